Source: an optimization exercise on an open RTL-to-GDS flow (aim: small area). Production flows keep margins and buffers that such runs may drop. Where RTL was checked, it was by simulation tests only, not by an equivalence proof against the original. The runs stand in the order in which they began. Some may have run side by side, so a run need not build on the results above it, and the first need not be the original design. Not every run is shown, and edits may drop behaviour that the tests do not exercise. For runs 3, 5, 12 and 32 to 41, only the layout was checked, not whether the RTL still works.

==> flow/design.v <==
`timescale 1ns/1ps
package dac_spi_pkg;
  localparam logic [3:0] CMD_WR_IN      = 4'h0;
  localparam logic [3:0] CMD_UPD        = 4'h1;
  localparam logic [3:0] CMD_WR_UPD_ALL = 4'h2;
  localparam logic [3:0] CMD_WR_UPD     = 4'h3;
  localparam int DAC_FRAME_BITS = 24;
  localparam int COMM_MSB       = 23;
  localparam int ADDR_MSB       = 19;
  localparam int DATA_MSB       = 15;
  typedef enum logic [1:0] {
    ST_IDLE  = 2'd0,
    ST_SHIFT = 2'd1,
    ST_DONE  = 2'd2
  } rx_state_e;
endpackage
`timescale 1ns/1ps
module spi_in_sync #(
  parameter int   STAGES  = 2,
  parameter logic RST_VAL = 1'b0
) (
  input  logic clk,
  input  logic rst,
  input  logic din,
  output logic dout,
  output logic rise,
  output logic fall
);
  logic [STAGES-1:0] sync_q, sync_d;
  logic              prev_q, prev_d;
  always_comb begin
    sync_d = {sync_q[STAGES-2:0], din};
    prev_d = sync_q[STAGES-1];
  end
  always_ff @(posedge clk or negedge rst) begin
    if (!rst) begin
      sync_q <= {STAGES{RST_VAL}};
      prev_q <= RST_VAL;
    end else begin
      sync_q <= sync_d;
      prev_q <= prev_d;
    end
  end
  assign dout = sync_q[STAGES-1];
  assign rise = dout & ~prev_q;
  assign fall = ~dout & prev_q;
endmodule
`timescale 1ns/1ps
module dac_spi_rx #(
  parameter int SYNC_STAGES = 2,
  parameter int NBITS       = 24,
  parameter int NCH         = 16
) (
  input  logic        clk,
  input  logic        rst,
  input  logic        spi_sync,
  input  logic        spi_sclk,
  input  logic        spi_data,
  input  logic [3:0]  rd_addr,
  output logic [15:0] rd_data,
  output logic        rx_valid,
  output logic [3:0]  rx_comm,
  output logic [3:0]  rx_addr,
  output logic [15:0] rx_data,
  output logic        frame_err,
  output logic        busy
);
  logic sync_s, sync_rise, sync_fall;
  logic sclk_s, sclk_rise, sclk_fall;
  logic data_s, data_rise, data_fall;
  logic unused_edges;
  spi_in_sync #(.STAGES(SYNC_STAGES), .RST_VAL(1'b1)) u_sync_sync (
    .clk(clk), .rst(rst), .din(spi_sync), .dout(sync_s), .rise(sync_rise), .fall(sync_fall));
  spi_in_sync #(.STAGES(SYNC_STAGES), .RST_VAL(1'b1)) u_sclk_sync (
    .clk(clk), .rst(rst), .din(spi_sclk), .dout(sclk_s), .rise(sclk_rise), .fall(sclk_fall));
  spi_in_sync #(.STAGES(SYNC_STAGES), .RST_VAL(1'b0)) u_data_sync (
    .clk(clk), .rst(rst), .din(spi_data), .dout(data_s), .rise(data_rise), .fall(data_fall));
  assign unused_edges = ^{sync_s, sclk_s, sclk_rise, data_rise, data_fall};
  dac_spi_pkg::rx_state_e                 state_q, state_d;
  logic [dac_spi_pkg::DAC_FRAME_BITS-1:0] sr_q, sr_d;
  logic [4:0]                cnt_q, cnt_d;
  logic                      rx_valid_q, rx_valid_d;
  logic                      frame_err_q, frame_err_d;
  logic [3:0]                rx_comm_q, rx_comm_d;
  logic [3:0]                rx_addr_q, rx_addr_d;
  logic [15:0]               rx_data_q, rx_data_d;
  logic [NCH-1:0][15:0]      in_q;
  logic [NCH-1:0][15:0]      in_d;
  logic [NCH-1:0][15:0]      out_q;
  logic [NCH-1:0][15:0]      out_d;
  logic [3:0]                f_comm, f_addr;
  logic [15:0]               f_data;
  assign f_comm = sr_q[dac_spi_pkg::COMM_MSB -: 4];
  assign f_addr = sr_q[dac_spi_pkg::ADDR_MSB -: 4];
  assign f_data = sr_q[dac_spi_pkg::DATA_MSB -: 16];
  always_comb begin
    state_d     = state_q;
    sr_d        = sr_q;
    cnt_d       = cnt_q;
    rx_valid_d  = 1'b0;
    frame_err_d = 1'b0;
    rx_comm_d   = rx_comm_q;
    rx_addr_d   = rx_addr_q;
    rx_data_d   = rx_data_q;
    in_d        = in_q;
    out_d       = out_q;
    case (state_q)
      dac_spi_pkg::ST_IDLE: begin
        if (sync_fall) begin
          state_d = dac_spi_pkg::ST_SHIFT;
          sr_d    = '0;
          cnt_d   = '0;
        end
      end
      dac_spi_pkg::ST_SHIFT: begin
        if (sclk_fall) begin
          sr_d = {sr_q[dac_spi_pkg::DAC_FRAME_BITS-2:0], data_s};
          if (cnt_q != 5'd31) cnt_d = cnt_q + 5'd1;
        end
        if (sync_rise) state_d = dac_spi_pkg::ST_DONE;
      end
      dac_spi_pkg::ST_DONE: begin
        state_d = dac_spi_pkg::ST_IDLE;
        if (cnt_q == 5'(NBITS)) begin
          rx_valid_d = 1'b1;
          rx_comm_d  = f_comm;
          rx_addr_d  = f_addr;
          rx_data_d  = f_data;
          case (f_comm)
            dac_spi_pkg::CMD_WR_IN: in_d[f_addr] = f_data;
            dac_spi_pkg::CMD_UPD:   out_d[f_addr] = in_q[f_addr];
            dac_spi_pkg::CMD_WR_UPD_ALL: begin
              in_d[f_addr] = f_data;
              for (int i = 0; i < NCH; i++) out_d[i] = in_d[i];
            end
            dac_spi_pkg::CMD_WR_UPD: begin
              in_d[f_addr]  = f_data;
              out_d[f_addr] = f_data;
            end
            default: ;
          endcase
        end else begin
          frame_err_d = 1'b1;
        end
      end
      default: state_d = dac_spi_pkg::ST_IDLE;
    endcase
  end
  always_ff @(posedge clk or negedge rst) begin
    if (!rst) begin
      state_q     <= dac_spi_pkg::ST_IDLE;
      sr_q        <= '0;
      cnt_q       <= '0;
      rx_valid_q  <= 1'b0;
      frame_err_q <= 1'b0;
      rx_comm_q   <= '0;
      rx_addr_q   <= '0;
      rx_data_q   <= '0;
      in_q        <= '0;
      out_q       <= '0;
    end else begin
      state_q     <= state_d;
      sr_q        <= sr_d;
      cnt_q       <= cnt_d;
      rx_valid_q  <= rx_valid_d;
      frame_err_q <= frame_err_d;
      rx_comm_q   <= rx_comm_d;
      rx_addr_q   <= rx_addr_d;
      rx_data_q   <= rx_data_d;
      in_q        <= in_d;
      out_q       <= out_d;
    end
  end
  assign rd_data   = out_q[rd_addr];
  assign rx_valid  = rx_valid_q;
  assign frame_err = frame_err_q;
  assign rx_comm   = rx_comm_q;
  assign rx_addr   = rx_addr_q;
  assign rx_data   = rx_data_q;
  assign busy      = (state_q == dac_spi_pkg::ST_SHIFT);
endmodule
==> flow/run.sh <==
#!/bin/bash
# synth_recipe.tcl (not shown) runs the flow's synth.tcl, then flattens the netlist and writes it again
# the make line also repeats each setting of config.mk as NAME=value (left out here)
make -C /OpenROAD-flow-scripts/flow DESIGN_CONFIG=/design/flow/config.mk WORK_HOME=/design/flow/orfs CLKGATE_MAP_FILE= SYNTH_SCRIPT=/design/flow/synth_recipe.tcl finish
==> flow/config.mk <==
export PLATFORM = sky130hd
export DESIGN_NAME = dac_spi_rx
export DESIGN_NICKNAME = dac_spi_rx
export VERILOG_FILES = /design/flow/design.v
export SDC_FILE = /design/flow/constraint.sdc
export NUM_CORES = 4
export LEC_CHECK = 0
export CAP_MARGIN = 20
export CORE_MARGIN = 2
export CORE_UTILIZATION = 40
export SLEW_MARGIN = 20
==> flow/constraint.sdc <==
create_clock -name core_clock -period 5.0 [get_ports {clk}]
set_input_delay 1.0000 -clock core_clock [delete_from_list [all_inputs] [get_ports {clk}]]
set_output_delay 1.0000 -clock core_clock [all_outputs]
set_load 0.01 [all_outputs]
==> metrics.md, run 1 <==
| Metric | Value |
|---|---|
| DR vias | `30.7k` |
| Die Wd | `290 µm` |
| Longest Clk Path Bufs | `3` |
| Compound-Gate Fraction of Synth Area | `19.7%` |
| Inserted Clock Buffers | `72` |
| Final setup vio count | `0` |
| CP dominant cell by count | `mux4_2` |
| DP HPWL | `119,000 µm` |
| GPL Wtd Cong | `1.02` |
| CTS clock-pin slew for the worst setup and hold paths | `0.06 ns` |
| Data arrival, critical path | `3.28 ns` |
| CTS HTree Levels | `3` |
| Cell chain of the critical path | `buf_4 > buf_12 > mux4_2 > mux4_2 > clkdlybuf4s50_1` |
| Post-DRT Antenna Nets | `0` |
| Port Buffer Count | `51` |
| Vias in the first global route | `29.2k` |
| Fill cell count | `7,426` |
| CTS resizes | `0` |
| Initial Util | `40.5%` |
| Worst-Margin Slew | `1.31 ns` |
| FMAX | `234 MHz` |
| DRT Pass-1 Iters | `6` |
| Setup bufs post-CTS | `0` |
| Adder-cell share of the synthesized area | `0.191%` |
| Multiplexer share of the synthesized area | `20.8%` |
| Reg2reg end | `in_q[46]$_DFFE_PN0P_` |
| Worst skew pair latency | `0.64 ns` |
| Top cell type's share of synthesized area | `43.6%` |
| Post-CTS Hold Buffers | `0` |
| Routed WL | `171,000 µm` |
| CTS tree | `done` |
| Async SR Flop Fraction | `100%` |
| First-pass GRT wire length | `238,000 µm` |
| Endpoints failing hold | `0` |
| WP buf/inv | `3` |
| Setup crit start | `rd_addr[1]` |
| Vias per inst | `7.21` |
| Final min period | `4.28 ns` |
| GRT Util Overall | `40.0%` |
| Worst Hold Depth | `0` |
| Setup TNS | `0 ns` |
| Number of synthesized flops with an enable pin | `0` |
| P&R area growth vs syn | `14.2%` |
| RSZ-0062 raised after global routing | `no` |
| Cell taking the most area after synthesis | `dfrtp_1` |
| Total gr overflow | `0` |
| Final nets | `3,147` |
| Num Clock Sinks | `577` |
| Largest net degree at the start of global routing | `102` |
| Syn avg cell area | `10.5 µm²` |
| Die area | `84,200 µm²` |
| Cells after Synth | `3,126` |
| DRC Markers | `0` |
| Main area contributors after synthesis | `dfrtp_1 (44%), mux4_2 (9.6%), mux2_2 (8.0%)` |
| HP Class | `reg -> reg` |
| Crit end category | `output port` |
| Register area share after synthesis | `44.1%` |
| Synthesis-stage register bit count | `577` |
| Post-synthesis simple-gate area fraction | `10.9%` |
| Most common cell after layout, fill and taps aside | `dfrtp_1` |
| CP peak stage delay | `0.60 ns` |
| Placement Rows | `104` |
| Crit path kind | `in -> out` |
| Initial antenna violation count | `9` |
| Worst reg2reg path depth | `9` |
| Synthesis Warnings | `3` |
| Final Max Tran Viols | `0` |
| Crit-path slowest cell | `mux4_2` |
| Worst Setup Start Kind | `input port` |
| Most frequent cells in the layout | `dfrtp_1 (566), nand2_1 (339), a21oi_1 (234)` |
| Yosys cell types | `89` |
| CP top delay family | `buffers and inverters` |
| Die Height | `290 µm` |
| Crit path max fanout | `20` |
| Hold endpoint | `u_sync_sync.sync_q[1]$_DFF_PN1_` |
| Required @ worst endpoint | `4.00 ns` |
| Reg2reg setup slack | `0.98 ns` |
| Crit Reg-Reg Startpoint | `cnt_q[0]$_DFFE_PN0P_` |
| Main combinational cell family by area after synthesis | `multiplexers` |
| Root buffer cell | `clkbuf_16` |
| Clock Skew | `0.0342 ns` |
| Tcrit/Tclk final | `85.5%` |
| Share of layout cells above drive strength 1 | `23.5%` |
| Synth Cell Area | `32,700 µm²` |
| Post-DR wirelength/cell | `40.1 µm` |
| 1st-iter DRT viols | `4,757` |
| Core area | `80,800 µm²` |
| I/O pin count | `52` |
| Prevailing post-synth register cell | `dfrtp_1` |
| Slew HR | `11.4%` |
| Xor/xnor share of the synthesized area | `0.0535%` |
| Status | `timing/DRC/antenna clean` |
| Total of max-cap violations | `0` |
| Hold Startpoint | `u_sync_sync.sync_q[0]$_DFF_PN1_` |
-- registers in the layout, indices dropped and copies added, names as in the netlist --
signal and cells:
u_data_sync.sync_q 2, frame_err_q 1, u_sync_sync.prev_q 1, sr_q 24, rx_valid_q 1, u_sclk_sync.sync_q 2
u_sclk_sync.prev_q 1, rx_addr_q 4, rx_data_q 16, u_sync_sync.sync_q 2, rx_comm_q 4, cnt_q 5
out_q 256, state_q 2, in_q 256
-- how the worst max path moves through the flow --
stage / end / slack (ns) / cells after the start
after floorplan: rd_data[1] / 1.11 / 5
after global placement: rd_data[12] / 0.79 / 5
after detailed placement: rd_data[10] / 0.74 / 5
after CTS: rd_data[10] / 0.74 / 5
after global routing: rd_data[10] / 0.65 / 5
final: rd_data[3] / 0.72 / 5
-- metrics by stage --
step | cells | hold slack (ns) | area [µm²] | util, % | setup slack, ns
floorplan | 3126 | 0.331 | 32700 | - | 1.11
detailed placement | 4118 | 0.350 | 35000 | 43.3 | 0.738
CTS | 4248 | 0.359 | 37400 | 46.3 | 0.738
global placement | 4118 | 0.348 | 35000 | 43.3 | 0.792
global route | 4250 | 0.361 | 37400 | 46.3 | 0.650
finish | 4259 | 0.358 | 37400 | 46.3 | 0.723
-- cells by family after synthesis --
group / Yosys count
AND/OR/NAND/NOR: 775
flip-flops: 577
AO/OA/AOI/OAI: 971
buffers and inverters: 319
XOR/XNOR: 2
multiplexers: 477
adder cells (fa/ha/maj): 5
-- synth_stat cells (all sizes together) (11+ instances only) --
cell type,instances
o211ai,12
nor3,45
clkbuf,168
mux2i,105
nand2,344
and2,11
o221ai,18
o21ai,230
buf,140
a32oi,23
a221oi,26
a21oi,236
a221o,56
a22oi,159
a22o,43
nand3b,28
dfrtp,571
mux4,140
a211oi,21
nand3,42
o22ai,46
nor2,212
and3,26
nor2b,24
mux2,232
a31oi,33
-- routing by layer --
layer / vias to the layer above / global-route usage, % / routed length, µm
li1: 11869 / - / -
met1: 15674 / 52.5 / 64200
met2: 2492 / 58.3 / 71800
met3: 650 / 10.2 / 20000
met4: 10 / 26.8 / 15000
met5: - / 0 / 68
-- layout make-up --
| cell class | instances | area [µm²] | area share, % |
|---|---|---|---|
| diodes | 10 | 25.0 | 0.0669 |
| clock buffers | 106 | 2140 | 5.73 |
| clock inverters | 24 | 277 | 0.739 |
| inverters | 11 | 41.3 | 0.110 |
| multi-input cells | 2230 | 17000 | 45.4 |
| flip-flops and latches | 577 | 14500 | 38.7 |
| well taps | 1060 | 1330 | 3.55 |
| repair buffers | 241 | 2150 | 5.75 |
Power of run 1 is not shown: the default activity estimate is doubtful for this run.
==> inputs of run 2 (changes only) <==
--- a/flow/design.v
+++ b/flow/design.v
@@ -84,31 +84,17 @@
   logic [3:0]                rx_comm_q, rx_comm_d;
   logic [3:0]                rx_addr_q, rx_addr_d;
   logic [15:0]               rx_data_q, rx_data_d;
-  logic [NCH-1:0][15:0]      in_q;
-  logic [NCH-1:0][15:0]      in_d;
-  logic [NCH-1:0][15:0]      out_q;
-  logic [NCH-1:0][15:0]      out_d;
-  logic [3:0]                f_comm, f_addr;
-  logic [15:0]               f_data;
-  assign f_comm = sr_q[dac_spi_pkg::COMM_MSB -: 4];
-  assign f_addr = sr_q[dac_spi_pkg::ADDR_MSB -: 4];
-  assign f_data = sr_q[dac_spi_pkg::DATA_MSB -: 16];
+  logic                      good;
   always_comb begin
     state_d     = state_q;
     sr_d        = sr_q;
     cnt_d       = cnt_q;
-    rx_valid_d  = 1'b0;
+    good        = 1'b0;
     frame_err_d = 1'b0;
-    rx_comm_d   = rx_comm_q;
-    rx_addr_d   = rx_addr_q;
-    rx_data_d   = rx_data_q;
-    in_d        = in_q;
-    out_d       = out_q;
     case (state_q)
       dac_spi_pkg::ST_IDLE: begin
         if (sync_fall) begin
           state_d = dac_spi_pkg::ST_SHIFT;
-          sr_d    = '0;
           cnt_d   = '0;
         end
       end
@@ -121,57 +107,91 @@
       end
       dac_spi_pkg::ST_DONE: begin
         state_d = dac_spi_pkg::ST_IDLE;
-        if (cnt_q == 5'(NBITS)) begin
-          rx_valid_d = 1'b1;
-          rx_comm_d  = f_comm;
-          rx_addr_d  = f_addr;
-          rx_data_d  = f_data;
-          case (f_comm)
-            dac_spi_pkg::CMD_WR_IN: in_d[f_addr] = f_data;
-            dac_spi_pkg::CMD_UPD:   out_d[f_addr] = in_q[f_addr];
-            dac_spi_pkg::CMD_WR_UPD_ALL: begin
-              in_d[f_addr] = f_data;
-              for (int i = 0; i < NCH; i++) out_d[i] = in_d[i];
-            end
-            dac_spi_pkg::CMD_WR_UPD: begin
-              in_d[f_addr]  = f_data;
-              out_d[f_addr] = f_data;
-            end
-            default: ;
-          endcase
-        end else begin
-          frame_err_d = 1'b1;
-        end
+        if (cnt_q == 5'(NBITS)) good = 1'b1;
+        else                    frame_err_d = 1'b1;
       end
       default: state_d = dac_spi_pkg::ST_IDLE;
     endcase
+    rx_valid_d = good;
+    rx_comm_d  = good ? sr_q[dac_spi_pkg::COMM_MSB -: 4]  : rx_comm_q;
+    rx_addr_d  = good ? sr_q[dac_spi_pkg::ADDR_MSB -: 4]  : rx_addr_q;
+    rx_data_d  = good ? sr_q[dac_spi_pkg::DATA_MSB -: 16] : rx_data_q;
   end
   always_ff @(posedge clk or negedge rst) begin
     if (!rst) begin
       state_q     <= dac_spi_pkg::ST_IDLE;
-      sr_q        <= '0;
       cnt_q       <= '0;
       rx_valid_q  <= 1'b0;
       frame_err_q <= 1'b0;
       rx_comm_q   <= '0;
       rx_addr_q   <= '0;
       rx_data_q   <= '0;
-      in_q        <= '0;
-      out_q       <= '0;
     end else begin
       state_q     <= state_d;
-      sr_q        <= sr_d;
       cnt_q       <= cnt_d;
       rx_valid_q  <= rx_valid_d;
       frame_err_q <= frame_err_d;
       rx_comm_q   <= rx_comm_d;
       rx_addr_q   <= rx_addr_d;
       rx_data_q   <= rx_data_d;
-      in_q        <= in_d;
-      out_q       <= out_d;
     end
   end
-  assign rd_data   = out_q[rd_addr];
+  always_ff @(posedge clk) sr_q <= sr_d;
+  logic [NCH-1:0][15:0] in_r, out_r;      
+  logic [3:0]           ptr_q;            
+  logic                 ready_q;          
+  logic                 pend_q;           
+  logic                 run_q;            
+  logic                 act;              
+  logic                 c_wr;             
+  logic                 p_hit, p_upd;
+  logic [15:0]          in_new, out_new;
+  assign c_wr  = (rx_comm_q[1:0] != 2'd1);
+  assign act   = pend_q & (run_q | (ptr_q == 4'd0));
+  assign p_hit = (ptr_q == rx_addr_q);
+  assign p_upd = (rx_comm_q[1:0] == 2'd2) | (rx_comm_q[0] & p_hit);
+  assign in_new  = (act & c_wr & p_hit) ? rx_data_q : in_r[0];
+  assign out_new = (act & p_upd) ? in_new : out_r[0];
+  always_ff @(posedge clk) begin
+    in_r  <= {in_new  & {16{ready_q}}, in_r[NCH-1:1]};
+    out_r <= {out_new & {16{ready_q}}, out_r[NCH-1:1]};
+  end
+  always_ff @(posedge clk or negedge rst) begin
+    if (!rst) begin
+      ptr_q   <= '0;
+      ready_q <= 1'b0;
+      pend_q  <= 1'b0;
+      run_q   <= 1'b0;
+    end else begin
+      ptr_q <= ptr_q + 4'd1;
+      if (ptr_q == 4'd15) ready_q <= 1'b1;
+      if (good) begin
+        pend_q <= (sr_q[dac_spi_pkg::COMM_MSB -: 2] == 2'd0);
+      end else if (act) begin
+        if (ptr_q == 4'd15) begin
+          pend_q <= 1'b0;
+          run_q  <= 1'b0;
+        end else begin
+          run_q  <= 1'b1;
+        end
+      end
+    end
+  end
+  logic [3:0]  r_idx;
+  logic        r_hit, r_upd, r_new;
+  logic [15:0] r_out, r_in;
+  assign r_idx = rd_addr - ptr_q;
+  assign r_out = out_r[r_idx];
+  assign r_in  = in_r[r_idx];
+  assign r_hit = (rd_addr == rx_addr_q);
+  assign r_upd = (rx_comm_q[1:0] == 2'd2) | (rx_comm_q[0] & r_hit);
+  assign r_new = pend_q & ~(run_q & (rd_addr < ptr_q)) & r_upd;
+  always_comb begin
+    if (!ready_q)              rd_data = '0;
+    else if (!r_new)           rd_data = r_out;
+    else if (c_wr & r_hit)     rd_data = rx_data_q;
+    else                       rd_data = r_in;
+  end
   assign rx_valid  = rx_valid_q;
   assign frame_err = frame_err_q;
   assign rx_comm   = rx_comm_q;
==> run 2 against run 1 <==
Still clean; die area shrank 44%; highest routed layer is now met4; synthesized cell count fell by 62%; core utilization increased by 3.3 points; clock skew decreased by 0.016 ns; count of clock-buffer cells in the layout fell by 32; largest cell class is now sequential cells.
==> metrics.md, run 2 <==
| Metric | Value |
|---|---|
| Longest Clk Path Bufs | `3` |
| DRC Markers | `0` |
| Top cell type's share of synthesized area | `56.7%` |
| Die Wd | `217 µm` |
| Post-DRT Antenna Nets | `0` |
| Syn avg cell area | `15.4 µm²` |
| DR vias | `9,550` |
| Setup WS post-layout | `0.0775 ns` |
| Post-DR wirelength/cell | `19.1 µm` |
| Most frequent cell after synthesis | `dfxtp_1` |
| Worst Setup Start Kind | `input port` |
| I/O pin count | `52` |
| Share of layout cells above drive strength 1 | `26.4%` |
| FMAX | `203 MHz` |
| Register area share after synthesis | `67.3%` |
| Prevailing post-synth register cell | `dfxtp_1` |
| Initial Util | `40.7%` |
| Crit end category | `output port` |
| CTS clock-pin slew for the worst setup and hold paths | `0.06 ns` |
| Final nets | `1,326` |
| Data arrival, critical path | `3.92 ns` |
| Crit-path slowest cell | `fa_4` |
| Crit path max fanout | `9` |
| Top cells by count, synth | `dfxtp_1 (512), mux4_2 (128), nand2_1 (127), mux2i_1 (50), dfrtp_1 (42)` |
| P&R area growth vs syn | `21.8%` |
| Async SR Flop Fraction | `8.22%` |
| Largest net degree at the start of global routing | `49` |
| Placement Rows | `77` |
| Placement Setup Slack | `-0.502 ns` |
| Worst Hold Depth | `0` |
| Most frequent cells in the layout | `dfxtp_1 (512), mux4_2 (128), nand2_1 (126)` |
| Crit path kind | `in -> out` |
| Routed WL | `37,100 µm` |
| First-pass GRT wire length | `59,700 µm` |
| Worst skew pair latency | `0.58 ns` |
| Slew HR | `30.7%` |
| Cells after Synth | `1,175` |
| Synth Cell Area | `18,100 µm²` |
| Inserted Clock Buffers | `56` |
| DRT Pass-1 Iters | `7` |
| Seq. cell area | `12,200 µm²` |
| 1st-iter DRT viols | `426` |
| Worst reg2reg path depth | `9` |
| Cell chain of the critical path | `clkdlybuf4s15_2 > inv_2 > ha_4 > fa_4 > buf_6 > bufbuf_16 > mux4_2 > nor2_1 > mux2_2 > a211oi_1 > o311a_1 > dlygate4sd2_1` |
| Vias in the first global route | `10.3k` |
| DP HPWL | `22,200 µm` |
| Root buffer cell | `clkbuf_16` |
| CTS tree | `done` |
| HP Class | `reg -> reg` |
| Crit Reg-Reg Startpoint | `ptr_q[1]$_DFF_PN0_` |
| CTS HTree Levels | `2` |
| Setup TNS | `0 ns` |
| Hold Startpoint | `out_r[145]$_DFF_P_` |
| Core area | `44,400 µm²` |
| Total of max-cap violations | `0` |
| CP peak stage delay | `0.82 ns` |
| Initial antenna violation count | `0` |
| Multi-input logic area | `5600 µm²` |
| Die area | `46,900 µm²` |
| Num Clock Sinks | `584` |
| Vias per inst | `4.91` |
| Number of synthesized flops with an enable pin | `24` |
| GRT Util Overall | `16.3%` |
| Port Buffer Count | `51` |
| GPL Wtd Cong | `0.717` |
| Worst-Margin Slew | `1.03 ns` |
| Ant. Diodes | `0` |
| Clock Skew | `0.0180 ns` |
| Most common cell after layout, fill and taps aside | `dfxtp_1` |
| Final setup vio count | `0` |
| Total gr overflow | `0` |
| Reg2reg setup slack | `2.48 ns` |
| Required @ worst endpoint | `4.00 ns` |
| Synthesis-stage register bit count | `584` |
| Tcrit/Tclk final | `98.5%` |
| Synthesis Warnings | `3` |
| Endpoints failing hold | `0` |
| Main area contributors after synthesis | `dfxtp_1 (57%), mux4_2 (16%), dfrtp_1 (5.8%)` |
| Top flop regs | `in_r: 256 flops, out_r: 256 flops, sr_q: 24 flops` |
| Fill cell count | `3,688` |
| Fin util | `49.6%` |
| Die Height | `217 µm` |
| Cell taking the most area after synthesis | `dfxtp_1` |
| Hold endpoint | `out_r[129]$_DFF_P_` |
| Reg2reg end | `out_r[253]$_DFF_P_` |
| Final Max Tran Viols | `0` |
| Status | `timing/DRC/antenna clean` |
| Yosys cell types | `47` |
| Final min period | `4.92 ns` |
==> run 2: changes by cell type after synthesis, sizes merged, moves of 138 or more <==
cell,previous run,this run
a21oi,236,2
a22oi,159,0
clkbuf,168,30
dfrtp,571,42
dfxtp,0,512
mux2,232,16
nand2,344,127
nor2,212,36
o21ai,230,8
==> run 2: how the worst max path moves through the flow <==
stage / startpoint / end / slack [ns] / depth (start not counted)
6_report: rd_addr[0] / rd_data[2] / 0.08 / 12
5_1_grt: rd_addr[2] / rd_data[8] / -0.01 / 12
4_1_cts: rd_addr[0] / rd_data[2] / 0.002 / 12
3_5_place_dp: rd_addr[0] / rd_data[6] / -0.50 / 11
3_3_place_gp: rd_addr[0] / rd_data[0] / -0.49 / 11
2_1_floorplan: rd_addr[0] / rd_data[5] / 0.83 / 9
==> run 2: cell type report <==
type | instances | share of cell area, %
sequential | 584 | 55.3
multi-input combinational | 517 | 25.4
clock buffer | 74 | 7.23
timing repair buffer | 137 | 7.02
tap | 592 | 3.36
clock inverter | 31 | 1.50
inverter | 11 | 0.187
==> run 2: worst max-delay path, delay by kind of cell <==
kind,cells,cell delay [ns]
compound gates,2,0.40
fa+ha+maj,2,0.97
buf+inv,5,0.99
mux,2,0.46
simple gates,1,0.10
==> run 2: repair_timing <==
item,4_1_cts,5_1_grt
setup buffers,6,4
hold endpoints to repair,0,0
resized for setup,36,10
pin swaps,4,1
gates cloned,4,0
hold buffers,0,0
setup endpoints to repair,16,12
==> run 2: metal layers <==
metal	track usage (%)	up-vias	wire [µm]
met5	0	-	0
met4	3.65	0	554
met3	2.74	42	1260
met2	26.8	132	17600
met1	22.6	4855	17700
li1	-	4521	-
==> run 2: logic make-up after synthesis <==
logic type / Yosys count / share of synthesized area [%]
AO/OA/AOI/OAI: 80 / 3.74
XOR/XNOR: 14 / 0.761
adder cells (fa/ha/maj): 10 / 0.733
buffers and inverters: 74 / 2.35
flip-flops: 584 / 67.3
multiplexers: 194 / 19.7
AND/OR/NAND/NOR: 219 / 5.39
==> run 2: stage by stage <==
stage | cells | cell area (µm²) | hold WS (ns)
4_1_cts | 1942 | 22000 | 0.345
2_1_floorplan | 1175 | 18100 | 0.326
5_1_grt | 1946 | 22000 | 0.340
3_5_place_dp | 1827 | 19800 | 0.331
6_report | 1946 | 22000 | 0.343
3_3_place_gp | 1827 | 19800 | 0.328
Power of run 2 is not shown: the default activity estimate is doubtful for this run.
==> inputs of run 3 (changes only) <==
--- a/flow/design.v
+++ b/flow/design.v
@@ -150,11 +150,11 @@
   assign act   = pend_q & (run_q | (ptr_q == 4'd0));
   assign p_hit = (ptr_q == rx_addr_q);
   assign p_upd = (rx_comm_q[1:0] == 2'd2) | (rx_comm_q[0] & p_hit);
-  assign in_new  = (act & c_wr & p_hit) ? rx_data_q : in_r[0];
-  assign out_new = (act & p_upd) ? in_new : out_r[0];
+  assign in_new  = (~ready_q | (act & c_wr & p_hit)) ? rx_data_q : in_r[0];
+  assign out_new = (~ready_q | (act & p_upd)) ? in_new : out_r[0];
   always_ff @(posedge clk) begin
-    in_r  <= {in_new  & {16{ready_q}}, in_r[NCH-1:1]};
-    out_r <= {out_new & {16{ready_q}}, out_r[NCH-1:1]};
+    in_r  <= {in_new,  in_r[NCH-1:1]};
+    out_r <= {out_new, out_r[NCH-1:1]};
   end
   always_ff @(posedge clk or negedge rst) begin
     if (!rst) begin
@@ -178,19 +178,23 @@
     end
   end
   logic [3:0]  r_idx;
-  logic        r_hit, r_upd, r_new;
-  logic [15:0] r_out, r_in;
+  logic        r_hit, r_upd, r_new, use_rx, use_in, use_out;
+  logic [15:0] r_oh;
   assign r_idx = rd_addr - ptr_q;
-  assign r_out = out_r[r_idx];
-  assign r_in  = in_r[r_idx];
   assign r_hit = (rd_addr == rx_addr_q);
   assign r_upd = (rx_comm_q[1:0] == 2'd2) | (rx_comm_q[0] & r_hit);
   assign r_new = pend_q & ~(run_q & (rd_addr < ptr_q)) & r_upd;
+  assign use_rx  = ~ready_q | (r_new & c_wr & r_hit);
+  assign use_in  = ready_q & r_new & ~(c_wr & r_hit);
+  assign use_out = ready_q & ~r_new;
   always_comb begin
-    if (!ready_q)              rd_data = '0;
-    else if (!r_new)           rd_data = r_out;
-    else if (c_wr & r_hit)     rd_data = rx_data_q;
-    else                       rd_data = r_in;
+    r_oh = '0;
+    r_oh[r_idx] = 1'b1;
+    rd_data = rx_data_q & {16{use_rx}};
+    for (int k = 0; k < NCH; k++) begin
+      rd_data = rd_data | (out_r[k] & {16{r_oh[k] & use_out}})
+                        | (in_r[k]  & {16{r_oh[k] & use_in}});
+    end
   end
   assign rx_valid  = rx_valid_q;
   assign frame_err = frame_err_q;
==> run 3 against run 2 <==
Now fails the layout checks on negative setup slack; design area up 6.6%; synthesized cell count increased by 18%; register-to-register slack lost 0.09 ns; die area is 2.3% lower; count of clock-buffer cells in the layout rose by 6.
==> metrics.md, run 3 <==
| Metric | Value |
|---|---|
| Status | `complete, but fails checks` |
| SO Viols | `negative setup slack` |
| Worst Setup Start Kind | `input port` |
| Die Height | `214 µm` |
| CTS clock-pin slew for the worst setup and hold paths | `0.06 ns` |
| Placement Rows | `76` |
| Share of layout cells above drive strength 1 | `30.9%` |
| Adder-cell share of the synthesized area | `0.822%` |
| Compound-Gate Fraction of Synth Area | `12.6%` |
| Slew HR | `52.7%` |
| Crit. path cell count | `17` |
| GPL Wtd Cong | `0.935` |
| Number of synthesized flops with an enable pin | `24` |
| Required @ worst endpoint | `4.00 ns` |
| CTS tree | `done` |
| Crit-path slowest cell | `nor3_2` |
| Vias per inst | `5.38` |
| DRC Markers | `0` |
| Final setup vio count | `6` |
| Post-DRT Antenna Nets | `0` |
| CP top delay family | `buffers and inverters` |
| DR WL met3 | `4400 µm` |
| DR vias | `12.6k` |
| Worst skew pair latency | `0.61 ns` |
| Most common cell after layout, fill and taps aside | `dfxtp_1` |
| Initial Util | `40.7%` |
| Total gr overflow | `0` |
| Top cells by count, synth | `dfxtp_1 (512), nand2_1 (190), a22oi_1 (74), a22o_1 (43)` |
| Total of max-cap violations | `0` |
| Ant. Diodes | `0` |
| Reg2reg setup slack | `2.39 ns` |
| Most frequent cell after synthesis | `dfxtp_1` |
| Most frequent cells in the layout | `dfxtp_1 (512), buf_4 (216), nand2_1 (186)` |
| Die area | `45,800 µm²` |
| Design area | `23,500 µm²` |
| Tcrit/Tclk final | `102%` |
| Cell taking the most area after synthesis | `dfxtp_1` |
| CP dominant cell by count | `buf_4` |
| Synth Cell Area | `17,700 µm²` |
| Die Wd | `214 µm` |
| Routed WL | `57,400 µm` |
| Final Max Tran Viols | `0` |
| Synthesis-stage register bit count | `584` |
| Yosys cell types | `83` |
| Main area contributors after synthesis | `dfxtp_1 (58%), dfrtp_1 (6.0%), edfxtp_1 (4.1%)` |
| WP buf/inv | `7` |
| Top cell type's share of synthesized area | `58.0%` |
| Largest net degree at the start of global routing | `49` |
| Post-synthesis simple-gate area fraction | `10.4%` |
| Initial antenna violation count | `1` |
| Syn avg cell area | `12.7 µm²` |
| HP Class | `reg -> reg` |
| Register area share after synthesis | `69.0%` |
| Xor/xnor share of the synthesized area | `1.48%` |
| FMAX | `196 MHz` |
| Crit path max fanout | `5` |
| Worst Hold Depth | `0` |
| Crit end category | `output port` |
| P&R area growth vs syn | `33.0%` |
| Async SR Flop Fraction | `8.22%` |
| I/O pin count | `52` |
| Root buffer cell | `clkbuf_16` |
| DP HPWL | `39,900 µm` |
| Worst reg2reg path depth | `9` |
| Cell chain of the critical path | `buf_8 > inv_4 > ha_4 > fa_2 > and3b_2 > buf_4 > o311ai_4 > mux2_4 > buf_4 > buf_4 > nor3_2 > buf_4 > a22o_1 > a221oi_1 > and3_1 > nand4_1 > buf_2` |
| Metal2 WL | `25,700 µm` |
| Area after DPL | `20,500 µm²` |
| Port Buffer Count | `51` |
| Length of routed wiring on met1 | `24,500 µm` |
| Post-CTS Hold Buffers | `0` |
| Main combinational cell family by area after synthesis | `compound AO/OA/AOI/OAI gates` |
| Data arrival, critical path | `4.10 ns` |
| Crit path kind | `in -> out` |
| CP peak stage delay | `0.37 ns` |
| Inserted Clock Buffers | `56` |
| Cells after Synth | `1,390` |
| Core area | `43,400 µm²` |
| Top flop regs | `in_r: 256 flops, out_r: 256 flops, sr_q: 24 flops` |
| Vias in the first global route | `12.9k` |
| Uppermost layer routed | `met4` |
| Synthesis Warnings | `3` |
| DRT Pass-1 Iters | `6` |
| Longest Clk Path Bufs | `3` |
| Setup WS post-layout | `-0.0994 ns` |
| RSZ-0062 raised after global routing | `yes` |
| Final nets | `1,737` |
| Setup TNS | `-0.326 ns` |
| Worst-Margin Slew | `0.705 ns` |
| Post-DR wirelength/cell | `24.5 µm` |
| Prevailing post-synth register cell | `dfxtp_1` |
| GRT Util Overall | `24.5%` |
| Final min period | `5.10 ns` |
| 1st-iter DRT viols | `1,264` |
| Clock Skew | `0.0115 ns` |
| CTS HTree Levels | `2` |
| Endpoints failing hold | `0` |
| First-pass GRT wire length | `83,500 µm` |
| Multiplexer share of the synthesized area | `3.74%` |
| Num Clock Sinks | `584` |
==> run 3: cell types whose count changed in the layout (fill, tap and decap cells not counted), moves of 21 or more <==
cell     delta
a21oi_1    +41
a22o_1     +43
a22oi_1    +64
buf_4     +161
buf_6      +36
mux2i_1    -26
mux4_2    -128
nand2_1    +60
nand3_1    +26
nand4_1    +23
nor2_1     -21
==> run 3: final timing paths <==
path / startpoint / endpoint
max: rd_addr[0] / rd_data[10]
min: out_r[240]$_DFF_P_ / out_r[224]$_DFF_P_
max reg2reg: ptr_q[0]$_DFF_PN0_ / out_r[240]$_DFF_P_
min reg2reg: out_r[240]$_DFF_P_ / out_r[224]$_DFF_P_
max in group asynchronous: rst / ptr_q[2]$_DFF_PN0_
min in group asynchronous: rst / u_data_sync.sync_q[0]$_DFF_PN0_
==> run 3: routing by layer <==
metal,vias up,global-route usage (%)
met5,-,0
li1,5730,-
met4,0,11.9
met2,546,38.6
met1,6191,32.7
met3,148,4.51
==> run 3: cell type report <==
cell class | count | area [µm²]
timing repair buffer | 325 | 2910
multi-input combinational | 738 | 5720
sequential | 584 | 12200
fill | 3658 | 19900
clock buffer | 80 | 1670
inverter | 12 | 47.5
tap | 585 | 732
clock inverter | 20 | 229
==> run 3: cell families after synthesis <==
family	after synthesis
compound gates	287
xor+xnor	20
fa+ha+maj	11
buf+inv	68
flops	584
mux	60
simple gates	360
==> run 3: metrics by stage <==
stage / util, % / cells / worst slack (ns) / hold slack, ns
after global placement: 47.4 / 2196 / -1.33 / 0.332
final: 54.2 / 2344 / -0.0994 / 0.343
after CTS: 53.2 / 2333 / -0.199 / 0.348
after global routing: 54.2 / 2344 / -0.139 / 0.349
after floorplan: - / 1390 / 0.169 / 0.323
after detailed placement: 47.4 / 2196 / -1.28 / 0.334
==> run 3: what timing repair did <==
action | 4_1_cts | 5_1_grt
gates cloned | 0 | 0
gates resized for setup | 163 | 51
pin swaps | 48 | 46
setup buffers | 38 | 13
endpoints found under the setup margin | 16 | 16
==> run 3: worst reg2reg max path, delay by kind of cell (launching register included) <==
| kind | cells | cell delay, ns |
|---|---|---|
| buffers and inverters | 3 | 0.61 |
| muxes | 2 | 0.70 |
| adders and majority gates | 1 | 0.15 |
| and+or+nand+nor | 1 | 0.18 |
| AOI/OAI and AO/OA | 2 | 0.44 |
| DFF | 1 | 0.41 |
Power of run 3 is not shown: the default activity estimate is doubtful for this run.
==> inputs of run 4 (changes only) <==
--- a/flow/design.v
+++ b/flow/design.v
@@ -150,11 +150,11 @@
   assign act   = pend_q & (run_q | (ptr_q == 4'd0));
   assign p_hit = (ptr_q == rx_addr_q);
   assign p_upd = (rx_comm_q[1:0] == 2'd2) | (rx_comm_q[0] & p_hit);
-  assign in_new  = (~ready_q | (act & c_wr & p_hit)) ? rx_data_q : in_r[0];
-  assign out_new = (~ready_q | (act & p_upd)) ? in_new : out_r[0];
+  assign in_new  = (act & c_wr & p_hit) ? rx_data_q : in_r[0];
+  assign out_new = (act & p_upd) ? in_new : out_r[0];
   always_ff @(posedge clk) begin
-    in_r  <= {in_new,  in_r[NCH-1:1]};
-    out_r <= {out_new, out_r[NCH-1:1]};
+    in_r  <= {in_new  & {16{ready_q}}, in_r[NCH-1:1]};
+    out_r <= {out_new & {16{ready_q}}, out_r[NCH-1:1]};
   end
   always_ff @(posedge clk or negedge rst) begin
     if (!rst) begin
@@ -178,23 +178,19 @@
     end
   end
   logic [3:0]  r_idx;
-  logic        r_hit, r_upd, r_new, use_rx, use_in, use_out;
-  logic [15:0] r_oh;
+  logic        r_hit, r_upd, r_new;
+  logic [15:0] r_out, r_in;
   assign r_idx = rd_addr - ptr_q;
+  assign r_out = out_r[r_idx];
+  assign r_in  = in_r[r_idx];
   assign r_hit = (rd_addr == rx_addr_q);
   assign r_upd = (rx_comm_q[1:0] == 2'd2) | (rx_comm_q[0] & r_hit);
   assign r_new = pend_q & ~(run_q & (rd_addr < ptr_q)) & r_upd;
-  assign use_rx  = ~ready_q | (r_new & c_wr & r_hit);
-  assign use_in  = ready_q & r_new & ~(c_wr & r_hit);
-  assign use_out = ready_q & ~r_new;
   always_comb begin
-    r_oh = '0;
-    r_oh[r_idx] = 1'b1;
-    rd_data = rx_data_q & {16{use_rx}};
-    for (int k = 0; k < NCH; k++) begin
-      rd_data = rd_data | (out_r[k] & {16{r_oh[k] & use_out}})
-                        | (in_r[k]  & {16{r_oh[k] & use_in}});
-    end
+    if (!ready_q)              rd_data = '0;
+    else if (!r_new)           rd_data = r_out;
+    else if (c_wr & r_hit)     rd_data = rx_data_q;
+    else                       rd_data = r_in;
   end
   assign rx_valid  = rx_valid_q;
   assign frame_err = frame_err_q;
--- a/flow/config.mk
+++ b/flow/config.mk
@@ -8,4 +8,7 @@
 export CAP_MARGIN = 20
 export CORE_MARGIN = 2
 export CORE_UTILIZATION = 40
+export CTS_BUF_LIST = sky130_fd_sc_hd__clkbuf_8
+export CTS_CLUSTER_DIAMETER = 50
+export CTS_CLUSTER_SIZE = 20
 export SLEW_MARGIN = 20
==> run 4 against run 3 <==
Now clean on timing, DRC and antenna; wire length shrank 37%; sequential share of layout area grew 6.1 points; die area grew 2.4%; hold slack lost 0.0053 ns; global-route usage shrank 8.6 points; final cell count shrank 18%; core utilization shrank 6.9 points.
==> metrics.md, run 4 <==
| Metric | Value |
|---|---|
| Status | `timing/DRC/antenna clean` |
| Most frequent cells in the layout | `dfxtp_1 (512), mux4_2 (128), nand2_1 (126)` |
| Setup WS post-layout | `0.116 ns` |
| Main area contributors after synthesis | `dfxtp_1 (57%), mux4_2 (16%), dfrtp_1 (5.8%)` |
| I/O pin count | `52` |
| Die Wd | `217 µm` |
| Cell taking the most area after synthesis | `dfxtp_1` |
| Synthesis-stage register bit count | `584` |
| Worst Setup Start Kind | `input port` |
| Final min period | `4.88 ns` |
| Core area | `44,400 µm²` |
| DR vias | `9,462` |
| Setup crit start | `rd_addr[0]` |
| Final nets | `1,311` |
| Placed cells | `1,827` |
| CTS tree | `done` |
| Longest Clk Path Bufs | `3` |
| Largest net degree at the start of global routing | `49` |
| Worst skew pair latency | `0.62 ns` |
| Vias per inst | `4.94` |
| Fill cell count | `3,809` |
| Area after DPL | `19,800 µm²` |
| Data arrival, critical path | `3.88 ns` |
| Synth Cell Area | `18,100 µm²` |
| Tcrit/Tclk final | `97.7%` |
| Slew HR | `30.6%` |
| Final Max Tran Viols | `0` |
| DRC Markers | `0` |
| DP HPWL | `22,200 µm` |
| Crit end category | `output port` |
| DRT Pass-1 Iters | `4` |
| Initial Util | `40.7%` |
| Cells after Synth | `1,175` |
| Num Clock Sinks | `584` |
| Inserted Clock Buffers | `42` |
| Die Height | `217 µm` |
| Port Buffer Count | `51` |
| HP Class | `reg -> reg` |
| First-pass GRT wire length | `58,300 µm` |
| Final setup vio count | `0` |
| FMAX | `205 MHz` |
| Crit Reg-Reg Startpoint | `ptr_q[0]$_DFF_PN0_` |
| Worst Hold Depth | `0` |
| Setup TNS | `0 ns` |
| GPL Wtd Cong | `0.717` |
| Endpoints failing hold | `0` |
| Total gr overflow | `0` |
| RSZ-0062 raised after global routing | `no` |
| Most common cell after layout, fill and taps aside | `dfxtp_1` |
| Die area | `46,900 µm²` |
| Initial antenna violation count | `0` |
| Most frequent cell after synthesis | `dfxtp_1` |
| Top cells by count, synth | `dfxtp_1 (512), mux4_2 (128), nand2_1 (127), mux2i_1 (50), dfrtp_1 (42)` |
| Post-CTS Hold Buffers | `0` |
| Routed WL | `36,300 µm` |
| Synthesis Warnings | `3` |
| Hold Startpoint | `out_r[194]$_DFF_P_` |
| Crit path max fanout | `9` |
| Crit path kind | `in -> out` |
| Worst-Margin Slew | `1.03 ns` |
| Share of layout cells above drive strength 1 | `24.9%` |
| Placement Rows | `77` |
| Number of synthesized flops with an enable pin | `24` |
| Async SR Flop Fraction | `8.22%` |
| Syn avg cell area | `15.4 µm²` |
| P&R area growth vs syn | `16.1%` |
| Ant. Diodes | `0` |
| Prevailing post-synth register cell | `dfxtp_1` |
| GRT Util Overall | `15.9%` |
| 1st-iter DRT viols | `429` |
| Post-DRT Antenna Nets | `0` |
| Clock Skew | `0.0415 ns` |
| Total of max-cap violations | `0` |
| Post-DR wirelength/cell | `18.9 µm` |
| Required @ worst endpoint | `4.00 ns` |
| Root buffer cell | `clkbuf_8` |
| Placement Setup Slack | `-0.502 ns` |
| Worst reg2reg path depth | `9` |
| Register area share after synthesis | `67.3%` |
| Vias in the first global route | `10.0k` |
| Yosys cell types | `47` |
| CTS HTree Levels | `2` |
| Top cell type's share of synthesized area | `56.7%` |
| CTS clock-pin slew for the worst setup and hold paths | `0.11 ns` |
| Design area | `21,000 µm²` |
| Top flop regs | `in_r: 256 flops, out_r: 256 flops, sr_q: 24 flops` |
| Non-Filler Instances | `1,915` |
run 4: cell types whose count changed after synthesis, moves of 18 or more:
cell / before / now
a21oi_1: 42 / 2
a221oi_1: 30 / 0
a22o_1: 43 / 0
a22oi_1: 74 / 0
mux2_2: 34 / 16
mux2i_1: 24 / 50
mux4_2: 0 / 128
nand2_1: 190 / 127
nand3_1: 31 / 3
nand4_1: 25 / 2
nor2_1: 15 / 36
nor3_1: 18 / 0
run 4: final timing paths:
check,endpoint,slack (ns)
setup / recovery,rd_data[0],0.12
hold / removal,out_r[178]$_DFF_P_,0.34
setup reg to reg,out_r[253]$_DFF_P_,2.51
hold reg to reg,out_r[178]$_DFF_P_,0.34
max in group asynchronous,ready_q$_DFFE_PN0P_,3.99
min in group asynchronous,rx_data_q[10]$_DFFE_PN0P_,0.51
run 4: stage by stage:
step | hold slack [ns] | utilization [%]
6_report | 0.338 | 47.3
5_1_grt | 0.334 | 47.3
4_1_cts | 0.337 | 47.1
3_5_place_dp | 0.331 | 44.6
3_3_place_gp | 0.328 | 44.6
2_1_floorplan | 0.326 | -
run 4: logic make-up after synthesis:
logic type | after synthesis | synth area share (%)
AOI/OAI and AO/OA | 80 | 3.74
xor gates and xnor gates | 14 | 0.761
adders and majority gates | 10 | 0.733
buffers and inverters | 74 | 2.35
DFF | 584 | 67.3
muxes | 194 | 19.7
and+or+nand+nor | 219 | 5.39
run 4: critical path, cell delays in order:
cell             delay, ns
clkdlybuf4s15_2       0.20
inv_2                 0.05
ha_4                  0.15
fa_4                  0.83
buf_4                 0.14
buf_12                0.11
bufbuf_16             0.28
buf_8                 0.14
mux4_2                0.30
mux2i_1               0.15
a32oi_1               0.07
o311a_1               0.15
dlygate4sd2_1         0.30
run 4: cell type report:
cell class	instances	area [µm²]	share of cell area, %
Multi-Input combinational cell	517	5600	26.7
Clock buffer	43	592	2.82
Inverter	11	41.3	0.197
Tap cell	592	741	3.53
Timing Repair Buffer	136	1530	7.30
Clock inverter	32	314	1.50
Sequential cell	584	12200	58.0
run 4: what timing repair did:
item	in CTS	in global routing
resized for setup	40	9
setup buffers	5	4
pin swaps	5	2
setup endpoints to repair	16	13
gates cloned	4	0
run 4: metal layers:
metal  vias up  wire (µm)  track usage (%)
met2       125      17200             26.2
met3        42       1290             2.55
li1       4469          -                -
met5         -          0                0
met1      4826      17200             22.3
met4         0        565             3.61
Power of run 4 is not shown: the default activity estimate is doubtful for this run.
==> inputs of run 5 (changes only) <==
--- a/flow/design.v
+++ b/flow/design.v
@@ -150,11 +150,11 @@
   assign act   = pend_q & (run_q | (ptr_q == 4'd0));
   assign p_hit = (ptr_q == rx_addr_q);
   assign p_upd = (rx_comm_q[1:0] == 2'd2) | (rx_comm_q[0] & p_hit);
-  assign in_new  = (act & c_wr & p_hit) ? rx_data_q : in_r[0];
-  assign out_new = (act & p_upd) ? in_new : out_r[0];
+  assign in_new  = (~ready_q | (act & c_wr & p_hit)) ? rx_data_q : in_r[0];
+  assign out_new = (~ready_q | (act & p_upd)) ? in_new : out_r[0];
   always_ff @(posedge clk) begin
-    in_r  <= {in_new  & {16{ready_q}}, in_r[NCH-1:1]};
-    out_r <= {out_new & {16{ready_q}}, out_r[NCH-1:1]};
+    in_r  <= {in_new,  in_r[NCH-1:1]};
+    out_r <= {out_new, out_r[NCH-1:1]};
   end
   always_ff @(posedge clk or negedge rst) begin
     if (!rst) begin
@@ -177,20 +177,31 @@
       end
     end
   end
-  logic [3:0]  r_idx;
-  logic        r_hit, r_upd, r_new;
+  logic [1:0]  r_lo, r_hi;
+  logic        r_borrow;
+  logic        r_hit, r_upd, r_new, use_rx, use_in;
+  logic [3:0][15:0] r_out4, r_in4;
   logic [15:0] r_out, r_in;
-  assign r_idx = rd_addr - ptr_q;
-  assign r_out = out_r[r_idx];
-  assign r_in  = in_r[r_idx];
+  assign r_lo     = rd_addr[1:0] - ptr_q[1:0];
+  assign r_borrow = (rd_addr[1:0] < ptr_q[1:0]);
+  assign r_hi     = rd_addr[3:2] - ptr_q[3:2] - {1'b0, r_borrow};
+  always_comb begin
+    for (int g = 0; g < 4; g++) begin
+      r_out4[g] = out_r[4*g + r_lo];
+      r_in4[g]  = in_r[4*g + r_lo];
+    end
+  end
+  assign r_out = r_out4[r_hi];
+  assign r_in  = r_in4[r_hi];
   assign r_hit = (rd_addr == rx_addr_q);
   assign r_upd = (rx_comm_q[1:0] == 2'd2) | (rx_comm_q[0] & r_hit);
   assign r_new = pend_q & ~(run_q & (rd_addr < ptr_q)) & r_upd;
-  always_comb begin
-    if (!ready_q)              rd_data = '0;
-    else if (!r_new)           rd_data = r_out;
-    else if (c_wr & r_hit)     rd_data = rx_data_q;
-    else                       rd_data = r_in;
+  assign use_rx = ~ready_q | (r_new & c_wr & r_hit);
+  assign use_in = r_new;
+  always_comb begin
+    if (use_rx)      rd_data = rx_data_q;
+    else if (use_in) rd_data = r_in;
+    else             rd_data = r_out;
   end
   assign rx_valid  = rx_valid_q;
   assign frame_err = frame_err_q;
--- a/flow/config.mk
+++ b/flow/config.mk
@@ -8,7 +8,4 @@
 export CAP_MARGIN = 20
 export CORE_MARGIN = 2
 export CORE_UTILIZATION = 40
-export CTS_BUF_LIST = sky130_fd_sc_hd__clkbuf_8
-export CTS_CLUSTER_DIAMETER = 50
-export CTS_CLUSTER_SIZE = 20
 export SLEW_MARGIN = 20
==> run 5 against run 4 <==
Now fails the layout checks on negative setup slack; synthesized cell count rose by 22%; setup slack got worse by 0.16 ns; count of clock-buffer cells in the layout rose by 47; die area rose by 2.7%; clock skew fell by 0.031 ns; synthesized area rose by 2.7%; non-clock buffer count rose by 72; register-to-register slack got worse by 0.54 ns; critical endpoint unchanged; design area rose by 9.8%; sequential share of layout area fell by 5.2 points; core utilization rose by 3.3 points; wire length rose by 28%.
==> metrics.md, run 5 <==
| Metric | Value |
|---|---|
| I/O pin count | `52` |
| CP peak stage delay | `0.58 ns` |
| Share of layout cells above drive strength 1 | `26.1%` |
| Placement Setup Slack | `-0.967 ns` |
| Post-CTS Hold Buffers | `0` |
| Syn avg cell area | `12.9 µm²` |
| Most frequent cell after synthesis | `dfxtp_1` |
| CP top delay family | `adder cells` |
| Crit-path slowest cell | `fa_2` |
| Crit end category | `output port` |
| Most frequent cells in the layout | `dfxtp_1 (512), buf_4 (115), mux2i_1 (99)` |
| Non-Filler Instances | `2,248` |
| Async SR Flop Fraction | `8.22%` |
| Slew HR | `32.2%` |
| Cells after Synth | `1,437` |
| Post-DRT Antenna Nets | `0` |
| Status | `complete, but fails checks` |
| Final setup vio count | `3` |
| Synthesis Warnings | `3` |
| Num Clock Sinks | `584` |
| Worst Setup Start Kind | `input port` |
| CTS clock-pin slew for the worst setup and hold paths | `0.06 ns` |
| Core area | `45,600 µm²` |
| Crit path max fanout | `7` |
| Top flop regs | `in_r: 256 flops, out_r: 256 flops, sr_q: 24 flops` |
| Inserted Clock Buffers | `57` |
| Initial Util | `40.8%` |
| Yosys cell types | `50` |
| Seq. cell area | `12,200 µm²` |
| Post-DR wirelength/cell | `20.6 µm` |
| Longest Clk Path Bufs | `3` |
| Top cell type's share of synthesized area | `55.2%` |
| Cell chain of the critical path | `buf_8 > inv_4 > ha_4 > inv_2 > fa_2 > fa_2 > ha_4 > xor2_4 > buf_6 > buf_12 > buf_6 > mux4_2 > a21oi_2 > o21a_1 > a211oi_2 > buf_2` |
| Top cells by count, synth | `dfxtp_1 (512), mux2i_1 (99), a21oi_1 (94), nand2_1 (79), clkbuf_1 (73)` |
| HP Class | `reg -> reg` |
| CTS tree | `done` |
| Main area contributors after synthesis | `dfxtp_1 (55%), dfrtp_1 (5.7%), mux2i_1 (5.3%)` |
| Endpoints failing hold | `0` |
| Data arrival, critical path | `4.05 ns` |
| DR vias | `12.0k` |
| P&R area growth vs syn | `24.1%` |
| Fill cell count | `3,897` |
| Crit path kind | `in -> out` |
| 1st-iter DRT viols | `809` |
| Final nets | `1,622` |
| DP HPWL | `28,100 µm` |
| Synthesis-stage register bit count | `584` |
| WP buf/inv | `7` |
| Setup WS post-layout | `-0.0486 ns` |
| Fin util | `50.6%` |
| FMAX | `198 MHz` |
| Largest net degree at the start of global routing | `65` |
| GPL Wtd Cong | `0.763` |
| DRC Markers | `0` |
| Final min period | `5.05 ns` |
| Vias in the first global route | `12.4k` |
| Vias per inst | `5.32` |
| Final Max Tran Viols | `0` |
| Register area share after synthesis | `65.5%` |
| Most common cell after layout, fill and taps aside | `dfxtp_1` |
| Total gr overflow | `0` |
| Cell taking the most area after synthesis | `dfxtp_1` |
| GRT Util Overall | `19.2%` |
| Tcrit/Tclk final | `101%` |
| Placed cells | `2,126` |
| Total of max-cap violations | `0` |
| Die Height | `220 µm` |
| SO Viols | `negative setup slack` |
| Initial antenna violation count | `0` |
| RSZ-0062 raised after global routing | `yes` |
| Root buffer cell | `clkbuf_16` |
| Die Wd | `220 µm` |
| Worst-Margin Slew | `1.01 ns` |
| Placement Rows | `78` |
| Ant. Diodes | `0` |
| Prevailing post-synth register cell | `dfxtp_1` |
| DRT Pass-1 Iters | `5` |
| Clock Skew | `0.0102 ns` |
| Number of synthesized flops with an enable pin | `24` |
| Synth Cell Area | `18,600 µm²` |
| First-pass GRT wire length | `71,200 µm` |
| Multi-input logic area | `6080 µm²` |
| Routed WL | `46,300 µm` |
| Worst skew pair latency | `0.61 ns` |
| Die area | `48,200 µm²` |
| Required @ worst endpoint | `4.00 ns` |
| Port Buffer Count | `51` |
| CTS HTree Levels | `2` |
==> run 5: logic make-up (layout without fill, tap and decap cells) <==
family,Yosys count,in the layout,synth area share (%)
buffers and inverters,117,328,3.13
AO/OA/AOI/OAI,323,323,11.6
XOR/XNOR,16,16,0.754
adder cells (fa/ha/maj),12,12,0.889
AND/OR/NAND/NOR,192,192,5.10
flip-flops,584,584,65.5
multiplexers,193,193,13.0
==> run 5: stage by stage <==
stage / TNS, ns / cell area [µm²] / hold WS [ns]
6_report: -0.0727 / 23100 / 0.341
5_1_grt: -1.31 / 23100 / 0.347
4_1_cts: -1.49 / 23000 / 0.342
3_5_place_dp: -14.35 / 20800 / 0.333
3_3_place_gp: -14.02 / 20800 / 0.329
2_1_floorplan: 0 / 18600 / 0.326
==> run 5: timing repair <==
item / in CTS / in global routing
setup buffers: 14 / 3
endpoints found under the setup margin: 16 / 16
pin swaps: 34 / 19
resized for setup: 130 / 19
gates cloned: 3 / 1
==> run 5: metal layers <==
| layer | vias to the layer above | GRT usage (%) | part of all wire (%) |
|---|---|---|---|
| met4 | 0 | 6.82 | 2.7 |
| met5 | - | 0 | 0 |
| met3 | 94 | 4.20 | 5.4 |
| li1 | 5596 | - | - |
| met1 | 5921 | 26.5 | 47 |
| met2 | 339 | 29.9 | 45 |
==> run 5: cell type report <==
cell class / instances / share of cell area [%]
Clock inverter: 16 / 0.835
Inverter: 14 / 0.239
Sequential cell: 584 / 52.8
Tap cell: 600 / 3.25
Timing Repair Buffer: 208 / 8.93
Multi-Input combinational cell: 736 / 26.4
Clock buffer: 90 / 7.57
==> run 5: worst paths after layout <==
check	from	end	slack (ns)	cells after the start
max reg2reg	ptr_q[0]$_DFF_PN0_	out_r[250]$_DFF_P_	1.97	7
max in group asynchronous	rst	cnt_q[1]$_DFFE_PN0P_	4.06	2
min in group asynchronous	rst	rx_addr_q[1]$_DFFE_PN0P_	0.50	2
min reg2reg	in_r[44]$_DFF_P_	in_r[28]$_DFF_P_	0.34	0
max	rd_addr[0]	rd_data[0]	-0.05	16
min	in_r[44]$_DFF_P_	in_r[28]$_DFF_P_	0.34	0
Power of run 5 is not shown: the default activity estimate is doubtful for this run.
==> inputs of run 6 (changes only) <==
--- a/flow/design.v
+++ b/flow/design.v
@@ -177,14 +177,33 @@
       end
     end
   end
+  logic [3:0]  nq;       
   logic [1:0]  r_lo, r_hi;
-  logic        r_borrow;
+  logic        r_c2, r_done;
   logic        r_hit, r_upd, r_new, use_rx, use_in;
   logic [3:0][15:0] r_out4, r_in4;
   logic [15:0] r_out, r_in;
-  assign r_lo     = rd_addr[1:0] - ptr_q[1:0];
-  assign r_borrow = (rd_addr[1:0] < ptr_q[1:0]);
-  assign r_hi     = rd_addr[3:2] - ptr_q[3:2] - {1'b0, r_borrow};
+  logic [3:0]  h0, h1;   
+  assign nq = 4'd0 - ptr_q;
+  assign r_lo[0] = rd_addr[0] ? ~nq[0] : nq[0];
+  assign r_lo[1] = rd_addr[1] ? ~(rd_addr[0] ? (nq[1] ^ nq[0]) : nq[1])
+                              :  (rd_addr[0] ? (nq[1] ^ nq[0]) : nq[1]);
+  assign r_c2 = rd_addr[1] ? (nq[1] | (rd_addr[0] & nq[0])) : (nq[1] & rd_addr[0] & nq[0]);
+  assign h0 = {2'b00, nq[3:2]};
+  assign h1 = {2'b00, nq[3:2] + 2'd1};
+  always_comb begin
+    logic [1:0] e;
+    e = r_c2 ? h1[1:0] : h0[1:0];
+    r_hi[0] = rd_addr[2] ? ~e[0] : e[0];
+    r_hi[1] = rd_addr[3] ? ~(rd_addr[2] ? (e[1] ^ e[0]) : e[1])
+                         :  (rd_addr[2] ? (e[1] ^ e[0]) : e[1]);
+  end
+  always_comb begin
+    logic lt1, lt2;
+    lt1    = rd_addr[1] ? (ptr_q[1] & ~rd_addr[0] & ptr_q[0]) : (ptr_q[1] | (~rd_addr[0] & ptr_q[0]));
+    lt2    = rd_addr[2] ? (ptr_q[2] & lt1) : (ptr_q[2] | lt1);
+    r_done = rd_addr[3] ? (ptr_q[3] & lt2) : (ptr_q[3] | lt2);
+  end
   always_comb begin
     for (int g = 0; g < 4; g++) begin
       r_out4[g] = out_r[4*g + r_lo];
@@ -195,7 +214,7 @@
   assign r_in  = r_in4[r_hi];
   assign r_hit = (rd_addr == rx_addr_q);
   assign r_upd = (rx_comm_q[1:0] == 2'd2) | (rx_comm_q[0] & r_hit);
-  assign r_new = pend_q & ~(run_q & (rd_addr < ptr_q)) & r_upd;
+  assign r_new = pend_q & ~(run_q & r_done) & r_upd;
   assign use_rx = ~ready_q | (r_new & c_wr & r_hit);
   assign use_in = r_new;
   always_comb begin
--- a/flow/config.mk
+++ b/flow/config.mk
@@ -8,4 +8,7 @@
 export CAP_MARGIN = 20
 export CORE_MARGIN = 2
 export CORE_UTILIZATION = 40
+export CTS_BUF_LIST = sky130_fd_sc_hd__clkbuf_8
+export CTS_CLUSTER_DIAMETER = 50
+export CTS_CLUSTER_SIZE = 20
 export SLEW_MARGIN = 20
==> run 6 against run 5 <==
Now clean on timing, DRC and antenna; core utilization is 2.6 points lower; synthesized area is 3.7% lower; die area is 3.6% lower; critical endpoint is now rd_data[6].
==> metrics.md, run 6 <==
| Metric | Value |
|---|---|
| Status | `timing/DRC/antenna clean` |
| Die Wd | `215 µm` |
| DRT Pass-1 Iters | `6` |
| 1st-iter DRT viols | `523` |
| Most frequent cells in the layout | `dfxtp_1 (512), buf_4 (92), mux4_2 (76)` |
| Async SR Flop Fraction | `8.22%` |
| Longest Clk Path Bufs | `3` |
| Main area contributors after synthesis | `dfxtp_1 (57%), mux4_2 (9.4%), dfrtp_1 (5.9%)` |
| Die area | `46,400 µm²` |
| DR WL met3 | `1300 µm` |
| I/O pin count | `52` |
| Post-CTS Hold Buffers | `0` |
| Initial Util | `40.5%` |
| P&R area growth vs syn | `18.6%` |
| Vias per inst | `5.00` |
| Total gr overflow | `0` |
| Root buffer cell | `clkbuf_8` |
| Most frequent cell after synthesis | `dfxtp_1` |
| Die Height | `215 µm` |
| Top flop regs | `in_r: 256 flops, out_r: 256 flops, sr_q: 24 flops` |
| Metal2 WL | `18,600 µm` |
| GPL Wtd Cong | `0.765` |
| DR vias | `9,587` |
| Main combinational cell family by area after synthesis | `multiplexers` |
| Syn avg cell area | `15.8 µm²` |
| Worst skew pair latency | `0.63 ns` |
| Routed WL | `39,000 µm` |
| Post-DRT Antenna Nets | `0` |
| Prevailing post-synth register cell | `dfxtp_1` |
| CTS HTree Levels | `2` |
| Final setup vio count | `0` |
| Final Max Tran Viols | `0` |
| First-pass GRT wire length | `60,500 µm` |
| Xor/xnor share of the synthesized area | `1.08%` |
| GRT Util Overall | `16.9%` |
| Inserted Clock Buffers | `43` |
| DRC Markers | `0` |
| Cells after Synth | `1,131` |
| Slew HR | `30.1%` |
| Worst-Margin Slew | `1.04 ns` |
| Synth Cell Area | `17,900 µm²` |
| Ant. Diodes | `0` |
| Register area share after synthesis | `68.1%` |
| Placement Rows | `77` |
| Synthesis-stage register bit count | `584` |
| Hold Startpoint | `out_r[165]$_DFF_P_` |
| Crit end category | `output port` |
| FMAX | `206 MHz` |
| Largest net degree at the start of global routing | `49` |
| Synthesis Warnings | `3` |
| Share of layout cells above drive strength 1 | `30.0%` |
| Port Buffer Count | `51` |
| Setup crit start | `rd_addr[2]` |
| Vias in the first global route | `10.1k` |
| Total of max-cap violations | `0` |
| Data arrival, critical path | `3.86 ns` |
| Most common cell after layout, fill and taps aside | `dfxtp_1` |
| Cell taking the most area after synthesis | `dfxtp_1` |
| Multiplexer share of the synthesized area | `19.1%` |
| CTS clock-pin slew for the worst setup and hold paths | `0.10 ns` |
| HP Class | `reg -> reg` |
| Adder-cell share of the synthesized area | `0.545%` |
| Clock Skew | `0.0274 ns` |
| Top cells by count, synth | `dfxtp_1 (512), mux4_2 (75), mux2i_1 (64), mux2_2 (55), dfrtp_1 (42)` |
| Yosys cell types | `64` |
| DP HPWL | `24,700 µm` |
| Crit path kind | `in -> out` |
| Final min period | `4.86 ns` |
| Core area | `44,200 µm²` |
| Post-synthesis simple-gate area fraction | `2.50%` |
| RSZ-0062 raised after global routing | `yes` |
| Tcrit/Tclk final | `97.1%` |
| Uppermost layer routed | `met4` |
| Post-DR wirelength/cell | `20.3 µm` |
| Final nets | `1,310` |
| Worst Setup Start Kind | `input port` |
| Crit path max fanout | `6` |
| Crit Reg-Reg Startpoint | `ptr_q[3]$_DFF_PN0_` |
| Number of synthesized flops with an enable pin | `24` |
| Setup TNS | `0 ns` |
| Num Clock Sinks | `584` |
| Required @ worst endpoint | `4.00 ns` |
| Endpoints failing hold | `0` |
| Initial antenna violation count | `0` |
| CTS tree | `done` |
| Compound-Gate Fraction of Synth Area | `6.29%` |
| Length of routed wiring on met1 | `17,900 µm` |
| Top cell type's share of synthesized area | `57.3%` |
## run 6: repair_timing
action | CTS | global route
gates cloned | 2 | 2
setup buffers | 9 | 7
pin swaps | 4 | 14
hold endpoints to repair | 0 | 0
resized for setup | 50 | 54
endpoints found under the setup margin | 16 | 16
## run 6: stage by stage
stage / setup slack, ns / instance area [µm²] / util [%] / hold slack [ns] / instances
floorplan: 0.717 / 17900 / - / 0.323 / 1131
global placement: -0.568 / 19900 / 45.0 / 0.325 / 1822
detailed placement: -0.588 / 19900 / 45.0 / 0.328 / 1822
CTS: 0.00933 / 21100 / 47.7 / 0.332 / 1911
global route: -0.0234 / 21200 / 48.0 / 0.334 / 1919
finish: 0.145 / 21200 / 48.0 / 0.332 / 1919
## run 6: kinds of logic (layout without fill, tap and decap cells)
| logic type | after synthesis | after routing |
|---|---|---|
| AO/OA/AOI/OAI | 155 | 155 |
| buffers and inverters | 69 | 265 |
| AND/OR/NAND/NOR | 81 | 81 |
| XOR/XNOR | 22 | 22 |
| multiplexers | 212 | 212 |
| adder cells (fa/ha/maj) | 8 | 8 |
| flip-flops | 584 | 584 |
## run 6: worst max-delay path: stages
cell and delay (ns):
dlygate4sd2_1 0.27, buf_4 0.15, xnor2_2 0.14, nand4_1 0.16, o21ai_1 0.16, buf_4 0.13
o211a_4 0.19, buf_12 0.14, clkbuf_16 0.16, mux4_2 0.49, a22o_1 0.26, a211oi_2 0.22
a211oi_2 0.10, clkdlybuf4s15_1 0.26
## run 6: final cells by class
type	count	area (µm²)
Multi-Input combinational cell	478	5520
Inverter	12	45.0
Tap cell	592	741
Timing Repair Buffer	175	1790
Clock inverter	31	303
Clock buffer	47	647
Sequential cell	584	12200
Fill cell	3804	23000
## run 6: metal layers
layer  vias up  GRT usage, %
li1       4502             -
met1      4869          22.9
met2       150          28.2
met3        66          2.26
met4         0          5.22
met5         -             0
## run 6: path summary, 6_finish.rpt
check	cells past startpoint	slack, ns	end
max	14	0.14	rd_data[6]
min	0	0.33	out_r[149]$_DFF_P_
max reg2reg	6	2.06	out_r[245]$_DFF_P_
min reg2reg	0	0.33	out_r[149]$_DFF_P_
max in group asynchronous	2	4.02	rx_data_q[6]$_DFFE_PN0P_
min in group asynchronous	2	0.50	cnt_q[3]$_DFFE_PN0P_
Power of run 6 is not shown: the default activity estimate is doubtful for this run.
==> inputs of run 7 (changes only) <==
--- a/flow/config.mk
+++ b/flow/config.mk
@@ -8,7 +8,4 @@
 export CAP_MARGIN = 20
 export CORE_MARGIN = 2
 export CORE_UTILIZATION = 40
-export CTS_BUF_LIST = sky130_fd_sc_hd__clkbuf_8
-export CTS_CLUSTER_DIAMETER = 50
-export CTS_CLUSTER_SIZE = 20
 export SLEW_MARGIN = 20
==> run 7 against run 6 <==
Still clean on timing, DRC and antenna; flip-flop and latch count did not move; critical path type unchanged; synthesized area did not move; highest routed layer unchanged; design area rose by 4.2%.
==> metrics.md, run 7 <==
| Metric | Value |
|---|---|
| CTS clock-pin slew for the worst setup and hold paths | `0.06 ns` |
| Initial Util | `40.5%` |
| P&R area growth vs syn | `23.6%` |
| Initial antenna violation count | `0` |
| Die area | `46,400 µm²` |
| 1st-iter DRT viols | `543` |
| Top cell type's share of synthesized area | `57.3%` |
| Reg2reg setup slack | `2.05 ns` |
| Most frequent cell after synthesis | `dfxtp_1` |
| Multi-input logic area | `5510 µm²` |
| Vias in the first global route | `10.3k` |
| CTS tree | `done` |
| Die Height | `215 µm` |
| Slew HR | `28.1%` |
| Longest Clk Path Bufs | `3` |
| Top flop regs | `in_r: 256 flops, out_r: 256 flops, sr_q: 24 flops` |
| Area after DPL | `19,900 µm²` |
| Seq. cell area | `12,200 µm²` |
| Worst skew pair latency | `0.59 ns` |
| Crit Reg-Reg Startpoint | `ptr_q[0]$_DFF_PN0_` |
| Placement Rows | `77` |
| CTS HTree Levels | `2` |
| Design area | `22,100 µm²` |
| Fin util | `50.0%` |
| Endpoints failing hold | `0` |
| Vias per inst | `4.99` |
| Main area contributors after synthesis | `dfxtp_1 (57%), mux4_2 (9.4%), dfrtp_1 (5.9%)` |
| Synth Cell Area | `17,900 µm²` |
| DP HPWL | `24,700 µm` |
| GRT Util Overall | `17.2%` |
| Async SR Flop Fraction | `8.22%` |
| Post-DR wirelength/cell | `20.3 µm` |
| Synthesis Warnings | `3` |
| Post-CTS Hold Buffers | `0` |
| Die Wd | `215 µm` |
| Status | `timing/DRC/antenna clean` |
| Yosys cell types | `64` |
| Cells after Synth | `1,131` |
| Inserted Clock Buffers | `55` |
| Tcrit/Tclk final | `97.3%` |
| Crit path to | `rd_data[6]` |
| Data arrival, critical path | `3.86 ns` |
| DRT Pass-1 Iters | `5` |
| Non-Filler Instances | `1,940` |
| Number of synthesized flops with an enable pin | `24` |
| Required @ worst endpoint | `4.00 ns` |
| Post-DRT Antenna Nets | `0` |
| Setup crit start | `rd_addr[2]` |
| FMAX | `206 MHz` |
| Register area share after synthesis | `68.1%` |
| Worst-Margin Slew | `1.07 ns` |
| Cell taking the most area after synthesis | `dfxtp_1` |
| Total gr overflow | `0` |
| Final min period | `4.86 ns` |
| Share of layout cells above drive strength 1 | `30.6%` |
| Routed WL | `39,500 µm` |
| I/O pin count | `52` |
| Worst Setup Start Kind | `input port` |
| Crit path max fanout | `6` |
| DRC Markers | `0` |
| Final Max Tran Viols | `0` |
| Ant. Diodes | `0` |
| Most frequent cells in the layout | `dfxtp_1 (512), buf_4 (93), mux4_2 (77)` |
| Reg2reg end | `out_r[240]$_DFF_P_` |
| Fill cell count | `3,674` |
| Clock Skew | `0.0184 ns` |
| First-pass GRT wire length | `61,400 µm` |
| Final setup vio count | `0` |
| Worst reg2reg path depth | `7` |
| Most common cell after layout, fill and taps aside | `dfxtp_1` |
| HP Class | `reg -> reg` |
| Crit path kind | `in -> out` |
| Core area | `44,200 µm²` |
| Largest net degree at the start of global routing | `49` |
| Port Buffer Count | `51` |
| Syn avg cell area | `15.8 µm²` |
| Crit end category | `output port` |
| RSZ-0062 raised after global routing | `yes` |
| Root buffer cell | `clkbuf_16` |
| Synthesis-stage register bit count | `584` |
| Placed cells | `1,822` |
| Num Clock Sinks | `584` |
| DR vias | `9,676` |
| GPL Wtd Cong | `0.765` |
| Prevailing post-synth register cell | `dfxtp_1` |
| Total of max-cap violations | `0` |
| Top cells by count, synth | `dfxtp_1 (512), mux4_2 (75), mux2i_1 (64), mux2_2 (55), dfrtp_1 (42)` |
| Final nets | `1,322` |
## run 7: how the worst min path moves through the flow
stage	start	end	slack (ns)	depth (start not counted)
floorplan	in_r[126]$_DFF_P_	in_r[110]$_DFF_P_	0.32	0
global route	in_r[245]$_DFF_P_	in_r[229]$_DFF_P_	0.35	0
detailed placement	in_r[182]$_DFF_P_	in_r[166]$_DFF_P_	0.33	0
CTS	out_r[180]$_DFF_P_	out_r[164]$_DFF_P_	0.34	0
finish	out_r[44]$_DFF_P_	out_r[28]$_DFF_P_	0.34	0
global placement	in_r[126]$_DFF_P_	in_r[110]$_DFF_P_	0.32	0
## run 7: cell type report
class	count	share of cell area (%)
Clock buffer	82	7.41
Tap cell	592	3.35
Inverter	12	0.204
Multi-Input combinational cell	478	24.9
Timing Repair Buffer	175	8.03
Sequential cell	584	55.1
Clock inverter	17	1.02
## run 7: timing repair
action                                  CTS  global route
pin swaps                                 4            12
hold endpoints to repair                  0             0
cloned                                    2             2
gates resized for setup                  47            55
setup buffers                             9             7
endpoints found under the setup margin   16            16
## run 7: cells by family (layout without fill, tap and decap cells)
family,after synthesis,in the layout,share of synthesized area (%)
mux,212,212,19.1
compound gates,155,155,6.29
simple gates,81,81,2.50
xor+xnor,22,22,1.08
buf+inv,69,286,2.39
fa+ha+maj,8,8,0.545
flops,584,584,68.1
## run 7: through the flow
step                      setup slack [ns]  hold slack (ns)  TNS [ns]
after floorplan                      0.717            0.323         0
after global routing               -0.0202            0.346   -0.0202
after global placement              -0.568            0.325     -8.24
after CTS                          0.00117            0.341         0
after detailed placement            -0.588            0.328     -8.32
final                                0.136            0.340         0
## run 7: layer usage
metal	GRT usage, %	up-vias	part of all wire (%)
met5	0	-	0
met4	5.17	0	2.5
met3	2.69	59	2.9
met2	28.6	141	49
met1	23.1	4931	46
li1	-	4545	-
## run 7: worst max-delay path: stages
cell and delay [ns]:
dlygate4sd2_1 0.27, buf_4 0.15, xnor2_2 0.14, nand4_1 0.16, o21ai_1 0.16, buf_4 0.13
o211a_4 0.20, buf_12 0.15, buf_16 0.15, buf_4 0.12, mux4_2 0.48, a22o_1 0.21
a21oi_2 0.14, a211oi_2 0.12, clkdlybuf4s15_1 0.26
Power of run 7 is not shown: the default activity estimate is doubtful for this run.
==> inputs of run 8 (changes only) <==
==> flow/design.v: back to that of run 2 <==
--- a/flow/config.mk
+++ b/flow/config.mk
@@ -8,4 +8,8 @@
 export CAP_MARGIN = 20
 export CORE_MARGIN = 2
 export CORE_UTILIZATION = 40
+export CTS_BUF_LIST = sky130_fd_sc_hd__clkbuf_8
+export CTS_CLUSTER_DIAMETER = 50
+export CTS_CLUSTER_SIZE = 20
+export GPL_TIMING_DRIVEN = 0
 export SLEW_MARGIN = 20
==> run 8 against run 7 <==
Non-clock buffer count decreased by 47; clock skew grew 0.0060 ns; synthesized cell count grew 3.9%; setup slack worse by 0.072 ns; wire length increased by 1.6%; still clean on timing, DRC and antenna; global-route usage is 0.30 points higher; flip-flop and latch count unchanged; via count down 1.3%.
==> metrics.md, run 8 <==
| Metric | Value |
|---|---|
| Share of layout cells above drive strength 1 | `25.3%` |
| Required @ worst endpoint | `4.00 ns` |
| Final min period | `4.94 ns` |
| Setup TNS | `0 ns` |
| CTS clock-pin slew for the worst setup and hold paths | `0.11 ns` |
| Total gr overflow | `0` |
| Number of synthesized flops with an enable pin | `24` |
| RSZ-0062 raised after global routing | `no` |
| DP HPWL | `26,700 µm` |
| GRT Util Overall | `17.4%` |
| Hold Startpoint | `out_r[84]$_DFF_P_` |
| Synth Cell Area | `18,100 µm²` |
| Final nets | `1,303` |
| Final setup vio count | `0` |
| Longest Clk Path Bufs | `3` |
| CTS tree | `done` |
| Data arrival, critical path | `3.94 ns` |
| Most common cell after layout, fill and taps aside | `dfxtp_1` |
| Worst skew pair latency | `0.65 ns` |
| Vias in the first global route | `10.1k` |
| Die Height | `217 µm` |
| Slew HR | `49.4%` |
| Worst Hold Depth | `0` |
| Yosys cell types | `47` |
| Syn avg cell area | `15.4 µm²` |
| Hold endpoint | `out_r[68]$_DFF_P_` |
| Final Max Tran Viols | `0` |
| I/O pin count | `52` |
| Crit path max fanout | `10` |
| Worst reg2reg path depth | `10` |
| Post-DR wirelength/cell | `21.1 µm` |
| Placement Rows | `77` |
| Initial Util | `40.7%` |
| Top flop regs | `in_r: 256 flops, out_r: 256 flops, sr_q: 24 flops` |
| Vias per inst | `5.02` |
| Root buffer cell | `clkbuf_8` |
| 1st-iter DRT viols | `504` |
| Prevailing post-synth register cell | `dfxtp_1` |
| Clock Skew | `0.0244 ns` |
| Crit end category | `output port` |
| Most frequent cell after synthesis | `dfxtp_1` |
| Initial antenna violation count | `0` |
| Die area | `46,900 µm²` |
| HP Class | `reg -> reg` |
| Register area share after synthesis | `67.3%` |
| CTS HTree Levels | `2` |
| Post-DRT Antenna Nets | `0` |
| DRC Markers | `0` |
| Worst Setup Start Kind | `input port` |
| Largest net degree at the start of global routing | `49` |
| Tcrit/Tclk final | `98.7%` |
| Post-CTS Hold Buffers | `0` |
| Inserted Clock Buffers | `42` |
| Async SR Flop Fraction | `8.22%` |
| Crit Reg-Reg Startpoint | `ptr_q[1]$_DFF_PN0_` |
| Synthesis-stage register bit count | `584` |
| First-pass GRT wire length | `61,900 µm` |
| P&R area growth vs syn | `16.1%` |
| GPL Wtd Cong | `0.782` |
| Die Wd | `217 µm` |
| Status | `timing/DRC/antenna clean` |
| Ant. Diodes | `0` |
| FMAX | `203 MHz` |
| Top cells by count, synth | `dfxtp_1 (512), mux4_2 (128), nand2_1 (127), mux2i_1 (50), dfrtp_1 (42)` |
| Routed WL | `40,100 µm` |
| Most frequent cells in the layout | `dfxtp_1 (512), mux4_2 (128), nand2_1 (126)` |
| Cell taking the most area after synthesis | `dfxtp_1` |
| Reg2reg setup slack | `2.47 ns` |
| Num Clock Sinks | `584` |
| Port Buffer Count | `51` |
| Fill cell count | `3,818` |
| Main area contributors after synthesis | `dfxtp_1 (57%), mux4_2 (16%), dfrtp_1 (5.8%)` |
| Cells after Synth | `1,175` |
| Total of max-cap violations | `0` |
| Worst-Margin Slew | `0.759 ns` |
| Reg2reg end | `out_r[245]$_DFF_P_` |
| Core area | `44,400 µm²` |
| Top cell type's share of synthesized area | `56.7%` |
| DRT Pass-1 Iters | `4` |
| Synthesis Warnings | `3` |
| Endpoints failing hold | `0` |
| DR vias | `9,555` |
| Crit path kind | `in -> out` |
[run 8: area by class of cell]
cell class                      instances  area [µm²]  share of cell area [%]
Multi-Input combinational cell        517        5830                    27.8
Timing Repair Buffer                   65         628                    2.99
Clock inverter                         28         263                    1.25
Buffer                                 63         701                    3.34
Clock buffer                           45         619                    2.95
Tap cell                              592         741                    3.53
Inverter                               11        41.3                   0.197
Sequential cell                       584       12200                    58.0
[run 8: worst max path at each step]
stage / from / to / slack, ns / depth (start not counted)
2_1_floorplan: rd_addr[0] / rd_data[5] / 0.83 / 9
3_3_place_gp: rd_addr[0] / rd_data[3] / -1.25 / 12
3_5_place_dp: rd_addr[0] / rd_data[3] / -1.24 / 12
4_1_cts: rd_addr[2] / rd_data[6] / 0.02 / 11
5_1_grt: rd_addr[0] / rd_data[6] / 0.007 / 12
6_report: rd_addr[0] / rd_data[6] / 0.06 / 12
[run 8: cells by family after synthesis]
group,synth area share (%)
simple gates,5.39
xor+xnor,0.761
flops,67.3
fa+ha+maj,0.733
mux,19.7
compound gates,3.74
buf+inv,2.35
[run 8: critical path: stages]
cell           delay (ns)
dlygate4sd2_1        0.26
inv_2                0.07
ha_4                 0.16
fa_2                 0.57
buf_8                0.16
buf_12               0.11
clkbuf_8             0.17
mux4_2               0.33
mux2i_1              0.25
a211oi_4             0.12
o311a_1              0.42
dlygate4sd2_1        0.31
[run 8: stage by stage]
| step | setup slack, ns | hold WS, ns | area, µm² | util (%) | instances |
|---|---|---|---|---|---|
| 4_1_cts | 0.0190 | 0.335 | 21000 | 47.2 | 1904 |
| 3_5_place_dp | -1.24 | 0.332 | 19300 | 43.5 | 1818 |
| 6_report | 0.0640 | 0.336 | 21000 | 47.3 | 1905 |
| 5_1_grt | 0.00743 | 0.343 | 21000 | 47.3 | 1905 |
| 3_3_place_gp | -1.25 | 0.328 | 19300 | 43.5 | 1818 |
| 2_1_floorplan | 0.828 | 0.326 | 18100 | - | 1175 |
[run 8: repair_timing]
item                       in CTS  in global routing
setup endpoints to repair      16                 10
setup buffers                  13                  0
pin swaps                      21                  7
resized for setup             169                  7
gates cloned                    0                  1
[run 8: metal layers]
layer | wire (µm) | part of all wire (%) | track usage, % | up-vias
met1 | 19000 | 47 | 24.5 | 4915
met2 | 18700 | 47 | 28.0 | 166
met5 | 0 | 0 | 0 | -
met3 | 1550 | 3.9 | 2.79 | 53
met4 | 819 | 2.0 | 5.18 | 0
li1 | - | - | - | 4421
Power of run 8 is not shown: the default activity estimate is doubtful for this run.
==> inputs of run 9 (changes only) <==
==> flow/design.v: back to that of run 6 <==
==> run 9 against run 8 <==
Non-clock buffer count rose by 12; first-iteration DRC count rose by 18%; highest routed layer unchanged; critical endpoint is now rd_data[4]; still clean on timing, DRC and antenna; core utilization rose by 0.10 points; count of clock-buffer cells in the layout did not move; synthesized cell count fell by 3.7%; flip-flop and latch count did not move; wire length rose by 8.2%; setup slack improved by 0.044 ns; sequential share of layout area rose by 0.14 points.
==> metrics.md, run 9 <==
| Metric | Value |
|---|---|
| Status | `timing/DRC/antenna clean` |
| Data arrival, critical path | `3.89 ns` |
| GRT Util Overall | `18.7%` |
| DRC Markers | `0` |
| Port Buffer Count | `51` |
| DRT Pass-1 Iters | `4` |
| Prevailing post-synth register cell | `dfxtp_1` |
| Num Clock Sinks | `584` |
| Total gr overflow | `0` |
| Core area | `44,200 µm²` |
| Top cells by count, synth | `dfxtp_1 (512), mux4_2 (75), mux2i_1 (64), mux2_2 (55), dfrtp_1 (42)` |
| Top cell type's share of synthesized area | `57.3%` |
| Number of synthesized flops with an enable pin | `24` |
| Most common cell after layout, fill and taps aside | `dfxtp_1` |
| Share of layout cells above drive strength 1 | `27.2%` |
| HP Class | `in -> async` |
| Longest Clk Path Bufs | `3` |
| Initial antenna violation count | `0` |
| GPL Wtd Cong | `0.784` |
| Final setup vio count | `0` |
| DR vias | `9,653` |
| Synthesis-stage register bit count | `584` |
| Post-CTS Hold Buffers | `0` |
| Final nets | `1,275` |
| Largest net degree at the start of global routing | `26` |
| Synth Cell Area | `17,900 µm²` |
| Yosys cell types | `64` |
| Most frequent cell after synthesis | `dfxtp_1` |
| Async SR Flop Fraction | `8.22%` |
| Crit path max fanout | `8` |
| Final Max Tran Viols | `0` |
| Fin util | `47.4%` |
| Crit path kind | `in -> out` |
| DP HPWL | `28,300 µm` |
| CTS HTree Levels | `2` |
| Endpoints failing hold | `0` |
| Syn avg cell area | `15.8 µm²` |
| Die area | `46,400 µm²` |
| Worst-Margin Slew | `1.05 ns` |
| Inserted Clock Buffers | `43` |
| Multi-input logic area | `5570 µm²` |
| Fill cell count | `3,806` |
| Top flop regs | `in_r: 256 flops, out_r: 256 flops, sr_q: 24 flops` |
| Worst skew pair latency | `0.64 ns` |
| Routed WL | `43,400 µm` |
| CTS tree | `done` |
| Slew HR | `29.4%` |
| Seq. cell area | `12,200 µm²` |
| Root buffer cell | `clkbuf_8` |
| Crit end category | `output port` |
| Die Wd | `215 µm` |
| P&R area growth vs syn | `17.1%` |
| Final min period | `4.89 ns` |
| Tcrit/Tclk final | `97.8%` |
| Die Height | `215 µm` |
| Initial Util | `40.5%` |
| Most frequent cells in the layout | `dfxtp_1 (512), mux4_2 (75), mux2i_1 (64)` |
| Total of max-cap violations | `0` |
| I/O pin count | `52` |
| Placement Rows | `77` |
| Vias per inst | `5.12` |
| First-pass GRT wire length | `64,800 µm` |
| CTS clock-pin slew for the worst setup and hold paths | `0.10 ns` |
| Worst Setup Start Kind | `input port` |
| Cell taking the most area after synthesis | `dfxtp_1` |
| 1st-iter DRT viols | `593` |
| Register area share after synthesis | `68.1%` |
| Post-DR wirelength/cell | `23.0 µm` |
| Cells after Synth | `1,131` |
| Vias in the first global route | `10.2k` |
| Post-DRT Antenna Nets | `0` |
| FMAX | `204 MHz` |
| Synthesis Warnings | `3` |
| Main area contributors after synthesis | `dfxtp_1 (57%), mux4_2 (9.4%), dfrtp_1 (5.9%)` |
| Required @ worst endpoint | `4.00 ns` |
| Clock Skew | `0.0419 ns` |
==> run 9: layout make-up <==
| cell class | count | area share, % |
|---|---|---|
| well taps | 592 | 3.53 |
| plain buffers | 55 | 2.55 |
| diodes | 1 | 0.0119 |
| inverters | 12 | 0.215 |
| clock buffers | 45 | 2.95 |
| repair buffers | 85 | 4.18 |
| flip-flops and latches | 584 | 58.1 |
| multi-input cells | 478 | 26.6 |
| clock inverters | 33 | 1.86 |
==> run 9: timing repair <==
action                                  4_1_cts  5_1_grt
pin swaps                                     7       10
gates cloned                                  1        1
endpoints found under the setup margin       16       16
setup buffers                                21        8
gates resized for setup                     154       23
==> run 9: layer usage <==
layer / track usage, % / wire length (µm) / vias up
met5: 0 / 0 / -
met3: 3.42 / 1940 / 73
met4: 6.02 / 1210 / 0
met2: 29.9 / 20100 / 206
li1: - / - / 4442
met1: 26.0 / 20100 / 4932
==> run 9: critical path: stages <==
cell and delay [ns]:
dlygate4sd2_1 0.29, inv_1 0.13, a2111oi_4 0.42, o211a_1 0.24, buf_8 0.16, buf_12 0.16
buf_12 0.11, mux4_2 0.50, a22o_1 0.26, a211oi_2 0.23, a211oi_2 0.09, dlygate4sd2_1 0.30
==> run 9: worst paths after layout <==
check	start	end	slack (ns)	cells after the start
min in group core_clock	out_r[122]$_DFF_P_	out_r[106]$_DFF_P_	0.33	0
worst min-delay path	rst	cnt_q[1]$_DFFE_PN0P_	0.30	1
worst max register to register	ptr_q[0]$_DFF_PN0_	out_r[246]$_DFF_P_	1.13	8
worst max-delay path	rd_addr[3]	rd_data[4]	0.11	12
worst min register to register	out_r[122]$_DFF_P_	out_r[106]$_DFF_P_	0.33	0
max in group asynchronous	rst	u_sclk_sync.prev_q$_DFF_PN1_	4.15	2
==> run 9: logic make-up after synthesis <==
family                   synth area share (%)
XOR/XNOR                                 1.08
AND/OR/NAND/NOR                          2.50
buffers and inverters                    2.39
multiplexers                             19.1
adder cells (fa/ha/maj)                 0.545
AO/OA/AOI/OAI                            6.29
flip-flops                               68.1
==> run 9: per-stage QoR <==
step	hold WS (ns)	setup TNS (ns)	worst slack, ns	area [µm²]	instances
after floorplan	0.323	0	0.717	17900	1131
after global placement	0.324	-24.48	-1.82	19100	1774
after detailed placement	0.331	-24.15	-1.84	19200	1777
after CTS	0.267	0	0.00380	20800	1876
after global routing	0.269	-0.0156	-0.00574	21000	1884
final	0.296	0	0.108	21000	1885
Power of run 9 is not shown: the default activity estimate is doubtful for this run.
==> inputs of run 10 (changes only) <==
--- a/flow/config.mk
+++ b/flow/config.mk
@@ -7,9 +7,9 @@
 export LEC_CHECK = 0
 export CAP_MARGIN = 20
 export CORE_MARGIN = 2
-export CORE_UTILIZATION = 40
+export CORE_UTILIZATION = 60
 export CTS_BUF_LIST = sky130_fd_sc_hd__clkbuf_8
-export CTS_CLUSTER_DIAMETER = 50
-export CTS_CLUSTER_SIZE = 20
+export CTS_CLUSTER_DIAMETER = 40
+export CTS_CLUSTER_SIZE = 16
 export GPL_TIMING_DRIVEN = 0
 export SLEW_MARGIN = 20
==> run 10 against run 9 <==
Register-to-register slack improved by 0.24 ns; design area decreased by 1.2%; first-iteration DRC count decreased by 3.5%; non-clock buffer count decreased by 10; global-route usage increased by 7.9 points; maximum frequency increased by 0.92%; wire length decreased by 7.3%.
==> metrics.md, run 10 <==
| Metric | Value |
|---|---|
| Routed WL | `40,200 µm` |
| CTS HTree Levels | `2` |
| Post-DRT Antenna Nets | `0` |
| Synthesis-stage register bit count | `584` |
| Inserted Clock Buffers | `52` |
| Post-synthesis simple-gate area fraction | `2.50%` |
| Root buffer cell | `clkbuf_8` |
| Crit end category | `output port` |
| Initial Util | `60.7%` |
| P&R area growth vs syn | `15.8%` |
| Worst skew pair latency | `0.61 ns` |
| Share of layout cells above drive strength 1 | `26.8%` |
| Fill cell count | `2,043` |
| Compound-Gate Fraction of Synth Area | `6.29%` |
| Prevailing post-synth register cell | `dfxtp_1` |
| Worst-Margin Slew | `0.998 ns` |
| Multiplexer share of the synthesized area | `19.1%` |
| Top cell type's share of synthesized area | `57.3%` |
| DRC Markers | `0` |
| Clock Skew | `0.0340 ns` |
| Yosys cell types | `64` |
| Async SR Flop Fraction | `8.22%` |
| Synthesis Warnings | `3` |
| 1st-iter DRT viols | `572` |
| Xor/xnor share of the synthesized area | `1.08%` |
| Top flop regs | `in_r: 256 flops, out_r: 256 flops, sr_q: 24 flops` |
| Total of max-cap violations | `0` |
| Adder-cell share of the synthesized area | `0.545%` |
| Multi-input logic area | `5560 µm²` |
| Main area contributors after synthesis | `dfxtp_1 (57%), mux4_2 (9.4%), dfrtp_1 (5.9%)` |
| Worst Setup Start Kind | `input port` |
| DR vias | `9,534` |
| Largest net degree at the start of global routing | `49` |
| Status | `timing/DRC/antenna clean` |
| Final Max Tran Viols | `0` |
| Required @ worst endpoint | `4.00 ns` |
| Final nets | `1,274` |
| Final setup vio count | `0` |
| Total gr overflow | `0` |
| Endpoints failing hold | `0` |
| Register area share after synthesis | `68.1%` |
| FMAX | `206 MHz` |
| CTS clock-pin slew for the worst setup and hold paths | `0.10 ns` |
| Post-DR wirelength/cell | `23.8 µm` |
| Longest Clk Path Bufs | `3` |
| Design area | `20,700 µm²` |
| First-pass GRT wire length | `61,100 µm` |
| Port Buffer Count | `51` |
| RSZ-0062 raised after global routing | `yes` |
| CTS tree | `done` |
| Cell taking the most area after synthesis | `dfxtp_1` |
| Crit path kind | `in -> out` |
| Setup TNS | `0 ns` |
| Final min period | `4.85 ns` |
| Most common cell after layout, fill and taps aside | `dfxtp_1` |
| Crit path max fanout | `10` |
| Placement Rows | `63` |
| Num Clock Sinks | `584` |
| Cells after Synth | `1,131` |
| Seq. cell area | `12,200 µm²` |
| Initial antenna violation count | `2` |
| DP HPWL | `25,400 µm` |
| Most frequent cell after synthesis | `dfxtp_1` |
| Synth Cell Area | `17,900 µm²` |
| Core area | `29,500 µm²` |
| Worst reg2reg path depth | `9` |
| Top cells by count, synth | `dfxtp_1 (512), mux4_2 (75), mux2i_1 (64), mux2_2 (55), dfrtp_1 (42)` |
| Ant. Diodes | `0` |
| HP Class | `reg -> reg` |
| Slew HR | `33.5%` |
| Vias per inst | `5.64` |
| Most frequent cells in the layout | `dfxtp_1 (512), mux4_2 (75), mux2i_1 (64)` |
| DRT Pass-1 Iters | `5` |
| Data arrival, critical path | `3.85 ns` |
| Syn avg cell area | `15.8 µm²` |
| Main combinational cell family by area after synthesis | `multiplexers` |
| I/O pin count | `52` |
| Area after DPL | `18,900 µm²` |
| GRT Util Overall | `26.7%` |
| Worst Hold Depth | `0` |
| Vias in the first global route | `10.0k` |
| Die Wd | `177 µm` |
| Tcrit/Tclk final | `97.0%` |
| GPL Wtd Cong | `0.806` |
| Number of synthesized flops with an enable pin | `24` |
| Die area | `31,200 µm²` |
| Die Height | `177 µm` |
## run 10: cell counts after synthesis
Identical to the previous run, type by type.
## run 10: cell families (layout without fill, tap and decap cells)
logic type / after synthesis / after routing
AO/OA/AOI/OAI: 155 / 155
flip-flops: 584 / 584
AND/OR/NAND/NOR: 81 / 81
multiplexers: 212 / 212
XOR/XNOR: 22 / 22
adder cells (fa/ha/maj): 8 / 8
buffers and inverters: 69 / 237
## run 10: final cells by class
cell class	instances	share of cell area (%)
plain buffers	56	2.56
well taps	390	2.36
clock inverters	33	1.58
flip-flops and latches	584	58.8
repair buffers	74	3.55
inverters	12	0.217
multi-input cells	478	26.8
clock buffers	62	4.12
## run 10: worst max-delay path, stage by stage
cell           delay (ns)
clkbuf_4             0.16
inv_1                0.05
ha_1                 0.18
nor3b_2              0.17
a2111oi_4            0.25
o211a_1              0.23
buf_12               0.17
buf_4                0.13
buf_6                0.21
mux4_2               0.54
a22o_1               0.20
a21oi_1              0.13
a211oi_1             0.12
dlygate4sd2_1        0.30
## run 10: worst paths after layout
kind,slack (ns),from,endpoint
min,0.34,out_r[109]$_DFF_P_,out_r[93]$_DFF_P_
min in group asynchronous,0.39,rst,rx_data_q[11]$_DFFE_PN0P_
max reg2reg,1.37,ptr_q[0]$_DFF_PN0_,out_r[248]$_DFF_P_
min reg2reg,0.34,out_r[109]$_DFF_P_,out_r[93]$_DFF_P_
max in group asynchronous,4.13,rst,ptr_q[1]$_DFF_PN0_
max,0.15,rd_addr[0],rd_data[6]
## run 10: metrics by stage
step | setup slack, ns | utilization, % | cells | hold WS, ns
floorplan | 0.717 | - | 1131 | 0.323
global placement | -1.75 | 64.1 | 1572 | 0.324
detailed placement | -1.54 | 64.1 | 1573 | 0.329
CTS | -0.0958 | 69.7 | 1679 | 0.343
global route | -0.0145 | 70.3 | 1689 | 0.342
finish | 0.152 | 70.3 | 1689 | 0.341
## run 10: per-layer routing
layer  global-route usage [%]  vias up  part of all wire, %
li1                         -     4444                    -
met1                     38.8     4818                   47
met2                     41.7      214                   46
met3                     5.35       58                  5.1
met4                     6.30        0                  1.9
met5                        0        -                    0
## run 10: what timing repair did
action	CTS	global route
setup buffers	11	10
cloned	1	0
pin swaps	6	9
hold buffers	0	0
endpoints found under the setup margin	16	16
resized for setup	119	31
Power of run 10 is not shown: the default activity estimate is doubtful for this run.
==> inputs of run 11 (changes only) <==
==> flow/config.mk (replaced) <==
export PLATFORM = sky130hd
export DESIGN_NAME = dac_spi_rx
export DESIGN_NICKNAME = dac_spi_rx
export VERILOG_FILES = /design/flow/design.v
export SDC_FILE = /design/flow/constraint.sdc
export NUM_CORES = 4
export LEC_CHECK = 0
export CAP_MARGIN = 20
export CORE_MARGIN = 2
export CORE_UTILIZATION = 40
export CTS_BUF_LIST = sky130_fd_sc_hd__clkbuf_16
export CTS_CLUSTER_DIAMETER = 60
export CTS_CLUSTER_SIZE = 40
export GPL_TIMING_DRIVEN = 0
export SLEW_MARGIN = 20
==> run 11 against run 10 <==
Non-clock buffer count increased by 1; highest routed layer unchanged; register-to-register slack got worse by 0.26 ns; wire length increased by 7.0%.
==> metrics.md, run 11 <==
| Metric | Value |
|---|---|
| First-pass GRT wire length | `64,500 µm` |
| Post-CTS Hold Buffers | `0` |
| Fill cell count | `3,806` |
| Num Clock Sinks | `584` |
| Routed WL | `43,000 µm` |
| Final nets | `1,257` |
| DRT Pass-1 Iters | `5` |
| WP buf/inv | `6` |
| Die area | `46,400 µm²` |
| Largest net degree at the start of global routing | `30` |
| Core area | `44,200 µm²` |
| GRT Util Overall | `18.7%` |
| Share of layout cells above drive strength 1 | `26.0%` |
| Total of max-cap violations | `0` |
| Placed cells | `1,777` |
| CTS HTree Levels | `2` |
| CP peak stage delay | `0.48 ns` |
| Setup TNS | `0 ns` |
| Post-DR wirelength/cell | `23.2 µm` |
| Yosys cell types | `64` |
| Longest Clk Path Bufs | `3` |
| 1st-iter DRT viols | `661` |
| Most frequent cells in the layout | `dfxtp_1 (512), mux4_2 (75), mux2i_1 (64)` |
| Non-Filler Instances | `1,859` |
| Cell taking the most area after synthesis | `dfxtp_1` |
| P&R area growth vs syn | `17.1%` |
| Synth Cell Area | `17,900 µm²` |
| Crit end category | `output port` |
| GPL Wtd Cong | `0.784` |
| Worst Setup Start Kind | `input port` |
| CP top delay family | `compound AO/OA/AOI/OAI gates` |
| Clock Skew | `0.0260 ns` |
| Final min period | `4.90 ns` |
| Total gr overflow | `0` |
| FMAX | `204 MHz` |
| Cell chain of the critical path | `clkbuf_4 > inv_1 > ha_1 > nor3b_2 > a2111oi_4 > o211a_1 > buf_12 > buf_12 > buf_4 > mux4_2 > a22o_1 > a211oi_2 > a211oi_2 > dlygate4sd2_1` |
| Final Max Tran Viols | `0` |
| Prevailing post-synth register cell | `dfxtp_1` |
| Initial Util | `40.5%` |
| Number of synthesized flops with an enable pin | `24` |
| Worst-Margin Slew | `1.06 ns` |
| Die Wd | `215 µm` |
| Setup WS post-layout | `0.102 ns` |
| Async SR Flop Fraction | `8.22%` |
| Top flop regs | `in_r: 256 flops, out_r: 256 flops, sr_q: 24 flops` |
| Post-DRT Antenna Nets | `0` |
| Synthesis Warnings | `3` |
| CTS clock-pin slew for the worst setup and hold paths | `0.10 ns` |
| Placement Setup Slack | `-1.84 ns` |
| Crit path max fanout | `8` |
| Vias per inst | `5.14` |
| Status | `timing/DRC/antenna clean` |
| Vias in the first global route | `10.0k` |
| Synthesis-stage register bit count | `584` |
| Main area contributors after synthesis | `dfxtp_1 (57%), mux4_2 (9.4%), dfrtp_1 (5.9%)` |
| Final setup vio count | `0` |
| DR vias | `9,553` |
| CTS tree | `done` |
| DRC Markers | `0` |
| Root buffer cell | `clkbuf_16` |
| Register area share after synthesis | `68.1%` |
| Data arrival, critical path | `3.90 ns` |
| Cells after Synth | `1,131` |
| Slew HR | `29.1%` |
| Most common cell after layout, fill and taps aside | `dfxtp_1` |
| Most frequent cell after synthesis | `dfxtp_1` |
| Syn avg cell area | `15.8 µm²` |
| Die Height | `215 µm` |
| Tcrit/Tclk final | `98.0%` |
| Crit-path slowest cell | `mux4_2` |
| Required @ worst endpoint | `4.00 ns` |
| Top cell type's share of synthesized area | `57.3%` |
| Endpoints failing hold | `0` |
| Top cells by count, synth | `dfxtp_1 (512), mux4_2 (75), mux2i_1 (64), mux2_2 (55), dfrtp_1 (42)` |
| Placement Rows | `77` |
| RSZ-0062 raised after global routing | `no` |
| DP HPWL | `28,300 µm` |
| HP Class | `reg -> reg` |
| Crit path kind | `in -> out` |
| I/O pin count | `52` |
| Fin util | `47.4%` |
| Inserted Clock Buffers | `34` |
| Initial antenna violation count | `0` |
| Worst skew pair latency | `0.55 ns` |
| Port Buffer Count | `51` |
run 11: cell count changes in the layout (fill, tap and decap cells not counted), sizes merged:
| cell | previous run | this run |
|---|---|---|
| diode | 0 | 1 |
| bufinv | 4 | 0 |
| dlygate4sd2 | 7 | 8 |
| dlymetal6s2s | 10 | 1 |
| inv | 26 | 23 |
| clkbuf | 85 | 61 |
| bufbuf | 0 | 1 |
| clkdlybuf4s15 | 5 | 10 |
| buf | 55 | 57 |
| clkinv | 8 | 9 |
| clkinvlp | 7 | 4 |
run 11: final cells by class:
cell class	instances	area, µm²	area share (%)
Clock inverter	24	254	1.21
Inverter	12	45.0	0.215
Sequential cell	584	12200	58.1
Antenna cell	1	2.50	0.0119
Buffer	55	514	2.45
Clock buffer	37	926	4.42
Timing Repair Buffer	76	727	3.47
Tap cell	592	741	3.53
Multi-Input combinational cell	478	5570	26.6
run 11: timing repair:
action / CTS / global route
gates cloned: 1 / 0
setup buffers: 17 / 4
pin swaps: 12 / 10
gates resized for setup: 144 / 22
hold endpoints to repair: 0 / 0
setup endpoints to repair: 16 / 16
run 11: final timing paths:
path / start / endpoint / slack (ns) / cells past startpoint
setup reg to reg: ptr_q[0]$_DFF_PN0_ / out_r[246]$_DFF_P_ / 1.11 / 8
max in group asynchronous: rst / u_sclk_sync.prev_q$_DFF_PN1_ / 4.11 / 2
min in group asynchronous: rst / cnt_q[1]$_DFFE_PN0P_ / 0.36 / 1
hold reg to reg: out_r[161]$_DFF_P_ / out_r[145]$_DFF_P_ / 0.34 / 0
setup / recovery: rd_addr[0] / rd_data[3] / 0.10 / 14
hold / removal: out_r[161]$_DFF_P_ / out_r[145]$_DFF_P_ / 0.34 / 0
run 11: kinds of logic (layout without fill, tap and decap cells):
group	after synthesis	in the layout	share of synthesized area, %
XOR/XNOR	22	22	1.08
other	0	1	0
AND/OR/NAND/NOR	81	81	2.50
AO/OA/AOI/OAI	155	155	6.29
adder cells (fa/ha/maj)	8	8	0.545
multiplexers	212	212	19.1
buffers and inverters	69	204	2.39
flip-flops	584	584	68.1
run 11: metrics by stage:
step	cell area, µm²	hold slack (ns)
2_1_floorplan	17900	0.323
3_3_place_gp	19100	0.324
3_5_place_dp	19200	0.331
4_1_cts	20900	0.338
5_1_grt	21000	0.344
6_report	21000	0.338
run 11: per-layer routing:
layer	GRT usage (%)	wire (µm)	vias to the layer above
met5	0	0	-
met1	26.2	20300	4936
met3	2.80	1580	58
met4	5.36	948	0
met2	30.2	20200	167
li1	-	-	4392
Power of run 11 is not shown: the default activity estimate is doubtful for this run.
==> inputs of run 12 (changes only) <==
--- a/flow/design.v
+++ b/flow/design.v
@@ -177,12 +177,12 @@
       end
     end
   end
+  logic [3:0]  r_idx;
+  logic        r_hit, r_upd, r_new, use_rx, use_in, use_out;
+  logic [15:0] r_oh;
   logic [3:0]  nq;       
   logic [1:0]  r_lo, r_hi;
   logic        r_c2, r_done;
-  logic        r_hit, r_upd, r_new, use_rx, use_in;
-  logic [3:0][15:0] r_out4, r_in4;
-  logic [15:0] r_out, r_in;
   logic [3:0]  h0, h1;   
   assign nq = 4'd0 - ptr_q;
   assign r_lo[0] = rd_addr[0] ? ~nq[0] : nq[0];
@@ -204,23 +204,21 @@
     lt2    = rd_addr[2] ? (ptr_q[2] & lt1) : (ptr_q[2] | lt1);
     r_done = rd_addr[3] ? (ptr_q[3] & lt2) : (ptr_q[3] | lt2);
   end
-  always_comb begin
-    for (int g = 0; g < 4; g++) begin
-      r_out4[g] = out_r[4*g + r_lo];
-      r_in4[g]  = in_r[4*g + r_lo];
-    end
-  end
-  assign r_out = r_out4[r_hi];
-  assign r_in  = r_in4[r_hi];
+  assign r_idx = {r_hi, r_lo};
   assign r_hit = (rd_addr == rx_addr_q);
   assign r_upd = (rx_comm_q[1:0] == 2'd2) | (rx_comm_q[0] & r_hit);
   assign r_new = pend_q & ~(run_q & r_done) & r_upd;
-  assign use_rx = ~ready_q | (r_new & c_wr & r_hit);
-  assign use_in = r_new;
-  always_comb begin
-    if (use_rx)      rd_data = rx_data_q;
-    else if (use_in) rd_data = r_in;
-    else             rd_data = r_out;
+  assign use_rx  = ~ready_q | (r_new & c_wr & r_hit);
+  assign use_in  = ready_q & r_new & ~(c_wr & r_hit);
+  assign use_out = ready_q & ~r_new;
+  always_comb begin
+    r_oh = '0;
+    r_oh[r_idx] = 1'b1;
+    rd_data = rx_data_q & {16{use_rx}};
+    for (int k = 0; k < NCH; k++) begin
+      rd_data = rd_data | (out_r[k] & {16{r_oh[k] & use_out}})
+                        | (in_r[k]  & {16{r_oh[k] & use_in}});
+    end
   end
   assign rx_valid  = rx_valid_q;
   assign frame_err = frame_err_q;
==> run 12 against run 11 <==
Now fails the layout checks on negative setup slack; first-iteration DRC count up 140%; synthesized area shrank 0.26%; wire length grew 36%; final cell count increased by 20%; count of clock-buffer cells in the layout decreased by 6; largest cell class unchanged; synthesized cell count grew 26%.
==> metrics.md, run 12 <==
| Metric | Value |
|---|---|
| Most frequent cell after synthesis | `dfxtp_1` |
| Total gr overflow | `0` |
| Most common cell after layout, fill and taps aside | `dfxtp_1` |
| Initial antenna violation count | `1` |
| FMAX | `182 MHz` |
| I/O pin count | `52` |
| Top flop regs | `in_r: 256 flops, out_r: 256 flops, sr_q: 24 flops` |
| Cell taking the most area after synthesis | `dfxtp_1` |
| First-pass GRT wire length | `84,000 µm` |
| Worst skew pair latency | `0.61 ns` |
| DP HPWL | `37,100 µm` |
| Async SR Flop Fraction | `8.22%` |
| RSZ-0062 raised after global routing | `yes` |
| 1st-iter DRT viols | `1,603` |
| Met3 usage | `4.76%` |
| Root buffer cell | `clkbuf_16` |
| Longest Clk Path Bufs | `3` |
| Synthesis-stage register bit count | `584` |
| Largest net degree at the start of global routing | `36` |
| Crit Reg-Reg Startpoint | `ptr_q[0]$_DFF_PN0_` |
| Crit end category | `output port` |
| Register area share after synthesis | `68.2%` |
| Met1 Usage GRT | `33.1%` |
| Post-DR wirelength/cell | `26.2 µm` |
| Worst-Margin Slew | `0.980 ns` |
| Hold Startpoint | `out_r[147]$_DFF_P_` |
| Port Buffer Count | `49` |
| Worst Hold Depth | `0` |
| Final nets | `1,631` |
| Endpoints failing hold | `0` |
| Setup WS post-layout | `-0.495 ns` |
| M2 GR Usage | `38.5%` |
| Die area | `46,300 µm²` |
| Multi-input logic area | `6090 µm²` |
| CTS resizes | `324` |
| Cells after Synth | `1,421` |
| Inserted Clock Buffers | `30` |
| CTS tree | `done` |
| Grt peak-use layer | `met2` |
| Worst Setup Start Kind | `flop` |
| Ant. Diodes | `0` |
| P&R area growth vs syn | `26.8%` |
| Final min period | `5.50 ns` |
| Reg2reg end | `out_r[253]$_DFF_P_` |
| Num Clock Sinks | `584` |
| Setup bufs post-CTS | `72` |
| Worst reg2reg path depth | `9` |
| Data arrival, critical path | `4.50 ns` |
| Die Height | `215 µm` |
| DRC Markers | `0` |
| Synthesis Warnings | `3` |
| Yosys cell types | `82` |
| Reg2reg setup slack | `1.63 ns` |
| Top cells by count, synth | `dfxtp_1 (512), nand2_1 (148), a22oi_1 (64), a21oi_1 (56), mux2_2 (54)` |
| Final Max Tran Viols | `0` |
| Post-CTS Hold Buffers | `0` |
| CTS clock-pin slew for the worst setup and hold paths | `0.12 ns` |
| Synth Cell Area | `17,800 µm²` |
| Number of synthesized flops with an enable pin | `24` |
| Tcrit/Tclk final | `110%` |
| Post-DRT Antenna Nets | `0` |
| Initial Util | `40.4%` |
| Placement Setup Slack | `-2.77 ns` |
| HP Class | `reg -> reg` |
| Syn avg cell area | `12.6 µm²` |
| GRT Util Overall | `24.3%` |
| Placement Rows | `77` |
| Crit path kind | `reg -> out` |
| Die Wd | `215 µm` |
| Crit path max fanout | `6` |
| DRT Pass-1 Iters | `6` |
| Slew HR | `34.7%` |
| Seq. cell area | `12,200 µm²` |
| Most frequent cells in the layout | `dfxtp_1 (512), nand2_1 (143), buf_4 (101)` |
| Final setup vio count | `16` |
| Required @ worst endpoint | `4.00 ns` |
| Top cell type's share of synthesized area | `57.4%` |
| Total of max-cap violations | `0` |
| Core area | `44,100 µm²` |
| Share of layout cells above drive strength 1 | `27.1%` |
| Vias per inst | `5.83` |
| Setup TNS | `-5.47 ns` |
| Prevailing post-synth register cell | `dfxtp_1` |
| GPL Wtd Cong | `0.909` |
| Status | `complete, but fails checks` |
| SO Viols | `negative setup slack` |
| Routed WL | `58,500 µm` |
| Vias in the first global route | `12.8k` |
| DR vias | `13.0k` |
| CTS HTree Levels | `1` |
| Fill cell count | `3,809` |
| Clock Skew | `0.0381 ns` |
| Hold endpoint | `out_r[131]$_DFF_P_` |
| Main area contributors after synthesis | `dfxtp_1 (57%), dfrtp_1 (5.9%), edfxtp_1 (4.0%)` |
## run 12: cell types whose count changed after synthesis, sizes merged, moves of 19 or more
| cell | delta |
|---|---|
| and3 | +19 |
| nand3 | +25 |
| a222oi | +36 |
| mux2i | -47 |
| nand2 | +133 |
| a221oi | +42 |
| mux4 | -93 |
| a22oi | +62 |
| a211oi | -23 |
| a21oi | +25 |
## run 12: metrics by stage
stage	hold slack, ns	cell area, µm²	utilization (%)	std cells
final	0.346	22600	51.3	2230
after global routing	0.345	22600	51.3	2230
after CTS	0.342	22000	49.9	2195
after detailed placement	0.329	19200	43.5	2068
after global placement	0.328	19100	43.3	2062
after floorplan	0.322	17900	-	1421
## run 12: kinds of logic (layout without fill, tap and decap cells)
| family | after synthesis | in the layout | share of synthesized area [%] |
|---|---|---|---|
| compound gates | 327 | 327 | 14.2 |
| mux | 72 | 72 | 4.47 |
| xor+xnor | 22 | 22 | 1.58 |
| buf+inv | 91 | 308 | 2.19 |
| fa+ha+maj | 8 | 8 | 0.561 |
| flops | 584 | 584 | 68.2 |
| simple gates | 317 | 317 | 8.72 |
## run 12: how the worst max path moves through the flow
stage | cells past startpoint | startpoint | to | slack, ns
after floorplan | 16 | rd_addr[0] | rd_data[14] | 0.003
after global placement | 15 | rd_addr[0] | rd_data[5] | -2.97
after detailed placement | 16 | rd_addr[0] | rd_data[3] | -2.77
after CTS | 19 | ptr_q[0]$_DFF_PN0_ | rd_data[5] | -0.42
after global routing | 19 | ptr_q[0]$_DFF_PN0_ | rd_data[5] | -0.59
final | 19 | ptr_q[0]$_DFF_PN0_ | rd_data[7] | -0.50
## run 12: routing by layer
layer  up-vias  routed length (µm)
met2       729               26400
li1       5645                   -
met5         -                   0
met3       142                5380
met1      6474               24200
met4         0                2510
## run 12: area by class of cell
type,count,share of cell area (%)
sequential,584,53.8
tap,592,3.27
buffer,70,3.44
timing repair buffer,170,6.94
multi-input combinational,746,26.9
clock buffer,31,3.43
clock inverter,25,1.95
inverter,12,0.238
## run 12: critical path: stages, from the launching register on
cell and delay, ns:
dfrtp_1 0.42, buf_6 0.14, inv_4 0.05, ha_4 0.21, xnor2_4 0.14, xnor2_2 0.16, ha_4 0.19, buf_8 0.12
nor2b_4 0.12, o211ai_1 0.14, mux2_4 0.21, o211ai_1 0.15, buf_4 0.19, and3_4 0.19, buf_8 0.14, buf_4 0.14
o221a_1 0.21, or4_4 0.41, or4_4 0.44, buf_6 0.14
Power of run 12 is not shown: the default activity estimate is doubtful for this run.
==> inputs of run 13 (changes only) <==
--- a/flow/design.v
+++ b/flow/design.v
@@ -177,12 +177,12 @@
       end
     end
   end
-  logic [3:0]  r_idx;
-  logic        r_hit, r_upd, r_new, use_rx, use_in, use_out;
-  logic [15:0] r_oh;
   logic [3:0]  nq;       
   logic [1:0]  r_lo, r_hi;
   logic        r_c2, r_done;
+  logic        r_hit, r_upd, r_new, use_rx, use_in;
+  logic [3:0][15:0] r_out4, r_in4;
+  logic [15:0] r_out, r_in;
   logic [3:0]  h0, h1;   
   assign nq = 4'd0 - ptr_q;
   assign r_lo[0] = rd_addr[0] ? ~nq[0] : nq[0];
@@ -204,21 +204,23 @@
     lt2    = rd_addr[2] ? (ptr_q[2] & lt1) : (ptr_q[2] | lt1);
     r_done = rd_addr[3] ? (ptr_q[3] & lt2) : (ptr_q[3] | lt2);
   end
-  assign r_idx = {r_hi, r_lo};
+  always_comb begin
+    for (int g = 0; g < 4; g++) begin
+      r_out4[g] = out_r[4*g + r_lo];
+      r_in4[g]  = in_r[4*g + r_lo];
+    end
+  end
+  assign r_out = r_out4[r_hi];
+  assign r_in  = r_in4[r_hi];
   assign r_hit = (rd_addr == rx_addr_q);
   assign r_upd = (rx_comm_q[1:0] == 2'd2) | (rx_comm_q[0] & r_hit);
   assign r_new = pend_q & ~(run_q & r_done) & r_upd;
-  assign use_rx  = ~ready_q | (r_new & c_wr & r_hit);
-  assign use_in  = ready_q & r_new & ~(c_wr & r_hit);
-  assign use_out = ready_q & ~r_new;
-  always_comb begin
-    r_oh = '0;
-    r_oh[r_idx] = 1'b1;
-    rd_data = rx_data_q & {16{use_rx}};
-    for (int k = 0; k < NCH; k++) begin
-      rd_data = rd_data | (out_r[k] & {16{r_oh[k] & use_out}})
-                        | (in_r[k]  & {16{r_oh[k] & use_in}});
-    end
+  assign use_rx = ~ready_q | (r_new & c_wr & r_hit);
+  assign use_in = r_new;
+  always_comb begin
+    if (use_rx)      rd_data = rx_data_q;
+    else if (use_in) rd_data = r_in;
+    else             rd_data = r_out;
   end
   assign rx_valid  = rx_valid_q;
   assign frame_err = frame_err_q;
--- a/flow/config.mk
+++ b/flow/config.mk
@@ -7,9 +7,10 @@
 export LEC_CHECK = 0
 export CAP_MARGIN = 20
 export CORE_MARGIN = 2
-export CORE_UTILIZATION = 40
+export CORE_UTILIZATION = 70
 export CTS_BUF_LIST = sky130_fd_sc_hd__clkbuf_16
 export CTS_CLUSTER_DIAMETER = 60
 export CTS_CLUSTER_SIZE = 40
 export GPL_TIMING_DRIVEN = 0
+export PLACE_DENSITY = 0.8
 export SLEW_MARGIN = 20
==> run 13 against run 12 <==
The run now finishes clean; synthesized cell count is 20% lower; hold slack worse by 0.0060 ns; non-clock buffer count is 108 lower; highest routed layer unchanged; largest cell class unchanged; maximum frequency is 12% higher; synthesized area is 0.26% higher.
==> metrics.md, run 13 <==
| Metric | Value |
|---|---|
| Top cell type's share of synthesized area | `57.3%` |
| GPL Wtd Cong | `0.825` |
| Core area | `25,100 µm²` |
| Final Max Tran Viols | `0` |
| I/O pin count | `52` |
| Initial antenna violation count | `0` |
| Share of layout cells above drive strength 1 | `25.1%` |
| CTS HTree Levels | `2` |
| Ant. Diodes | `0` |
| Crit path max fanout | `10` |
| Xor/xnor share of the synthesized area | `1.08%` |
| DR vias | `9,885` |
| Syn avg cell area | `15.8 µm²` |
| Yosys cell types | `64` |
| Longest Clk Path Bufs | `3` |
| Top cells by count, synth | `dfxtp_1 (512), mux4_2 (75), mux2i_1 (64), mux2_2 (55), dfrtp_1 (42)` |
| Post-DR wirelength/cell | `25.7 µm` |
| Worst-Margin Slew | `1.09 ns` |
| Reg2reg setup slack | `1.33 ns` |
| Total of max-cap violations | `0` |
| Final nets | `1,259` |
| Post-CTS Hold Buffers | `0` |
| Crit path kind | `reg -> out` |
| Die area | `26,900 µm²` |
| Data arrival, critical path | `3.93 ns` |
| DRC Markers | `0` |
| Fin util | `82.4%` |
| Routed WL | `41,200 µm` |
| Number of synthesized flops with an enable pin | `24` |
| Endpoints failing hold | `0` |
| Largest net degree at the start of global routing | `35` |
| DRT Pass-1 Iters | `5` |
| DP HPWL | `25,300 µm` |
| Die Wd | `164 µm` |
| Worst skew pair latency | `0.55 ns` |
| Port Buffer Count | `51` |
| FMAX | `203 MHz` |
| CTS tree | `done` |
| Cells after Synth | `1,131` |
| Die Height | `164 µm` |
| Worst Setup Start Kind | `flop` |
| Slew HR | `27.2%` |
| Register area share after synthesis | `68.1%` |
| Initial Util | `71.3%` |
| Most frequent cell after synthesis | `dfxtp_1` |
| Most common cell after layout, fill and taps aside | `dfxtp_1` |
| Synth Cell Area | `17,900 µm²` |
| Synthesis-stage register bit count | `584` |
| Placement Rows | `58` |
| Most frequent cells in the layout | `dfxtp_1 (512), mux4_2 (75), mux2i_1 (64)` |
| Main area contributors after synthesis | `dfxtp_1 (57%), mux4_2 (9.4%), dfrtp_1 (5.9%)` |
| First-pass GRT wire length | `62,100 µm` |
| Adder-cell share of the synthesized area | `0.545%` |
| GRT Util Overall | `31.7%` |
| CTS clock-pin slew for the worst setup and hold paths | `0.09 ns` |
| Setup TNS | `0 ns` |
| Prevailing post-synth register cell | `dfxtp_1` |
| Required @ worst endpoint | `4.00 ns` |
| Post-synthesis simple-gate area fraction | `2.50%` |
| Final min period | `4.93 ns` |
| Crit end category | `output port` |
| Final setup vio count | `0` |
| Synthesis Warnings | `3` |
| Async SR Flop Fraction | `8.22%` |
| Total gr overflow | `0` |
| Clock Skew | `0.0310 ns` |
| Top flop regs | `in_r: 256 flops, out_r: 256 flops, sr_q: 24 flops` |
| P&R area growth vs syn | `15.6%` |
| Vias per inst | `6.18` |
| Num Clock Sinks | `584` |
| Inserted Clock Buffers | `35` |
| Cell taking the most area after synthesis | `dfxtp_1` |
| Post-DRT Antenna Nets | `0` |
| 1st-iter DRT viols | `698` |
| Status | `timing/DRC/antenna clean` |
| Main combinational cell family by area after synthesis | `multiplexers` |
| Compound-Gate Fraction of Synth Area | `6.29%` |
| Root buffer cell | `clkbuf_16` |
| HP Class | `reg -> reg` |
| Tcrit/Tclk final | `98.5%` |
| Vias in the first global route | `10.5k` |
| Multiplexer share of the synthesized area | `19.1%` |
==> run 13: timing repair <==
action                                  CTS  global route
resized for setup                       123            12
cloned                                    1             0
endpoints found under the setup margin   16            13
pin swaps                                 9             3
setup buffers                            16             8
==> run 13: logic make-up (layout without fill, tap and decap cells) <==
group | count (synthesis) | count (layout)
DFF | 584 | 584
buffers and inverters | 69 | 207
muxes | 212 | 212
AOI/OAI and AO/OA | 155 | 155
adders and majority gates | 8 | 8
xor gates and xnor gates | 22 | 22
and+or+nand+nor | 81 | 81
==> run 13: stage by stage <==
step | std cells | hold slack, ns | area [µm²] | setup slack (ns)
finish | 1599 | 0.340 | 20700 | 0.0739
global placement | 1512 | 0.324 | 18800 | -1.50
global route | 1599 | 0.345 | 20700 | -0.00785
detailed placement | 1513 | 0.327 | 18800 | -1.52
CTS | 1591 | 0.342 | 20600 | 0.0180
floorplan | 1131 | 0.323 | 17900 | 0.717
==> run 13: area by class of cell <==
cell class                      instances  area, µm²
Buffer                                 55        497
Multi-Input combinational cell        478       5540
Timing Repair Buffer                   77        752
Tap cell                              330        413
Clock buffer                           37        926
Sequential cell                       584      12200
Clock inverter                         26        330
Inverter                               12       45.0
Fill cell                            1309       4430
==> run 13: final timing paths <==
kind	start	to	cells after the start
worst max-delay path	ptr_q[1]$_DFF_PN0_	rd_data[12]	12
min in group asynchronous	rst	cnt_q[3]$_DFFE_PN0P_	1
worst max register to register	ptr_q[0]$_DFF_PN0_	out_r[249]$_DFF_P_	8
max in group asynchronous	rst	u_sync_sync.sync_q[1]$_DFF_PN1_	2
worst min-delay path	out_r[176]$_DFF_P_	out_r[160]$_DFF_P_	0
worst min register to register	out_r[176]$_DFF_P_	out_r[160]$_DFF_P_	0
==> run 13: metal layers <==
layer / vias to the layer above / global-route usage, % / routed length (µm)
met2: 348 / 51.9 / 19800
met4: 0 / 11.0 / 1290
li1: 4405 / - / -
met1: 5038 / 43.0 / 17500
met3: 94 / 6.24 / 2570
met5: - / 0 / 0
==> run 13: critical path: stages, from the launching register on <==
cell           delay (ns)
dfrtp_2              0.43
inv_1                0.09
ha_1                 0.24
xnor2_1              0.34
xor2_2               0.20
buf_4                0.16
xor2_4               0.33
nand2_2              0.24
clkbuf_2             0.32
o221ai_1             0.27
a211oi_2             0.08
a211oi_1             0.35
dlygate4sd2_1        0.33
Power of run 13 is not shown: the default activity estimate is doubtful for this run.
==> inputs of run 14 (changes only) <==
--- a/flow/config.mk
+++ b/flow/config.mk
@@ -10,7 +10,7 @@
 export CORE_UTILIZATION = 70
 export CTS_BUF_LIST = sky130_fd_sc_hd__clkbuf_16
 export CTS_CLUSTER_DIAMETER = 60
-export CTS_CLUSTER_SIZE = 40
+export CTS_CLUSTER_SIZE = 50
 export GPL_TIMING_DRIVEN = 0
 export PLACE_DENSITY = 0.8
 export SLEW_MARGIN = 20
==> run 14 against run 13 <==
Non-clock buffer count shrank 1; final cell count is essentially flat; wire length grew 0.18%; largest cell class unchanged.
==> metrics.md, run 14 <==
| Metric | Value |
|---|---|
| Top cells by count, synth | `dfxtp_1 (512), mux4_2 (75), mux2i_1 (64), mux2_2 (55), dfrtp_1 (42)` |
| Setup TNS | `0 ns` |
| Placement Rows | `58` |
| Vias in the first global route | `10.5k` |
| DR vias | `9,890` |
| Die area | `26,900 µm²` |
| Total of max-cap violations | `0` |
| Final setup vio count | `0` |
| Clock Skew | `0.0267 ns` |
| Top flop regs | `in_r: 256 flops, out_r: 256 flops, sr_q: 24 flops` |
| Most common cell after layout, fill and taps aside | `dfxtp_1` |
| Share of layout cells above drive strength 1 | `25.0%` |
| Yosys cell types | `64` |
| Setup crit start | `rd_addr[0]` |
| FMAX | `204 MHz` |
| Async SR Flop Fraction | `8.22%` |
| 1st-iter DRT viols | `750` |
| Initial antenna violation count | `0` |
| Post-DR wirelength/cell | `25.8 µm` |
| P&R area growth vs syn | `15.4%` |
| Cells after Synth | `1,131` |
| Total gr overflow | `0` |
| First-pass GRT wire length | `62,600 µm` |
| Routed WL | `41,200 µm` |
| Placement Setup Slack | `-1.52 ns` |
| Fill cell count | `1,323` |
| Crit path kind | `in -> out` |
| Longest Clk Path Bufs | `3` |
| DP HPWL | `25,300 µm` |
| Top cell type's share of synthesized area | `57.3%` |
| Reg2reg setup slack | `1.34 ns` |
| Worst skew pair latency | `0.56 ns` |
| Die Wd | `164 µm` |
| Syn avg cell area | `15.8 µm²` |
| Synthesis-stage register bit count | `584` |
| Endpoints failing hold | `0` |
| Fin util | `82.3%` |
| Crit Reg-Reg Startpoint | `ptr_q[0]$_DFF_PN0_` |
| Main area contributors after synthesis | `dfxtp_1 (57%), mux4_2 (9.4%), dfrtp_1 (5.9%)` |
| Final nets | `1,258` |
| Required @ worst endpoint | `4.00 ns` |
| Cell taking the most area after synthesis | `dfxtp_1` |
| Final min period | `4.91 ns` |
| Most frequent cells in the layout | `dfxtp_1 (512), mux4_2 (75), mux2i_1 (64)` |
| I/O pin count | `52` |
| Core area | `25,100 µm²` |
| Min Hold Slack | `0.339 ns` |
| CTS tree | `done` |
| Worst-Margin Slew | `1.07 ns` |
| Register area share after synthesis | `68.1%` |
| Number of synthesized flops with an enable pin | `24` |
| Worst Setup Start Kind | `input port` |
| Post-DRT Antenna Nets | `0` |
| Final Max Tran Viols | `0` |
| Synthesis Warnings | `3` |
| Tcrit/Tclk final | `98.3%` |
| GPL Wtd Cong | `0.825` |
| Num Clock Sinks | `584` |
| Prevailing post-synth register cell | `dfxtp_1` |
| GRT Util Overall | `31.9%` |
| Initial Util | `71.3%` |
| Crit path max fanout | `8` |
| CTS HTree Levels | `2` |
| DRC Markers | `0` |
| Crit end category | `output port` |
| Slew HR | `28.2%` |
| CTS clock-pin slew for the worst setup and hold paths | `0.09 ns` |
| DRT Pass-1 Iters | `5` |
| Synth Cell Area | `17,900 µm²` |
| Die Height | `164 µm` |
| Root buffer cell | `clkbuf_16` |
| HP Class | `reg -> reg` |
| Ant. Diodes | `0` |
| Hold Startpoint | `out_r[180]$_DFF_P_` |
| Status | `timing/DRC/antenna clean` |
| Data arrival, critical path | `3.91 ns` |
| Port Buffer Count | `51` |
| RSZ-0062 raised after global routing | `no` |
| Most frequent cell after synthesis | `dfxtp_1` |
| Setup WS post-layout | `0.0869 ns` |
| Vias per inst | `6.19` |
| Largest net degree at the start of global routing | `35` |
| Inserted Clock Buffers | `35` |
==> run 14: worst paths after layout <==
| kind | to | depth (start not counted) |
|---|---|---|
| max reg2reg | out_r[249]$_DFF_P_ | 8 |
| min reg2reg | out_r[164]$_DFF_P_ | 0 |
| min | out_r[164]$_DFF_P_ | 0 |
| max | rd_data[13] | 14 |
| min in group asynchronous | cnt_q[3]$_DFFE_PN0P_ | 1 |
| max in group asynchronous | u_sclk_sync.sync_q[0]$_DFF_PN1_ | 2 |
==> run 14: routing by layer <==
metal	GRT usage (%)	share of wire, %	vias up
met5	0	0	-
met4	10.8	3.1	0
met3	4.52	5.5	87
met2	51.9	48	356
met1	44.7	43	5042
li1	-	-	4405
==> run 14: area by class of cell <==
class                           count  area (µm²)  area share (%)
Buffer                             55         494            2.39
Clock buffer                       37         926            4.48
Clock inverter                     26         320            1.55
Inverter                           12        45.0           0.218
Multi-Input combinational cell    478        5530            26.8
Sequential cell                   584       12200            59.0
Tap cell                          330         413            2.00
Timing Repair Buffer               76         746            3.61
==> run 14: worst max-delay path, stage by stage <==
cell and delay, ns:
clkbuf_4 0.16, inv_1 0.05, ha_1 0.20, nor3b_2 0.17, a2111oi_4 0.25, o211a_1 0.23, buf_12 0.17, buf_12 0.14
buf_4 0.14, mux4_2 0.49, a22o_1 0.25, a211oi_2 0.30, a211oi_2 0.11, clkdlybuf4s15_1 0.25
==> run 14: logic make-up (layout without fill, tap and decap cells) <==
| group | count (synthesis) | count (layout) | synth area share (%) |
|---|---|---|---|
| xor+xnor | 22 | 22 | 1.08 |
| simple gates | 81 | 81 | 2.50 |
| flops | 584 | 584 | 68.1 |
| compound gates | 155 | 155 | 6.29 |
| buf+inv | 69 | 206 | 2.39 |
| fa+ha+maj | 8 | 8 | 0.545 |
| mux | 212 | 212 | 19.1 |
==> run 14: through the flow <==
step	cells	cell area, µm²
floorplan	1131	17900
global placement	1512	18800
detailed placement	1513	18800
CTS	1591	20600
global route	1598	20700
finish	1598	20700
==> run 14: what timing repair did <==
item,CTS,global route
pin swaps,9,4
gates cloned,1,0
hold buffers,0,0
endpoints found under the setup margin,16,14
setup buffers,16,7
gates resized for setup,125,13
Power of run 14 is not shown: the default activity estimate is doubtful for this run.
==> inputs of run 15 (changes only) <==
==> flow/flow/run.sh (new file) <==
#!/bin/bash
# Own layout flow: the standard synthesis and ORFS steps, with three changes:
#  - port buffers use a small buffer cell instead of the default one,
#  - clock tree synthesis inserts no dummy balancing loads,
#  - after global routing, repair_timing recovers area on paths with positive slack.
set -euo pipefail
cd "$(dirname "$0")/.."
bash standard.sh synth > synth.log 2>&1
bash standard.sh \
  "BUFFER_PORTS_ARGS=-buffer_cell sky130_fd_sc_hd__buf_2" \
  "CTS_ARGS=-sink_clustering_enable -repair_clock_nets -sink_clustering_size 40 -sink_clustering_max_diameter 60 -buf_list sky130_fd_sc_hd__clkbuf_16 -dont_use_dummy_load" \
  "RECOVER_POWER=100" \
  finish > layout.log 2>&1
==> flow/standard.sh (new file) <==
#!/bin/bash
# synth_recipe.tcl (not shown) runs the flow's synth.tcl, then flattens the netlist and writes it again
# the make line also repeats each setting of config.mk as NAME=value (left out here)
make -C /OpenROAD-flow-scripts/flow DESIGN_CONFIG=/design/flow/config.mk WORK_HOME=/design/flow/orfs CLKGATE_MAP_FILE= SYNTH_SCRIPT=/design/flow/synth_recipe.tcl "${@:-finish}"
==> flow/config.mk (replaced) <==
export PLATFORM = sky130hd
export DESIGN_NAME = dac_spi_rx
export DESIGN_NICKNAME = dac_spi_rx
export VERILOG_FILES = /design/flow/design.v
export SDC_FILE = /design/flow/constraint.sdc
export NUM_CORES = 4
export LEC_CHECK = 0
export CAP_MARGIN = 20
export CORE_MARGIN = 2
export CORE_UTILIZATION = 40
export GPL_TIMING_DRIVEN = 0
export SLEW_MARGIN = 20
removed: flow/run.sh
==> run 15 against run 14 <==
Now fails the layout checks on max-capacitance violations, max-slew violations; core utilization is 37 points lower; clock skew is 0.012 ns higher; count of clock-buffer cells in the layout is 3 lower; register-to-register slack worse by 0.80 ns.
==> metrics.md, run 15 <==
| Metric | Value |
|---|---|
| Ant. Diodes | `0` |
| Most frequent cells in the layout | `dfxtp_1 (512), mux4_2 (75), mux2i_1 (64)` |
| Inserted Clock Buffers | `34` |
| CTS tree | `done` |
| Data arrival, critical path | `3.88 ns` |
| Endpoints failing hold | `0` |
| Cell chain of the critical path | `buf_2 > inv_1 > ha_1 > clkbuf_1 > clkdlybuf4s15_2 > clkdlybuf4s15_2 > mux4_2 > a21oi_1 > a211oi_2 > clkbuf_2` |
| Top cell type's share of synthesized area | `57.3%` |
| Placement Setup Slack | `-0.988 ns` |
| Die area | `46,400 µm²` |
| Final min period | `4.88 ns` |
| GRT Util Overall | `18.3%` |
| Most common cell after layout, fill and taps aside | `dfxtp_1` |
| Required @ worst endpoint | `4.00 ns` |
| Top cells by count, synth | `dfxtp_1 (512), mux4_2 (75), mux2i_1 (64), mux2_2 (55), dfrtp_1 (42)` |
| WP buf/inv | `6` |
| Synth Cell Area | `17,900 µm²` |
| Status | `complete, but fails checks` |
| Clock Skew | `0.0387 ns` |
| First-pass GRT wire length | `62,900 µm` |
| Longest Clk Path Bufs | `3` |
| Worst Setup Start Kind | `input port` |
| Synthesis-stage register bit count | `584` |
| CP peak stage delay | `0.59 ns` |
| 1st-iter DRT viols | `554` |
| Largest net degree at the start of global routing | `49` |
| Post-DRT Antenna Nets | `0` |
| DR vias | `9,437` |
| Fin util | `45.6%` |
| Cell taking the most area after synthesis | `dfxtp_1` |
| Slew HR | `-102%` |
| SO Viols | `max-capacitance violations, max-slew violations` |
| Tcrit/Tclk final | `97.6%` |
| Main area contributors after synthesis | `dfxtp_1 (57%), mux4_2 (9.4%), dfrtp_1 (5.9%)` |
| Cells after Synth | `1,131` |
| Synthesis Warnings | `3` |
| I/O pin count | `52` |
| CP dominant cell by count | `clkdlybuf4s15_2` |
| Die Wd | `215 µm` |
| Final Max Tran Viols | `57` |
| Post-DR wirelength/cell | `23.4 µm` |
| Vias in the first global route | `9,787` |
| CTS clock-pin slew for the worst setup and hold paths | `0.10 ns` |
| Register area share after synthesis | `68.1%` |
| Routed WL | `42,500 µm` |
| Share of layout cells above drive strength 1 | `22.6%` |
| Worst-Margin Slew | `3.03 ns` |
| Crit path max fanout | `10` |
| Top flop regs | `in_r: 256 flops, out_r: 256 flops, sr_q: 24 flops` |
| Total of max-cap violations | `2` |
| Final nets | `1,242` |
| FMAX | `205 MHz` |
| Crit-path slowest cell | `clkdlybuf4s15_2` |
| Total gr overflow | `0` |
| Placement Rows | `77` |
| Initial Util | `40.5%` |
| Setup WS post-layout | `0.120 ns` |
| CTS HTree Levels | `2` |
| Worst skew pair latency | `0.54 ns` |
| Syn avg cell area | `15.8 µm²` |
| Final setup vio count | `0` |
| CP top delay family | `buffers and inverters` |
| Crit path kind | `in -> out` |
| Root buffer cell | `clkbuf_16` |
| Async SR Flop Fraction | `8.22%` |
| Prevailing post-synth register cell | `dfxtp_1` |
| Vias per inst | `5.20` |
| Core area | `44,200 µm²` |
| Die Height | `215 µm` |
| HP Class | `reg -> reg` |
| DP HPWL | `28,000 µm` |
| DRT Pass-1 Iters | `4` |
| GPL Wtd Cong | `0.781` |
| Crit end category | `output port` |
| Number of synthesized flops with an enable pin | `24` |
| Initial antenna violation count | `0` |
| Post-CTS Hold Buffers | `0` |
| Num Clock Sinks | `584` |
| Port Buffer Count | `51` |
| Most frequent cell after synthesis | `dfxtp_1` |
| DRC Markers | `0` |
| Yosys cell types | `64` |
| P&R area growth vs syn | `12.8%` |
## run 15: cell types whose count changed in the layout (fill, tap and decap cells not counted), moves of 5 or more
cell / delta
inv_6: -5
clkbuf_1: +31
buf_2: +15
inv_12: -6
a211oi_2: +8
buf_4: -15
clkdlybuf4s50_1: -30
dlygate4sd2_1: -14
clkbuf_2: +9
mux2_2: -17
mux2_1: +17
a211oi_1: -8
## run 15: cell families (layout without fill, tap and decap cells)
family	count (synthesis)	count (layout)	synth area share, %
AOI/OAI and AO/OA	155	155	6.29
xor gates and xnor gates	22	22	1.08
muxes	212	212	19.1
and+or+nand+nor	81	81	2.50
DFF	584	584	68.1
adders and majority gates	8	8	0.545
buffers and inverters	69	162	2.39
## run 15: cell type report
class,count,area (µm²)
well taps,592,741
inverters,12,45.0
fillers,3892,24000
clock buffers,34,851
flip-flops and latches,584,12200
repair buffers,61,339
plain buffers,55,492
multi-input cells,478,5540
## run 15: final timing paths
check | from | to | slack [ns] | cells after the start
hold reg to reg | in_r[161]$_DFF_P_ | in_r[145]$_DFF_P_ | 0.31 | 0
setup reg to reg | ptr_q[2]$_DFF_PN0_ | out_r[246]$_DFF_P_ | 0.54 | 8
min in group asynchronous | rst | rx_data_q[3]$_DFFE_PN0P_ | 1.47 | 1
hold / removal | in_r[161]$_DFF_P_ | in_r[145]$_DFF_P_ | 0.31 | 0
setup / recovery | rd_addr[0] | rd_data[12] | 0.12 | 10
max in group asynchronous | rst | ptr_q[0]$_DFF_PN0_ | 1.58 | 1
## run 15: per-stage QoR
step,instances,TNS (ns),hold slack [ns],instance area (µm²)
3_3_place_gp,1774,-10.70,0.325,18900
6_report,1816,0,0.314,20200
2_1_floorplan,1131,0,0.323,17900
5_1_grt,1816,-0.000661,0.316,20200
4_1_cts,1814,0,0.318,19900
3_5_place_dp,1775,-9.81,0.329,18900
## run 15: timing repair
item,CTS,global route
setup buffers,6,1
gates resized for setup,38,70
setup endpoints to repair,16,16
cloned,0,2
pin swaps,3,7
## run 15: routing by layer
metal / global-route usage (%) / routed length [µm] / vias to the layer above / part of all wire, %
met5: 0 / 0 / - / 0
met4: 6.09 / 1220 / 0 / 2.9
met3: 3.31 / 1900 / 63 / 4.5
met2: 29.7 / 20100 / 220 / 47
met1: 24.8 / 19300 / 4831 / 45
li1: - / - / 4323 / -
Power of run 15 is not shown: the default activity estimate is doubtful for this run.
==> inputs of run 16 (changes only) <==
--- a/flow/flow/run.sh
+++ b/flow/flow/run.sh
@@ -9,5 +9,5 @@
 bash standard.sh \
   "BUFFER_PORTS_ARGS=-buffer_cell sky130_fd_sc_hd__buf_2" \
   "CTS_ARGS=-sink_clustering_enable -repair_clock_nets -sink_clustering_size 40 -sink_clustering_max_diameter 60 -buf_list sky130_fd_sc_hd__clkbuf_16 -dont_use_dummy_load" \
-  "RECOVER_POWER=100" \
+  "RECOVER_POWER=100" "MATCH_CELL_FOOTPRINT=0" \
   finish > layout.log 2>&1
==> run 16 against run 15 <==
The layout still fails its checks (max-capacitance violations, max-slew violations); hold slack improved by 0.00060 ns; synthesized area unchanged; flip-flop and latch count unchanged; final cell count stayed put; first-iteration DRC count rose by 6.3%; setup slack better by 0.0054 ns; critical path depth rose by 1; design area shrank 0.31%; core utilization shrank 0.14 points; largest cell class unchanged; highest routed layer unchanged.
==> metrics.md, run 16 <==
| Metric | Value |
|---|---|
| Crit end category | `output port` |
| Crit path max fanout | `10` |
| Worst-Margin Slew | `3.01 ns` |
| Number of synthesized flops with an enable pin | `24` |
| Status | `complete, but fails checks` |
| Crit-path slowest cell | `clkbuf_2` |
| Synthesis Warnings | `3` |
| CTS clock-pin slew for the worst setup and hold paths | `0.10 ns` |
| Hold Startpoint | `in_r[161]$_DFF_P_` |
| Final Max Tran Viols | `57` |
| Worst Setup Start Kind | `input port` |
| Synthesis-stage register bit count | `584` |
| Largest net degree at the start of global routing | `49` |
| CP top delay family | `buffers and inverters` |
| Port Buffer Count | `51` |
| Vias in the first global route | `9,768` |
| Die Height | `215 µm` |
| Final nets | `1,242` |
| CTS HTree Levels | `2` |
| CP dominant cell by count | `buf_2` |
| Num Clock Sinks | `584` |
| First-pass GRT wire length | `62,900 µm` |
| Placed cells | `1,775` |
| Die area | `46,400 µm²` |
| Worst Hold Depth | `0` |
| Most frequent cell after synthesis | `dfxtp_1` |
| Total of max-cap violations | `2` |
| SO Viols | `max-capacitance violations, max-slew violations` |
| Crit Reg-Reg Startpoint | `ptr_q[2]$_DFF_PN0_` |
| Async SR Flop Fraction | `8.22%` |
| Initial antenna violation count | `0` |
| Root buffer cell | `clkbuf_16` |
| Initial Util | `40.5%` |
| Top cells by count, synth | `dfxtp_1 (512), mux4_2 (75), mux2i_1 (64), mux2_2 (55), dfrtp_1 (42)` |
| Main area contributors after synthesis | `dfxtp_1 (57%), mux4_2 (9.4%), dfrtp_1 (5.9%)` |
| Ant. Diodes | `0` |
| Seq. cell area | `12,200 µm²` |
| Design area | `20,100 µm²` |
| Placement Rows | `77` |
| Yosys cell types | `64` |
| WP buf/inv | `6` |
| Tcrit/Tclk final | `97.5%` |
| Syn avg cell area | `15.8 µm²` |
| FMAX | `205 MHz` |
| Post-CTS Hold Buffers | `0` |
| Most frequent cells in the layout | `dfxtp_1 (512), mux4_2 (75), mux2i_1 (64)` |
| Cells after Synth | `1,131` |
| Register area share after synthesis | `68.1%` |
| Reg2reg setup slack | `0.60 ns` |
| Hold endpoint | `in_r[145]$_DFF_P_` |
| Vias per inst | `5.21` |
| Share of layout cells above drive strength 1 | `22.6%` |
| I/O pin count | `52` |
| Prevailing post-synth register cell | `dfxtp_1` |
| Total gr overflow | `0` |
| Crit path kind | `in -> out` |
| Routed WL | `42,600 µm` |
| Longest Clk Path Bufs | `3` |
| Worst reg2reg path depth | `8` |
| Required @ worst endpoint | `4.00 ns` |
| Setup crit start | `rd_addr[0]` |
| Cell chain of the critical path | `buf_2 > inv_1 > ha_1 > clkbuf_1 > clkbuf_2 > nand2_1 > buf_2 > o22ai_1 > a21oi_1 > a211oi_2 > buf_2` |
| Top flop regs | `in_r: 256 flops, out_r: 256 flops, sr_q: 24 flops` |
| Top cell type's share of synthesized area | `57.3%` |
| Core area | `44,200 µm²` |
| Die Wd | `215 µm` |
| Multi-input logic area | `5520 µm²` |
| Cell taking the most area after synthesis | `dfxtp_1` |
| P&R area growth vs syn | `12.5%` |
| 1st-iter DRT viols | `589` |
| RSZ-0062 raised after global routing | `yes` |
| Non-Filler Instances | `1,816` |
| CTS tree | `done` |
| Data arrival, critical path | `3.87 ns` |
| DRT Pass-1 Iters | `5` |
| Fill cell count | `3,897` |
| DRC Markers | `0` |
| Final min period | `4.87 ns` |
| GPL Wtd Cong | `0.781` |
| Synth Cell Area | `17,900 µm²` |
| Most common cell after layout, fill and taps aside | `dfxtp_1` |
| DP HPWL | `28,000 µm` |
| HP Class | `reg -> reg` |
| Inserted Clock Buffers | `34` |
| Worst skew pair latency | `0.54 ns` |
| Endpoints failing hold | `0` |
| Slew HR | `-101%` |
| DR vias | `9,468` |
| GRT Util Overall | `18.3%` |
| Area after DPL | `18,900 µm²` |
| CP peak stage delay | `0.40 ns` |
| Clock Skew | `0.0390 ns` |
| Reg2reg end | `out_r[246]$_DFF_P_` |
| Post-DR wirelength/cell | `23.4 µm` |
| Final setup vio count | `0` |
| Post-DRT Antenna Nets | `0` |
-- run 16: cell counts after synthesis --
No cell type changed its count.
-- run 16: worst max path at each step --
stage / end / cells past startpoint
floorplan: rd_data[10] / 8
global placement: rd_data[12] / 10
detailed placement: rd_data[12] / 10
CTS: rd_data[3] / 14
global route: rd_data[12] / 14
finish: rd_data[12] / 11
-- run 16: cell families after synthesis --
logic type                 after synthesis  synth area share [%]
AOI/OAI and AO/OA                      155                  6.29
and+or+nand+nor                         81                  2.50
buffers and inverters                   69                  2.39
xor gates and xnor gates                22                  1.08
DFF                                    584                  68.1
adders and majority gates                8                 0.545
muxes                                  212                  19.1
-- run 16: metal layers --
| layer | track usage [%] | share of wire (%) | wire, µm |
|---|---|---|---|
| met5 | 0 | 0 | 0 |
| met4 | 6.00 | 2.7 | 1150 |
| met3 | 3.28 | 4.2 | 1780 |
| met2 | 29.7 | 47 | 20200 |
| met1 | 24.8 | 46 | 19500 |
-- run 16: worst register-to-register path: cells and delay by family (launching register included) --
| family | cells | cell delay (ns) |
|---|---|---|
| AND/OR/NAND/NOR | 1 | 0.29 |
| flip-flops | 1 | 0.32 |
| XOR/XNOR | 1 | 0.13 |
| multiplexers | 2 | 0.79 |
| buffers and inverters | 2 | 1.22 |
| AO/OA/AOI/OAI | 2 | 1.55 |
-- run 16: through the flow --
| stage | utilization [%] | hold slack, ns | worst slack (ns) | TNS, ns |
|---|---|---|---|---|
| after floorplan | - | 0.323 | 0.717 | 0 |
| after global placement | 42.7 | 0.325 | -0.941 | -10.70 |
| after detailed placement | 42.8 | 0.329 | -0.988 | -9.81 |
| after CTS | 44.9 | 0.318 | 0.0219 | 0 |
| after global routing | 45.5 | 0.316 | -0.0133 | -0.0383 |
| final | 45.5 | 0.314 | 0.125 | 0 |
-- run 16: cell type report --
type / count / share of cell area, %
sequential: 584 / 60.5
tap: 592 / 3.68
buffer: 56 / 2.29
multi-input combinational: 478 / 27.5
clock buffer: 34 / 4.23
inverter: 12 / 0.224
timing repair buffer: 60 / 1.59
-- run 16: what timing repair did --
action | CTS | global route
setup endpoints to repair | 16 | 16
endpoints found under the hold margin | 0 | 0
gates cloned | 0 | 2
pin swaps | 3 | 8
setup buffers | 4 | 2
resized for setup | 49 | 67
Power of run 16 is not shown: the default activity estimate is doubtful for this run.
==> inputs of run 17 (changes only) <==
--- a/flow/flow/run.sh
+++ b/flow/flow/run.sh
@@ -9,5 +9,5 @@
 bash standard.sh \
   "BUFFER_PORTS_ARGS=-buffer_cell sky130_fd_sc_hd__buf_2" \
   "CTS_ARGS=-sink_clustering_enable -repair_clock_nets -sink_clustering_size 40 -sink_clustering_max_diameter 60 -buf_list sky130_fd_sc_hd__clkbuf_16 -dont_use_dummy_load" \
-  "RECOVER_POWER=100" "MATCH_CELL_FOOTPRINT=0" \
+  "MATCH_CELL_FOOTPRINT=0" \
   finish > layout.log 2>&1
==> run 17 against run 16 <==
Now clean on timing, DRC and antenna; design area increased by 0.38%; first-iteration DRC count up 4.8%; synthesized area stayed put; global-route usage is the same; core utilization rose by 0.17 points; synthesized cell count did not move; critical endpoint unchanged; largest cell class unchanged.
==> metrics.md, run 17 <==
| Metric | Value |
|---|---|
| Status | `timing/DRC/antenna clean` |
| Crit end category | `output port` |
| Top flop regs | `in_r: 256 flops, out_r: 256 flops, sr_q: 24 flops` |
| Final Max Tran Viols | `0` |
| Worst-Margin Slew | `1.13 ns` |
| Ant. Diodes | `0` |
| HP Class | `reg -> reg` |
| Cells after Synth | `1,131` |
| Final nets | `1,242` |
| Final min period | `4.85 ns` |
| Tcrit/Tclk final | `97.0%` |
| Die Wd | `215 µm` |
| Slew HR | `24.1%` |
| Yosys cell types | `64` |
| Total gr overflow | `0` |
| CTS clock-pin slew for the worst setup and hold paths | `0.10 ns` |
| Post-DR wirelength/cell | `23.4 µm` |
| Largest net degree at the start of global routing | `49` |
| Register area share after synthesis | `68.1%` |
| Most frequent cells in the layout | `dfxtp_1 (512), mux4_2 (75), mux2i_1 (64)` |
| Clock Skew | `0.0383 ns` |
| Fill cell count | `3,878` |
| Async SR Flop Fraction | `8.22%` |
| Worst skew pair latency | `0.54 ns` |
| Initial Util | `40.5%` |
| Cell chain of the critical path | `buf_2 > inv_1 > ha_1 > nor3b_1 > a2111oi_2 > o211ai_1 > buf_2 > clkbuf_4 > buf_4 > mux2i_1 > o22ai_1 > a21oi_1 > a211oi_2 > buf_2` |
| First-pass GRT wire length | `62,900 µm` |
| Placement Rows | `77` |
| Post-DRT Antenna Nets | `0` |
| Synthesis Warnings | `3` |
| Area after DPL | `18,900 µm²` |
| Final setup vio count | `0` |
| Vias per inst | `5.17` |
| Initial antenna violation count | `0` |
| Main area contributors after synthesis | `dfxtp_1 (57%), mux4_2 (9.4%), dfrtp_1 (5.9%)` |
| Total of max-cap violations | `0` |
| DRC Markers | `0` |
| Top cell type's share of synthesized area | `57.3%` |
| Most frequent cell after synthesis | `dfxtp_1` |
| Core area | `44,200 µm²` |
| Longest Clk Path Bufs | `3` |
| Crit path kind | `in -> out` |
| DRT Pass-1 Iters | `5` |
| Syn avg cell area | `15.8 µm²` |
| GPL Wtd Cong | `0.781` |
| Vias in the first global route | `9,768` |
| Die area | `46,400 µm²` |
| Reg2reg setup slack | `1.23 ns` |
| Endpoints failing hold | `0` |
| Worst Setup Start Kind | `input port` |
| CTS tree | `done` |
| Crit path max fanout | `10` |
| Most common cell after layout, fill and taps aside | `dfxtp_1` |
| Synth Cell Area | `17,900 µm²` |
| Design area | `20,200 µm²` |
| Synthesis-stage register bit count | `584` |
| Die Height | `215 µm` |
| I/O pin count | `52` |
| Share of layout cells above drive strength 1 | `26.7%` |
| Routed WL | `42,500 µm` |
| Cell taking the most area after synthesis | `dfxtp_1` |
| Data arrival, critical path | `3.85 ns` |
| Root buffer cell | `clkbuf_16` |
| DP HPWL | `28,000 µm` |
| RSZ-0062 raised after global routing | `yes` |
| P&R area growth vs syn | `12.9%` |
| Top cells by count, synth | `dfxtp_1 (512), mux4_2 (75), mux2i_1 (64), mux2_2 (55), dfrtp_1 (42)` |
| Prevailing post-synth register cell | `dfxtp_1` |
| Port Buffer Count | `51` |
| Crit-path slowest cell | `a2111oi_2` |
| CP peak stage delay | `0.38 ns` |
| GRT Util Overall | `18.3%` |
| CP dominant cell by count | `buf_2` |
| Number of synthesized flops with an enable pin | `24` |
| DR vias | `9,394` |
| 1st-iter DRT viols | `617` |
| Required @ worst endpoint | `4.00 ns` |
| Num Clock Sinks | `584` |
| CTS HTree Levels | `2` |
| FMAX | `206 MHz` |
| Inserted Clock Buffers | `34` |
run 17: cell counts after synthesis:
Identical to the previous run, type by type.
run 17: cells by family after synthesis:
kind of cell	Yosys count	share of synthesized area, %
AO/OA/AOI/OAI	155	6.29
XOR/XNOR	22	1.08
adder cells (fa/ha/maj)	8	0.545
buffers and inverters	69	2.39
flip-flops	584	68.1
multiplexers	212	19.1
AND/OR/NAND/NOR	81	2.50
run 17: repair_timing:
action | CTS | global route
setup buffers | 4 | 2
pin swaps | 3 | 8
hold buffers | 0 | 0
cloned | 0 | 2
gates resized for setup | 49 | 67
endpoints found under the setup margin | 16 | 16
run 17: critical path: cells and delay by family:
family,cells,cell delay [ns]
compound gates,5,1.18
buf+inv,6,1.16
fa+ha+maj,1,0.19
mux,1,0.15
simple gates,1,0.14
run 17: per-stage QoR:
step | hold slack, ns | setup slack, ns | instances | utilization (%) | TNS [ns]
after floorplan | 0.323 | 0.717 | 1131 | - | 0
after global placement | 0.325 | -0.941 | 1774 | 42.7 | -10.70
after detailed placement | 0.329 | -0.988 | 1775 | 42.8 | -9.81
after CTS | 0.318 | 0.0219 | 1812 | 44.9 | 0
after global routing | 0.316 | -0.0133 | 1816 | 45.7 | -0.0383
final | 0.314 | 0.149 | 1816 | 45.7 | 0
run 17: final timing paths:
check | from | endpoint | cells past startpoint
setup / recovery | rd_addr[0] | rd_data[12] | 14
hold / removal | in_r[161]$_DFF_P_ | in_r[145]$_DFF_P_ | 0
setup reg to reg | rx_addr_q[0]$_DFFE_PN0P_ | out_r[246]$_DFF_P_ | 7
hold reg to reg | in_r[161]$_DFF_P_ | in_r[145]$_DFF_P_ | 0
max in group asynchronous | rst | ptr_q[0]$_DFF_PN0_ | 1
min in group asynchronous | rst | rx_data_q[3]$_DFFE_PN0P_ | 1
run 17: area by class of cell:
type | instances | area (µm²) | share of cell area [%]
Tap cell | 592 | 741 | 3.67
Inverter | 12 | 45.0 | 0.223
Timing Repair Buffer | 60 | 380 | 1.88
Clock buffer | 34 | 851 | 4.21
Sequential cell | 584 | 12200 | 60.3
Multi-Input combinational cell | 478 | 5530 | 27.4
Buffer | 56 | 468 | 2.32
run 17: metal layers:
| layer | global-route usage, % | wire (µm) | vias up |
|---|---|---|---|
| met5 | 0 | 0 | - |
| met4 | 6.00 | 1160 | 0 |
| met3 | 3.28 | 1770 | 63 |
| met2 | 29.7 | 20100 | 207 |
| met1 | 24.8 | 19500 | 4795 |
| li1 | - | - | 4329 |
Power of run 17 is not shown: the default activity estimate is doubtful for this run.
==> inputs of run 18 (changes only) <==
--- a/flow/flow/run.sh
+++ b/flow/flow/run.sh
@@ -8,6 +8,6 @@
 bash standard.sh synth > synth.log 2>&1
 bash standard.sh \
   "BUFFER_PORTS_ARGS=-buffer_cell sky130_fd_sc_hd__buf_2" \
-  "CTS_ARGS=-sink_clustering_enable -repair_clock_nets -sink_clustering_size 40 -sink_clustering_max_diameter 60 -buf_list sky130_fd_sc_hd__clkbuf_16 -dont_use_dummy_load" \
+  "CTS_ARGS=-sink_clustering_enable -repair_clock_nets -sink_clustering_size 60 -sink_clustering_max_diameter 60 -buf_list sky130_fd_sc_hd__clkbuf_16 -dont_use_dummy_load" \
   "MATCH_CELL_FOOTPRINT=0" \
   finish > layout.log 2>&1
==> run 18 against run 17 <==
Die area unchanged; critical endpoint unchanged; hold slack stayed put; register-to-register slack about the same; maximum frequency unchanged; non-clock buffer count unchanged; still clean; wire length unchanged; highest routed layer unchanged.
==> metrics.md, run 18 <==
| Metric | Value |
|---|---|
| Status | `timing/DRC/antenna clean` |
| Worst skew pair latency | `0.54 ns` |
| Most frequent cell after synthesis | `dfxtp_1` |
| Top flop regs | `in_r: 256 flops, out_r: 256 flops, sr_q: 24 flops` |
| Top cells by count, synth | `dfxtp_1 (512), mux4_2 (75), mux2i_1 (64), mux2_2 (55), dfrtp_1 (42)` |
| Cells after Synth | `1,131` |
| Register area share after synthesis | `68.1%` |
| Setup crit start | `rd_addr[0]` |
| DP HPWL | `28,000 µm` |
| FMAX | `206 MHz` |
| Routed WL | `42,500 µm` |
| Main combinational cell family by area after synthesis | `multiplexers` |
| HP Class | `reg -> reg` |
| Total gr overflow | `0` |
| Crit path kind | `in -> out` |
| Top cell type's share of synthesized area | `57.3%` |
| Num Clock Sinks | `584` |
| Compound-Gate Fraction of Synth Area | `6.29%` |
| CTS tree | `done` |
| Slew HR | `24.1%` |
| Fill cell count | `3,878` |
| Number of synthesized flops with an enable pin | `24` |
| Total of max-cap violations | `0` |
| Clock Skew | `0.0383 ns` |
| Syn avg cell area | `15.8 µm²` |
| Die Height | `215 µm` |
| Tcrit/Tclk final | `97.0%` |
| Post-synthesis simple-gate area fraction | `2.50%` |
| Xor/xnor share of the synthesized area | `1.08%` |
| DRT Pass-1 Iters | `5` |
| Worst reg2reg path depth | `7` |
| DR vias | `9,394` |
| Placement Rows | `77` |
| Post-DRT Antenna Nets | `0` |
| CTS HTree Levels | `2` |
| Seq. cell area | `12,200 µm²` |
| Vias in the first global route | `9,768` |
| Worst-Margin Slew | `1.13 ns` |
| Crit end category | `output port` |
| Crit path max fanout | `10` |
| P&R area growth vs syn | `12.9%` |
| Vias per inst | `5.17` |
| Crit path to | `rd_data[12]` |
| Min Hold Slack | `0.314 ns` |
| Reg2reg setup slack | `1.23 ns` |
| Synth Cell Area | `17,900 µm²` |
| Main area contributors after synthesis | `dfxtp_1 (57%), mux4_2 (9.4%), dfrtp_1 (5.9%)` |
| Worst Setup Start Kind | `input port` |
| Prevailing post-synth register cell | `dfxtp_1` |
| Ant. Diodes | `0` |
| Longest Clk Path Bufs | `3` |
| First-pass GRT wire length | `62,900 µm` |
| Cell taking the most area after synthesis | `dfxtp_1` |
| Post-DR wirelength/cell | `23.4 µm` |
| Most frequent cells in the layout | `dfxtp_1 (512), mux4_2 (75), mux2i_1 (64)` |
| Die Wd | `215 µm` |
| Share of layout cells above drive strength 1 | `26.7%` |
| Required @ worst endpoint | `4.00 ns` |
| GRT Util Overall | `18.3%` |
| Initial antenna violation count | `0` |
| Yosys cell types | `64` |
| Endpoints failing hold | `0` |
| Final Max Tran Viols | `0` |
| Final nets | `1,242` |
| Reg2reg end | `out_r[246]$_DFF_P_` |
| Die area | `46,400 µm²` |
| Synthesis Warnings | `3` |
| DRC Markers | `0` |
| RSZ-0062 raised after global routing | `yes` |
| CTS clock-pin slew for the worst setup and hold paths | `0.10 ns` |
| Final min period | `4.85 ns` |
| Synthesis-stage register bit count | `584` |
| Initial Util | `40.5%` |
| GPL Wtd Cong | `0.781` |
| Multi-input logic area | `5530 µm²` |
| Async SR Flop Fraction | `8.22%` |
| Core area | `44,200 µm²` |
| Multiplexer share of the synthesized area | `19.1%` |
| 1st-iter DRT viols | `617` |
| Most common cell after layout, fill and taps aside | `dfxtp_1` |
| Inserted Clock Buffers | `34` |
| Crit Reg-Reg Startpoint | `rx_addr_q[0]$_DFFE_PN0P_` |
| Port Buffer Count | `51` |
| I/O pin count | `52` |
| Root buffer cell | `clkbuf_16` |
| Data arrival, critical path | `3.85 ns` |
| Final setup vio count | `0` |
| Largest net degree at the start of global routing | `49` |
| Adder-cell share of the synthesized area | `0.545%` |
-- run 18: cell counts after synthesis --
Identical to the previous run, type by type.
-- run 18: worst min path at each step --
stage	start	end	slack [ns]	cells past startpoint
after floorplan	in_r[126]$_DFF_P_	in_r[110]$_DFF_P_	0.32	0
after global placement	in_r[221]$_DFF_P_	in_r[205]$_DFF_P_	0.33	0
after detailed placement	in_r[191]$_DFF_P_	in_r[175]$_DFF_P_	0.33	0
after CTS	in_r[162]$_DFF_P_	in_r[146]$_DFF_P_	0.32	0
after global routing	in_r[161]$_DFF_P_	in_r[145]$_DFF_P_	0.32	0
final	in_r[161]$_DFF_P_	in_r[145]$_DFF_P_	0.31	0
-- run 18: cell type report --
cell class,instances,share of cell area (%)
buffer,56,2.32
multi-input combinational,478,27.4
timing repair buffer,60,1.88
clock buffer,34,4.21
tap,592,3.67
inverter,12,0.223
sequential,584,60.3
-- run 18: through the flow --
stage                     util [%]  setup slack, ns  TNS, ns  std cells  area [µm²]
final                         45.7            0.149        0       1816       20200
after global routing          45.7          -0.0133  -0.0383       1816       20200
after CTS                     44.9           0.0219        0       1812       19900
after detailed placement      42.8           -0.988    -9.81       1775       18900
after global placement        42.7           -0.941   -10.70       1774       18900
after floorplan                  -            0.717        0       1131       17900
-- run 18: kinds of logic (layout without fill, tap and decap cells) --
logic type                 after synthesis  after routing
and+or+nand+nor                         81             81
buffers and inverters                   69            162
adders and majority gates                8              8
AOI/OAI and AO/OA                      155            155
xor gates and xnor gates                22             22
muxes                                  212            212
DFF                                    584            584
-- run 18: critical path, cell delays in order --
cell and delay, ns:
buf_2 0.15, inv_1 0.06, ha_1 0.19, nor3b_1 0.14
a2111oi_2 0.38, o211ai_1 0.16, buf_2 0.20, clkbuf_4 0.25
buf_4 0.28, mux2i_1 0.15, o22ai_1 0.19, a21oi_1 0.12
a211oi_2 0.33, buf_2 0.22
-- run 18: what timing repair did --
action                                  4_1_cts  5_1_grt
endpoints found under the setup margin       16       16
setup buffers                                 4        2
resized for setup                            49       67
pin swaps                                     3        8
cloned                                        0        2
hold buffers                                  0        0
hold endpoints to repair                      0        0
-- run 18: layer usage --
layer | GRT usage (%) | routed length [µm]
met5 | 0 | 0
met4 | 6.00 | 1160
met3 | 3.28 | 1770
met2 | 29.7 | 20100
met1 | 24.8 | 19500
Power of run 18 is not shown: the default activity estimate is doubtful for this run.
==> inputs of run 19 (changes only) <==
--- a/flow/flow/run.sh
+++ b/flow/flow/run.sh
@@ -8,6 +8,6 @@
 bash standard.sh synth > synth.log 2>&1
 bash standard.sh \
   "BUFFER_PORTS_ARGS=-buffer_cell sky130_fd_sc_hd__buf_2" \
-  "CTS_ARGS=-sink_clustering_enable -repair_clock_nets -sink_clustering_size 60 -sink_clustering_max_diameter 60 -buf_list sky130_fd_sc_hd__clkbuf_16 -dont_use_dummy_load" \
+  "CTS_ARGS=-sink_clustering_enable -repair_clock_nets -sink_clustering_size 24 -sink_clustering_max_diameter 40 -buf_list sky130_fd_sc_hd__clkbuf_8 -dont_use_dummy_load" \
   "MATCH_CELL_FOOTPRINT=0" \
   finish > layout.log 2>&1
==> run 19 against run 18 <==
Critical path type unchanged; synthesized area is the same; global-route usage grew 0.14 points; design area shrank 0.29%; hold slack lost 0.0070 ns; maximum frequency shrank 0.75%; die area is the same; via count grew 1.6%; still clean on timing, DRC and antenna; non-clock buffer count is the same; core utilization shrank 0.13 points.
==> metrics.md, run 19 <==
| Metric | Value |
|---|---|
| Status | `timing/DRC/antenna clean` |
| GRT Util Overall | `18.4%` |
| Vias in the first global route | `10.0k` |
| Final nets | `1,264` |
| Placement Rows | `77` |
| Vias per inst | `5.19` |
| Port Buffer Count | `51` |
| Area after DPL | `18,900 µm²` |
| Inserted Clock Buffers | `56` |
| Final setup vio count | `0` |
| Cell chain of the critical path | `buf_2 > inv_1 > ha_1 > nor3b_1 > a2111oi_2 > o211ai_1 > buf_2 > clkbuf_4 > buf_4 > mux2i_1 > o22ai_1 > a21oi_1 > a211oi_2 > buf_2` |
| Top cells by count, synth | `dfxtp_1 (512), mux4_2 (75), mux2i_1 (64), mux2_2 (55), dfrtp_1 (42)` |
| Total gr overflow | `0` |
| Longest Clk Path Bufs | `3` |
| Largest net degree at the start of global routing | `49` |
| Top flop regs | `in_r: 256 flops, out_r: 256 flops, sr_q: 24 flops` |
| Crit-path slowest cell | `a2111oi_2` |
| Fin util | `45.5%` |
| Synthesis-stage register bit count | `584` |
| Post-CTS Hold Buffers | `0` |
| Data arrival, critical path | `3.89 ns` |
| Syn avg cell area | `15.8 µm²` |
| FMAX | `205 MHz` |
| Placed cells | `1,775` |
| Crit path max fanout | `10` |
| First-pass GRT wire length | `63,500 µm` |
| P&R area growth vs syn | `12.6%` |
| I/O pin count | `52` |
| CTS tree | `done` |
| Worst skew pair latency | `0.63 ns` |
| Worst Setup Start Kind | `input port` |
| Reg2reg setup slack | `1.21 ns` |
| CTS clock-pin slew for the worst setup and hold paths | `0.10 ns` |
| Die Height | `215 µm` |
| Main area contributors after synthesis | `dfxtp_1 (57%), mux4_2 (9.4%), dfrtp_1 (5.9%)` |
| Slew HR | `22.3%` |
| CP top delay family | `compound AO/OA/AOI/OAI gates` |
| DRC Markers | `0` |
| Clock Skew | `0.0451 ns` |
| Root buffer cell | `clkbuf_8` |
| WP buf/inv | `6` |
| CP dominant cell by count | `buf_2` |
| Cell taking the most area after synthesis | `dfxtp_1` |
| Ant. Diodes | `0` |
| Cells after Synth | `1,131` |
| DRT Pass-1 Iters | `5` |
| Die area | `46,400 µm²` |
| Yosys cell types | `64` |
| Post-DR wirelength/cell | `23.4 µm` |
| Crit path kind | `in -> out` |
| Required @ worst endpoint | `4.00 ns` |
| Worst-Margin Slew | `1.16 ns` |
| CP peak stage delay | `0.39 ns` |
| Initial antenna violation count | `0` |
| 1st-iter DRT viols | `516` |
| Most common cell after layout, fill and taps aside | `dfxtp_1` |
| Synthesis Warnings | `3` |
| RSZ-0062 raised after global routing | `yes` |
| CTS HTree Levels | `2` |
| Register area share after synthesis | `68.1%` |
| Endpoints failing hold | `0` |
| HP Class | `reg -> reg` |
| Synth Cell Area | `17,900 µm²` |
| DP HPWL | `28,000 µm` |
| Most frequent cells in the layout | `dfxtp_1 (512), mux4_2 (75), mux2i_1 (64)` |
| Async SR Flop Fraction | `8.22%` |
| Tcrit/Tclk final | `97.7%` |
| Prevailing post-synth register cell | `dfxtp_1` |
| DR vias | `9,544` |
| Number of synthesized flops with an enable pin | `24` |
| GPL Wtd Cong | `0.781` |
| Final Max Tran Viols | `0` |
| Initial Util | `40.5%` |
| Non-Filler Instances | `1,838` |
| Top cell type's share of synthesized area | `57.3%` |
| Num Clock Sinks | `584` |
| Share of layout cells above drive strength 1 | `28.1%` |
| Total of max-cap violations | `0` |
| Final min period | `4.89 ns` |
| Most frequent cell after synthesis | `dfxtp_1` |
| Die Wd | `215 µm` |
| Crit end category | `output port` |
| Core area | `44,200 µm²` |
| Design area | `20,100 µm²` |
| Fill cell count | `3,905` |
| Routed WL | `42,900 µm` |
| Post-DRT Antenna Nets | `0` |
run 19: worst register-to-register path, cell delays in order (launching register included):
cell and delay, ns:
dfrtp_1 0.46, xor2_1 0.19, nor4_1 0.38, o21ai_0 0.19, o21ai_1 0.92, clkbuf_1 0.77, mux2_2 0.46, mux2_2 0.30
run 19: worst paths after layout:
path	depth (start not counted)	to	from
worst max-delay path	14	rd_data[2]	rd_addr[0]
worst min-delay path	0	in_r[209]$_DFF_P_	in_r[225]$_DFF_P_
worst max register to register	7	out_r[246]$_DFF_P_	rx_addr_q[0]$_DFFE_PN0P_
worst min register to register	0	in_r[209]$_DFF_P_	in_r[225]$_DFF_P_
max in group asynchronous	1	ptr_q[0]$_DFF_PN0_	rst
min in group asynchronous	1	rx_comm_q[0]$_DFFE_PN0P_	rst
run 19: metal layers:
layer / GRT usage (%) / vias to the layer above / part of all wire, %
li1: - / 4369 / -
met1: 24.6 / 4847 / 45
met2: 29.6 / 242 / 47
met3: 3.78 / 86 / 5.3
met4: 7.03 / 0 / 3.3
met5: 0 / - / 0
run 19: cells by family after synthesis:
family / Yosys count / synth area share, %
flops: 584 / 68.1
fa+ha+maj: 8 / 0.545
compound gates: 155 / 6.29
buf+inv: 69 / 2.39
mux: 212 / 19.1
simple gates: 81 / 2.50
xor+xnor: 22 / 1.08
run 19: what timing repair did:
action | 4_1_cts | 5_1_grt
cloned | 0 | 2
setup endpoints to repair | 16 | 16
pin swaps | 3 | 8
gates resized for setup | 55 | 68
setup buffers | 6 | 1
run 19: final cells by class:
cell class                      instances  area, µm²  share of cell area, %
Buffer                                 55        475                   2.36
Multi-Input combinational cell        478       5540                   27.5
Inverter                               12       45.0                  0.224
Timing Repair Buffer                   61        388                   1.93
Clock buffer                           56        771                   3.83
Tap cell                              592        741                   3.68
Sequential cell                       584      12200                   60.5
run 19: metrics by stage:
step / hold WS [ns] / worst slack [ns] / TNS, ns
2_1_floorplan: 0.323 / 0.717 / 0
3_3_place_gp: 0.325 / -0.941 / -10.70
3_5_place_dp: 0.329 / -0.988 / -9.81
4_1_cts: 0.308 / 0.00621 / 0
5_1_grt: 0.304 / -0.00699 / -0.00915
6_report: 0.307 / 0.113 / 0
Power of run 19 is not shown: the default activity estimate is doubtful for this run.
==> inputs of run 20 (changes only) <==
--- a/flow/flow/run.sh
+++ b/flow/flow/run.sh
@@ -8,6 +8,6 @@
 bash standard.sh synth > synth.log 2>&1
 bash standard.sh \
   "BUFFER_PORTS_ARGS=-buffer_cell sky130_fd_sc_hd__buf_2" \
-  "CTS_ARGS=-sink_clustering_enable -repair_clock_nets -sink_clustering_size 24 -sink_clustering_max_diameter 40 -buf_list sky130_fd_sc_hd__clkbuf_8 -dont_use_dummy_load" \
+  "CTS_ARGS=-sink_clustering_enable -repair_clock_nets -sink_clustering_size 12 -sink_clustering_max_diameter 30 -buf_list sky130_fd_sc_hd__clkbuf_4 -dont_use_dummy_load" \
   "MATCH_CELL_FOOTPRINT=0" \
   finish > layout.log 2>&1
==> run 20 against run 19 <==
Non-clock buffer count up 4; die area unchanged; flip-flop and latch count unchanged; via count up 1.1%; first-iteration DRC count up 7.6%; core utilization down 0.29 points; count of clock-buffer cells in the layout up 35; still clean on timing, DRC and antenna; critical path depth down 1; register-to-register slack better by 0.03 ns; hold slack worse by 0.040 ns.
==> metrics.md, run 20 <==
| Metric | Value |
|---|---|
| Status | `timing/DRC/antenna clean` |
| Post-DR wirelength/cell | `22.7 µm` |
| Setup TNS | `0 ns` |
| Crit Reg-Reg Startpoint | `ptr_q[0]$_DFF_PN0_` |
| Inserted Clock Buffers | `91` |
| Main area contributors after synthesis | `dfxtp_1 (57%), mux4_2 (9.4%), dfrtp_1 (5.9%)` |
| Endpoints failing hold | `0` |
| Synthesis Warnings | `3` |
| Synth Cell Area | `17,900 µm²` |
| Yosys cell types | `64` |
| Cell taking the most area after synthesis | `dfxtp_1` |
| Vias in the first global route | `10.3k` |
| Top flop regs | `in_r: 256 flops, out_r: 256 flops, sr_q: 24 flops` |
| Required @ worst endpoint | `4.00 ns` |
| Placement Rows | `77` |
| Die area | `46,400 µm²` |
| Synthesis-stage register bit count | `584` |
| GPL Wtd Cong | `0.781` |
| DRT Pass-1 Iters | `4` |
| Num Clock Sinks | `584` |
| Routed WL | `42,700 µm` |
| Syn avg cell area | `15.8 µm²` |
| Setup crit start | `rd_addr[0]` |
| Number of synthesized flops with an enable pin | `24` |
| Final Max Tran Viols | `0` |
| Total gr overflow | `0` |
| DRC Markers | `0` |
| Crit end category | `output port` |
| Most frequent cell after synthesis | `dfxtp_1` |
| Fill cell count | `3,946` |
| Final nets | `1,303` |
| Data arrival, critical path | `3.86 ns` |
| Cells after Synth | `1,131` |
| Register area share after synthesis | `68.1%` |
| Total of max-cap violations | `0` |
| Worst Setup Start Kind | `input port` |
| Clock Skew | `0.0947 ns` |
| Largest net degree at the start of global routing | `49` |
| I/O pin count | `52` |
| 1st-iter DRT viols | `555` |
| Initial antenna violation count | `2` |
| Area after DPL | `18,900 µm²` |
| Die Wd | `215 µm` |
| Tcrit/Tclk final | `97.2%` |
| Crit path kind | `in -> out` |
| Crit path max fanout | `10` |
| CTS HTree Levels | `3` |
| Post-DRT Antenna Nets | `0` |
| Top cell type's share of synthesized area | `57.3%` |
| DR vias | `9,649` |
| FMAX | `206 MHz` |
| Worst skew pair latency | `0.81 ns` |
| Initial Util | `40.5%` |
| Slew HR | `25.6%` |
| CTS tree | `done` |
| Core area | `44,200 µm²` |
| Final setup vio count | `0` |
| Worst reg2reg path depth | `8` |
| Root buffer cell | `clkbuf_4` |
| Final min period | `4.86 ns` |
| P&R area growth vs syn | `11.8%` |
| Most frequent cells in the layout | `dfxtp_1 (512), clkbuf_4 (93), mux4_2 (75)` |
| Die Height | `215 µm` |
| Most common cell after layout, fill and taps aside | `dfxtp_1` |
| Post-CTS Hold Buffers | `0` |
| Crit-path slowest cell | `mux4_2` |
| CTS clock-pin slew for the worst setup and hold paths | `0.09 ns` |
| Longest Clk Path Bufs | `3` |
| Design area | `20,000 µm²` |
| Cell chain of the critical path | `buf_2 > inv_1 > ha_1 > nor3b_1 > a2111oi_2 > o211a_1 > buf_6 > buf_6 > buf_12 > mux4_2 > a211oi_1 > a211oi_1 > buf_2` |
| Share of layout cells above drive strength 1 | `29.9%` |
| DP HPWL | `28,000 µm` |
| Top cells by count, synth | `dfxtp_1 (512), mux4_2 (75), mux2i_1 (64), mux2_2 (55), dfrtp_1 (42)` |
| GRT Util Overall | `18.8%` |
| Port Buffer Count | `51` |
| Multi-input logic area | `5510 µm²` |
| Prevailing post-synth register cell | `dfxtp_1` |
| HP Class | `in -> async` |
| Worst-Margin Slew | `1.11 ns` |
| First-pass GRT wire length | `64,400 µm` |
| Async SR Flop Fraction | `8.22%` |
| Vias per inst | `5.13` |
| Reg2reg setup slack | `1.24 ns` |
| Seq. cell area | `12,200 µm²` |
| CP peak stage delay | `0.52 ns` |
-- run 20: cell counts after synthesis --
Identical to the previous run, type by type.
-- run 20: kinds of logic after synthesis --
family,count (synthesis),share of synthesized area (%)
xor+xnor,22,1.08
buf+inv,69,2.39
fa+ha+maj,8,0.545
simple gates,81,2.50
mux,212,19.1
flops,584,68.1
compound gates,155,6.29
-- run 20: final timing paths --
kind,end
worst max-delay path,rd_data[11]
worst min-delay path,rx_data_q[14]$_DFFE_PN0P_
worst max register to register,out_r[246]$_DFF_P_
worst min register to register,in_r[34]$_DFF_P_
max in group asynchronous,ptr_q[1]$_DFF_PN0_
min in group core_clock,in_r[34]$_DFF_P_
-- run 20: metrics by stage --
step	hold slack (ns)	setup WS, ns	util (%)	std cells
after floorplan	0.323	0.717	-	1131
after CTS	0.217	0.00994	44.9	1872
final	0.268	0.139	45.2	1881
after detailed placement	0.329	-0.988	42.8	1775
after global routing	0.246	-0.0235	45.2	1881
after global placement	0.325	-0.941	42.7	1774
-- run 20: final cells by class --
type | count | area share, %
tap | 592 | 3.70
antenna | 4 | 0.0500
timing repair buffer | 65 | 1.98
multi-input combinational | 478 | 27.5
buffer | 55 | 2.22
clock buffer | 91 | 3.41
sequential | 584 | 60.9
inverter | 12 | 0.225
-- run 20: repair_timing --
item / CTS / global route
cloned: 0 / 0
endpoints found under the setup margin: 16 / 16
setup buffers: 8 / 5
pin swaps: 6 / 6
gates resized for setup: 82 / 37
-- run 20: worst max-delay path, delay by kind of cell --
kind                       cells  cell delay [ns]
AOI/OAI and AO/OA              4             1.00
buffers and inverters          6             0.99
muxes                          1             0.52
adders and majority gates      1             0.19
and+or+nand+nor                1             0.14
-- run 20: per-layer routing --
| layer | vias up | track usage [%] | part of all wire [%] |
|---|---|---|---|
| li1 | 4484 | - | - |
| met1 | 4862 | 24.6 | 45 |
| met2 | 236 | 30.1 | 48 |
| met3 | 67 | 4.50 | 4.9 |
| met4 | 0 | 7.36 | 2.3 |
| met5 | - | 0 | 0 |
Power of run 20 is not shown: the default activity estimate is doubtful for this run.
==> inputs of run 21 (changes only) <==
--- a/flow/flow/run.sh
+++ b/flow/flow/run.sh
@@ -8,6 +8,6 @@
 bash standard.sh synth > synth.log 2>&1
 bash standard.sh \
   "BUFFER_PORTS_ARGS=-buffer_cell sky130_fd_sc_hd__buf_2" \
-  "CTS_ARGS=-sink_clustering_enable -repair_clock_nets -sink_clustering_size 12 -sink_clustering_max_diameter 30 -buf_list sky130_fd_sc_hd__clkbuf_4 -dont_use_dummy_load" \
+  "CTS_ARGS=-sink_clustering_enable -repair_clock_nets -sink_clustering_size 16 -sink_clustering_max_diameter 40 -buf_list {sky130_fd_sc_hd__clkbuf_4 sky130_fd_sc_hd__clkbuf_8} -dont_use_dummy_load" \
   "MATCH_CELL_FOOTPRINT=0" \
   finish > layout.log 2>&1
==> run 21 against run 20 <==
Setup slack worse by 0.013 ns; via count down 1.0%; critical path depth fell by 2; design area is 0.69% higher; first-iteration DRC count fell by 3.4%; flip-flop and latch count unchanged; global-route usage fell by 0.32 points; count of clock-buffer cells in the layout shrank 35; hold slack better by 0.043 ns; register-to-register slack improved by 0.03 ns; clock skew is 0.058 ns lower; sequential share of layout area down 0.43 points; critical endpoint is now rd_data[12].
==> metrics.md, run 21 <==
| Metric | Value |
|---|---|
| Placement Setup Slack | `-0.988 ns` |
| DP HPWL | `28,000 µm` |
| Required @ worst endpoint | `4.00 ns` |
| CTS tree | `done` |
| Crit Reg-Reg Startpoint | `rx_addr_q[0]$_DFFE_PN0P_` |
| Worst skew pair latency | `0.62 ns` |
| Prevailing post-synth register cell | `dfxtp_1` |
| Fin util | `45.6%` |
| First-pass GRT wire length | `63,400 µm` |
| Most common cell after layout, fill and taps aside | `dfxtp_1` |
| Post-CTS Hold Buffers | `0` |
| Total gr overflow | `0` |
| Crit end category | `output port` |
| Die area | `46,400 µm²` |
| DR vias | `9,549` |
| Vias per inst | `5.19` |
| Syn avg cell area | `15.8 µm²` |
| Synth Cell Area | `17,900 µm²` |
| Top flop regs | `in_r: 256 flops, out_r: 256 flops, sr_q: 24 flops` |
| Yosys cell types | `64` |
| CTS clock-pin slew for the worst setup and hold paths | `0.08 ns` |
| CTS HTree Levels | `2` |
| Clock Skew | `0.0367 ns` |
| Uppermost layer routed | `met4` |
| Slew HR | `25.9%` |
| Reg2reg end | `out_r[246]$_DFF_P_` |
| P&R area growth vs syn | `12.6%` |
| Post-DRT Antenna Nets | `0` |
| Initial Util | `40.5%` |
| Total of max-cap violations | `0` |
| Synthesis-stage register bit count | `584` |
| Async SR Flop Fraction | `8.22%` |
| Tcrit/Tclk final | `97.5%` |
| DR WL met3 | `2260 µm` |
| Cells after Synth | `1,131` |
| Cell taking the most area after synthesis | `dfxtp_1` |
| Share of layout cells above drive strength 1 | `28.0%` |
| Number of synthesized flops with an enable pin | `24` |
| GRT Util Overall | `18.4%` |
| Data arrival, critical path | `3.87 ns` |
| Fill cell count | `3,898` |
| Die Wd | `215 µm` |
| Metal2 WL | `20,100 µm` |
| Setup WS post-layout | `0.127 ns` |
| Final nets | `1,264` |
| Top cell type's share of synthesized area | `57.3%` |
| Largest net degree at the start of global routing | `49` |
| Reg2reg setup slack | `1.27 ns` |
| Crit path max fanout | `10` |
| Longest Clk Path Bufs | `3` |
| Worst-Margin Slew | `1.10 ns` |
| Most frequent cell after synthesis | `dfxtp_1` |
| DRC Markers | `0` |
| DRT Pass-1 Iters | `5` |
| Register area share after synthesis | `68.1%` |
| Vias in the first global route | `10.0k` |
| Root buffer cell | `clkbuf_8` |
| FMAX | `205 MHz` |
| Initial antenna violation count | `1` |
| I/O pin count | `52` |
| Synthesis Warnings | `3` |
| Final Max Tran Viols | `0` |
| Inserted Clock Buffers | `56` |
| Die Height | `215 µm` |
| Num Clock Sinks | `584` |
| Worst Hold Depth | `0` |
| Final min period | `4.87 ns` |
| Top cells by count, synth | `dfxtp_1 (512), mux4_2 (75), mux2i_1 (64), mux2_2 (55), dfrtp_1 (42)` |
| Placement Rows | `77` |
| GPL Wtd Cong | `0.781` |
| Length of routed wiring on met1 | `19,000 µm` |
| Main area contributors after synthesis | `dfxtp_1 (57%), mux4_2 (9.4%), dfrtp_1 (5.9%)` |
| Setup crit start | `rd_addr[0]` |
| Port Buffer Count | `51` |
| Final setup vio count | `0` |
| Worst reg2reg path depth | `7` |
| Endpoints failing hold | `0` |
| Status | `timing/DRC/antenna clean` |
| Crit path to | `rd_data[12]` |
| Core area | `44,200 µm²` |
| Post-DR wirelength/cell | `23.3 µm` |
| Crit path kind | `in -> out` |
| Worst Setup Start Kind | `input port` |
| Most frequent cells in the layout | `dfxtp_1 (512), mux4_2 (75), mux2i_1 (64)` |
| HP Class | `reg -> reg` |
| 1st-iter DRT viols | `536` |
| Routed WL | `42,800 µm` |
run 21: cell counts after synthesis:
Identical to the previous run, type by type.
run 21: layout make-up:
cell class / count / area (µm²) / area share (%)
inverter: 12 / 45.0 / 0.224
buffer: 55 / 485 / 2.41
multi-input combinational: 478 / 5530 / 27.5
clock buffer: 56 / 771 / 3.83
antenna: 1 / 2.50 / 0.0124
sequential: 584 / 12200 / 60.5
timing repair buffer: 61 / 388 / 1.93
tap: 592 / 741 / 3.68
run 21: how the worst min path moves through the flow:
stage	startpoint	endpoint	slack (ns)
floorplan	in_r[126]$_DFF_P_	in_r[110]$_DFF_P_	0.32
global placement	in_r[221]$_DFF_P_	in_r[205]$_DFF_P_	0.33
detailed placement	in_r[191]$_DFF_P_	in_r[175]$_DFF_P_	0.33
CTS	out_r[223]$_DFF_P_	out_r[207]$_DFF_P_	0.31
global route	in_r[130]$_DFF_P_	in_r[114]$_DFF_P_	0.30
finish	out_r[223]$_DFF_P_	out_r[207]$_DFF_P_	0.31
run 21: repair_timing:
| action | 4_1_cts | 5_1_grt |
|---|---|---|
| setup endpoints to repair | 16 | 16 |
| gates resized for setup | 54 | 68 |
| setup buffers | 6 | 1 |
| cloned | 0 | 2 |
| pin swaps | 3 | 9 |
run 21: per-layer routing:
layer | vias up | global-route usage (%)
li1 | 4368 | -
met1 | 4862 | 24.5
met2 | 234 | 29.7
met3 | 85 | 3.65
met4 | 0 | 7.33
met5 | - | 0
run 21: critical path: stages:
cell and delay (ns):
buf_2 0.16, inv_1 0.06, ha_1 0.29, clkbuf_1 0.28, clkbuf_2 0.40, nand2_1 0.34
buf_2 0.38, o22ai_1 0.26, a21oi_1 0.12, a211oi_2 0.34, buf_2 0.22
run 21: metrics by stage:
| stage | TNS, ns | area (µm²) | instances | hold WS (ns) |
|---|---|---|---|---|
| finish | 0 | 20100 | 1839 | 0.311 |
| detailed placement | -9.81 | 18900 | 1775 | 0.329 |
| floorplan | 0 | 17900 | 1131 | 0.323 |
| global placement | -10.70 | 18900 | 1774 | 0.325 |
| global route | -0.000238 | 20100 | 1839 | 0.305 |
| CTS | 0 | 19800 | 1835 | 0.307 |
run 21: cell families after synthesis:
group | after synthesis | synth area share [%]
DFF | 584 | 68.1
AOI/OAI and AO/OA | 155 | 6.29
muxes | 212 | 19.1
adders and majority gates | 8 | 0.545
xor gates and xnor gates | 22 | 1.08
and+or+nand+nor | 81 | 2.50
buffers and inverters | 69 | 2.39
Power of run 21 is not shown: the default activity estimate is doubtful for this run.
==> inputs of run 22 (changes only) <==
--- a/flow/flow/run.sh
+++ b/flow/flow/run.sh
@@ -8,6 +8,6 @@
 bash standard.sh synth > synth.log 2>&1
 bash standard.sh \
   "BUFFER_PORTS_ARGS=-buffer_cell sky130_fd_sc_hd__buf_2" \
-  "CTS_ARGS=-sink_clustering_enable -repair_clock_nets -sink_clustering_size 16 -sink_clustering_max_diameter 40 -buf_list {sky130_fd_sc_hd__clkbuf_4 sky130_fd_sc_hd__clkbuf_8} -dont_use_dummy_load" \
+  "CTS_ARGS=-sink_clustering_enable -repair_clock_nets -sink_clustering_size 10 -sink_clustering_max_diameter 30 -buf_list {sky130_fd_sc_hd__clkbuf_4} -dont_use_dummy_load" \
   "MATCH_CELL_FOOTPRINT=0" \
   finish > layout.log 2>&1
==> run 22 against run 21 <==
Register-to-register slack got worse by 0.02 ns; hold slack got worse by 0.054 ns; critical endpoint unchanged; setup slack improved by 0.018 ns; count of clock-buffer cells in the layout increased by 35; design area decreased by 0.70%; maximum frequency increased by 0.37%; die area unchanged; critical path type unchanged; first-iteration DRC count decreased by 0.56%; core utilization decreased by 0.32 points; critical path depth increased by 4.
==> metrics.md, run 22 <==
| Metric | Value |
|---|---|
| Crit end category | `output port` |
| Longest Clk Path Bufs | `3` |
| P&R area growth vs syn | `11.8%` |
| Synthesis Warnings | `3` |
| Crit Reg-Reg Startpoint | `ptr_q[0]$_DFF_PN0_` |
| Setup bufs post-CTS | `8` |
| Worst skew pair latency | `0.81 ns` |
| Syn avg cell area | `15.8 µm²` |
| Required @ worst endpoint | `4.00 ns` |
| Top cell type's share of synthesized area | `57.3%` |
| Top flop regs | `in_r: 256 flops, out_r: 256 flops, sr_q: 24 flops` |
| Total of max-cap violations | `0` |
| Fin util | `45.2%` |
| Die Wd | `215 µm` |
| DR vias | `9,676` |
| Reg2reg end | `out_r[248]$_DFF_P_` |
| Register area share after synthesis | `68.1%` |
| Final Max Tran Viols | `0` |
| Crit path kind | `in -> out` |
| Die Height | `215 µm` |
| I/O pin count | `52` |
| HP Class | `in -> async` |
| Worst-Margin Slew | `1.11 ns` |
| Most common cell after layout, fill and taps aside | `dfxtp_1` |
| Tcrit/Tclk final | `97.1%` |
| Die area | `46,400 µm²` |
| Clock Skew | `0.0786 ns` |
| CTS HTree Levels | `3` |
| CTS resizes | `82` |
| Final min period | `4.86 ns` |
| Most frequent cells in the layout | `dfxtp_1 (512), clkbuf_4 (93), mux4_2 (75)` |
| Final setup vio count | `0` |
| Status | `timing/DRC/antenna clean` |
| DP HPWL | `28,000 µm` |
| Reg2reg setup slack | `1.25 ns` |
| Yosys cell types | `64` |
| CTS clock-pin slew for the worst setup and hold paths | `0.09 ns` |
| Async SR Flop Fraction | `8.22%` |
| Initial antenna violation count | `2` |
| Prevailing post-synth register cell | `dfxtp_1` |
| Setup WS post-layout | `0.145 ns` |
| Placement Setup Slack | `-0.988 ns` |
| Slew HR | `25.7%` |
| Placement Rows | `77` |
| Num Clock Sinks | `584` |
| Vias per inst | `5.15` |
| Data arrival, critical path | `3.86 ns` |
| GRT Util Overall | `18.8%` |
| Number of synthesized flops with an enable pin | `24` |
| DRC Markers | `0` |
| Final nets | `1,303` |
| Synthesis-stage register bit count | `584` |
| CTS tree | `done` |
| Worst Setup Start Kind | `input port` |
| Port Buffer Count | `51` |
| Cells after Synth | `1,131` |
| Root buffer cell | `clkbuf_4` |
| Most frequent cell after synthesis | `dfxtp_1` |
| Fill cell count | `3,952` |
| Largest net degree at the start of global routing | `49` |
| Post-DRT Antenna Nets | `0` |
| Post-CTS Hold Buffers | `0` |
| Main area contributors after synthesis | `dfxtp_1 (57%), mux4_2 (9.4%), dfrtp_1 (5.9%)` |
| Vias in the first global route | `10.3k` |
| Initial Util | `40.5%` |
| Crit path max fanout | `10` |
| Worst reg2reg path depth | `8` |
| Routed WL | `42,700 µm` |
| 1st-iter DRT viols | `533` |
| Top cells by count, synth | `dfxtp_1 (512), mux4_2 (75), mux2i_1 (64), mux2_2 (55), dfrtp_1 (42)` |
| Share of layout cells above drive strength 1 | `29.9%` |
| DRT Pass-1 Iters | `4` |
| Cell taking the most area after synthesis | `dfxtp_1` |
| Synth Cell Area | `17,900 µm²` |
| First-pass GRT wire length | `64,400 µm` |
| Post-DR wirelength/cell | `22.7 µm` |
| GPL Wtd Cong | `0.781` |
| FMAX | `206 MHz` |
| Endpoints failing hold | `0` |
| Core area | `44,200 µm²` |
| Inserted Clock Buffers | `91` |
| Total gr overflow | `0` |
run 22: cell counts after synthesis:
No cell type changed its count.
run 22: per-stage QoR:
| stage | TNS (ns) | hold slack [ns] | std cells | instance area, µm² |
|---|---|---|---|---|
| floorplan | 0 | 0.323 | 1131 | 17900 |
| global placement | -10.70 | 0.325 | 1774 | 18900 |
| detailed placement | -9.81 | 0.329 | 1775 | 18900 |
| CTS | 0 | 0.228 | 1872 | 19800 |
| global route | -0.0392 | 0.248 | 1880 | 20000 |
| finish | 0 | 0.256 | 1880 | 20000 |
run 22: final cells by class:
| class | count | area (µm²) | share of cell area, % |
|---|---|---|---|
| diodes | 3 | 7.51 | 0.0375 |
| plain buffers | 55 | 444 | 2.22 |
| multi-input cells | 478 | 5510 | 27.5 |
| inverters | 12 | 45.0 | 0.225 |
| clock buffers | 91 | 683 | 3.41 |
| well taps | 592 | 741 | 3.70 |
| flip-flops and latches | 584 | 12200 | 60.9 |
| repair buffers | 65 | 395 | 1.98 |
run 22: how the worst max path moves through the flow:
stage | startpoint | to | slack, ns | cells past startpoint
floorplan | rd_addr[0] | rd_data[10] | 0.72 | 8
global placement | rd_addr[0] | rd_data[12] | -0.94 | 10
detailed placement | rd_addr[0] | rd_data[12] | -0.99 | 10
CTS | ptr_q[0]$_DFF_PN0_ | rd_data[13] | 0.01 | 12
global route | ptr_q[1]$_DFF_PN0_ | rd_data[9] | -0.03 | 12
finish | rd_addr[0] | rd_data[12] | 0.14 | 15
run 22: cell families (layout without fill, tap and decap cells):
| group | after synthesis | after routing | synth area share [%] |
|---|---|---|---|
| adders and majority gates | 8 | 8 | 0.545 |
| other | 0 | 3 | 0 |
| muxes | 212 | 212 | 19.1 |
| buffers and inverters | 69 | 223 | 2.39 |
| AOI/OAI and AO/OA | 155 | 155 | 6.29 |
| xor gates and xnor gates | 22 | 22 | 1.08 |
| DFF | 584 | 584 | 68.1 |
| and+or+nand+nor | 81 | 81 | 2.50 |
run 22: layer usage:
metal	part of all wire, %	vias to the layer above	routed length (µm)	global-route usage, %
met5	0	-	0	0
met4	2.0	0	874	6.64
met3	5.2	54	2220	4.57
met2	47	236	20300	30.3
met1	45	4891	19300	24.7
li1	-	4495	-	-
run 22: critical path, cell delays in order:
cell and delay [ns]:
buf_2 0.16, inv_1 0.06, ha_1 0.19, nor3b_1 0.14
a2111oi_2 0.34, buf_4 0.18, o211ai_1 0.10, buf_2 0.20
buf_4 0.23, buf_6 0.20, mux2i_1 0.13, o22ai_1 0.20
a21oi_1 0.13, a211oi_2 0.35, buf_2 0.22
Power of run 22 is not shown: the default activity estimate is doubtful for this run.
==> inputs of run 23 (changes only) <==
==> flow/flow/run.sh (replaced) <==
#!/bin/bash
# Own layout flow: the standard synthesis, then the standard ORFS steps with:
#  - port buffers of a plain buffer cell (sky130_fd_sc_hd__buf_2) that the resizer may resize
#    freely (MATCH_CELL_FOOTPRINT=0), instead of a delay-buffer footprint,
#  - clock tree synthesis with small clock buffers and small sink clusters, and no dummy
#    balancing loads.
# Each tool's output goes to synth.log / layout.log in the work folder.
set -euo pipefail
cd "$(dirname "$0")/.."
bash standard.sh synth > synth.log 2>&1
bash standard.sh \
  "BUFFER_PORTS_ARGS=-buffer_cell sky130_fd_sc_hd__buf_2" \
  "CTS_ARGS=-sink_clustering_enable -repair_clock_nets -sink_clustering_size 10 -sink_clustering_max_diameter 30 -buf_list {sky130_fd_sc_hd__clkbuf_4} -dont_use_dummy_load" \
  "MATCH_CELL_FOOTPRINT=0" \
  finish > layout.log 2>&1
==> run 23 against run 22 <==
Clock skew unchanged; die area stayed put; largest cell class unchanged; maximum frequency unchanged; final cell count stayed put; critical path type unchanged; critical endpoint unchanged; core utilization unchanged; via count did not move.
==> metrics.md, run 23 <==
| Metric | Value |
|---|---|
| Die Wd | `215 µm` |
| Placed cells | `1,775` |
| Required @ worst endpoint | `4.00 ns` |
| DR vias | `9,676` |
| Die area | `46,400 µm²` |
| Total gr overflow | `0` |
| Post-DR wirelength/cell | `22.7 µm` |
| Crit-path slowest cell | `a211oi_2` |
| Final Max Tran Viols | `0` |
| DRC Markers | `0` |
| Worst Setup Start Kind | `input port` |
| Routed WL | `42,700 µm` |
| Vias in the first global route | `10.3k` |
| HP Class | `in -> async` |
| Async SR Flop Fraction | `8.22%` |
| P&R area growth vs syn | `11.8%` |
| Post-CTS Hold Buffers | `0` |
| CTS HTree Levels | `3` |
| Crit path max fanout | `10` |
| Total of max-cap violations | `0` |
| Cells after Synth | `1,131` |
| Worst-Margin Slew | `1.11 ns` |
| Cell chain of the critical path | `buf_2 > inv_1 > ha_1 > nor3b_1 > a2111oi_2 > buf_4 > o211ai_1 > buf_2 > buf_4 > buf_6 > mux2i_1 > o22ai_1 > a21oi_1 > a211oi_2 > buf_2` |
| Top cell type's share of synthesized area | `57.3%` |
| Initial antenna violation count | `2` |
| Area after DPL | `18,900 µm²` |
| Final min period | `4.86 ns` |
| Post-DRT Antenna Nets | `0` |
| Slew HR | `25.7%` |
| Final nets | `1,303` |
| Longest Clk Path Bufs | `3` |
| Endpoints failing hold | `0` |
| Data arrival, critical path | `3.86 ns` |
| Status | `timing/DRC/antenna clean` |
| Crit end category | `output port` |
| Cell taking the most area after synthesis | `dfxtp_1` |
| First-pass GRT wire length | `64,400 µm` |
| Inserted Clock Buffers | `91` |
| Root buffer cell | `clkbuf_4` |
| Design area | `20,000 µm²` |
| Top flop regs | `in_r: 256 flops, out_r: 256 flops, sr_q: 24 flops` |
| DP HPWL | `28,000 µm` |
| FMAX | `206 MHz` |
| Syn avg cell area | `15.8 µm²` |
| Most common cell after layout, fill and taps aside | `dfxtp_1` |
| Worst skew pair latency | `0.81 ns` |
| Clock Skew | `0.0786 ns` |
| Vias per inst | `5.15` |
| Die Height | `215 µm` |
| I/O pin count | `52` |
| Main area contributors after synthesis | `dfxtp_1 (57%), mux4_2 (9.4%), dfrtp_1 (5.9%)` |
| CP peak stage delay | `0.35 ns` |
| Initial Util | `40.5%` |
| Non-Filler Instances | `1,880` |
| Synth Cell Area | `17,900 µm²` |
| Port Buffer Count | `51` |
| Tcrit/Tclk final | `97.1%` |
| Min Hold Slack | `0.256 ns` |
| Prevailing post-synth register cell | `dfxtp_1` |
| 1st-iter DRT viols | `533` |
| CP dominant cell by count | `buf_2` |
| Fill cell count | `3,952` |
| Number of synthesized flops with an enable pin | `24` |
| DRT Pass-1 Iters | `4` |
| Most frequent cells in the layout | `dfxtp_1 (512), clkbuf_4 (93), mux4_2 (75)` |
| Num Clock Sinks | `584` |
| Synthesis-stage register bit count | `584` |
| Synthesis Warnings | `3` |
| Register area share after synthesis | `68.1%` |
| Share of layout cells above drive strength 1 | `29.9%` |
| Setup crit start | `rd_addr[0]` |
| CTS clock-pin slew for the worst setup and hold paths | `0.09 ns` |
| GPL Wtd Cong | `0.781` |
| Top cells by count, synth | `dfxtp_1 (512), mux4_2 (75), mux2i_1 (64), mux2_2 (55), dfrtp_1 (42)` |
| Yosys cell types | `64` |
| Crit path kind | `in -> out` |
| Final setup vio count | `0` |
| CTS tree | `done` |
| Most frequent cell after synthesis | `dfxtp_1` |
| GRT Util Overall | `18.8%` |
| Core area | `44,200 µm²` |
| Largest net degree at the start of global routing | `49` |
| Crit Reg-Reg Startpoint | `ptr_q[0]$_DFF_PN0_` |
| Placement Rows | `77` |
run 23: routing by layer:
layer  global-route usage (%)  routed length (µm)
met5                        0                   0
met4                     6.64                 874
met3                     4.57                2220
met2                     30.3               20300
met1                     24.7               19300
run 23: timing repair:
action | 4_1_cts | 5_1_grt
gates resized for setup | 82 | 37
pin swaps | 6 | 6
setup buffers | 8 | 5
endpoints found under the setup margin | 16 | 16
endpoints found under the hold margin | 0 | 0
run 23: stage by stage:
step	setup TNS [ns]	setup slack, ns	utilization [%]
2_1_floorplan	0	0.717	-
3_3_place_gp	-10.70	-0.941	42.7
3_5_place_dp	-9.81	-0.988	42.8
4_1_cts	0	0.0101	44.9
5_1_grt	-0.0392	-0.0271	45.2
6_report	0	0.145	45.2
run 23: final cells by class:
cell class | instances | area, µm² | area share, %
Inverter | 12 | 45.0 | 0.225
Multi-Input combinational cell | 478 | 5510 | 27.5
Sequential cell | 584 | 12200 | 60.9
Tap cell | 592 | 741 | 3.70
Clock buffer | 91 | 683 | 3.41
Timing Repair Buffer | 65 | 395 | 1.98
Buffer | 55 | 444 | 2.22
Antenna cell | 3 | 7.51 | 0.0375
run 23: kinds of logic after synthesis:
logic type / after synthesis / synth area share, %
multiplexers: 212 / 19.1
AO/OA/AOI/OAI: 155 / 6.29
adder cells (fa/ha/maj): 8 / 0.545
buffers and inverters: 69 / 2.39
AND/OR/NAND/NOR: 81 / 2.50
flip-flops: 584 / 68.1
XOR/XNOR: 22 / 1.08
run 23: worst paths after layout:
kind                                             end  slack [ns]  cells past startpoint
hold reg to reg                     in_r[34]$_DFF_P_        0.31                      0
min in group core_clock             in_r[34]$_DFF_P_        0.31                      0
setup reg to reg                  out_r[248]$_DFF_P_        1.25                      8
hold / removal             rx_data_q[14]$_DFFE_PN0P_        0.26                      1
setup / recovery                         rd_data[12]        0.14                     15
max in group asynchronous         ptr_q[1]$_DFF_PN0_        4.17                      1
run 23: worst max-delay path: cells and delay by family:
kind,cells,cell delay [ns]
compound gates,5,1.12
simple gates,1,0.14
mux,1,0.13
fa+ha+maj,1,0.19
buf+inv,7,1.25
Power of run 23 is not shown: the default activity estimate is doubtful for this run.
==> inputs of run 24 (changes only) <==
--- a/flow/config.mk
+++ b/flow/config.mk
@@ -7,6 +7,6 @@
 export LEC_CHECK = 0
 export CAP_MARGIN = 20
 export CORE_MARGIN = 2
-export CORE_UTILIZATION = 40
+export CORE_UTILIZATION = 60
 export GPL_TIMING_DRIVEN = 0
 export SLEW_MARGIN = 20
==> run 24 against run 23 <==
Flip-flop and latch count is the same; critical path depth shrank 3; clock skew grew 0.016 ns; synthesized cell count is the same; wire length shrank 6.3%; die area shrank 33%; register-to-register slack lost 0.03 ns; non-clock buffer count shrank 3; highest routed layer unchanged; hold slack lost 0.0021 ns; critical path type unchanged; setup slack lost 0.0051 ns; maximum frequency shrank 0.11%.
==> metrics.md, run 24 <==
| Metric | Value |
|---|---|
| CP top delay family | `compound AO/OA/AOI/OAI gates` |
| P&R area growth vs syn | `10.1%` |
| Multi-input logic area | `5480 µm²` |
| Routed WL | `40,000 µm` |
| DRC Markers | `0` |
| Crit Reg-Reg Startpoint | `ptr_q[0]$_DFF_PN0_` |
| Post-DR wirelength/cell | `23.8 µm` |
| HP Class | `in -> async` |
| Main area contributors after synthesis | `dfxtp_1 (57%), mux4_2 (9.4%), dfrtp_1 (5.9%)` |
| CTS clock-pin slew for the worst setup and hold paths | `0.09 ns` |
| Die Height | `177 µm` |
| Cells after Synth | `1,131` |
| Slew HR | `26.6%` |
| Die Wd | `177 µm` |
| CP peak stage delay | `0.39 ns` |
| Most common cell after layout, fill and taps aside | `dfxtp_1` |
| Num Clock Sinks | `584` |
| FMAX | `206 MHz` |
| Fin util | `66.8%` |
| Crit-path slowest cell | `a2111oi_2` |
| DRT Pass-1 Iters | `4` |
| Final nets | `1,307` |
| Cell taking the most area after synthesis | `dfxtp_1` |
| Seq. cell area | `12,200 µm²` |
| Worst skew pair latency | `0.78 ns` |
| Post-DRT Antenna Nets | `0` |
| Most frequent cell after synthesis | `dfxtp_1` |
| Core area | `29,500 µm²` |
| Endpoints failing hold | `0` |
| Final Max Tran Viols | `0` |
| Share of layout cells above drive strength 1 | `29.7%` |
| Most frequent cells in the layout | `dfxtp_1 (512), clkbuf_4 (106), mux4_2 (75)` |
| Initial antenna violation count | `1` |
| Vias per inst | `5.75` |
| Required @ worst endpoint | `4.00 ns` |
| I/O pin count | `52` |
| DP HPWL | `25,800 µm` |
| Fill cell count | `2,212` |
| Port Buffer Count | `51` |
| Longest Clk Path Bufs | `3` |
| Status | `timing/DRC/antenna clean` |
| Non-Filler Instances | `1,680` |
| Inserted Clock Buffers | `98` |
| Crit path kind | `in -> out` |
| 1st-iter DRT viols | `589` |
| Setup crit start | `rd_addr[0]` |
| Prevailing post-synth register cell | `dfxtp_1` |
| Crit end category | `output port` |
| Top cell type's share of synthesized area | `57.3%` |
| Worst-Margin Slew | `1.09 ns` |
| Total of max-cap violations | `0` |
| Setup TNS | `0 ns` |
| GRT Util Overall | `26.5%` |
| Placed cells | `1,573` |
| WP buf/inv | `4` |
| CTS tree | `done` |
| Vias in the first global route | `10.1k` |
| Tcrit/Tclk final | `97.2%` |
| Synthesis-stage register bit count | `584` |
| Total gr overflow | `0` |
| First-pass GRT wire length | `59,800 µm` |
| Die area | `31,200 µm²` |
| Synthesis Warnings | `3` |
| Yosys cell types | `64` |
| RSZ-0062 raised after global routing | `yes` |
| Final setup vio count | `0` |
| CP dominant cell by count | `buf_2` |
| Register area share after synthesis | `68.1%` |
| Synth Cell Area | `17,900 µm²` |
| Root buffer cell | `clkbuf_4` |
| Number of synthesized flops with an enable pin | `24` |
| Placement Rows | `63` |
| Final min period | `4.86 ns` |
| Clock Skew | `0.0948 ns` |
| Syn avg cell area | `15.8 µm²` |
| Crit path max fanout | `10` |
| Async SR Flop Fraction | `8.22%` |
| CTS HTree Levels | `3` |
| Largest net degree at the start of global routing | `49` |
| Top flop regs | `in_r: 256 flops, out_r: 256 flops, sr_q: 24 flops` |
| DR vias | `9,659` |
| Top cells by count, synth | `dfxtp_1 (512), mux4_2 (75), mux2i_1 (64), mux2_2 (55), dfrtp_1 (42)` |
| Area after DPL | `18,700 µm²` |
| GPL Wtd Cong | `0.815` |
| Cell chain of the critical path | `buf_2 > inv_1 > ha_1 > nor3b_1 > a2111oi_2 > or2_2 > a21o_1 > nand2b_2 > clkbuf_4 > a21oi_1 > a211oi_1 > buf_2` |
| Worst Setup Start Kind | `input port` |
| Design area | `19,700 µm²` |
| Initial Util | `60.7%` |
| Data arrival, critical path | `3.86 ns` |
==> run 24: cell counts after synthesis <==
No cell type changed its count.
==> run 24: final cells by class <==
class / instances / share of cell area (%)
Inverter: 12 / 0.229
Buffer: 55 / 2.17
Tap cell: 390 / 2.48
Timing Repair Buffer: 62 / 1.73
Multi-Input combinational cell: 478 / 27.8
Sequential cell: 584 / 61.8
Clock buffer: 98 / 3.74
Antenna cell: 1 / 0.0127
==> run 24: through the flow <==
| step | hold WS (ns) | worst slack (ns) |
|---|---|---|
| 2_1_floorplan | 0.323 | 0.717 |
| 3_3_place_gp | 0.325 | -0.954 |
| 4_1_cts | 0.282 | -0.0103 |
| 6_report | 0.254 | 0.140 |
| 5_1_grt | 0.262 | -0.0279 |
| 3_5_place_dp | 0.328 | -0.673 |
==> run 24: final timing paths <==
path / endpoint / slack, ns / cells past startpoint
max in group asynchronous: ptr_q[0]$_DFF_PN0_ / 4.22 / 1
hold / removal: rx_data_q[7]$_DFFE_PN0P_ / 0.25 / 1
setup / recovery: rd_data[5] / 0.14 / 12
min in group core_clock: out_r[100]$_DFF_P_ / 0.28 / 0
hold reg to reg: out_r[100]$_DFF_P_ / 0.28 / 0
setup reg to reg: out_r[250]$_DFF_P_ / 1.22 / 8
==> run 24: logic make-up after synthesis <==
kind of cell               count (synthesis)  synth area share, %
buffers and inverters                     69                 2.39
DFF                                      584                 68.1
adders and majority gates                  8                0.545
AOI/OAI and AO/OA                        155                 6.29
xor gates and xnor gates                  22                 1.08
and+or+nand+nor                           81                 2.50
muxes                                    212                 19.1
==> run 24: what timing repair did <==
| action | 4_1_cts | 5_1_grt |
|---|---|---|
| hold buffers | 0 | 0 |
| setup buffers | 4 | 6 |
| gates resized for setup | 60 | 40 |
| pin swaps | 3 | 4 |
| endpoints found under the setup margin | 16 | 16 |
==> run 24: worst register-to-register path, delay by kind of cell (launching register included) <==
| family | cells | cell delay, ns |
|---|---|---|
| and+or+nand+nor | 1 | 0.36 |
| AOI/OAI and AO/OA | 2 | 1.02 |
| xor gates and xnor gates | 1 | 0.14 |
| DFF | 1 | 0.44 |
| muxes | 2 | 0.74 |
| buffers and inverters | 2 | 0.98 |
==> run 24: layer usage <==
layer  GRT usage, %  up-vias  part of all wire [%]
li1               -     4478                     -
met1           37.3     4860                    47
met2           41.2      243                    46
met3           5.61       78                   4.7
met4           8.95        0                   2.4
met5              0        -                     0
Power of run 24 is not shown: the default activity estimate is doubtful for this run.
==> inputs of run 25 (changes only) <==
--- a/flow/flow/run.sh
+++ b/flow/flow/run.sh
@@ -11,5 +11,5 @@
 bash standard.sh \
   "BUFFER_PORTS_ARGS=-buffer_cell sky130_fd_sc_hd__buf_2" \
   "CTS_ARGS=-sink_clustering_enable -repair_clock_nets -sink_clustering_size 10 -sink_clustering_max_diameter 30 -buf_list {sky130_fd_sc_hd__clkbuf_4} -dont_use_dummy_load" \
-  "MATCH_CELL_FOOTPRINT=0" \
+  "MATCH_CELL_FOOTPRINT=0" "REMOVE_ABC_BUFFERS=1" \
   finish > layout.log 2>&1
--- a/flow/config.mk
+++ b/flow/config.mk
@@ -7,6 +7,6 @@
 export LEC_CHECK = 0
 export CAP_MARGIN = 20
 export CORE_MARGIN = 2
-export CORE_UTILIZATION = 60
+export CORE_UTILIZATION = 40
 export GPL_TIMING_DRIVEN = 0
 export SLEW_MARGIN = 20
==> run 25 against run 24 <==
Still clean; maximum frequency is 0.11% higher; synthesized area unchanged; count of clock-buffer cells in the layout rose by 5; critical path depth rose by 1; sequential share of layout area fell by 2.2 points; setup slack improved by 0.0053 ns; via count is 1.9% lower; critical path type unchanged; critical endpoint is now rd_data[11].
==> metrics.md, run 25 <==
| Metric | Value |
|---|---|
| GPL Wtd Cong | `0.695` |
| Most common cell after layout, fill and taps aside | `dfxtp_1` |
| Vias per inst | `5.03` |
| DRC Markers | `0` |
| Most frequent cell after synthesis | `dfxtp_1` |
| I/O pin count | `52` |
| Share of layout cells above drive strength 1 | `31.4%` |
| Root buffer cell | `clkbuf_4` |
| CTS HTree Levels | `3` |
| First-pass GRT wire length | `58,000 µm` |
| Final min period | `4.86 ns` |
| Setup TNS | `0 ns` |
| Crit path kind | `in -> out` |
| Routed WL | `37,500 µm` |
| Final setup vio count | `0` |
| FMAX | `206 MHz` |
| Total gr overflow | `0` |
| Async SR Flop Fraction | `8.22%` |
| Initial Util | `40.5%` |
| Tcrit/Tclk final | `97.1%` |
| Min Hold Slack | `0.262 ns` |
| P&R area growth vs syn | `14.1%` |
| Synth Cell Area | `17,900 µm²` |
| Slew HR | `42.8%` |
| Top flop regs | `in_r: 256 flops, out_r: 256 flops, sr_q: 24 flops` |
| Register area share after synthesis | `68.1%` |
| Total of max-cap violations | `0` |
| Longest Clk Path Bufs | `3` |
| CTS tree | `done` |
| Synthesis Warnings | `3` |
| Main area contributors after synthesis | `dfxtp_1 (57%), mux4_2 (9.4%), dfrtp_1 (5.9%)` |
| Area after DPL | `19,100 µm²` |
| DRT Pass-1 Iters | `5` |
| Core area | `44,200 µm²` |
| Cell taking the most area after synthesis | `dfxtp_1` |
| Die Wd | `215 µm` |
| Worst-Margin Slew | `0.852 ns` |
| Top cells by count, synth | `dfxtp_1 (512), mux4_2 (75), mux2i_1 (64), mux2_2 (55), dfrtp_1 (42)` |
| Inserted Clock Buffers | `103` |
| Post-DR wirelength/cell | `19.9 µm` |
| Worst skew pair latency | `0.78 ns` |
| Largest net degree at the start of global routing | `49` |
| Final nets | `1,309` |
| Top cell type's share of synthesized area | `57.3%` |
| Number of synthesized flops with an enable pin | `24` |
| Worst Setup Start Kind | `input port` |
| DP HPWL | `22,700 µm` |
| Num Clock Sinks | `584` |
| Status | `timing/DRC/antenna clean` |
| Endpoints failing hold | `0` |
| Crit path max fanout | `16` |
| Die Height | `215 µm` |
| Cells after Synth | `1,131` |
| Port Buffer Count | `51` |
| Final Max Tran Viols | `0` |
| CTS clock-pin slew for the worst setup and hold paths | `0.10 ns` |
| Vias in the first global route | `10.3k` |
| DR vias | `9,473` |
| GRT Util Overall | `16.3%` |
| Synthesis-stage register bit count | `584` |
| Placement Setup Slack | `-0.853 ns` |
| Initial antenna violation count | `1` |
| Post-DRT Antenna Nets | `0` |
| Die area | `46,400 µm²` |
| Data arrival, critical path | `3.86 ns` |
| Clock Skew | `0.103 ns` |
| Prevailing post-synth register cell | `dfxtp_1` |
| Crit end category | `output port` |
| HP Class | `in -> async` |
| Syn avg cell area | `15.8 µm²` |
| Setup WS post-layout | `0.145 ns` |
| Design area | `20,400 µm²` |
| 1st-iter DRT viols | `388` |
| Yosys cell types | `64` |
| Required @ worst endpoint | `4.00 ns` |
| Most frequent cells in the layout | `dfxtp_1 (512), clkbuf_4 (107), mux4_2 (75)` |
| Placement Rows | `77` |
## run 25: stage by stage
step / cells / utilization, %
after global placement: 1717 / 41.8
after CTS: 1871 / 45.7
final: 1884 / 46.2
after detailed placement: 1750 / 43.3
after global routing: 1884 / 46.2
after floorplan: 1074 / -
## run 25: cell type report
| type | instances | area (µm²) |
|---|---|---|
| antenna | 1 | 2.50 |
| clock buffer | 103 | 773 |
| fill | 3843 | 23800 |
| inverter | 12 | 45.0 |
| multi-input combinational | 478 | 5590 |
| sequential | 584 | 12200 |
| tap | 592 | 741 |
| timing repair buffer | 114 | 1080 |
## run 25: cell families (layout without fill, tap and decap cells)
logic type | count (synthesis) | after routing | share of synthesized area (%)
adders and majority gates | 8 | 8 | 0.545
DFF | 584 | 584 | 68.1
buffers and inverters | 69 | 229 | 2.39
AOI/OAI and AO/OA | 155 | 155 | 6.29
muxes | 212 | 212 | 19.1
and+or+nand+nor | 81 | 81 | 2.50
xor gates and xnor gates | 22 | 22 | 1.08
other | 0 | 1 | 0
## run 25: final timing paths
| path | from | end | slack (ns) | cells after the start |
|---|---|---|---|---|
| max | rd_addr[0] | rd_data[11] | 0.14 | 13 |
| min | rst | rx_data_q[11]$_DFFE_PN0P_ | 0.26 | 1 |
| max reg2reg | ptr_q[0]$_DFF_PN0_ | out_r[249]$_DFF_P_ | 2.11 | 8 |
| min reg2reg | out_r[84]$_DFF_P_ | out_r[68]$_DFF_P_ | 0.29 | 0 |
| max in group asynchronous | rst | ptr_q[2]$_DFF_PN0_ | 4.20 | 1 |
| min in group core_clock | out_r[84]$_DFF_P_ | out_r[68]$_DFF_P_ | 0.29 | 0 |
## run 25: worst max-delay path: stages
cell and delay (ns):
buf_2 0.15, inv_1 0.09, ha_4 0.16, nor3b_2 0.16, a2111oi_4 0.27, o211a_4 0.31
buf_4 0.20, buf_16 0.19, mux4_2 0.51, a22o_1 0.23, a211oi_1 0.28, a211oi_1 0.12
buf_2 0.16
## run 25: what timing repair did
item	CTS	global route
resized for setup	26	16
pin swaps	6	13
setup endpoints to repair	16	16
gates cloned	0	2
setup buffers	18	12
hold buffers	0	0
## run 25: layer usage
| layer | vias to the layer above | global-route usage (%) | part of all wire (%) |
|---|---|---|---|
| met3 | 66 | 3.75 | 4.7 |
| met1 | 4716 | 20.2 | 44 |
| li1 | 4486 | - | - |
| met2 | 205 | 27.5 | 49 |
| met5 | - | 0 | 0 |
| met4 | 0 | 6.44 | 2.4 |
Power of run 25 is not shown: the default activity estimate is doubtful for this run.
==> inputs of run 26 (changes only) <==
--- a/flow/flow/run.sh
+++ b/flow/flow/run.sh
@@ -10,6 +10,6 @@
 bash standard.sh synth > synth.log 2>&1
 bash standard.sh \
   "BUFFER_PORTS_ARGS=-buffer_cell sky130_fd_sc_hd__buf_2" \
-  "CTS_ARGS=-sink_clustering_enable -repair_clock_nets -sink_clustering_size 10 -sink_clustering_max_diameter 30 -buf_list {sky130_fd_sc_hd__clkbuf_4} -dont_use_dummy_load" \
-  "MATCH_CELL_FOOTPRINT=0" "REMOVE_ABC_BUFFERS=1" \
+  "CTS_ARGS=-sink_clustering_enable -repair_clock_nets -sink_clustering_size 8 -sink_clustering_max_diameter 25 -buf_list {sky130_fd_sc_hd__clkbuf_2 sky130_fd_sc_hd__clkbuf_4 sky130_fd_sc_hd__clkbuf_8} -dont_use_dummy_load" \
+  "MATCH_CELL_FOOTPRINT=0" \
   finish > layout.log 2>&1
==> run 26 against run 25 <==
First-iteration DRC count rose by 46%; sequential share of layout area fell by 1.4 points; final cell count rose by 0.58%; synthesized cell count did not move; via count rose by 3.9%; critical path type unchanged; highest routed layer is now met5.
==> metrics.md, run 26 <==
| Metric | Value |
|---|---|
| DP HPWL | `28,000 µm` |
| I/O pin count | `52` |
| Compound-Gate Fraction of Synth Area | `6.29%` |
| Final setup vio count | `0` |
| 1st-iter DRT viols | `568` |
| Root buffer cell | `clkbuf_8` |
| DRT Pass-1 Iters | `5` |
| CP dominant cell by count | `buf_2` |
| CTS HTree Levels | `3` |
| Total gr overflow | `0` |
| Synthesis-stage register bit count | `584` |
| Worst skew pair latency | `0.67 ns` |
| Syn avg cell area | `15.8 µm²` |
| Largest net degree at the start of global routing | `49` |
| Vias per inst | `5.19` |
| Number of synthesized flops with an enable pin | `24` |
| Slew HR | `24.8%` |
| WP buf/inv | `6` |
| Adder-cell share of the synthesized area | `0.545%` |
| First-pass GRT wire length | `64,700 µm` |
| Final Max Tran Viols | `0` |
| Total of max-cap violations | `0` |
| Prevailing post-synth register cell | `dfxtp_1` |
| Die Wd | `215 µm` |
| Worst reg2reg path depth | `7` |
| DR vias | `9,840` |
| Register area share after synthesis | `68.1%` |
| DRC Markers | `0` |
| Longest Clk Path Bufs | `3` |
| Crit path kind | `in -> out` |
| Most frequent cell after synthesis | `dfxtp_1` |
| Tcrit/Tclk final | `97.3%` |
| Synthesis Warnings | `3` |
| Worst Setup Start Kind | `input port` |
| CTS clock-pin slew for the worst setup and hold paths | `0.05 ns` |
| Grt peak-use layer | `met2` |
| Post-DRT Antenna Nets | `0` |
| CP top delay family | `compound AO/OA/AOI/OAI gates` |
| Multiplexer share of the synthesized area | `19.1%` |
| Final nets | `1,320` |
| Synth Cell Area | `17,900 µm²` |
| Post-synthesis simple-gate area fraction | `2.50%` |
| Routed WL | `43,300 µm` |
| Top cells by count, synth | `dfxtp_1 (512), mux4_2 (75), mux2i_1 (64), mux2_2 (55), dfrtp_1 (42)` |
| Num Clock Sinks | `584` |
| Status | `timing/DRC/antenna clean` |
| Data arrival, critical path | `3.86 ns` |
| Top flop regs | `in_r: 256 flops, out_r: 256 flops, sr_q: 24 flops` |
| Met3 usage | `4.83%` |
| Crit end category | `output port` |
| Met1 Usage GRT | `24.4%` |
| Placement Rows | `77` |
| Final min period | `4.86 ns` |
| Crit path max fanout | `10` |
| Share of layout cells above drive strength 1 | `31.1%` |
| CP peak stage delay | `0.39 ns` |
| Inserted Clock Buffers | `114` |
| Main combinational cell family by area after synthesis | `multiplexers` |
| Xor/xnor share of the synthesized area | `1.08%` |
| GRT Util Overall | `18.8%` |
| Worst-Margin Slew | `1.12 ns` |
| P&R area growth vs syn | `16.8%` |
| GPL Wtd Cong | `0.781` |
| Vias in the first global route | `10.5k` |
| Most common cell after layout, fill and taps aside | `dfxtp_1` |
| Cells after Synth | `1,131` |
| Endpoints failing hold | `0` |
| Worst Hold Depth | `0` |
| Top cell type's share of synthesized area | `57.3%` |
| Die area | `46,400 µm²` |
| FMAX | `206 MHz` |
| Initial Util | `40.5%` |
| Port Buffer Count | `51` |
| Fin util | `47.3%` |
| Main area contributors after synthesis | `dfxtp_1 (57%), mux4_2 (9.4%), dfrtp_1 (5.9%)` |
| Most frequent cells in the layout | `dfxtp_1 (512), clkbuf_8 (114), mux4_2 (75)` |
| Async SR Flop Fraction | `8.22%` |
| M2 GR Usage | `30.1%` |
| Crit. path cell count | `14` |
| Cell taking the most area after synthesis | `dfxtp_1` |
| Initial antenna violation count | `1` |
| Yosys cell types | `64` |
| Post-DR wirelength/cell | `22.9 µm` |
| Clock Skew | `0.0825 ns` |
| HP Class | `reg -> reg` |
| Die Height | `215 µm` |
| CTS tree | `done` |
| Crit-path slowest cell | `a2111oi_2` |
| Required @ worst endpoint | `4.00 ns` |
| Cell chain of the critical path | `buf_2 > inv_1 > ha_1 > nor3b_1 > a2111oi_2 > o211ai_1 > buf_2 > clkbuf_4 > buf_4 > mux2i_1 > o22ai_1 > a21oi_1 > a211oi_2 > buf_2` |
| Core area | `44,200 µm²` |
## run 26: cell counts after synthesis
Identical to the previous run, type by type.
## run 26: through the flow
step	hold slack, ns	worst slack, ns	cell area [µm²]	std cells	setup TNS, ns
5_1_grt	0.286	-0.000853	20900	1895	-0.00153
6_report	0.278	0.137	20900	1895	0
2_1_floorplan	0.323	0.717	17900	1131	0
4_1_cts	0.277	0.00865	20600	1891	0
3_3_place_gp	0.325	-0.941	18900	1774	-10.70
3_5_place_dp	0.329	-0.988	18900	1775	-9.81
## run 26: area by class of cell
| type | instances | area (µm²) |
|---|---|---|
| Tap cell | 592 | 741 |
| Inverter | 12 | 45.0 |
| Antenna cell | 1 | 2.50 |
| Timing Repair Buffer | 59 | 373 |
| Clock buffer | 114 | 1570 |
| Buffer | 55 | 464 |
| Sequential cell | 584 | 12200 |
| Multi-Input combinational cell | 478 | 5530 |
| Fill cell | 3845 | 23300 |
## run 26: what timing repair did
item / 4_1_cts / 5_1_grt
endpoints found under the setup margin: 16 / 16
setup buffers: 4 / 1
gates cloned: 0 / 2
pin swaps: 3 / 7
gates resized for setup: 65 / 53
hold buffers: 0 / 0
## run 26: layer usage
layer	routed length (µm)	vias up
li1	-	4485
met1	19200	4987
met2	20400	274
met3	2410	91
met4	1240	3
met5	109	-
## run 26: kinds of logic after synthesis
| family | count (synthesis) |
|---|---|
| flip-flops | 584 |
| multiplexers | 212 |
| AO/OA/AOI/OAI | 155 |
| buffers and inverters | 69 |
| adder cells (fa/ha/maj) | 8 |
| AND/OR/NAND/NOR | 81 |
| XOR/XNOR | 22 |
## run 26: worst paths after layout
check,start,end,slack (ns)
max,rd_addr[0],rd_data[2],0.14
min,out_r[90]$_DFF_P_,out_r[74]$_DFF_P_,0.28
max reg2reg,rx_addr_q[0]$_DFFE_PN0P_,out_r[246]$_DFF_P_,1.25
min reg2reg,out_r[90]$_DFF_P_,out_r[74]$_DFF_P_,0.28
max in group asynchronous,rst,ptr_q[0]$_DFF_PN0_,4.03
min in group asynchronous,rst,cnt_q[0]$_DFFE_PN0P_,0.42
Power of run 26 is not shown: the default activity estimate is doubtful for this run.
==> inputs of run 27 (changes only) <==
--- a/flow/flow/run.sh
+++ b/flow/flow/run.sh
@@ -10,6 +10,6 @@
 bash standard.sh synth > synth.log 2>&1
 bash standard.sh \
   "BUFFER_PORTS_ARGS=-buffer_cell sky130_fd_sc_hd__buf_2" \
-  "CTS_ARGS=-sink_clustering_enable -repair_clock_nets -sink_clustering_size 8 -sink_clustering_max_diameter 25 -buf_list {sky130_fd_sc_hd__clkbuf_2 sky130_fd_sc_hd__clkbuf_4 sky130_fd_sc_hd__clkbuf_8} -dont_use_dummy_load" \
+  "CTS_ARGS=-sink_clustering_enable -repair_clock_nets -sink_clustering_size 6 -sink_clustering_max_diameter 20 -buf_list {sky130_fd_sc_hd__clkbuf_2} -dont_use_dummy_load" \
   "MATCH_CELL_FOOTPRINT=0" \
   finish > layout.log 2>&1
==> run 27 against run 26 <==
Wire length is 3.6% higher; setup slack worse by 0.070 ns; final cell count is 3.0% higher; maximum frequency is 1.4% lower; die area stayed put; critical endpoint is now rd_data[12]; synthesized area stayed put; critical path depth is 3 lower; global-route usage is 0.90 points higher; clock skew is 0.040 ns higher.
==> metrics.md, run 27 <==
| Metric | Value |
|---|---|
| Endpoints failing hold | `0` |
| Synth Cell Area | `17,900 µm²` |
| Ant. Diodes | `1` |
| Multi-input logic area | `5670 µm²` |
| DR vias | `10.1k` |
| Multi-input logic portion of the cell area | `27.6%` |
| DRC Markers | `0` |
| Inserted Clock Buffers | `154` |
| Non-clock buffers | `131` |
| Fin util | `46.5%` |
| Clk cell area share | `3.75%` |
| Async SR Flop Fraction | `8.22%` |
| Share of layout cells above drive strength 1 | `37.2%` |
| Hold endpoint | `u_sync_sync.sync_q[0]$_DFF_PN1_` |
| Yosys cell types | `64` |
| Port Buffer Count | `51` |
| CTS clock-pin slew for the worst setup and hold paths | `0.06 ns` |
| DRT Pass-1 Iters | `5` |
| HP Class | `in -> reg` |
| TAP cells | `592` |
| Crit path max fanout | `6` |
| Final Max Tran Viols | `0` |
| Top cells by count, synth | `dfxtp_1 (512), mux4_2 (75), mux2i_1 (64), mux2_2 (55), dfrtp_1 (42)` |
| I/O pin count | `52` |
| Fill cell count | `3,928` |
| CLK BUF | `154` |
| Final min period | `4.93 ns` |
| Number of synthesized flops with an enable pin | `24` |
| Hold Startpoint | `spi_sync` |
| Reg2reg end | `out_r[246]$_DFF_P_` |
| Top cell type's share of synthesized area | `57.3%` |
| Required @ worst endpoint | `4.00 ns` |
| Most common cell after layout, fill and taps aside | `dfxtp_1` |
| Multi-input gates | `478` |
| Crit Reg-Reg Startpoint | `ptr_q[0]$_DFF_PN0_` |
| Worst reg2reg path depth | `8` |
| 1st-iter DRT viols | `636` |
| Non-clock buffering overhead | `5.63%` |
| Worst-Margin Slew | `1.16 ns` |
| Largest net degree at the start of global routing | `49` |
| Syn avg cell area | `15.8 µm²` |
| Crit path kind | `reg -> out` |
| Slew HR | `22.4%` |
| Root buffer cell | `clkbuf_2` |
| Sequential cell area share | `59.2%` |
| Initial Util | `40.5%` |
| Most frequent cell after synthesis | `dfxtp_1` |
| Worst skew pair latency | `1.12 ns` |
| Vias in the first global route | `11.1k` |
| Prevailing post-synth register cell | `dfxtp_1` |
| Clock Skew | `0.122 ns` |
| Vias per inst | `5.19` |
| Final setup vio count | `0` |
| Synthesis-stage register bit count | `584` |
| Worst Hold Depth | `1` |
| Non-clock inverter count in the final layout | `12` |
| GPL Wtd Cong | `0.781` |
| Placement Rows | `77` |
| Die Wd | `215 µm` |
| Most frequent cells in the layout | `dfxtp_1 (512), clkbuf_2 (162), mux4_2 (86)` |
| Seq cells | `584` |
| Seq. cell area | `12,200 µm²` |
| Die Height | `215 µm` |
| Total gr overflow | `0` |
| Final nets | `1,377` |
| Tcrit/Tclk final | `98.7%` |
| Initial antenna violation count | `1` |
| Data arrival, critical path | `3.93 ns` |
| Core area | `44,200 µm²` |
| Worst Setup Start Kind | `flop` |
| Cells after Synth | `1,131` |
| First-pass GRT wire length | `67,600 µm` |
| Cell taking the most area after synthesis | `dfxtp_1` |
| Routed WL | `44,900 µm` |
| RSZ-0062 raised after global routing | `yes` |
| Post-DRT Antenna Nets | `0` |
| Top class by area | `sequential cells` |
| Register area share after synthesis | `68.1%` |
| DP HPWL | `28,000 µm` |
| P&R area growth vs syn | `15.0%` |
| Die area | `46,400 µm²` |
| Main area contributors after synthesis | `dfxtp_1 (57%), mux4_2 (9.4%), dfrtp_1 (5.9%)` |
| Crit end category | `output port` |
| Longest Clk Path Bufs | `3` |
| Top flop regs | `in_r: 256 flops, out_r: 256 flops, sr_q: 24 flops` |
| Reg2reg setup slack | `1.12 ns` |
| Post-DR wirelength/cell | `23.0 µm` |
| Synthesis Warnings | `3` |
| CTS tree | `done` |
| CTS HTree Levels | `4` |
| GRT Util Overall | `19.7%` |
| Num Clock Sinks | `584` |
| Total of max-cap violations | `0` |
| Status | `timing/DRC/antenna clean` |
| FMAX | `203 MHz` |
[run 27: cell types whose count changed in the layout (fill, tap and decap cells not counted), moves of 4 or more]
cell	previous run	this run
buf_6	3	10
buf_2	60	55
mux4_1	18	7
buf_16	2	7
clkbuf_8	114	0
a21oi_1	29	19
clkbuf_16	2	6
mux4_2	75	86
clkbuf_2	11	162
buf_4	11	21
a211oi_1	5	1
a21oi_2	3	13
[run 27: timing repair]
| item | 4_1_cts | 5_1_grt |
|---|---|---|
| setup endpoints to repair | 16 | 16 |
| hold endpoints to repair | 38 | 0 |
| resized for setup | 182 | 35 |
| gates cloned | 7 | 0 |
| pin swaps | 37 | 21 |
| setup buffers | 14 | 2 |
| hold buffers | 2 | 0 |
[run 27: cells by family (layout without fill, tap and decap cells)]
kind of cell / count (synthesis) / count (layout) / synth area share (%)
flip-flops: 584 / 584 / 68.1
buffers and inverters: 69 / 297 / 2.39
XOR/XNOR: 22 / 22 / 1.08
adder cells (fa/ha/maj): 8 / 8 / 0.545
AO/OA/AOI/OAI: 155 / 155 / 6.29
AND/OR/NAND/NOR: 81 / 81 / 2.50
other: 0 / 1 / 0
multiplexers: 212 / 212 / 19.1
[run 27: worst max-delay path: stages, from the launching register on]
cell and delay [ns]:
dfrtp_2 0.44, and2b_2 0.22, a2111oi_4 0.38, o211a_4 0.25
buf_12 0.16, buf_12 0.16, buf_16 0.15, mux4_2 0.49
a22o_1 0.23, a21oi_2 0.11, a211oi_2 0.11, buf_2 0.17
[run 27: worst max path at each step]
stage | end | cells past startpoint | start | slack, ns
2_1_floorplan | rd_data[10] | 8 | rd_addr[0] | 0.72
5_1_grt | rd_data[14] | 9 | ptr_q[2]$_DFF_PN0_ | -0.12
6_report | rd_data[12] | 11 | ptr_q[2]$_DFF_PN0_ | 0.07
4_1_cts | rd_data[2] | 11 | ptr_q[2]$_DFF_PN0_ | -0.06
3_5_place_dp | rd_data[12] | 10 | rd_addr[0] | -0.99
3_3_place_gp | rd_data[12] | 10 | rd_addr[0] | -0.94
[run 27: metal layers]
metal  wire length, µm  track usage (%)
met5                 0                0
met4              1420             9.15
met1             20300             25.8
met3              2250             4.61
met2             20900             31.3
[run 27: metrics by stage]
step                      hold WS [ns]  std cells  setup WS, ns  TNS (ns)  area (µm²)
after floorplan                  0.323       1131         0.717         0       17900
after global placement           0.325       1774        -0.941    -10.70       18900
after detailed placement         0.329       1775        -0.988     -9.81       18900
after CTS                      0.00459       1950       -0.0608    -0.485       20500
after global routing            0.0198       1952        -0.123     -1.11       20600
final                            0.116       1952        0.0668         0       20600
Power of run 27 is not shown: the default activity estimate is doubtful for this run.
==> inputs of run 28 (changes only) <==
--- a/flow/flow/run.sh
+++ b/flow/flow/run.sh
@@ -10,6 +10,6 @@
 bash standard.sh synth > synth.log 2>&1
 bash standard.sh \
   "BUFFER_PORTS_ARGS=-buffer_cell sky130_fd_sc_hd__buf_2" \
-  "CTS_ARGS=-sink_clustering_enable -repair_clock_nets -sink_clustering_size 6 -sink_clustering_max_diameter 20 -buf_list {sky130_fd_sc_hd__clkbuf_2} -dont_use_dummy_load" \
+  "CTS_ARGS=-sink_clustering_enable -repair_clock_nets -sink_clustering_size 10 -sink_clustering_max_diameter 30 -buf_list {sky130_fd_sc_hd__clkbuf_4} -dont_use_dummy_load" \
   "MATCH_CELL_FOOTPRINT=0" \
   finish > layout.log 2>&1
--- a/flow/config.mk
+++ b/flow/config.mk
@@ -7,6 +7,6 @@
 export LEC_CHECK = 0
 export CAP_MARGIN = 20
 export CORE_MARGIN = 2
-export CORE_UTILIZATION = 40
+export CORE_UTILIZATION = 50
 export GPL_TIMING_DRIVEN = 0
 export SLEW_MARGIN = 20
==> run 28 against run 27 <==
Wire length down 8.8%; largest cell class unchanged; synthesized area unchanged; synthesized cell count unchanged; non-clock buffer count down 17; count of clock-buffer cells in the layout down 53; first-iteration DRC count down 28%; critical path depth up 1.
==> metrics.md, run 28 <==
| Metric | Value |
|---|---|
| Syn avg cell area | `15.8 µm²` |
| Vias in the first global route | `10.2k` |
| Share of layout cells above drive strength 1 | `29.8%` |
| Port Buffer Count | `51` |
| Crit end category | `output port` |
| Longest Clk Path Bufs | `3` |
| Worst skew pair latency | `0.80 ns` |
| Main combinational cell family by area after synthesis | `multiplexers` |
| Total gr overflow | `0` |
| Yosys cell types | `64` |
| Final nets | `1,307` |
| Clock Skew | `0.0857 ns` |
| CTS HTree Levels | `3` |
| DP HPWL | `26,400 µm` |
| CP peak stage delay | `0.42 ns` |
| Most frequent cells in the layout | `dfxtp_1 (512), clkbuf_4 (106), mux4_2 (75)` |
| Die Height | `193 µm` |
| Post-DR wirelength/cell | `23.4 µm` |
| CTS tree | `done` |
| DRT Pass-1 Iters | `5` |
| P&R area growth vs syn | `10.7%` |
| CTS clock-pin slew for the worst setup and hold paths | `0.08 ns` |
| CP top delay family | `XOR/XNOR gates` |
| Initial antenna violation count | `1` |
| Top cells by count, synth | `dfxtp_1 (512), mux4_2 (75), mux2i_1 (64), mux2_2 (55), dfrtp_1 (42)` |
| Crit path max fanout | `10` |
| Total of max-cap violations | `0` |
| Core area | `35,400 µm²` |
| FMAX | `208 MHz` |
| 1st-iter DRT viols | `455` |
| Async SR Flop Fraction | `8.22%` |
| I/O pin count | `52` |
| Fin util | `56.0%` |
| Final min period | `4.81 ns` |
| Crit Reg-Reg Startpoint | `ptr_q[0]$_DFF_PN0_` |
| Slew HR | `20.4%` |
| GPL Wtd Cong | `0.780` |
| Root buffer cell | `clkbuf_4` |
| Status | `timing/DRC/antenna clean` |
| Top flop regs | `in_r: 256 flops, out_r: 256 flops, sr_q: 24 flops` |
| Data arrival, critical path | `3.81 ns` |
| First-pass GRT wire length | `61,500 µm` |
| Final setup vio count | `0` |
| Most frequent cell after synthesis | `dfxtp_1` |
| Die area | `37,300 µm²` |
| Cell taking the most area after synthesis | `dfxtp_1` |
| Most common cell after layout, fill and taps aside | `dfxtp_1` |
| Final Max Tran Viols | `0` |
| Main area contributors after synthesis | `dfxtp_1 (57%), mux4_2 (9.4%), dfrtp_1 (5.9%)` |
| Die Wd | `193 µm` |
| Placement Rows | `69` |
| Synth Cell Area | `17,900 µm²` |
| Grt peak-use layer | `met2` |
| Xor/xnor share of the synthesized area | `1.08%` |
| GRT Util Overall | `22.9%` |
| Endpoints failing hold | `0` |
| Multiplexer share of the synthesized area | `19.1%` |
| Number of synthesized flops with an enable pin | `24` |
| Worst Setup Start Kind | `flop` |
| Worst-Margin Slew | `1.19 ns` |
| Post-synthesis simple-gate area fraction | `2.50%` |
| WP buf/inv | `4` |
| Register area share after synthesis | `68.1%` |
| Cells after Synth | `1,131` |
| Largest net degree at the start of global routing | `49` |
| Synthesis Warnings | `3` |
| Adder-cell share of the synthesized area | `0.545%` |
| Worst reg2reg path depth | `8` |
| DR vias | `9,617` |
| HP Class | `in -> async` |
| Crit path kind | `reg -> out` |
| Prevailing post-synth register cell | `dfxtp_1` |
| Top cell type's share of synthesized area | `57.3%` |
| Crit-path slowest cell | `dfrtp_2` |
| Cell chain of the critical path | `inv_1 > ha_1 > xnor2_2 > xor2_4 > xor2_4 > buf_4 > nor2_4 > buf_4 > a22o_1 > a211oi_2 > a211oi_1 > buf_2` |
| Tcrit/Tclk final | `96.1%` |
| Post-DRT Antenna Nets | `0` |
| Vias per inst | `5.49` |
| Synthesis-stage register bit count | `584` |
| Met1 Usage GRT | `32.6%` |
| Routed WL | `41,000 µm` |
| Compound-Gate Fraction of Synth Area | `6.29%` |
| Reg2reg setup slack | `1.34 ns` |
| Inserted Clock Buffers | `101` |
| Met3 usage | `5.03%` |
| Initial Util | `50.5%` |
| DRC Markers | `0` |
| Required @ worst endpoint | `4.00 ns` |
| Reg2reg end | `out_r[254]$_DFF_P_` |
| Num Clock Sinks | `584` |
| M2 GR Usage | `35.8%` |
## run 28: cell types whose count changed in the layout (fill, tap and decap cells not counted), sizes merged
cell,delta
clkbuf,-56
buf,-12
dlymetal6s4s,+1
dlymetal6s2s,-1
dlygate4sd3,-2
## run 28: worst max-delay path by stage
stage / cells past startpoint / endpoint / from / slack (ns)
after detailed placement: 10 / rd_data[6] / rd_addr[0] / -0.70
final: 12 / rd_data[12] / ptr_q[1]$_DFF_PN0_ / 0.19
after global placement: 12 / rd_data[13] / rd_addr[0] / -0.91
after global routing: 13 / rd_data[13] / ptr_q[2]$_DFF_PN0_ / -0.03
after floorplan: 8 / rd_data[10] / rd_addr[0] / 0.72
after CTS: 9 / rd_data[4] / ptr_q[0]$_DFF_PN0_ / 0.0004
## run 28: worst register-to-register path, stage by stage, from the launching register on
cell and delay (ns):
dfrtp_2 0.45, buf_4 0.17, xor2_1 0.13, nor4_1 0.32, o21ai_0 0.15, o21ai_1 0.93, clkbuf_1 0.71, mux2_2 0.43
mux2_2 0.26
## run 28: area by class of cell
cell class / instances / area [µm²]
inverters: 12 / 45.0
multi-input cells: 478 / 5510
plain buffers: 55 / 420
flip-flops and latches: 584 / 12200
diodes: 1 / 2.50
fillers: 2938 / 15600
repair buffers: 59 / 318
clock buffers: 101 / 758
well taps: 461 / 577
## run 28: cell families after synthesis
| group | after synthesis |
|---|---|
| DFF | 584 |
| muxes | 212 |
| AOI/OAI and AO/OA | 155 |
| and+or+nand+nor | 81 |
| buffers and inverters | 69 |
| xor gates and xnor gates | 22 |
| adders and majority gates | 8 |
## run 28: what timing repair did
item,4_1_cts,5_1_grt
endpoints found under the setup margin,16,16
setup buffers,5,2
resized for setup,81,22
hold buffers,0,0
pin swaps,4,3
## run 28: per-layer routing
metal  vias up  part of all wire, %
met5         -                    0
met4         0                  1.2
met3        40                  5.4
met2       226                   46
met1      4852                   47
li1       4499                    -
## run 28: through the flow
step / setup WS, ns / cell area [µm²] / TNS [ns] / cells / hold slack, ns
floorplan: 0.717 / 17900 / 0 / 1131 / 0.323
global placement: -0.911 / 18700 / -10.61 / 1643 / 0.325
detailed placement: -0.695 / 18700 / -8.11 / 1644 / 0.328
CTS: 0.000422 / 19700 / 0 / 1748 / 0.283
global route: -0.0330 / 19800 / -0.0343 / 1751 / 0.227
finish: 0.194 / 19800 / 0 / 1751 / 0.223
Power of run 28 is not shown: the default activity estimate is doubtful for this run.
==> inputs of run 29 (changes only) <==
--- a/flow/flow/run.sh
+++ b/flow/flow/run.sh
@@ -9,7 +9,7 @@
 cd "$(dirname "$0")/.."
 bash standard.sh synth > synth.log 2>&1
 bash standard.sh \
-  "BUFFER_PORTS_ARGS=-buffer_cell sky130_fd_sc_hd__buf_2" \
+  "BUFFER_PORTS_ARGS=-buffer_cell sky130_fd_sc_hd__buf_1" \
   "CTS_ARGS=-sink_clustering_enable -repair_clock_nets -sink_clustering_size 10 -sink_clustering_max_diameter 30 -buf_list {sky130_fd_sc_hd__clkbuf_4} -dont_use_dummy_load" \
   "MATCH_CELL_FOOTPRINT=0" \
   finish > layout.log 2>&1
--- a/flow/config.mk
+++ b/flow/config.mk
@@ -7,6 +7,6 @@
 export LEC_CHECK = 0
 export CAP_MARGIN = 20
 export CORE_MARGIN = 2
-export CORE_UTILIZATION = 50
+export CORE_UTILIZATION = 60
 export GPL_TIMING_DRIVEN = 0
 export SLEW_MARGIN = 20
==> run 29 against run 28 <==
Highest routed layer unchanged; sequential share of layout area grew 0.49 points; largest cell class unchanged; synthesized cell count is the same; count of clock-buffer cells in the layout shrank 2; wire length shrank 1.1%; clock skew is essentially flat; global-route usage grew 3.8 points; critical path depth is the same; hold slack lost 0.13 ns; final cell count shrank 3.9%; flip-flop and latch count is the same; core utilization grew 11 points.
==> metrics.md, run 29 <==
| Metric | Value |
|---|---|
| Endpoints failing hold | `0` |
| Synth Cell Area | `17,900 µm²` |
| Final nets | `1,308` |
| HP Class | `in -> async` |
| Min Hold Slack | `0.0938 ns` |
| Initial Util | `60.7%` |
| Top flop regs | `in_r: 256 flops, out_r: 256 flops, sr_q: 24 flops` |
| FMAX | `208 MHz` |
| Crit Reg-Reg Startpoint | `ptr_q[0]$_DFF_PN0_` |
| Number of synthesized flops with an enable pin | `24` |
| Num Clock Sinks | `584` |
| Prevailing post-synth register cell | `dfxtp_1` |
| DRC Markers | `0` |
| Data arrival, critical path | `3.81 ns` |
| CTS tree | `done` |
| Top cells by count, synth | `dfxtp_1 (512), mux4_2 (75), mux2i_1 (64), mux2_2 (55), dfrtp_1 (42)` |
| 1st-iter DRT viols | `529` |
| RSZ-0062 raised after global routing | `yes` |
| P&R area growth vs syn | `9.83%` |
| Total of max-cap violations | `0` |
| GRT Util Overall | `26.7%` |
| Crit path max fanout | `10` |
| Placement Setup Slack | `-0.805 ns` |
| Crit path kind | `in -> out` |
| Post-DR wirelength/cell | `24.1 µm` |
| Register area share after synthesis | `68.1%` |
| Cells after Synth | `1,131` |
| Setup TNS | `0 ns` |
| Die Wd | `177 µm` |
| Final min period | `4.81 ns` |
| Die Height | `177 µm` |
| Status | `timing/DRC/antenna clean` |
| CTS clock-pin slew for the worst setup and hold paths | `0.07 ns` |
| Longest Clk Path Bufs | `3` |
| CTS HTree Levels | `3` |
| Async SR Flop Fraction | `8.22%` |
| Crit end category | `output port` |
| Most frequent cell after synthesis | `dfxtp_1` |
| First-pass GRT wire length | `60,400 µm` |
| Clock Skew | `0.0857 ns` |
| Post-DRT Antenna Nets | `0` |
| Vias per inst | `5.72` |
| Inserted Clock Buffers | `99` |
| Required @ worst endpoint | `4.00 ns` |
| Final Max Tran Viols | `0` |
| Setup WS post-layout | `0.193 ns` |
| Total gr overflow | `0` |
| Worst-Margin Slew | `1.00 ns` |
| DRT Pass-1 Iters | `5` |
| Syn avg cell area | `15.8 µm²` |
| Worst Setup Start Kind | `input port` |
| Root buffer cell | `clkbuf_4` |
| Routed WL | `40,500 µm` |
| Vias in the first global route | `10.1k` |
| Top cell type's share of synthesized area | `57.3%` |
| DR vias | `9,618` |
| Slew HR | `32.6%` |
| Share of layout cells above drive strength 1 | `25.9%` |
| Placement Rows | `63` |
| Final setup vio count | `0` |
| Synthesis-stage register bit count | `584` |
| Tcrit/Tclk final | `96.1%` |
| Core area | `29,500 µm²` |
| Yosys cell types | `64` |
| Initial antenna violation count | `1` |
| Placed cells | `1,575` |
| Worst skew pair latency | `0.76 ns` |
| Synthesis Warnings | `3` |
| Fill cell count | `2,198` |
| Die area | `31,200 µm²` |
| Main area contributors after synthesis | `dfxtp_1 (57%), mux4_2 (9.4%), dfrtp_1 (5.9%)` |
| Post-CTS Hold Buffers | `0` |
| Non-Filler Instances | `1,682` |
| DP HPWL | `25,900 µm` |
| Port Buffer Count | `51` |
| Cell taking the most area after synthesis | `dfxtp_1` |
| I/O pin count | `52` |
| Most frequent cells in the layout | `dfxtp_1 (512), clkbuf_4 (103), mux4_2 (75)` |
| Largest net degree at the start of global routing | `30` |
| Setup crit start | `rd_addr[2]` |
| Most common cell after layout, fill and taps aside | `dfxtp_1` |
| GPL Wtd Cong | `0.818` |
==> run 29: path summary, 6_finish.rpt <==
kind                                                end  slack [ns]  cells past startpoint
min in group core_clock              out_r[230]$_DFF_P_        0.29                      0
setup / recovery                            rd_data[13]        0.19                     12
hold / removal                 rx_data_q[8]$_DFFE_PN0P_        0.09                      1
max in group asynchronous  u_sclk_sync.prev_q$_DFF_PN1_        4.30                      3
hold reg to reg                      out_r[230]$_DFF_P_        0.29                      0
setup reg to reg                     out_r[250]$_DFF_P_        1.63                      8
==> run 29: cell families after synthesis <==
logic type      count (synthesis)  synth area share [%]
compound gates                155                  6.29
xor+xnor                       22                  1.08
fa+ha+maj                       8                 0.545
buf+inv                        69                  2.39
flops                         584                  68.1
mux                           212                  19.1
simple gates                   81                  2.50
==> run 29: worst max-delay path, cell delays in order <==
cell       delay (ns)
clkbuf_2         0.18
nor2b_4          0.19
a211oi_2         0.07
a2111oi_4        0.37
o211a_1          0.23
buf_6            0.15
buf_6            0.26
buf_8            0.23
mux4_2           0.54
a211oi_2         0.33
a211oi_2         0.10
buf_1            0.14
==> run 29: final cells by class <==
type                    count  area, µm²  area share [%]
multi-input cells         478       5480            27.9
repair buffers             62        312            1.59
diodes                      2       5.00          0.0255
inverters                  12       45.0           0.229
flip-flops and latches    584      12200            62.0
plain buffers              55        402            2.04
well taps                 390        488            2.48
clock buffers              99        743            3.78
==> run 29: timing repair <==
item / in CTS / in global routing
pin swaps: 2 / 2
setup buffers: 6 / 2
gates cloned: 0 / 0
resized for setup: 61 / 34
setup endpoints to repair: 16 / 16
==> run 29: stage by stage <==
stage / util (%) / instance area (µm²)
after CTS: 66.1 / 19500
after global routing: 66.6 / 19600
after global placement: 63.0 / 18600
after floorplan: - / 17900
final: 66.7 / 19700
after detailed placement: 63.2 / 18600
==> run 29: metal layers <==
metal  vias up  routed length, µm  GRT usage [%]
li1       4494                  -              -
met1      4797              18600           37.0
met2       264              18800           42.6
met3        63               2170           5.67
met4         0                897           8.44
met5         -                  0              0
Power of run 29 is not shown: the default activity estimate is doubtful for this run.
==> inputs of run 30 (changes only) <==
--- a/flow/flow/run.sh
+++ b/flow/flow/run.sh
@@ -1,6 +1,6 @@
 #!/bin/bash
 # Own layout flow: the standard synthesis, then the standard ORFS steps with:
-#  - port buffers of a plain buffer cell (sky130_fd_sc_hd__buf_2) that the resizer may resize
+#  - port buffers of a plain buffer cell (sky130_fd_sc_hd__buf_1) that the resizer may resize
 #    freely (MATCH_CELL_FOOTPRINT=0), instead of a delay-buffer footprint,
 #  - clock tree synthesis with small clock buffers and small sink clusters, and no dummy
 #    balancing loads.
==> run 30 against run 29 <==
Die area is the same; flip-flop and latch count is the same; critical path type unchanged; synthesized cell count is the same; register-to-register slack is essentially flat; critical endpoint unchanged; maximum frequency is the same; final cell count is the same; setup slack is the same; wire length is the same.
==> metrics.md, run 30 <==
| Metric | Value |
|---|---|
| Status | `timing/DRC/antenna clean` |
| CTS tree | `done` |
| Largest net degree at the start of global routing | `30` |
| Clock Skew | `0.0857 ns` |
| Core area | `29,500 µm²` |
| Slew HR | `32.6%` |
| Required @ worst endpoint | `4.00 ns` |
| Most frequent cell after synthesis | `dfxtp_1` |
| P&R area growth vs syn | `9.83%` |
| Final setup vio count | `0` |
| Final min period | `4.81 ns` |
| Main area contributors after synthesis | `dfxtp_1 (57%), mux4_2 (9.4%), dfrtp_1 (5.9%)` |
| Syn avg cell area | `15.8 µm²` |
| DRT Pass-1 Iters | `5` |
| Cell taking the most area after synthesis | `dfxtp_1` |
| Number of synthesized flops with an enable pin | `24` |
| FMAX | `208 MHz` |
| DR vias | `9,618` |
| Post-DRT Antenna Nets | `0` |
| Most frequent cells in the layout | `dfxtp_1 (512), clkbuf_4 (103), mux4_2 (75)` |
| Crit path max fanout | `10` |
| GRT Util Overall | `26.7%` |
| Crit Reg-Reg Startpoint | `ptr_q[0]$_DFF_PN0_` |
| Most common cell after layout, fill and taps aside | `dfxtp_1` |
| Multi-input logic area | `5480 µm²` |
| CP peak stage delay | `0.54 ns` |
| Fill cell count | `2,198` |
| Crit path kind | `in -> out` |
| Initial antenna violation count | `1` |
| Crit-path slowest cell | `mux4_2` |
| Tcrit/Tclk final | `96.1%` |
| Top flop regs | `in_r: 256 flops, out_r: 256 flops, sr_q: 24 flops` |
| Die Height | `177 µm` |
| Yosys cell types | `64` |
| RSZ-0062 raised after global routing | `yes` |
| Final Max Tran Viols | `0` |
| Inserted Clock Buffers | `99` |
| Reg2reg setup slack | `1.63 ns` |
| Share of layout cells above drive strength 1 | `25.9%` |
| Top cell type's share of synthesized area | `57.3%` |
| Worst skew pair latency | `0.76 ns` |
| Placed cells | `1,575` |
| Non-Filler Instances | `1,682` |
| Longest Clk Path Bufs | `3` |
| Die area | `31,200 µm²` |
| Root buffer cell | `clkbuf_4` |
| Top cells by count, synth | `dfxtp_1 (512), mux4_2 (75), mux2i_1 (64), mux2_2 (55), dfrtp_1 (42)` |
| Reg2reg end | `out_r[250]$_DFF_P_` |
| Port Buffer Count | `51` |
| Vias in the first global route | `10.1k` |
| Synth Cell Area | `17,900 µm²` |
| Async SR Flop Fraction | `8.22%` |
| Total of max-cap violations | `0` |
| GPL Wtd Cong | `0.818` |
| Register area share after synthesis | `68.1%` |
| Final nets | `1,308` |
| DRC Markers | `0` |
| CTS HTree Levels | `3` |
| Placement Rows | `63` |
| CP dominant cell by count | `a211oi_2` |
| Synthesis Warnings | `3` |
| Die Wd | `177 µm` |
| Initial Util | `60.7%` |
| Worst Setup Start Kind | `input port` |
| HP Class | `in -> async` |
| Worst-Margin Slew | `1.00 ns` |
| Cells after Synth | `1,131` |
| Total gr overflow | `0` |
| CTS clock-pin slew for the worst setup and hold paths | `0.07 ns` |
| Seq. cell area | `12,200 µm²` |
| Num Clock Sinks | `584` |
| I/O pin count | `52` |
| DP HPWL | `25,900 µm` |
| Data arrival, critical path | `3.81 ns` |
| Vias per inst | `5.72` |
| Post-DR wirelength/cell | `24.1 µm` |
| First-pass GRT wire length | `60,400 µm` |
| 1st-iter DRT viols | `529` |
| Post-CTS Hold Buffers | `0` |
| Routed WL | `40,500 µm` |
| Synthesis-stage register bit count | `584` |
| Prevailing post-synth register cell | `dfxtp_1` |
| Endpoints failing hold | `0` |
| Cell chain of the critical path | `clkbuf_2 > nor2b_4 > a211oi_2 > a2111oi_4 > o211a_1 > buf_6 > buf_6 > buf_8 > mux4_2 > a211oi_2 > a211oi_2 > buf_1` |
| Worst reg2reg path depth | `8` |
| Crit end category | `output port` |
==> run 30: cell counts after synthesis <==
No cell type changed its count.
==> run 30: area by class of cell <==
class / instances / share of cell area [%]
Sequential cell: 584 / 62.0
Multi-Input combinational cell: 478 / 27.9
Clock buffer: 99 / 3.78
Tap cell: 390 / 2.48
Buffer: 55 / 2.04
Timing Repair Buffer: 62 / 1.59
Inverter: 12 / 0.229
Antenna cell: 2 / 0.0255
==> run 30: worst max-delay path by stage <==
stage | from | to | slack [ns] | cells past startpoint
after floorplan | rd_addr[0] | rd_data[10] | 0.72 | 8
after global placement | rd_addr[0] | rd_data[7] | -1.13 | 12
after detailed placement | rd_addr[0] | rd_data[13] | -0.81 | 10
after CTS | rd_addr[2] | rd_data[7] | 0.007 | 12
after global routing | ptr_q[0]$_DFF_PN0_ | rd_data[6] | -0.03 | 12
final | rd_addr[2] | rd_data[13] | 0.19 | 12
==> run 30: per-layer routing <==
metal | vias to the layer above | wire (µm) | GRT usage, %
li1 | 4494 | - | -
met1 | 4797 | 18600 | 37.0
met2 | 264 | 18800 | 42.6
met3 | 63 | 2170 | 5.67
met4 | 0 | 897 | 8.44
met5 | - | 0 | 0
==> run 30: cells by family (layout without fill, tap and decap cells) <==
group | after synthesis | in the layout | share of synthesized area [%]
DFF | 584 | 584 | 68.1
muxes | 212 | 212 | 19.1
AOI/OAI and AO/OA | 155 | 155 | 6.29
and+or+nand+nor | 81 | 81 | 2.50
buffers and inverters | 69 | 228 | 2.39
xor gates and xnor gates | 22 | 22 | 1.08
adders and majority gates | 8 | 8 | 0.545
other | 0 | 2 | 0
==> run 30: worst max-delay path, delay by kind of cell <==
family,cells,cell delay (ns)
buffers and inverters,5,0.96
muxes,1,0.54
and+or+nand+nor,1,0.19
AOI/OAI and AO/OA,5,1.10
==> run 30: what timing repair did <==
item / in CTS / in global routing
pin swaps: 2 / 2
gates resized for setup: 61 / 34
setup endpoints to repair: 16 / 16
setup buffers: 6 / 2
==> run 30: metrics by stage <==
stage | setup TNS [ns] | util (%) | hold slack, ns | area, µm² | setup slack (ns)
floorplan | 0 | - | 0.323 | 17900 | 0.717
global placement | -13.56 | 63.0 | 0.324 | 18600 | -1.13
detailed placement | -9.54 | 63.2 | 0.331 | 18600 | -0.805
CTS | 0 | 66.1 | 0.0344 | 19500 | 0.00671
global route | -0.0812 | 66.6 | 0.0321 | 19600 | -0.0287
finish | 0 | 66.7 | 0.0938 | 19700 | 0.193
Power of run 30 is not shown: the default activity estimate is doubtful for this run.
==> inputs of run 31 (changes only) <==
--- a/flow/flow/run.sh
+++ b/flow/flow/run.sh
@@ -1,6 +1,6 @@
 #!/bin/bash
 # Own layout flow: the standard synthesis, then the standard ORFS steps with:
-#  - port buffers of a plain buffer cell (sky130_fd_sc_hd__buf_1) that the resizer may resize
+#  - port buffers of a plain buffer cell (sky130_fd_sc_hd__buf_2) that the resizer may resize
 #    freely (MATCH_CELL_FOOTPRINT=0), instead of a delay-buffer footprint,
 #  - clock tree synthesis with small clock buffers and small sink clusters, and no dummy
 #    balancing loads.
--- a/flow/config.mk
+++ b/flow/config.mk
@@ -9,4 +9,5 @@
 export CORE_MARGIN = 2
 export CORE_UTILIZATION = 60
 export GPL_TIMING_DRIVEN = 0
+export SETUP_SLACK_MARGIN = -0.1
 export SLEW_MARGIN = 20
==> run 31 against run 30 <==
Still clean on timing, DRC and antenna; synthesized cell count unchanged; synthesized area unchanged; first-iteration DRC count down 9.1%; wire length down 0.30%; clock skew down 0.0078 ns; sequential share of layout area up 0.24 points; register-to-register slack worse by 0.04 ns; count of clock-buffer cells in the layout unchanged; via count up 0.15%; maximum frequency down 2.0%; non-clock buffer count down 3; largest cell class unchanged.
==> metrics.md, run 31 <==
| Metric | Value |
|---|---|
| Root buffer cell | `clkbuf_4` |
| Crit-path slowest cell | `clkbuf_2` |
| Final nets | `1,305` |
| Area after DPL | `18,600 µm²` |
| Final min period | `4.91 ns` |
| Final Max Tran Viols | `0` |
| Synth Cell Area | `17,900 µm²` |
| Die Height | `177 µm` |
| Routed WL | `40,400 µm` |
| Number of synthesized flops with an enable pin | `24` |
| Multi-input logic portion of the cell area | `27.8%` |
| Status | `timing/DRC/antenna clean` |
| Num Clock Sinks | `584` |
| Final setup vio count | `0` |
| Clock Skew | `0.0779 ns` |
| Design area | `19,600 µm²` |
| Worst-Margin Slew | `0.990 ns` |
| Slew HR | `33.5%` |
| Crit Reg-Reg Startpoint | `ptr_q[0]$_DFF_PN0_` |
| Non-clock buffering overhead | `3.47%` |
| Core area | `29,500 µm²` |
| Longest Clk Path Bufs | `3` |
| Top flop regs | `in_r: 256 flops, out_r: 256 flops, sr_q: 24 flops` |
| Sequential cell area share | `62.2%` |
| Main area contributors after synthesis | `dfxtp_1 (57%), mux4_2 (9.4%), dfrtp_1 (5.9%)` |
| WP buf/inv | `6` |
| DRC Markers | `0` |
| FMAX | `204 MHz` |
| Worst skew pair latency | `0.75 ns` |
| Synthesis-stage register bit count | `584` |
| Post-DRT Antenna Nets | `0` |
| Seq cells | `584` |
| Total gr overflow | `0` |
| Crit path kind | `in -> out` |
| Prevailing post-synth register cell | `dfxtp_1` |
| TAP cells | `390` |
| Required @ worst endpoint | `4.00 ns` |
| HP Class | `in -> async` |
| First-pass GRT wire length | `60,400 µm` |
| DR vias | `9,632` |
| CTS HTree Levels | `3` |
| CP dominant cell by count | `clkbuf_2` |
| Top cells by count, synth | `dfxtp_1 (512), mux4_2 (75), mux2i_1 (64), mux2_2 (55), dfrtp_1 (42)` |
| Seq. cell area | `12,200 µm²` |
| Vias per inst | `5.73` |
| Non-clock inverter count in the final layout | `12` |
| GRT Util Overall | `26.7%` |
| Top cell type's share of synthesized area | `57.3%` |
| Most common cell after layout, fill and taps aside | `dfxtp_1` |
| Die Wd | `177 µm` |
| I/O pin count | `52` |
| Die area | `31,200 µm²` |
| Non-clock buffers | `114` |
| Worst Setup Start Kind | `input port` |
| 1st-iter DRT viols | `481` |
| Async SR Flop Fraction | `8.22%` |
| Cells after Synth | `1,131` |
| CLK BUF | `99` |
| Setup crit start | `rd_addr[0]` |
| Data arrival, critical path | `3.91 ns` |
| Register area share after synthesis | `68.1%` |
| Reg2reg setup slack | `1.59 ns` |
| Crit. path cell count | `11` |
| Endpoints failing hold | `0` |
| Yosys cell types | `64` |
| Largest net degree at the start of global routing | `30` |
| GPL Wtd Cong | `0.818` |
| P&R area growth vs syn | `9.41%` |
| Tcrit/Tclk final | `98.1%` |
| CTS clock-pin slew for the worst setup and hold paths | `0.07 ns` |
| CTS tree | `done` |
| Initial antenna violation count | `1` |
| Inserted Clock Buffers | `99` |
| Cell taking the most area after synthesis | `dfxtp_1` |
| DRT Pass-1 Iters | `7` |
| Most frequent cells in the layout | `dfxtp_1 (512), clkbuf_4 (104), mux4_2 (75)` |
| Multi-input gates | `478` |
| Fill cell count | `2,214` |
| Vias in the first global route | `10.1k` |
| CP top delay family | `buffers and inverters` |
| Top class by area | `sequential cells` |
| Multi-input logic area | `5430 µm²` |
| Post-DR wirelength/cell | `24.0 µm` |
| CP peak stage delay | `0.42 ns` |
| Crit path max fanout | `10` |
| Worst reg2reg path depth | `8` |
| Syn avg cell area | `15.8 µm²` |
| Reg2reg end | `out_r[250]$_DFF_P_` |
| Crit end category | `output port` |
| Clk cell area share | `3.80%` |
| DP HPWL | `25,900 µm` |
| Port Buffer Count | `51` |
| Initial Util | `60.7%` |
| Ant. Diodes | `3` |
| Placement Rows | `63` |
| Synthesis Warnings | `3` |
| Total of max-cap violations | `0` |
| Cell chain of the critical path | `clkbuf_2 > inv_1 > ha_1 > clkbuf_1 > clkbuf_2 > nand2_1 > clkbuf_2 > o22ai_1 > a21oi_1 > a211oi_1 > buf_1` |
| Share of layout cells above drive strength 1 | `24.7%` |
| Most frequent cell after synthesis | `dfxtp_1` |
| Crit path to | `rd_data[7]` |
[run 31: changes by cell type in the layout (fill, tap and decap cells not counted), moves of 2 or more]
| cell | before | now |
|---|---|---|
| buf_2 | 13 | 10 |
| buf_6 | 6 | 9 |
| buf_4 | 17 | 12 |
| a211oi_1 | 16 | 25 |
| buf_8 | 2 | 0 |
| clkbuf_2 | 11 | 14 |
| a211oi_2 | 14 | 5 |
[run 31: per-stage QoR]
stage	setup TNS, ns	hold slack, ns	cells	worst slack, ns	util (%)
after floorplan	0	0.323	1131	0.717	-
after global placement	-13.56	0.324	1572	-1.13	63.0
after detailed placement	-9.54	0.331	1575	-0.805	63.2
after CTS	-0.297	0.0344	1677	-0.0603	66.1
after global routing	-0.706	0.0321	1678	-0.103	66.4
final	0	0.0998	1680	0.0946	66.4
[run 31: layer usage]
metal  vias to the layer above  global-route usage [%]  wire length (µm)
met5                         -                       0                 0
met4                         0                    8.44               822
met3                        62                    5.67              2250
met2                       277                    42.5             18900
met1                      4808                    37.0             18400
li1                       4485                       -                 -
[run 31: logic make-up after synthesis]
family,Yosys count,synth area share (%)
AOI/OAI and AO/OA,155,6.29
and+or+nand+nor,81,2.50
xor gates and xnor gates,22,1.08
DFF,584,68.1
adders and majority gates,8,0.545
buffers and inverters,69,2.39
muxes,212,19.1
[run 31: how the worst min path moves through the flow]
| stage | startpoint | endpoint | slack [ns] | cells after the start |
|---|---|---|---|---|
| floorplan | in_r[126]$_DFF_P_ | in_r[110]$_DFF_P_ | 0.32 | 0 |
| global route | rst | rx_data_q[8]$_DFFE_PN0P_ | 0.03 | 1 |
| global placement | in_r[177]$_DFF_P_ | in_r[161]$_DFF_P_ | 0.32 | 0 |
| finish | rst | rx_data_q[8]$_DFFE_PN0P_ | 0.1 | 1 |
| detailed placement | out_r[182]$_DFF_P_ | out_r[166]$_DFF_P_ | 0.33 | 0 |
| CTS | rst | rx_data_q[8]$_DFFE_PN0P_ | 0.03 | 1 |
[run 31: worst register-to-register path: stages, from the launching register on]
cell and delay (ns):
dfrtp_2 0.48, inv_1 0.10, ha_1 0.20, nor3b_1 0.20, o21ai_0 0.19, o21ai_2 0.64
clkbuf_1 0.75, mux2_2 0.45, mux2_2 0.29
[run 31: repair_timing]
item | in CTS | in global routing
gates cloned | 0 | 0
setup buffers | 5 | 0
resized for setup | 47 | 24
endpoints found under the setup margin | 16 | 16
pin swaps | 2 | 3
hold buffers | 0 | 0
Power of run 31 is not shown: the default activity estimate is doubtful for this run.
==> inputs of run 32 (changes only) <==
--- a/flow/design.v
+++ b/flow/design.v
@@ -181,8 +181,7 @@
   logic [1:0]  r_lo, r_hi;
   logic        r_c2, r_done;
   logic        r_hit, r_upd, r_new, use_rx, use_in;
-  logic [3:0][15:0] r_out4, r_in4;
-  logic [15:0] r_out, r_in;
+  logic        use_out;
   logic [3:0]  h0, h1;   
   assign nq = 4'd0 - ptr_q;
   assign r_lo[0] = rd_addr[0] ? ~nq[0] : nq[0];
@@ -204,23 +203,35 @@
     lt2    = rd_addr[2] ? (ptr_q[2] & lt1) : (ptr_q[2] | lt1);
     r_done = rd_addr[3] ? (ptr_q[3] & lt2) : (ptr_q[3] | lt2);
   end
-  always_comb begin
-    for (int g = 0; g < 4; g++) begin
-      r_out4[g] = out_r[4*g + r_lo];
-      r_in4[g]  = in_r[4*g + r_lo];
-    end
-  end
-  assign r_out = r_out4[r_hi];
-  assign r_in  = r_in4[r_hi];
   assign r_hit = (rd_addr == rx_addr_q);
   assign r_upd = (rx_comm_q[1:0] == 2'd2) | (rx_comm_q[0] & r_hit);
   assign r_new = pend_q & ~(run_q & r_done) & r_upd;
-  assign use_rx = ~ready_q | (r_new & c_wr & r_hit);
-  assign use_in = r_new;
-  always_comb begin
-    if (use_rx)      rd_data = rx_data_q;
-    else if (use_in) rd_data = r_in;
-    else             rd_data = r_out;
+  assign use_rx  = ~ready_q | (r_new & c_wr & r_hit);
+  assign use_in  = ~use_rx & r_new;
+  assign use_out = ~use_rx & ~r_new;
+  logic [NCH-1:0] r_so, r_si;
+  always_comb begin
+    for (int k = 0; k < NCH; k++) begin
+      r_so[k] = (r_hi == 2'(k / 4)) & (r_lo == 2'(k % 4)) & use_out;
+      r_si[k] = (r_hi == 2'(k / 4)) & (r_lo == 2'(k % 4)) & use_in;
+    end
+  end
+  for (genvar b = 0; b < 16; b++) begin : g_rd
+    logic [32:0] d, s;
+    logic [10:0] y;
+    for (genvar k = 0; k < NCH; k++) begin : g_k
+      assign d[k]       = out_r[k][b];
+      assign s[k]       = r_so[k];
+      assign d[NCH + k] = in_r[k][b];
+      assign s[NCH + k] = r_si[k];
+    end
+    assign d[32] = rx_data_q[b];
+    assign s[32] = use_rx;
+    for (genvar j = 0; j < 11; j++) begin : g_j
+      dac_spi_aoi222 u_aoi (.a0(d[3*j]), .b0(s[3*j]), .a1(d[3*j+1]), .b1(s[3*j+1]),
+                            .a2(d[3*j+2]), .b2(s[3*j+2]), .y(y[j]));
+    end
+    assign rd_data[b] = ~&y;
   end
   assign rx_valid  = rx_valid_q;
   assign frame_err = frame_err_q;
@@ -229,3 +240,9 @@
   assign rx_data   = rx_data_q;
   assign busy      = (state_q == dac_spi_pkg::ST_SHIFT);
 endmodule
+module dac_spi_aoi222 (
+  input  logic a0, b0, a1, b1, a2, b2,
+  output logic y
+);
+  assign y = ~((a0 & b0) | (a1 & b1) | (a2 & b2));
+endmodule
--- a/flow/flow/run.sh
+++ b/flow/flow/run.sh
@@ -1,6 +1,6 @@
 #!/bin/bash
 # Own layout flow: the standard synthesis, then the standard ORFS steps with:
-#  - port buffers of a plain buffer cell (sky130_fd_sc_hd__buf_2) that the resizer may resize
+#  - port buffers of a plain buffer cell (sky130_fd_sc_hd__buf_1) that the resizer may resize
 #    freely (MATCH_CELL_FOOTPRINT=0), instead of a delay-buffer footprint,
 #  - clock tree synthesis with small clock buffers and small sink clusters, and no dummy
 #    balancing loads.
--- a/flow/config.mk
+++ b/flow/config.mk
@@ -9,5 +9,6 @@
 export CORE_MARGIN = 2
 export CORE_UTILIZATION = 60
 export GPL_TIMING_DRIVEN = 0
-export SETUP_SLACK_MARGIN = -0.1
 export SLEW_MARGIN = 20
+export SYNTH_HIERARCHICAL = 1
+export SYNTH_MINIMUM_KEEP_SIZE = 0
==> run 32 against run 31 <==
The layout now fails its checks (negative setup slack); design area down 4.2%; clock skew up 0.028 ns; sequential share of layout area up 2.7 points; critical path type unchanged; largest cell class unchanged.
==> metrics.md, run 32 <==
| Metric | Value |
|---|---|
| Status | `complete, but fails checks` |
| SO Viols | `negative setup slack` |
| Largest net degree at the start of global routing | `27` |
| Crit path max fanout | `10` |
| Routed WL | `41,200 µm` |
| Die Height | `169 µm` |
| GPL Wtd Cong | `0.782` |
| Endpoints failing hold | `0` |
| Crit end category | `output port` |
| RSZ-0062 raised after global routing | `yes` |
| Root buffer cell | `clkbuf_4` |
| Top flop regs | `in_r: 256 flops, out_r: 256 flops, sr_q: 24 flops` |
| Tcrit/Tclk final | `101%` |
| GRT Util Overall | `28.3%` |
| HP Class | `in -> async` |
| DRC Markers | `0` |
| Most frequent cells in the layout | `dfxtp_1 (512), a222oi_1 (176), clkbuf_4 (84)` |
| Design area | `18,800 µm²` |
| Core area | `26,800 µm²` |
| Final setup vio count | `6` |
| Worst Setup Start Kind | `input port` |
| CTS clock-pin slew for the worst setup and hold paths | `0.10 ns` |
| Share of layout cells above drive strength 1 | `25.8%` |
| Port Buffer Count | `51` |
| Crit path kind | `in -> out` |
| Fin util | `70.0%` |
| Inserted Clock Buffers | `84` |
| Most common cell after layout, fill and taps aside | `dfxtp_1` |
| Setup WS post-layout | `-0.0529 ns` |
| Synth Cell Area | `16,300 µm²` |
| Final min period | `5.05 ns` |
| Total gr overflow | `0` |
| Worst skew pair latency | `0.73 ns` |
| Worst reg2reg path depth | `9` |
| Initial antenna violation count | `1` |
| Die Wd | `169 µm` |
| Crit Reg-Reg Startpoint | `ptr_q[0]$_DFF_PN0_` |
| 1st-iter DRT viols | `1,428` |
| Area after DPL | `17,400 µm²` |
| Reg2reg setup slack | `2.32 ns` |
| Required @ worst endpoint | `4.00 ns` |
| Cells after Synth | `1,065` |
| DR vias | `10.3k` |
| Post-DR wirelength/cell | `25.4 µm` |
| I/O pin count | `52` |
| P&R area growth vs syn | `15.3%` |
| Post-DRT Antenna Nets | `0` |
| Final Max Tran Viols | `0` |
| Vias per inst | `6.36` |
| Num Clock Sinks | `584` |
| Slew HR | `27.9%` |
| Data arrival, critical path | `4.05 ns` |
| DRT Pass-1 Iters | `7` |
| CTS HTree Levels | `3` |
| Vias in the first global route | `10.3k` |
| Clock Skew | `0.106 ns` |
| Initial Util | `60.7%` |
| Reg2reg end | `out_r[250]$_DFF_P_` |
| CTS tree | `done` |
| Worst-Margin Slew | `1.08 ns` |
| Post-CTS Hold Buffers | `0` |
| Longest Clk Path Bufs | `3` |
| Die area | `28,500 µm²` |
| Total of max-cap violations | `0` |
| First-pass GRT wire length | `60,800 µm` |
| DP HPWL | `27,700 µm` |
| FMAX | `198 MHz` |
| Final nets | `1,296` |
| Placement Rows | `60` |
| Syn avg cell area | `15.3 µm²` |
| Synthesis Warnings | `9` |
| Setup TNS | `-0.115 ns` |
-- run 32: how the worst max path moves through the flow --
stage	from	endpoint	cells after the start	slack, ns
after floorplan	rd_addr[0]	rd_data[0]	10	0.84
after global placement	rd_addr[0]	rd_data[14]	12	-1.35
after detailed placement	rd_addr[1]	rd_data[14]	12	-0.64
after CTS	ptr_q[2]$_DFF_PN0_	rd_data[13]	12	0.05
after global routing	ptr_q[0]$_DFF_PN0_	rd_data[14]	14	-0.16
final	rd_addr[0]	rd_data[9]	12	-0.05
-- run 32: critical path, stage by stage --
cell      delay (ns)
clkbuf_2        0.17
inv_1           0.06
ha_1            0.19
nor2_1          0.10
o221ai_1        0.17
a41oi_1         0.49
nand3_1         0.41
nor2_2          0.72
buf_6           0.25
a222oi_1        0.11
nand4_1         0.20
clkbuf_2        0.17
-- run 32: area by class of cell --
cell class	count	area, µm²
well taps	341	427
fillers	1837	8050
clock buffers	84	631
plain buffers	25	204
diodes	1	2.50
inverters	6	25.0
flip-flops and latches	584	12200
repair buffers	128	1020
multi-input cells	451	4270
-- run 32: stage by stage --
step / worst slack, ns / cells / hold WS (ns)
floorplan: 0.845 / 1065 / 0.330
global placement: -1.35 / 1457 / 0.331
detailed placement: -0.635 / 1489 / 0.336
CTS: 0.0479 / 1595 / 0.213
global route: -0.159 / 1620 / 0.249
finish: -0.0529 / 1620 / 0.263
-- run 32: layer usage --
metal	track usage (%)	up-vias	routed length [µm]
met2	43.6	469	18300
met5	0	-	0
met3	7.46	109	3790
met4	8.92	0	1230
li1	-	4635	-
met1	39.6	5095	17900
-- run 32: repair_timing --
| action | CTS | global route |
|---|---|---|
| resized for setup | 44 | 34 |
| setup buffers | 22 | 23 |
| setup endpoints to repair | 16 | 16 |
| pin swaps | 16 | 25 |
| gates cloned | 0 | 2 |
Power of run 32 is not shown: the default activity estimate is doubtful for this run.
==> inputs of run 33 (changes only) <==
--- a/flow/design.v
+++ b/flow/design.v
@@ -209,29 +209,27 @@
   assign use_rx  = ~ready_q | (r_new & c_wr & r_hit);
   assign use_in  = ~use_rx & r_new;
   assign use_out = ~use_rx & ~r_new;
-  logic [NCH-1:0] r_so, r_si;
-  always_comb begin
-    for (int k = 0; k < NCH; k++) begin
-      r_so[k] = (r_hi == 2'(k / 4)) & (r_lo == 2'(k % 4)) & use_out;
-      r_si[k] = (r_hi == 2'(k / 4)) & (r_lo == 2'(k % 4)) & use_in;
-    end
+  logic [NCH-1:0] r_oh;
+  always_comb begin
+    for (int k = 0; k < NCH; k++) r_oh[k] = (r_hi == 2'(k / 4)) & (r_lo == 2'(k % 4));
   end
   for (genvar b = 0; b < 16; b++) begin : g_rd
-    logic [32:0] d, s;
-    logic [10:0] y;
-    for (genvar k = 0; k < NCH; k++) begin : g_k
-      assign d[k]       = out_r[k][b];
-      assign s[k]       = r_so[k];
-      assign d[NCH + k] = in_r[k][b];
-      assign s[NCH + k] = r_si[k];
-    end
-    assign d[32] = rx_data_q[b];
-    assign s[32] = use_rx;
-    for (genvar j = 0; j < 11; j++) begin : g_j
-      dac_spi_aoi222 u_aoi (.a0(d[3*j]), .b0(s[3*j]), .a1(d[3*j+1]), .b1(s[3*j+1]),
-                            .a2(d[3*j+2]), .b2(s[3*j+2]), .y(y[j]));
-    end
-    assign rd_data[b] = ~&y;
+    logic [5:0] yo, yi;
+    logic       po, pi;
+    for (genvar j = 0; j < 5; j++) begin : g_j
+      dac_spi_aoi222 u_o (.a0(out_r[3*j][b]), .b0(r_oh[3*j]), .a1(out_r[3*j+1][b]), .b1(r_oh[3*j+1]),
+                          .a2(out_r[3*j+2][b]), .b2(r_oh[3*j+2]), .y(yo[j]));
+      dac_spi_aoi222 u_i (.a0(in_r[3*j][b]), .b0(r_oh[3*j]), .a1(in_r[3*j+1][b]), .b1(r_oh[3*j+1]),
+                          .a2(in_r[3*j+2][b]), .b2(r_oh[3*j+2]), .y(yi[j]));
+    end
+    assign yo[5] = ~(out_r[15][b] & r_oh[15]);
+    assign yi[5] = ~(in_r[15][b] & r_oh[15]);
+    assign po = ~&yo;
+    assign pi = ~&yi;
+    logic yf;
+    dac_spi_aoi222 u_f (.a0(po), .b0(use_out), .a1(pi), .b1(use_in),
+                        .a2(rx_data_q[b]), .b2(use_rx), .y(yf));
+    assign rd_data[b] = ~yf;
   end
   assign rx_valid  = rx_valid_q;
   assign frame_err = frame_err_q;
--- a/flow/config.mk
+++ b/flow/config.mk
@@ -8,7 +8,7 @@
 export CAP_MARGIN = 20
 export CORE_MARGIN = 2
 export CORE_UTILIZATION = 60
-export GPL_TIMING_DRIVEN = 0
+export GPL_TIMING_DRIVEN = 1
 export SLEW_MARGIN = 20
 export SYNTH_HIERARCHICAL = 1
 export SYNTH_MINIMUM_KEEP_SIZE = 0
==> run 33 against run 32 <==
The layout still fails its checks (negative setup slack); design area grew 2.3%; critical path depth rose by 4; maximum frequency is 3.5% lower; final cell count up 7.4%; core utilization is 1.2 points higher; sequential share of layout area fell by 1.4 points; first-iteration DRC count up 22%; hold slack better by 0.016 ns; synthesized cell count up 9.1%; via count up 8.6%; count of clock-buffer cells in the layout up 5; wire length grew 3.8%; highest routed layer unchanged.
==> metrics.md, run 33 <==
| Metric | Value |
|---|---|
| Setup WS post-layout | `-0.238 ns` |
| DR vias | `11.2k` |
| Inserted Clock Buffers | `89` |
| Worst-Margin Slew | `1.09 ns` |
| Final nets | `1,416` |
| Hold endpoint | `out_r[29]$_DFF_P_` |
| Multi-input logic area | `4290 µm²` |
| Syn avg cell area | `14.2 µm²` |
| WP buf/inv | `6` |
| Required @ worst endpoint | `4.00 ns` |
| Routed WL | `42,700 µm` |
| CP top delay family | `compound AO/OA/AOI/OAI gates` |
| Crit end category | `output port` |
| Hold Startpoint | `out_r[45]$_DFF_P_` |
| CP peak stage delay | `0.41 ns` |
| HP Class | `reg -> reg` |
| Crit path max fanout | `13` |
| Crit path kind | `reg -> out` |
| First-pass GRT wire length | `64,700 µm` |
| Most common cell after layout, fill and taps aside | `dfxtp_1` |
| Die area | `28,800 µm²` |
| 1st-iter DRT viols | `1,736` |
| Core area | `27,000 µm²` |
| Largest net degree at the start of global routing | `49` |
| GRT Util Overall | `29.8%` |
| Synthesis Warnings | `9` |
| CTS tree | `done` |
| Crit. path cell count | `16` |
| Share of layout cells above drive strength 1 | `20.9%` |
| DP HPWL | `25,800 µm` |
| Min Hold Slack | `0.279 ns` |
| CTS clock-pin slew for the worst setup and hold paths | `0.09 ns` |
| Worst reg2reg path depth | `7` |
| Seq. cell area | `12,200 µm²` |
| Final setup vio count | `16` |
| Cell chain of the critical path | `inv_2 > ha_4 > xnor2_4 > or3b_4 > and2_4 > a221oi_2 > buf_4 > buf_4 > nor3_4 > buf_12 > a222oi_1 > nand3_1 > a211o_1 > a222oi_1 > inv_1 > buf_2` |
| Reg2reg setup slack | `2.52 ns` |
| Initial Util | `61.2%` |
| DRC Markers | `0` |
| Placement Setup Slack | `-0.157 ns` |
| Cells after Synth | `1,162` |
| Fill cell count | `1,914` |
| Post-DR wirelength/cell | `24.6 µm` |
| Longest Clk Path Bufs | `3` |
| Vias per inst | `6.43` |
| Reg2reg end | `out_r[255]$_DFF_P_` |
| Vias in the first global route | `11.2k` |
| Worst Setup Start Kind | `flop` |
| Crit-path slowest cell | `a222oi_1` |
| FMAX | `191 MHz` |
| Synth Cell Area | `16,500 µm²` |
| P&R area growth vs syn | `16.3%` |
| GPL Wtd Cong | `0.795` |
| Root buffer cell | `clkbuf_4` |
| Die Height | `170 µm` |
| Total of max-cap violations | `0` |
| Total gr overflow | `0` |
| RSZ-0062 raised after global routing | `yes` |
| Num Clock Sinks | `584` |
| Initial antenna violation count | `1` |
| Endpoints failing hold | `0` |
| Tcrit/Tclk final | `105%` |
| Post-DRT Antenna Nets | `0` |
| Data arrival, critical path | `4.24 ns` |
| Status | `complete, but fails checks` |
| Worst skew pair latency | `0.74 ns` |
| Most frequent cells in the layout | `dfxtp_1 (512), a222oi_1 (176), clkbuf_4 (89)` |
| Die Wd | `170 µm` |
| Clock Skew | `0.0955 ns` |
| Port Buffer Count | `51` |
| CTS HTree Levels | `3` |
| Worst Hold Depth | `0` |
| DRT Pass-1 Iters | `10` |
| Slew HR | `27.0%` |
| Placement Rows | `60` |
| SO Viols | `negative setup slack` |
| Top flop regs | `in_r: 256 flops, out_r: 256 flops, sr_q: 24 flops` |
| Crit Reg-Reg Startpoint | `ptr_q[0]$_DFF_PN0_` |
| Final min period | `5.24 ns` |
| I/O pin count | `52` |
| Final Max Tran Viols | `0` |
[run 33: worst max-delay path by stage]
stage | startpoint | end | slack (ns)
2_1_floorplan | rd_addr[0] | rd_data[10] | 0.15
3_3_place_gp | rd_addr[0] | rd_data[12] | -0.12
3_5_place_dp | rd_addr[0] | rd_data[6] | -0.16
4_1_cts | ptr_q[0]$_DFF_PN0_ | rd_data[6] | -0.22
5_1_grt | ptr_q[0]$_DFF_PN0_ | rd_data[6] | -0.45
6_report | ptr_q[0]$_DFF_PN0_ | rd_data[5] | -0.24
[run 33: area by class of cell]
type	count	area share, %
diodes	1	0.0130
clock buffers	89	3.48
inverters	27	0.528
multi-input cells	527	22.4
flip-flops and latches	584	63.5
well taps	341	2.22
repair buffers	171	7.87
[run 33: worst register-to-register path: cells and delay by family (launching register included)]
family / cells / cell delay, ns
compound gates: 3 / 1.41
buf+inv: 2 / 0.29
simple gates: 1 / 0.19
xor+xnor: 1 / 0.16
flops: 1 / 0.39
[run 33: routing by layer]
| layer | up-vias | wire length [µm] | track usage (%) |
|---|---|---|---|
| met5 | - | 0 | 0 |
| met4 | 0 | 945 | 10.1 |
| met3 | 73 | 3420 | 6.56 |
| met2 | 525 | 19800 | 47.5 |
| met1 | 5532 | 18600 | 40.7 |
| li1 | 5061 | - | - |
[run 33: stage by stage]
step | instance area, µm² | TNS (ns) | utilization, % | cells
finish | 19200 | -2.73 | 71.2 | 1740
global route | 19200 | -6.02 | 71.2 | 1740
global placement | 18200 | -0.840 | 67.4 | 1622
floorplan | 16500 | 0 | - | 1162
CTS | 19000 | -2.51 | 70.6 | 1728
detailed placement | 18200 | -1.08 | 67.4 | 1622
[run 33: what timing repair did]
action | 4_1_cts | 5_1_grt
hold endpoints to repair | 0 | 0
endpoints found under the setup margin | 16 | 16
hold buffers | 0 | 0
setup buffers | 15 | 10
pin swaps | 55 | 38
resized for setup | 26 | 14
gates cloned | 2 | 1
Power of run 33 is not shown: the default activity estimate is doubtful for this run.
==> inputs of run 34 (changes only) <==
--- a/flow/config.mk
+++ b/flow/config.mk
@@ -8,7 +8,7 @@
 export CAP_MARGIN = 20
 export CORE_MARGIN = 2
 export CORE_UTILIZATION = 60
-export GPL_TIMING_DRIVEN = 1
+export GPL_TIMING_DRIVEN = 0
 export SLEW_MARGIN = 20
 export SYNTH_HIERARCHICAL = 1
 export SYNTH_MINIMUM_KEEP_SIZE = 0
==> run 34 against run 33 <==
Still fails the layout checks on negative setup slack; register-to-register slack worse by 0.60 ns; wire length is 4.1% higher; design area is 0.58% lower; largest cell class unchanged; highest routed layer unchanged.
==> metrics.md, run 34 <==
| Metric | Value |
|---|---|
| Setup TNS | `-4.02 ns` |
| Final nets | `1,393` |
| Most frequent cells in the layout | `dfxtp_1 (512), a222oi_1 (176), clkbuf_4 (95)` |
| Most common cell after layout, fill and taps aside | `dfxtp_1` |
| Total gr overflow | `0` |
| Share of layout cells above drive strength 1 | `18.9%` |
| Worst-Margin Slew | `1.06 ns` |
| Total of max-cap violations | `0` |
| Num Clock Sinks | `584` |
| Final setup vio count | `16` |
| FMAX | `186 MHz` |
| DR vias | `11.3k` |
| Worst skew pair latency | `0.76 ns` |
| Status | `complete, but fails checks` |
| Final Max Tran Viols | `0` |
| Tcrit/Tclk final | `107%` |
| Endpoints failing hold | `0` |
| SO Viols | `negative setup slack` |
| Data arrival, critical path | `4.36 ns` |
| Initial antenna violation count | `1` |
| Routed WL | `44,500 µm` |
| Core area | `27,000 µm²` |
| CTS tree | `done` |
| Final min period | `5.36 ns` |
| CTS HTree Levels | `3` |
| Inserted Clock Buffers | `94` |
| P&R area growth vs syn | `15.6%` |
| DP HPWL | `26,800 µm` |
| Crit path kind | `reg -> out` |
| Port Buffer Count | `51` |
| Placement Rows | `60` |
| RSZ-0062 raised after global routing | `yes` |
| Cells after Synth | `1,162` |
| Die Height | `170 µm` |
| Die Wd | `170 µm` |
| CTS clock-pin slew for the worst setup and hold paths | `0.10 ns` |
| Initial Util | `61.2%` |
| Longest Clk Path Bufs | `3` |
| Worst Setup Start Kind | `flop` |
| Crit path max fanout | `7` |
| Clock Skew | `0.111 ns` |
| Post-CTS Hold Buffers | `0` |
| GRT Util Overall | `30.7%` |
| Required @ worst endpoint | `4.00 ns` |
| Vias per inst | `6.56` |
| Slew HR | `29.3%` |
| I/O pin count | `52` |
| Root buffer cell | `clkbuf_4` |
| Syn avg cell area | `14.2 µm²` |
| Vias in the first global route | `11.2k` |
| HP Class | `in -> async` |
| Largest net degree at the start of global routing | `49` |
| Setup WS post-layout | `-0.363 ns` |
| First-pass GRT wire length | `66,200 µm` |
| Die area | `28,800 µm²` |
| GPL Wtd Cong | `0.798` |
| Crit end category | `output port` |
| Top flop regs | `in_r: 256 flops, out_r: 256 flops, sr_q: 24 flops` |
| Synth Cell Area | `16,500 µm²` |
| DRT Pass-1 Iters | `8` |
| 1st-iter DRT viols | `1,654` |
| Synthesis Warnings | `9` |
| Post-DR wirelength/cell | `25.9 µm` |
| DRC Markers | `0` |
| Post-DRT Antenna Nets | `0` |
-- run 34: cell types whose count changed in the layout (fill, tap and decap cells not counted), sizes merged --
cell	change
clkbuf	+27
buf	-50
diode	+1
-- run 34: worst max-delay path, cell delays in order (launching register included) --
cell and delay, ns:
dfrtp_1 0.35, buf_6 0.11, inv_4 0.03, ha_4 0.15
xnor2_2 0.18, or3b_4 0.41, and2_4 0.19, a221oi_4 0.30
buf_12 0.16, nor3_4 0.05, buf_8 0.13, buf_12 0.12
buf_8 0.13, a222oi_1 0.25, nand3_1 0.13, a211o_1 0.26
a222oi_1 0.48, inv_1 0.07, buf_2 0.15
-- run 34: metal layers --
layer / share of wire, % / vias to the layer above / track usage, % / routed length [µm]
met5: 0 / - / 0 / 0
met4: 2.8 / 0 / 11.5 / 1240
met3: 8.1 / 93 / 5.63 / 3590
met2: 47 / 559 / 48.9 / 20700
met1: 43 / 5605 / 42.2 / 19000
li1: - / 5018 / - / -
-- run 34: path summary, 6_finish.rpt --
| check | from | endpoint | slack, ns | cells after the start |
|---|---|---|---|---|
| hold reg to reg | in_r[74]$_DFF_P_ | in_r[58]$_DFF_P_ | 0.27 | 0 |
| max in group asynchronous | rst | rx_data_q[11]$_DFFE_PN0P_ | 4.44 | 2 |
| setup / recovery | ptr_q[0]$_DFF_PN0_ | rd_data[0] | -0.36 | 18 |
| setup reg to reg | ptr_q[0]$_DFF_PN0_ | out_r[254]$_DFF_P_ | 1.92 | 9 |
| min in group core_clock | in_r[74]$_DFF_P_ | in_r[58]$_DFF_P_ | 0.27 | 0 |
| hold / removal | rst | cnt_q[3]$_DFFE_PN0P_ | 0.22 | 2 |
-- run 34: cell type report --
class / count / area (µm²)
fillers: 1878 / 7880
diodes: 2 / 5.00
clock buffers: 94 / 706
plain buffers: 24 / 136
multi-input cells: 527 / 4320
flip-flops and latches: 584 / 12200
well taps: 341 / 427
repair buffers: 119 / 1190
inverters: 27 / 104
-- run 34: timing repair --
action	CTS	global route
setup buffers	28	7
pin swaps	32	25
gates resized for setup	28	29
endpoints found under the setup margin	16	16
cloned	4	1
-- run 34: stage by stage --
stage	cells	setup WS (ns)	utilization [%]	hold slack (ns)	cell area, µm²
2_1_floorplan	1162	0.149	-	0.330	16500
3_3_place_gp	1554	-2.39	63.7	0.333	17200
3_5_place_dp	1582	-1.06	65.9	0.336	17800
4_1_cts	1708	-0.388	70.1	0.195	18900
5_1_grt	1718	-0.561	70.7	0.197	19100
6_report	1718	-0.363	70.7	0.223	19100
Power of run 34 is not shown: the default activity estimate is doubtful for this run.
==> inputs of run 35 (changes only) <==
--- a/flow/design.v
+++ b/flow/design.v
@@ -177,32 +177,44 @@
       end
     end
   end
-  logic [3:0]  nq;       
-  logic [1:0]  r_lo, r_hi;
-  logic        r_c2, r_done;
-  logic        r_hit, r_upd, r_new, use_rx, use_in;
-  logic        use_out;
-  logic [3:0]  h0, h1;   
-  assign nq = 4'd0 - ptr_q;
-  assign r_lo[0] = rd_addr[0] ? ~nq[0] : nq[0];
-  assign r_lo[1] = rd_addr[1] ? ~(rd_addr[0] ? (nq[1] ^ nq[0]) : nq[1])
-                              :  (rd_addr[0] ? (nq[1] ^ nq[0]) : nq[1]);
-  assign r_c2 = rd_addr[1] ? (nq[1] | (rd_addr[0] & nq[0])) : (nq[1] & rd_addr[0] & nq[0]);
-  assign h0 = {2'b00, nq[3:2]};
-  assign h1 = {2'b00, nq[3:2] + 2'd1};
-  always_comb begin
-    logic [1:0] e;
-    e = r_c2 ? h1[1:0] : h0[1:0];
-    r_hi[0] = rd_addr[2] ? ~e[0] : e[0];
-    r_hi[1] = rd_addr[3] ? ~(rd_addr[2] ? (e[1] ^ e[0]) : e[1])
-                         :  (rd_addr[2] ? (e[1] ^ e[0]) : e[1]);
-  end
-  always_comb begin
-    logic lt1, lt2;
-    lt1    = rd_addr[1] ? (ptr_q[1] & ~rd_addr[0] & ptr_q[0]) : (ptr_q[1] | (~rd_addr[0] & ptr_q[0]));
-    lt2    = rd_addr[2] ? (ptr_q[2] & lt1) : (ptr_q[2] | lt1);
-    r_done = rd_addr[3] ? (ptr_q[3] & lt2) : (ptr_q[3] | lt2);
-  end
+  logic [3:0] a_lo, a_hi;           
+  logic [3:0] p_lo, p_hi0, p_hi1;   
+  logic [3:0] p_gt;                 
+  logic [3:0] p_hgt;                
+  logic [3:0] r_lo1, r_hi0, r_hi1, r_hi1h;
+  logic       r_borrow, r_done, r_lt_hi, r_eq_hi;
+  always_comb begin
+    for (int m = 0; m < 4; m++) begin
+      a_lo[m]  = (rd_addr[1:0] == 2'(m));
+      a_hi[m]  = (rd_addr[3:2] == 2'(m));
+      p_lo[m]  = (ptr_q[1:0] == 2'(m));
+      p_hi0[m] = (ptr_q[3:2] == 2'(m));
+      p_hi1[m] = (ptr_q[3:2] + 2'd1 == 2'(m));
+      p_gt[m]  = (ptr_q[1:0] > 2'(m));
+      p_hgt[m] = (ptr_q[3:2] > 2'(m));
+    end
+    for (int j = 0; j < 4; j++) begin
+      r_lo1[j] = 1'b0;
+      r_hi0[j] = 1'b0;
+      r_hi1[j] = 1'b0;
+      for (int m = 0; m < 4; m++) begin
+        r_lo1[j] = r_lo1[j] | (a_lo[m] & p_lo[2'(m - j)]);
+        r_hi0[j] = r_hi0[j] | (a_hi[m] & p_hi0[2'(m - j)]);
+        r_hi1[j] = r_hi1[j] | (a_hi[m] & p_hi1[2'(m - j)]);
+      end
+    end
+    r_borrow = 1'b0;
+    r_lt_hi  = 1'b0;
+    r_eq_hi  = 1'b0;
+    for (int m = 0; m < 4; m++) begin
+      r_borrow = r_borrow | (a_lo[m] & p_gt[m]);
+      r_lt_hi  = r_lt_hi  | (a_hi[m] & p_hgt[m]);
+      r_eq_hi  = r_eq_hi  | (a_hi[m] & p_hi0[m]);
+    end
+    r_hi1h = r_borrow ? r_hi1 : r_hi0;
+    r_done = r_lt_hi | (r_eq_hi & r_borrow);
+  end
+  logic r_hit, r_upd, r_new, use_rx, use_in, use_out;
   assign r_hit = (rd_addr == rx_addr_q);
   assign r_upd = (rx_comm_q[1:0] == 2'd2) | (rx_comm_q[0] & r_hit);
   assign r_new = pend_q & ~(run_q & r_done) & r_upd;
@@ -211,7 +223,7 @@
   assign use_out = ~use_rx & ~r_new;
   logic [NCH-1:0] r_oh;
   always_comb begin
-    for (int k = 0; k < NCH; k++) r_oh[k] = (r_hi == 2'(k / 4)) & (r_lo == 2'(k % 4));
+    for (int k = 0; k < NCH; k++) r_oh[k] = r_hi1h[k / 4] & r_lo1[k % 4];
   end
   for (genvar b = 0; b < 16; b++) begin : g_rd
     logic [5:0] yo, yi;
--- a/flow/config.mk
+++ b/flow/config.mk
@@ -7,7 +7,7 @@
 export LEC_CHECK = 0
 export CAP_MARGIN = 20
 export CORE_MARGIN = 2
-export CORE_UTILIZATION = 60
+export CORE_UTILIZATION = 40
 export GPL_TIMING_DRIVEN = 0
 export SLEW_MARGIN = 20
 export SYNTH_HIERARCHICAL = 1
==> run 35 against run 34 <==
The layout still fails its checks (negative setup slack); synthesized area down 1.5%; first-iteration DRC count down 9.4%; register-to-register slack better by 0.04 ns; final cell count up 6.7%; clock skew down 0.0077 ns; die area up 47%; critical path depth down 2; hold slack worse by 0.067 ns; design area up 1.0%; wire length down 6.1%.
==> metrics.md, run 35 <==
| Metric | Value |
|---|---|
| DRC Markers | `0` |
| Min Hold Slack | `0.156 ns` |
| Setup WS post-layout | `-0.172 ns` |
| Most frequent cells in the layout | `dfxtp_1 (512), a222oi_1 (176), clkbuf_4 (83)` |
| Clock Skew | `0.103 ns` |
| Placement Rows | `73` |
| SO Viols | `negative setup slack` |
| Num Clock Sinks | `584` |
| Longest Clk Path Bufs | `3` |
| Final nets | `1,324` |
| Status | `complete, but fails checks` |
| Largest net degree at the start of global routing | `33` |
| DP HPWL | `25,200 µm` |
| Post-CTS Hold Buffers | `0` |
| Data arrival, critical path | `4.17 ns` |
| Total of max-cap violations | `0` |
| Setup TNS | `-1.46 ns` |
| RSZ-0062 raised after global routing | `yes` |
| Vias per inst | `5.66` |
| Cells after Synth | `1,084` |
| P&R area growth vs syn | `18.5%` |
| GPL Wtd Cong | `0.739` |
| First-pass GRT wire length | `63,300 µm` |
| Post-DRT Antenna Nets | `0` |
| FMAX | `193 MHz` |
| Final setup vio count | `16` |
| Final Max Tran Viols | `0` |
| Routed WL | `41,800 µm` |
| HP Class | `in -> async` |
| Most common cell after layout, fill and taps aside | `dfxtp_1` |
| Non-Filler Instances | `1,833` |
| I/O pin count | `52` |
| Required @ worst endpoint | `4.00 ns` |
| 1st-iter DRT viols | `1,499` |
| Placed cells | `1,692` |
| CTS HTree Levels | `3` |
| Initial antenna violation count | `1` |
| Endpoints failing hold | `0` |
| Tcrit/Tclk final | `103%` |
| CTS tree | `done` |
| CP peak stage delay | `0.42 ns` |
| Synthesis Warnings | `33` |
| Die Wd | `206 µm` |
| Final min period | `5.17 ns` |
| Post-DR wirelength/cell | `22.8 µm` |
| Worst skew pair latency | `0.74 ns` |
| Synth Cell Area | `16,300 µm²` |
| Vias in the first global route | `10.6k` |
| Crit end category | `output port` |
| Slew HR | `31.4%` |
| Worst-Margin Slew | `1.03 ns` |
| Design area | `19,300 µm²` |
| Crit path kind | `reg -> out` |
| Crit-path slowest cell | `dfrtp_2` |
| DR vias | `10.4k` |
| CTS clock-pin slew for the worst setup and hold paths | `0.09 ns` |
| Port Buffer Count | `48` |
| Top flop regs | `in_r: 256 flops, out_r: 256 flops, sr_q: 24 flops` |
| Crit path max fanout | `7` |
| Worst Setup Start Kind | `flop` |
| Inserted Clock Buffers | `82` |
| Root buffer cell | `clkbuf_4` |
| Initial Util | `40.7%` |
| Syn avg cell area | `15.0 µm²` |
| CP dominant cell by count | `a222oi_1` |
| Total gr overflow | `0` |
| Share of layout cells above drive strength 1 | `22.8%` |
| Die area | `42,300 µm²` |
| Area after DPL | `17,900 µm²` |
| GRT Util Overall | `20.0%` |
| Cell chain of the critical path | `buf_6 > ha_4 > nand4bb_4 > o31ai_4 > buf_4 > or3_1 > a211o_2 > a21oi_4 > clkbuf_16 > buf_8 > a222oi_1 > nand3_1 > a211o_1 > a222oi_1 > inv_1 > buf_2` |
| Core area | `39,900 µm²` |
| Die Height | `206 µm` |
| DRT Pass-1 Iters | `7` |
## run 35: what timing repair did
item | CTS | global route
setup endpoints to repair | 16 | 16
pin swaps | 70 | 12
gates resized for setup | 78 | 6
setup buffers | 48 | 7
gates cloned | 2 | 0
## run 35: final cells by class
type                       instances  area (µm²)
fill                            3463       20700
buffer                            16        97.6
antenna                            2        5.00
clock buffer                      82         616
tap                              525         657
inverter                          24        92.6
multi-input combinational        460        4220
timing repair buffer             140        1390
sequential                       584       12200
## run 35: worst max-delay path: cells and delay by family (launching register included)
| family | cells | cell delay [ns] |
|---|---|---|
| simple gates | 3 | 0.47 |
| fa+ha+maj | 1 | 0.16 |
| flops | 1 | 0.42 |
| compound gates | 6 | 1.43 |
| buf+inv | 6 | 1.00 |
## run 35: worst paths after layout
path | startpoint | end | slack, ns | cells after the start
min in group core_clock | in_r[222]$_DFF_P_ | in_r[206]$_DFF_P_ | 0.23 | 0
min reg2reg | in_r[222]$_DFF_P_ | in_r[206]$_DFF_P_ | 0.23 | 0
max | ptr_q[0]$_DFF_PN0_ | rd_data[10] | -0.17 | 16
max in group asynchronous | rst | ptr_q[0]$_DFF_PN0_ | 4.28 | 2
max reg2reg | ptr_q[1]$_DFF_PN0_ | out_r[245]$_DFF_P_ | 1.96 | 8
min | rst | rx_data_q[10]$_DFFE_PN0P_ | 0.16 | 1
## run 35: per-layer routing
metal  track usage (%)  vias to the layer above  part of all wire, %
met1              28.7                     5207                   46
li1                  -                     4709                    -
met3              3.55                       72                  8.1
met5                 0                        -                    0
met2              30.7                      393                   44
met4              6.01                        0                  2.1
## run 35: metrics by stage
step / setup WS, ns / utilization (%)
2_1_floorplan: 0.00626 / -
3_3_place_gp: -2.68 / 42.9
3_5_place_dp: -1.30 / 44.8
4_1_cts: -0.261 / 48.1
5_1_grt: -0.392 / 48.3
6_report: -0.172 / 48.3
Power of run 35 is not shown: the default activity estimate is doubtful for this run.
==> inputs of run 36 (changes only) <==
--- a/flow/config.mk
+++ b/flow/config.mk
@@ -7,7 +7,7 @@
 export LEC_CHECK = 0
 export CAP_MARGIN = 20
 export CORE_MARGIN = 2
-export CORE_UTILIZATION = 40
+export CORE_UTILIZATION = 60
 export GPL_TIMING_DRIVEN = 0
 export SLEW_MARGIN = 20
 export SYNTH_HIERARCHICAL = 1
==> run 36 against run 35 <==
The layout still fails its checks (negative setup slack); setup slack lost 0.098 ns; synthesized cell count unchanged; synthesized area is the same; via count grew 2.7%; hold slack better by 0.025 ns; critical path depth unchanged; register-to-register slack barely moved; core utilization grew 24 points; sequential share of layout area about the same; clock skew fell by 0.011 ns; first-iteration DRC count shrank 4.6%; critical endpoint is now rd_data[8].
==> metrics.md, run 36 <==
| Metric | Value |
|---|---|
| Vias in the first global route | `10.7k` |
| Most common cell after layout, fill and taps aside | `dfxtp_1` |
| Synthesis Warnings | `33` |
| Post-DRT Antenna Nets | `0` |
| Worst Setup Start Kind | `flop` |
| Longest Clk Path Bufs | `3` |
| Crit path kind | `reg -> out` |
| Crit path to | `rd_data[8]` |
| Final min period | `5.27 ns` |
| Crit path max fanout | `12` |
| Worst-Margin Slew | `0.968 ns` |
| Crit Reg-Reg Startpoint | `ptr_q[1]$_DFF_PN0_` |
| Placement Rows | `60` |
| Min Hold Slack | `0.181 ns` |
| Fill cell count | `1,780` |
| CTS HTree Levels | `3` |
| Setup crit start | `ptr_q[0]$_DFF_PN0_` |
| Die area | `28,400 µm²` |
| Multi-input logic area | `4210 µm²` |
| HP Class | `in -> async` |
| RSZ-0062 raised after global routing | `yes` |
| CP peak stage delay | `0.48 ns` |
| Largest net degree at the start of global routing | `33` |
| Worst reg2reg path depth | `8` |
| Cell chain of the critical path | `inv_2 > ha_4 > nor2b_4 > o31ai_4 > buf_4 > mux2_4 > nor2_4 > buf_4 > nor2_4 > buf_12 > a222oi_1 > nand2_1 > a211o_1 > a222oi_1 > inv_1 > buf_2` |
| Total gr overflow | `0` |
| Crit-path slowest cell | `a222oi_1` |
| Final setup vio count | `16` |
| Seq. cell area | `12,200 µm²` |
| Vias per inst | `6.39` |
| Post-CTS Hold Buffers | `0` |
| Slew HR | `35.4%` |
| SO Viols | `negative setup slack` |
| Initial Util | `60.6%` |
| Cells after Synth | `1,084` |
| Clock Skew | `0.0918 ns` |
| Required @ worst endpoint | `4.00 ns` |
| Share of layout cells above drive strength 1 | `23.7%` |
| DP HPWL | `24,300 µm` |
| Reg2reg setup slack | `1.95 ns` |
| Die Wd | `169 µm` |
| Most frequent cells in the layout | `dfxtp_1 (512), a222oi_1 (176), clkbuf_4 (96)` |
| Placed cells | `1,507` |
| I/O pin count | `52` |
| Total of max-cap violations | `0` |
| Inserted Clock Buffers | `95` |
| CTS clock-pin slew for the worst setup and hold paths | `0.09 ns` |
| CTS tree | `done` |
| DRC Markers | `0` |
| Core area | `26,800 µm²` |
| Placement Setup Slack | `-0.837 ns` |
| P&R area growth vs syn | `18.6%` |
| Fin util | `71.9%` |
| Syn avg cell area | `15.0 µm²` |
| Status | `complete, but fails checks` |
| Data arrival, critical path | `4.27 ns` |
| First-pass GRT wire length | `61,500 µm` |
| Non-Filler Instances | `1,667` |
| Final Max Tran Viols | `0` |
| Reg2reg end | `out_r[247]$_DFF_P_` |
| Root buffer cell | `clkbuf_4` |
| Endpoints failing hold | `0` |
| Num Clock Sinks | `584` |
| Setup WS post-layout | `-0.271 ns` |
| Port Buffer Count | `48` |
| Post-DR wirelength/cell | `25.5 µm` |
| Routed WL | `42,400 µm` |
| Die Height | `169 µm` |
| Crit end category | `output port` |
| DR vias | `10.7k` |
| GRT Util Overall | `28.7%` |
| Worst skew pair latency | `0.74 ns` |
| Tcrit/Tclk final | `105%` |
| 1st-iter DRT viols | `1,430` |
| Final nets | `1,343` |
| GPL Wtd Cong | `0.762` |
| Initial antenna violation count | `1` |
| Synth Cell Area | `16,300 µm²` |
| Top flop regs | `in_r: 256 flops, out_r: 256 flops, sr_q: 24 flops` |
| FMAX | `190 MHz` |
| DRT Pass-1 Iters | `9` |
## run 36: worst max-delay path: cells and delay by family (launching register included)
| kind | cells | cell delay, ns |
|---|---|---|
| DFF | 1 | 0.38 |
| adders and majority gates | 1 | 0.16 |
| muxes | 1 | 0.33 |
| AOI/OAI and AO/OA | 4 | 1.34 |
| and+or+nand+nor | 4 | 0.48 |
| buffers and inverters | 6 | 0.87 |
## run 36: layout make-up
cell class / count / share of cell area (%)
inverters: 24 / 0.468
repair buffers: 146 / 8.04
well taps: 341 / 2.21
multi-input cells: 460 / 21.8
flip-flops and latches: 584 / 63.2
plain buffers: 16 / 0.506
clock buffers: 95 / 3.70
diodes: 1 / 0.0130
## run 36: repair_timing
action,4_1_cts,5_1_grt
cloned,2,4
resized for setup,41,34
setup buffers,33,26
pin swaps,50,46
setup endpoints to repair,16,16
## run 36: worst min-delay path by stage
stage,from,depth (start not counted),endpoint
after CTS,rst,1,rx_data_q[10]$_DFFE_PN0P_
after global routing,rst,1,rx_data_q[10]$_DFFE_PN0P_
after global placement,in_r[97]$_DFF_P_,0,in_r[81]$_DFF_P_
final,rst,1,rx_data_q[10]$_DFFE_PN0P_
after detailed placement,out_r[157]$_DFF_P_,0,out_r[141]$_DFF_P_
after floorplan,in_r[144]$_DFF_P_,0,in_r[128]$_DFF_P_
## run 36: per-layer routing
| layer | wire, µm | up-vias | global-route usage, % |
|---|---|---|---|
| met5 | 0 | - | 0 |
| met1 | 17700 | 5282 | 38.4 |
| met2 | 19900 | 500 | 46.6 |
| met4 | 1430 | 0 | 11.2 |
| li1 | - | 4757 | - |
| met3 | 3400 | 121 | 5.45 |
## run 36: stage by stage
step                      instance area [µm²]  TNS [ns]
after global placement                  16900    -37.68
after detailed placement                17600    -11.71
after global routing                    19300     -4.85
after floorplan                         16300         0
final                                   19300     -1.85
after CTS                               18900    -0.912
Power of run 36 is not shown: the default activity estimate is doubtful for this run.
==> inputs of run 37 (changes only) <==
--- a/flow/design.v
+++ b/flow/design.v
@@ -238,10 +238,7 @@
     assign yi[5] = ~(in_r[15][b] & r_oh[15]);
     assign po = ~&yo;
     assign pi = ~&yi;
-    logic yf;
-    dac_spi_aoi222 u_f (.a0(po), .b0(use_out), .a1(pi), .b1(use_in),
-                        .a2(rx_data_q[b]), .b2(use_rx), .y(yf));
-    assign rd_data[b] = ~yf;
+    assign rd_data[b] = (po & use_out) | (pi & use_in) | (rx_data_q[b] & use_rx);
   end
   assign rx_valid  = rx_valid_q;
   assign frame_err = frame_err_q;
--- a/flow/config.mk
+++ b/flow/config.mk
@@ -7,7 +7,7 @@
 export LEC_CHECK = 0
 export CAP_MARGIN = 20
 export CORE_MARGIN = 2
-export CORE_UTILIZATION = 60
+export CORE_UTILIZATION = 40
 export GPL_TIMING_DRIVEN = 0
 export SLEW_MARGIN = 20
 export SYNTH_HIERARCHICAL = 1
==> run 37 against run 36 <==
Still fails the layout checks on negative setup slack; clock skew rose by 0.038 ns; final cell count rose by 10%; first-iteration DRC count fell by 6.6%; wire length fell by 0.22%; die area rose by 49%; highest routed layer unchanged.
==> metrics.md, run 37 <==
| Metric | Value |
|---|---|
| Initial Util | `40.7%` |
| Crit path kind | `reg -> out` |
| Status | `complete, but fails checks` |
| Inserted Clock Buffers | `96` |
| GRT Util Overall | `20.3%` |
| I/O pin count | `52` |
| Worst-Margin Slew | `1.06 ns` |
| Worst Setup Start Kind | `flop` |
| Fin util | `48.3%` |
| Crit. path cell count | `17` |
| Slew HR | `28.8%` |
| Routed WL | `42,400 µm` |
| Worst skew pair latency | `0.79 ns` |
| RSZ-0062 raised after global routing | `yes` |
| DP HPWL | `24,300 µm` |
| Crit end category | `output port` |
| Crit-path slowest cell | `o31ai_4` |
| Cell chain of the critical path | `inv_2 > ha_4 > and2b_1 > o31ai_4 > buf_4 > xnor2_2 > nand2_2 > a21boi_4 > buf_12 > and2_4 > buf_12 > a222oi_1 > and3_1 > nand3_2 > a21oi_2 > o221ai_2 > buf_2` |
| Syn avg cell area | `14.9 µm²` |
| Num Clock Sinks | `584` |
| Crit path max fanout | `8` |
| CP top delay family | `compound AO/OA/AOI/OAI gates` |
| CTS HTree Levels | `3` |
| Total gr overflow | `0` |
| Setup WS post-layout | `-0.0366 ns` |
| Tcrit/Tclk final | `101%` |
| CTS clock-pin slew for the worst setup and hold paths | `0.07 ns` |
| First-pass GRT wire length | `64,200 µm` |
| Placement Rows | `73` |
| Vias in the first global route | `10.9k` |
| 1st-iter DRT viols | `1,336` |
| Post-DR wirelength/cell | `23.1 µm` |
| Most frequent cells in the layout | `dfxtp_1 (512), a222oi_1 (160), clkbuf_4 (97)` |
| Total of max-cap violations | `0` |
| Port Buffer Count | `49` |
| Worst reg2reg path depth | `8` |
| Final min period | `5.04 ns` |
| Die Wd | `206 µm` |
| WP buf/inv | `5` |
| Top flop regs | `in_r: 256 flops, out_r: 256 flops, sr_q: 24 flops` |
| DR vias | `10.4k` |
| FMAX | `199 MHz` |
| CTS tree | `done` |
| Placed cells | `1,690` |
| Setup TNS | `-0.248 ns` |
| HP Class | `in -> async` |
| Synthesis Warnings | `33` |
| Longest Clk Path Bufs | `3` |
| Root buffer cell | `clkbuf_4` |
| Data arrival, critical path | `4.04 ns` |
| Die area | `42,400 µm²` |
| CP dominant cell by count | `buf_12` |
| SO Viols | `negative setup slack` |
| Non-Filler Instances | `1,835` |
| Vias per inst | `5.67` |
| Final nets | `1,326` |
| Largest net degree at the start of global routing | `41` |
| Post-CTS Hold Buffers | `0` |
| Final setup vio count | `12` |
| Post-DRT Antenna Nets | `0` |
| Core area | `40,000 µm²` |
| Synth Cell Area | `16,300 µm²` |
| Die Height | `206 µm` |
| Share of layout cells above drive strength 1 | `25.4%` |
| CP peak stage delay | `0.39 ns` |
| Initial antenna violation count | `2` |
| P&R area growth vs syn | `18.6%` |
| Most common cell after layout, fill and taps aside | `dfxtp_1` |
| Required @ worst endpoint | `4.00 ns` |
| Endpoints failing hold | `0` |
| Clock Skew | `0.130 ns` |
| Cells after Synth | `1,092` |
| DRT Pass-1 Iters | `6` |
| DRC Markers | `0` |
| GPL Wtd Cong | `0.776` |
| Final Max Tran Viols | `0` |
## run 37: layout make-up
type	count	area (µm²)
repair buffers	118	1330
multi-input cells	480	4280
fillers	3502	20700
well taps	525	657
plain buffers	20	121
inverters	10	37.5
clock buffers	96	721
flip-flops and latches	584	12200
diodes	2	5.00
## run 37: worst paths after layout
kind,startpoint,end,slack (ns)
worst min-delay path,rst,state_q[1]$_DFFE_PN0P_,0.13
max in group asynchronous,rst,u_sclk_sync.prev_q$_DFF_PN1_,4.36
worst max register to register,ptr_q[2]$_DFF_PN0_,out_r[254]$_DFF_P_,1.99
worst max-delay path,ptr_q[1]$_DFF_PN0_,rd_data[11],-0.04
min in group core_clock,out_r[117]$_DFF_P_,out_r[101]$_DFF_P_,0.21
worst min register to register,out_r[117]$_DFF_P_,out_r[101]$_DFF_P_,0.21
## run 37: timing repair
item                                    in CTS  in global routing
cloned                                       4                  0
pin swaps                                   18                 16
endpoints found under the setup margin      16                 16
resized for setup                           63                 32
setup buffers                               34                 10
## run 37: routing by layer
layer  vias up  share of wire [%]  GRT usage, %
li1       4727                  -             -
met1      5223                 43          25.5
met2       369                 48          34.3
met3        78                6.6          4.29
met4         0                2.6          8.09
met5         -                  0             0
## run 37: per-stage QoR
| stage | hold slack, ns | instance area (µm²) | worst slack (ns) |
|---|---|---|---|
| 3_5_place_dp | 0.335 | 17800 | -0.570 |
| 5_1_grt | 0.0482 | 19300 | -0.313 |
| 3_3_place_gp | 0.333 | 17200 | -2.38 |
| 4_1_cts | 0.0613 | 19100 | -0.0193 |
| 2_1_floorplan | 0.330 | 16300 | 0.250 |
| 6_report | 0.130 | 19300 | -0.0366 |
Power of run 37 is not shown: the default activity estimate is doubtful for this run.
==> inputs of run 38 (changes only) <==
--- a/flow/design.v
+++ b/flow/design.v
@@ -138,7 +138,7 @@
   end
   always_ff @(posedge clk) sr_q <= sr_d;
   logic [NCH-1:0][15:0] in_r, out_r;      
-  logic [3:0]           ptr_q;            
+  logic [3:0]           plo_q, phi_q;     
   logic                 ready_q;          
   logic                 pend_q;           
   logic                 run_q;            
@@ -147,8 +147,11 @@
   logic                 p_hit, p_upd;
   logic [15:0]          in_new, out_new;
   assign c_wr  = (rx_comm_q[1:0] != 2'd1);
-  assign act   = pend_q & (run_q | (ptr_q == 4'd0));
-  assign p_hit = (ptr_q == rx_addr_q);
+  logic p_first, p_last;    
+  assign p_first = plo_q[0] & phi_q[0];
+  assign p_last  = plo_q[3] & phi_q[3];
+  assign act   = pend_q & (run_q | p_first);
+  assign p_hit = plo_q[rx_addr_q[1:0]] & phi_q[rx_addr_q[3:2]];
   assign p_upd = (rx_comm_q[1:0] == 2'd2) | (rx_comm_q[0] & p_hit);
   assign in_new  = (~ready_q | (act & c_wr & p_hit)) ? rx_data_q : in_r[0];
   assign out_new = (~ready_q | (act & p_upd)) ? in_new : out_r[0];
@@ -158,17 +161,19 @@
   end
   always_ff @(posedge clk or negedge rst) begin
     if (!rst) begin
-      ptr_q   <= '0;
+      plo_q   <= 4'b0001;
+      phi_q   <= 4'b0001;
       ready_q <= 1'b0;
       pend_q  <= 1'b0;
       run_q   <= 1'b0;
     end else begin
-      ptr_q <= ptr_q + 4'd1;
-      if (ptr_q == 4'd15) ready_q <= 1'b1;
+      plo_q <= {plo_q[2:0], plo_q[3]};
+      if (plo_q[3]) phi_q <= {phi_q[2:0], phi_q[3]};
+      if (p_last) ready_q <= 1'b1;
       if (good) begin
         pend_q <= (sr_q[dac_spi_pkg::COMM_MSB -: 2] == 2'd0);
       end else if (act) begin
-        if (ptr_q == 4'd15) begin
+        if (p_last) begin
           pend_q <= 1'b0;
           run_q  <= 1'b0;
         end else begin
@@ -187,11 +192,11 @@
     for (int m = 0; m < 4; m++) begin
       a_lo[m]  = (rd_addr[1:0] == 2'(m));
       a_hi[m]  = (rd_addr[3:2] == 2'(m));
-      p_lo[m]  = (ptr_q[1:0] == 2'(m));
-      p_hi0[m] = (ptr_q[3:2] == 2'(m));
-      p_hi1[m] = (ptr_q[3:2] + 2'd1 == 2'(m));
-      p_gt[m]  = (ptr_q[1:0] > 2'(m));
-      p_hgt[m] = (ptr_q[3:2] > 2'(m));
+      p_lo[m]  = plo_q[m];
+      p_hi0[m] = phi_q[m];
+      p_hi1[m] = phi_q[2'(m - 1)];
+      p_gt[m]  = |(plo_q >> (m + 1));
+      p_hgt[m] = |(phi_q >> (m + 1));
     end
     for (int j = 0; j < 4; j++) begin
       r_lo1[j] = 1'b0;
==> run 38 against run 37 <==
The run now finishes clean; setup slack better by 0.28 ns; die area up 0.79%; non-clock buffer count unchanged; synthesized area up 0.81%; critical path depth down 2; wire length down 2.0%.
==> metrics.md, run 38 <==
| Metric | Value |
|---|---|
| Status | `timing/DRC/antenna clean` |
| 1st-iter DRT viols | `1,251` |
| CTS HTree Levels | `3` |
| First-pass GRT wire length | `63,600 µm` |
| Min Hold Slack | `0.0782 ns` |
| Port Buffer Count | `48` |
| Synth Cell Area | `16,400 µm²` |
| Crit path kind | `reg -> out` |
| Final nets | `1,339` |
| Cell chain of the critical path | `buf_6 > o311ai_4 > or3b_4 > o21ai_0 > a32oi_2 > buf_4 > nor2_4 > buf_12 > buf_16 > a222oi_1 > and3_1 > nand3_1 > o21ai_1 > o211ai_1 > buf_2` |
| FMAX | `210 MHz` |
| Total gr overflow | `0` |
| DRT Pass-1 Iters | `9` |
| Vias in the first global route | `11.0k` |
| HP Class | `in -> async` |
| Initial antenna violation count | `2` |
| Final setup vio count | `0` |
| Crit-path slowest cell | `dfrtp_1` |
| Synthesis Warnings | `35` |
| Crit end category | `output port` |
| I/O pin count | `52` |
| Crit Reg-Reg Startpoint | `phi_q[0]$_DFFE_PN1P_` |
| DR WL met3 | `2900 µm` |
| Most common cell after layout, fill and taps aside | `dfxtp_1` |
| Tcrit/Tclk final | `95.1%` |
| Endpoints failing hold | `0` |
| Syn avg cell area | `14.8 µm²` |
| Post-DR wirelength/cell | `22.3 µm` |
| Inserted Clock Buffers | `100` |
| Initial Util | `40.4%` |
| Setup WS post-layout | `0.243 ns` |
| Most frequent cells in the layout | `dfxtp_1 (512), a222oi_1 (160), clkbuf_4 (101)` |
| WP buf/inv | `5` |
| DR vias | `10.5k` |
| CP peak stage delay | `0.40 ns` |
| Worst reg2reg path depth | `6` |
| Vias per inst | `5.65` |
| Reg2reg end | `out_r[252]$_DFF_P_` |
| CP top delay family | `compound AO/OA/AOI/OAI gates` |
| Post-DRT Antenna Nets | `0` |
| Setup TNS | `0 ns` |
| Routed WL | `41,500 µm` |
| Final Max Tran Viols | `0` |
| Required @ worst endpoint | `4.00 ns` |
| Root buffer cell | `clkbuf_4` |
| GPL Wtd Cong | `0.760` |
| GRT Util Overall | `19.8%` |
| Data arrival, critical path | `3.76 ns` |
| Placement Rows | `74` |
| Reg2reg setup slack | `2.39 ns` |
| Clock Skew | `0.110 ns` |
| CTS tree | `done` |
| CTS clock-pin slew for the worst setup and hold paths | `0.10 ns` |
| Die Wd | `207 µm` |
| DP HPWL | `25,000 µm` |
| Total of max-cap violations | `0` |
| Placement Setup Slack | `-0.531 ns` |
| Largest net degree at the start of global routing | `42` |
| Cells after Synth | `1,108` |
| Die area | `42,700 µm²` |
| Longest Clk Path Bufs | `3` |
| Final min period | `4.76 ns` |
| Worst-Margin Slew | `0.929 ns` |
| Worst skew pair latency | `0.80 ns` |
| Metal2 WL | `19,100 µm` |
| Length of routed wiring on met1 | `18,600 µm` |
| Uppermost layer routed | `met4` |
| Worst Setup Start Kind | `flop` |
| Num Clock Sinks | `588` |
| Slew HR | `38.1%` |
| Crit path max fanout | `17` |
| Share of layout cells above drive strength 1 | `22.0%` |
| Core area | `40,600 µm²` |
| DRC Markers | `0` |
| P&R area growth vs syn | `16.9%` |
| Top flop regs | `in_r: 256 flops, out_r: 256 flops, sr_q: 24 flops` |
| Fin util | `47.2%` |
| Die Height | `207 µm` |
[run 38: cell type report]
cell class,count,area (µm²)
Buffer,19,106
Clock buffer,100,751
Fill cell,3535,21400
Multi-Input combinational cell,495,4170
Sequential cell,588,12300
Tap cell,532,666
Inverter,4,15.0
Antenna cell,3,7.51
Timing Repair Buffer,119,1210
[run 38: worst max path at each step]
stage,end,from,depth (start not counted)
after CTS,rd_data[0],plo_q[1]$_DFF_PN0_,13
after detailed placement,rd_data[3],rd_addr[0],14
after global routing,rd_data[2],plo_q[1]$_DFF_PN0_,14
after floorplan,rd_data[0],rd_addr[0],12
after global placement,rd_data[13],rd_addr[0],12
final,rd_data[11],plo_q[3]$_DFF_PN0_,15
[run 38: timing repair]
action / CTS / global route
endpoints found under the hold margin: 0 / 0
pin swaps: 17 / 10
setup endpoints to repair: 16 / 16
hold buffers: 0 / 0
setup buffers: 49 / 7
resized for setup: 7 / 16
[run 38: metrics by stage]
stage,cell area (µm²),cells
global placement,17300,1688
detailed placement,17800,1704
finish,19200,1860
global route,19200,1860
CTS,19100,1851
floorplan,16400,1108
[run 38: metal layers]
layer	global-route usage, %	vias up
li1	-	4771
met1	26.8	5272
met2	31.2	374
met3	4.25	88
met4	7.53	0
met5	0	-
Power of run 38 is not shown: the default activity estimate is doubtful for this run.
==> inputs of run 39 (changes only) <==
--- a/flow/config.mk
+++ b/flow/config.mk
@@ -7,7 +7,7 @@
 export LEC_CHECK = 0
 export CAP_MARGIN = 20
 export CORE_MARGIN = 2
-export CORE_UTILIZATION = 40
+export CORE_UTILIZATION = 60
 export GPL_TIMING_DRIVEN = 0
 export SLEW_MARGIN = 20
 export SYNTH_HIERARCHICAL = 1
==> run 39 against run 38 <==
Still clean on timing, DRC and antenna; synthesized cell count did not move; first-iteration DRC count rose by 2.2%; clock skew decreased by 0.026 ns.
==> metrics.md, run 39 <==
| Metric | Value |
|---|---|
| Met1 Usage GRT | `38.8%` |
| Die Wd | `169 µm` |
| Status | `timing/DRC/antenna clean` |
| M2 GR Usage | `46.9%` |
| DR vias | `10.5k` |
| Reg2reg setup slack | `2.31 ns` |
| Initial Util | `61.0%` |
| Area after DPL | `17,600 µm²` |
| CP peak stage delay | `0.45 ns` |
| Required @ worst endpoint | `4.00 ns` |
| Initial antenna violation count | `1` |
| Cell chain of the critical path | `nor2b_2 > o311ai_4 > buf_4 > or3b_2 > o21ai_2 > a32oi_2 > buf_4 > buf_4 > nor2_4 > clkbuf_16 > a222oi_1 > nand3_1 > a31oi_1 > o211ai_1 > buf_1` |
| Grt peak-use layer | `met2` |
| WP buf/inv | `5` |
| CTS clock-pin slew for the worst setup and hold paths | `0.08 ns` |
| Post-DR wirelength/cell | `25.2 µm` |
| Vias per inst | `6.38` |
| Share of layout cells above drive strength 1 | `20.8%` |
| Crit Reg-Reg Startpoint | `plo_q[0]$_DFF_PN1_` |
| Die area | `28,700 µm²` |
| Vias in the first global route | `10.6k` |
| Port Buffer Count | `48` |
| Clock Skew | `0.0844 ns` |
| Syn avg cell area | `14.8 µm²` |
| Total gr overflow | `0` |
| HP Class | `in -> async` |
| CP top delay family | `simple AND/OR/NAND/NOR gates` |
| Final min period | `4.88 ns` |
| Endpoints failing hold | `0` |
| Slew HR | `40.4%` |
| Seq. cell area | `12,300 µm²` |
| First-pass GRT wire length | `61,800 µm` |
| Fill cell count | `1,928` |
| Synth Cell Area | `16,400 µm²` |
| GRT Util Overall | `28.8%` |
| Design area | `18,800 µm²` |
| Post-DRT Antenna Nets | `0` |
| Synthesis Warnings | `35` |
| Most frequent cells in the layout | `dfxtp_1 (512), a222oi_1 (160), clkbuf_4 (93)` |
| FMAX | `205 MHz` |
| Met3 usage | `5.74%` |
| Cells after Synth | `1,108` |
| Placed cells | `1,515` |
| DRT Pass-1 Iters | `7` |
| CTS tree | `done` |
| Most common cell after layout, fill and taps aside | `dfxtp_1` |
| Worst reg2reg path depth | `5` |
| Root buffer cell | `clkbuf_4` |
| Worst skew pair latency | `0.73 ns` |
| Longest Clk Path Bufs | `3` |
| Final Max Tran Viols | `0` |
| Non-Filler Instances | `1,646` |
| Worst-Margin Slew | `0.895 ns` |
| Total of max-cap violations | `0` |
| CTS HTree Levels | `3` |
| Multi-input logic area | `4170 µm²` |
| Reg2reg end | `out_r[254]$_DFF_P_` |
| Tcrit/Tclk final | `97.7%` |
| Final setup vio count | `0` |
| 1st-iter DRT viols | `1,279` |
| P&R area growth vs syn | `14.4%` |
| Worst Setup Start Kind | `flop` |
| Crit path kind | `reg -> out` |
| Inserted Clock Buffers | `92` |
| Data arrival, critical path | `3.88 ns` |
| CP dominant cell by count | `buf_4` |
| Placement Rows | `60` |
| Num Clock Sinks | `588` |
| Post-CTS Hold Buffers | `0` |
| I/O pin count | `52` |
| Die Height | `169 µm` |
| Routed WL | `41,600 µm` |
| DRC Markers | `0` |
| Crit end category | `output port` |
| Core area | `27,000 µm²` |
| Fin util | `69.7%` |
| Largest net degree at the start of global routing | `29` |
| Crit path max fanout | `6` |
| Top flop regs | `in_r: 256 flops, out_r: 256 flops, sr_q: 24 flops` |
| DP HPWL | `23,800 µm` |
| GPL Wtd Cong | `0.775` |
| Crit-path slowest cell | `or3b_2` |
| Final nets | `1,318` |
run 39: area by class of cell:
cell class                      instances  share of cell area (%)
Sequential cell                       588                    65.4
Multi-Input combinational cell        495                    22.2
Timing Repair Buffer                  105                    5.81
Clock buffer                           92                    3.68
Tap cell                              341                    2.27
Buffer                                 20                   0.599
Inverter                                4                  0.0799
Antenna cell                            1                  0.0133
run 39: per-stage QoR:
step	TNS [ns]	hold slack (ns)	setup WS [ns]
6_report	0	0.249	0.117
5_1_grt	-0.0511	0.238	-0.0212
4_1_cts	-0.00724	0.202	-0.00724
3_5_place_dp	-6.95	0.336	-0.493
3_3_place_gp	-38.72	0.332	-2.54
2_1_floorplan	0	0.330	0.0379
run 39: worst max path at each step:
stage | from | to | slack [ns] | depth (start not counted)
CTS | plo_q[1]$_DFF_PN0_ | rd_data[14] | -0.007 | 13
global route | plo_q[1]$_DFF_PN0_ | rd_data[11] | -0.02 | 15
global placement | rd_addr[0] | rd_data[11] | -2.54 | 12
finish | plo_q[1]$_DFF_PN0_ | rd_data[5] | 0.12 | 15
detailed placement | rd_addr[0] | rd_data[5] | -0.49 | 13
floorplan | rd_addr[0] | rd_data[0] | 0.04 | 12
run 39: per-layer routing:
| metal | up-vias | share of wire [%] |
|---|---|---|
| met2 | 454 | 47 |
| met1 | 5220 | 43 |
| met4 | 0 | 2.3 |
| met5 | - | 0 |
| met3 | 84 | 7.7 |
| li1 | 4738 | - |
run 39: what timing repair did:
| item | CTS | global route |
|---|---|---|
| setup endpoints to repair | 16 | 16 |
| setup buffers | 28 | 9 |
| hold endpoints to repair | 0 | 0 |
| gates cloned | 0 | 2 |
| resized for setup | 6 | 11 |
| pin swaps | 14 | 6 |
Power of run 39 is not shown: the default activity estimate is doubtful for this run.
==> inputs of run 40 (changes only) <==
--- a/flow/design.v
+++ b/flow/design.v
@@ -194,7 +194,7 @@
       a_hi[m]  = (rd_addr[3:2] == 2'(m));
       p_lo[m]  = plo_q[m];
       p_hi0[m] = phi_q[m];
-      p_hi1[m] = phi_q[2'(m - 1)];
+      p_hi1[m] = phi_q[(m + 3) % 4];
       p_gt[m]  = |(plo_q >> (m + 1));
       p_hgt[m] = |(phi_q >> (m + 1));
     end
@@ -203,9 +203,9 @@
       r_hi0[j] = 1'b0;
       r_hi1[j] = 1'b0;
       for (int m = 0; m < 4; m++) begin
-        r_lo1[j] = r_lo1[j] | (a_lo[m] & p_lo[2'(m - j)]);
-        r_hi0[j] = r_hi0[j] | (a_hi[m] & p_hi0[2'(m - j)]);
-        r_hi1[j] = r_hi1[j] | (a_hi[m] & p_hi1[2'(m - j)]);
+        r_lo1[j] = r_lo1[j] | (a_lo[m] & p_lo[(m - j + 4) % 4]);
+        r_hi0[j] = r_hi0[j] | (a_hi[m] & p_hi0[(m - j + 4) % 4]);
+        r_hi1[j] = r_hi1[j] | (a_hi[m] & p_hi1[(m - j + 4) % 4]);
       end
     end
     r_borrow = 1'b0;
==> run 40 against run 39 <==
The layout now fails its checks (negative setup slack); global-route usage shrank 0.15 points; hold slack lost 0.036 ns; setup slack lost 0.27 ns; first-iteration DRC count grew 9.6%; core utilization grew 1.8 points; flip-flop and latch count is the same; maximum frequency shrank 5.2%; critical path depth is the same; clock skew grew 0.015 ns; register-to-register slack lost 0.36 ns; synthesized cell count shrank 2.1%; critical endpoint is now rd_data[15].
==> metrics.md, run 40 <==
| Metric | Value |
|---|---|
| CP top delay family | `compound AO/OA/AOI/OAI gates` |
| Initial Util | `61.1%` |
| Die area | `28,800 µm²` |
| RSZ-0062 raised after global routing | `yes` |
| DR vias | `10.7k` |
| Final setup vio count | `9` |
| GPL Wtd Cong | `0.764` |
| GRT Util Overall | `28.6%` |
| Post-DR wirelength/cell | `26.1 µm` |
| CTS tree | `done` |
| Post-DRT Antenna Nets | `0` |
| Slew HR | `29.2%` |
| Initial antenna violation count | `1` |
| FMAX | `194 MHz` |
| Most frequent cells in the layout | `dfxtp_1 (512), a222oi_1 (160), clkbuf_4 (88)` |
| Setup crit start | `plo_q[3]$_DFF_PN0_` |
| Cell chain of the critical path | `buf_6 > and2b_2 > a221oi_4 > buf_6 > mux2i_4 > buf_6 > buf_6 > nor2_4 > buf_4 > buf_6 > a222oi_1 > and3_1 > nand4_1 > a221o_1 > clkbuf_2` |
| Cells after Synth | `1,085` |
| Die Wd | `170 µm` |
| Min Hold Slack | `0.213 ns` |
| Fill cell count | `1,815` |
| Crit path max fanout | `10` |
| HP Class | `in -> async` |
| Port Buffer Count | `47` |
| DRC Markers | `0` |
| Clock Skew | `0.0992 ns` |
| Final nets | `1,338` |
| Crit-path slowest cell | `a222oi_1` |
| Reg2reg end | `out_r[249]$_DFF_P_` |
| Vias in the first global route | `10.6k` |
| Data arrival, critical path | `4.15 ns` |
| Placement Setup Slack | `-0.582 ns` |
| Placement Rows | `60` |
| Share of layout cells above drive strength 1 | `25.5%` |
| Longest Clk Path Bufs | `3` |
| Syn avg cell area | `15.2 µm²` |
| Crit end category | `output port` |
| First-pass GRT wire length | `61,600 µm` |
| Top flop regs | `in_r: 256 flops, out_r: 256 flops, sr_q: 24 flops` |
| Reg2reg setup slack | `1.95 ns` |
| Most common cell after layout, fill and taps aside | `dfxtp_1` |
| Setup TNS | `-0.396 ns` |
| Root buffer cell | `clkbuf_4` |
| Setup WS post-layout | `-0.150 ns` |
| Synthesis Warnings | `9` |
| Endpoints failing hold | `0` |
| Crit Reg-Reg Startpoint | `phi_q[0]$_DFFE_PN1P_` |
| Final Max Tran Viols | `0` |
| Worst skew pair latency | `0.75 ns` |
| Design area | `19,300 µm²` |
| Inserted Clock Buffers | `87` |
| Worst Setup Start Kind | `flop` |
| P&R area growth vs syn | `17.0%` |
| WP buf/inv | `7` |
| Status | `complete, but fails checks` |
| Worst reg2reg path depth | `5` |
| Final min period | `5.15 ns` |
| Crit path kind | `reg -> out` |
| CP dominant cell by count | `buf_6` |
| Routed WL | `43,500 µm` |
| Vias per inst | `6.43` |
| CP peak stage delay | `0.45 ns` |
| Required @ worst endpoint | `4.00 ns` |
| Area after DPL | `17,700 µm²` |
| I/O pin count | `52` |
| Tcrit/Tclk final | `103%` |
| CTS HTree Levels | `3` |
| CTS clock-pin slew for the worst setup and hold paths | `0.10 ns` |
| Num Clock Sinks | `588` |
| 1st-iter DRT viols | `1,402` |
| Synth Cell Area | `16,500 µm²` |
| Total of max-cap violations | `0` |
| DP HPWL | `24,100 µm` |
| Worst-Margin Slew | `1.06 ns` |
| SO Viols | `negative setup slack` |
| Die Height | `170 µm` |
| Largest net degree at the start of global routing | `32` |
| Core area | `27,000 µm²` |
| Post-CTS Hold Buffers | `0` |
| DRT Pass-1 Iters | `7` |
| Total gr overflow | `0` |
-- run 40: worst register-to-register path: stages (launching register included) --
cell	delay (ns)
dfstp_2	0.60
mux4_2	0.28
a31oi_1	0.09
o21ai_1	0.68
clkbuf_1	0.86
mux2_2	0.42
-- run 40: per-layer routing --
metal  routed length (µm)  part of all wire (%)  up-vias  GRT usage [%]
li1                     -                     -     4768              -
met1                18200                    42     5354           38.4
met2                20200                    46      495           46.7
met3                 3410                   7.8      110           5.36
met4                 1660                   3.8        0           10.7
met5                    0                     0        -              0
-- run 40: worst max-delay path by stage --
| stage | slack [ns] | cells after the start | endpoint |
|---|---|---|---|
| 2_1_floorplan | 0.28 | 9 | rd_data[0] |
| 3_3_place_gp | -2.77 | 10 | rd_data[10] |
| 3_5_place_dp | -0.58 | 12 | rd_data[13] |
| 4_1_cts | 0.009 | 13 | rd_data[11] |
| 5_1_grt | -0.23 | 15 | rd_data[15] |
| 6_report | -0.15 | 15 | rd_data[15] |
-- run 40: through the flow --
step           cells  util [%]
2_1_floorplan   1085         -
3_3_place_gp    1473      63.4
3_5_place_dp    1491      65.5
4_1_cts         1615      69.4
5_1_grt         1667      71.5
6_report        1667      71.5
-- run 40: area by class of cell --
cell class              count  area (µm²)  share of cell area (%)
flip-flops and latches    588       12300                    63.7
multi-input cells         471        4200                    21.8
repair buffers            152        1520                    7.88
clock buffers              87         653                    3.39
well taps                 341         427                    2.21
plain buffers              20         164                   0.851
inverters                   6        22.5                   0.117
diodes                      2        5.00                  0.0260
-- run 40: timing repair --
action                                  in CTS  in global routing
resized for setup                           25                 35
pin swaps                                    7                 40
endpoints found under the hold margin        0                  0
endpoints found under the setup margin      16                 16
gates cloned                                 1                  9
setup buffers                               36                 43
Power of run 40 is not shown: the default activity estimate is doubtful for this run.
==> inputs of run 41 (changes only) <==
--- a/flow/config.mk
+++ b/flow/config.mk
@@ -7,7 +7,7 @@
 export LEC_CHECK = 0
 export CAP_MARGIN = 20
 export CORE_MARGIN = 2
-export CORE_UTILIZATION = 60
+export CORE_UTILIZATION = 40
 export GPL_TIMING_DRIVEN = 0
 export SLEW_MARGIN = 20
 export SYNTH_HIERARCHICAL = 1
==> run 41 against run 40 <==
Still fails the layout checks on negative setup slack; clock skew fell by 0.016 ns; first-iteration DRC count fell by 2.9%; flip-flop and latch count unchanged; sequential share of layout area decreased by 0.16 points.
==> metrics.md, run 41 <==
| Metric | Value |
|---|---|
| DRC Markers | `0` |
| Slew HR | `28.2%` |
| M2 GR Usage | `33.4%` |
| RSZ-0062 raised after global routing | `yes` |
| Most common cell after layout, fill and taps aside | `dfxtp_1` |
| Met1 Usage GRT | `25.8%` |
| SO Viols | `negative setup slack` |
| Setup WS post-layout | `-0.0569 ns` |
| Core area | `40,700 µm²` |
| Total gr overflow | `0` |
| Vias in the first global route | `10.6k` |
| I/O pin count | `52` |
| Synth Cell Area | `16,500 µm²` |
| Final min period | `5.06 ns` |
| Longest Clk Path Bufs | `3` |
| Initial antenna violation count | `2` |
| Die Height | `207 µm` |
| Endpoints failing hold | `0` |
| First-pass GRT wire length | `64,300 µm` |
| Total of max-cap violations | `0` |
| P&R area growth vs syn | `17.3%` |
| Syn avg cell area | `15.2 µm²` |
| Final Max Tran Viols | `0` |
| Fill cell count | `3,552` |
| Vias per inst | `5.73` |
| Placement Rows | `74` |
| WP buf/inv | `5` |
| CP top delay family | `compound AO/OA/AOI/OAI gates` |
| Post-DRT Antenna Nets | `0` |
| Data arrival, critical path | `4.06 ns` |
| Clock Skew | `0.0836 ns` |
| GPL Wtd Cong | `0.714` |
| CTS clock-pin slew for the worst setup and hold paths | `0.10 ns` |
| Cell chain of the critical path | `buf_6 > and2b_2 > a221oi_4 > buf_4 > mux2i_4 > buf_4 > nor2_4 > buf_16 > a222oi_1 > and3_2 > nand4_1 > a221o_1 > buf_2` |
| Crit end category | `output port` |
| Required @ worst endpoint | `4.00 ns` |
| Placement Setup Slack | `-0.661 ns` |
| Post-CTS Hold Buffers | `0` |
| Min Hold Slack | `0.0849 ns` |
| Num Clock Sinks | `588` |
| CP peak stage delay | `0.42 ns` |
| CTS HTree Levels | `3` |
| Die Wd | `207 µm` |
| CP dominant cell by count | `buf_4` |
| Port Buffer Count | `47` |
| CTS tree | `done` |
| Synthesis Warnings | `9` |
| Final setup vio count | `12` |
| Crit-path slowest cell | `a221o_1` |
| DRT Pass-1 Iters | `8` |
| Top flop regs | `in_r: 256 flops, out_r: 256 flops, sr_q: 24 flops` |
| DP HPWL | `24,900 µm` |
| Crit Reg-Reg Startpoint | `plo_q[3]$_DFF_PN0_` |
| 1st-iter DRT viols | `1,361` |
| Largest net degree at the start of global routing | `45` |
| Met3 usage | `4.95%` |
| Worst-Margin Slew | `1.07 ns` |
| Initial Util | `40.4%` |
| Die area | `42,800 µm²` |
| Inserted Clock Buffers | `96` |
| Crit path max fanout | `17` |
| Worst Setup Start Kind | `flop` |
| Crit path kind | `reg -> out` |
| GRT Util Overall | `20.3%` |
| FMAX | `198 MHz` |
| Tcrit/Tclk final | `101%` |
| DR vias | `10.5k` |
| Root buffer cell | `clkbuf_4` |
| Grt peak-use layer | `met2` |
| Routed WL | `43,300 µm` |
| Post-DR wirelength/cell | `23.7 µm` |
| Worst skew pair latency | `0.80 ns` |
| Status | `complete, but fails checks` |
| Setup crit start | `plo_q[3]$_DFF_PN0_` |
| Cells after Synth | `1,085` |
| Most frequent cells in the layout | `dfxtp_1 (512), a222oi_1 (160), clkbuf_4 (97)` |
| HP Class | `in -> async` |
| Final nets | `1,305` |
| Share of layout cells above drive strength 1 | `23.6%` |
## run 41: cell count changes in the layout (fill, tap and decap cells not counted), sizes merged
cell / change
buf: -39
clkbuf: +6
diode: +2
## run 41: area by class of cell
class / count / area [µm²] / share of cell area, %
tap: 532 / 666 / 3.45
multi-input combinational: 471 / 4200 / 21.7
buffer: 19 / 154 / 0.797
timing repair buffer: 111 / 1260 / 6.54
antenna: 4 / 10.0 / 0.0518
inverter: 6 / 22.5 / 0.117
clock buffer: 96 / 721 / 3.73
sequential: 588 / 12300 / 63.6
## run 41: worst paths after layout
check | slack [ns] | cells after the start | to
worst max-delay path | -0.06 | 13 | rd_data[0]
worst min-delay path | 0.08 | 1 | u_data_sync.sync_q[0]$_DFF_PN0_
worst max register to register | 1.88 | 8 | out_r[254]$_DFF_P_
worst min register to register | 0.28 | 0 | in_r[95]$_DFF_P_
max in group asynchronous | 4.36 | 2 | u_sclk_sync.prev_q$_DFF_PN1_
min in group core_clock | 0.28 | 0 | in_r[95]$_DFF_P_
## run 41: through the flow
| stage | cells | instance area, µm² | TNS [ns] | util, % |
|---|---|---|---|---|
| after CTS | 1820 | 19300 | -0.309 | 47.3 |
| after detailed placement | 1684 | 17900 | -9.04 | 43.9 |
| after global routing | 1827 | 19300 | -3.75 | 47.4 |
| final | 1827 | 19300 | -0.254 | 47.4 |
| after global placement | 1664 | 17300 | -43.45 | 42.5 |
| after floorplan | 1085 | 16500 | 0 | - |
## run 41: repair_timing
action	in CTS	in global routing
resized for setup	38	9
pin swaps	29	25
hold endpoints to repair	0	0
setup buffers	34	3
gates cloned	6	1
endpoints found under the setup margin	16	16
## run 41: per-layer routing
layer	vias up	wire, µm
met5	-	0
met4	0	1010
met3	80	3340
met2	438	21000
met1	5235	17900
li1	4711	-
## run 41: worst register-to-register path, stage by stage (launching register included)
cell and delay (ns):
dfrtp_1 0.36, buf_6 0.11, buf_4 0.10, buf_4 0.14, mux4_2 0.27, a31oi_1 0.10, o21ai_1 0.69, clkbuf_1 0.80
mux2_2 0.42
Power of run 41 is not shown: the default activity estimate is doubtful for this run.
==> inputs of run 42 (changes only) <==
--- a/flow/design.v
+++ b/flow/design.v
@@ -186,7 +186,8 @@
   logic [3:0] p_lo, p_hi0, p_hi1;   
   logic [3:0] p_gt;                 
   logic [3:0] p_hgt;                
-  logic [3:0] r_lo1, r_hi0, r_hi1, r_hi1h;
+  logic [3:0] r_lo1;
+  logic [3:0][3:0] p_hs, r_hs;      
   logic       r_borrow, r_done, r_lt_hi, r_eq_hi;
   always_comb begin
     for (int m = 0; m < 4; m++) begin
@@ -200,12 +201,13 @@
     end
     for (int j = 0; j < 4; j++) begin
       r_lo1[j] = 1'b0;
-      r_hi0[j] = 1'b0;
-      r_hi1[j] = 1'b0;
       for (int m = 0; m < 4; m++) begin
+        p_hs[j][m] = p_gt[3 - j] ? p_hi1[m] : p_hi0[m];
         r_lo1[j] = r_lo1[j] | (a_lo[m] & p_lo[(m - j + 4) % 4]);
-        r_hi0[j] = r_hi0[j] | (a_hi[m] & p_hi0[(m - j + 4) % 4]);
-        r_hi1[j] = r_hi1[j] | (a_hi[m] & p_hi1[(m - j + 4) % 4]);
+      end
+      for (int g = 0; g < 4; g++) begin
+        r_hs[j][g] = 1'b0;
+        for (int m = 0; m < 4; m++) r_hs[j][g] = r_hs[j][g] | (a_hi[m] & p_hs[j][(m - g + 4) % 4]);
       end
     end
     r_borrow = 1'b0;
@@ -216,7 +218,6 @@
       r_lt_hi  = r_lt_hi  | (a_hi[m] & p_hgt[m]);
       r_eq_hi  = r_eq_hi  | (a_hi[m] & p_hi0[m]);
     end
-    r_hi1h = r_borrow ? r_hi1 : r_hi0;
     r_done = r_lt_hi | (r_eq_hi & r_borrow);
   end
   logic r_hit, r_upd, r_new, use_rx, use_in, use_out;
@@ -228,7 +229,7 @@
   assign use_out = ~use_rx & ~r_new;
   logic [NCH-1:0] r_oh;
   always_comb begin
-    for (int k = 0; k < NCH; k++) r_oh[k] = r_hi1h[k / 4] & r_lo1[k % 4];
+    for (int k = 0; k < NCH; k++) r_oh[k] = r_hs[k % 4][k / 4] & r_lo1[k % 4];
   end
   for (genvar b = 0; b < 16; b++) begin : g_rd
     logic [5:0] yo, yi;
==> run 42 against run 41 <==
The run now finishes clean; global-route usage down 0.38 points; highest routed layer unchanged; maximum frequency up 4.5%; die area up 2.6%; critical path depth down 3; final cell count up 3.1%; critical endpoint is now rd_data[2]; synthesized cell count up 7.0%; via count up 3.2%; register-to-register slack better by 0.30 ns; hold slack better by 0.073 ns; largest cell class unchanged; wire length up 0.99%.
==> metrics.md, run 42 <==
| Metric | Value |
|---|---|
| Port Buffer Count | `48` |
| Syn avg cell area | `14.6 µm²` |
| Core area | `41,900 µm²` |
| I/O pin count | `52` |
| Fill cell count | `3,804` |
| Endpoints failing hold | `0` |
| Synthesis Warnings | `9` |
| Vias in the first global route | `11.1k` |
| WP buf/inv | `5` |
| Largest net degree at the start of global routing | `34` |
| Grt peak-use layer | `met2` |
| GPL Wtd Cong | `0.742` |
| First-pass GRT wire length | `66,000 µm` |
| Final Max Tran Viols | `0` |
| Placed cells | `1,773` |
| Placement Setup Slack | `-0.673 ns` |
| Final setup vio count | `0` |
| Worst-Margin Slew | `1.07 ns` |
| Most frequent cells in the layout | `dfxtp_1 (512), a222oi_1 (160), clkbuf_4 (95)` |
| Total gr overflow | `0` |
| Post-DRT Antenna Nets | `0` |
| Crit end category | `output port` |
| CP top delay family | `buffers and inverters` |
| Routed WL | `43,700 µm` |
| Worst skew pair latency | `0.82 ns` |
| Cells after Synth | `1,161` |
| M2 GR Usage | `32.4%` |
| Crit-path slowest cell | `a21oi_1` |
| Post-DR wirelength/cell | `23.2 µm` |
| Area after DPL | `18,400 µm²` |
| Die area | `43,900 µm²` |
| Initial antenna violation count | `1` |
| CTS HTree Levels | `3` |
| Crit path kind | `in -> out` |
| Met1 Usage GRT | `26.2%` |
| Synth Cell Area | `16,900 µm²` |
| Status | `timing/DRC/antenna clean` |
| DR vias | `10.8k` |
| CTS tree | `done` |
| Crit path max fanout | `10` |
| Share of layout cells above drive strength 1 | `20.8%` |
| HP Class | `in -> async` |
| Vias per inst | `5.74` |
| Design area | `19,400 µm²` |
| Cell chain of the critical path | `buf_1 > buf_6 > buf_4 > xor2_1 > nor4_2 > a21oi_1 > clkbuf_1 > o221ai_1 > o221ai_2 > buf_1` |
| DRC Markers | `0` |
| Clock Skew | `0.116 ns` |
| Die Wd | `210 µm` |
| Num Clock Sinks | `588` |
| DP HPWL | `27,700 µm` |
| Setup WS post-layout | `0.161 ns` |
| 1st-iter DRT viols | `1,267` |
| Root buffer cell | `clkbuf_4` |
| GRT Util Overall | `19.9%` |
| Initial Util | `40.4%` |
| Most common cell after layout, fill and taps aside | `dfxtp_1` |
| Placement Rows | `75` |
| Final min period | `4.84 ns` |
| Tcrit/Tclk final | `96.8%` |
| CTS clock-pin slew for the worst setup and hold paths | `0.10 ns` |
| Worst Setup Start Kind | `input port` |
| Slew HR | `28.6%` |
| CP dominant cell by count | `buf_1` |
| DRT Pass-1 Iters | `8` |
| Longest Clk Path Bufs | `3` |
| Inserted Clock Buffers | `94` |
| P&R area growth vs syn | `14.7%` |
| Die Height | `210 µm` |
| Data arrival, critical path | `3.84 ns` |
| Top flop regs | `in_r: 256 flops, out_r: 256 flops, sr_q: 24 flops` |
| Met3 usage | `4.19%` |
| CP peak stage delay | `0.85 ns` |
| FMAX | `207 MHz` |
| Total of max-cap violations | `0` |
| Final nets | `1,357` |
| Non-Filler Instances | `1,883` |
| Required @ worst endpoint | `4.00 ns` |
## run 42: path summary, 6_finish.rpt
kind	start	endpoint	slack (ns)	cells past startpoint
worst max-delay path	rd_addr[2]	rd_data[2]	0.16	10
worst max register to register	phi_q[1]$_DFFE_PN0P_	out_r[245]$_DFF_P_	2.18	7
min in group core_clock	in_r[109]$_DFF_P_	in_r[93]$_DFF_P_	0.27	0
worst min-delay path	rst	rx_data_q[5]$_DFFE_PN0P_	0.16	1
max in group asynchronous	rst	plo_q[0]$_DFF_PN1_	4.16	2
worst min register to register	in_r[109]$_DFF_P_	in_r[93]$_DFF_P_	0.27	0
## run 42: area by class of cell
| type | instances | area (µm²) | area share (%) |
|---|---|---|---|
| multi-input cells | 522 | 4630 | 23.9 |
| flip-flops and latches | 588 | 12300 | 63.4 |
| diodes | 1 | 2.50 | 0.0129 |
| repair buffers | 90 | 850 | 4.38 |
| well taps | 539 | 674 | 3.48 |
| plain buffers | 28 | 168 | 0.865 |
| inverters | 21 | 78.8 | 0.407 |
| clock buffers | 94 | 706 | 3.64 |
## run 42: through the flow
step	TNS, ns	hold WS [ns]	utilization, %
final	0	0.158	46.3
after global placement	-49.21	0.332	42.5
after detailed placement	-9.06	0.336	43.9
after floorplan	0	0.330	-
after CTS	0	0.111	45.9
after global routing	-0.0132	0.131	46.3
## run 42: metal layers
metal / vias to the layer above / share of wire [%]
li1: 4893 / -
met2: 380 / 47
met5: - / 0
met4: 0 / 2.2
met1: 5453 / 43
met3: 77 / 7.3
## run 42: worst register-to-register path: cells and delay by family, from the launching register on
family                 cells  cell delay [ns]
muxes                      3             0.97
and+or+nand+nor            1             0.07
AOI/OAI and AO/OA          1             0.65
buffers and inverters      2             0.67
DFF                        1             0.34
## run 42: what timing repair did
action                     in CTS  in global routing
pin swaps                       1                  5
resized for setup              21                 14
hold buffers                    0                  0
setup endpoints to repair      16                 14
setup buffers                   5                 12
cloned                          0                  0
Power of run 42 is not shown: the default activity estimate is doubtful for this run.
==> inputs of run 43 (changes only) <==
--- a/flow/design.v
+++ b/flow/design.v
@@ -186,8 +186,8 @@
   logic [3:0] p_lo, p_hi0, p_hi1;   
   logic [3:0] p_gt;                 
   logic [3:0] p_hgt;                
-  logic [3:0] r_lo1;
-  logic [3:0][3:0] p_hs, r_hs;      
+  logic [3:0] r_lo1, r_hi0, r_hi1;
+  logic [3:0] r_l0, r_l1;           
   logic       r_borrow, r_done, r_lt_hi, r_eq_hi;
   always_comb begin
     for (int m = 0; m < 4; m++) begin
@@ -201,13 +201,12 @@
     end
     for (int j = 0; j < 4; j++) begin
       r_lo1[j] = 1'b0;
+      r_hi0[j] = 1'b0;
+      r_hi1[j] = 1'b0;
       for (int m = 0; m < 4; m++) begin
-        p_hs[j][m] = p_gt[3 - j] ? p_hi1[m] : p_hi0[m];
         r_lo1[j] = r_lo1[j] | (a_lo[m] & p_lo[(m - j + 4) % 4]);
-      end
-      for (int g = 0; g < 4; g++) begin
-        r_hs[j][g] = 1'b0;
-        for (int m = 0; m < 4; m++) r_hs[j][g] = r_hs[j][g] | (a_hi[m] & p_hs[j][(m - g + 4) % 4]);
+        r_hi0[j] = r_hi0[j] | (a_hi[m] & p_hi0[(m - j + 4) % 4]);
+        r_hi1[j] = r_hi1[j] | (a_hi[m] & p_hi1[(m - j + 4) % 4]);
       end
     end
     r_borrow = 1'b0;
@@ -217,6 +216,10 @@
       r_borrow = r_borrow | (a_lo[m] & p_gt[m]);
       r_lt_hi  = r_lt_hi  | (a_hi[m] & p_hgt[m]);
       r_eq_hi  = r_eq_hi  | (a_hi[m] & p_hi0[m]);
+    end
+    for (int j = 0; j < 4; j++) begin
+      r_l1[j] = r_lo1[j] & p_gt[3 - j];
+      r_l0[j] = r_lo1[j] & ~p_gt[3 - j];
     end
     r_done = r_lt_hi | (r_eq_hi & r_borrow);
   end
@@ -229,7 +232,7 @@
   assign use_out = ~use_rx & ~r_new;
   logic [NCH-1:0] r_oh;
   always_comb begin
-    for (int k = 0; k < NCH; k++) r_oh[k] = r_hs[k % 4][k / 4] & r_lo1[k % 4];
+    for (int k = 0; k < NCH; k++) r_oh[k] = (r_l1[k % 4] & r_hi1[k / 4]) | (r_l0[k % 4] & r_hi0[k / 4]);
   end
   for (genvar b = 0; b < 16; b++) begin : g_rd
     logic [5:0] yo, yi;
--- a/flow/config.mk
+++ b/flow/config.mk
@@ -9,6 +9,7 @@
 export CORE_MARGIN = 2
 export CORE_UTILIZATION = 40
 export GPL_TIMING_DRIVEN = 0
+export SETUP_SLACK_MARGIN = -0.1
 export SLEW_MARGIN = 20
 export SYNTH_HIERARCHICAL = 1
 export SYNTH_MINIMUM_KEEP_SIZE = 0
==> run 43 against run 42 <==
Sequential share of layout area up 1.5 points; critical path depth rose by 2; synthesized cell count decreased by 7.1%; first-iteration DRC count shrank 11%; die area fell by 2.3%; still clean; maximum frequency shrank 0.74%; setup slack got worse by 0.036 ns; critical endpoint is now rd_data[8].
==> metrics.md, run 43 <==
| Metric | Value |
|---|---|
| Data arrival, critical path | `3.88 ns` |
| Crit path kind | `reg -> out` |
| Setup WS post-layout | `0.125 ns` |
| Final min period | `4.88 ns` |
| Share of layout cells above drive strength 1 | `21.1%` |
| Clock Skew | `0.117 ns` |
| GPL Wtd Cong | `0.727` |
| Inserted Clock Buffers | `98` |
| First-pass GRT wire length | `62,300 µm` |
| Placement Rows | `74` |
| Vias in the first global route | `10.6k` |
| Tcrit/Tclk final | `97.5%` |
| CP dominant cell by count | `mux2_2` |
| Area after DPL | `18,100 µm²` |
| Post-DRT Antenna Nets | `0` |
| Port Buffer Count | `49` |
| Core area | `40,800 µm²` |
| GRT Util Overall | `18.8%` |
| Non-Filler Instances | `1,791` |
| Worst-Margin Slew | `1.06 ns` |
| Post-DR wirelength/cell | `22.7 µm` |
| Initial antenna violation count | `2` |
| Syn avg cell area | `15.3 µm²` |
| Endpoints failing hold | `0` |
| Cells after Synth | `1,079` |
| DP HPWL | `25,500 µm` |
| Final Max Tran Viols | `0` |
| CP peak stage delay | `0.59 ns` |
| Top flop regs | `in_r: 256 flops, out_r: 256 flops, sr_q: 24 flops` |
| CTS tree | `done` |
| Placement Setup Slack | `-0.595 ns` |
| Cell chain of the critical path | `mux2i_1 > mux2_2 > mux2_2 > nor2_4 > buf_12 > a222oi_1 > and3_1 > nand3_1 > a21oi_1 > o22ai_2 > a21o_1 > buf_1` |
| HP Class | `in -> async` |
| Fill cell count | `3,580` |
| P&R area growth vs syn | `14.6%` |
| CTS clock-pin slew for the worst setup and hold paths | `0.10 ns` |
| Initial Util | `40.5%` |
| Crit path max fanout | `21` |
| Worst skew pair latency | `0.80 ns` |
| Die Height | `207 µm` |
| Status | `timing/DRC/antenna clean` |
| Min Hold Slack | `0.116 ns` |
| Required @ worst endpoint | `4.00 ns` |
| FMAX | `205 MHz` |
| Die area | `42,900 µm²` |
| I/O pin count | `52` |
| Most frequent cells in the layout | `dfxtp_1 (512), a222oi_1 (160), clkbuf_4 (99)` |
| Longest Clk Path Bufs | `3` |
| CTS HTree Levels | `3` |
| Crit end category | `output port` |
| Total of max-cap violations | `0` |
| Final setup vio count | `0` |
| Total gr overflow | `0` |
| WP buf/inv | `2` |
| DR vias | `10.2k` |
| DRT Pass-1 Iters | `7` |
| Synthesis Warnings | `9` |
| Design area | `18,900 µm²` |
| Crit-path slowest cell | `dfstp_2` |
| Die Wd | `207 µm` |
| Slew HR | `29.2%` |
| Routed WL | `40,700 µm` |
| Synth Cell Area | `16,500 µm²` |
| Worst Setup Start Kind | `flop` |
| Post-CTS Hold Buffers | `0` |
| Largest net degree at the start of global routing | `34` |
| DRC Markers | `0` |
| CP top delay family | `multiplexers` |
| Num Clock Sinks | `588` |
| Final nets | `1,268` |
| 1st-iter DRT viols | `1,126` |
| Root buffer cell | `clkbuf_4` |
| Most common cell after layout, fill and taps aside | `dfxtp_1` |
| Vias per inst | `5.69` |
| Placed cells | `1,684` |
==> run 43: cell types whose count changed in the layout (fill, tap and decap cells not counted), moves of 11 or more <==
cell	change
nand2_1	-35
mux2_2	+26
nor2_1	-20
o221ai_2	-18
a21o_1	+16
inv_1	-15
o21ai_0	-14
o221ai_1	-14
a21oi_1	+13
o22ai_2	+11
==> run 43: cell type report <==
cell class,instances,area (µm²),area share [%]
Antenna cell,5,12.5,0.0661
Buffer,19,169,0.892
Clock buffer,98,736,3.89
Inverter,6,22.5,0.119
Multi-Input combinational cell,466,4270,22.6
Sequential cell,588,12300,64.9
Tap cell,532,666,3.52
Timing Repair Buffer,77,771,4.07
==> run 43: timing repair <==
action,in CTS,in global routing
setup buffers,0,4
gates cloned,0,0
hold endpoints to repair,0,0
pin swaps,0,3
endpoints found under the setup margin,16,14
resized for setup,7,3
==> run 43: per-layer routing <==
metal	part of all wire, %	GRT usage (%)
met4	2.1	6.21
met5	0	0
met2	46	29.6
met3	7.1	4.30
met1	45	25.8
==> run 43: per-stage QoR <==
stage | util (%) | setup TNS (ns)
2_1_floorplan | - | 0
3_3_place_gp | 42.5 | -41.93
3_5_place_dp | 44.3 | -8.27
4_1_cts | 46.2 | -0.804
5_1_grt | 46.4 | -0.788
6_report | 46.4 | 0
==> run 43: worst paths after layout <==
check | startpoint | end | slack [ns] | depth (start not counted)
max | phi_q[0]$_DFFE_PN1P_ | rd_data[8] | 0.12 | 12
min | rst | rx_data_q[8]$_DFFE_PN0P_ | 0.12 | 1
max reg2reg | plo_q[0]$_DFF_PN1_ | out_r[245]$_DFF_P_ | 2.32 | 5
min reg2reg | in_r[95]$_DFF_P_ | in_r[79]$_DFF_P_ | 0.26 | 0
max in group asynchronous | rst | plo_q[0]$_DFF_PN1_ | 4.22 | 2
min in group core_clock | in_r[95]$_DFF_P_ | in_r[79]$_DFF_P_ | 0.26 | 0
Power of run 43 is not shown: the default activity estimate is doubtful for this run.
==> inputs of run 44 (changes only) <==
--- a/flow/config.mk
+++ b/flow/config.mk
@@ -9,7 +9,6 @@
 export CORE_MARGIN = 2
 export CORE_UTILIZATION = 40
 export GPL_TIMING_DRIVEN = 0
-export SETUP_SLACK_MARGIN = -0.1
 export SLEW_MARGIN = 20
 export SYNTH_HIERARCHICAL = 1
 export SYNTH_MINIMUM_KEEP_SIZE = 0
==> run 44 against run 43 <==
Still clean on timing, DRC and antenna; core utilization rose by 0.14 points; synthesized area did not move; via count down 0.25%; maximum frequency up 1.3%; final cell count up 0.22%; hold slack got worse by 0.0041 ns; sequential share of layout area down 0.19 points; design area grew 0.30%; wire length is 0.39% higher; critical path type unchanged; critical endpoint is now rd_data[9]; highest routed layer unchanged.
==> metrics.md, run 44 <==
| Metric | Value |
|---|---|
| HP Class | `in -> async` |
| Data arrival, critical path | `3.81 ns` |
| Final Max Tran Viols | `0` |
| CTS HTree Levels | `3` |
| Top flop regs | `in_r: 256 flops, out_r: 256 flops, sr_q: 24 flops` |
| Required @ worst endpoint | `4.00 ns` |
| Met1 Usage GRT | `25.8%` |
| Most common cell after layout, fill and taps aside | `dfxtp_1` |
| CTS tree | `done` |
| Final setup vio count | `0` |
| DR vias | `10.2k` |
| Placement Rows | `74` |
| Slew HR | `31.8%` |
| Longest Clk Path Bufs | `3` |
| Setup TNS | `0 ns` |
| Most frequent cells in the layout | `dfxtp_1 (512), a222oi_1 (160), clkbuf_4 (99)` |
| Crit path max fanout | `17` |
| DRC Markers | `0` |
| Worst-Margin Slew | `1.02 ns` |
| Synthesis Warnings | `9` |
| Cells after Synth | `1,079` |
| Routed WL | `40,800 µm` |
| Die Height | `207 µm` |
| Fill cell count | `3,572` |
| Synth Cell Area | `16,500 µm²` |
| Syn avg cell area | `15.3 µm²` |
| First-pass GRT wire length | `62,300 µm` |
| Num Clock Sinks | `588` |
| Post-DRT Antenna Nets | `0` |
| DP HPWL | `25,500 µm` |
| Fin util | `46.5%` |
| Core area | `40,800 µm²` |
| Final nets | `1,272` |
| P&R area growth vs syn | `14.9%` |
| GPL Wtd Cong | `0.727` |
| Share of layout cells above drive strength 1 | `21.6%` |
| 1st-iter DRT viols | `1,069` |
| Initial antenna violation count | `2` |
| Inserted Clock Buffers | `98` |
| Crit end category | `output port` |
| Status | `timing/DRC/antenna clean` |
| Vias per inst | `5.67` |
| Total gr overflow | `0` |
| Worst skew pair latency | `0.80 ns` |
| Post-CTS Hold Buffers | `0` |
| Post-DR wirelength/cell | `22.8 µm` |
| CTS clock-pin slew for the worst setup and hold paths | `0.10 ns` |
| Total of max-cap violations | `0` |
| Tcrit/Tclk final | `96.2%` |
| Clock Skew | `0.118 ns` |
| Die area | `42,900 µm²` |
| Port Buffer Count | `49` |
| Worst Setup Start Kind | `flop` |
| Grt peak-use layer | `met2` |
| Crit path kind | `reg -> out` |
| FMAX | `208 MHz` |
| Final min period | `4.81 ns` |
| DRT Pass-1 Iters | `9` |
| I/O pin count | `52` |
| Worst reg2reg path depth | `5` |
| Root buffer cell | `clkbuf_4` |
| Endpoints failing hold | `0` |
| GRT Util Overall | `18.9%` |
| Largest net degree at the start of global routing | `34` |
| Initial Util | `40.5%` |
| Vias in the first global route | `10.6k` |
| Met3 usage | `4.37%` |
| M2 GR Usage | `29.6%` |
| Die Wd | `207 µm` |
==> run 44: through the flow <==
step                      setup slack, ns  hold WS (ns)  instances  instance area [µm²]
final                               0.189         0.112       1795                19000
after CTS                          0.0223        0.0619       1784                18900
after floorplan                     0.346         0.330       1079                16500
after global placement              -2.69         0.332       1660                17400
after detailed placement           -0.595         0.336       1684                18100
after global routing              -0.0291        0.0566       1795                19000
==> run 44: cell type report <==
cell class	instances	area, µm²	area share, %
Clock buffer	98	736	3.88
Antenna cell	5	12.5	0.0659
Timing Repair Buffer	81	815	4.29
Buffer	19	173	0.910
Multi-Input combinational cell	466	4280	22.5
Tap cell	532	666	3.51
Sequential cell	588	12300	64.7
Inverter	6	22.5	0.119
==> run 44: worst max-delay path: stages (launching register included) <==
cell	delay (ns)
dfstp_2	0.59
mux2i_1	0.10
mux2_2	0.41
mux2_2	0.34
nor2_4	0.56
buf_12	0.26
a222oi_1	0.12
nand3_1	0.15
a21oi_1	0.06
o22ai_2	0.13
a21o_1	0.15
buf_1	0.16
==> run 44: final timing paths <==
kind	startpoint	to	slack, ns
min in group core_clock	in_r[95]$_DFF_P_	in_r[79]$_DFF_P_	0.26
worst min register to register	in_r[95]$_DFF_P_	in_r[79]$_DFF_P_	0.26
worst min-delay path	rst	rx_data_q[8]$_DFFE_PN0P_	0.11
max in group asynchronous	rst	plo_q[0]$_DFF_PN1_	4.22
worst max-delay path	phi_q[0]$_DFFE_PN1P_	rd_data[9]	0.19
worst max register to register	plo_q[0]$_DFF_PN1_	out_r[245]$_DFF_P_	2.32
==> run 44: timing repair <==
| item | CTS | global route |
|---|---|---|
| pin swaps | 2 | 3 |
| endpoints found under the hold margin | 0 | 0 |
| setup buffers | 2 | 6 |
| setup endpoints to repair | 16 | 16 |
| gates cloned | 0 | 0 |
| gates resized for setup | 8 | 7 |
==> run 44: metal layers <==
metal	wire length [µm]	vias up
li1	-	4642
met1	18600	5107
met2	18700	351
met3	2760	72
met4	754	0
met5	0	-
Power of run 44 is not shown: the default activity estimate is doubtful for this run.
==> inputs of run 45 (changes only) <==
--- a/flow/config.mk
+++ b/flow/config.mk
@@ -5,10 +5,10 @@
 export SDC_FILE = /design/flow/constraint.sdc
 export NUM_CORES = 4
 export LEC_CHECK = 0
-export CAP_MARGIN = 20
+export CAP_MARGIN = 5
 export CORE_MARGIN = 2
 export CORE_UTILIZATION = 40
 export GPL_TIMING_DRIVEN = 0
-export SLEW_MARGIN = 20
+export SLEW_MARGIN = 5
 export SYNTH_HIERARCHICAL = 1
 export SYNTH_MINIMUM_KEEP_SIZE = 0
==> run 45 against run 44 <==
Highest routed layer unchanged; setup slack got worse by 0.029 ns; register-to-register slack lost 0.04 ns; largest cell class unchanged; via count grew 0.89%; flip-flop and latch count stayed put; synthesized area is the same; global-route usage rose by 0.10 points; design area up 0.41%; hold slack better by 0.079 ns; final cell count is 0.28% higher.
==> metrics.md, run 45 <==
| Metric | Value |
|---|---|
| Crit. path cell count | `14` |
| CP peak stage delay | `0.40 ns` |
| Final min period | `4.84 ns` |
| Total gr overflow | `0` |
| Required @ worst endpoint | `4.00 ns` |
| Most common cell after layout, fill and taps aside | `dfxtp_1` |
| Setup WS post-layout | `0.160 ns` |
| Crit path max fanout | `10` |
| Post-DRT Antenna Nets | `0` |
| Crit-path slowest cell | `mux2_2` |
| CP top delay family | `compound AO/OA/AOI/OAI gates` |
| Port Buffer Count | `49` |
| Routed WL | `41,200 µm` |
| Seq. cell area | `12,300 µm²` |
| DP HPWL | `24,800 µm` |
| Initial antenna violation count | `1` |
| GPL Wtd Cong | `0.727` |
| Multi-input logic area | `4270 µm²` |
| Setup crit start | `rd_addr[1]` |
| Post-DR wirelength/cell | `22.9 µm` |
| 1st-iter DRT viols | `1,103` |
| Cell chain of the critical path | `buf_1 > buf_4 > mux2_2 > o221ai_4 > buf_12 > o22ai_4 > buf_12 > a222oi_1 > and3_1 > nand3_1 > a21oi_1 > o22ai_2 > a21o_1 > buf_1` |
| Final Max Tran Viols | `0` |
| DR vias | `10.3k` |
| Share of layout cells above drive strength 1 | `22.0%` |
| Core area | `40,800 µm²` |
| CTS tree | `done` |
| Length of routed wiring on met1 | `18,200 µm` |
| Worst-Margin Slew | `1.04 ns` |
| Die area | `42,900 µm²` |
| Worst skew pair latency | `0.80 ns` |
| Tcrit/Tclk final | `96.8%` |
| Vias per inst | `5.70` |
| Cells after Synth | `1,079` |
| Crit path kind | `in -> out` |
| Worst Setup Start Kind | `input port` |
| Final nets | `1,281` |
| FMAX | `207 MHz` |
| Design area | `19,100 µm²` |
| Crit end category | `output port` |
| Metal2 WL | `19,000 µm` |
| Top flop regs | `in_r: 256 flops, out_r: 256 flops, sr_q: 24 flops` |
| DRT Pass-1 Iters | `6` |
| Largest net degree at the start of global routing | `34` |
| Total of max-cap violations | `0` |
| Most frequent cells in the layout | `dfxtp_1 (512), a222oi_1 (160), clkbuf_4 (99)` |
| Worst reg2reg path depth | `5` |
| Setup TNS | `0 ns` |
| CTS clock-pin slew for the worst setup and hold paths | `0.08 ns` |
| Slew HR | `30.1%` |
| Min Hold Slack | `0.191 ns` |
| DR WL met3 | `3180 µm` |
| Endpoints failing hold | `0` |
| Inserted Clock Buffers | `99` |
| Die Height | `207 µm` |
| Reg2reg end | `out_r[254]$_DFF_P_` |
| Data arrival, critical path | `3.84 ns` |
| Reg2reg setup slack | `2.28 ns` |
| Root buffer cell | `clkbuf_4` |
| Final setup vio count | `0` |
| Clock Skew | `0.138 ns` |
| Die Wd | `207 µm` |
| Vias in the first global route | `10.7k` |
| WP buf/inv | `5` |
| Status | `timing/DRC/antenna clean` |
| Syn avg cell area | `15.3 µm²` |
| Longest Clk Path Bufs | `3` |
| Uppermost layer routed | `met4` |
| Placement Rows | `74` |
| HP Class | `in -> async` |
| Synth Cell Area | `16,500 µm²` |
| GRT Util Overall | `19.0%` |
| Fill cell count | `3,570` |
| DRC Markers | `0` |
| Synthesis Warnings | `9` |
| Crit Reg-Reg Startpoint | `phi_q[0]$_DFFE_PN1P_` |
| P&R area growth vs syn | `15.4%` |
| Placement Setup Slack | `-0.703 ns` |
| I/O pin count | `52` |
| Initial Util | `40.5%` |
| Crit path to | `rd_data[1]` |
| First-pass GRT wire length | `62,500 µm` |
| Area after DPL | `18,000 µm²` |
| Num Clock Sinks | `588` |
| CTS HTree Levels | `3` |
-- run 45: repair_timing --
item                                    CTS  global route
hold buffers                              0             0
cloned                                    0             2
setup buffers                             1            17
gates resized for setup                   9             5
endpoints found under the setup margin   16            16
pin swaps                                 1             7
-- run 45: cell type report --
type,count,share of cell area (%)
multi-input combinational,466,22.4
antenna,1,0.0131
inverter,6,0.118
buffer,19,0.886
timing repair buffer,89,4.74
sequential,588,64.4
clock buffer,99,3.90
tap,532,3.49
-- run 45: metrics by stage --
step	cells	util, %
floorplan	1079	-
global placement	1660	42.5
detailed placement	1680	44.1
CTS	1780	46.1
global route	1800	46.7
finish	1800	46.7
-- run 45: worst min path at each step --
stage,startpoint,depth (start not counted),end
3_5_place_dp,out_r[105]$_DFF_P_,0,out_r[89]$_DFF_P_
3_3_place_gp,u_data_sync.sync_q[0]$_DFF_PN0_,0,u_data_sync.sync_q[1]$_DFF_PN0_
4_1_cts,rst,1,rx_data_q[4]$_DFFE_PN0P_
2_1_floorplan,in_r[144]$_DFF_P_,0,in_r[128]$_DFF_P_
5_1_grt,rst,1,rx_data_q[4]$_DFFE_PN0P_
6_report,rst,1,rx_data_q[4]$_DFFE_PN0P_
-- run 45: worst reg2reg max path: cells and delay by family, from the launching register on --
kind                   cells  cell delay (ns)
AOI/OAI and AO/OA          2             0.84
muxes                      2             0.67
buffers and inverters      1             0.49
DFF                        1             0.60
-- run 45: metal layers --
layer / vias to the layer above / global-route usage [%]
met5: - / 0
met4: 0 / 6.70
met3: 71 / 4.49
met2: 381 / 29.1
met1: 5150 / 26.3
li1: 4661 / -
Power of run 45 is not shown: the default activity estimate is doubtful for this run.
==> inputs of run 46 (changes only) <==
--- a/flow/flow/run.sh
+++ b/flow/flow/run.sh
@@ -10,6 +10,6 @@
 bash standard.sh synth > synth.log 2>&1
 bash standard.sh \
   "BUFFER_PORTS_ARGS=-buffer_cell sky130_fd_sc_hd__buf_1" \
-  "CTS_ARGS=-sink_clustering_enable -repair_clock_nets -sink_clustering_size 10 -sink_clustering_max_diameter 30 -buf_list {sky130_fd_sc_hd__clkbuf_4} -dont_use_dummy_load" \
+  "CTS_ARGS=-sink_clustering_enable -repair_clock_nets -sink_clustering_size 12 -sink_clustering_max_diameter 25 -buf_list {sky130_fd_sc_hd__clkbuf_4} -dont_use_dummy_load" \
   "MATCH_CELL_FOOTPRINT=0" \
   finish > layout.log 2>&1
--- a/flow/config.mk
+++ b/flow/config.mk
@@ -5,10 +5,11 @@
 export SDC_FILE = /design/flow/constraint.sdc
 export NUM_CORES = 4
 export LEC_CHECK = 0
-export CAP_MARGIN = 5
+export CAP_MARGIN = 20
 export CORE_MARGIN = 2
 export CORE_UTILIZATION = 40
 export GPL_TIMING_DRIVEN = 0
-export SLEW_MARGIN = 5
+export SETUP_SLACK_MARGIN = -0.1
+export SLEW_MARGIN = 20
 export SYNTH_HIERARCHICAL = 1
 export SYNTH_MINIMUM_KEEP_SIZE = 0
==> run 46 against run 45 <==
Hold slack lost 0.083 ns; still clean; non-clock buffer count shrank 10; first-iteration DRC count shrank 6.0%; critical path type unchanged; highest routed layer unchanged; register-to-register slack gained 0.04 ns; design area grew 0.14%.
==> metrics.md, run 46 <==
| Metric | Value |
|---|---|
| Top flop regs | `in_r: 256 flops, out_r: 256 flops, sr_q: 24 flops` |
| Total of max-cap violations | `0` |
| Metal2 WL | `18,800 µm` |
| Reg2reg end | `out_r[245]$_DFF_P_` |
| Fill cell count | `3,570` |
| Uppermost layer routed | `met4` |
| Post-DR wirelength/cell | `22.6 µm` |
| Crit path max fanout | `13` |
| Final Max Tran Viols | `0` |
| DR vias | `10.2k` |
| Largest net degree at the start of global routing | `34` |
| Endpoints failing hold | `0` |
| Longest Clk Path Bufs | `3` |
| Crit end category | `output port` |
| CP peak stage delay | `0.37 ns` |
| Initial Util | `40.5%` |
| WP buf/inv | `5` |
| Final setup vio count | `0` |
| DRC Markers | `0` |
| FMAX | `205 MHz` |
| Syn avg cell area | `15.3 µm²` |
| GPL Wtd Cong | `0.727` |
| Share of layout cells above drive strength 1 | `22.5%` |
| Area after DPL | `18,100 µm²` |
| Final min period | `4.87 ns` |
| Setup crit start | `rd_addr[1]` |
| Final nets | `1,290` |
| Length of routed wiring on met1 | `18,400 µm` |
| P&R area growth vs syn | `15.5%` |
| Total gr overflow | `0` |
| Min Hold Slack | `0.108 ns` |
| Cell chain of the critical path | `buf_1 > buf_4 > nor3b_1 > a221o_1 > o22ai_4 > buf_16 > buf_16 > a222oi_1 > and3_1 > nand3_1 > a21oi_1 > o22ai_2 > a21o_1 > buf_1` |
| Inserted Clock Buffers | `118` |
| GRT Util Overall | `19.0%` |
| Post-DRT Antenna Nets | `0` |
| 1st-iter DRT viols | `1,037` |
| Die Wd | `207 µm` |
| CTS HTree Levels | `3` |
| Crit Reg-Reg Startpoint | `plo_q[0]$_DFF_PN1_` |
| Worst skew pair latency | `0.82 ns` |
| Root buffer cell | `clkbuf_4` |
| Placed cells | `1,684` |
| Synth Cell Area | `16,500 µm²` |
| Cells after Synth | `1,079` |
| Data arrival, critical path | `3.87 ns` |
| Crit path kind | `in -> out` |
| Crit path to | `rd_data[5]` |
| CTS tree | `done` |
| CP top delay family | `compound AO/OA/AOI/OAI gates` |
| Slew HR | `30.4%` |
| Worst Setup Start Kind | `input port` |
| Non-Filler Instances | `1,811` |
| Die Height | `207 µm` |
| Die area | `42,900 µm²` |
| Status | `timing/DRC/antenna clean` |
| DP HPWL | `25,500 µm` |
| Design area | `19,100 µm²` |
| Num Clock Sinks | `588` |
| Worst reg2reg path depth | `5` |
| Reg2reg setup slack | `2.32 ns` |
| Clock Skew | `0.0811 ns` |
| Vias in the first global route | `10.7k` |
| DRT Pass-1 Iters | `6` |
| DR WL met3 | `3030 µm` |
| First-pass GRT wire length | `62,700 µm` |
| Port Buffer Count | `49` |
| Most common cell after layout, fill and taps aside | `dfxtp_1` |
| Most frequent cells in the layout | `dfxtp_1 (512), a222oi_1 (160), clkbuf_4 (119)` |
| Crit. path cell count | `14` |
| Placement Rows | `74` |
| HP Class | `in -> async` |
| Crit-path slowest cell | `a221o_1` |
| Required @ worst endpoint | `4.00 ns` |
| CTS clock-pin slew for the worst setup and hold paths | `0.08 ns` |
| Tcrit/Tclk final | `97.5%` |
| Initial antenna violation count | `2` |
| Post-CTS Hold Buffers | `0` |
| Worst-Margin Slew | `1.04 ns` |
| Vias per inst | `5.63` |
| I/O pin count | `52` |
| Synthesis Warnings | `9` |
| Routed WL | `40,900 µm` |
| Core area | `40,800 µm²` |
==> run 46: stage by stage <==
stage          TNS, ns  setup slack, ns  util [%]
2_1_floorplan        0            0.346         -
3_3_place_gp    -41.93            -2.69      42.5
3_5_place_dp     -8.27           -0.595      44.3
4_1_cts         -0.804           -0.106      46.6
5_1_grt         -0.762           -0.104      46.7
6_report             0            0.126      46.7
==> run 46: worst register-to-register path, delay by kind of cell, from the launching register on <==
family | cells | cell delay [ns]
compound gates | 2 | 0.82
buf+inv | 1 | 0.49
flops | 1 | 0.61
mux | 2 | 0.69
==> run 46: layout make-up <==
type                    count  area (µm²)  share of cell area, %
flip-flops and latches    588       12300                   64.3
multi-input cells         466        4270                   22.4
clock buffers             118         886                   4.64
repair buffers             79         786                   4.12
well taps                 532         666                   3.49
plain buffers              19         169                  0.885
inverters                   6        22.5                  0.118
diodes                      3        7.51                 0.0393
==> run 46: repair_timing <==
item                       4_1_cts  5_1_grt
setup buffers                    0        6
resized for setup                7        3
setup endpoints to repair       16       14
gates cloned                     0        0
pin swaps                        0        3
==> run 46: worst min-delay path by stage <==
stage | startpoint | endpoint | slack, ns
2_1_floorplan | in_r[144]$_DFF_P_ | in_r[128]$_DFF_P_ | 0.33
3_3_place_gp | u_data_sync.sync_q[0]$_DFF_PN0_ | u_data_sync.sync_q[1]$_DFF_PN0_ | 0.33
3_5_place_dp | in_r[49]$_DFF_P_ | in_r[33]$_DFF_P_ | 0.34
4_1_cts | rst | rx_data_q[4]$_DFFE_PN0P_ | 0.04
5_1_grt | rst | rx_data_q[4]$_DFFE_PN0P_ | 0.03
6_report | rst | rx_data_q[4]$_DFFE_PN0P_ | 0.11
==> run 46: layer usage <==
| metal | up-vias | GRT usage (%) |
|---|---|---|
| met4 | 0 | 6.67 |
| met3 | 57 | 4.45 |
| met1 | 5071 | 26.0 |
| met2 | 383 | 29.5 |
| met5 | - | 0 |
| li1 | 4679 | - |
Power of run 46 is not shown: the default activity estimate is doubtful for this run.
==> inputs of run 47 (changes only) <==
--- a/flow/flow/run.sh
+++ b/flow/flow/run.sh
@@ -10,6 +10,6 @@
 bash standard.sh synth > synth.log 2>&1
 bash standard.sh \
   "BUFFER_PORTS_ARGS=-buffer_cell sky130_fd_sc_hd__buf_1" \
-  "CTS_ARGS=-sink_clustering_enable -repair_clock_nets -sink_clustering_size 12 -sink_clustering_max_diameter 25 -buf_list {sky130_fd_sc_hd__clkbuf_4} -dont_use_dummy_load" \
+  "CTS_ARGS=-sink_clustering_enable -repair_clock_nets -sink_clustering_size 12 -sink_clustering_max_diameter 30 -buf_list {sky130_fd_sc_hd__clkbuf_4} -dont_use_dummy_load" \
   "MATCH_CELL_FOOTPRINT=0" \
   finish > layout.log 2>&1
==> run 47 against run 46 <==
Setup slack lost 0.0088 ns; clock skew is 0.035 ns higher; flip-flop and latch count unchanged; critical path type unchanged.
==> metrics.md, run 47 <==
| Metric | Value |
|---|---|
| Status | `timing/DRC/antenna clean` |
| First-pass GRT wire length | `62,200 µm` |
| GPL Wtd Cong | `0.727` |
| Initial Util | `40.5%` |
| Syn avg cell area | `15.3 µm²` |
| Initial antenna violation count | `2` |
| Longest Clk Path Bufs | `3` |
| Setup TNS | `0 ns` |
| Inserted Clock Buffers | `96` |
| CTS HTree Levels | `3` |
| Total gr overflow | `0` |
| CTS tree | `done` |
| Worst-Margin Slew | `1.00 ns` |
| Cell chain of the critical path | `buf_1 > buf_4 > nor3b_1 > a221o_1 > o22ai_4 > buf_16 > buf_16 > a222oi_1 > and3_1 > nand3_1 > a21oi_1 > o22ai_2 > a21o_1 > buf_1` |
| FMAX | `205 MHz` |
| Vias in the first global route | `10.6k` |
| Worst Setup Start Kind | `input port` |
| Die area | `42,900 µm²` |
| Synth Cell Area | `16,500 µm²` |
| 1st-iter DRT viols | `1,046` |
| Metal2 WL | `18,700 µm` |
| Core area | `40,800 µm²` |
| GRT Util Overall | `18.8%` |
| Area after DPL | `18,100 µm²` |
| Die Wd | `207 µm` |
| Routed WL | `40,800 µm` |
| Slew HR | `32.8%` |
| Final nets | `1,266` |
| Tcrit/Tclk final | `97.6%` |
| I/O pin count | `52` |
| Placement Rows | `74` |
| DP HPWL | `25,500 µm` |
| Uppermost layer routed | `met4` |
| Crit end category | `output port` |
| Port Buffer Count | `49` |
| Fin util | `46.3%` |
| Total of max-cap violations | `0` |
| P&R area growth vs syn | `14.4%` |
| Vias per inst | `5.68` |
| Endpoints failing hold | `0` |
| DRT Pass-1 Iters | `8` |
| DR WL met3 | `2880 µm` |
| Cells after Synth | `1,079` |
| Required @ worst endpoint | `4.00 ns` |
| Final Max Tran Viols | `0` |
| DR vias | `10.1k` |
| Final setup vio count | `0` |
| WP buf/inv | `5` |
| Fill cell count | `3,589` |
| Clock Skew | `0.116 ns` |
| Data arrival, critical path | `3.88 ns` |
| Final min period | `4.88 ns` |
| Length of routed wiring on met1 | `18,400 µm` |
| Crit path kind | `in -> out` |
| Most common cell after layout, fill and taps aside | `dfxtp_1` |
| Crit-path slowest cell | `a221o_1` |
| Most frequent cells in the layout | `dfxtp_1 (512), a222oi_1 (160), clkbuf_4 (97)` |
| CP peak stage delay | `0.37 ns` |
| CTS clock-pin slew for the worst setup and hold paths | `0.11 ns` |
| DRC Markers | `0` |
| Post-DR wirelength/cell | `22.8 µm` |
| Die Height | `207 µm` |
| Crit path max fanout | `13` |
| Root buffer cell | `clkbuf_4` |
| Worst skew pair latency | `0.81 ns` |
| Design area | `18,900 µm²` |
| Largest net degree at the start of global routing | `34` |
| Share of layout cells above drive strength 1 | `21.0%` |
| Top flop regs | `in_r: 256 flops, out_r: 256 flops, sr_q: 24 flops` |
| CP top delay family | `compound AO/OA/AOI/OAI gates` |
| Num Clock Sinks | `588` |
| HP Class | `in -> async` |
| Post-DRT Antenna Nets | `0` |
| Synthesis Warnings | `9` |
run 47: stage by stage:
stage / cells / hold WS (ns) / worst slack (ns)
final: 1787 / 0.109 / 0.118
after global routing: 1787 / 0.0551 / -0.0949
after CTS: 1780 / 0.0676 / -0.106
after detailed placement: 1684 / 0.336 / -0.595
after global placement: 1660 / 0.332 / -2.69
after floorplan: 1079 / 0.330 / 0.346
run 47: worst paths after layout:
check                                   start                        to  slack (ns)  cells after the start
setup / recovery                   rd_addr[1]                rd_data[5]        0.12                     14
hold / removal                            rst  rx_data_q[8]$_DFFE_PN0P_        0.11                      1
setup reg to reg           plo_q[0]$_DFF_PN1_        out_r[245]$_DFF_P_        2.34                      5
hold reg to reg              in_r[95]$_DFF_P_          in_r[79]$_DFF_P_        0.27                      0
max in group asynchronous                 rst        plo_q[0]$_DFF_PN1_        4.22                      2
min in group core_clock      in_r[95]$_DFF_P_          in_r[79]$_DFF_P_        0.27                      0
run 47: what timing repair did:
item / CTS / global route
setup endpoints to repair: 16 / 14
gates resized for setup: 7 / 3
hold buffers: 0 / 0
setup buffers: 0 / 4
pin swaps: 0 / 3
run 47: metal layers:
layer	vias up	global-route usage, %
met1	5087	25.8
met3	70	4.21
met4	0	6.80
met5	-	0
met2	354	29.4
li1	4634	-
run 47: cell type report:
cell class,count,area [µm²],share of cell area (%)
repair buffers,77,771,4.08
inverters,6,22.5,0.119
plain buffers,19,169,0.893
diodes,3,7.51,0.0397
well taps,532,666,3.52
clock buffers,96,721,3.81
flip-flops and latches,588,12300,65.0
multi-input cells,466,4270,22.6
Power of run 47 is not shown: the default activity estimate is doubtful for this run.
==> inputs of run 48 (changes only) <==
--- a/flow/config.mk
+++ b/flow/config.mk
@@ -7,7 +7,7 @@
 export LEC_CHECK = 0
 export CAP_MARGIN = 20
 export CORE_MARGIN = 2
-export CORE_UTILIZATION = 40
+export CORE_UTILIZATION = 50
 export GPL_TIMING_DRIVEN = 0
 export SETUP_SLACK_MARGIN = -0.1
 export SLEW_MARGIN = 20
==> run 48 against run 47 <==
Via count shrank 0.62%; wire length shrank 2.5%; final cell count shrank 4.9%.
==> metrics.md, run 48 <==
| Metric | Value |
|---|---|
| Worst Setup Start Kind | `input port` |
| DRC Markers | `0` |
| Die Height | `186 µm` |
| Synthesis Warnings | `9` |
| GPL Wtd Cong | `0.796` |
| Most frequent cells in the layout | `dfxtp_1 (512), a222oi_1 (160), clkbuf_4 (102)` |
| Setup TNS | `0 ns` |
| Die Wd | `186 µm` |
| Worst skew pair latency | `0.76 ns` |
| Port Buffer Count | `49` |
| CTS tree | `done` |
| Final min period | `4.92 ns` |
| Placement Rows | `66` |
| Root buffer cell | `clkbuf_4` |
| Share of layout cells above drive strength 1 | `21.3%` |
| P&R area growth vs syn | `13.8%` |
| Longest Clk Path Bufs | `3` |
| Initial antenna violation count | `1` |
| Area after DPL | `18,000 µm²` |
| Cells after Synth | `1,079` |
| Top flop regs | `in_r: 256 flops, out_r: 256 flops, sr_q: 24 flops` |
| Final Max Tran Viols | `0` |
| Crit path max fanout | `11` |
| Post-DRT Antenna Nets | `0` |
| I/O pin count | `52` |
| Inserted Clock Buffers | `101` |
| Worst-Margin Slew | `0.963 ns` |
| Final setup vio count | `0` |
| Syn avg cell area | `15.3 µm²` |
| Data arrival, critical path | `3.92 ns` |
| Vias in the first global route | `10.3k` |
| Most common cell after layout, fill and taps aside | `dfxtp_1` |
| Clock Skew | `0.0814 ns` |
| DP HPWL | `25,200 µm` |
| Vias per inst | `5.93` |
| Tcrit/Tclk final | `98.5%` |
| Final nets | `1,270` |
| DR vias | `10.1k` |
| Total of max-cap violations | `0` |
| First-pass GRT wire length | `60,800 µm` |
| CTS HTree Levels | `3` |
| CTS clock-pin slew for the worst setup and hold paths | `0.10 ns` |
| Crit end category | `output port` |
| Die area | `34,500 µm²` |
| Total gr overflow | `0` |
| Status | `timing/DRC/antenna clean` |
| Core area | `32,500 µm²` |
| Required @ worst endpoint | `4.00 ns` |
| Slew HR | `35.4%` |
| Post-DR wirelength/cell | `23.4 µm` |
| FMAX | `203 MHz` |
| Routed WL | `39,800 µm` |
| Endpoints failing hold | `0` |
| Synth Cell Area | `16,500 µm²` |
| DRT Pass-1 Iters | `6` |
| Largest net degree at the start of global routing | `35` |
| Design area | `18,800 µm²` |
| HP Class | `in -> async` |
| Num Clock Sinks | `588` |
| GRT Util Overall | `23.6%` |
| Setup crit start | `rd_addr[1]` |
| Initial Util | `50.8%` |
| Crit Reg-Reg Startpoint | `phi_q[0]$_DFFE_PN1P_` |
| 1st-iter DRT viols | `1,184` |
| Crit path kind | `in -> out` |
-- run 48: path summary, 6_finish.rpt --
kind | end | slack (ns) | depth (start not counted)
min | rx_data_q[9]$_DFFE_PN0P_ | 0.16 | 1
max reg2reg | out_r[245]$_DFF_P_ | 2.28 | 5
min reg2reg | in_r[80]$_DFF_P_ | 0.29 | 0
max | rd_data[10] | 0.08 | 15
min in group core_clock | in_r[80]$_DFF_P_ | 0.29 | 0
max in group asynchronous | u_sync_sync.prev_q$_DFF_PN1_ | 4.21 | 2
-- run 48: what timing repair did --
| action | CTS | global route |
|---|---|---|
| setup buffers | 2 | 1 |
| pin swaps | 2 | 1 |
| gates cloned | 0 | 0 |
| gates resized for setup | 7 | 4 |
| hold buffers | 0 | 0 |
| endpoints found under the setup margin | 16 | 16 |
-- run 48: worst max-delay path, cell delays in order --
cell and delay [ns]:
buf_1 0.21, buf_4 0.22, mux2_2 0.40, o221ai_4 0.23, buf_12 0.16, o22ai_4 0.08
buf_16 0.19, buf_8 0.16, a222oi_1 0.33, and3_1 0.20, nand3_1 0.09, a21oi_1 0.19
o22ai_2 0.10, a21o_1 0.20, buf_1 0.14
-- run 48: per-layer routing --
metal	vias up	part of all wire [%]	wire length [µm]	GRT usage, %
li1	4647	-	-	-
met1	5056	45	17900	32.4
met2	324	47	18600	37.4
met3	55	6.2	2480	5.09
met4	0	1.8	713	7.72
met5	-	0	0	0
-- run 48: area by class of cell --
class | instances | area [µm²]
plain buffers | 19 | 169
diodes | 1 | 2.50
multi-input cells | 466 | 4270
fillers | 2665 | 13700
repair buffers | 76 | 751
flip-flops and latches | 588 | 12300
inverters | 6 | 22.5
well taps | 442 | 553
clock buffers | 101 | 758
-- run 48: metrics by stage --
stage / cells / utilization [%] / hold WS (ns) / worst slack [ns]
2_1_floorplan: 1079 / - / 0.330 / 0.346
3_3_place_gp: 1570 / 53.0 / 0.333 / -2.63
3_5_place_dp: 1594 / 55.2 / 0.336 / -0.660
4_1_cts: 1697 / 57.7 / 0.0974 / -0.0839
5_1_grt: 1699 / 57.8 / 0.124 / -0.0808
6_report: 1699 / 57.8 / 0.165 / 0.0760
Power of run 48 is not shown: the default activity estimate is doubtful for this run.
==> inputs of run 49 (changes only) <==
--- a/flow/flow/run.sh
+++ b/flow/flow/run.sh
@@ -10,6 +10,6 @@
 bash standard.sh synth > synth.log 2>&1
 bash standard.sh \
   "BUFFER_PORTS_ARGS=-buffer_cell sky130_fd_sc_hd__buf_1" \
-  "CTS_ARGS=-sink_clustering_enable -repair_clock_nets -sink_clustering_size 12 -sink_clustering_max_diameter 30 -buf_list {sky130_fd_sc_hd__clkbuf_4} -dont_use_dummy_load" \
+  "CTS_ARGS=-sink_clustering_enable -repair_clock_nets -sink_clustering_size 10 -sink_clustering_max_diameter 30 -buf_list {sky130_fd_sc_hd__clkbuf_4} -dont_use_dummy_load" \
   "MATCH_CELL_FOOTPRINT=0" \
   finish > layout.log 2>&1
--- a/flow/config.mk
+++ b/flow/config.mk
@@ -7,8 +7,9 @@
 export LEC_CHECK = 0
 export CAP_MARGIN = 20
 export CORE_MARGIN = 2
-export CORE_UTILIZATION = 50
+export CORE_UTILIZATION = 40
 export GPL_TIMING_DRIVEN = 0
+export PLACE_DENSITY = 0.75
 export SETUP_SLACK_MARGIN = -0.1
 export SLEW_MARGIN = 20
 export SYNTH_HIERARCHICAL = 1
==> run 49 against run 48 <==
Design area is 0.26% lower; synthesized cell count stayed put; synthesized area unchanged; critical path depth shrank 1; clock skew is 0.064 ns higher; via count grew 2.9%; setup slack got worse by 0.0080 ns; wire length shrank 0.20%; non-clock buffer count is the same; global-route usage is 5.6 points lower; sequential share of layout area up 0.17 points; core utilization down 12 points; highest routed layer unchanged.
==> metrics.md, run 49 <==
| Metric | Value |
|---|---|
| Status | `timing/DRC/antenna clean` |
| GPL Wtd Cong | `0.787` |
| Total gr overflow | `0` |
| Inserted Clock Buffers | `88` |
| CTS HTree Levels | `3` |
| Met3 usage | `3.66%` |
| Clock Skew | `0.145 ns` |
| Final min period | `4.93 ns` |
| Multi-input logic area | `4260 µm²` |
| Num Clock Sinks | `588` |
| Share of layout cells above drive strength 1 | `20.4%` |
| Final nets | `1,257` |
| Top flop regs | `in_r: 256 flops, out_r: 256 flops, sr_q: 24 flops` |
| DRC Markers | `0` |
| Post-DR wirelength/cell | `22.3 µm` |
| Most common cell after layout, fill and taps aside | `dfxtp_1` |
| Vias per inst | `5.84` |
| Crit path max fanout | `18` |
| CTS clock-pin slew for the worst setup and hold paths | `0.09 ns` |
| DR vias | `10.4k` |
| Syn avg cell area | `15.3 µm²` |
| FMAX | `203 MHz` |
| Synth Cell Area | `16,500 µm²` |
| Crit end category | `output port` |
| Worst skew pair latency | `0.78 ns` |
| Port Buffer Count | `49` |
| Die Height | `207 µm` |
| Final Max Tran Viols | `0` |
| Core area | `40,800 µm²` |
| Worst-Margin Slew | `1.10 ns` |
| Die Wd | `207 µm` |
| Largest net degree at the start of global routing | `38` |
| Met1 Usage GRT | `24.8%` |
| Placement Setup Slack | `-0.469 ns` |
| Grt peak-use layer | `met2` |
| Routed WL | `39,700 µm` |
| Final setup vio count | `0` |
| HP Class | `in -> async` |
| Total of max-cap violations | `0` |
| Post-DRT Antenna Nets | `0` |
| 1st-iter DRT viols | `1,365` |
| Longest Clk Path Bufs | `3` |
| Cells after Synth | `1,079` |
| Initial Util | `40.5%` |
| Placement Rows | `74` |
| DP HPWL | `24,400 µm` |
| First-pass GRT wire length | `60,600 µm` |
| Tcrit/Tclk final | `98.6%` |
| Root buffer cell | `clkbuf_4` |
| Endpoints failing hold | `0` |
| I/O pin count | `52` |
| Synthesis Warnings | `9` |
| M2 GR Usage | `27.9%` |
| Required @ worst endpoint | `4.00 ns` |
| Slew HR | `26.4%` |
| Setup WS post-layout | `0.0680 ns` |
| Die area | `42,900 µm²` |
| Seq. cell area | `12,300 µm²` |
| Fill cell count | `3,490` |
| DRT Pass-1 Iters | `10` |
| Most frequent cells in the layout | `dfxtp_1 (512), a222oi_1 (160), clkbuf_4 (90)` |
| GRT Util Overall | `18.0%` |
| Vias in the first global route | `10.6k` |
| Crit path kind | `in -> out` |
| Initial antenna violation count | `1` |
| CTS tree | `done` |
| Worst Setup Start Kind | `input port` |
| P&R area growth vs syn | `13.5%` |
| Data arrival, critical path | `3.93 ns` |
==> run 49: cell types whose count changed in the layout (fill, tap and decap cells not counted), sizes merged <==
cell | before | now
clkbuf | 108 | 97
buf | 88 | 86
==> run 49: worst max-delay path, cell delays in order <==
cell	delay, ns
buf_1	0.16
clkbuf_4	0.24
mux2_2	0.40
o21ai_4	0.24
clkbuf_2	0.23
nor2_4	0.16
buf_16	0.22
a222oi_1	0.34
and3_1	0.21
nand3_1	0.09
a21oi_1	0.20
o22ai_2	0.10
a21o_1	0.20
buf_1	0.14
==> run 49: routing by layer <==
metal  vias up  wire (µm)
met5         -          0
met4         0       1110
met3       105       3730
met2       519      18100
met1      5147      16800
li1       4603          -
==> run 49: path summary, 6_finish.rpt <==
| check | cells after the start | to | from | slack [ns] |
|---|---|---|---|---|
| max | 14 | rd_data[9] | rd_addr[1] | 0.07 |
| min | 1 | rx_data_q[6]$_DFFE_PN0P_ | rst | 0.12 |
| max reg2reg | 5 | out_r[250]$_DFF_P_ | plo_q[0]$_DFF_PN1_ | 2.25 |
| min reg2reg | 0 | in_r[79]$_DFF_P_ | in_r[95]$_DFF_P_ | 0.26 |
| max in group asynchronous | 2 | u_sync_sync.sync_q[0]$_DFF_PN1_ | rst | 4.22 |
| min in group core_clock | 0 | in_r[79]$_DFF_P_ | in_r[95]$_DFF_P_ | 0.26 |
==> run 49: stage by stage <==
stage	cells	TNS (ns)	hold WS [ns]	utilization (%)	cell area, µm²
6_report	1776	0	0.115	45.9	18800
5_1_grt	1776	-0.518	0.0450	45.9	18800
4_1_cts	1770	-0.249	0.0797	45.8	18700
3_5_place_dp	1682	-6.28	0.336	44.1	18000
3_3_place_gp	1660	-37.31	0.333	42.5	17400
2_1_floorplan	1079	0	0.330	-	16500
==> run 49: layout make-up <==
| type | count | area share [%] |
|---|---|---|
| repair buffers | 76 | 3.71 |
| diodes | 1 | 0.0133 |
| flip-flops and latches | 588 | 65.5 |
| well taps | 532 | 3.55 |
| clock buffers | 88 | 3.52 |
| plain buffers | 19 | 0.900 |
| multi-input cells | 466 | 22.7 |
| inverters | 6 | 0.120 |
==> run 49: what timing repair did <==
item                                    in CTS  in global routing
endpoints found under the setup margin      16                 15
hold buffers                                 0                  0
hold endpoints to repair                     0                  0
resized for setup                            4                  6
setup buffers                                0                  5
pin swaps                                    0                  4
Power of run 49 is not shown: the default activity estimate is doubtful for this run.
==> inputs of run 50 (changes only) <==
--- a/flow/flow/run.sh
+++ b/flow/flow/run.sh
@@ -10,6 +10,6 @@
 bash standard.sh synth > synth.log 2>&1
 bash standard.sh \
   "BUFFER_PORTS_ARGS=-buffer_cell sky130_fd_sc_hd__buf_1" \
-  "CTS_ARGS=-sink_clustering_enable -repair_clock_nets -sink_clustering_size 10 -sink_clustering_max_diameter 30 -buf_list {sky130_fd_sc_hd__clkbuf_4} -dont_use_dummy_load" \
+  "CTS_ARGS=-sink_clustering_enable -repair_clock_nets -sink_clustering_size 12 -sink_clustering_max_diameter 30 -buf_list {sky130_fd_sc_hd__clkbuf_4} -dont_use_dummy_load" \
   "MATCH_CELL_FOOTPRINT=0" \
   finish > layout.log 2>&1
==> run 50 against run 49 <==
Flip-flop and latch count did not move; design area fell by 0.20%; highest routed layer unchanged; count of clock-buffer cells in the layout fell by 5.
==> metrics.md, run 50 <==
| Metric | Value |
|---|---|
| CP peak stage delay | `0.40 ns` |
| Final nets | `1,252` |
| Most frequent cells in the layout | `dfxtp_1 (512), a222oi_1 (160), clkbuf_4 (85)` |
| 1st-iter DRT viols | `1,434` |
| Placement Rows | `74` |
| Seq. cell area | `12,300 µm²` |
| P&R area growth vs syn | `13.3%` |
| Share of layout cells above drive strength 1 | `20.1%` |
| Largest net degree at the start of global routing | `38` |
| Post-DR wirelength/cell | `22.4 µm` |
| DRT Pass-1 Iters | `7` |
| DRC Markers | `0` |
| Final min period | `4.88 ns` |
| FMAX | `205 MHz` |
| I/O pin count | `52` |
| Clock Skew | `0.126 ns` |
| Setup TNS | `0 ns` |
| Slew HR | `27.1%` |
| Routed WL | `39,700 µm` |
| Crit path max fanout | `18` |
| Num Clock Sinks | `588` |
| CTS clock-pin slew for the worst setup and hold paths | `0.11 ns` |
| WP buf/inv | `5` |
| Most common cell after layout, fill and taps aside | `dfxtp_1` |
| Worst Setup Start Kind | `input port` |
| DR vias | `10.3k` |
| Worst-Margin Slew | `1.09 ns` |
| Longest Clk Path Bufs | `3` |
| Final setup vio count | `0` |
| GPL Wtd Cong | `0.787` |
| Worst skew pair latency | `0.76 ns` |
| Setup WS post-layout | `0.118 ns` |
| Initial Util | `40.5%` |
| Post-DRT Antenna Nets | `0` |
| Cell chain of the critical path | `buf_1 > clkbuf_4 > mux2_2 > o21ai_4 > clkbuf_2 > nor2_4 > buf_16 > a222oi_1 > and3_1 > nand3_1 > a21oi_1 > o22ai_2 > a21o_1 > buf_1` |
| GRT Util Overall | `18.0%` |
| First-pass GRT wire length | `60,400 µm` |
| Total of max-cap violations | `0` |
| Status | `timing/DRC/antenna clean` |
| Die area | `42,900 µm²` |
| DP HPWL | `24,400 µm` |
| Final Max Tran Viols | `0` |
| Crit path kind | `in -> out` |
| Root buffer cell | `clkbuf_4` |
| Fill cell count | `3,487` |
| Length of routed wiring on met1 | `16,800 µm` |
| Die Wd | `207 µm` |
| HP Class | `in -> async` |
| Uppermost layer routed | `met4` |
| CP top delay family | `compound AO/OA/AOI/OAI gates` |
| CTS tree | `done` |
| Crit end category | `output port` |
| Post-CTS Hold Buffers | `0` |
| CP dominant cell by count | `buf_1` |
| Inserted Clock Buffers | `83` |
| CTS HTree Levels | `3` |
| Non-Filler Instances | `1,771` |
| Initial antenna violation count | `1` |
| Placed cells | `1,682` |
| Syn avg cell area | `15.3 µm²` |
| Metal2 WL | `18,200 µm` |
| Synth Cell Area | `16,500 µm²` |
| Core area | `40,800 µm²` |
| Tcrit/Tclk final | `97.6%` |
| Vias per inst | `5.81` |
| Port Buffer Count | `49` |
| Synthesis Warnings | `9` |
| Data arrival, critical path | `3.88 ns` |
| DR WL met3 | `3750 µm` |
| Endpoints failing hold | `0` |
| Top flop regs | `in_r: 256 flops, out_r: 256 flops, sr_q: 24 flops` |
| Vias in the first global route | `10.6k` |
| Total gr overflow | `0` |
| Placement Setup Slack | `-0.469 ns` |
| Die Height | `207 µm` |
| Crit-path slowest cell | `mux2_2` |
| Multi-input logic area | `4260 µm²` |
| Cells after Synth | `1,079` |
| Required @ worst endpoint | `4.00 ns` |
## run 50: path summary, 6_finish.rpt
path	slack [ns]	start	end	cells past startpoint
setup / recovery	0.12	rd_addr[1]	rd_data[9]	14
hold / removal	0.13	rst	rx_data_q[9]$_DFFE_PN0P_	1
setup reg to reg	2.27	plo_q[0]$_DFF_PN1_	out_r[250]$_DFF_P_	5
hold reg to reg	0.25	out_r[143]$_DFF_P_	out_r[127]$_DFF_P_	0
max in group asynchronous	4.21	rst	u_sync_sync.prev_q$_DFF_PN1_	2
min in group core_clock	0.25	out_r[143]$_DFF_P_	out_r[127]$_DFF_P_	0
## run 50: cell type report
type / instances / area share [%]
clock buffers: 83 / 3.33
diodes: 1 / 0.0134
multi-input cells: 466 / 22.8
plain buffers: 19 / 0.902
repair buffers: 76 / 3.72
inverters: 6 / 0.120
well taps: 532 / 3.56
flip-flops and latches: 588 / 65.6
## run 50: repair_timing
item,CTS,global route
endpoints found under the setup margin,16,15
setup buffers,0,5
pin swaps,0,4
gates resized for setup,4,6
## run 50: per-layer routing
layer	GRT usage, %	up-vias
li1	-	4590
met1	24.7	5113
met2	27.6	516
met3	3.90	78
met4	7.27	0
met5	0	-
## run 50: per-stage QoR
| step | util, % | cell area (µm²) | hold WS (ns) |
|---|---|---|---|
| finish | 45.9 | 18700 | 0.127 |
| global route | 45.9 | 18700 | 0.0726 |
| global placement | 42.5 | 17400 | 0.333 |
| detailed placement | 44.1 | 18000 | 0.336 |
| floorplan | - | 16500 | 0.330 |
| CTS | 45.7 | 18600 | 0.0801 |
Power of run 50 is not shown: the default activity estimate is doubtful for this run.
==> inputs of run 51 (changes only) <==
--- a/flow/flow/run.sh
+++ b/flow/flow/run.sh
@@ -10,6 +10,6 @@
 bash standard.sh synth > synth.log 2>&1
 bash standard.sh \
   "BUFFER_PORTS_ARGS=-buffer_cell sky130_fd_sc_hd__buf_1" \
-  "CTS_ARGS=-sink_clustering_enable -repair_clock_nets -sink_clustering_size 12 -sink_clustering_max_diameter 30 -buf_list {sky130_fd_sc_hd__clkbuf_4} -dont_use_dummy_load" \
+  "CTS_ARGS=-sink_clustering_enable -repair_clock_nets -sink_clustering_size 11 -sink_clustering_max_diameter 30 -buf_list {sky130_fd_sc_hd__clkbuf_4} -dont_use_dummy_load" \
   "MATCH_CELL_FOOTPRINT=0" \
   finish > layout.log 2>&1
--- a/flow/config.mk
+++ b/flow/config.mk
@@ -10,7 +10,6 @@
 export CORE_UTILIZATION = 40
 export GPL_TIMING_DRIVEN = 0
 export PLACE_DENSITY = 0.75
-export SETUP_SLACK_MARGIN = -0.1
 export SLEW_MARGIN = 20
 export SYNTH_HIERARCHICAL = 1
 export SYNTH_MINIMUM_KEEP_SIZE = 0
==> run 51 against run 50 <==
Critical endpoint unchanged; highest routed layer unchanged; largest cell class unchanged; die area did not move; critical path type unchanged; via count about the same; still clean; non-clock buffer count rose by 1; sequential share of layout area down 0.11 points.
==> metrics.md, run 51 <==
| Metric | Value |
|---|---|
| Share of layout cells above drive strength 1 | `20.5%` |
| Worst-Margin Slew | `1.06 ns` |
| RSZ-0062 raised after global routing | `no` |
| Most frequent cells in the layout | `dfxtp_1 (512), a222oi_1 (160), clkbuf_4 (85)` |
| P&R area growth vs syn | `13.5%` |
| Non-Filler Instances | `1,773` |
| Initial Util | `40.5%` |
| CTS tree | `done` |
| Final nets | `1,254` |
| Placed cells | `1,682` |
| DR vias | `10.3k` |
| DRT Pass-1 Iters | `8` |
| Status | `timing/DRC/antenna clean` |
| I/O pin count | `52` |
| Total of max-cap violations | `0` |
| GPL Wtd Cong | `0.787` |
| GRT Util Overall | `17.9%` |
| Initial antenna violation count | `1` |
| Worst Setup Start Kind | `input port` |
| Multi-input logic area | `4280 µm²` |
| Post-DR wirelength/cell | `22.3 µm` |
| DP HPWL | `24,400 µm` |
| Total gr overflow | `0` |
| Port Buffer Count | `49` |
| Data arrival, critical path | `3.83 ns` |
| Most common cell after layout, fill and taps aside | `dfxtp_1` |
| Crit Reg-Reg Startpoint | `plo_q[0]$_DFF_PN1_` |
| Final min period | `4.83 ns` |
| Crit path max fanout | `18` |
| Final Max Tran Viols | `0` |
| Slew HR | `28.9%` |
| FMAX | `207 MHz` |
| Die area | `42,900 µm²` |
| Routed WL | `39,500 µm` |
| Largest net degree at the start of global routing | `38` |
| Required @ worst endpoint | `4.00 ns` |
| HP Class | `in -> async` |
| First-pass GRT wire length | `60,500 µm` |
| CTS clock-pin slew for the worst setup and hold paths | `0.11 ns` |
| Tcrit/Tclk final | `96.6%` |
| Vias in the first global route | `10.6k` |
| Top flop regs | `in_r: 256 flops, out_r: 256 flops, sr_q: 24 flops` |
| Endpoints failing hold | `0` |
| Die Height | `207 µm` |
| DRC Markers | `0` |
| Post-DRT Antenna Nets | `0` |
| Fill cell count | `3,479` |
| Longest Clk Path Bufs | `3` |
| Num Clock Sinks | `588` |
| CTS HTree Levels | `3` |
| Die Wd | `207 µm` |
| Inserted Clock Buffers | `84` |
| Min Hold Slack | `0.212 ns` |
| Syn avg cell area | `15.3 µm²` |
| Synth Cell Area | `16,500 µm²` |
| Setup crit start | `rd_addr[1]` |
| Vias per inst | `5.81` |
| Clock Skew | `0.138 ns` |
| 1st-iter DRT viols | `1,405` |
| Cells after Synth | `1,079` |
| Placement Rows | `74` |
| Core area | `40,800 µm²` |
| Crit end category | `output port` |
| Seq. cell area | `12,300 µm²` |
| Root buffer cell | `clkbuf_4` |
| Worst skew pair latency | `0.76 ns` |
| Final setup vio count | `0` |
| Synthesis Warnings | `9` |
| Crit path kind | `in -> out` |
==> run 51: changes by cell type in the layout (fill, tap and decap cells not counted) <==
cell / change
a21oi_1: -2
a21oi_2: +2
buf_4: +2
a221o_1: -1
a221o_2: +1
mux2i_2: -1
mux2i_4: +1
==> run 51: cell type report <==
class / count / area share [%]
clock buffer: 84 / 3.36
sequential: 588 / 65.5
buffer: 19 / 0.901
multi-input combinational: 466 / 22.8
tap: 532 / 3.55
timing repair buffer: 77 / 3.75
antenna: 1 / 0.0133
inverter: 6 / 0.120
==> run 51: final timing paths <==
path	to	slack, ns	depth (start not counted)
max	rd_data[9]	0.17	14
min	rx_data_q[9]$_DFFE_PN0P_	0.21	1
max reg2reg	out_r[249]$_DFF_P_	2.20	5
min reg2reg	in_r[88]$_DFF_P_	0.22	0
max in group asynchronous	plo_q[0]$_DFF_PN1_	4.20	2
min in group core_clock	in_r[88]$_DFF_P_	0.22	0
==> run 51: critical path, stage by stage <==
cell and delay (ns):
buf_1 0.16, buf_4 0.20, mux2_2 0.40, o21ai_4 0.22, clkbuf_2 0.22, nor2_4 0.15, buf_16 0.21, a222oi_1 0.32
and3_1 0.22, nand3_1 0.08, a21oi_1 0.19, o22ai_2 0.11, a21o_1 0.20, buf_1 0.14
==> run 51: through the flow <==
stage	utilization (%)	TNS, ns	area (µm²)	setup slack, ns
5_1_grt	45.9	0	18800	0.00834
3_3_place_gp	42.5	-37.31	17400	-2.39
2_1_floorplan	-	0	16500	0.346
3_5_place_dp	44.1	-6.28	18000	-0.469
4_1_cts	45.8	0	18700	0.0263
6_report	45.9	0	18800	0.171
==> run 51: routing by layer <==
metal	share of wire [%]	vias up	routed length [µm]	global-route usage, %
li1	-	4601	-	-
met1	43	5135	16800	24.6
met2	46	477	18100	27.9
met3	8.8	87	3480	3.78
met4	2.7	0	1070	6.85
met5	0	-	0	0
==> run 51: timing repair <==
action / in CTS / in global routing
endpoints found under the hold margin: 0 / 0
hold buffers: 0 / 0
gates resized for setup: 8 / 7
setup buffers: 2 / 4
pin swaps: 2 / 3
setup endpoints to repair: 16 / 15
Power of run 51 is not shown: the default activity estimate is doubtful for this run.

## port drivers added, routing unchanged
In the flow no input, the clock included, has a driving cell. The finished layouts below were timed again as built, in two steps. Step 1 sets driving cells, clkbuf_16 on the clock port and buf_2 on the other inputs (assumed; they add their load-dependent delay and slew). Step 2 moves the port delays by t, midway between the first and last clock arrival at a register: inputs arrive t later, outputs are due t later. That takes back most of the time a late clock gives input paths. a / b / c = no drivers / after step 1 / after step 2; a / b = the first two.
| run | t, ns | setup slack, ns | worst setup path at the end | latest minus earliest clock arrival (ns) | worst data-port slew with drivers (ns) |
|---|---|---|---|---|---|
| run 1 | 0.692 | 0.723 / 0.648 / 0.648 | input to output | 0.035 / 0.034 | 0.13 |
| run 2 | 0.629 | 0.077 / 0.052 / 0.052 | input to output | 0.019 / 0.019 | 0.04 |
| run 3 | 0.657 | -0.099 / -0.154 / -0.154 | input to output | 0.015 / 0.015 | 0.05 |
| run 4 | 0.643 | 0.116 / 0.090 / 0.090 | input to output | 0.047 / 0.047 | 0.04 |
| run 5 | 0.657 | -0.049 / -0.087 / -0.087 | input to output | 0.013 / 0.013 | 0.05 |
| run 6 | 0.656 | 0.145 / 0.122 / 0.122 | input to output | 0.036 / 0.036 | 0.03 |
| run 7 | 0.633 | 0.136 / 0.112 / 0.112 | input to output | 0.020 / 0.020 | 0.03 |
| run 8 | 0.682 | 0.064 / 0.038 / 0.038 | input to output | 0.025 / 0.026 | 0.03 |
| run 9 | 0.661 | 0.108 / 0.088 / 0.088 | input to output | 0.043 / 0.043 | 0.04 |
| run 10 | 0.645 | 0.152 / 0.112 / 0.125 | input to output | 0.037 / 0.037 | 0.03 |
| run 11 | 0.595 | 0.102 / 0.070 / 0.070 | input to output | 0.035 / 0.035 | 0.04 |
| run 12 | 0.652 | -0.495 / -0.553 / -0.468 | input to output | 0.039 / 0.038 | 0.04 |
| run 13 | 0.587 | 0.074 / 0.024 / 0.070 | input to output | 0.034 / 0.034 | 0.03 |
| run 14 | 0.587 | 0.087 / 0.045 / 0.061 | input to output | 0.035 / 0.035 | 0.03 |
| run 15 | 0.579 | 0.120 / 0.096 / 0.096 | input to output | 0.047 / 0.047 | 0.03 |
| run 16 | 0.578 | 0.125 / 0.101 / 0.101 | input to output | 0.047 / 0.047 | 0.03 |
| run 17 | 0.580 | 0.149 / 0.124 / 0.127 | input to output | 0.045 / 0.045 | 0.03 |
| run 18 | 0.580 | 0.149 / 0.124 / 0.127 | input to output | 0.045 / 0.045 | 0.03 |
| run 19 | 0.655 | 0.113 / 0.091 / 0.091 | input to output | 0.059 / 0.059 | 0.03 |
| run 20 | 0.814 | 0.139 / 0.117 / 0.117 | input to output | 0.104 / 0.104 | 0.03 |
| run 21 | 0.655 | 0.127 / 0.105 / 0.105 | input to output | 0.054 / 0.055 | 0.03 |
| run 22 | 0.821 | 0.145 / 0.123 / 0.123 | input to output | 0.090 / 0.090 | 0.03 |
| run 23 | 0.821 | 0.145 / 0.123 / 0.123 | input to output | 0.090 / 0.090 | 0.03 |
| run 24 | 0.761 | 0.140 / 0.103 / 0.103 | input to output | 0.127 / 0.127 | 0.04 |
| run 25 | 0.780 | 0.145 / 0.123 / 0.125 | input to output | 0.103 / 0.103 | 0.03 |
| run 26 | 0.684 | 0.137 / 0.113 / 0.115 | input to output | 0.098 / 0.099 | 0.03 |
| run 27 | 1.092 | 0.067 / 0.021 / 0.292 | input to output | 0.147 / 0.147 | 0.03 |
| run 28 | 0.802 | 0.194 / 0.144 / 0.160 | input to output | 0.090 / 0.091 | 0.04 |
| run 29 | 0.765 | 0.193 / 0.148 / 0.150 | input to output | 0.096 / 0.096 | 0.05 |
| run 30 | 0.765 | 0.193 / 0.148 / 0.150 | input to output | 0.096 / 0.096 | 0.05 |
| run 31 | 0.754 | 0.095 / 0.050 / 0.050 | input to output | 0.087 / 0.087 | 0.05 |
| run 32 | 0.726 | -0.053 / -0.077 / -0.077 | input to output | 0.109 / 0.109 | 0.03 |
| run 33 | 0.729 | -0.238 / -0.285 / -0.189 | input to output | 0.118 / 0.118 | 0.04 |
| run 34 | 0.747 | -0.363 / -0.408 / -0.316 | input to output | 0.123 / 0.123 | 0.04 |
| run 35 | 0.748 | -0.172 / -0.220 / -0.148 | input to output | 0.121 / 0.121 | 0.05 |
| run 36 | 0.744 | -0.271 / -0.318 / -0.281 | input to output | 0.105 / 0.105 | 0.04 |
| run 37 | 0.775 | -0.037 / -0.083 / 0.010 | input to output | 0.133 / 0.132 | 0.04 |
| run 38 | 0.797 | 0.243 / 0.196 / 0.239 | input to output | 0.122 / 0.122 | 0.03 |
| run 39 | 0.731 | 0.117 / 0.070 / 0.092 | input to output | 0.125 / 0.126 | 0.04 |
| run 40 | 0.742 | -0.150 / -0.195 / -0.155 | input to output | 0.102 / 0.102 | 0.05 |
| run 41 | 0.807 | -0.057 / -0.105 / 0.015 | input to output | 0.109 / 0.108 | 0.04 |
| run 42 | 0.818 | 0.161 / 0.131 / 0.131 | input to output | 0.116 / 0.117 | 0.03 |
| run 43 | 0.788 | 0.125 / 0.079 / 0.105 | input to output | 0.123 / 0.123 | 0.04 |
| run 44 | 0.788 | 0.189 / 0.143 / 0.209 | input to output | 0.124 / 0.124 | 0.04 |
| run 45 | 0.779 | 0.160 / 0.127 / 0.134 | input to output | 0.139 / 0.140 | 0.04 |
| run 46 | 0.820 | 0.126 / 0.100 / 0.104 | input to output | 0.086 / 0.086 | 0.04 |
| run 47 | 0.793 | 0.118 / 0.096 / 0.096 | input to output | 0.124 / 0.123 | 0.04 |
| run 48 | 0.764 | 0.076 / 0.054 / 0.054 | input to output | 0.084 / 0.085 | 0.04 |
| run 49 | 0.756 | 0.068 / 0.038 / 0.038 | input to output | 0.158 / 0.158 | 0.04 |
| run 50 | 0.748 | 0.118 / 0.088 / 0.088 | input to output | 0.136 / 0.136 | 0.04 |
| run 51 | 0.739 | 0.171 / 0.140 / 0.140 | input to output | 0.139 / 0.139 | 0.04 |
The setup slack of run 1, which loses most, moves by -0.075 ns with the drivers and by -0.075 ns with both steps.
